From an optimization exercise on the open Yosys and OpenROAD flow, aimed at small area; shortcuts taken in it are not production practice.
Only simulation tests tie the RTL to the original design; equivalence was not proved.
Order is by start time. A run may have started before the one above it ended, and the first run may already hold edits.
The series may have gaps, and a smaller design here may also do less where the tests do not look.
Power and IR drop assume default switching activity.

<file path="flow/design.v">
package kyber_pkg;
  localparam int KYBER_Q        = 3329;
  localparam int KYBER_ZETA_INV = 1175;
  localparam int KYBER_N        = 128;
  localparam int KYBER_W        = 12;
  localparam int KYBER_AW       = 7;
  function automatic logic [6:0] brv7(input logic [6:0] x);
    brv7 = {x[0], x[1], x[2], x[3], x[4], x[5], x[6]};
  endfunction
endpackage
module kyber_modmul_seq
(
  input  logic        clk,
  input  logic        reset,
  input  logic        i_go,
  input  logic [11:0] i_op,
  input  logic [11:0] i_const,
  output logic        o_ready,
  output logic [11:0] o_res
);
  localparam logic [12:0] Q13 = 13'(kyber_pkg::KYBER_Q);
  logic [11:0] r_a;
  logic [11:0] r_b;
  logic [11:0] r_c;
  logic [3:0]  r_cnt;
  logic        r_run;
  logic [12:0] w_dbl;
  logic [12:0] w_dmod;
  logic [12:0] w_add;
  logic [12:0] w_amod;
  logic        w_unused_msb;
  always_comb begin
    w_dbl  = {r_a, 1'b0};
    w_dmod = (w_dbl >= Q13) ? w_dbl - Q13 : w_dbl;
    w_add  = w_dmod + (r_c[11] ? {1'b0, r_b} : 13'd0);
    w_amod = (w_add >= Q13) ? w_add - Q13 : w_add;
  end
  assign o_res        = w_amod[11:0];
  assign w_unused_msb = w_amod[12];
  assign o_ready      = r_run && (r_cnt == 4'd11);
  always_ff @(posedge clk or posedge reset) begin
    if (reset) begin
      r_a   <= '0;
      r_b   <= '0;
      r_c   <= '0;
      r_cnt <= '0;
      r_run <= 1'b0;
    end else if (i_go) begin
      r_a   <= '0;
      r_b   <= i_op;
      r_c   <= i_const;
      r_cnt <= '0;
      r_run <= 1'b1;
    end else if (r_run) begin
      r_a   <= w_amod[11:0];
      r_c   <= {r_c[10:0], 1'b0};
      r_cnt <= r_cnt + 4'd1;
      if (r_cnt == 4'd11) r_run <= 1'b0;
    end
  end
endmodule
module kyber_zeta_inv_gen
(
  input  logic        clk,
  input  logic        reset,
  input  logic        start,
  output logic        busy,
  output logic        done,
  input  logic [6:0]  ad,
  input  logic        ce,
  input  logic        oce,
  output logic [11:0] dout
);
  localparam logic [10:0] LFSR_END = 11'd1077;
  logic [10:0] r_lfsr;
  logic        r_busy;
  logic        r_fin;
  logic        r_done;
  logic [6:0]  r_ad;
  logic        r_nz;
  logic [11:0] w_rom;
  logic        w_end;
  logic        w_acc;
  logic        w_unused_oce;
  assign w_unused_oce = oce;
  assign w_end = (r_lfsr == LFSR_END);
  assign w_acc = start && !r_busy && !r_fin;
  always_ff @(posedge clk) begin
    if (r_busy) r_lfsr <= {r_lfsr[9:0], ~(r_lfsr[10] ^ r_lfsr[8])};
    else        r_lfsr <= '0;
  end
  always_ff @(posedge clk or posedge reset) begin
    if (reset) begin
      r_busy <= 1'b0;
      r_fin  <= 1'b0;
      r_done <= 1'b0;
    end else begin
      r_busy <= w_acc || (r_busy && !w_end);
      r_fin  <= r_busy && w_end;
      r_done <= r_fin || (r_done && !w_acc);
    end
  end
  always_ff @(posedge clk) begin
    if (ce) r_ad <= ad;
  end
  always_ff @(posedge clk or posedge reset) begin
    if (reset)   r_nz <= 1'b0;
    else if (ce) r_nz <= !r_busy;
  end
  always_comb begin
    case (r_ad)
      7'd0: w_rom = 12'h001;
      7'd1: w_rom = 12'h640;
      7'd2: w_rom = 12'h028;
      7'd3: w_rom = 12'h2ED;
      7'd4: w_rom = 12'h9B1;
      7'd5: w_rom = 12'h598;
      7'd6: w_rom = 12'hA8B;
      7'd7: w_rom = 12'h2AF;
      7'd8: w_rom = 12'h62F;
      7'd9: w_rom = 12'hAC8;
      7'd10: w_rom = 12'h045;
      7'd11: w_rom = 12'h21F;
      7'd12: w_rom = 12'h9E4;
      7'd13: w_rom = 12'hC40;
      7'd14: w_rom = 12'h582;
      7'd15: w_rom = 12'h8DB;
      7'd16: w_rom = 12'h9CC;
      7'd17: w_rom = 12'h54B;
      7'd18: w_rom = 12'h1C2;
      7'd19: w_rom = 12'h3A8;
      7'd20: w_rom = 12'h1BF;
      7'd21: w_rom = 12'hAEA;
      7'd22: w_rom = 12'h4D3;
      7'd23: w_rom = 12'h76F;
      7'd24: w_rom = 12'h7CC;
      7'd25: w_rom = 12'h441;
      7'd26: w_rom = 12'hCC9;
      7'd27: w_rom = 12'h11B;
      7'd28: w_rom = 12'h73D;
      7'd29: w_rom = 12'h7C6;
      7'd30: w_rom = 12'h372;
      7'd31: w_rom = 12'hBD9;
      7'd32: w_rom = 12'h973;
      7'd33: w_rom = 12'h836;
      7'd34: w_rom = 12'h0DB;
      7'd35: w_rom = 12'h357;
      7'd36: w_rom = 12'hA79;
      7'd37: w_rom = 12'h738;
      7'd38: w_rom = 12'h2C8;
      7'd39: w_rom = 12'h2AA;
      7'd40: w_rom = 12'h39F;
      7'd41: w_rom = 12'h703;
      7'd42: w_rom = 12'h1CD;
      7'd43: w_rom = 12'h763;
      7'd44: w_rom = 12'hB3D;
      7'd45: w_rom = 12'h9DA;
      7'd46: w_rom = 12'h766;
      7'd47: w_rom = 12'h3F2;
      7'd48: w_rom = 12'h586;
      7'd49: w_rom = 12'h7D9;
      7'd50: w_rom = 12'hCE0;
      7'd51: w_rom = 12'h1D0;
      7'd52: w_rom = 12'hA89;
      7'd53: w_rom = 12'h330;
      7'd54: w_rom = 12'h548;
      7'd55: w_rom = 12'hA77;
      7'd56: w_rom = 12'h4FA;
      7'd57: w_rom = 12'h41C;
      7'd58: w_rom = 12'h401;
      7'd59: w_rom = 12'h854;
      7'd60: w_rom = 12'h625;
      7'd61: w_rom = 12'h04C;
      7'd62: w_rom = 12'hBB6;
      7'd63: w_rom = 12'hBE0;
      7'd64: w_rom = 12'h497;
      7'd65: w_rom = 12'h98C;
      7'd66: w_rom = 12'h18A;
      7'd67: w_rom = 12'h4C3;
      7'd68: w_rom = 12'h8FC;
      7'd69: w_rom = 12'h5AF;
      7'd70: w_rom = 12'h845;
      7'd71: w_rom = 12'h647;
      7'd72: w_rom = 12'h98B;
      7'd73: w_rom = 12'h22A;
      7'd74: w_rom = 12'h49B;
      7'd75: w_rom = 12'h88A;
      7'd76: w_rom = 12'h8FF;
      7'd77: w_rom = 12'hB6E;
      7'd78: w_rom = 12'h8BD;
      7'd79: w_rom = 12'h20D;
      7'd80: w_rom = 12'h2DF;
      7'd81: w_rom = 12'h35F;
      7'd82: w_rom = 12'hAD0;
      7'd83: w_rom = 12'h4CE;
      7'd84: w_rom = 12'hA0C;
      7'd85: w_rom = 12'h22C;
      7'd86: w_rom = 12'hBC2;
      7'd87: w_rom = 12'h8DA;
      7'd88: w_rom = 12'h694;
      7'd89: w_rom = 12'h4D7;
      7'd90: w_rom = 12'h30C;
      7'd91: w_rom = 12'hB8A;
      7'd92: w_rom = 12'h06D;
      7'd93: w_rom = 12'h50C;
      7'd94: w_rom = 12'h407;
      7'd95: w_rom = 12'h6D1;
      7'd96: w_rom = 12'hA80;
      7'd97: w_rom = 12'hBF5;
      7'd98: w_rom = 12'h3E0;
      7'd99: w_rom = 12'hA24;
      7'd100: w_rom = 12'h3AD;
      7'd101: w_rom = 12'h37C;
      7'd102: w_rom = 12'h3FD;
      7'd103: w_rom = 12'h956;
      7'd104: w_rom = 12'h282;
      7'd105: w_rom = 12'h74C;
      7'd106: w_rom = 12'h949;
      7'd107: w_rom = 12'h5CA;
      7'd108: w_rom = 12'h604;
      7'd109: w_rom = 12'h21C;
      7'd110: w_rom = 12'h68E;
      7'd111: w_rom = 12'h65A;
      7'd112: w_rom = 12'h117;
      7'd113: w_rom = 12'h13A;
      7'd114: w_rom = 12'h495;
      7'd115: w_rom = 12'hA0D;
      7'd116: w_rom = 12'hC18;
      7'd117: w_rom = 12'h030;
      7'd118: w_rom = 12'h29B;
      7'd119: w_rom = 12'h780;
      7'd120: w_rom = 12'h8B5;
      7'd121: w_rom = 12'h411;
      7'd122: w_rom = 12'hA2E;
      7'd123: w_rom = 12'h69C;
      7'd124: w_rom = 12'h2A8;
      7'd125: w_rom = 12'hABA;
      7'd126: w_rom = 12'h238;
      7'd127: w_rom = 12'hCF0;
      default: w_rom = 12'h000;
    endcase
  end
  assign busy = r_busy;
  assign done = r_done;
  assign dout = r_nz ? w_rom : 12'd0;
endmodule
</file>
<file path="flow/run.sh">
#!/bin/bash
# synth_recipe.tcl (not shown) runs the flow's synth.tcl, then flattens the netlist and writes it again
# the make line also repeats each setting of config.mk as NAME=value (left out here)
make -C /OpenROAD-flow-scripts/flow DESIGN_CONFIG=/design/flow/config.mk WORK_HOME=/design/flow/orfs CLKGATE_MAP_FILE= SYNTH_SCRIPT=/design/flow/synth_recipe.tcl finish
</file>
<file path="flow/config.mk">
export PLATFORM = sky130hd
export DESIGN_NAME = kyber_zeta_inv_gen
export DESIGN_NICKNAME = kyber_zeta_inv_gen
export VERILOG_FILES = /design/flow/design.v
export SDC_FILE = /design/flow/constraint.sdc
export NUM_CORES = 4
export LEC_CHECK = 0
export CAP_MARGIN = 20
export CORE_MARGIN = 2
export CORE_UTILIZATION = 45
export SLEW_MARGIN = 20
</file>
<file path="flow/constraint.sdc">
create_clock -name core_clock -period 6.0 [get_ports {clk}]
set_input_delay 1.2000 -clock core_clock [delete_from_list [all_inputs] [get_ports {clk}]]
set_output_delay 1.2000 -clock core_clock [all_outputs]
set_load 0.01 [all_outputs]
</file>
==> results list, run 1 <==
- Status: no timing/DRC/antenna violations
- Number of global-route vias before repair: 4106
- Vertical die dimension: 96.8 um
* Library cell with the largest summed area after synthesis: sky130_fd_sc_hd__dfxtp_1
- Arr. time, crit path: 4630 ps
- Row count: 33
- At the end of routability-driven placement, the weighted congestion stood at 1.02.
- In this run the worst setup path begins at ad[0].
* Max Fclk: 223 MHz
- Pre-antenna DRT Iters: 7
- RSZ-0062 raised after global routing: false
- #FFs+latches synth: 34
* TritonCTS clock tree: built
- Via-to-Cell Ratio: 7.17
- Counting flops with a built-in enable in the synthesized netlist gives 7.
- Fraction of synthesis flops using an asynchronous set or reset pin: 11.8%
- The initial antenna violation count was 0.
* Number of maximum-capacitance violations: 0
* Overall global routing resource usage: 30.4%
- For the pin with the worst max-slew slack, the measured transition is 907 ps.
- In this run the post-CTS setup repair buffer count came out at 0.
* Core Region: 8300 um2
- Final critical-path share of the clock period: 74.8%
* Insertion delay to the later sink of the worst-skew pair: 290 ps
- In the final timing run, aggregate negative setup slack is 0 ps.
* Cell count after synthesis: 536
* Iter 0 DRT Violations: 700
* Library cells used by synthesis: 69
* P per Cell Area: 249 nW/um2
- Clock tree buffer depth: 2
- The HPWL after detailed placement is 9980 um.
- After detailed routing, the average wire length per cell comes to 23.5 um.
- For this run, design rule violations remaining after detail routing come to 0.
- Of all nets on the critical path, the largest fanout is 19.
- Summing the sequential cell areas from Yosys gives 19.9% of the chip area.
- CTS built an H-tree with a depth of 2.
- Cell leakage power: 1.50 nW
- Number of instances on the worst hold path: 1
* Worst IR drop on VDD: 136 uV
- Wire length of the first global-routing pass: 22900 um
- The average instance in the mapped netlist occupies 7.23 um2.
* TritonCTS buffer count: 5
* Number of antenna cells inserted: 0
- Measured on the finished design, the core utilization comes to 50.5%.
* Ys flop type: sky130_fd_sc_hd__dfxtp_1
* Pin count of the biggest net entering global routing: 50
- The floorplan step defined a die boundary enclosing 9380 um2.
- Main area contributors after synthesis: sky130_fd_sc_hd__dfxtp_1 12%, sky130_fd_sc_hd__a21oi_1 5.8%, sky130_fd_sc_hd__ha_1 5.8%
- For this run, the number of Yosys warnings is 1.
* Clock input transition at the sequential cells of the worst setup and hold paths: 70 ps
- Cell Area, Synth: 3880 um2
- The worst setup path is launched from a primary input.
- For this design, the CTS-stage hold fixing added 0 buffers.
* Clock sink count: 34
- Capture instance of the worst register-to-register path: w_rom[1]
- Input/output buffers: 24
* Total global routing overflow: 0
- STA puts the critical path data required time at 6140 ps.
- Routed Wire Length: 14700 um
- The critical path ends at w_rom[1].
* Area share of the largest cell type after synthesis: 11.9%
- The detail route stage leaves a number of antenna-violating nets equal to 0.
- Synthesis produced a netlist with a net count of 566.
- For the final database, setup skew stands at 9.07 ps.
- The area growth from synthesis to layout is 8.03%.
- PostCTS Resize Cnt: 0
- The final layout contains 550 nets.
- The tree is rooted in a sky130_fd_sc_hd__clkbuf_8.
* Effective utilization at floorplan: 46.7%
* Element type at the critical path end: register
- Worst r2r src: r_ad[0]
- Measured in cells, the most critical reg-to-reg path has a length of 8.
* X dimension of the die: 96.8 um
- The post-route netlist has 7.49% of its cells at a drive strength greater than 1.
* Worst hold path class: reg -> reg
- The max-slew violation count is 0.
- Worst-case headroom to the max-slew limit: 39.5%
- Most instantiated cells after synthesis: 53 x sky130_fd_sc_hd__nand2_1, 45 x sky130_fd_sc_hd__a21oi_1, 40 x sky130_fd_sc_hd__nor2_1, 36 x sky130_fd_sc_hd__o21ai_0
- Crit Path Category: in -> reg
* Reg2reg setup slack: 2510 ps
- The detailed router placed 4489 vias in this run.
- Most common cell in the synthesized netlist: sky130_fd_sc_hd__nand2_1
* Final hold vios: 0
- The worst path in the final design needs a cycle of 4490 ps, including I/O delays and setup.
* I/O pin cnt: 26
* Number of setup violations in the final report: 0
==> cell families (layout without fill, tap and decap cells) <==
logic type               count (synthesis)  after routing  synth area share, %
buffers and inverters                   69             54                 8.26
AO/OA/AOI/OAI                          215            215                 37.8
AND/OR/NAND/NOR                        179            179                 22.0
XOR/XNOR                                 3              3                0.678
flip-flops                              34             34                 19.9
adder cells (fa/ha/maj)                 18             18                 5.81
multiplexers                            18             18                 5.61
==> final cells by class <==
| cell class | instances | area (um2) |
|---|---|---|
| timing repair buffer | 33 | 303 |
| clock inverter | 2 | 38.8 |
| multi-input combinational | 433 | 2800 |
| sequential | 34 | 771 |
| clock buffer | 6 | 93.8 |
| fill | 831 | 4110 |
| tap | 105 | 131 |
| inverter | 13 | 48.8 |
==> registers in the layout, indices dropped and copies added (netlist names) <==
name	cells
r_done	1
r_ad	7
r_fin	1
r_nz	1
r_lfsr	11
w_rom	12
r_busy	1
==> critical path, stage by stage <==
cell,delay (ps)
sky130_fd_sc_hd__clkdlybuf4s50_1,600
sky130_fd_sc_hd__mux2i_2,650
sky130_fd_sc_hd__ha_1,620
sky130_fd_sc_hd__nor2b_1,280
sky130_fd_sc_hd__o32ai_1,500
sky130_fd_sc_hd__a22oi_1,130
sky130_fd_sc_hd__nand3_1,110
sky130_fd_sc_hd__nand2_1,70
sky130_fd_sc_hd__o32ai_1,450
==> power breakdown <==
group	switching, mW	leakage [nW]	internal [mW]
Sequential	0.0334	0.310	0.297
Combinational	0.294	1.13	0.177
Clock	0.0915	0.0665	0.150
==> cell usage in the layout (no fill, tap or decap), types with 4 or more instances in the layout <==
master / instances
sky130_fd_sc_hd__o211ai_1: 15
sky130_fd_sc_hd__o2111ai_1: 7
sky130_fd_sc_hd__nor3_1: 15
sky130_fd_sc_hd__o32ai_1: 8
sky130_fd_sc_hd__a221oi_1: 7
sky130_fd_sc_hd__mux2_2: 4
sky130_fd_sc_hd__clkdlybuf4s50_1: 23
sky130_fd_sc_hd__ha_1: 18
sky130_fd_sc_hd__dfrtp_1: 4
sky130_fd_sc_hd__mux2i_1: 8
sky130_fd_sc_hd__o21a_1: 4
sky130_fd_sc_hd__and2_1: 26
sky130_fd_sc_hd__inv_1: 10
sky130_fd_sc_hd__clkbuf_8: 5
sky130_fd_sc_hd__o21ai_0: 36
sky130_fd_sc_hd__o22ai_1: 6
sky130_fd_sc_hd__a31oi_1: 19
sky130_fd_sc_hd__nand2b_1: 6
sky130_fd_sc_hd__nand2_1: 53
sky130_fd_sc_hd__a21oi_1: 45
sky130_fd_sc_hd__nor2b_1: 5
sky130_fd_sc_hd__nor2_1: 40
sky130_fd_sc_hd__edfxtp_1: 7
sky130_fd_sc_hd__o21ai_1: 7
sky130_fd_sc_hd__a211oi_1: 12
sky130_fd_sc_hd__a22oi_1: 4
sky130_fd_sc_hd__dfxtp_1: 23
sky130_fd_sc_hd__nand3_1: 18
sky130_fd_sc_hd__buf_4: 9
==> how the worst min path moves through the flow <==
| stage | from | endpoint | slack [ps] |
|---|---|---|---|
| 2_1_floorplan | r_lfsr[3] | r_fin | 390 |
| 3_3_place_gp | r_lfsr[1] | r_fin | 410 |
| 3_5_place_dp | r_lfsr[1] | r_fin | 420 |
| 4_1_cts | r_lfsr[1] | r_fin | 430 |
| 5_1_grt | r_lfsr[1] | r_fin | 450 |
| 6_report | r_lfsr[1] | r_fin | 430 |
==> through the flow <==
step / area [um2] / power [mW] / hold WS [ps] / setup WS, ps / cells
6_report: 4190 / 1.04 / 425 / 1510 / 626
5_1_grt: 4190 / 1.10 / 445 / 1430 / 626
4_1_cts: 4190 / 1.03 / 428 / 1620 / 626
3_5_place_dp: 4060 / 0.787 / 417 / 1350 / 618
3_3_place_gp: 4060 / 0.785 / 414 / 1370 / 618
2_1_floorplan: 3880 / 0.647 / 394 / 2520 / 536
==> layer usage <==
layer | up-vias | wire (um) | track usage [%]
li1 | 1989 | - | -
met1 | 2050 | 5820 | 41.0
met2 | 366 | 6070 | 43.9
met3 | 84 | 1890 | 7.59
met4 | 0 | 911 | 17.4
met5 | - | 0 | 0
==> inputs of run 2 (changes only) <==
==> flow/design.v (replaced) <==
package kyber_pkg;
  localparam int KYBER_Q        = 3329;
  localparam int KYBER_ZETA_INV = 1175;
  localparam int KYBER_N        = 128;
  localparam int KYBER_W        = 12;
  localparam int KYBER_AW       = 7;
  function automatic logic [6:0] brv7(input logic [6:0] x);
    brv7 = {x[0], x[1], x[2], x[3], x[4], x[5], x[6]};
  endfunction
endpackage
module kyber_modmul_seq
(
  input  logic        clk,
  input  logic        reset,
  input  logic        i_go,
  input  logic [11:0] i_op,
  input  logic [11:0] i_const,
  output logic        o_ready,
  output logic [11:0] o_res
);
  localparam logic [12:0] Q13 = 13'(kyber_pkg::KYBER_Q);
  logic [11:0] r_a;
  logic [11:0] r_b;
  logic [11:0] r_c;
  logic [3:0]  r_cnt;
  logic        r_run;
  logic [12:0] w_dbl;
  logic [12:0] w_dmod;
  logic [12:0] w_add;
  logic [12:0] w_amod;
  logic        w_unused_msb;
  always_comb begin
    w_dbl  = {r_a, 1'b0};
    w_dmod = (w_dbl >= Q13) ? w_dbl - Q13 : w_dbl;
    w_add  = w_dmod + (r_c[11] ? {1'b0, r_b} : 13'd0);
    w_amod = (w_add >= Q13) ? w_add - Q13 : w_add;
  end
  assign o_res        = w_amod[11:0];
  assign w_unused_msb = w_amod[12];
  assign o_ready      = r_run && (r_cnt == 4'd11);
  always_ff @(posedge clk or posedge reset) begin
    if (reset) begin
      r_a   <= '0;
      r_b   <= '0;
      r_c   <= '0;
      r_cnt <= '0;
      r_run <= 1'b0;
    end else if (i_go) begin
      r_a   <= '0;
      r_b   <= i_op;
      r_c   <= i_const;
      r_cnt <= '0;
      r_run <= 1'b1;
    end else if (r_run) begin
      r_a   <= w_amod[11:0];
      r_c   <= {r_c[10:0], 1'b0};
      r_cnt <= r_cnt + 4'd1;
      if (r_cnt == 4'd11) r_run <= 1'b0;
    end
  end
endmodule
module kyber_zeta_inv_gen
(
  input  logic        clk,
  input  logic        reset,
  input  logic        start,
  output logic        busy,
  output logic        done,
  input  logic [6:0]  ad,
  input  logic        ce,
  input  logic        oce,
  output logic [11:0] dout
);
  localparam logic [10:0] LFSR_END = 11'd1077;
  logic [10:0] r_lfsr;
  logic        r_busy;
  logic        r_fin;
  logic        r_done;
  logic [6:0]  r_ad;
  logic        r_nz;
  logic [6:0]  w_ra;
  logic        w_rnz;
  logic [11:0] w_rom;
  logic        w_end;
  logic        w_acc;
  logic        w_unused_oce;
  assign w_unused_oce = oce;
  assign w_end = (r_lfsr == LFSR_END);
  assign w_acc = start && !r_busy && !r_fin;
  always_ff @(posedge clk) begin
    if (r_busy) r_lfsr <= {r_lfsr[9:0], ~(r_lfsr[10] ^ r_lfsr[8])};
    else        r_lfsr <= '0;
  end
  always_ff @(posedge clk or posedge reset) begin
    if (reset) begin
      r_busy <= 1'b0;
      r_fin  <= 1'b0;
      r_done <= 1'b0;
    end else begin
      r_busy <= w_acc || (r_busy && !w_end);
      r_fin  <= r_busy && w_end;
      r_done <= r_fin || (r_done && !w_acc);
    end
  end
  always_ff @(posedge clk) begin
    if (ce) r_ad <= ad;
  end
  always_ff @(posedge clk or posedge reset) begin
    if (reset)   r_nz <= 1'b0;
    else if (ce) r_nz <= !r_busy;
  end
  assign w_ra  = r_ad;
  assign w_rnz = r_nz;
  logic rn_n21, rn_n22, rn_n23, rn_n24, rn_n25, rn_n26, rn_n27, rn_n28, rn_n29, rn_n30, rn_n31, rn_n32, rn_n33, rn_n34, rn_n35, rn_n36, rn_n37, rn_n38, rn_n39, rn_n40, rn_n41, rn_n42, rn_n43, rn_n44, rn_n45, rn_n46, rn_n47, rn_n48, rn_n49, rn_n50, rn_n51, rn_n52, rn_n53, rn_n54, rn_n55, rn_n56, rn_n57, rn_n58, rn_n59, rn_n60, rn_n61, rn_n62, rn_n63, rn_n64, rn_n65, rn_n66, rn_n67, rn_n68, rn_n69, rn_n70, rn_n71, rn_n72, rn_n73, rn_n74, rn_n75, rn_n76, rn_n77, rn_n78, rn_n79, rn_n80, rn_n81, rn_n82, rn_n83, rn_n84, rn_n85, rn_n86, rn_n87, rn_n88, rn_n89, rn_n90, rn_n91, rn_n92, rn_n93, rn_n94, rn_n95, rn_n96, rn_n97, rn_n99, rn_n100, rn_n101, rn_n102, rn_n103, rn_n104, rn_n105, rn_n106, rn_n107, rn_n108, rn_n109, rn_n110, rn_n111, rn_n112, rn_n113, rn_n114, rn_n115, rn_n116, rn_n117, rn_n118, rn_n119, rn_n120, rn_n121, rn_n122, rn_n123, rn_n124, rn_n125, rn_n126, rn_n127, rn_n128, rn_n129, rn_n130, rn_n131, rn_n132, rn_n133, rn_n134, rn_n135, rn_n136, rn_n137, rn_n138, rn_n139, rn_n140, rn_n141, rn_n142, rn_n144, rn_n145, rn_n146, rn_n147, rn_n148, rn_n149, rn_n150, rn_n151, rn_n152, rn_n153, rn_n154, rn_n155, rn_n156, rn_n157, rn_n158, rn_n159, rn_n160, rn_n161, rn_n162, rn_n163, rn_n164, rn_n165, rn_n166, rn_n167, rn_n168, rn_n169, rn_n170, rn_n172, rn_n173, rn_n174, rn_n175, rn_n176, rn_n177, rn_n178, rn_n179, rn_n180, rn_n181, rn_n182, rn_n183, rn_n184, rn_n185, rn_n186, rn_n187, rn_n188, rn_n189, rn_n190, rn_n191, rn_n192, rn_n193, rn_n194, rn_n195, rn_n196, rn_n197, rn_n199, rn_n200, rn_n201, rn_n202, rn_n203, rn_n204, rn_n205, rn_n206, rn_n207, rn_n208, rn_n209, rn_n210, rn_n211, rn_n212, rn_n213, rn_n214, rn_n215, rn_n217, rn_n218, rn_n219, rn_n220, rn_n221, rn_n222, rn_n223, rn_n224, rn_n225, rn_n226, rn_n227, rn_n228, rn_n229, rn_n230, rn_n231, rn_n232, rn_n233, rn_n234, rn_n236, rn_n237, rn_n238, rn_n239, rn_n240, rn_n241, rn_n242, rn_n243, rn_n244, rn_n245, rn_n246, rn_n247, rn_n248, rn_n249, rn_n250, rn_n251, rn_n252, rn_n253, rn_n254, rn_n256, rn_n257, rn_n258, rn_n259, rn_n260, rn_n261, rn_n262, rn_n263, rn_n264, rn_n265, rn_n266, rn_n267, rn_n268, rn_n269, rn_n270, rn_n271, rn_n272, rn_n273, rn_n274, rn_n276, rn_n277, rn_n278, rn_n279, rn_n280, rn_n281, rn_n282, rn_n283, rn_n284, rn_n285, rn_n286, rn_n287, rn_n288, rn_n289, rn_n290, rn_n291, rn_n292, rn_n293, rn_n295, rn_n296, rn_n297, rn_n298, rn_n299, rn_n300, rn_n301, rn_n302, rn_n303, rn_n304, rn_n305, rn_n306, rn_n307, rn_n308, rn_n309, rn_n311, rn_n312, rn_n313, rn_n314, rn_n315, rn_n316, rn_n317, rn_n318, rn_n319, rn_n320, rn_n321, rn_n322, rn_n323, rn_n324, rn_n325, rn_n326, rn_n328, rn_n329, rn_n330, rn_n331, rn_n332, rn_n333, rn_n334, rn_n335, rn_n336, rn_n337, rn_n338, rn_n339, rn_n340, rn_n341, rn_n342, rn_n343, rn_n344, rn_n345, rn_n346;
  assign rn_n21 = (~w_ra[0]);
  assign rn_n22 = (~w_ra[2]);
  assign rn_n23 = (~rn_n21&~rn_n22);
  assign rn_n24 = (~rn_n23);
  assign rn_n25 = (~w_ra[0]&~w_ra[2]);
  assign rn_n26 = (~w_ra[1]);
  assign rn_n27 = (~w_ra[2]&~rn_n26);
  assign rn_n28 = (~rn_n25&~rn_n27);
  assign rn_n29 = (~w_ra[1]&~rn_n24) | (~rn_n28);
  assign rn_n30 = (~w_ra[4]);
  assign rn_n31 = (~w_ra[1]&~w_ra[2]);
  assign rn_n32 = (~w_ra[3]&~rn_n31);
  assign rn_n33 = (~rn_n29&~rn_n30&~rn_n32) | (~w_ra[3]&~rn_n30&~rn_n32);
  assign rn_n34 = (~w_ra[3]);
  assign rn_n35 = (~rn_n26&~rn_n22);
  assign rn_n36 = (~rn_n34&~rn_n35);
  assign rn_n37 = (~w_ra[0]&~w_ra[1]);
  assign rn_n38 = (~rn_n37);
  assign rn_n39 = (~rn_n38) | (~rn_n22);
  assign rn_n40 = (~rn_n22&~rn_n38);
  assign rn_n41 = (~rn_n40);
  assign rn_n42 = (~w_ra[2]&~rn_n21);
  assign rn_n43 = (~rn_n42);
  assign rn_n44 = (~rn_n26&~rn_n43);
  assign rn_n45 = (~rn_n44);
  assign rn_n46 = (~rn_n45) | (~rn_n34);
  assign rn_n47 = (~rn_n39&~rn_n46) | (~rn_n41&~rn_n46);
  assign rn_n48 = (~w_ra[0]&~w_ra[4]&~rn_n47) | (~rn_n36&~w_ra[4]&~rn_n47);
  assign rn_n49 = (~w_ra[5]);
  assign rn_n50 = (~rn_n33&~rn_n48) | (~rn_n49);
  assign rn_n51 = (~w_ra[3]&~rn_n23);
  assign rn_n52 = (~rn_n25);
  assign rn_n53 = (~rn_n52) | (~rn_n26);
  assign rn_n54 = (~rn_n31);
  assign rn_n55 = (~rn_n34&~rn_n54);
  assign rn_n56 = (~rn_n51&~rn_n55) | (~rn_n53&~rn_n55);
  assign rn_n57 = (~w_ra[0]&~rn_n22);
  assign rn_n58 = (~w_ra[0]&~w_ra[3]);
  assign rn_n59 = (~rn_n58&~rn_n32);
  assign rn_n60 = (~rn_n57&~rn_n59);
  assign rn_n61 = (~rn_n34&~rn_n27);
  assign rn_n62 = (~rn_n61);
  assign rn_n63 = (~rn_n21&~rn_n34);
  assign rn_n64 = (~w_ra[4]&~rn_n63);
  assign rn_n65 = (~rn_n62) | (~rn_n64);
  assign rn_n66 = (~rn_n60&~rn_n65) | (~rn_n30&~rn_n56);
  assign rn_n67 = (~w_ra[6]);
  assign rn_n68 = (~rn_n66&~rn_n67) | (~w_ra[5]&~rn_n67);
  assign rn_n69 = (~w_rnz);
  assign rn_n70 = (~w_ra[1]&~rn_n21);
  assign rn_n71 = (~w_ra[0]&~rn_n26);
  assign rn_n72 = (~rn_n70&~rn_n71);
  assign rn_n73 = (~rn_n22&~rn_n72);
  assign rn_n74 = (~rn_n73);
  assign rn_n75 = (~rn_n74) | (~rn_n34) | (~rn_n28);
  assign rn_n76 = (~rn_n34&~rn_n23);
  assign rn_n77 = (~rn_n76);
  assign rn_n78 = (~rn_n35&~rn_n77);
  assign rn_n79 = (~rn_n31&~rn_n42);
  assign rn_n80 = (~rn_n78) | (~rn_n79);
  assign rn_n81 = (~rn_n78);
  assign rn_n82 = (~w_ra[3]&~rn_n35);
  assign rn_n83 = (~rn_n70);
  assign rn_n84 = (~rn_n82&~w_ra[4]) | (~rn_n83&~w_ra[4]);
  assign rn_n85 = (~rn_n75&~rn_n81) | (~rn_n75&~rn_n84) | (~rn_n80&~rn_n81) | (~w_ra[4]&~rn_n81) | (~rn_n80&~rn_n84) | (~w_ra[4]&~rn_n84);
  assign rn_n86 = (~rn_n21&~rn_n26);
  assign rn_n87 = (~rn_n34&~rn_n86);
  assign rn_n88 = (~rn_n87) | (~rn_n39);
  assign rn_n89 = (~rn_n29);
  assign rn_n90 = (~w_ra[3]&~rn_n89) | (~rn_n40&~rn_n88) | (~w_ra[4]);
  assign rn_n91 = (~rn_n82);
  assign rn_n92 = (~rn_n52) | (~w_ra[3]);
  assign rn_n93 = (~rn_n86&~rn_n92);
  assign rn_n94 = (~rn_n93);
  assign rn_n95 = (~rn_n72&~rn_n91) | (~rn_n30) | (~rn_n94);
  assign rn_n96 = (~rn_n90&~w_ra[5]) | (~rn_n95&~w_ra[5]);
  assign rn_n97 = (~rn_n85&~w_ra[6]&~rn_n96) | (~w_ra[5]&~w_ra[6]&~rn_n96);
  assign w_rom[0] = (~rn_n50&~rn_n69&~rn_n97) | (~rn_n68&~rn_n69&~rn_n97);
  assign rn_n99 = (~rn_n72);
  assign rn_n100 = (~w_ra[2]&~rn_n99);
  assign rn_n101 = (~rn_n100);
  assign rn_n102 = (~rn_n101) | (~rn_n36);
  assign rn_n103 = (~rn_n26&~rn_n24);
  assign rn_n104 = (~rn_n103);
  assign rn_n105 = (~rn_n104&~w_ra[4]) | (~rn_n34&~w_ra[4]);
  assign rn_n106 = (~rn_n102) | (~rn_n105);
  assign rn_n107 = (~rn_n32);
  assign rn_n108 = (~rn_n71);
  assign rn_n109 = (~rn_n22&~rn_n108);
  assign rn_n110 = (~rn_n22&~rn_n83);
  assign rn_n111 = (~rn_n63&~rn_n61);
  assign rn_n112 = (~rn_n110&~rn_n111) | (~rn_n107&~rn_n109) | (~w_ra[4]);
  assign rn_n113 = (~rn_n106) | (~w_ra[5]) | (~rn_n112);
  assign rn_n114 = (~w_ra[4]&~rn_n36&~rn_n60);
  assign rn_n115 = (~rn_n34&~rn_n109);
  assign rn_n116 = (~rn_n115) | (~rn_n43);
  assign rn_n117 = (~rn_n82) | (~rn_n79);
  assign rn_n118 = (~rn_n116&~rn_n30) | (~rn_n117&~rn_n30);
  assign rn_n119 = (~rn_n114&~rn_n118) | (~rn_n49);
  assign rn_n120 = (~rn_n113&~rn_n67) | (~rn_n119&~rn_n67);
  assign rn_n121 = (~w_ra[2]&~rn_n38);
  assign rn_n122 = (~rn_n121);
  assign rn_n123 = (~rn_n122) | (~w_ra[3]);
  assign rn_n124 = (~rn_n51);
  assign rn_n125 = (~rn_n26) | (~rn_n34);
  assign rn_n126 = (~rn_n124&~rn_n121) | (~rn_n125&~rn_n121);
  assign rn_n127 = (~rn_n30&~rn_n126);
  assign rn_n128 = (~rn_n109&~rn_n123) | (~rn_n127);
  assign rn_n129 = (~w_ra[1]&~rn_n22);
  assign rn_n130 = (~rn_n129&~rn_n57);
  assign rn_n131 = (~rn_n130);
  assign rn_n132 = (~rn_n131) | (~rn_n34);
  assign rn_n133 = (~rn_n80) | (~rn_n132) | (~rn_n30);
  assign rn_n134 = (~w_ra[4]&~rn_n82);
  assign rn_n135 = (~rn_n102&~w_ra[5]) | (~rn_n134&~w_ra[5]);
  assign rn_n136 = (~rn_n45) | (~w_ra[3]);
  assign rn_n137 = (~rn_n83) | (~rn_n34);
  assign rn_n138 = (~rn_n79&~rn_n137);
  assign rn_n139 = (~rn_n30&~rn_n138);
  assign rn_n140 = (~rn_n73&~rn_n136) | (~rn_n139);
  assign rn_n141 = (~w_ra[5]&~rn_n135) | (~w_ra[5]&~rn_n140) | (~rn_n128&~rn_n135) | (~rn_n133&~rn_n135) | (~rn_n128&~rn_n140) | (~rn_n133&~rn_n140);
  assign rn_n142 = (~w_ra[6]&~rn_n141) | (~w_rnz);
  assign w_rom[1] = (~rn_n120&~rn_n142);
  assign rn_n144 = (~rn_n30&~rn_n28);
  assign rn_n145 = (~rn_n86) | (~w_ra[3]);
  assign rn_n146 = (~rn_n145) | (~rn_n30) | (~rn_n52);
  assign rn_n147 = (~rn_n146) | (~w_ra[5]);
  assign rn_n148 = (~rn_n27);
  assign rn_n149 = (~w_ra[0]&~rn_n148);
  assign rn_n150 = (~rn_n149&~rn_n91);
  assign rn_n151 = (~rn_n30&~rn_n150);
  assign rn_n152 = (~rn_n87);
  assign rn_n153 = (~rn_n22&~rn_n151) | (~rn_n22&~rn_n152) | (~rn_n30&~rn_n151) | (~rn_n125&~rn_n151) | (~rn_n30&~rn_n152) | (~rn_n125&~rn_n152);
  assign rn_n154 = (~w_ra[5]&~rn_n153) | (~rn_n144&~rn_n147);
  assign rn_n155 = (~w_ra[3]&~rn_n42);
  assign rn_n156 = (~rn_n34&~rn_n42);
  assign rn_n157 = (~rn_n156);
  assign rn_n158 = (~rn_n157&~rn_n131) | (~rn_n127);
  assign rn_n159 = (~w_ra[4]&~rn_n63&~rn_n155) | (~w_ra[5]) | (~rn_n158);
  assign rn_n160 = (~rn_n129);
  assign rn_n161 = (~rn_n160) | (~w_ra[3]);
  assign rn_n162 = (~rn_n121&~rn_n161) | (~w_ra[4]);
  assign rn_n163 = (~w_ra[3]&~rn_n37);
  assign rn_n164 = (~rn_n163);
  assign rn_n165 = (~rn_n164&~rn_n103);
  assign rn_n166 = (~w_ra[4]&~rn_n58&~rn_n70);
  assign rn_n167 = (~rn_n35) | (~w_ra[3]);
  assign rn_n168 = (~rn_n166&~w_ra[5]) | (~rn_n167&~w_ra[5]);
  assign rn_n169 = (~rn_n162&~rn_n165) | (~rn_n168);
  assign rn_n170 = (~rn_n159&~w_ra[6]) | (~rn_n169&~w_ra[6]);
  assign w_rom[2] = (~w_ra[6]&~rn_n69&~rn_n170) | (~rn_n154&~rn_n69&~rn_n170);
  assign rn_n172 = (~rn_n35&~rn_n157);
  assign rn_n173 = (~rn_n79);
  assign rn_n174 = (~w_ra[3]&~rn_n173);
  assign rn_n175 = (~rn_n34&~rn_n31&~rn_n70);
  assign rn_n176 = (~rn_n175&~rn_n60) | (~w_ra[4]);
  assign rn_n177 = (~w_ra[4]&~rn_n172&~rn_n174) | (~w_ra[5]) | (~rn_n176);
  assign rn_n178 = (~rn_n125&~rn_n23);
  assign rn_n179 = (~rn_n31&~rn_n152);
  assign rn_n180 = (~rn_n178&~rn_n179) | (~rn_n30);
  assign rn_n181 = (~rn_n58&~rn_n93) | (~w_ra[4]) | (~rn_n38);
  assign rn_n182 = (~rn_n180) | (~rn_n181) | (~rn_n49);
  assign rn_n183 = (~rn_n34&~rn_n37);
  assign rn_n184 = (~rn_n183);
  assign rn_n185 = (~rn_n130) | (~rn_n61);
  assign rn_n186 = (~w_ra[3]&~rn_n57);
  assign rn_n187 = (~rn_n186) | (~rn_n43);
  assign rn_n188 = (~rn_n185&~rn_n30) | (~rn_n187&~rn_n30);
  assign rn_n189 = (~rn_n132&~rn_n49&~rn_n188) | (~rn_n30&~rn_n49&~rn_n188) | (~rn_n184&~rn_n49&~rn_n188);
  assign rn_n190 = (~w_ra[3]&~rn_n149);
  assign rn_n191 = (~rn_n190) | (~rn_n53);
  assign rn_n192 = (~rn_n191) | (~rn_n30);
  assign rn_n193 = (~rn_n55);
  assign rn_n194 = (~rn_n71&~rn_n30) | (~rn_n34&~rn_n30);
  assign rn_n195 = (~rn_n193) | (~rn_n167) | (~rn_n194);
  assign rn_n196 = (~rn_n192&~w_ra[5]) | (~rn_n195&~w_ra[5]);
  assign rn_n197 = (~rn_n67&~rn_n189&~rn_n196);
  assign w_rom[3] = (~rn_n67&~rn_n69&~rn_n197) | (~rn_n177&~rn_n69&~rn_n197) | (~rn_n182&~rn_n69&~rn_n197);
  assign rn_n199 = (~rn_n160) | (~rn_n34);
  assign rn_n200 = (~rn_n199) | (~rn_n30);
  assign rn_n201 = (~rn_n87&~rn_n200);
  assign rn_n202 = (~rn_n57);
  assign rn_n203 = (~rn_n145&~rn_n30) | (~rn_n202&~rn_n30);
  assign rn_n204 = (~rn_n115&~rn_n58) | (~rn_n79&~rn_n58);
  assign rn_n205 = (~rn_n71&~rn_n157) | (~rn_n134);
  assign rn_n206 = (~rn_n30&~rn_n204) | (~rn_n205);
  assign rn_n207 = (~rn_n206) | (~w_ra[5]);
  assign rn_n208 = (~w_ra[5]&~rn_n201&~rn_n203) | (~rn_n207);
  assign rn_n209 = (~rn_n193) | (~rn_n64) | (~rn_n164);
  assign rn_n210 = (~rn_n58&~rn_n148) | (~w_ra[4]) | (~rn_n130);
  assign rn_n211 = (~rn_n86) | (~rn_n34);
  assign rn_n212 = (~rn_n80) | (~w_ra[4]) | (~rn_n211);
  assign rn_n213 = (~rn_n84&~rn_n49) | (~rn_n77&~rn_n49);
  assign rn_n214 = (~rn_n49&~rn_n212) | (~rn_n49&~rn_n213) | (~rn_n209&~rn_n212) | (~rn_n210&~rn_n212) | (~rn_n209&~rn_n213) | (~rn_n210&~rn_n213);
  assign rn_n215 = (~rn_n67&~rn_n214) | (~w_rnz);
  assign w_rom[4] = (~rn_n208&~rn_n215) | (~rn_n67&~rn_n215);
  assign rn_n217 = (~rn_n52) | (~rn_n54);
  assign rn_n218 = (~rn_n63&~rn_n217&rn_n194);
  assign rn_n219 = (~rn_n72) | (~w_ra[2]);
  assign rn_n220 = (~w_ra[3]&~rn_n27);
  assign rn_n221 = (~rn_n219&~w_ra[4]&~rn_n183) | (~rn_n220&~w_ra[4]&~rn_n183);
  assign rn_n222 = (~rn_n152&~rn_n57) | (~rn_n26&~rn_n124);
  assign rn_n223 = (~rn_n149&~rn_n124) | (~rn_n35&~rn_n184) | (~w_ra[4]);
  assign rn_n224 = (~w_ra[4]&~rn_n222) | (~w_ra[5]) | (~rn_n223);
  assign rn_n225 = (~w_ra[5]&~rn_n218&~rn_n221) | (~rn_n224);
  assign rn_n226 = (~w_ra[4]&~rn_n49);
  assign rn_n227 = (~rn_n126) | (~rn_n226);
  assign rn_n228 = (~rn_n34&~rn_n57);
  assign rn_n229 = (~rn_n228) | (~rn_n83);
  assign rn_n230 = (~rn_n229) | (~rn_n199) | (~rn_n30) | (~rn_n49);
  assign rn_n231 = (~rn_n49&~rn_n63) | (~rn_n22);
  assign rn_n232 = (~w_ra[5]&~rn_n184) | (~w_ra[4]) | (~rn_n137) | (~rn_n231);
  assign rn_n233 = (~rn_n227) | (~w_ra[6]) | (~rn_n230) | (~rn_n232);
  assign rn_n234 = (~rn_n233) | (~w_rnz);
  assign w_rom[5] = (~rn_n225&~rn_n234) | (~rn_n67&~rn_n234);
  assign rn_n236 = (w_ra[3]&rn_n30&rn_n161) | (rn_n86&rn_n30&rn_n161) | (rn_n57&rn_n30&rn_n161);
  assign rn_n237 = (~rn_n74) | (~w_ra[3]) | (~rn_n28);
  assign rn_n238 = (~rn_n237&~rn_n30) | (~rn_n199&~rn_n30);
  assign rn_n239 = (~rn_n236&~rn_n238) | (~rn_n49);
  assign rn_n240 = (~rn_n91&~rn_n99) | (~rn_n30) | (~rn_n88);
  assign rn_n241 = (~rn_n22&~rn_n30&~rn_n145) | (~rn_n240);
  assign rn_n242 = (~rn_n241&~rn_n67) | (~w_ra[5]&~rn_n67);
  assign rn_n243 = (~rn_n76) | (~rn_n53);
  assign rn_n244 = (~rn_n155);
  assign rn_n245 = (~rn_n149&~rn_n243) | (~rn_n30) | (~rn_n244);
  assign rn_n246 = (~rn_n45) | (~w_ra[4]) | (~rn_n41);
  assign rn_n247 = (~rn_n245&~w_ra[5]) | (~rn_n246&~w_ra[5]);
  assign rn_n248 = (~rn_n30&~rn_n49);
  assign rn_n249 = (~w_ra[1]&~rn_n244) | (~rn_n248);
  assign rn_n250 = (~rn_n77&~rn_n100);
  assign rn_n251 = (~rn_n220) | (~w_ra[0]);
  assign rn_n252 = (~w_ra[1]&~rn_n77) | (~rn_n226) | (~rn_n251);
  assign rn_n253 = (~rn_n249&~rn_n250) | (~rn_n67) | (~rn_n252);
  assign rn_n254 = (~rn_n247&~rn_n253) | (~w_rnz);
  assign w_rom[6] = (~rn_n239&~rn_n254) | (~rn_n242&~rn_n254);
  assign rn_n256 = (~rn_n72&~rn_n77) | (~rn_n151);
  assign rn_n257 = (~rn_n256) | (~w_ra[5]);
  assign rn_n258 = (~w_ra[0]&~rn_n101&~w_ra[4]) | (~w_ra[0]&~rn_n115&~w_ra[4]) | (~rn_n32&~rn_n101&~w_ra[4]) | (~rn_n32&~rn_n115&~w_ra[4]);
  assign rn_n259 = (~rn_n26&~rn_n179) | (~rn_n34&~rn_n179) | (~rn_n52&~rn_n179);
  assign rn_n260 = (~w_ra[1]&~rn_n43);
  assign rn_n261 = (~rn_n260&~rn_n77) | (~rn_n134);
  assign rn_n262 = (~rn_n30&~rn_n259) | (~rn_n261);
  assign rn_n263 = (~rn_n262) | (~rn_n49);
  assign rn_n264 = (~rn_n257&~rn_n258) | (~rn_n263);
  assign rn_n265 = (~rn_n217&~w_ra[4]) | (~rn_n34&~w_ra[4]);
  assign rn_n266 = (~rn_n34&~rn_n89) | (~rn_n265);
  assign rn_n267 = (~rn_n23&~rn_n92);
  assign rn_n268 = (~rn_n30&~rn_n267);
  assign rn_n269 = (~rn_n129&~rn_n251) | (~rn_n268);
  assign rn_n270 = (~rn_n266) | (~rn_n49) | (~rn_n269);
  assign rn_n271 = (~rn_n36);
  assign rn_n272 = (~rn_n121&~rn_n271) | (~rn_n22&~rn_n164) | (~w_ra[4]);
  assign rn_n273 = (~w_ra[4]&~rn_n267&~rn_n150) | (~w_ra[5]) | (~rn_n272);
  assign rn_n274 = (~rn_n270&~w_ra[6]) | (~rn_n273&~w_ra[6]);
  assign w_rom[7] = (~rn_n264&~rn_n69&~rn_n274) | (~w_ra[6]&~rn_n69&~rn_n274);
  assign rn_n276 = (~rn_n228&~rn_n200);
  assign rn_n277 = (~rn_n183&~rn_n131&~rn_n30) | (~rn_n183&~rn_n163&~rn_n30) | (~rn_n217&~rn_n131&~rn_n30) | (~rn_n217&~rn_n163&~rn_n30);
  assign rn_n278 = (~rn_n276&~rn_n277) | (~rn_n49);
  assign rn_n279 = (~w_ra[3]&~rn_n110);
  assign rn_n280 = (~rn_n279);
  assign rn_n281 = (~rn_n100&~rn_n280) | (~rn_n226);
  assign rn_n282 = (~rn_n74) | (~rn_n174);
  assign rn_n283 = (~rn_n282&~w_ra[6]) | (~rn_n271&~w_ra[6]) | (~rn_n248&~w_ra[6]);
  assign rn_n284 = (~w_ra[4]&~rn_n138);
  assign rn_n285 = (~rn_n57&~rn_n35);
  assign rn_n286 = (~rn_n183) | (~rn_n22);
  assign rn_n287 = (~rn_n284) | (~rn_n285) | (~rn_n286);
  assign rn_n288 = (~rn_n62&~rn_n110) | (~rn_n59&~rn_n109) | (~w_ra[4]);
  assign rn_n289 = (~rn_n287&~w_ra[5]) | (~rn_n288&~w_ra[5]);
  assign rn_n290 = (~rn_n39) | (~w_ra[3]);
  assign rn_n291 = (~w_ra[4]&~rn_n284) | (~w_ra[4]&~rn_n290) | (~rn_n130&~rn_n284) | (~rn_n220&~rn_n284) | (~rn_n130&~rn_n290) | (~rn_n220&~rn_n290);
  assign rn_n292 = (~rn_n49&~rn_n291) | (~w_ra[6]);
  assign rn_n293 = (~rn_n289&~rn_n292) | (~w_rnz);
  assign w_rom[8] = (~rn_n278&~rn_n293) | (~rn_n281&~rn_n293) | (~rn_n283&~rn_n293);
  assign rn_n295 = (~rn_n34&~rn_n173);
  assign rn_n296 = (~rn_n35&~rn_n244) | (~rn_n30);
  assign rn_n297 = (~rn_n46&~rn_n23) | (~rn_n286&~rn_n23);
  assign rn_n298 = (~rn_n30&~rn_n297) | (~rn_n295&~rn_n296) | (~rn_n49);
  assign rn_n299 = (~rn_n36) | (~rn_n202);
  assign rn_n300 = (~rn_n51&~rn_n30) | (~rn_n53&~rn_n30);
  assign rn_n301 = (~rn_n295) | (~rn_n285);
  assign rn_n302 = (rn_n301&rn_n265) | (rn_n299&rn_n300) | (rn_n49);
  assign rn_n303 = (~rn_n298&~w_ra[6]) | (~rn_n302&~w_ra[6]);
  assign rn_n304 = (~rn_n44&~rn_n91) | (~rn_n185);
  assign rn_n305 = (~w_ra[4]&~rn_n105&~rn_n49) | (~w_ra[4]&~rn_n62&~rn_n49) | (~rn_n304&~rn_n105&~rn_n49) | (~rn_n304&~rn_n62&~rn_n49);
  assign rn_n306 = (~rn_n260&~rn_n77) | (~rn_n105);
  assign rn_n307 = (~rn_n94) | (~w_ra[4]) | (~rn_n211);
  assign rn_n308 = (~rn_n306&~w_ra[5]) | (~rn_n307&~w_ra[5]);
  assign rn_n309 = (~rn_n67&~rn_n305&~rn_n308);
  assign w_rom[9] = (~rn_n69&~rn_n303&~rn_n309);
  assign rn_n311 = (~rn_n35&~rn_n59);
  assign rn_n312 = (~rn_n26&~rn_n92) | (~w_ra[4]);
  assign rn_n313 = (~rn_n137) | (~rn_n30);
  assign rn_n314 = (~rn_n73&~rn_n123);
  assign rn_n315 = (~rn_n313&~rn_n314) | (~rn_n311&~rn_n312);
  assign rn_n316 = (~rn_n280) | (~rn_n116) | (~rn_n226);
  assign rn_n317 = (~rn_n217&~rn_n184) | (~rn_n71&~rn_n107) | (~rn_n248);
  assign rn_n318 = (~rn_n316) | (~rn_n67) | (~rn_n317);
  assign rn_n319 = (~rn_n49&~rn_n318) | (~rn_n315&~rn_n318);
  assign rn_n320 = (~rn_n124&~rn_n100);
  assign rn_n321 = (~rn_n31&~rn_n81) | (~w_ra[4]) | (~rn_n46);
  assign rn_n322 = (~rn_n65&~rn_n320) | (~rn_n49) | (~rn_n321);
  assign rn_n323 = (~rn_n190&~rn_n30) | (~rn_n219&~rn_n30);
  assign rn_n324 = (~rn_n157&~rn_n103) | (~rn_n323);
  assign rn_n325 = (~w_ra[4]&~rn_n92&~rn_n110) | (~w_ra[5]) | (~rn_n324);
  assign rn_n326 = (~rn_n322&~rn_n67) | (~rn_n325&~rn_n67);
  assign w_rom[10] = (~rn_n69&~rn_n319&~rn_n326);
  assign rn_n328 = (~rn_n44&~rn_n271) | (~rn_n323);
  assign rn_n329 = (~rn_n40&~rn_n107) | (~rn_n30) | (~rn_n161);
  assign rn_n330 = (~rn_n328&~rn_n49) | (~rn_n329&~rn_n49);
  assign rn_n331 = (~rn_n76&~rn_n186) | (~rn_n53&~rn_n186);
  assign rn_n332 = (~w_ra[4]&~rn_n331) | (~rn_n49);
  assign rn_n333 = (~rn_n61&~rn_n63) | (~rn_n104);
  assign rn_n334 = (~rn_n279) | (~rn_n122);
  assign rn_n335 = (~rn_n333&~rn_n30) | (~rn_n334&~rn_n30);
  assign rn_n336 = (~rn_n332&~rn_n335) | (~rn_n67);
  assign rn_n337 = (~rn_n330&~rn_n336) | (~w_rnz);
  assign rn_n338 = (~rn_n86&~rn_n107);
  assign rn_n339 = (~rn_n40&~rn_n46) | (~rn_n268);
  assign rn_n340 = (~rn_n65&~rn_n338) | (~rn_n339);
  assign rn_n341 = (~rn_n190) | (~rn_n285);
  assign rn_n342 = (~rn_n101) | (~w_ra[3]) | (~rn_n130);
  assign rn_n343 = (~w_ra[4]&~rn_n60);
  assign rn_n344 = (~w_ra[4]&~rn_n342) | (~w_ra[4]&~rn_n343) | (~rn_n136&~rn_n342) | (~rn_n341&~rn_n342) | (~rn_n136&~rn_n343) | (~rn_n341&~rn_n343);
  assign rn_n345 = (~w_ra[5]&~rn_n344) | (~w_ra[6]);
  assign rn_n346 = (~w_ra[5]&~rn_n345) | (~rn_n340&~rn_n345);
  assign w_rom[11] = (~rn_n337&~rn_n346);
  assign busy = r_busy;
  assign done = r_done;
  assign dout = w_rom;
endmodule
==> flow/flow/run.sh (new file) <==
#!/bin/bash
# Standard synthesis, then an area re-map of the combinational logic, then the
# standard layout steps with small port buffers and no CTS dummy loads.
set -euo pipefail
W=$PWD
F=$W/flow
R=$W/orfs/results/$FLOW_PLATFORM/kyber_zeta_inv_gen/base
LIB=$FLOW_HOME/platforms/$FLOW_PLATFORM/lib/sky130_fd_sc_hd__tt_025C_1v80.lib
YOSYS=$(command -v yosys || echo "$FLOW_HOME/../tools/install/yosys/bin/yosys")

bash standard.sh synth > $W/synth_std.log 2>&1
cp $R/1_2_yosys.v $W/std_netlist.v

sed -e "s#@LIB@#$LIB#g" -e "s#@IN@#$W/std_netlist.v#g" -e "s#@TOP@#$FLOW_TOP#g" \
    -e "s#@SCRIPT@#$F/myabc.script#g" -e "s#@OUT@#$W/reopt_netlist.v#g" \
    $F/reopt.ys > $W/reopt_run.ys
$YOSYS -q -l $W/reopt.log $W/reopt_run.ys > /dev/null 2>&1
cp $W/reopt_netlist.v $R/1_2_yosys.v
touch $R/1_2_yosys.v

bash standard.sh \
  "BUFFER_PORTS_ARGS=-buffer_cell sky130_fd_sc_hd__buf_1" \
  "CTS_ARGS=-sink_clustering_enable -repair_clock_nets -dont_use_dummy_load" \
  finish > $W/layout.log 2>&1
==> flow/flow/myabc.script (new file) <==
strash
balance -l; resub -K 6 -l; rewrite -l; resub -K 6 -N 2 -l; refactor -l; resub -K 8 -l; balance -l; resub -K 8 -N 2 -l; rewrite -l; resub -K 10 -l; rewrite -z -l; resub -K 10 -N 2 -l; balance -l; resub -K 12 -l; refactor -z -l; resub -K 12 -N 2 -l; rewrite -z -l; balance -l
balance -l; resub -K 6 -l; rewrite -l; resub -K 6 -N 2 -l; refactor -l; resub -K 8 -l; balance -l; resub -K 8 -N 2 -l; rewrite -l; resub -K 10 -l; rewrite -z -l; resub -K 10 -N 2 -l; balance -l; resub -K 12 -l; refactor -z -l; resub -K 12 -N 2 -l; rewrite -z -l; balance -l
dch -f
map -a
topo
==> flow/flow/reopt.ys (new file) <==
# Re-map the combinational logic of the standard synthesis netlist for area.
# Flip-flops keep their instance names and cell types; only the logic around
# them is re-optimised by ABC (script in myabc.script).
read_liberty -ignore_miss_func @LIB@
read_verilog @IN@
hierarchy -top @TOP@
setattr -mod -set keep_hierarchy 1 sky130_fd_sc_hd__df* sky130_fd_sc_hd__edf* sky130_fd_sc_hd__sdf* sky130_fd_sc_hd__dl*
flatten
opt_clean -purge
abc -liberty @LIB@ -dont_use *lpflow* -dont_use *probe* -script @SCRIPT@
opt_clean -purge
hilomap -singleton -hicell sky130_fd_sc_hd__conb_1 HI -locell sky130_fd_sc_hd__conb_1 LO
splitnets
opt_clean -purge
stat -liberty @LIB@
select @TOP@
write_verilog -noattr -noexpr -selected @OUT@
==> flow/standard.sh (new file) <==
#!/bin/bash
# synth_recipe.tcl (not shown) runs the flow's synth.tcl, then flattens the netlist and writes it again
# the make line also repeats each setting of config.mk as NAME=value (left out here)
make -C /OpenROAD-flow-scripts/flow DESIGN_CONFIG=/design/flow/config.mk WORK_HOME=/design/flow/orfs CLKGATE_MAP_FILE= SYNTH_SCRIPT=/design/flow/synth_recipe.tcl "${@:-finish}"
removed: flow/run.sh
==> run 2 against run 1 <==
  * Critical endpoint is now dout[11]
  * Global-route usage grew 8.7 points
  * Core utilization grew 2.4 points
  * First-iteration DRC count grew 47%
  * Non-clock buffer count grew 4
  * Final cell count shrank 18%
  * Largest cell class unchanged
  * Clock power shrank 62%
  * Sequential power shrank 38%
==> results list, run 2 <==
- Instance area at placement: 2640 um2
- Final GP Congestion: 1.02
- For the finished layout, the period the worst path requires is 4800 ps.
- Number of placed instances, taps included: 513
- Counting instances, the worst hold path has a depth of 2.
- Max Fclk: 208 MHz
- The floorplan step set the die height to 76.5 um.
- In the final design database the tool counted 460 nets.
- 0 antenna diodes ended up in the layout.
- The initial antenna violation count is 0.
- By instance count, the cell type seen most on the critical path is sky130_fd_sc_hd__nor2_1.
- The final-report hold violation count was 0.
- The critical path is of the reg -> out type.
- X dimension of the die: 76.5 um
* Cell Area, Synth: 2370 um2
- Measured slew at the worst slew-check pin: 925 ps
- The layout has 560 filler cells.
- Part of the power in the clock network: 15.1%
* TritonCTS buffer count: 3
* Clock tree buffer depth: 2
- In this run switching power makes up 47.4% of total power.
- H-tree depth: 1
- Origin of the worst min-delay path: r_lfsr[1]
* Library cell used as clock root buffer: sky130_fd_sc_hd__clkbuf_8
- Data required time of the worst path: 4800 ps
- The first global-routing pass estimated 17800 um of wire.
* Core Region: 5070 um2
- Signed area change from the synthesized netlist to the final layout: 13.4%
* Int Power: 317 uW
* Worst r2r src: r_busy
* Most frequent standard cell in the layout excluding fill and tap cells: sky130_fd_sc_hd__nor2_1
- The detailed router finished its first iteration with 1029 violations.
* I/O pin cnt: 26
- Cell Chain, Critical Path: buf_4 -> clkinv_1 -> buf_4 -> nor2_1 -> nor2_1 -> nor2_1 -> clkinv_1 -> nand2_1 -> o22ai_1 -> a32oi_1 -> nor3_1 -> a2111oi_0 -> buf_1
* Endpoint of the worst hold-timing path: r_lfsr[2]
- The final critical path takes up 80.0% of the cycle.
* Number of setup violations in the final report: 0
- Max FFs per register: 11
- The finished layout holds 516 standard cells, fillers aside.
- RSZ-0062 raised after global routing: false
- Total global routing overflow: 0
* Overall die area: 5850 um2
* PostCTS Resize Cnt: 0
* Number of global-route vias before repair: 3247
- Power spread over the standard cell area amounts to 225 nW/um2.
* Number of maximum-capacitance violations: 0
* Fraction of layout cells with a size suffix above 1: 3.59%
- Routed Wire Length: 11400 um
- The final route contains 3614 vias.
- Critical path's largest stage delay: 610 ps
- The worst pin sits at a relative slew slack of 36.7%.
- The number of setup buffers added after CTS is 0.
- Final critical-path setup slack: 1200 ps
- Synthesis produced 406 cells.
* Reg power frac: 34.2%
* DPL Wire Length: 8240 um
* Overall global routing resource usage: 39.1%
- Count of antenna-violating nets left after detailed routing: 0
- The max-slew violation count was 0.
- For this design, the CTS-stage hold fixing added 0 buffers.
- Of all nets on the critical path, the largest fanout is 16.
- Cells fill 52.9% of the core in the end.
- For flop-to-flop paths, the worst setup slack is 4970 ps.
- Final total negative setup slack: 0 ps
* Final Power: 603 uW
* Yosys warning total: 1
* Relative contribution of combinational cells to total power: 50.7%
- Net load switching power: 286 uW
* Input/output buffers: 24
- Effective utilization at floorplan: 46.6%
- Total nets after synthesis: 418
* Area of the multi-input gates: 1580 um2
- Arr. time, crit path: 3600 ps
* Setup skew after layout: 11.0 ps
- Setup Slack @ Placement: 1760 ps
- Syn_area_per_cell: 5.83 um2
- The first detailed-routing pass took 10 iterations.
- For the worst-skew pair, the clock arrives at the later sink with an insertion delay of 270 ps.
- Cell leakage power: 0.941 nW
- Pin count of the biggest net entering global routing: 31
* Clock sink count: 22
* Via-to-Cell Ratio: 7.00
- Seq. cell area: 531 um2
* Status: no timing/DRC/antenna violations
- In this run the core area contains 26 standard-cell rows.
- Dividing the detail-routed wire length by the instance count gives 22.1 um.
- Clock input transition at the sequential cells of the worst setup and hold paths: 80 ps
- STA classifies the critical path endpoint as an output port.
- On the final layout, the worst hold slack is 415 ps.
- TritonCTS clock tree: built
* Worst IR drop on VDD: 220 uV
* Finished layout cell area: 2680 um2
- After detailed routing, the number of remaining DRC violations is 0.
- In the layout the commonest cells are 110 x sky130_fd_sc_hd__nor2_1, 67 x sky130_fd_sc_hd__clkinv_1, 42 x sky130_fd_sc_hd__nand2_1.
* Worst hold path class: reg -> reg
* Capture instance of the worst register-to-register path: r_busy
* Critical Path Slowest Stage Cell: sky130_fd_sc_hd__nor2_1
- Cell count of the worst reg-to-reg path: 5
* Crit path launch type: register
-- run 2: routing by layer --
layer	vias to the layer above	routed length [um]	track usage, %
li1	1526	-	-
met1	1536	3910	51.0
met2	417	4350	54.9
met3	135	2100	15.2
met4	0	1040	21.6
met5	-	0	0.909
-- run 2: worst max-delay path, delay by kind of cell (launching register included) --
family,cells,cell delay [ps]
buffers and inverters,5,870
DFF,1,340
and+or+nand+nor,5,1450
AOI/OAI and AO/OA,3,660
-- run 2: final cells by class --
class                   instances  share of cell area (%)
flip-flops and latches         22                    19.8
repair buffers                 37                    7.00
clock buffers                   3                    1.54
inverters                      67                    9.38
multi-input cells             317                    59.0
well taps                      70                    3.26
-- run 2: worst max path at each step --
stage	slack, ps	depth (start not counted)	startpoint	endpoint
3_5_place_dp	1760	13	r_ad[0]	dout[11]
4_1_cts	1480	13	r_ad[0]	dout[11]
5_1_grt	1040	13	r_ad[0]	dout[11]
2_1_floorplan	1920	10	r_ad[1]	dout[11]
6_report	1200	13	r_ad[0]	dout[11]
3_3_place_gp	1750	13	r_ad[0]	dout[11]
-- run 2: power groups by stage --
stage	clock, mW	combinational (mW)	sequential [mW]
2_1_floorplan	0	0.180	0.211
3_3_place_gp	0	0.289	0.208
3_5_place_dp	0	0.283	0.208
4_1_cts	0.0908	0.284	0.205
5_1_grt	0.0983	0.326	0.208
6_report	0.0913	0.306	0.206
==> inputs of run 3 (changes only) <==
==> flow/design.v (replaced) <==
package kyber_pkg;
  localparam int KYBER_Q        = 3329;
  localparam int KYBER_ZETA_INV = 1175;
  localparam int KYBER_N        = 128;
  localparam int KYBER_W        = 12;
  localparam int KYBER_AW       = 7;
  function automatic logic [6:0] brv7(input logic [6:0] x);
    brv7 = {x[0], x[1], x[2], x[3], x[4], x[5], x[6]};
  endfunction
endpackage
module kyber_modmul_seq
(
  input  logic        clk,
  input  logic        reset,
  input  logic        i_go,
  input  logic [11:0] i_op,
  input  logic [11:0] i_const,
  output logic        o_ready,
  output logic [11:0] o_res
);
  localparam logic [12:0] Q13 = 13'(kyber_pkg::KYBER_Q);
  logic [11:0] r_a;
  logic [11:0] r_b;
  logic [11:0] r_c;
  logic [3:0]  r_cnt;
  logic        r_run;
  logic [12:0] w_dbl;
  logic [12:0] w_dmod;
  logic [12:0] w_add;
  logic [12:0] w_amod;
  logic        w_unused_msb;
  always_comb begin
    w_dbl  = {r_a, 1'b0};
    w_dmod = (w_dbl >= Q13) ? w_dbl - Q13 : w_dbl;
    w_add  = w_dmod + (r_c[11] ? {1'b0, r_b} : 13'd0);
    w_amod = (w_add >= Q13) ? w_add - Q13 : w_add;
  end
  assign o_res        = w_amod[11:0];
  assign w_unused_msb = w_amod[12];
  assign o_ready      = r_run && (r_cnt == 4'd11);
  always_ff @(posedge clk or posedge reset) begin
    if (reset) begin
      r_a   <= '0;
      r_b   <= '0;
      r_c   <= '0;
      r_cnt <= '0;
      r_run <= 1'b0;
    end else if (i_go) begin
      r_a   <= '0;
      r_b   <= i_op;
      r_c   <= i_const;
      r_cnt <= '0;
      r_run <= 1'b1;
    end else if (r_run) begin
      r_a   <= w_amod[11:0];
      r_c   <= {r_c[10:0], 1'b0};
      r_cnt <= r_cnt + 4'd1;
      if (r_cnt == 4'd11) r_run <= 1'b0;
    end
  end
endmodule
module kyber_g_a211oi_1 (input logic A1, A2, B1, C1, output logic Y);
  assign Y = (~A1&~B1&~C1) | (~A2&~B1&~C1);
endmodule
module kyber_g_a21oi_1 (input logic A1, A2, B1, output logic Y);
  assign Y = (~A1&~B1) | (~A2&~B1);
endmodule
module kyber_g_a221oi_1 (input logic A1, A2, B1, B2, C1, output logic Y);
  assign Y = (~A1&~B1&~C1) | (~A1&~B2&~C1) | (~A2&~B1&~C1) | (~A2&~B2&~C1);
endmodule
module kyber_g_a22oi_1 (input logic A1, A2, B1, B2, output logic Y);
  assign Y = (~A1&~B1) | (~A1&~B2) | (~A2&~B1) | (~A2&~B2);
endmodule
module kyber_g_a311oi_1 (input logic A1, A2, A3, B1, C1, output logic Y);
  assign Y = (~A1&~B1&~C1) | (~A2&~B1&~C1) | (~A3&~B1&~C1);
endmodule
module kyber_g_a31o_2 (input logic A1, A2, A3, B1, output logic X);
  assign X = (A1&A2&A3) | (B1);
endmodule
module kyber_g_a31oi_1 (input logic A1, A2, A3, B1, output logic Y);
  assign Y = (~A1&~B1) | (~A2&~B1) | (~A3&~B1);
endmodule
module kyber_g_a32o_1 (input logic A1, A2, A3, B1, B2, output logic X);
  assign X = (A1&A2&A3) | (B1&B2);
endmodule
module kyber_g_clkinv_1 (input logic A, output logic Y);
  assign Y = (~A);
endmodule
module kyber_g_nand2_1 (input logic A, B, output logic Y);
  assign Y = (~A) | (~B);
endmodule
module kyber_g_nand3_1 (input logic A, B, C, output logic Y);
  assign Y = (~A) | (~B) | (~C);
endmodule
module kyber_g_nand4_1 (input logic A, B, C, D, output logic Y);
  assign Y = (~A) | (~B) | (~C) | (~D);
endmodule
module kyber_g_nor2_1 (input logic A, B, output logic Y);
  assign Y = (~A&~B);
endmodule
module kyber_g_nor3_1 (input logic A, B, C, output logic Y);
  assign Y = (~A&~B&~C);
endmodule
module kyber_g_o211ai_1 (input logic A1, A2, B1, C1, output logic Y);
  assign Y = (~A1&~A2) | (~B1) | (~C1);
endmodule
module kyber_g_o21ai_0 (input logic A1, A2, B1, output logic Y);
  assign Y = (~A1&~A2) | (~B1);
endmodule
module kyber_g_o221ai_1 (input logic A1, A2, B1, B2, C1, output logic Y);
  assign Y = (~B1&~B2) | (~A1&~A2) | (~C1);
endmodule
module kyber_g_o22a_2 (input logic A1, A2, B1, B2, output logic X);
  assign X = (A1&B1) | (A2&B1) | (A1&B2) | (A2&B2);
endmodule
module kyber_g_o22ai_1 (input logic A1, A2, B1, B2, output logic Y);
  assign Y = (~B1&~B2) | (~A1&~A2);
endmodule
module kyber_g_o311ai_0 (input logic A1, A2, A3, B1, C1, output logic Y);
  assign Y = (~A1&~A2&~A3) | (~B1) | (~C1);
endmodule
module kyber_g_o31ai_1 (input logic A1, A2, A3, B1, output logic Y);
  assign Y = (~A1&~A2&~A3) | (~B1);
endmodule
module kyber_g_o32ai_1 (input logic A1, A2, A3, B1, B2, output logic Y);
  assign Y = (~A1&~A2&~A3) | (~B1&~B2);
endmodule
module kyber_g_o41ai_1 (input logic A1, A2, A3, A4, B1, output logic Y);
  assign Y = (~A1&~A2&~A3&~A4) | (~B1);
endmodule
module kyber_zeta_inv_gen
(
  input  logic        clk,
  input  logic        reset,
  input  logic        start,
  output logic        busy,
  output logic        done,
  input  logic [6:0]  ad,
  input  logic        ce,
  input  logic        oce,
  output logic [11:0] dout
);
  localparam logic [10:0] LFSR_END = 11'd1077;
  logic [10:0] r_lfsr;
  logic        r_busy;
  logic        r_fin;
  logic        r_done;
  logic [6:0]  r_ad;
  logic        r_nz;
  logic [6:0]  w_ra;
  logic        w_rnz;
  logic [11:0] w_rom;
  logic        w_end;
  logic        w_acc;
  logic        w_unused_oce;
  assign w_unused_oce = oce;
  assign w_end = (r_lfsr == LFSR_END);
  assign w_acc = start && !r_busy && !r_fin;
  always_ff @(posedge clk) begin
    if (r_busy) r_lfsr <= {r_lfsr[9:0], ~(r_lfsr[10] ^ r_lfsr[8])};
    else        r_lfsr <= '0;
  end
  always_ff @(posedge clk or posedge reset) begin
    if (reset) begin
      r_busy <= 1'b0;
      r_fin  <= 1'b0;
      r_done <= 1'b0;
    end else begin
      r_busy <= w_acc || (r_busy && !w_end);
      r_fin  <= r_busy && w_end;
      r_done <= r_fin || (r_done && !w_acc);
    end
  end
  always_ff @(posedge clk) begin
    if (ce) r_ad <= ad;
  end
  always_ff @(posedge clk or posedge reset) begin
    if (reset)   r_nz <= 1'b0;
    else if (ce) r_nz <= !r_busy;
  end
  assign w_ra  = r_ad;
  assign w_rnz = r_nz;
  logic rn_n21, rn_n22, rn_n23, rn_n24, rn_n25, rn_n26, rn_n27, rn_n28, rn_n29, rn_n30, rn_n31, rn_n32, rn_n33, rn_n34, rn_n35, rn_n36, rn_n37, rn_n38, rn_n39, rn_n40, rn_n41, rn_n42, rn_n43, rn_n44, rn_n45, rn_n46, rn_n47, rn_n48, rn_n49, rn_n50, rn_n51, rn_n52, rn_n53, rn_n54, rn_n55, rn_n56, rn_n57, rn_n58, rn_n59, rn_n60, rn_n61, rn_n62, rn_n63, rn_n64, rn_n65, rn_n66, rn_n67, rn_n68, rn_n69, rn_n70, rn_n71, rn_n72, rn_n73, rn_n74, rn_n75, rn_n76, rn_n77, rn_n78, rn_n79, rn_n80, rn_n81, rn_n82, rn_n83, rn_n84, rn_n85, rn_n86, rn_n87, rn_n88, rn_n89, rn_n90, rn_n91, rn_n92, rn_n93, rn_n94, rn_n95, rn_n96, rn_n98, rn_n99, rn_n100, rn_n101, rn_n102, rn_n103, rn_n104, rn_n105, rn_n106, rn_n107, rn_n108, rn_n109, rn_n110, rn_n111, rn_n112, rn_n113, rn_n114, rn_n115, rn_n116, rn_n117, rn_n118, rn_n119, rn_n120, rn_n121, rn_n122, rn_n123, rn_n124, rn_n125, rn_n126, rn_n127, rn_n128, rn_n129, rn_n130, rn_n131, rn_n132, rn_n133, rn_n135, rn_n136, rn_n137, rn_n138, rn_n139, rn_n140, rn_n141, rn_n142, rn_n143, rn_n144, rn_n145, rn_n146, rn_n147, rn_n148, rn_n149, rn_n150, rn_n151, rn_n152, rn_n153, rn_n154, rn_n156, rn_n157, rn_n158, rn_n159, rn_n160, rn_n161, rn_n162, rn_n163, rn_n164, rn_n165, rn_n166, rn_n167, rn_n168, rn_n169, rn_n170, rn_n171, rn_n172, rn_n173, rn_n174, rn_n175, rn_n176, rn_n177, rn_n178, rn_n179, rn_n180, rn_n181, rn_n182, rn_n183, rn_n184, rn_n185, rn_n187, rn_n188, rn_n189, rn_n190, rn_n191, rn_n192, rn_n193, rn_n194, rn_n195, rn_n196, rn_n197, rn_n198, rn_n199, rn_n200, rn_n201, rn_n203, rn_n204, rn_n205, rn_n206, rn_n207, rn_n208, rn_n209, rn_n210, rn_n211, rn_n212, rn_n213, rn_n214, rn_n215, rn_n216, rn_n217, rn_n218, rn_n219, rn_n220, rn_n221, rn_n222, rn_n223, rn_n224, rn_n225, rn_n226, rn_n227, rn_n228, rn_n229, rn_n231, rn_n232, rn_n233, rn_n234, rn_n235, rn_n236, rn_n237, rn_n238, rn_n239, rn_n240, rn_n241, rn_n242, rn_n244, rn_n245, rn_n246, rn_n247, rn_n248, rn_n249, rn_n250, rn_n251, rn_n252, rn_n253, rn_n254, rn_n255, rn_n256, rn_n257, rn_n258, rn_n259, rn_n260, rn_n261, rn_n263, rn_n264, rn_n265, rn_n266, rn_n267, rn_n268, rn_n269, rn_n270, rn_n271, rn_n272, rn_n273, rn_n274, rn_n275, rn_n276, rn_n277, rn_n278, rn_n279, rn_n281, rn_n282, rn_n283, rn_n284, rn_n285, rn_n286, rn_n287, rn_n288, rn_n289, rn_n290, rn_n291, rn_n292, rn_n293, rn_n294, rn_n296, rn_n297, rn_n298, rn_n299, rn_n300, rn_n301, rn_n302, rn_n303, rn_n304, rn_n305, rn_n306, rn_n307, rn_n309, rn_n310, rn_n311, rn_n312, rn_n313, rn_n314, rn_n315, rn_n316, rn_n317, rn_n318, rn_n319, rn_n320, rn_n321;
  kyber_g_clkinv_1 u_g0 (.A(w_ra[1]), .Y(rn_n21));
  kyber_g_clkinv_1 u_g1 (.A(w_ra[2]), .Y(rn_n22));
  kyber_g_nor2_1 u_g2 (.A(rn_n21), .B(rn_n22), .Y(rn_n23));
  kyber_g_clkinv_1 u_g3 (.A(w_ra[3]), .Y(rn_n24));
  kyber_g_nor2_1 u_g4 (.A(w_ra[0]), .B(rn_n24), .Y(rn_n25));
  kyber_g_clkinv_1 u_g5 (.A(w_ra[0]), .Y(rn_n26));
  kyber_g_nor2_1 u_g6 (.A(rn_n26), .B(rn_n22), .Y(rn_n27));
  kyber_g_nor2_1 u_g7 (.A(w_ra[0]), .B(rn_n21), .Y(rn_n28));
  kyber_g_nor2_1 u_g8 (.A(w_ra[1]), .B(rn_n26), .Y(rn_n29));
  kyber_g_nor2_1 u_g9 (.A(w_ra[2]), .B(rn_n29), .Y(rn_n30));
  kyber_g_clkinv_1 u_g10 (.A(rn_n30), .Y(rn_n31));
  kyber_g_nor2_1 u_g11 (.A(rn_n28), .B(rn_n31), .Y(rn_n32));
  kyber_g_nor2_1 u_g12 (.A(rn_n27), .B(rn_n32), .Y(rn_n33));
  kyber_g_nor2_1 u_g13 (.A(w_ra[2]), .B(rn_n21), .Y(rn_n34));
  kyber_g_nand2_1 u_g14 (.A(rn_n34), .B(rn_n25), .Y(rn_n35));
  kyber_g_clkinv_1 u_g15 (.A(w_ra[4]), .Y(rn_n36));
  kyber_g_nand2_1 u_g16 (.A(rn_n35), .B(rn_n36), .Y(rn_n37));
  kyber_g_clkinv_1 u_g17 (.A(rn_n37), .Y(rn_n38));
  kyber_g_o21ai_0 u_g18 (.A1(w_ra[3]), .A2(rn_n33), .B1(rn_n38), .Y(rn_n39));
  kyber_g_clkinv_1 u_g19 (.A(w_ra[5]), .Y(rn_n40));
  kyber_g_nor2_1 u_g20 (.A(w_ra[1]), .B(rn_n22), .Y(rn_n41));
  kyber_g_nor2_1 u_g21 (.A(rn_n26), .B(rn_n34), .Y(rn_n42));
  kyber_g_clkinv_1 u_g22 (.A(rn_n42), .Y(rn_n43));
  kyber_g_nor2_1 u_g23 (.A(w_ra[0]), .B(rn_n22), .Y(rn_n44));
  kyber_g_clkinv_1 u_g24 (.A(rn_n44), .Y(rn_n45));
  kyber_g_o21ai_0 u_g25 (.A1(rn_n41), .A2(rn_n43), .B1(rn_n45), .Y(rn_n46));
  kyber_g_nand2_1 u_g26 (.A(rn_n46), .B(w_ra[3]), .Y(rn_n47));
  kyber_g_nor2_1 u_g27 (.A(w_ra[1]), .B(w_ra[2]), .Y(rn_n48));
  kyber_g_clkinv_1 u_g28 (.A(rn_n48), .Y(rn_n49));
  kyber_g_nor2_1 u_g29 (.A(w_ra[3]), .B(rn_n49), .Y(rn_n50));
  kyber_g_clkinv_1 u_g30 (.A(rn_n50), .Y(rn_n51));
  kyber_g_nand3_1 u_g31 (.A(rn_n47), .B(w_ra[4]), .C(rn_n51), .Y(rn_n52));
  kyber_g_o311ai_0 u_g32 (.A1(rn_n23), .A2(rn_n25), .A3(rn_n39), .B1(rn_n40), .C1(rn_n52), .Y(rn_n53));
  kyber_g_nor2_1 u_g33 (.A(w_ra[3]), .B(rn_n41), .Y(rn_n54));
  kyber_g_nand2_1 u_g34 (.A(rn_n48), .B(w_ra[3]), .Y(rn_n55));
  kyber_g_nand2_1 u_g35 (.A(rn_n55), .B(w_ra[4]), .Y(rn_n56));
  kyber_g_a21oi_1 u_g36 (.A1(rn_n43), .A2(rn_n54), .B1(rn_n56), .Y(rn_n57));
  kyber_g_clkinv_1 u_g37 (.A(rn_n57), .Y(rn_n58));
  kyber_g_nor2_1 u_g38 (.A(w_ra[2]), .B(rn_n26), .Y(rn_n59));
  kyber_g_nor2_1 u_g39 (.A(rn_n59), .B(rn_n44), .Y(rn_n60));
  kyber_g_clkinv_1 u_g40 (.A(rn_n60), .Y(rn_n61));
  kyber_g_nor2_1 u_g41 (.A(rn_n26), .B(rn_n21), .Y(rn_n62));
  kyber_g_nor2_1 u_g42 (.A(w_ra[3]), .B(rn_n62), .Y(rn_n63));
  kyber_g_nand2_1 u_g43 (.A(rn_n61), .B(rn_n63), .Y(rn_n64));
  kyber_g_nand2_1 u_g44 (.A(rn_n64), .B(rn_n38), .Y(rn_n65));
  kyber_g_clkinv_1 u_g45 (.A(w_ra[6]), .Y(rn_n66));
  kyber_g_a31oi_1 u_g46 (.A1(rn_n58), .A2(w_ra[5]), .A3(rn_n65), .B1(rn_n66), .Y(rn_n67));
  kyber_g_nor2_1 u_g47 (.A(rn_n26), .B(rn_n41), .Y(rn_n68));
  kyber_g_nor2_1 u_g48 (.A(rn_n41), .B(rn_n34), .Y(rn_n69));
  kyber_g_nor2_1 u_g49 (.A(w_ra[0]), .B(rn_n69), .Y(rn_n70));
  kyber_g_nor2_1 u_g50 (.A(rn_n68), .B(rn_n70), .Y(rn_n71));
  kyber_g_nor2_1 u_g51 (.A(rn_n24), .B(rn_n71), .Y(rn_n72));
  kyber_g_nand2_1 u_g52 (.A(rn_n46), .B(rn_n24), .Y(rn_n73));
  kyber_g_clkinv_1 u_g53 (.A(rn_n73), .Y(rn_n74));
  kyber_g_o21ai_0 u_g54 (.A1(rn_n72), .A2(rn_n74), .B1(w_ra[4]), .Y(rn_n75));
  kyber_g_clkinv_1 u_g55 (.A(rn_n29), .Y(rn_n76));
  kyber_g_nand2_1 u_g56 (.A(rn_n45), .B(rn_n76), .Y(rn_n77));
  kyber_g_nand2_1 u_g57 (.A(rn_n77), .B(w_ra[3]), .Y(rn_n78));
  kyber_g_nor2_1 u_g58 (.A(w_ra[0]), .B(w_ra[1]), .Y(rn_n79));
  kyber_g_nor2_1 u_g59 (.A(rn_n79), .B(rn_n62), .Y(rn_n80));
  kyber_g_nor2_1 u_g60 (.A(w_ra[3]), .B(rn_n23), .Y(rn_n81));
  kyber_g_nand2_1 u_g61 (.A(rn_n80), .B(rn_n81), .Y(rn_n82));
  kyber_g_nand3_1 u_g62 (.A(rn_n78), .B(rn_n36), .C(rn_n82), .Y(rn_n83));
  kyber_g_clkinv_1 u_g63 (.A(rn_n69), .Y(rn_n84));
  kyber_g_nor2_1 u_g64 (.A(w_ra[3]), .B(rn_n60), .Y(rn_n85));
  kyber_g_clkinv_1 u_g65 (.A(rn_n85), .Y(rn_n86));
  kyber_g_nor2_1 u_g66 (.A(rn_n84), .B(rn_n86), .Y(rn_n87));
  kyber_g_nor2_1 u_g67 (.A(rn_n27), .B(rn_n87), .Y(rn_n88));
  kyber_g_clkinv_1 u_g68 (.A(rn_n23), .Y(rn_n89));
  kyber_g_nor2_1 u_g69 (.A(rn_n24), .B(rn_n89), .Y(rn_n90));
  kyber_g_nor2_1 u_g70 (.A(w_ra[4]), .B(rn_n90), .Y(rn_n91));
  kyber_g_nand2_1 u_g71 (.A(rn_n88), .B(rn_n91), .Y(rn_n92));
  kyber_g_a21oi_1 u_g72 (.A1(w_ra[3]), .A2(rn_n68), .B1(rn_n71), .Y(rn_n93));
  kyber_g_a21oi_1 u_g73 (.A1(rn_n93), .A2(rn_n57), .B1(rn_n40), .Y(rn_n94));
  kyber_g_a32o_1 u_g74 (.A1(rn_n75), .A2(rn_n40), .A3(rn_n83), .B1(rn_n92), .B2(rn_n94), .X(rn_n95));
  kyber_g_clkinv_1 u_g75 (.A(w_rnz), .Y(rn_n96));
  kyber_g_a221oi_1 u_g76 (.A1(rn_n53), .A2(rn_n67), .B1(rn_n95), .B2(rn_n66), .C1(rn_n96), .Y(w_rom[0]));
  kyber_g_clkinv_1 u_g77 (.A(rn_n62), .Y(rn_n98));
  kyber_g_nor2_1 u_g78 (.A(rn_n24), .B(rn_n98), .Y(rn_n99));
  kyber_g_nand2_1 u_g79 (.A(rn_n99), .B(rn_n22), .Y(rn_n100));
  kyber_g_nand2_1 u_g80 (.A(rn_n100), .B(rn_n78), .Y(rn_n101));
  kyber_g_clkinv_1 u_g81 (.A(rn_n41), .Y(rn_n102));
  kyber_g_nand2_1 u_g82 (.A(rn_n101), .B(rn_n102), .Y(rn_n103));
  kyber_g_o21ai_0 u_g83 (.A1(w_ra[0]), .A2(rn_n69), .B1(rn_n54), .Y(rn_n104));
  kyber_g_a21oi_1 u_g84 (.A1(rn_n103), .A2(rn_n104), .B1(rn_n36), .Y(rn_n105));
  kyber_g_nand2_1 u_g85 (.A(rn_n91), .B(rn_n64), .Y(rn_n106));
  kyber_g_nand2_1 u_g86 (.A(rn_n106), .B(rn_n40), .Y(rn_n107));
  kyber_g_nor2_1 u_g87 (.A(rn_n24), .B(rn_n69), .Y(rn_n108));
  kyber_g_a22oi_1 u_g88 (.A1(rn_n69), .A2(rn_n63), .B1(rn_n108), .B2(rn_n60), .Y(rn_n109));
  kyber_g_o21ai_0 u_g89 (.A1(rn_n36), .A2(rn_n109), .B1(w_ra[5]), .Y(rn_n110));
  kyber_g_nor2_1 u_g90 (.A(rn_n42), .B(rn_n70), .Y(rn_n111));
  kyber_g_nand2_1 u_g91 (.A(rn_n111), .B(w_ra[3]), .Y(rn_n112));
  kyber_g_clkinv_1 u_g92 (.A(rn_n112), .Y(rn_n113));
  kyber_g_o21ai_0 u_g93 (.A1(rn_n23), .A2(rn_n113), .B1(rn_n36), .Y(rn_n114));
  kyber_g_nor2_1 u_g94 (.A(rn_n63), .B(rn_n114), .Y(rn_n115));
  kyber_g_o22ai_1 u_g95 (.A1(rn_n105), .A2(rn_n107), .B1(rn_n110), .B2(rn_n115), .Y(rn_n116));
  kyber_g_clkinv_1 u_g96 (.A(rn_n25), .Y(rn_n117));
  kyber_g_nand2_1 u_g97 (.A(rn_n59), .B(rn_n24), .Y(rn_n118));
  kyber_g_nand2_1 u_g98 (.A(rn_n117), .B(rn_n118), .Y(rn_n119));
  kyber_g_nor2_1 u_g99 (.A(rn_n21), .B(rn_n119), .Y(rn_n120));
  kyber_g_nand2_1 u_g100 (.A(rn_n30), .B(w_ra[4]), .Y(rn_n121));
  kyber_g_o21ai_0 u_g101 (.A1(rn_n36), .A2(rn_n72), .B1(rn_n121), .Y(rn_n122));
  kyber_g_o21ai_0 u_g102 (.A1(rn_n31), .A2(rn_n120), .B1(rn_n122), .Y(rn_n123));
  kyber_g_nor3_1 u_g103 (.A(w_ra[3]), .B(rn_n80), .C(rn_n84), .Y(rn_n124));
  kyber_g_nor2_1 u_g104 (.A(rn_n36), .B(rn_n124), .Y(rn_n125));
  kyber_g_o21ai_0 u_g105 (.A1(rn_n84), .A2(rn_n117), .B1(rn_n125), .Y(rn_n126));
  kyber_g_nor2_1 u_g106 (.A(rn_n117), .B(rn_n69), .Y(rn_n127));
  kyber_g_clkinv_1 u_g107 (.A(rn_n63), .Y(rn_n128));
  kyber_g_nor2_1 u_g108 (.A(rn_n22), .B(rn_n128), .Y(rn_n129));
  kyber_g_o21ai_0 u_g109 (.A1(rn_n127), .A2(rn_n129), .B1(rn_n36), .Y(rn_n130));
  kyber_g_a21oi_1 u_g110 (.A1(rn_n126), .A2(rn_n130), .B1(rn_n40), .Y(rn_n131));
  kyber_g_a31oi_1 u_g111 (.A1(rn_n123), .A2(rn_n114), .A3(rn_n40), .B1(rn_n131), .Y(rn_n132));
  kyber_g_o21ai_0 u_g112 (.A1(w_ra[6]), .A2(rn_n132), .B1(w_rnz), .Y(rn_n133));
  kyber_g_a21oi_1 u_g113 (.A1(w_ra[6]), .A2(rn_n116), .B1(rn_n133), .Y(w_rom[1]));
  kyber_g_clkinv_1 u_g114 (.A(rn_n78), .Y(rn_n135));
  kyber_g_o22ai_1 u_g115 (.A1(rn_n69), .A2(rn_n117), .B1(rn_n28), .B2(rn_n135), .Y(rn_n136));
  kyber_g_nor3_1 u_g116 (.A(w_ra[3]), .B(rn_n34), .C(rn_n80), .Y(rn_n137));
  kyber_g_nor2_1 u_g117 (.A(rn_n24), .B(rn_n59), .Y(rn_n138));
  kyber_g_clkinv_1 u_g118 (.A(rn_n138), .Y(rn_n139));
  kyber_g_nor2_1 u_g119 (.A(w_ra[1]), .B(rn_n139), .Y(rn_n140));
  kyber_g_nor2_1 u_g120 (.A(rn_n137), .B(rn_n140), .Y(rn_n141));
  kyber_g_nor2_1 u_g121 (.A(rn_n36), .B(rn_n141), .Y(rn_n142));
  kyber_g_a31oi_1 u_g122 (.A1(rn_n136), .A2(rn_n91), .A3(rn_n128), .B1(rn_n142), .Y(rn_n143));
  kyber_g_o21ai_0 u_g123 (.A1(w_ra[4]), .A2(rn_n119), .B1(w_ra[5]), .Y(rn_n144));
  kyber_g_clkinv_1 u_g124 (.A(rn_n125), .Y(rn_n145));
  kyber_g_nor2_1 u_g125 (.A(rn_n101), .B(rn_n145), .Y(rn_n146));
  kyber_g_o22ai_1 u_g126 (.A1(w_ra[5]), .A2(rn_n143), .B1(rn_n144), .B2(rn_n146), .Y(rn_n147));
  kyber_g_nand2_1 u_g127 (.A(rn_n147), .B(rn_n66), .Y(rn_n148));
  kyber_g_nand2_1 u_g128 (.A(rn_n55), .B(rn_n36), .Y(rn_n149));
  kyber_g_o22ai_1 u_g129 (.A1(rn_n34), .A2(rn_n149), .B1(rn_n36), .B2(rn_n120), .Y(rn_n150));
  kyber_g_nor2_1 u_g130 (.A(w_ra[3]), .B(rn_n98), .Y(rn_n151));
  kyber_g_o21ai_0 u_g131 (.A1(rn_n77), .A2(rn_n151), .B1(rn_n36), .Y(rn_n152));
  kyber_g_a31oi_1 u_g132 (.A1(rn_n152), .A2(w_ra[5]), .A3(rn_n121), .B1(rn_n66), .Y(rn_n153));
  kyber_g_o21ai_0 u_g133 (.A1(w_ra[5]), .A2(rn_n150), .B1(rn_n153), .Y(rn_n154));
  kyber_g_a21oi_1 u_g134 (.A1(rn_n148), .A2(rn_n154), .B1(rn_n96), .Y(w_rom[2]));
  kyber_g_a21oi_1 u_g135 (.A1(w_ra[2]), .A2(rn_n25), .B1(rn_n108), .Y(rn_n156));
  kyber_g_clkinv_1 u_g136 (.A(rn_n156), .Y(rn_n157));
  kyber_g_o21ai_0 u_g137 (.A1(rn_n85), .A2(rn_n157), .B1(w_ra[4]), .Y(rn_n158));
  kyber_g_clkinv_1 u_g138 (.A(rn_n54), .Y(rn_n159));
  kyber_g_a21oi_1 u_g139 (.A1(rn_n79), .A2(w_ra[3]), .B1(w_ra[4]), .Y(rn_n160));
  kyber_g_o21ai_0 u_g140 (.A1(rn_n44), .A2(rn_n159), .B1(rn_n160), .Y(rn_n161));
  kyber_g_nand3_1 u_g141 (.A(rn_n158), .B(w_ra[5]), .C(rn_n161), .Y(rn_n162));
  kyber_g_nor2_1 u_g142 (.A(w_ra[3]), .B(rn_n28), .Y(rn_n163));
  kyber_g_nor3_1 u_g143 (.A(rn_n36), .B(rn_n163), .C(rn_n108), .Y(rn_n164));
  kyber_g_nor3_1 u_g144 (.A(w_ra[4]), .B(rn_n29), .C(rn_n104), .Y(rn_n165));
  kyber_g_o21ai_0 u_g145 (.A1(rn_n164), .A2(rn_n165), .B1(rn_n40), .Y(rn_n166));
  kyber_g_a21oi_1 u_g146 (.A1(rn_n162), .A2(rn_n166), .B1(rn_n66), .Y(rn_n167));
  kyber_g_nor2_1 u_g147 (.A(rn_n24), .B(rn_n33), .Y(rn_n168));
  kyber_g_nand2_1 u_g148 (.A(rn_n68), .B(w_ra[3]), .Y(rn_n169));
  kyber_g_nand3_1 u_g149 (.A(rn_n168), .B(rn_n35), .C(rn_n169), .Y(rn_n170));
  kyber_g_nand4_1 u_g150 (.A(rn_n170), .B(w_ra[4]), .C(rn_n55), .D(rn_n64), .Y(rn_n171));
  kyber_g_clkinv_1 u_g151 (.A(rn_n90), .Y(rn_n172));
  kyber_g_clkinv_1 u_g152 (.A(rn_n59), .Y(rn_n173));
  kyber_g_nand3_1 u_g153 (.A(rn_n172), .B(rn_n173), .C(rn_n51), .Y(rn_n174));
  kyber_g_a21oi_1 u_g154 (.A1(rn_n174), .A2(rn_n36), .B1(rn_n40), .Y(rn_n175));
  kyber_g_nor2_1 u_g155 (.A(rn_n79), .B(rn_n159), .Y(rn_n176));
  kyber_g_nor2_1 u_g156 (.A(rn_n176), .B(rn_n168), .Y(rn_n177));
  kyber_g_a31oi_1 u_g157 (.A1(rn_n177), .A2(rn_n36), .A3(rn_n76), .B1(w_ra[5]), .Y(rn_n178));
  kyber_g_nor2_1 u_g158 (.A(w_ra[3]), .B(rn_n102), .Y(rn_n179));
  kyber_g_clkinv_1 u_g159 (.A(rn_n179), .Y(rn_n180));
  kyber_g_nor2_1 u_g160 (.A(rn_n26), .B(rn_n180), .Y(rn_n181));
  kyber_g_nor3_1 u_g161 (.A(w_ra[1]), .B(rn_n149), .C(rn_n181), .Y(rn_n182));
  kyber_g_nor2_1 u_g162 (.A(rn_n36), .B(rn_n136), .Y(rn_n183));
  kyber_g_nor2_1 u_g163 (.A(rn_n182), .B(rn_n183), .Y(rn_n184));
  kyber_g_a221oi_1 u_g164 (.A1(rn_n171), .A2(rn_n175), .B1(rn_n178), .B2(rn_n184), .C1(w_ra[6]), .Y(rn_n185));
  kyber_g_nor3_1 u_g165 (.A(rn_n96), .B(rn_n167), .C(rn_n185), .Y(w_rom[3]));
  kyber_g_nor2_1 u_g166 (.A(w_ra[4]), .B(rn_n81), .Y(rn_n187));
  kyber_g_a21oi_1 u_g167 (.A1(rn_n161), .A2(rn_n45), .B1(rn_n187), .Y(rn_n188));
  kyber_g_nor2_1 u_g168 (.A(rn_n28), .B(rn_n139), .Y(rn_n189));
  kyber_g_clkinv_1 u_g169 (.A(rn_n187), .Y(rn_n190));
  kyber_g_nor2_1 u_g170 (.A(rn_n189), .B(rn_n190), .Y(rn_n191));
  kyber_g_clkinv_1 u_g171 (.A(rn_n151), .Y(rn_n192));
  kyber_g_nand2_1 u_g172 (.A(rn_n192), .B(w_ra[4]), .Y(rn_n193));
  kyber_g_nor2_1 u_g173 (.A(rn_n138), .B(rn_n43), .Y(rn_n194));
  kyber_g_nor3_1 u_g174 (.A(rn_n193), .B(rn_n194), .C(rn_n113), .Y(rn_n195));
  kyber_g_o21ai_0 u_g175 (.A1(rn_n191), .A2(rn_n195), .B1(w_ra[5]), .Y(rn_n196));
  kyber_g_o31ai_1 u_g176 (.A1(w_ra[5]), .A2(rn_n99), .A3(rn_n188), .B1(rn_n196), .Y(rn_n197));
  kyber_g_nor3_1 u_g177 (.A(rn_n36), .B(rn_n69), .C(rn_n60), .Y(rn_n198));
  kyber_g_o41ai_1 u_g178 (.A1(rn_n36), .A2(rn_n129), .A3(rn_n198), .A4(rn_n157), .B1(rn_n178), .Y(rn_n199));
  kyber_g_o221ai_1 u_g179 (.A1(rn_n127), .A2(rn_n193), .B1(w_ra[4]), .B2(rn_n88), .C1(w_ra[5]), .Y(rn_n200));
  kyber_g_a21oi_1 u_g180 (.A1(rn_n199), .A2(rn_n200), .B1(rn_n66), .Y(rn_n201));
  kyber_g_a211oi_1 u_g181 (.A1(rn_n197), .A2(rn_n66), .B1(rn_n96), .C1(rn_n201), .Y(w_rom[4]));
  kyber_g_nor3_1 u_g182 (.A(w_ra[3]), .B(rn_n27), .C(rn_n23), .Y(rn_n203));
  kyber_g_o21ai_0 u_g183 (.A1(rn_n203), .A2(rn_n137), .B1(rn_n49), .Y(rn_n204));
  kyber_g_nand2_1 u_g184 (.A(rn_n44), .B(w_ra[3]), .Y(rn_n205));
  kyber_g_nand2_1 u_g185 (.A(rn_n180), .B(rn_n205), .Y(rn_n206));
  kyber_g_nor2_1 u_g186 (.A(rn_n206), .B(rn_n193), .Y(rn_n207));
  kyber_g_a21oi_1 u_g187 (.A1(rn_n160), .A2(rn_n204), .B1(rn_n207), .Y(rn_n208));
  kyber_g_nand2_1 u_g188 (.A(rn_n44), .B(rn_n24), .Y(rn_n209));
  kyber_g_nand4_1 u_g189 (.A(rn_n109), .B(w_ra[4]), .C(rn_n173), .D(rn_n209), .Y(rn_n210));
  kyber_g_nand3_1 u_g190 (.A(rn_n210), .B(w_ra[5]), .C(rn_n172), .Y(rn_n211));
  kyber_g_nor3_1 u_g191 (.A(rn_n79), .B(rn_n159), .C(rn_n174), .Y(rn_n212));
  kyber_g_clkinv_1 u_g192 (.A(rn_n212), .Y(rn_n213));
  kyber_g_nand2_1 u_g193 (.A(rn_n213), .B(rn_n100), .Y(rn_n214));
  kyber_g_nor3_1 u_g194 (.A(rn_n63), .B(rn_n127), .C(rn_n214), .Y(rn_n215));
  kyber_g_nor3_1 u_g195 (.A(w_ra[4]), .B(rn_n28), .C(rn_n215), .Y(rn_n216));
  kyber_g_o22ai_1 u_g196 (.A1(w_ra[5]), .A2(rn_n208), .B1(rn_n211), .B2(rn_n216), .Y(rn_n217));
  kyber_g_nor3_1 u_g197 (.A(w_ra[3]), .B(w_ra[4]), .C(rn_n124), .Y(rn_n218));
  kyber_g_a21oi_1 u_g198 (.A1(rn_n24), .A2(rn_n29), .B1(rn_n138), .Y(rn_n219));
  kyber_g_o21ai_0 u_g199 (.A1(rn_n36), .A2(rn_n219), .B1(w_ra[5]), .Y(rn_n220));
  kyber_g_o21ai_0 u_g200 (.A1(rn_n54), .A2(rn_n152), .B1(rn_n40), .Y(rn_n221));
  kyber_g_clkinv_1 u_g201 (.A(rn_n206), .Y(rn_n222));
  kyber_g_nor2_1 u_g202 (.A(rn_n36), .B(rn_n90), .Y(rn_n223));
  kyber_g_clkinv_1 u_g203 (.A(rn_n223), .Y(rn_n224));
  kyber_g_a211oi_1 u_g204 (.A1(rn_n69), .A2(rn_n25), .B1(rn_n203), .C1(rn_n224), .Y(rn_n225));
  kyber_g_clkinv_1 u_g205 (.A(rn_n225), .Y(rn_n226));
  kyber_g_nor2_1 u_g206 (.A(rn_n222), .B(rn_n226), .Y(rn_n227));
  kyber_g_o22a_2 u_g207 (.A1(rn_n218), .A2(rn_n220), .B1(rn_n221), .B2(rn_n227), .X(rn_n228));
  kyber_g_o21ai_0 u_g208 (.A1(rn_n66), .A2(rn_n228), .B1(w_rnz), .Y(rn_n229));
  kyber_g_a21oi_1 u_g209 (.A1(rn_n217), .A2(rn_n66), .B1(rn_n229), .Y(w_rom[5]));
  kyber_g_nand2_1 u_g210 (.A(rn_n122), .B(rn_n159), .Y(rn_n231));
  kyber_g_a21oi_1 u_g211 (.A1(rn_n41), .A2(w_ra[3]), .B1(w_ra[4]), .Y(rn_n232));
  kyber_g_nand3_1 u_g212 (.A(rn_n192), .B(rn_n232), .C(rn_n209), .Y(rn_n233));
  kyber_g_nand3_1 u_g213 (.A(rn_n231), .B(rn_n40), .C(rn_n233), .Y(rn_n234));
  kyber_g_nand4_1 u_g214 (.A(rn_n213), .B(rn_n82), .C(rn_n35), .D(rn_n169), .Y(rn_n235));
  kyber_g_nand3_1 u_g215 (.A(rn_n235), .B(w_ra[5]), .C(rn_n224), .Y(rn_n236));
  kyber_g_o21ai_0 u_g216 (.A1(rn_n42), .A2(rn_n70), .B1(w_ra[3]), .Y(rn_n237));
  kyber_g_a311oi_1 u_g217 (.A1(rn_n237), .A2(rn_n36), .A3(rn_n118), .B1(w_ra[5]), .C1(rn_n198), .Y(rn_n238));
  kyber_g_o21ai_0 u_g218 (.A1(rn_n176), .A2(rn_n168), .B1(w_ra[4]), .Y(rn_n239));
  kyber_g_o21ai_0 u_g219 (.A1(rn_n138), .A2(rn_n43), .B1(rn_n160), .Y(rn_n240));
  kyber_g_a21oi_1 u_g220 (.A1(rn_n239), .A2(rn_n240), .B1(rn_n40), .Y(rn_n241));
  kyber_g_nor3_1 u_g221 (.A(w_ra[6]), .B(rn_n238), .C(rn_n241), .Y(rn_n242));
  kyber_g_a311oi_1 u_g222 (.A1(rn_n234), .A2(w_ra[6]), .A3(rn_n236), .B1(rn_n96), .C1(rn_n242), .Y(w_rom[6]));
  kyber_g_nor2_1 u_g223 (.A(rn_n44), .B(rn_n139), .Y(rn_n244));
  kyber_g_nand2_1 u_g224 (.A(rn_n213), .B(rn_n36), .Y(rn_n245));
  kyber_g_o211ai_1 u_g225 (.A1(rn_n244), .A2(rn_n245), .B1(w_ra[5]), .C1(rn_n226), .Y(rn_n246));
  kyber_g_nor2_1 u_g226 (.A(rn_n26), .B(rn_n48), .Y(rn_n247));
  kyber_g_nand2_1 u_g227 (.A(rn_n247), .B(rn_n24), .Y(rn_n248));
  kyber_g_nand2_1 u_g228 (.A(rn_n248), .B(rn_n36), .Y(rn_n249));
  kyber_g_clkinv_1 u_g229 (.A(rn_n249), .Y(rn_n250));
  kyber_g_nand3_1 u_g230 (.A(rn_n47), .B(rn_n209), .C(rn_n250), .Y(rn_n251));
  kyber_g_nor2_1 u_g231 (.A(rn_n41), .B(rn_n43), .Y(rn_n252));
  kyber_g_nor2_1 u_g232 (.A(rn_n36), .B(rn_n244), .Y(rn_n253));
  kyber_g_o21ai_0 u_g233 (.A1(w_ra[3]), .A2(rn_n252), .B1(rn_n253), .Y(rn_n254));
  kyber_g_nand3_1 u_g234 (.A(rn_n251), .B(rn_n254), .C(rn_n40), .Y(rn_n255));
  kyber_g_nand2_1 u_g235 (.A(rn_n237), .B(rn_n250), .Y(rn_n256));
  kyber_g_o21ai_0 u_g236 (.A1(rn_n120), .A2(rn_n140), .B1(w_ra[4]), .Y(rn_n257));
  kyber_g_a21oi_1 u_g237 (.A1(rn_n256), .A2(rn_n257), .B1(rn_n40), .Y(rn_n258));
  kyber_g_nor3_1 u_g238 (.A(rn_n30), .B(rn_n190), .C(rn_n206), .Y(rn_n259));
  kyber_g_a211oi_1 u_g239 (.A1(rn_n98), .A2(rn_n57), .B1(w_ra[5]), .C1(rn_n259), .Y(rn_n260));
  kyber_g_nor3_1 u_g240 (.A(rn_n66), .B(rn_n258), .C(rn_n260), .Y(rn_n261));
  kyber_g_a311oi_1 u_g241 (.A1(rn_n246), .A2(rn_n66), .A3(rn_n255), .B1(rn_n96), .C1(rn_n261), .Y(w_rom[7]));
  kyber_g_nor2_1 u_g242 (.A(rn_n119), .B(rn_n71), .Y(rn_n263));
  kyber_g_clkinv_1 u_g243 (.A(rn_n263), .Y(rn_n264));
  kyber_g_nand2_1 u_g244 (.A(rn_n264), .B(rn_n24), .Y(rn_n265));
  kyber_g_a21oi_1 u_g245 (.A1(rn_n265), .A2(rn_n172), .B1(rn_n36), .Y(rn_n266));
  kyber_g_nor2_1 u_g246 (.A(rn_n74), .B(rn_n245), .Y(rn_n267));
  kyber_g_o21ai_0 u_g247 (.A1(rn_n266), .A2(rn_n267), .B1(w_ra[5]), .Y(rn_n268));
  kyber_g_o21ai_0 u_g248 (.A1(rn_n24), .A2(rn_n102), .B1(rn_n98), .Y(rn_n269));
  kyber_g_a31oi_1 u_g249 (.A1(rn_n180), .A2(rn_n36), .A3(rn_n205), .B1(w_ra[5]), .Y(rn_n270));
  kyber_g_o21ai_0 u_g250 (.A1(rn_n269), .A2(rn_n226), .B1(rn_n270), .Y(rn_n271));
  kyber_g_a21oi_1 u_g251 (.A1(rn_n159), .A2(rn_n139), .B1(rn_n37), .Y(rn_n272));
  kyber_g_o21ai_0 u_g252 (.A1(rn_n50), .A2(rn_n145), .B1(w_ra[5]), .Y(rn_n273));
  kyber_g_a31oi_1 u_g253 (.A1(rn_n82), .A2(rn_n213), .A3(rn_n272), .B1(rn_n273), .Y(rn_n274));
  kyber_g_nand2_1 u_g254 (.A(rn_n108), .B(rn_n60), .Y(rn_n275));
  kyber_g_nand2_1 u_g255 (.A(rn_n275), .B(rn_n100), .Y(rn_n276));
  kyber_g_nor3_1 u_g256 (.A(rn_n36), .B(rn_n276), .C(rn_n87), .Y(rn_n277));
  kyber_g_a311oi_1 u_g257 (.A1(rn_n170), .A2(rn_n36), .A3(rn_n82), .B1(w_ra[5]), .C1(rn_n277), .Y(rn_n278));
  kyber_g_nor3_1 u_g258 (.A(rn_n66), .B(rn_n274), .C(rn_n278), .Y(rn_n279));
  kyber_g_a311oi_1 u_g259 (.A1(rn_n268), .A2(rn_n66), .A3(rn_n271), .B1(rn_n96), .C1(rn_n279), .Y(w_rom[8]));
  kyber_g_o21ai_0 u_g260 (.A1(rn_n163), .A2(rn_n108), .B1(rn_n191), .Y(rn_n281));
  kyber_g_o21ai_0 u_g261 (.A1(rn_n62), .A2(rn_n23), .B1(rn_n24), .Y(rn_n282));
  kyber_g_nand3_1 u_g262 (.A(rn_n156), .B(w_ra[4]), .C(rn_n282), .Y(rn_n283));
  kyber_g_nand3_1 u_g263 (.A(rn_n281), .B(w_ra[5]), .C(rn_n283), .Y(rn_n284));
  kyber_g_o22ai_1 u_g264 (.A1(rn_n43), .A2(rn_n190), .B1(rn_n135), .B2(rn_n193), .Y(rn_n285));
  kyber_g_a21oi_1 u_g265 (.A1(rn_n285), .A2(rn_n40), .B1(rn_n66), .Y(rn_n286));
  kyber_g_nand4_1 u_g266 (.A(rn_n222), .B(rn_n98), .C(rn_n89), .D(rn_n55), .Y(rn_n287));
  kyber_g_nand2_1 u_g267 (.A(rn_n287), .B(rn_n36), .Y(rn_n288));
  kyber_g_o21ai_0 u_g268 (.A1(rn_n58), .A2(rn_n276), .B1(rn_n288), .Y(rn_n289));
  kyber_g_nand2_1 u_g269 (.A(rn_n282), .B(rn_n173), .Y(rn_n290));
  kyber_g_nand2_1 u_g270 (.A(rn_n223), .B(rn_n248), .Y(rn_n291));
  kyber_g_o22ai_1 u_g271 (.A1(rn_n149), .A2(rn_n290), .B1(rn_n189), .B2(rn_n291), .Y(rn_n292));
  kyber_g_nor2_1 u_g272 (.A(w_ra[5]), .B(rn_n292), .Y(rn_n293));
  kyber_g_a21oi_1 u_g273 (.A1(rn_n289), .A2(w_ra[5]), .B1(rn_n293), .Y(rn_n294));
  kyber_g_a221oi_1 u_g274 (.A1(rn_n284), .A2(rn_n286), .B1(rn_n294), .B2(rn_n66), .C1(rn_n96), .Y(w_rom[9]));
  kyber_g_nand2_1 u_g275 (.A(rn_n223), .B(rn_n180), .Y(rn_n296));
  kyber_g_a31oi_1 u_g276 (.A1(rn_n76), .A2(rn_n89), .A3(rn_n117), .B1(rn_n296), .Y(rn_n297));
  kyber_g_nor3_1 u_g277 (.A(w_ra[4]), .B(rn_n219), .C(rn_n72), .Y(rn_n298));
  kyber_g_a21oi_1 u_g278 (.A1(rn_n101), .A2(rn_n102), .B1(rn_n181), .Y(rn_n299));
  kyber_g_nor2_1 u_g279 (.A(w_ra[4]), .B(rn_n299), .Y(rn_n300));
  kyber_g_o21ai_0 u_g280 (.A1(rn_n247), .A2(rn_n296), .B1(w_ra[5]), .Y(rn_n301));
  kyber_g_o32ai_1 u_g281 (.A1(w_ra[5]), .A2(rn_n297), .A3(rn_n298), .B1(rn_n300), .B2(rn_n301), .Y(rn_n302));
  kyber_g_o211ai_1 u_g282 (.A1(rn_n36), .A2(rn_n215), .B1(rn_n40), .C1(rn_n39), .Y(rn_n303));
  kyber_g_a31oi_1 u_g283 (.A1(rn_n169), .A2(rn_n36), .A3(rn_n205), .B1(rn_n40), .Y(rn_n304));
  kyber_g_o21ai_0 u_g284 (.A1(rn_n36), .A2(rn_n263), .B1(rn_n304), .Y(rn_n305));
  kyber_g_nand3_1 u_g285 (.A(rn_n303), .B(w_ra[6]), .C(rn_n305), .Y(rn_n306));
  kyber_g_nand2_1 u_g286 (.A(rn_n306), .B(w_rnz), .Y(rn_n307));
  kyber_g_a21oi_1 u_g287 (.A1(rn_n66), .A2(rn_n302), .B1(rn_n307), .Y(w_rom[10]));
  kyber_g_nand2_1 u_g288 (.A(rn_n209), .B(w_ra[4]), .Y(rn_n309));
  kyber_g_a31oi_1 u_g289 (.A1(rn_n112), .A2(rn_n64), .A3(rn_n232), .B1(w_ra[5]), .Y(rn_n310));
  kyber_g_o21ai_0 u_g290 (.A1(rn_n309), .A2(rn_n214), .B1(rn_n310), .Y(rn_n311));
  kyber_g_o21ai_0 u_g291 (.A1(rn_n69), .A2(rn_n86), .B1(rn_n253), .Y(rn_n312));
  kyber_g_a21oi_1 u_g292 (.A1(rn_n102), .A2(rn_n163), .B1(rn_n37), .Y(rn_n313));
  kyber_g_nor2_1 u_g293 (.A(rn_n40), .B(rn_n313), .Y(rn_n314));
  kyber_g_a21oi_1 u_g294 (.A1(rn_n312), .A2(rn_n314), .B1(rn_n66), .Y(rn_n315));
  kyber_g_nor3_1 u_g295 (.A(rn_n36), .B(rn_n61), .C(rn_n176), .Y(rn_n316));
  kyber_g_nand2_1 u_g296 (.A(rn_n170), .B(rn_n316), .Y(rn_n317));
  kyber_g_o21ai_0 u_g297 (.A1(rn_n41), .A2(rn_n259), .B1(rn_n250), .Y(rn_n318));
  kyber_g_a21oi_1 u_g298 (.A1(rn_n264), .A2(rn_n172), .B1(rn_n56), .Y(rn_n319));
  kyber_g_nor3_1 u_g299 (.A(rn_n40), .B(rn_n182), .C(rn_n319), .Y(rn_n320));
  kyber_g_a31o_2 u_g300 (.A1(rn_n40), .A2(rn_n317), .A3(rn_n318), .B1(rn_n320), .X(rn_n321));
  kyber_g_a221oi_1 u_g301 (.A1(rn_n311), .A2(rn_n315), .B1(rn_n321), .B2(rn_n66), .C1(rn_n96), .Y(w_rom[11]));
  assign busy = r_busy;
  assign done = r_done;
  assign dout = w_rom;
endmodule
==> flow/flow/run.sh (replaced) <==
#!/bin/bash
# Standard synthesis (hierarchical, so the generated table logic keeps its
# gate structure), then an area re-map of the flattened combinational logic
# (best of several ABC recipes; flip-flops untouched), then the standard
# layout steps with small port buffers and a small clock tree.
set -euo pipefail
W=$PWD
F=$W/flow
R=$W/orfs/results/$FLOW_PLATFORM/kyber_zeta_inv_gen/base
YOSYS=$(command -v yosys || echo "$FLOW_HOME/../tools/install/yosys/bin/yosys")

bash standard.sh synth > $W/synth_std.log 2>&1
cp $R/1_2_yosys.v $W/std_netlist.v

mkdir -p $W/reopt
cp $F/recipes.txt $W/reopt/recipes.txt
REOPT_LIB=$FLOW_HOME/platforms/$FLOW_PLATFORM/lib/sky130_fd_sc_hd__tt_025C_1v80.lib \
REOPT_TOP=$FLOW_TOP REOPT_DIR=$W/reopt REOPT_IN=$W/std_netlist.v REOPT_OUT=$W/reopt_netlist.v \
  $YOSYS -q -l $W/reopt.log -c $F/reopt.tcl > $W/reopt.out 2>&1
cp $W/reopt_netlist.v $R/1_2_yosys.v
touch $R/1_2_yosys.v

bash standard.sh \
  "BUFFER_PORTS_ARGS=-buffer_cell sky130_fd_sc_hd__buf_1" \
  "CTS_ARGS=-sink_clustering_enable -sink_clustering_size 30 -sink_clustering_max_diameter 400 -buf_list sky130_fd_sc_hd__clkbuf_4 -root_buf sky130_fd_sc_hd__clkbuf_4 -repair_clock_nets -dont_use_dummy_load" \
  finish > $W/layout.log 2>&1
==> flow/flow/recipes.txt (new file) <==
strash; dch -f; map -a; topo
strash; map -a; topo
strash; dch; map -a; topo
strash; dch -f; amap; topo
strash; balance -l; resub -K 6 -l; rewrite -l; resub -K 6 -N 2 -l; refactor -l; resub -K 8 -l; balance -l; resub -K 8 -N 2 -l; rewrite -l; resub -K 10 -l; rewrite -z -l; resub -K 10 -N 2 -l; balance -l; resub -K 12 -l; refactor -z -l; resub -K 12 -N 2 -l; rewrite -z -l; balance -l; dch -f; map -a; topo
strash; balance -l; resub -K 6 -l; rewrite -l; resub -K 6 -N 2 -l; refactor -l; resub -K 8 -l; balance -l; resub -K 8 -N 2 -l; rewrite -l; resub -K 10 -l; rewrite -z -l; resub -K 10 -N 2 -l; balance -l; resub -K 12 -l; refactor -z -l; resub -K 12 -N 2 -l; rewrite -z -l; balance -l; balance -l; resub -K 6 -l; rewrite -l; resub -K 6 -N 2 -l; refactor -l; resub -K 8 -l; balance -l; resub -K 8 -N 2 -l; rewrite -l; resub -K 10 -l; rewrite -z -l; resub -K 10 -N 2 -l; balance -l; resub -K 12 -l; refactor -z -l; resub -K 12 -N 2 -l; rewrite -z -l; balance -l; dch -f; map -a; strash; dch -f; map -a; topo
==> flow/flow/reopt.tcl (new file) <==
# Re-map the combinational logic of the standard synthesis netlist for area.
# Flip-flops keep their instance names and cell types. Several ABC recipes
# are tried on the same logic and the smallest mapping is kept.
yosys -import
set lib $::env(REOPT_LIB)
set top $::env(REOPT_TOP)
set dir $::env(REOPT_DIR)
read_liberty -ignore_miss_func $lib
read_verilog $::env(REOPT_IN)
hierarchy -top $top
setattr -mod -set keep_hierarchy 1 sky130_fd_sc_hd__df* sky130_fd_sc_hd__edf* sky130_fd_sc_hd__sdf* sky130_fd_sc_hd__dl*
flatten
opt_clean -purge
design -save base
set best -1
set bestarea 1e30
set fh [open $dir/recipes.txt r]
set recipes [split [string trim [read $fh]] "\n"]
close $fh
set k 0
foreach r $recipes {
  design -load base
  set sf $dir/recipe_$k.abc
  set o [open $sf w]
  puts $o [string map {"; " "\n"} $r]
  close $o
  abc -liberty $lib -dont_use *lpflow* -dont_use *probe* -script $sf
  opt_clean -purge
  tee -q -o $dir/stat_$k.txt stat -liberty $lib
  set f [open $dir/stat_$k.txt r]; set s [read $f]; close $f
  regexp "Chip area for module .\\\\$top.: (\[0-9.\]+)" $s -> area
  log "RECIPE $k AREA $area :: $r"
  if {$area < $bestarea} { set bestarea $area; set best $k }
  design -save r$k
  incr k
}
log "BEST $best AREA $bestarea"
design -load r$best
hilomap -singleton -hicell sky130_fd_sc_hd__conb_1 HI -locell sky130_fd_sc_hd__conb_1 LO
splitnets
opt_clean -purge
stat -liberty $lib
select $top
write_verilog -noattr -noexpr -selected $::env(REOPT_OUT)
--- a/flow/config.mk
+++ b/flow/config.mk
@@ -11 +11,2 @@
 export SLEW_MARGIN = 20
+export SYNTH_HIERARCHICAL = 1
removed: flow/flow/myabc.script
removed: flow/flow/reopt.ys
==> run 3 against run 2 <==
  * Die area fell by 11%
  * Still clean on timing, DRC and antenna
  * Largest cell class unchanged
  * Count of clock-buffer cells in the layout is the same
  * Routed wire length shrank 25%
  * Combinational power fell by 16%
  * Synthesized area is 11% lower
  * Cell area shrank 14%
  * Largest power group unchanged
  * Non-clock buffer count is 8 lower
  * Clock power fell by 32%
  * Highest routed layer unchanged
==> results list, run 3 <==
- In this run the static leakage power is 0.839 nW.
* Overall die area: 5230 um2
- Reg2reg setup slack: 4960 ps
* PostCTS Resize Cnt: 0
* Effective utilization at floorplan: 47.6%
* Library cell used as clock root buffer: sky130_fd_sc_hd__clkbuf_4
* Number of buffers inserted by post-CTS setup repair: 0
- Port buffering added 24 buffers.
- Arr. time, crit path: 3490 ps
* Core Region: 4410 um2
- TritonCTS built the clock tree.
- Number of maximum-capacitance violations: 0
- The number of global-route vias before repair is 2641.
* Crit path launch type: register
- Measured against its own limit, the worst slew margin works out to 47.2%.
- The initial antenna violation count is 0.
* Highest-count cells in the layout ignoring fill and taps: 81 x sky130_fd_sc_hd__nor2_1, 59 x sky130_fd_sc_hd__clkinv_1, 48 x sky130_fd_sc_hd__nand2_1
- The run finished with no timing, DRC or antenna violations.
- Vertical die dimension: 72.3 um
- Worst IR drop on VDD: 189 uV
* Critical path's largest stage delay: 620 ps
* Cell count of the worst reg-to-reg path: 5
- Pre-antenna DRT Iters: 7
* Via total after detailed routing: 2964
- The setup path with the least slack is of type reg -> out.
- I/O pin cnt: 26
- After detailed routing, the average wire length per cell comes to 19.5 um.
- X dimension of the die: 72.3 um
- Iter 0 DRT Violations: 673
- Total nets after synthesis: 366
- Cell Chain, Critical Path: nor2_1 -> buf_4 -> nor2_1 -> clkinv_1 -> nor2_1 -> clkinv_1 -> nor2_1 -> clkinv_1 -> nand4_1 -> o311ai_0 -> a221oi_1 -> buf_1
- The net count of the finished layout is 400.
- Data required time of the worst path: 4800 ps
- Measured slew at the worst slew-check pin: 788 ps
- Clock input transition at the sequential cells of the worst setup and hold paths: 120 ps
* Syn_area_per_cell: 5.94 um2
* Final total negative setup slack: 0 ps
- Critical path fanouts, max: 9
* Count of antenna-violating nets left after detailed routing: 0
- Yosys printed 7 warnings.
- After clock tree synthesis, the flow added hold-fix buffers numbering 0.
- For the worst-skew pair, the clock arrives at the later sink with an insertion delay of 300 ps.
* Final hold vios: 0
* Max Transition Viols Final: 0
* Final Power: 527 uW
* Capture instance of the worst register-to-register path: r_busy
- Clock sink count: 22
- In this run the number of H-tree levels came out at 1.
* Max FFs per register: 11
- Buffers inserted during clock tree synthesis total 3.
- Cell Area, Synth: 2100 um2
- Setup skew after layout: 16.7 ps
- On the critical path, the stage with the largest delay is an instance of sky130_fd_sc_hd__edfxtp_1.
* Critical path origin: r_ad[1]
- Global routing finished with a remaining overflow of 0.
- Static timing analysis puts the maximum clock frequency at 213 MHz.
- RSZ-0062 raised after global routing: false
- Worst hold path class: reg -> reg
* Pin count of the biggest net entering global routing: 32
- Element type at the critical path end: output port
- Global routing used 33.6% of the available tracks across all layers.
- Counting stages on the worst path, the most repeated cell is sky130_fd_sc_hd__nor2_1.
- Cell count after synthesis: 354
- P per Cell Area: 227 nW/um2
- The clock passes through at most 2 buffers.
- Relative to the synthesized area, the layout overhead comes to 10.2%.
* Via-to-Cell Ratio: 6.77
* Row count: 24
- The repair_antennas step left the layout with diodes totalling 0.
- Final critical-path share of the clock period: 78.2%
* DPL Wire Length: 6350 um
- Number of setup violations in the final report: 0
- Of the cells placed in the final design, the portion with a size suffix greater than 1 is 2.59%.
- Wire length of the first global-routing pass: 13500 um
- Hold timing on the final database bottoms out at a slack of 405 ps.
- Number of remaining DRC errors: 0
* Origin of the worst min-delay path: r_lfsr[6]
- Leaving out fill and tap cells, the most frequent cell in the layout is sky130_fd_sc_hd__nor2_1.
- For this block, the routed nets add up to 8520 um of wire.
* Final critical path time including I/O delays and setup: 4690 ps
* Worst r2r src: r_busy
* Crit path to: dout[11]
- Final GP Congestion: 1.07
run 3: critical path, delay by kind of cell, from the launching register on:
kind	cells	cell delay, ps
flops	1	620
compound gates	2	490
simple gates	5	1010
buf+inv	5	1060
run 3: cell type report:
class / instances / area [um2]
timing repair buffer: 29 / 128
fill: 447 / 2100
multi-input combinational: 273 / 1350
tap: 52 / 65.1
clock buffer: 3 / 22.5
inverter: 59 / 221
sequential: 22 / 531
run 3: routing by layer:
metal,part of all wire [%],track usage [%]
met1,38,44.0
met2,39,46.9
met3,17,13.8
met4,6.1,17.8
met5,0,0
run 3: worst min path at each step:
stage | endpoint | slack [ps] | cells past startpoint
2_1_floorplan | r_lfsr[1] | 400 | 2
4_1_cts | r_lfsr[7] | 400 | 2
5_1_grt | r_lfsr[7] | 430 | 2
3_5_place_dp | r_lfsr[4] | 400 | 2
6_report | r_lfsr[7] | 410 | 2
3_3_place_gp | r_lfsr[6] | 400 | 2
run 3: report_power, final:
part	switching, mW	total (mW)	internal (mW)
Clock	0.0391	0.0625	0.0234
Combinational	0.181	0.256	0.0754
Sequential	0.0219	0.208	0.186
run 3: metrics by stage:
stage | std cells | instance area (um2) | worst slack, ps | util [%]
CTS | 438 | 2320 | 1550 | 52.5
detailed placement | 435 | 2290 | 1880 | 52.0
finish | 438 | 2320 | 1310 | 52.5
global route | 438 | 2320 | 1200 | 52.5
global placement | 435 | 2290 | 1780 | 52.0
floorplan | 354 | 2100 | 2340 | -
==> inputs of run 4 (changes only) <==
--- a/flow/config.mk
+++ b/flow/config.mk
@@ -10,2 +10,4 @@
 export CORE_UTILIZATION = 45
+export GPL_TIMING_DRIVEN = 0
+export SETUP_SLACK_MARGIN = 0.4
 export SLEW_MARGIN = 20
==> run 4 against run 3 <==
  * Combinational power down 3%
  * Final cell count down 1.1%
  * Core utilization down 0.77 points
  * Highest routed layer is now met5
==> results list, run 4 <==
- After routing, the total negative slack on setup checks comes to 0 ps.
- DPL Wire Length: 6600 um
- Arr. time, crit path: 4060 ps
* Overall global routing resource usage: 34.9%
* TritonCTS buffer count: 3
- The register with the most flip-flops in the layout has 11 of them.
* Critical path origin: r_ad[3]
* Signed area change from the synthesized netlist to the final layout: 8.63%
* Worst r2r src: r_busy
* Worst-case headroom to the max-slew limit: 24.9%
* Measured slew at the worst slew-check pin: 1130 ps
- RSZ-0062 raised after global routing: false
- Cell count of the worst reg-to-reg path: 2
- The longest clock path from root to sink contains 2 buffers.
- CTS built an H-tree with a depth of 1.
- In this run switching power makes up 46.7% of total power.
- Cell repeated most along the worst path: sky130_fd_sc_hd__o21ai_0
- The first global-routing pass estimated 14000 um of wire.
* Row count: 24
* Final hold vios: 0
* Cell Chain, Critical Path: clkinvlp_4 -> nor2_1 -> clkinv_1 -> nor2_1 -> clkinv_1 -> o21ai_0 -> o21ai_0 -> nand4_1 -> nand3_1 -> a31oi_1 -> o21ai_0 -> buf_1
* Logic depth of the worst path, buffers included: 12
- Net total in the final layout: 395
- For this run, the top clock speed supported by timing is 190 MHz.
* Vertical die dimension: 72.3 um
* Status: no timing/DRC/antenna violations
- In this run the worst setup path terminates at dout[5].
- Instance area at placement: 2260 um2
- Syn_area_per_cell: 5.94 um2
- The share of total power dissipated in the clock network is 11.9%.
- The critical path contains buffers and inverters numbering 4 combined.
- The tree is rooted in a sky130_fd_sc_hd__clkbuf_4.
- For this run, the slowest stage of the critical path takes 910 ps.
- Via total after detailed routing: 2938
* X dimension of the die: 72.3 um
- Pre-antenna DRT Iters: 7
- Cell Area, Synth: 2100 um2
* Final critical-path setup slack: 743 ps
- Dividing the detail-routed via count by the number of cells gives 6.79.
* Reg2reg setup slack: 4930 ps
- Cell leakage power: 0.814 nW
- The clock net in this run drives a total of 22 sinks.
* Highest-count cells in the layout ignoring fill and taps: 81 x sky130_fd_sc_hd__nor2_1, 58 x sky130_fd_sc_hd__clkinv_1, 48 x sky130_fd_sc_hd__nand2_1
- Kind of cell adding the most delay to the critical path: buffers and inverters
* Finished layout cell area: 2280 um2
* Data required time of the worst path: 4800 ps
- In this run, flip-flops and latches consume 41.2% of the power.
* Crit path launch type: register
- In this run the worst hold path is classified as reg -> reg.
- TritonCTS built the clock tree.
* Final Power: 529 uW
- The smallest clock period supported by the final layout is computed as 5260 ps.
* Total global routing overflow: 0
* I/O pin cnt: 26
- Setup violations remaining at the end of the flow were counted as 0.
- Number of buffers inserted by post-CTS setup repair: 0
* Input/output buffers: 24
- Clock-pin slew was measured on the worst setup and hold paths at 120 ps.
* Max Transition Viols Final: 0
- Insertion delay to the later sink of the worst-skew pair: 310 ps
- The number of antenna diodes in the final layout is 0.
* Worst IR drop on VDD: 154 uV
- Summed over all layers, the routed wires come to 8910 um.
- Most frequent standard cell in the layout excluding fill and tap cells: sky130_fd_sc_hd__nor2_1
- Effective utilization at floorplan: 47.6%
* Number of maximum-capacitance violations: 0
* Count of antenna-violating nets left after detailed routing: 0
- The floorplan step defined a die boundary enclosing 5230 um2.
- Fraction of layout cells with a size suffix above 1: 1.57%
* Number of remaining DRC errors: 0
- Internal power comes to 282 uW.
- Yosys warning total: 7
- Entering global routing, the biggest net connects 32 pins.
- The floorplan step defined a core boundary enclosing 4410 um2.
- Per report_power, the combinational group accounts for 47.0% of the total.
* P per Cell Area: 232 nW/um2
- Cells fill 51.7% of the core in the end.
* Final GP Congestion: 1.06
- In this run, the number of DRC markers left after iteration 0 of detailed routing was 566.
- Element type at the critical path end: output port
- The endpoint identified for the worst register-to-register timing path is r_done.
- Net load switching power: 247 uW
- The initial antenna violation count came to 0.
* Setup Slack @ Placement: 1140 ps
- Number of global-route vias before repair: 2712
- Critical Path Slowest Stage Cell: sky130_fd_sc_hd__edfxtp_1
- After detailed routing, the average wire length per cell comes to 20.6 um.
* Critical path fanouts, max: 21
- Total nets after synthesis: 366
- Synthesis produced a netlist whose cell count is 354.
* Crit Path Category: reg -> out
- Setup skew after layout: 26.6 ps
* Final critical-path share of the clock period: 87.6%
-- run 4: cell count changes in the layout (fill, tap and decap cells not counted) --
cell                         change
sky130_fd_sc_hd__buf_4           -5
sky130_fd_sc_hd__clkinv_1        -1
sky130_fd_sc_hd__clkinvlp_4      +1
-- run 4: per-stage QoR --
stage               instances  hold slack [ps]
floorplan                 354              397
global placement          430              401
detailed placement        430              405
CTS                       433              424
global route              433              430
finish                    433              421
-- run 4: worst min-delay path: stages (launching register included) --
cell and delay [ps]:
sky130_fd_sc_hd__dfxtp_1 330, sky130_fd_sc_hd__clkinv_1 40, sky130_fd_sc_hd__nor2_1 30
-- run 4: power groups by stage --
stage / Sequential, mW / Combinational [mW] / Clock, mW
after floorplan: 0.209 / 0.165 / 0
after global placement: 0.219 / 0.236 / 0
after detailed placement: 0.219 / 0.233 / 0
after CTS: 0.216 / 0.234 / 0.0644
after global routing: 0.221 / 0.269 / 0.0693
final: 0.218 / 0.248 / 0.0628
-- run 4: per-layer routing --
metal	track usage (%)	share of wire, %	wire (um)	up-vias
li1	-	-	-	1305
met1	46.7	39	3450	1282
met2	49.5	39	3470	288
met3	13.2	16	1430	61
met4	15.5	6.0	534	2
met5	0	0.21	19	-
-- run 4: what timing repair did --
item	in CTS	in global routing
endpoints found under the setup margin	0	2
endpoints found under the hold margin	0	0
hold buffers	0	0
gates resized for setup	0	1
-- run 4: layout make-up --
class / count / area, um2
fillers: 453 / 2130
well taps: 52 / 65.1
repair buffers: 24 / 90.1
clock buffers: 3 / 22.5
multi-input cells: 273 / 1350
inverters: 59 / 225
flip-flops and latches: 22 / 531
-- run 4: worst min path at each step --
stage | start | endpoint | cells after the start
floorplan | r_lfsr[0] | r_lfsr[1] | 2
global placement | r_lfsr[4] | r_lfsr[5] | 2
detailed placement | r_lfsr[4] | r_lfsr[5] | 2
CTS | r_lfsr[4] | r_lfsr[5] | 2
global route | r_lfsr[7] | r_lfsr[8] | 2
finish | r_lfsr[4] | r_lfsr[5] | 2
==> inputs of run 5 (changes only) <==
--- a/flow/design.v
+++ b/flow/design.v
@@ -142,3 +142,3 @@
 );
-  localparam logic [10:0] LFSR_END = 11'd1077;
+  localparam logic [10:0] LFSR_END = 11'd2009;
   logic [10:0] r_lfsr;
@@ -159,3 +159,3 @@
   always_ff @(posedge clk) begin
-    if (r_busy) r_lfsr <= {r_lfsr[9:0], ~(r_lfsr[10] ^ r_lfsr[8])};
+    if (r_busy) r_lfsr <= {~r_lfsr[9:0], r_lfsr[10] ^ r_lfsr[8]};
     else        r_lfsr <= '0;
==> run 5 against run 4 <==
  * Still clean on timing, DRC and antenna
  * Combinational power about the same
  * First-iteration DRC count increased by 22%
  * Critical path depth fell by 3
  * Sequential power rose by 8%
  * Sequential share of layout area increased by 0.51 points
  * Power rose by 2.5%
  * Clock power decreased by 2%
  * Hold slack worse by 19 ps
  * Synthesized cell count is 3.4% lower
  * Core utilization shrank 0.76 points
  * Final cell count fell by 2.8%
==> results list, run 5 <==
- PostCTS Resize Cnt: 0
* Via-to-Cell Ratio: 6.88
* Overall die area: 5130 um2
- For the worst setup path, the data required time is 4800 ps.
- The smallest clock period supported by the final layout is computed as 5180 ps.
* Cell leakage power: 0.751 nW
- After floorplanning, the core was sized to cover 4380 um2.
- For the worst-skew pair, the clock arrives at the later sink with an insertion delay of 300 ps.
* H-tree depth: 1
- RSZ-0062 raised after global routing: false
- Iter 0 DRT Violations: 691
- The count of buffers added on input and output ports is 24.
* Setup skew after layout: 26.5 ps
* Yosys warning total: 7
* Syn_area_per_cell: 6.01 um2
* Max FFs per register: 11
- Max Fclk: 193 MHz
* Wire length of the first global-routing pass: 13000 um
* Routed Wire Length: 8170 um
- Number of setup violations in the final report: 0
- The placed instances occupy a cell area of 2210 um2.
- Dividing the detail-routed wire length by the instance count gives 19.4 um.
* Critical path fanouts, max: 22
- Signed area change from the synthesized netlist to the final layout: 8.64%
- Status: no timing/DRC/antenna violations
- Entering global routing, the biggest net connects 31 pins.
* P per Cell Area: 243 nW/um2
- Crit Path Category: reg -> out
- Clock sink count: 22
* Row count: 24
- Critical path's largest stage delay: 880 ps
* Arr. time, crit path: 3980 ps
- The final route contains 2898 vias.
* TritonCTS clock tree: built
* Crit path buf inv count: 3
* Number of antenna cells inserted: 0
* Most frequent standard cell in the layout excluding fill and tap cells: sky130_fd_sc_hd__nor2_1
- X dimension of the die: 71.6 um
- Clock-pin slew was measured on the worst setup and hold paths at 120 ps.
- Worst hold path class: reg -> reg
- On the critical path the largest part of the delay comes from buffers and inverters.
- Total nets after synthesis: 354
- Across the VDD grid, the largest voltage drop is 227 uV.
- Cell Area, Synth: 2060 um2
* Cell count after synthesis: 342
* Final total negative setup slack: 0 ps
- Final-layout fill cell count: 449
- Vertical die dimension: 71.6 um
- At the end of routability-driven placement, the weighted congestion stood at 1.09.
* Finished layout cell area: 2230 um2
- Number of global-route vias before repair: 2663
* Element type at the critical path end: output port
* Final worst hold slack: 402 ps
- Highest-count cells in the layout ignoring fill and taps: 90 x sky130_fd_sc_hd__nor2_1, 46 x sky130_fd_sc_hd__clkinv_1, 39 x sky130_fd_sc_hd__o21ai_0
- Area of the multi-input gates: 1350 um2
- Once detail routing completed, the nets flagged for antenna violations numbered 0.
* Pre-antenna DRT Iters: 6
* Clock tree buffer depth: 2
- Initial antenna violation count: 0
- TritonCTS buffer count: 3
- Worst-case headroom to the max-slew limit: 38.6%
* Number of remaining DRC errors: 0
- Final hold vios: 0
* Max Transition Viols Final: 0
- After layout, the design draws a total of 542 uW.
- Measured slew at the worst slew-check pin: 922 ps
- Buffers added to address setup during post-CTS repair amount to 0.
* I/O pin cnt: 26
- Seq. cell area: 531 um2
* Cell Chain, Critical Path: clkinv_1 -> nor2_1 -> clkinv_1 -> nor2_1 -> nor2_1 -> o21ai_0 -> o21ai_0 -> a2111oi_0 -> buf_1
- At the end of the flow, the number of nets in the layout was 383.
- The worst setup path is launched from a register.
- Total of hold buffers inserted after clock tree synthesis: 0
- Total global routing overflow: 0
- On the critical path, the stage with the largest delay is an instance of sky130_fd_sc_hd__edfxtp_1.
- Effective utilization at floorplan: 46.9%
* Library cell used as clock root buffer: sky130_fd_sc_hd__clkbuf_4
* Final critical-path share of the clock period: 86.3%
* Number of maximum-capacitance violations: 0
- Cell repeated most along the worst path: sky130_fd_sc_hd__nor2_1
- In the global route stage, overall resource usage came out at 32.6%.
- Final design utilization: 51.0%
- Summed over all nets, the half-perimeter wirelength after detailed placement is 6160 um.
* Fraction of layout cells with a size suffix above 1: 1.08%
run 5: metal layers:
layer | track usage [%] | part of all wire, % | up-vias
li1 | - | - | 1293
met1 | 42.2 | 37 | 1257
met2 | 47.6 | 41 | 271
met3 | 6.61 | 13 | 77
met4 | 24.7 | 9.6 | 0
met5 | 0 | 0 | -
run 5: area by class of cell:
class                      count  share of cell area (%)
inverter                      46                    7.73
tap                           52                    2.91
timing repair buffer          24                    4.03
sequential                    22                    23.7
clock buffer                   3                    1.01
multi-input combinational    274                    60.6
run 5: final timing paths:
kind | from | cells after the start | slack (ps) | to
worst max-delay path | r_ad[3] | 9 | 820 | dout[4]
worst min-delay path | r_lfsr[3] | 1 | 400 | r_lfsr[4]
worst max register to register | r_busy | 5 | 4630 | r_busy
worst min register to register | r_lfsr[3] | 1 | 400 | r_lfsr[4]
max in group asynchronous | reset | 2 | 5180 | r_fin
min in group asynchronous | reset | 2 | 700 | r_nz
run 5: where the power goes:
group	switching, mW	internal (mW)	total, mW
Sequential	0.0363	0.199	0.236
Combinational	0.169	0.0760	0.245
Clock	0.0382	0.0233	0.0615
Total	0.244	0.299	0.542
run 5: stage by stage:
step                      setup slack [ps]  cells
after global placement                1170    418
after global routing                   607    421
after detailed placement              1350    418
final                                  820    421
after CTS                             1020    421
after floorplan                       2190    342
==> run 6: too many edits to list; what changed since run 5 <==
flow/design.v: 489 -> 495 lines; modules unchanged: 20
  kyber_g_a21boi_0: new, 3 lines
  kyber_g_a21o_1: new, 3 lines
  kyber_g_a31o_1: new, 3 lines
  kyber_g_a32oi_1: new, 3 lines
  kyber_g_and2_0: new, 3 lines
  kyber_g_and3_1: new, 3 lines
  kyber_g_nand2b_1: new, 3 lines
  kyber_g_nand3b_1: new, 3 lines
  kyber_g_nor2b_1: new, 3 lines
  kyber_g_nor3b_1: new, 3 lines
  kyber_g_nor4_1: new, 3 lines
  kyber_g_o21a_1: new, 3 lines
  kyber_g_o22a_1: new, 3 lines
  kyber_g_o311a_1: new, 3 lines
  kyber_g_o31a_1: new, 3 lines
  kyber_g_o32a_1: new, 3 lines
  kyber_g_or3_1: new, 3 lines
  kyber_g_xnor2_1: new, 3 lines
  kyber_g_xor2_1: new, 3 lines
  kyber_zeta_inv_gen: edited, 359 -> 320 lines, shown in part
  removed: kyber_g_a31o_2, kyber_g_a32o_1, kyber_g_o22a_2, kyber_g_o41ai_1
==> module kyber_g_a21boi_0 as of run 6 <==
module kyber_g_a21boi_0 (input logic A1, A2, B1_N, output logic Y);
  assign Y = (~A1&B1_N) | (~A2&B1_N);
endmodule
==> module kyber_g_a21o_1 as of run 6 <==
module kyber_g_a21o_1 (input logic A1, A2, B1, output logic X);
  assign X = (A1&A2) | (B1);
endmodule
==> module kyber_g_a31o_1 as of run 6 <==
module kyber_g_a31o_1 (input logic A1, A2, A3, B1, output logic X);
  assign X = (A1&A2&A3) | (B1);
endmodule
==> module kyber_g_a32oi_1 as of run 6 <==
module kyber_g_a32oi_1 (input logic A1, A2, A3, B1, B2, output logic Y);
  assign Y = (~A1&~B1) | (~A1&~B2) | (~A2&~B1) | (~A3&~B1) | (~A2&~B2) | (~A3&~B2);
endmodule
==> module kyber_g_and2_0 as of run 6 <==
module kyber_g_and2_0 (input logic A, B, output logic X);
  assign X = (A&B);
endmodule
==> module kyber_g_and3_1 as of run 6 <==
module kyber_g_and3_1 (input logic A, B, C, output logic X);
  assign X = (A&B&C);
endmodule
==> module kyber_g_nand2b_1 as of run 6 <==
module kyber_g_nand2b_1 (input logic A_N, B, output logic Y);
  assign Y = (A_N) | (~B);
endmodule
==> module kyber_g_nand3b_1 as of run 6 <==
module kyber_g_nand3b_1 (input logic A_N, B, C, output logic Y);
  assign Y = (A_N) | (~B) | (~C);
endmodule
==> module kyber_g_nor2b_1 as of run 6 <==
module kyber_g_nor2b_1 (input logic A, B_N, output logic Y);
  assign Y = (~A&B_N);
endmodule
==> module kyber_g_nor3b_1 as of run 6 <==
module kyber_g_nor3b_1 (input logic A, B, C_N, output logic Y);
  assign Y = (~A&~B&C_N);
endmodule
==> module kyber_g_nor4_1 as of run 6 <==
module kyber_g_nor4_1 (input logic A, B, C, D, output logic Y);
  assign Y = (~A&~B&~C&~D);
endmodule
==> module kyber_g_o21a_1 as of run 6 <==
module kyber_g_o21a_1 (input logic A1, A2, B1, output logic X);
  assign X = (A1&B1) | (A2&B1);
endmodule
==> module kyber_g_o22a_1 as of run 6 <==
module kyber_g_o22a_1 (input logic A1, A2, B1, B2, output logic X);
  assign X = (A1&B1) | (A2&B1) | (A1&B2) | (A2&B2);
endmodule
==> module kyber_g_o311a_1 as of run 6 <==
module kyber_g_o311a_1 (input logic A1, A2, A3, B1, C1, output logic X);
  assign X = (A1&B1&C1) | (A2&B1&C1) | (A3&B1&C1);
endmodule
==> module kyber_g_o31a_1 as of run 6 <==
module kyber_g_o31a_1 (input logic A1, A2, A3, B1, output logic X);
  assign X = (A1&B1) | (A2&B1) | (A3&B1);
endmodule
==> module kyber_g_o32a_1 as of run 6 <==
module kyber_g_o32a_1 (input logic A1, A2, A3, B1, B2, output logic X);
  assign X = (A1&B1) | (A1&B2) | (A2&B1) | (A3&B1) | (A2&B2) | (A3&B2);
endmodule
==> module kyber_g_or3_1 as of run 6 <==
module kyber_g_or3_1 (input logic A, B, C, output logic X);
  assign X = (A) | (B) | (C);
endmodule
==> module kyber_g_xnor2_1 as of run 6 <==
module kyber_g_xnor2_1 (input logic A, B, output logic Y);
  assign Y = (~A&~B) | (A&B);
endmodule
==> module kyber_g_xor2_1 as of run 6 <==
module kyber_g_xor2_1 (input logic A, B, output logic X);
  assign X = (A&~B) | (~A&B);
endmodule
==> module kyber_zeta_inv_gen as of run 6, first 52 of 320 lines <==
module kyber_zeta_inv_gen
(
  input  logic        clk,
  input  logic        reset,
  input  logic        start,
  output logic        busy,
  output logic        done,
  input  logic [6:0]  ad,
  input  logic        ce,
  input  logic        oce,
  output logic [11:0] dout
);
  localparam logic [10:0] LFSR_END = 11'd2009;
  logic [10:0] r_lfsr;
  logic        r_busy;
  logic        r_fin;
  logic        r_done;
  logic [6:0]  r_ad;
  logic        r_nz;
  logic [6:0]  w_ra;
  logic        w_rnz;
  logic [11:0] w_rom;
  logic        w_end;
  logic        w_acc;
  logic        w_unused_oce;
  assign w_unused_oce = oce;
  assign w_end = (r_lfsr == LFSR_END);
  assign w_acc = start && !r_busy && !r_fin;
  always_ff @(posedge clk) begin
    if (r_busy) r_lfsr <= {~r_lfsr[9:0], r_lfsr[10] ^ r_lfsr[8]};
    else        r_lfsr <= '0;
  end
  always_ff @(posedge clk or posedge reset) begin
    if (reset) begin
      r_busy <= 1'b0;
      r_fin  <= 1'b0;
      r_done <= 1'b0;
    end else begin
      r_busy <= w_acc || (r_busy && !w_end);
      r_fin  <= r_busy && w_end;
      r_done <= r_fin || (r_done && !w_acc);
    end
  end
  always_ff @(posedge clk) begin
    if (ce) r_ad <= ad;
  end
  always_ff @(posedge clk or posedge reset) begin
    if (reset)   r_nz <= 1'b0;
    else if (ce) r_nz <= !r_busy;
  end
  assign w_ra  = r_ad;
  assign w_rnz = r_nz;
--- a/flow/flow/run.sh
+++ b/flow/flow/run.sh
@@ -15,3 +15,3 @@
 mkdir -p $W/reopt
-cp $F/recipes.txt $W/reopt/recipes.txt
+cp $F/recipes.txt $F/downsize.txt $F/seqcells.txt $W/reopt/
 REOPT_LIB=$FLOW_HOME/platforms/$FLOW_PLATFORM/lib/sky130_fd_sc_hd__tt_025C_1v80.lib \
==> flow/flow/downsize.txt (new file) <==
sky130_fd_sc_hd__a2111o_2 sky130_fd_sc_hd__a2111o_1
sky130_fd_sc_hd__a2111o_4 sky130_fd_sc_hd__a2111o_1
sky130_fd_sc_hd__a2111oi_1 sky130_fd_sc_hd__a2111oi_0
sky130_fd_sc_hd__a2111oi_2 sky130_fd_sc_hd__a2111oi_0
sky130_fd_sc_hd__a2111oi_4 sky130_fd_sc_hd__a2111oi_0
sky130_fd_sc_hd__a211o_2 sky130_fd_sc_hd__a211o_1
sky130_fd_sc_hd__a211o_4 sky130_fd_sc_hd__a211o_1
sky130_fd_sc_hd__a211oi_2 sky130_fd_sc_hd__a211oi_1
sky130_fd_sc_hd__a211oi_4 sky130_fd_sc_hd__a211oi_1
sky130_fd_sc_hd__a21bo_2 sky130_fd_sc_hd__a21bo_1
sky130_fd_sc_hd__a21bo_4 sky130_fd_sc_hd__a21bo_1
sky130_fd_sc_hd__a21boi_1 sky130_fd_sc_hd__a21boi_0
sky130_fd_sc_hd__a21boi_2 sky130_fd_sc_hd__a21boi_0
sky130_fd_sc_hd__a21boi_4 sky130_fd_sc_hd__a21boi_0
sky130_fd_sc_hd__a21o_2 sky130_fd_sc_hd__a21o_1
sky130_fd_sc_hd__a21o_4 sky130_fd_sc_hd__a21o_1
sky130_fd_sc_hd__a21oi_2 sky130_fd_sc_hd__a21oi_1
sky130_fd_sc_hd__a21oi_4 sky130_fd_sc_hd__a21oi_1
sky130_fd_sc_hd__a221o_2 sky130_fd_sc_hd__a221o_1
sky130_fd_sc_hd__a221o_4 sky130_fd_sc_hd__a221o_1
sky130_fd_sc_hd__a221oi_2 sky130_fd_sc_hd__a221oi_1
sky130_fd_sc_hd__a221oi_4 sky130_fd_sc_hd__a221oi_1
sky130_fd_sc_hd__a22o_2 sky130_fd_sc_hd__a22o_1
sky130_fd_sc_hd__a22o_4 sky130_fd_sc_hd__a22o_1
sky130_fd_sc_hd__a22oi_2 sky130_fd_sc_hd__a22oi_1
sky130_fd_sc_hd__a22oi_4 sky130_fd_sc_hd__a22oi_1
sky130_fd_sc_hd__a2bb2o_2 sky130_fd_sc_hd__a2bb2o_1
sky130_fd_sc_hd__a2bb2o_4 sky130_fd_sc_hd__a2bb2o_1
sky130_fd_sc_hd__a2bb2oi_2 sky130_fd_sc_hd__a2bb2oi_1
sky130_fd_sc_hd__a2bb2oi_4 sky130_fd_sc_hd__a2bb2oi_1
sky130_fd_sc_hd__a311o_2 sky130_fd_sc_hd__a311o_1
sky130_fd_sc_hd__a311o_4 sky130_fd_sc_hd__a311o_1
sky130_fd_sc_hd__a311oi_2 sky130_fd_sc_hd__a311oi_1
sky130_fd_sc_hd__a311oi_4 sky130_fd_sc_hd__a311oi_1
sky130_fd_sc_hd__a31o_2 sky130_fd_sc_hd__a31o_1
sky130_fd_sc_hd__a31o_4 sky130_fd_sc_hd__a31o_1
sky130_fd_sc_hd__a31oi_2 sky130_fd_sc_hd__a31oi_1
sky130_fd_sc_hd__a31oi_4 sky130_fd_sc_hd__a31oi_1
sky130_fd_sc_hd__a32o_2 sky130_fd_sc_hd__a32o_1
sky130_fd_sc_hd__a32o_4 sky130_fd_sc_hd__a32o_1
sky130_fd_sc_hd__a32oi_2 sky130_fd_sc_hd__a32oi_1
sky130_fd_sc_hd__a32oi_4 sky130_fd_sc_hd__a32oi_1
sky130_fd_sc_hd__a41o_2 sky130_fd_sc_hd__a41o_1
sky130_fd_sc_hd__a41o_4 sky130_fd_sc_hd__a41o_1
sky130_fd_sc_hd__a41oi_2 sky130_fd_sc_hd__a41oi_1
sky130_fd_sc_hd__a41oi_4 sky130_fd_sc_hd__a41oi_1
sky130_fd_sc_hd__and2_1 sky130_fd_sc_hd__and2_0
sky130_fd_sc_hd__and2_2 sky130_fd_sc_hd__and2_0
sky130_fd_sc_hd__and2_4 sky130_fd_sc_hd__and2_0
sky130_fd_sc_hd__and2b_2 sky130_fd_sc_hd__and2b_1
sky130_fd_sc_hd__and2b_4 sky130_fd_sc_hd__and2b_1
sky130_fd_sc_hd__and3_2 sky130_fd_sc_hd__and3_1
sky130_fd_sc_hd__and3_4 sky130_fd_sc_hd__and3_1
sky130_fd_sc_hd__and3b_2 sky130_fd_sc_hd__and3b_1
sky130_fd_sc_hd__and3b_4 sky130_fd_sc_hd__and3b_1
sky130_fd_sc_hd__and4_2 sky130_fd_sc_hd__and4_1
sky130_fd_sc_hd__and4_4 sky130_fd_sc_hd__and4_1
sky130_fd_sc_hd__and4b_2 sky130_fd_sc_hd__and4b_1
sky130_fd_sc_hd__and4b_4 sky130_fd_sc_hd__and4b_1
sky130_fd_sc_hd__and4bb_2 sky130_fd_sc_hd__and4bb_1
sky130_fd_sc_hd__and4bb_4 sky130_fd_sc_hd__and4bb_1
sky130_fd_sc_hd__fa_2 sky130_fd_sc_hd__fa_1
sky130_fd_sc_hd__fa_4 sky130_fd_sc_hd__fa_1
sky130_fd_sc_hd__ha_2 sky130_fd_sc_hd__ha_1
sky130_fd_sc_hd__ha_4 sky130_fd_sc_hd__ha_1
sky130_fd_sc_hd__maj3_2 sky130_fd_sc_hd__maj3_1
sky130_fd_sc_hd__maj3_4 sky130_fd_sc_hd__maj3_1
sky130_fd_sc_hd__mux2_2 sky130_fd_sc_hd__mux2_1
sky130_fd_sc_hd__mux2_4 sky130_fd_sc_hd__mux2_1
sky130_fd_sc_hd__mux2_8 sky130_fd_sc_hd__mux2_1
sky130_fd_sc_hd__mux2i_2 sky130_fd_sc_hd__mux2i_1
sky130_fd_sc_hd__mux2i_4 sky130_fd_sc_hd__mux2i_1
sky130_fd_sc_hd__mux4_4 sky130_fd_sc_hd__mux4_2
sky130_fd_sc_hd__mux4_1 sky130_fd_sc_hd__mux4_2
sky130_fd_sc_hd__nand2_2 sky130_fd_sc_hd__nand2_1
sky130_fd_sc_hd__nand2_4 sky130_fd_sc_hd__nand2_1
sky130_fd_sc_hd__nand2_8 sky130_fd_sc_hd__nand2_1
sky130_fd_sc_hd__nand2b_2 sky130_fd_sc_hd__nand2b_1
sky130_fd_sc_hd__nand2b_4 sky130_fd_sc_hd__nand2b_1
sky130_fd_sc_hd__nand3_2 sky130_fd_sc_hd__nand3_1
sky130_fd_sc_hd__nand3_4 sky130_fd_sc_hd__nand3_1
sky130_fd_sc_hd__nand3b_2 sky130_fd_sc_hd__nand3b_1
sky130_fd_sc_hd__nand3b_4 sky130_fd_sc_hd__nand3b_1
sky130_fd_sc_hd__nand4_2 sky130_fd_sc_hd__nand4_1
sky130_fd_sc_hd__nand4_4 sky130_fd_sc_hd__nand4_1
sky130_fd_sc_hd__nand4b_2 sky130_fd_sc_hd__nand4b_1
sky130_fd_sc_hd__nand4b_4 sky130_fd_sc_hd__nand4b_1
sky130_fd_sc_hd__nand4bb_2 sky130_fd_sc_hd__nand4bb_1
sky130_fd_sc_hd__nand4bb_4 sky130_fd_sc_hd__nand4bb_1
sky130_fd_sc_hd__nor2_2 sky130_fd_sc_hd__nor2_1
sky130_fd_sc_hd__nor2_4 sky130_fd_sc_hd__nor2_1
sky130_fd_sc_hd__nor2_8 sky130_fd_sc_hd__nor2_1
sky130_fd_sc_hd__nor2b_2 sky130_fd_sc_hd__nor2b_1
sky130_fd_sc_hd__nor2b_4 sky130_fd_sc_hd__nor2b_1
sky130_fd_sc_hd__nor3_2 sky130_fd_sc_hd__nor3_1
sky130_fd_sc_hd__nor3_4 sky130_fd_sc_hd__nor3_1
sky130_fd_sc_hd__nor3b_2 sky130_fd_sc_hd__nor3b_1
sky130_fd_sc_hd__nor3b_4 sky130_fd_sc_hd__nor3b_1
sky130_fd_sc_hd__nor4_2 sky130_fd_sc_hd__nor4_1
sky130_fd_sc_hd__nor4_4 sky130_fd_sc_hd__nor4_1
sky130_fd_sc_hd__nor4b_2 sky130_fd_sc_hd__nor4b_1
sky130_fd_sc_hd__nor4b_4 sky130_fd_sc_hd__nor4b_1
sky130_fd_sc_hd__nor4bb_2 sky130_fd_sc_hd__nor4bb_1
sky130_fd_sc_hd__nor4bb_4 sky130_fd_sc_hd__nor4bb_1
sky130_fd_sc_hd__o2111a_2 sky130_fd_sc_hd__o2111a_1
sky130_fd_sc_hd__o2111a_4 sky130_fd_sc_hd__o2111a_1
sky130_fd_sc_hd__o2111ai_2 sky130_fd_sc_hd__o2111ai_1
sky130_fd_sc_hd__o2111ai_4 sky130_fd_sc_hd__o2111ai_1
sky130_fd_sc_hd__o211a_2 sky130_fd_sc_hd__o211a_1
sky130_fd_sc_hd__o211a_4 sky130_fd_sc_hd__o211a_1
sky130_fd_sc_hd__o211ai_2 sky130_fd_sc_hd__o211ai_1
sky130_fd_sc_hd__o211ai_4 sky130_fd_sc_hd__o211ai_1
sky130_fd_sc_hd__o21a_2 sky130_fd_sc_hd__o21a_1
sky130_fd_sc_hd__o21a_4 sky130_fd_sc_hd__o21a_1
sky130_fd_sc_hd__o21ai_1 sky130_fd_sc_hd__o21ai_0
sky130_fd_sc_hd__o21ai_2 sky130_fd_sc_hd__o21ai_0
sky130_fd_sc_hd__o21ai_4 sky130_fd_sc_hd__o21ai_0
sky130_fd_sc_hd__o21ba_2 sky130_fd_sc_hd__o21ba_1
sky130_fd_sc_hd__o21ba_4 sky130_fd_sc_hd__o21ba_1
sky130_fd_sc_hd__o21bai_2 sky130_fd_sc_hd__o21bai_1
sky130_fd_sc_hd__o21bai_4 sky130_fd_sc_hd__o21bai_1
sky130_fd_sc_hd__o221a_2 sky130_fd_sc_hd__o221a_1
sky130_fd_sc_hd__o221a_4 sky130_fd_sc_hd__o221a_1
sky130_fd_sc_hd__o221ai_2 sky130_fd_sc_hd__o221ai_1
sky130_fd_sc_hd__o221ai_4 sky130_fd_sc_hd__o221ai_1
sky130_fd_sc_hd__o22a_2 sky130_fd_sc_hd__o22a_1
sky130_fd_sc_hd__o22a_4 sky130_fd_sc_hd__o22a_1
sky130_fd_sc_hd__o22ai_2 sky130_fd_sc_hd__o22ai_1
sky130_fd_sc_hd__o22ai_4 sky130_fd_sc_hd__o22ai_1
sky130_fd_sc_hd__o2bb2a_2 sky130_fd_sc_hd__o2bb2a_1
sky130_fd_sc_hd__o2bb2a_4 sky130_fd_sc_hd__o2bb2a_1
sky130_fd_sc_hd__o2bb2ai_2 sky130_fd_sc_hd__o2bb2ai_1
sky130_fd_sc_hd__o2bb2ai_4 sky130_fd_sc_hd__o2bb2ai_1
sky130_fd_sc_hd__o311a_2 sky130_fd_sc_hd__o311a_1
sky130_fd_sc_hd__o311a_4 sky130_fd_sc_hd__o311a_1
sky130_fd_sc_hd__o311ai_1 sky130_fd_sc_hd__o311ai_0
sky130_fd_sc_hd__o311ai_2 sky130_fd_sc_hd__o311ai_0
sky130_fd_sc_hd__o311ai_4 sky130_fd_sc_hd__o311ai_0
sky130_fd_sc_hd__o31a_2 sky130_fd_sc_hd__o31a_1
sky130_fd_sc_hd__o31a_4 sky130_fd_sc_hd__o31a_1
sky130_fd_sc_hd__o31ai_2 sky130_fd_sc_hd__o31ai_1
sky130_fd_sc_hd__o31ai_4 sky130_fd_sc_hd__o31ai_1
sky130_fd_sc_hd__o32a_2 sky130_fd_sc_hd__o32a_1
sky130_fd_sc_hd__o32a_4 sky130_fd_sc_hd__o32a_1
sky130_fd_sc_hd__o32ai_2 sky130_fd_sc_hd__o32ai_1
sky130_fd_sc_hd__o32ai_4 sky130_fd_sc_hd__o32ai_1
sky130_fd_sc_hd__o41a_2 sky130_fd_sc_hd__o41a_1
sky130_fd_sc_hd__o41a_4 sky130_fd_sc_hd__o41a_1
sky130_fd_sc_hd__o41ai_2 sky130_fd_sc_hd__o41ai_1
sky130_fd_sc_hd__o41ai_4 sky130_fd_sc_hd__o41ai_1
sky130_fd_sc_hd__or2_1 sky130_fd_sc_hd__or2_0
sky130_fd_sc_hd__or2_2 sky130_fd_sc_hd__or2_0
sky130_fd_sc_hd__or2_4 sky130_fd_sc_hd__or2_0
sky130_fd_sc_hd__or2b_2 sky130_fd_sc_hd__or2b_1
sky130_fd_sc_hd__or2b_4 sky130_fd_sc_hd__or2b_1
sky130_fd_sc_hd__or3_2 sky130_fd_sc_hd__or3_1
sky130_fd_sc_hd__or3_4 sky130_fd_sc_hd__or3_1
sky130_fd_sc_hd__or3b_2 sky130_fd_sc_hd__or3b_1
sky130_fd_sc_hd__or3b_4 sky130_fd_sc_hd__or3b_1
sky130_fd_sc_hd__or4_2 sky130_fd_sc_hd__or4_1
sky130_fd_sc_hd__or4_4 sky130_fd_sc_hd__or4_1
sky130_fd_sc_hd__or4b_2 sky130_fd_sc_hd__or4b_1
sky130_fd_sc_hd__or4b_4 sky130_fd_sc_hd__or4b_1
sky130_fd_sc_hd__or4bb_2 sky130_fd_sc_hd__or4bb_1
sky130_fd_sc_hd__or4bb_4 sky130_fd_sc_hd__or4bb_1
sky130_fd_sc_hd__xnor2_2 sky130_fd_sc_hd__xnor2_1
sky130_fd_sc_hd__xnor2_4 sky130_fd_sc_hd__xnor2_1
sky130_fd_sc_hd__xnor3_2 sky130_fd_sc_hd__xnor3_1
sky130_fd_sc_hd__xnor3_4 sky130_fd_sc_hd__xnor3_1
sky130_fd_sc_hd__xor2_2 sky130_fd_sc_hd__xor2_1
sky130_fd_sc_hd__xor2_4 sky130_fd_sc_hd__xor2_1
sky130_fd_sc_hd__xor3_2 sky130_fd_sc_hd__xor3_1
sky130_fd_sc_hd__xor3_4 sky130_fd_sc_hd__xor3_1
--- a/flow/flow/reopt.tcl
+++ b/flow/flow/reopt.tcl
@@ -10,2 +10,48 @@
 hierarchy -top $top
+
+# Candidate 0: the standard netlist as it is, with every logic cell at its
+# smallest drive strength (same function, no restructuring).
+design -save orig
+set fh [open $dir/downsize.txt r]
+foreach line [split [string trim [read $fh]] "\n"] {
+  lassign $line from to
+  chtype -map $from $to $top
+}
+close $fh
+opt_clean -purge
+tee -q -o $dir/stat_keep.txt stat -liberty $lib
+set f [open $dir/stat_keep.txt r]; set s [read $f]; close $f
+regexp "Chip area for module .\\\\$top.: (\[0-9.\]+)" $s -> keeparea
+log "KEEP AREA $keeparea"
+design -save keep
+
+# Candidate 1: the logic that feeds dout (the table) kept cell for cell as
+# in candidate 0; the rest of the logic re-mapped by ABC (first recipe).
+set fh [open $dir/seqcells.txt r]; set seqs [string trim [read $fh]]; close $fh
+select -set tbl o:dout %ci*:-$seqs
+select -set tblc @tbl c:* %i
+setattr -set keep_hierarchy 1 @tblc
+setattr -mod -set keep_hierarchy 1 sky130_fd_sc_hd__df* sky130_fd_sc_hd__edf*
+flatten
+opt_clean -purge
+set fh [open $dir/recipes.txt r]
+set r0 [lindex [split [string trim [read $fh]] "\n"] 0]
+close $fh
+set sf $dir/recipe_hyb.abc
+set o [open $sf w]
+puts $o [string map {"; " "\n"} $r0]
+close $o
+abc -liberty $lib -dont_use *lpflow* -dont_use *probe* -script $sf
+opt_clean -purge
+setattr -unset keep_hierarchy @tblc
+tee -q -o $dir/stat_hyb.txt stat -liberty $lib
+set f [open $dir/stat_hyb.txt r]; set s [read $f]; close $f
+regexp "Chip area for module .\\\\$top.: (\[0-9.\]+)" $s -> hybarea
+log "HYB AREA $hybarea"
+if {$hybarea < $keeparea} {
+  set keeparea $hybarea
+  design -save keep
+}
+design -load orig
+
 setattr -mod -set keep_hierarchy 1 sky130_fd_sc_hd__df* sky130_fd_sc_hd__edf* sky130_fd_sc_hd__sdf* sky130_fd_sc_hd__dl*
@@ -37,3 +83,8 @@
 log "BEST $best AREA $bestarea"
-design -load r$best
+if {$keeparea <= $bestarea} {
+  log "USING KEEP AREA $keeparea"
+  design -load keep
+} else {
+  design -load r$best
+}
 hilomap -singleton -hicell sky130_fd_sc_hd__conb_1 HI -locell sky130_fd_sc_hd__conb_1 LO
==> flow/flow/seqcells.txt (new file) <==
sky130_fd_sc_hd__dfbbn_1,sky130_fd_sc_hd__dfbbn_2,sky130_fd_sc_hd__dfbbp_1,sky130_fd_sc_hd__dfrbp_1,sky130_fd_sc_hd__dfrbp_2,sky130_fd_sc_hd__dfrtn_1,sky130_fd_sc_hd__dfrtp_1,sky130_fd_sc_hd__dfrtp_2,sky130_fd_sc_hd__dfrtp_4,sky130_fd_sc_hd__dfsbp_1,sky130_fd_sc_hd__dfsbp_2,sky130_fd_sc_hd__dfstp_1,sky130_fd_sc_hd__dfstp_2,sky130_fd_sc_hd__dfstp_4,sky130_fd_sc_hd__dfxbp_1,sky130_fd_sc_hd__dfxbp_2,sky130_fd_sc_hd__dfxtp_1,sky130_fd_sc_hd__dfxtp_2,sky130_fd_sc_hd__dfxtp_4,sky130_fd_sc_hd__dlclkp_1,sky130_fd_sc_hd__dlclkp_2,sky130_fd_sc_hd__dlclkp_4,sky130_fd_sc_hd__dlrbn_1,sky130_fd_sc_hd__dlrbn_2,sky130_fd_sc_hd__dlrbp_1,sky130_fd_sc_hd__dlrbp_2,sky130_fd_sc_hd__dlrtn_1,sky130_fd_sc_hd__dlrtn_2,sky130_fd_sc_hd__dlrtn_4,sky130_fd_sc_hd__dlrtp_1,sky130_fd_sc_hd__dlrtp_2,sky130_fd_sc_hd__dlrtp_4,sky130_fd_sc_hd__dlxbn_1,sky130_fd_sc_hd__dlxbn_2,sky130_fd_sc_hd__dlxbp_1,sky130_fd_sc_hd__dlxtn_1,sky130_fd_sc_hd__dlxtn_2,sky130_fd_sc_hd__dlxtn_4,sky130_fd_sc_hd__dlxtp_1,sky130_fd_sc_hd__dlygate4sd1_1,sky130_fd_sc_hd__dlygate4sd2_1,sky130_fd_sc_hd__dlygate4sd3_1,sky130_fd_sc_hd__dlymetal6s2s_1,sky130_fd_sc_hd__dlymetal6s4s_1,sky130_fd_sc_hd__dlymetal6s6s_1,sky130_fd_sc_hd__edfxbp_1,sky130_fd_sc_hd__edfxtp_1,sky130_fd_sc_hd__sdfbbn_1,sky130_fd_sc_hd__sdfbbn_2,sky130_fd_sc_hd__sdfbbp_1,sky130_fd_sc_hd__sdfrbp_1,sky130_fd_sc_hd__sdfrbp_2,sky130_fd_sc_hd__sdfrtn_1,sky130_fd_sc_hd__sdfrtp_1,sky130_fd_sc_hd__sdfrtp_2,sky130_fd_sc_hd__sdfrtp_4,sky130_fd_sc_hd__sdfsbp_1,sky130_fd_sc_hd__sdfsbp_2,sky130_fd_sc_hd__sdfstp_1,sky130_fd_sc_hd__sdfstp_2,sky130_fd_sc_hd__sdfstp_4,sky130_fd_sc_hd__sdfxbp_1,sky130_fd_sc_hd__sdfxbp_2,sky130_fd_sc_hd__sdfxtp_1,sky130_fd_sc_hd__sdfxtp_2,sky130_fd_sc_hd__sdfxtp_4,sky130_fd_sc_hd__sedfxbp_1,sky130_fd_sc_hd__sedfxbp_2,sky130_fd_sc_hd__sedfxtp_1,sky130_fd_sc_hd__sedfxtp_2,sky130_fd_sc_hd__sedfxtp_4
==> run 6 against run 5 <==
  * Cell area rose by 1.9%
  * Hold slack improved by 17 ps
  * Combinational power increased by 6%
  * Die area shrank 1.3%
  * Setup slack gained 260 ps
  * Sequential cell count stayed put
  * Synthesized cell count down 9.6%
  * Via count fell by 6.8%
  * First-iteration DRC count decreased by 25%
  * Core utilization increased by 1.3 points
  * Global-route usage is 1.9 points lower
==> results list, run 6 <==
- The Yosys step of the flow raised 7 warnings.
- In the global route stage, overall resource usage came out at 30.8%.
- After detailed routing, the number of vias per cell comes to 6.91.
- Broken down by cell family, the worst path's largest delay share belongs to simple AND/OR/NAND/NOR gates.
- Total global routing overflow: 0
- In this run, the clock network consumes 10.7% of the power.
- PostCTS Resize Cnt: 0
- The first global-routing pass estimated 12500 um of wire.
- Relative contribution of combinational cells to total power: 46.0%
- Clock tree buffer depth: 2
* Worst IR drop on VDD: 196 uV
* Count of antenna-violating nets left after detailed routing: 0
- The initial antenna violation count was 0.
* Reg2reg setup slack: 4940 ps
- The max-slew violation count is 0.
- The floorplan has 24 rows.
* Syn_area_per_cell: 6.57 um2
- Of the cells placed in the final design, the portion with a size suffix greater than 1 is 1.77%.
- X dimension of the die: 71.2 um
- Input/output buffers: 24
* P per Cell Area: 249 nW/um2
- Max Fclk: 203 MHz
- Final-layout fill cell count: 468
* Total nets after synthesis: 321
- In this run switching power makes up 43.0% of total power.
* Element type at the critical path end: output port
- RSZ-0062 raised after global routing: false
- In this run the post-CTS setup repair buffer count came out at 0.
- Final critical path time including I/O delays and setup: 4920 ps
* Cell Area, Synth: 2030 um2
- On the final layout, the worst clock skew is 4.39 ps.
* Clock input transition at the sequential cells of the worst setup and hold paths: 110 ps
- Pre-antenna DRT Iters: 7
- Data arrives at the worst endpoint at 3720 ps.
* Worst hold path class: reg -> reg
- Cell leakage power: 0.870 nW
- In this run the count of I/O pins placed on the die edge is 26.
* Number of remaining DRC errors: 0
- Crit path buf inv count: 1
- The library cell used most frequently in the layout, excluding fill and tap cells, is sky130_fd_sc_hd__nand2_1.
- From synthesis to final layout, the design area changed by 12.2%.
- The flow ran to the end and the layout has no timing, DRC or antenna violations.
* Via total after detailed routing: 2701
- In this run the power spent charging and discharging nets is 244 uW.
- The routed design has 7660 um of wire.
- For the worst-skew pair, the clock arrives at the later sink with an insertion delay of 290 ps.
* Crit Path Category: reg -> out
- Reg power frac: 43.3%
- The tool flagged a number of max-cap violations equal to 0.
- Final critical-path share of the clock period: 81.9%
* Crit path launch type: register
- Final design utilization: 52.3%
- Cell Chain, Critical Path: nand2_1 -> nor2b_1 -> nor2_1 -> or3_1 -> and3_1 -> nor2_1 -> or3_1 -> a31oi_1 -> o32ai_1 -> o21ai_0 -> a21oi_1 -> buf_1
- At the end of the flow, the number of nets in the layout was 353.
- In this run, the number of DRC markers left after iteration 0 of detailed routing was 518.
- Critical Path Slowest Stage Cell: sky130_fd_sc_hd__edfxtp_1
- Data required time of the worst path: 4800 ps
* Worst-case headroom to the max-slew limit: 43.1%
* Clock sink count: 22
* Final total negative setup slack: 0 ps
* Total of hold buffers inserted after clock tree synthesis: 0
- Measured slew at the worst slew-check pin: 853 ps
* H-tree depth: 1
- Critical path's largest stage delay: 730 ps
- Pin count of the biggest net entering global routing: 29
- Core Region: 4350 um2
* DPL Wire Length: 5540 um
- The floorplan step defined a die boundary enclosing 5060 um2.
* Final GP Congestion: 1.05
- TritonCTS buffer count: 3
- The number of global-route vias before repair was 2520.
* Cell count after synthesis: 309
* Int Power: 323 uW
- Library cell used as clock root buffer: sky130_fd_sc_hd__clkbuf_4
* Highest-count cells in the layout ignoring fill and taps: 61 x sky130_fd_sc_hd__nand2_1, 45 x sky130_fd_sc_hd__a21oi_1, 40 x sky130_fd_sc_hd__o21ai_0
* Max FFs per register: 11
* TritonCTS clock tree: built
- 0 antenna diodes ended up in the layout.
* Average wire per standard cell: 19.6 um
* Vertical die dimension: 71.2 um
- Final hold vios: 0
- Once the floorplan was initialized, standard cells occupied 46.6% of the core.
- Critical path fanouts, max: 17
* Number of setup violations in the final report: 0
==> run 6: cell count changes in the layout (fill, tap and decap cells not counted), moves of 5 or more <==
cell	delta
sky130_fd_sc_hd__nor2_1	-58
sky130_fd_sc_hd__clkinv_1	-46
sky130_fd_sc_hd__nand2_1	+31
sky130_fd_sc_hd__nor3_1	-13
sky130_fd_sc_hd__a21oi_1	+12
sky130_fd_sc_hd__nor2b_1	+11
sky130_fd_sc_hd__inv_1	+8
sky130_fd_sc_hd__a31oi_1	+6
sky130_fd_sc_hd__nand2b_1	+5
==> run 6: worst paths after layout <==
| path | start | to | depth (start not counted) |
|---|---|---|---|
| min reg2reg | r_lfsr[0] | r_lfsr[1] | 1 |
| min in group asynchronous | reset | r_done | 2 |
| max reg2reg | r_busy | r_busy | 2 |
| max in group asynchronous | reset | r_nz | 2 |
| max | r_ad[6] | dout[1] | 12 |
| min | r_lfsr[0] | r_lfsr[1] | 1 |
==> run 6: metal layers <==
metal | up-vias | track usage (%) | share of wire, %
met5 | - | 0 | 0
met4 | 0 | 17.8 | 6.2
met3 | 53 | 4.99 | 11
met2 | 221 | 48.7 | 44
met1 | 1197 | 39.5 | 38
li1 | 1230 | - | -
==> run 6: area by class of cell <==
class                           count  area [um2]  share of cell area (%)
Multi-Input combinational cell    278        1470                    64.3
Sequential cell                    22         531                    23.3
Timing Repair Buffer               27         160                    7.03
Tap cell                           52        65.1                    2.86
Inverter                            8        30.0                    1.32
Clock buffer                        3        22.5                   0.989
Buffer                              1        3.75                   0.165
==> run 6: power by group through the flow <==
stage          logic, mW  clock network [mW]  registers, mW
2_1_floorplan      0.173                   0          0.240
3_3_place_gp       0.235                   0          0.258
3_5_place_dp       0.250                   0          0.247
4_1_cts            0.251              0.0648          0.244
5_1_grt            0.285              0.0683          0.252
6_report           0.260              0.0609          0.245
==> run 6: metrics by stage <==
step	setup WS [ps]	area (um2)	power, mW	hold WS [ps]	instances
after global routing	910	2280	0.605	431	391
after global placement	1440	2180	0.493	406	385
after detailed placement	1560	2250	0.497	405	388
after floorplan	2340	2030	0.412	383	309
after CTS	1220	2280	0.560	423	391
final	1080	2280	0.566	419	391
==> inputs of run 7 (changes only) <==
--- a/flow/design.v
+++ b/flow/design.v
@@ -189,3 +189,3 @@
   logic [10:0] r_lfsr;
-  logic        r_busy;
+  logic        r_idle;
   logic        r_fin;
@@ -202,6 +202,6 @@
   assign w_end = (r_lfsr == LFSR_END);
-  assign w_acc = start && !r_busy && !r_fin;
+  assign w_acc = start && r_idle && !r_fin;
   always_ff @(posedge clk) begin
-    if (r_busy) r_lfsr <= {~r_lfsr[9:0], r_lfsr[10] ^ r_lfsr[8]};
-    else        r_lfsr <= '0;
+    if (!r_idle) r_lfsr <= {~r_lfsr[9:0], r_lfsr[10] ^ r_lfsr[8]};
+    else         r_lfsr <= '0;
   end
@@ -209,3 +209,3 @@
     if (reset) begin
-      r_busy <= 1'b0;
+      r_idle <= 1'b1;
       r_fin  <= 1'b0;
@@ -213,4 +213,4 @@
     end else begin
-      r_busy <= w_acc || (r_busy && !w_end);
-      r_fin  <= r_busy && w_end;
+      r_idle <= !(w_acc || (!r_idle && !w_end));
+      r_fin  <= !r_idle && w_end;
       r_done <= r_fin || (r_done && !w_acc);
@@ -223,3 +223,3 @@
     if (reset)   r_nz <= 1'b0;
-    else if (ce) r_nz <= !r_busy;
+    else if (ce) r_nz <= r_idle;
   end
@@ -491,3 +491,3 @@
   kyber_g_nor2_1 u_g262 (.A(rn_new_n278), .B(rn_new_n282), .Y(w_rom[11]));
-  assign busy = r_busy;
+  assign busy = !r_idle;
   assign done = r_done;
==> run 7 against run 6 <==
  * Still clean
  * Setup slack lost 95 ps
  * First-iteration DRC count grew 13%
  * Combinational power shrank 9.6%
  * Routed wire length grew 1.5%
  * Maximum frequency shrank 1.9%
  * Non-clock buffer count is the same
  * Core utilization shrank 0.71 points
  * Sequential cell count is the same
  * Critical path type unchanged
==> results list, run 7 <==
- The flow ran to the end and the layout has no timing, DRC or antenna violations.
* Critical Path Slowest Stage Cell: sky130_fd_sc_hd__edfxtp_1
* H-tree depth: 1
- Highest-count cells in the layout ignoring fill and taps: 62 x sky130_fd_sc_hd__nand2_1, 44 x sky130_fd_sc_hd__a21oi_1, 42 x sky130_fd_sc_hd__nor2_1
- Switching fraction of total power: 43.3%
- Walking the worst path, the cells encountered are inv_1 -> nor2_1 -> o21ai_0 -> nand2b_1 -> a21oi_1 -> nand3_1 -> nand2_1 -> o21ai_0 -> a21oi_1 -> buf_1.
* RSZ-0062 raised after global routing: false
* Input/output buffers: 24
* Max FFs per register: 11
* Clock sink count: 22
* Final critical-path setup slack: 989 ps
- Among cell families on the critical path, the largest total delay comes from simple AND/OR/NAND/NOR gates.
- Measured against its own limit, the worst slew margin works out to 40.2%.
- Routed Wire Length: 7780 um
- Measured slew at the worst slew-check pin: 897 ps
- The final layout contains 353 nets.
- After detailed placement, the design holds a cell count of 388.
- In the routed layout, each cell is associated on average with a via count of 6.93.
- Cell count of the worst reg-to-reg path: 1
- The startpoint identified for the worst register-to-register timing path is r_nz.
* Instance area at placement: 2210 um2
* Initial antenna violation count: 0
- The count of nets left with antenna violations once routing finished came out at 0.
- Of the cells placed in the final design, the portion with a size suffix greater than 1 is 2.36%.
- STA classifies the critical path startpoint as a register.
- The routed layout has 2710 vias.
- The floorplan has 24 rows.
* Cell count after synthesis: 309
- Number of antenna cells inserted: 0
- The worst register-to-register path has a setup slack of 4980 ps.
- In this run, the combinational gates consume 43.2% of the power.
* Logic depth of the worst path, buffers included: 10
* Core Region: 4320 um2
- Final design utilization: 51.6%
* Final worst hold slack: 419 ps
* Iter 0 DRT Violations: 583
- For the final routed database, the setup TNS stands at 0 ps.
* Setup Slack @ Placement: 1560 ps
- Vertical die dimension: 70.8 um
* PostCTS Resize Cnt: 0
- After clock tree synthesis, the clock-pin slew on the worst setup and hold paths is 100 ps.
- Entering global routing, the biggest net connects 29 pins.
* Syn_area_per_cell: 6.50 um2
* Part of the power in the clock network: 11.2%
- The finished cells cover 2230 um2.
- Once detailed placement completed, the half-perimeter wirelength came to 5530 um.
- The most critical setup path has its endpoint at dout[0].
- Leaving out fill and tap cells, the most frequent cell in the layout is sky130_fd_sc_hd__nand2_1.
- Signed area change from the synthesized netlist to the final layout: 11.1%
- Non-filler instance count after layout: 391
- The tool flagged a number of max-cap violations equal to 0.
- TritonCTS built the clock tree.
- Subtracting the final worst setup slack from the clock period gives 5010 ps.
- Critical path fanouts, max: 17
- Number of global-route vias before repair: 2431
* Crit path buf inv count: 2
- Dividing the detail-routed wire length by the instance count gives 19.9 um.
- Worst IR drop on VDD: 248 uV
* Number of setup violations in the final report: 0
- 26 I/O pins were placed.
* Cell leakage power: 0.866 nW
* Overall global routing resource usage: 31.0%
- Derived from the worst setup path, the maximum achievable clock frequency is 200 MHz.
- In this run the worst hold path is classified as reg -> reg.
- Data arrives at the worst endpoint at 3810 ps.
- Number of buffers inserted by post-CTS setup repair: 0
- Yosys printed 7 warnings.
- The final-report hold violation count is 0.
- Library cell used as clock root buffer: sky130_fd_sc_hd__clkbuf_4
* Final GP Congestion: 0.987
- Dividing total power by cell area gives a power density of 244 nW/um2.
- For this configuration, the core starts out at a cell density of 46.4%.
- Total of hold buffers inserted after clock tree synthesis: 0
- Data required time of the worst path: 4800 ps
* Max Transition Viols Final: 0
* Int Power: 308 uW
* Total global routing overflow: 0
- The share of total power dissipated in sequential elements is 45.6%.
* Total nets after synthesis: 321
- Number of remaining DRC errors: 0
- Final critical-path share of the clock period: 83.5%
- Summing internal, switching and leakage power gives 543 uW.
- Element type at the critical path end: output port
- For the worst-skew pair, the clock arrives at the later sink with an insertion delay of 290 ps.
* Critical path's largest stage delay: 750 ps
- The die covers 5010 um2.
- Critical path origin: r_ad[1]
* Capture instance of the worst register-to-register path: r_nz
- Counting along the longest clock path gives a buffer depth of 2.
* TritonCTS buffer count: 3
- The clock arrives with 4.56 ps of skew.
- In this run the power spent charging and discharging nets is 235 uW.
* X dimension of the die: 70.8 um
- In this run the cell area of the synthesized design comes to 2010 um2.
- Crit Path Category: reg -> out
- Wire length of the first global-routing pass: 12400 um
- Before antenna repair, the detailed router went through 5 iterations.
==> run 7: layout make-up <==
cell class	instances	area, um2
Multi-Input combinational cell	277	1440
Tap cell	52	65.1
Timing Repair Buffer	27	135
Inverter	9	33.8
Fill cell	453	2090
Clock buffer	3	22.5
Sequential cell	22	532
Buffer	1	5.00
==> run 7: worst min-delay path by stage <==
| stage | from | endpoint | slack, ps | cells after the start |
|---|---|---|---|---|
| floorplan | r_lfsr[2] | r_lfsr[3] | 380 | 1 |
| global placement | r_lfsr[3] | r_lfsr[4] | 390 | 1 |
| detailed placement | r_lfsr[3] | r_lfsr[4] | 400 | 1 |
| CTS | r_lfsr[1] | r_lfsr[2] | 420 | 1 |
| global route | r_lfsr[3] | r_lfsr[4] | 430 | 1 |
| finish | r_lfsr[3] | r_lfsr[4] | 420 | 1 |
==> run 7: power by group through the flow <==
stage          Clock [mW]  Combinational (mW)  Sequential [mW]
4_1_cts            0.0636               0.224            0.247
3_3_place_gp            0               0.215            0.257
3_5_place_dp            0               0.223            0.248
5_1_grt            0.0676               0.255            0.253
6_report           0.0609               0.235            0.248
2_1_floorplan           0               0.157            0.239
==> run 7: routing by layer <==
metal	share of wire [%]	up-vias	global-route usage, %
met5	0	-	0
met1	38	1184	40.0
li1	-	1232	-
met4	6.9	0	20.5
met3	11	56	4.70
met2	44	238	48.1
==> inputs of run 8 (changes only) <==
--- a/flow/design.v
+++ b/flow/design.v
@@ -97,2 +97,5 @@
 endmodule
+module kyber_g_buf_2 (input logic A, output logic X);
+  assign X = A;
+endmodule
 module kyber_g_clkinv_1 (input logic A, output logic Y);
@@ -227,3 +230,3 @@
   assign w_rnz = r_nz;
-  logic rn_new_n21, rn_new_n22, rn_new_n23, rn_new_n24, rn_new_n25, rn_new_n26, rn_new_n27, rn_new_n28, rn_new_n29, rn_new_n30, rn_new_n31, rn_new_n32, rn_new_n33, rn_new_n34, rn_new_n35, rn_new_n36, rn_new_n37, rn_new_n38, rn_new_n39, rn_new_n40, rn_new_n41, rn_new_n42, rn_new_n43, rn_new_n44, rn_new_n45, rn_new_n46, rn_new_n47, rn_new_n48, rn_new_n49, rn_new_n50, rn_new_n51, rn_new_n52, rn_new_n53, rn_new_n54, rn_new_n55, rn_new_n56, rn_new_n57, rn_new_n58, rn_new_n59, rn_new_n60, rn_new_n61, rn_new_n62, rn_new_n63, rn_new_n64, rn_new_n65, rn_new_n66, rn_new_n67, rn_new_n68, rn_new_n69, rn_new_n70, rn_new_n71, rn_new_n72, rn_new_n73, rn_new_n74, rn_new_n75, rn_new_n76, rn_new_n77, rn_new_n78, rn_new_n79, rn_new_n80, rn_new_n81, rn_new_n82, rn_new_n83, rn_new_n84, rn_new_n85, rn_new_n86, rn_new_n87, rn_new_n88, rn_new_n89, rn_new_n90, rn_new_n91, rn_new_n92, rn_new_n93, rn_new_n94, rn_new_n95, rn_new_n96, rn_new_n98, rn_new_n99, rn_new_n100, rn_new_n101, rn_new_n102, rn_new_n103, rn_new_n104, rn_new_n105, rn_new_n106, rn_new_n107, rn_new_n108, rn_new_n109, rn_new_n110, rn_new_n111, rn_new_n112, rn_new_n113, rn_new_n114, rn_new_n115, rn_new_n116, rn_new_n117, rn_new_n118, rn_new_n119, rn_new_n120, rn_new_n121, rn_new_n122, rn_new_n123, rn_new_n124, rn_new_n125, rn_new_n126, rn_new_n128, rn_new_n129, rn_new_n130, rn_new_n131, rn_new_n132, rn_new_n133, rn_new_n134, rn_new_n135, rn_new_n136, rn_new_n137, rn_new_n138, rn_new_n139, rn_new_n140, rn_new_n141, rn_new_n142, rn_new_n143, rn_new_n144, rn_new_n145, rn_new_n146, rn_new_n147, rn_new_n149, rn_new_n150, rn_new_n151, rn_new_n152, rn_new_n153, rn_new_n154, rn_new_n155, rn_new_n156, rn_new_n157, rn_new_n158, rn_new_n159, rn_new_n160, rn_new_n161, rn_new_n162, rn_new_n163, rn_new_n164, rn_new_n165, rn_new_n166, rn_new_n167, rn_new_n168, rn_new_n169, rn_new_n170, rn_new_n171, rn_new_n172, rn_new_n174, rn_new_n175, rn_new_n176, rn_new_n177, rn_new_n178, rn_new_n179, rn_new_n180, rn_new_n181, rn_new_n182, rn_new_n183, rn_new_n184, rn_new_n185, rn_new_n186, rn_new_n187, rn_new_n188, rn_new_n189, rn_new_n191, rn_new_n192, rn_new_n193, rn_new_n194, rn_new_n195, rn_new_n196, rn_new_n197, rn_new_n198, rn_new_n199, rn_new_n200, rn_new_n201, rn_new_n202, rn_new_n203, rn_new_n204, rn_new_n205, rn_new_n206, rn_new_n207, rn_new_n209, rn_new_n210, rn_new_n211, rn_new_n212, rn_new_n213, rn_new_n214, rn_new_n215, rn_new_n216, rn_new_n217, rn_new_n218, rn_new_n219, rn_new_n221, rn_new_n222, rn_new_n223, rn_new_n224, rn_new_n225, rn_new_n226, rn_new_n227, rn_new_n228, rn_new_n229, rn_new_n230, rn_new_n231, rn_new_n232, rn_new_n233, rn_new_n234, rn_new_n236, rn_new_n237, rn_new_n238, rn_new_n239, rn_new_n240, rn_new_n241, rn_new_n242, rn_new_n243, rn_new_n244, rn_new_n245, rn_new_n246, rn_new_n248, rn_new_n249, rn_new_n250, rn_new_n251, rn_new_n252, rn_new_n253, rn_new_n254, rn_new_n255, rn_new_n256, rn_new_n257, rn_new_n258, rn_new_n260, rn_new_n261, rn_new_n262, rn_new_n263, rn_new_n264, rn_new_n265, rn_new_n266, rn_new_n267, rn_new_n268, rn_new_n269, rn_new_n270, rn_new_n271, rn_new_n272, rn_new_n274, rn_new_n275, rn_new_n276, rn_new_n277, rn_new_n278, rn_new_n279, rn_new_n280, rn_new_n281, rn_new_n282;
+  logic rn_new_n21, rn_new_n22, rn_new_n23, rn_new_n24, rn_new_n25, rn_new_n26, rn_new_n27, rn_new_n28, rn_new_n29, rn_new_n30, rn_new_n31, rn_new_n32, rn_new_n33, rn_new_n34, rn_new_n35, rn_new_n36, rn_new_n37, rn_new_n38, rn_new_n39, rn_new_n40, rn_new_n41, rn_new_n42, rn_new_n43, rn_new_n44, rn_new_n45, rn_new_n46, rn_new_n47, rn_new_n48, rn_new_n49, rn_new_n50, rn_new_n51, rn_new_n52, rn_new_n53, rn_new_n54, rn_new_n55, rn_new_n56, rn_new_n57, rn_new_n58, rn_new_n59, rn_new_n60, rn_new_n61, rn_new_n62, rn_new_n63, rn_new_n64, rn_new_n65, rn_new_n66, rn_new_n67, rn_new_n68, rn_new_n69, rn_new_n70, rn_new_n71, rn_new_n72, rn_new_n73, rn_new_n74, rn_new_n75, rn_new_n76, rn_new_n77, rn_new_n78, rn_new_n79, rn_new_n80, rn_new_n81, rn_new_n82, rn_new_n83, rn_new_n84, rn_new_n85, rn_new_n86, rn_new_n87, rn_new_n88, rn_new_n89, rn_new_n90, rn_new_n91, rn_new_n92, rn_new_n93, rn_new_n94, rn_new_n95, rn_new_n96, rn_new_n98, rn_new_n99, rn_new_n100, rn_new_n101, rn_new_n102, rn_new_n103, rn_new_n104, rn_new_n105, rn_new_n106, rn_new_n107, rn_new_n108, rn_new_n109, rn_new_n110, rn_new_n111, rn_new_n112, rn_new_n113, rn_new_n114, rn_new_n115, rn_new_n116, rn_new_n117, rn_new_n118, rn_new_n119, rn_new_n120, rn_new_n121, rn_new_n122, rn_new_n123, rn_new_n124, rn_new_n125, rn_new_n126, rn_new_n128, rn_new_n129, rn_new_n130, rn_new_n131, rn_new_n132, rn_new_n133, rn_new_n134, rn_new_n135, rn_new_n136, rn_new_n137, rn_new_n138, rn_new_n139, rn_new_n140, rn_new_n141, rn_new_n142, rn_new_n143, rn_new_n144, rn_new_n145, rn_new_n146, rn_new_n147, rn_new_n149, rn_new_n150, rn_new_n151, rn_new_n152, rn_new_n153, rn_new_n154, rn_new_n155, rn_new_n156, rn_new_n157, rn_new_n158, rn_new_n159, rn_new_n160, rn_new_n161, rn_new_n162, rn_new_n163, rn_new_n164, rn_new_n165, rn_new_n166, rn_new_n167, rn_new_n168, rn_new_n169, rn_new_n170, rn_new_n171, rn_new_n172, rn_new_n174, rn_new_n175, rn_new_n176, rn_new_n177, rn_new_n178, rn_new_n179, rn_new_n180, rn_new_n181, rn_new_n182, rn_new_n183, rn_new_n184, rn_new_n185, rn_new_n186, rn_new_n187, rn_new_n188, rn_new_n189, rn_new_n191, rn_new_n192, rn_new_n193, rn_new_n194, rn_new_n195, rn_new_n196, rn_new_n197, rn_new_n198, rn_new_n199, rn_new_n200, rn_new_n201, rn_new_n202, rn_new_n203, rn_new_n204, rn_new_n205, rn_new_n206, rn_new_n207, rn_new_n209, rn_new_n210, rn_new_n211, rn_new_n212, rn_new_n213, rn_new_n214, rn_new_n215, rn_new_n216, rn_new_n217, rn_new_n218, rn_new_n219, rn_new_n221, rn_new_n222, rn_new_n223, rn_new_n224, rn_new_n225, rn_new_n226, rn_new_n227, rn_new_n228, rn_new_n229, rn_new_n230, rn_new_n231, rn_new_n232, rn_new_n233, rn_new_n234, rn_new_n236, rn_new_n237, rn_new_n238, rn_new_n239, rn_new_n240, rn_new_n241, rn_new_n242, rn_new_n243, rn_new_n244, rn_new_n245, rn_new_n246, rn_new_n248, rn_new_n249, rn_new_n250, rn_new_n251, rn_new_n252, rn_new_n253, rn_new_n254, rn_new_n255, rn_new_n256, rn_new_n257, rn_new_n258, rn_new_n260, rn_new_n261, rn_new_n262, rn_new_n263, rn_new_n264, rn_new_n265, rn_new_n266, rn_new_n267, rn_new_n268, rn_new_n269, rn_new_n270, rn_new_n271, rn_new_n272, rn_new_n274, rn_new_n275, rn_new_n276, rn_new_n277, rn_new_n278, rn_new_n279, rn_new_n280, rn_new_n281, rn_new_n282, rb_0, rb_1, rb_2;
   kyber_g_clkinv_1 u_g0 (.A(w_ra[0]), .Y(rn_new_n21));
@@ -258,3 +261,3 @@
   kyber_g_nand2_1 u_g29 (.A(rn_new_n43), .B(rn_new_n49), .Y(rn_new_n50));
-  kyber_g_nand2_1 u_g30 (.A(w_ra[4]), .B(rn_new_n50), .Y(rn_new_n51));
+  kyber_g_nand2_1 u_g30 (.A(rb_1), .B(rn_new_n50), .Y(rn_new_n51));
   kyber_g_a21oi_1 u_g31 (.A1(rn_new_n23), .A2(w_ra[6]), .B1(rn_new_n21), .Y(rn_new_n52));
@@ -269,3 +272,3 @@
   kyber_g_nor2_1 u_g40 (.A(w_ra[4]), .B(rn_new_n35), .Y(rn_new_n61));
-  kyber_g_nor3_1 u_g41 (.A(w_ra[4]), .B(rn_new_n58), .C(rn_new_n60), .Y(rn_new_n62));
+  kyber_g_nor3_1 u_g41 (.A(rb_1), .B(rn_new_n58), .C(rn_new_n60), .Y(rn_new_n62));
   kyber_g_a21oi_1 u_g42 (.A1(rn_new_n53), .A2(rn_new_n62), .B1(w_ra[3]), .Y(rn_new_n63));
@@ -285,6 +288,6 @@
   kyber_g_a21oi_1 u_g56 (.A1(rn_new_n38), .A2(rn_new_n76), .B1(w_ra[4]), .Y(rn_new_n77));
-  kyber_g_nand2_1 u_g57 (.A(w_ra[3]), .B(rn_new_n72), .Y(rn_new_n78));
+  kyber_g_nand2_1 u_g57 (.A(rb_0), .B(rn_new_n72), .Y(rn_new_n78));
   kyber_g_o21ai_0 u_g58 (.A1(rn_new_n77), .A2(rn_new_n78), .B1(rn_new_n64), .Y(rn_new_n79));
   kyber_g_nand3_1 u_g59 (.A(w_ra[0]), .B(rn_new_n43), .C(rn_new_n44), .Y(rn_new_n80));
-  kyber_g_nand2_1 u_g60 (.A(w_ra[4]), .B(rn_new_n80), .Y(rn_new_n81));
+  kyber_g_nand2_1 u_g60 (.A(rb_1), .B(rn_new_n80), .Y(rn_new_n81));
   kyber_g_nand4_1 u_g61 (.A(w_ra[4]), .B(rn_new_n32), .C(rn_new_n69), .D(rn_new_n80), .Y(rn_new_n82));
@@ -293,3 +296,3 @@
   kyber_g_o21ai_0 u_g64 (.A1(w_ra[0]), .A2(rn_new_n84), .B1(rn_new_n83), .Y(rn_new_n85));
-  kyber_g_o21ai_0 u_g65 (.A1(w_ra[4]), .A2(rn_new_n85), .B1(rn_new_n82), .Y(rn_new_n86));
+  kyber_g_o21ai_0 u_g65 (.A1(rb_1), .A2(rn_new_n85), .B1(rn_new_n82), .Y(rn_new_n86));
   kyber_g_nand2_1 u_g66 (.A(w_ra[0]), .B(rn_new_n47), .Y(rn_new_n87));
@@ -299,8 +302,8 @@
   kyber_g_nand4_1 u_g70 (.A(w_ra[0]), .B(rn_new_n43), .C(rn_new_n44), .D(rn_new_n46), .Y(rn_new_n91));
-  kyber_g_a22oi_1 u_g71 (.A1(rn_new_n66), .A2(rn_new_n90), .B1(rn_new_n91), .B2(w_ra[4]), .Y(rn_new_n92));
+  kyber_g_a22oi_1 u_g71 (.A1(rn_new_n66), .A2(rn_new_n90), .B1(rn_new_n91), .B2(rb_1), .Y(rn_new_n92));
   kyber_g_nand2_1 u_g72 (.A(rn_new_n29), .B(rn_new_n65), .Y(rn_new_n93));
   kyber_g_nor3b_1 u_g73 (.A(w_ra[3]), .B(rn_new_n92), .C_N(rn_new_n93), .Y(rn_new_n94));
-  kyber_g_a21oi_1 u_g74 (.A1(w_ra[3]), .A2(rn_new_n86), .B1(rn_new_n94), .Y(rn_new_n95));
+  kyber_g_a21oi_1 u_g74 (.A1(rb_0), .A2(rn_new_n86), .B1(rn_new_n94), .Y(rn_new_n95));
   kyber_g_o21ai_0 u_g75 (.A1(w_ra[5]), .A2(rn_new_n95), .B1(w_rnz), .Y(rn_new_n96));
-  kyber_g_a21oi_1 u_g76 (.A1(w_ra[5]), .A2(rn_new_n79), .B1(rn_new_n96), .Y(w_rom[0]));
+  kyber_g_a21oi_1 u_g76 (.A1(rb_2), .A2(rn_new_n79), .B1(rn_new_n96), .Y(w_rom[0]));
   kyber_g_nor2_1 u_g77 (.A(rn_new_n21), .B(rn_new_n54), .Y(rn_new_n98));
@@ -312,3 +315,3 @@
   kyber_g_o21ai_0 u_g83 (.A1(w_ra[1]), .A2(w_ra[2]), .B1(rn_new_n43), .Y(rn_new_n104));
-  kyber_g_o21ai_0 u_g84 (.A1(rn_new_n47), .A2(rn_new_n66), .B1(w_ra[4]), .Y(rn_new_n105));
+  kyber_g_o21ai_0 u_g84 (.A1(rn_new_n47), .A2(rn_new_n66), .B1(rb_1), .Y(rn_new_n105));
   kyber_g_clkinv_1 u_g85 (.A(rn_new_n105), .Y(rn_new_n106));
@@ -318,3 +321,3 @@
   kyber_g_a221oi_1 u_g89 (.A1(rn_new_n103), .A2(rn_new_n106), .B1(rn_new_n109), .B2(rn_new_n88), .C1(w_ra[3]), .Y(rn_new_n110));
-  kyber_g_a31oi_1 u_g90 (.A1(w_ra[3]), .A2(rn_new_n100), .A3(rn_new_n102), .B1(rn_new_n110), .Y(rn_new_n111));
+  kyber_g_a31oi_1 u_g90 (.A1(rb_0), .A2(rn_new_n100), .A3(rn_new_n102), .B1(rn_new_n110), .Y(rn_new_n111));
   kyber_g_nor2_1 u_g91 (.A(rn_new_n42), .B(rn_new_n48), .Y(rn_new_n112));
@@ -327,3 +330,3 @@
   kyber_g_a21oi_1 u_g98 (.A1(rn_new_n22), .A2(w_ra[2]), .B1(rn_new_n118), .Y(rn_new_n119));
-  kyber_g_o21ai_0 u_g99 (.A1(rn_new_n116), .A2(rn_new_n119), .B1(w_ra[4]), .Y(rn_new_n120));
+  kyber_g_o21ai_0 u_g99 (.A1(rn_new_n116), .A2(rn_new_n119), .B1(rb_1), .Y(rn_new_n120));
   kyber_g_nand2_1 u_g100 (.A(w_ra[3]), .B(rn_new_n120), .Y(rn_new_n121));
@@ -332,7 +335,7 @@
   kyber_g_a21oi_1 u_g103 (.A1(rn_new_n28), .A2(rn_new_n48), .B1(rn_new_n123), .Y(rn_new_n124));
-  kyber_g_o32ai_1 u_g104 (.A1(w_ra[3]), .A2(rn_new_n62), .A3(rn_new_n124), .B1(rn_new_n121), .B2(rn_new_n115), .Y(rn_new_n125));
+  kyber_g_o32ai_1 u_g104 (.A1(rb_0), .A2(rn_new_n62), .A3(rn_new_n124), .B1(rn_new_n121), .B2(rn_new_n115), .Y(rn_new_n125));
   kyber_g_o21ai_0 u_g105 (.A1(w_ra[5]), .A2(rn_new_n125), .B1(w_rnz), .Y(rn_new_n126));
-  kyber_g_a21oi_1 u_g106 (.A1(w_ra[5]), .A2(rn_new_n111), .B1(rn_new_n126), .Y(w_rom[1]));
+  kyber_g_a21oi_1 u_g106 (.A1(rb_2), .A2(rn_new_n111), .B1(rn_new_n126), .Y(w_rom[1]));
   kyber_g_a21oi_1 u_g107 (.A1(w_ra[1]), .A2(w_ra[2]), .B1(rn_new_n55), .Y(rn_new_n128));
-  kyber_g_o21ai_0 u_g108 (.A1(rn_new_n59), .A2(rn_new_n128), .B1(w_ra[4]), .Y(rn_new_n129));
+  kyber_g_o21ai_0 u_g108 (.A1(rn_new_n59), .A2(rn_new_n128), .B1(rb_1), .Y(rn_new_n129));
   kyber_g_o21ai_0 u_g109 (.A1(w_ra[2]), .A2(rn_new_n34), .B1(rn_new_n101), .Y(rn_new_n130));
@@ -341,7 +344,7 @@
   kyber_g_a21oi_1 u_g112 (.A1(rn_new_n26), .A2(rn_new_n37), .B1(w_ra[4]), .Y(rn_new_n133));
-  kyber_g_a311oi_1 u_g113 (.A1(w_ra[4]), .A2(rn_new_n68), .A3(rn_new_n132), .B1(rn_new_n133), .C1(w_ra[3]), .Y(rn_new_n134));
-  kyber_g_a31o_1 u_g114 (.A1(w_ra[3]), .A2(rn_new_n129), .A3(rn_new_n130), .B1(rn_new_n134), .X(rn_new_n135));
+  kyber_g_a311oi_1 u_g113 (.A1(rb_1), .A2(rn_new_n68), .A3(rn_new_n132), .B1(rn_new_n133), .C1(w_ra[3]), .Y(rn_new_n134));
+  kyber_g_a31o_1 u_g114 (.A1(rb_0), .A2(rn_new_n129), .A3(rn_new_n130), .B1(rn_new_n134), .X(rn_new_n135));
   kyber_g_o21ai_0 u_g115 (.A1(w_ra[0]), .A2(rn_new_n22), .B1(w_ra[4]), .Y(rn_new_n136));
   kyber_g_a21oi_1 u_g116 (.A1(w_ra[1]), .A2(rn_new_n29), .B1(rn_new_n55), .Y(rn_new_n137));
-  kyber_g_nor2_1 u_g117 (.A(w_ra[4]), .B(rn_new_n67), .Y(rn_new_n138));
+  kyber_g_nor2_1 u_g117 (.A(rb_1), .B(rn_new_n67), .Y(rn_new_n138));
   kyber_g_o21ai_0 u_g118 (.A1(w_ra[6]), .A2(rn_new_n44), .B1(rn_new_n138), .Y(rn_new_n139));
@@ -351,8 +354,8 @@
   kyber_g_nand2_1 u_g122 (.A(w_ra[4]), .B(rn_new_n34), .Y(rn_new_n143));
-  kyber_g_nand2b_1 u_g123 (.A_N(rn_new_n39), .B(w_ra[4]), .Y(rn_new_n144));
+  kyber_g_nand2b_1 u_g123 (.A_N(rn_new_n39), .B(rb_1), .Y(rn_new_n144));
   kyber_g_o311ai_0 u_g124 (.A1(w_ra[4]), .A2(rn_new_n31), .A3(rn_new_n116), .B1(rn_new_n144), .C1(w_ra[3]), .Y(rn_new_n145));
-  kyber_g_o21ai_0 u_g125 (.A1(w_ra[3]), .A2(rn_new_n142), .B1(rn_new_n145), .Y(rn_new_n146));
+  kyber_g_o21ai_0 u_g125 (.A1(rb_0), .A2(rn_new_n142), .B1(rn_new_n145), .Y(rn_new_n146));
   kyber_g_o21ai_0 u_g126 (.A1(w_ra[5]), .A2(rn_new_n146), .B1(w_rnz), .Y(rn_new_n147));
-  kyber_g_a21oi_1 u_g127 (.A1(w_ra[5]), .A2(rn_new_n135), .B1(rn_new_n147), .Y(w_rom[2]));
-  kyber_g_nor2_1 u_g128 (.A(w_ra[4]), .B(rn_new_n104), .Y(rn_new_n149));
+  kyber_g_a21oi_1 u_g127 (.A1(rb_2), .A2(rn_new_n135), .B1(rn_new_n147), .Y(w_rom[2]));
+  kyber_g_nor2_1 u_g128 (.A(rb_1), .B(rn_new_n104), .Y(rn_new_n149));
   kyber_g_and2_0 u_g129 (.A(rn_new_n101), .B(rn_new_n117), .X(rn_new_n150));
@@ -360,3 +363,3 @@
   kyber_g_o311ai_0 u_g131 (.A1(w_ra[1]), .A2(w_ra[6]), .A3(rn_new_n117), .B1(rn_new_n83), .C1(w_ra[4]), .Y(rn_new_n152));
-  kyber_g_nand3_1 u_g132 (.A(w_ra[4]), .B(rn_new_n83), .C(rn_new_n117), .Y(rn_new_n153));
+  kyber_g_nand3_1 u_g132 (.A(rb_1), .B(rn_new_n83), .C(rn_new_n117), .Y(rn_new_n153));
   kyber_g_o21ai_0 u_g133 (.A1(w_ra[4]), .A2(rn_new_n104), .B1(rn_new_n102), .Y(rn_new_n154));
@@ -366,3 +369,3 @@
   kyber_g_nand3_1 u_g137 (.A(rn_new_n83), .B(rn_new_n93), .C(rn_new_n103), .Y(rn_new_n158));
-  kyber_g_o21ai_0 u_g138 (.A1(rn_new_n47), .A2(rn_new_n158), .B1(w_ra[4]), .Y(rn_new_n159));
+  kyber_g_o21ai_0 u_g138 (.A1(rn_new_n47), .A2(rn_new_n158), .B1(rb_1), .Y(rn_new_n159));
   kyber_g_a21oi_1 u_g139 (.A1(rn_new_n26), .A2(rn_new_n37), .B1(rn_new_n98), .Y(rn_new_n160));
@@ -376,10 +379,10 @@
   kyber_g_o21ai_0 u_g147 (.A1(rn_new_n41), .A2(rn_new_n136), .B1(rn_new_n139), .Y(rn_new_n168));
-  kyber_g_o32a_1 u_g148 (.A1(rn_new_n124), .A2(rn_new_n167), .A3(rn_new_n168), .B1(rn_new_n156), .B2(w_ra[3]), .X(rn_new_n169));
+  kyber_g_o32a_1 u_g148 (.A1(rn_new_n124), .A2(rn_new_n167), .A3(rn_new_n168), .B1(rn_new_n156), .B2(rb_0), .X(rn_new_n169));
   kyber_g_a21oi_1 u_g149 (.A1(rn_new_n151), .A2(rn_new_n153), .B1(w_ra[3]), .Y(rn_new_n170));
-  kyber_g_a31oi_1 u_g150 (.A1(w_ra[3]), .A2(rn_new_n159), .A3(rn_new_n163), .B1(rn_new_n170), .Y(rn_new_n171));
+  kyber_g_a31oi_1 u_g150 (.A1(rb_0), .A2(rn_new_n159), .A3(rn_new_n163), .B1(rn_new_n170), .Y(rn_new_n171));
   kyber_g_o21ai_0 u_g151 (.A1(w_ra[5]), .A2(rn_new_n169), .B1(w_rnz), .Y(rn_new_n172));
-  kyber_g_a21oi_1 u_g152 (.A1(w_ra[5]), .A2(rn_new_n171), .B1(rn_new_n172), .Y(w_rom[3]));
+  kyber_g_a21oi_1 u_g152 (.A1(rb_2), .A2(rn_new_n171), .B1(rn_new_n172), .Y(w_rom[3]));
   kyber_g_nand2_1 u_g153 (.A(rn_new_n41), .B(rn_new_n45), .Y(rn_new_n174));
   kyber_g_nand3_1 u_g154 (.A(rn_new_n41), .B(rn_new_n45), .C(rn_new_n131), .Y(rn_new_n175));
-  kyber_g_o221ai_1 u_g155 (.A1(w_ra[0]), .A2(rn_new_n30), .B1(rn_new_n175), .B2(rn_new_n25), .C1(w_ra[4]), .Y(rn_new_n176));
+  kyber_g_o221ai_1 u_g155 (.A1(w_ra[0]), .A2(rn_new_n30), .B1(rn_new_n175), .B2(rn_new_n25), .C1(rb_1), .Y(rn_new_n176));
   kyber_g_nor4_1 u_g156 (.A(w_ra[4]), .B(rn_new_n35), .C(rn_new_n84), .D(rn_new_n140), .Y(rn_new_n177));
@@ -387,5 +390,5 @@
   kyber_g_a21oi_1 u_g158 (.A1(rn_new_n176), .A2(rn_new_n178), .B1(w_ra[5]), .Y(rn_new_n179));
-  kyber_g_o21a_1 u_g159 (.A1(rn_new_n24), .A2(rn_new_n107), .B1(w_ra[5]), .X(rn_new_n180));
+  kyber_g_o21a_1 u_g159 (.A1(rn_new_n24), .A2(rn_new_n107), .B1(rb_2), .X(rn_new_n180));
   kyber_g_a21oi_1 u_g160 (.A1(rn_new_n113), .A2(rn_new_n180), .B1(rn_new_n179), .Y(rn_new_n181));
-  kyber_g_nand2_1 u_g161 (.A(w_ra[4]), .B(rn_new_n38), .Y(rn_new_n182));
+  kyber_g_nand2_1 u_g161 (.A(rb_1), .B(rn_new_n38), .Y(rn_new_n182));
   kyber_g_a21oi_1 u_g162 (.A1(rn_new_n22), .A2(rn_new_n23), .B1(rn_new_n34), .Y(rn_new_n183));
@@ -395,6 +398,6 @@
   kyber_g_nand2_1 u_g166 (.A(rn_new_n37), .B(rn_new_n61), .Y(rn_new_n187));
-  kyber_g_a31o_1 u_g167 (.A1(w_ra[5]), .A2(rn_new_n186), .A3(rn_new_n187), .B1(rn_new_n184), .X(rn_new_n188));
+  kyber_g_a31o_1 u_g167 (.A1(rb_2), .A2(rn_new_n186), .A3(rn_new_n187), .B1(rn_new_n184), .X(rn_new_n188));
   kyber_g_o21ai_0 u_g168 (.A1(w_ra[3]), .A2(rn_new_n181), .B1(w_rnz), .Y(rn_new_n189));
-  kyber_g_a21oi_1 u_g169 (.A1(w_ra[3]), .A2(rn_new_n188), .B1(rn_new_n189), .Y(w_rom[4]));
-  kyber_g_nand2_1 u_g170 (.A(w_ra[4]), .B(rn_new_n109), .Y(rn_new_n191));
+  kyber_g_a21oi_1 u_g169 (.A1(rb_0), .A2(rn_new_n188), .B1(rn_new_n189), .Y(w_rom[4]));
+  kyber_g_nand2_1 u_g170 (.A(rb_1), .B(rn_new_n109), .Y(rn_new_n191));
   kyber_g_or3_1 u_g171 (.A(rn_new_n48), .B(rn_new_n98), .C(rn_new_n191), .X(rn_new_n192));
@@ -408,10 +411,10 @@
   kyber_g_nand2_1 u_g179 (.A(w_ra[3]), .B(rn_new_n197), .Y(rn_new_n200));
-  kyber_g_o22ai_1 u_g180 (.A1(w_ra[3]), .A2(rn_new_n199), .B1(rn_new_n200), .B2(rn_new_n196), .Y(rn_new_n201));
+  kyber_g_o22ai_1 u_g180 (.A1(rb_0), .A2(rn_new_n199), .B1(rn_new_n200), .B2(rn_new_n196), .Y(rn_new_n201));
   kyber_g_nand2_1 u_g181 (.A(rn_new_n69), .B(rn_new_n90), .Y(rn_new_n202));
-  kyber_g_a21oi_1 u_g182 (.A1(w_ra[4]), .A2(rn_new_n35), .B1(rn_new_n104), .Y(rn_new_n203));
+  kyber_g_a21oi_1 u_g182 (.A1(rb_1), .A2(rn_new_n35), .B1(rn_new_n104), .Y(rn_new_n203));
   kyber_g_o22a_1 u_g183 (.A1(rn_new_n41), .A2(rn_new_n105), .B1(rn_new_n130), .B2(rn_new_n47), .X(rn_new_n204));
   kyber_g_a21oi_1 u_g184 (.A1(rn_new_n202), .A2(rn_new_n203), .B1(w_ra[3]), .Y(rn_new_n205));
-  kyber_g_a21oi_1 u_g185 (.A1(w_ra[3]), .A2(rn_new_n204), .B1(rn_new_n205), .Y(rn_new_n206));
+  kyber_g_a21oi_1 u_g185 (.A1(rb_0), .A2(rn_new_n204), .B1(rn_new_n205), .Y(rn_new_n206));
   kyber_g_o21ai_0 u_g186 (.A1(w_ra[5]), .A2(rn_new_n206), .B1(w_rnz), .Y(rn_new_n207));
-  kyber_g_a21oi_1 u_g187 (.A1(w_ra[5]), .A2(rn_new_n201), .B1(rn_new_n207), .Y(w_rom[5]));
+  kyber_g_a21oi_1 u_g187 (.A1(rb_2), .A2(rn_new_n201), .B1(rn_new_n207), .Y(w_rom[5]));
   kyber_g_nor2_1 u_g188 (.A(rn_new_n141), .B(rn_new_n150), .Y(rn_new_n209));
@@ -420,4 +423,4 @@
   kyber_g_nor3_1 u_g191 (.A(w_ra[3]), .B(rn_new_n193), .C(rn_new_n211), .Y(rn_new_n212));
-  kyber_g_a31oi_1 u_g192 (.A1(w_ra[3]), .A2(rn_new_n152), .A3(rn_new_n210), .B1(rn_new_n212), .Y(rn_new_n213));
-  kyber_g_o22ai_1 u_g193 (.A1(rn_new_n104), .A2(rn_new_n123), .B1(rn_new_n160), .B2(w_ra[4]), .Y(rn_new_n214));
+  kyber_g_a31oi_1 u_g192 (.A1(rb_0), .A2(rn_new_n152), .A3(rn_new_n210), .B1(rn_new_n212), .Y(rn_new_n213));
+  kyber_g_o22ai_1 u_g193 (.A1(rn_new_n104), .A2(rn_new_n123), .B1(rn_new_n160), .B2(rb_1), .Y(rn_new_n214));
   kyber_g_a31oi_1 u_g194 (.A1(w_ra[0]), .A2(rn_new_n45), .A3(rn_new_n46), .B1(rn_new_n51), .Y(rn_new_n215));
@@ -425,11 +428,11 @@
   kyber_g_o21ai_0 u_g196 (.A1(w_ra[4]), .A2(rn_new_n216), .B1(w_ra[3]), .Y(rn_new_n217));
-  kyber_g_o22ai_1 u_g197 (.A1(w_ra[3]), .A2(rn_new_n214), .B1(rn_new_n215), .B2(rn_new_n217), .Y(rn_new_n218));
+  kyber_g_o22ai_1 u_g197 (.A1(rb_0), .A2(rn_new_n214), .B1(rn_new_n215), .B2(rn_new_n217), .Y(rn_new_n218));
   kyber_g_o21ai_0 u_g198 (.A1(w_ra[5]), .A2(rn_new_n218), .B1(w_rnz), .Y(rn_new_n219));
-  kyber_g_a21oi_1 u_g199 (.A1(w_ra[5]), .A2(rn_new_n213), .B1(rn_new_n219), .Y(w_rom[6]));
+  kyber_g_a21oi_1 u_g199 (.A1(rb_2), .A2(rn_new_n213), .B1(rn_new_n219), .Y(w_rom[6]));
   kyber_g_o32ai_1 u_g200 (.A1(w_ra[0]), .A2(rn_new_n84), .A3(rn_new_n112), .B1(rn_new_n177), .B2(rn_new_n101), .Y(rn_new_n221));
   kyber_g_a21oi_1 u_g201 (.A1(rn_new_n65), .A2(rn_new_n114), .B1(rn_new_n58), .Y(rn_new_n222));
-  kyber_g_nand2_1 u_g202 (.A(w_ra[4]), .B(rn_new_n222), .Y(rn_new_n223));
+  kyber_g_nand2_1 u_g202 (.A(rb_1), .B(rn_new_n222), .Y(rn_new_n223));
   kyber_g_o32a_1 u_g203 (.A1(rn_new_n174), .A2(rn_new_n182), .A3(rn_new_n183), .B1(rn_new_n42), .B2(w_ra[4]), .X(rn_new_n224));
   kyber_g_o21ai_0 u_g204 (.A1(w_ra[5]), .A2(rn_new_n224), .B1(w_ra[3]), .Y(rn_new_n225));
-  kyber_g_a31oi_1 u_g205 (.A1(w_ra[5]), .A2(rn_new_n221), .A3(rn_new_n223), .B1(rn_new_n225), .Y(rn_new_n226));
+  kyber_g_a31oi_1 u_g205 (.A1(rb_2), .A2(rn_new_n221), .A3(rn_new_n223), .B1(rn_new_n225), .Y(rn_new_n226));
   kyber_g_nand2_1 u_g206 (.A(rn_new_n32), .B(rn_new_n76), .Y(rn_new_n227));
@@ -437,7 +440,7 @@
   kyber_g_o21ai_0 u_g208 (.A1(rn_new_n182), .A2(rn_new_n227), .B1(rn_new_n228), .Y(rn_new_n229));
-  kyber_g_nand2_1 u_g209 (.A(w_ra[4]), .B(rn_new_n45), .Y(rn_new_n230));
+  kyber_g_nand2_1 u_g209 (.A(rb_1), .B(rn_new_n45), .Y(rn_new_n230));
   kyber_g_nand2_1 u_g210 (.A(rn_new_n30), .B(rn_new_n230), .Y(rn_new_n231));
   kyber_g_a221oi_1 u_g211 (.A1(rn_new_n75), .A2(rn_new_n154), .B1(rn_new_n231), .B2(rn_new_n91), .C1(w_ra[5]), .Y(rn_new_n232));
-  kyber_g_a21oi_1 u_g212 (.A1(w_ra[5]), .A2(rn_new_n229), .B1(rn_new_n232), .Y(rn_new_n233));
-  kyber_g_o21ai_0 u_g213 (.A1(w_ra[3]), .A2(rn_new_n233), .B1(w_rnz), .Y(rn_new_n234));
+  kyber_g_a21oi_1 u_g212 (.A1(rb_2), .A2(rn_new_n229), .B1(rn_new_n232), .Y(rn_new_n233));
+  kyber_g_o21ai_0 u_g213 (.A1(rb_0), .A2(rn_new_n233), .B1(w_rnz), .Y(rn_new_n234));
   kyber_g_nor2_1 u_g214 (.A(rn_new_n226), .B(rn_new_n234), .Y(w_rom[7]));
@@ -446,3 +449,3 @@
   kyber_g_a21oi_1 u_g217 (.A1(rn_new_n74), .A2(rn_new_n131), .B1(rn_new_n81), .Y(rn_new_n238));
-  kyber_g_nor3_1 u_g218 (.A(w_ra[3]), .B(rn_new_n162), .C(rn_new_n238), .Y(rn_new_n239));
+  kyber_g_nor3_1 u_g218 (.A(rb_0), .B(rn_new_n162), .C(rn_new_n238), .Y(rn_new_n239));
   kyber_g_nor2_1 u_g219 (.A(rn_new_n140), .B(rn_new_n203), .Y(rn_new_n240));
@@ -453,7 +456,7 @@
   kyber_g_a31oi_1 u_g224 (.A1(rn_new_n40), .A2(rn_new_n93), .A3(rn_new_n138), .B1(rn_new_n244), .Y(rn_new_n245));
-  kyber_g_o211ai_1 u_g225 (.A1(w_ra[3]), .A2(rn_new_n245), .B1(rn_new_n237), .C1(w_ra[5]), .Y(rn_new_n246));
-  kyber_g_o311a_1 u_g226 (.A1(w_ra[5]), .A2(rn_new_n239), .A3(rn_new_n243), .B1(rn_new_n246), .C1(w_rnz), .X(w_rom[8]));
-  kyber_g_nor2_1 u_g227 (.A(w_ra[4]), .B(rn_new_n109), .Y(rn_new_n248));
+  kyber_g_o211ai_1 u_g225 (.A1(rb_0), .A2(rn_new_n245), .B1(rn_new_n237), .C1(w_ra[5]), .Y(rn_new_n246));
+  kyber_g_o311a_1 u_g226 (.A1(rb_2), .A2(rn_new_n239), .A3(rn_new_n243), .B1(rn_new_n246), .C1(w_rnz), .X(w_rom[8]));
+  kyber_g_nor2_1 u_g227 (.A(rb_1), .B(rn_new_n109), .Y(rn_new_n248));
   kyber_g_a31oi_1 u_g228 (.A1(w_ra[4]), .A2(rn_new_n40), .A3(rn_new_n114), .B1(rn_new_n248), .Y(rn_new_n249));
-  kyber_g_nand2_1 u_g229 (.A(w_ra[4]), .B(rn_new_n175), .Y(rn_new_n250));
+  kyber_g_nand2_1 u_g229 (.A(rb_1), .B(rn_new_n175), .Y(rn_new_n250));
   kyber_g_o21ai_0 u_g230 (.A1(rn_new_n31), .A2(rn_new_n81), .B1(rn_new_n57), .Y(rn_new_n251));
@@ -462,7 +465,7 @@
   kyber_g_nor2_1 u_g233 (.A(w_ra[3]), .B(rn_new_n253), .Y(rn_new_n254));
-  kyber_g_a21oi_1 u_g234 (.A1(w_ra[3]), .A2(rn_new_n252), .B1(rn_new_n254), .Y(rn_new_n255));
+  kyber_g_a21oi_1 u_g234 (.A1(rb_0), .A2(rn_new_n252), .B1(rn_new_n254), .Y(rn_new_n255));
   kyber_g_nand3_1 u_g235 (.A(w_ra[3]), .B(rn_new_n209), .C(rn_new_n250), .Y(rn_new_n256));
-  kyber_g_o21ai_0 u_g236 (.A1(w_ra[3]), .A2(rn_new_n249), .B1(rn_new_n256), .Y(rn_new_n257));
+  kyber_g_o21ai_0 u_g236 (.A1(rb_0), .A2(rn_new_n249), .B1(rn_new_n256), .Y(rn_new_n257));
   kyber_g_o21ai_0 u_g237 (.A1(w_ra[5]), .A2(rn_new_n255), .B1(w_rnz), .Y(rn_new_n258));
-  kyber_g_a21oi_1 u_g238 (.A1(w_ra[5]), .A2(rn_new_n257), .B1(rn_new_n258), .Y(w_rom[9]));
+  kyber_g_a21oi_1 u_g238 (.A1(rb_2), .A2(rn_new_n257), .B1(rn_new_n258), .Y(w_rom[9]));
   kyber_g_nand2b_1 u_g239 (.A_N(rn_new_n101), .B(rn_new_n139), .Y(rn_new_n260));
@@ -470,3 +473,3 @@
   kyber_g_nor2_1 u_g241 (.A(w_ra[3]), .B(rn_new_n150), .Y(rn_new_n262));
-  kyber_g_nor3_1 u_g242 (.A(w_ra[3]), .B(rn_new_n31), .C(rn_new_n144), .Y(rn_new_n263));
+  kyber_g_nor3_1 u_g242 (.A(rb_0), .B(rn_new_n31), .C(rn_new_n144), .Y(rn_new_n263));
   kyber_g_a31oi_1 u_g243 (.A1(rn_new_n75), .A2(rn_new_n88), .A3(rn_new_n262), .B1(w_ra[5]), .Y(rn_new_n264));
@@ -474,13 +477,13 @@
   kyber_g_nor2_1 u_g245 (.A(rn_new_n49), .B(rn_new_n191), .Y(rn_new_n266));
-  kyber_g_nor3_1 u_g246 (.A(w_ra[3]), .B(rn_new_n260), .C(rn_new_n266), .Y(rn_new_n267));
-  kyber_g_nand2_1 u_g247 (.A(w_ra[4]), .B(rn_new_n117), .Y(rn_new_n268));
+  kyber_g_nor3_1 u_g246 (.A(rb_0), .B(rn_new_n260), .C(rn_new_n266), .Y(rn_new_n267));
+  kyber_g_nand2_1 u_g247 (.A(rb_1), .B(rn_new_n117), .Y(rn_new_n268));
   kyber_g_a211oi_1 u_g248 (.A1(w_ra[4]), .A2(rn_new_n107), .B1(rn_new_n118), .C1(rn_new_n160), .Y(rn_new_n269));
   kyber_g_o21ai_0 u_g249 (.A1(rn_new_n36), .A2(rn_new_n268), .B1(w_ra[3]), .Y(rn_new_n270));
-  kyber_g_o21ai_0 u_g250 (.A1(rn_new_n269), .A2(rn_new_n270), .B1(w_ra[5]), .Y(rn_new_n271));
+  kyber_g_o21ai_0 u_g250 (.A1(rn_new_n269), .A2(rn_new_n270), .B1(rb_2), .Y(rn_new_n271));
   kyber_g_o21ai_0 u_g251 (.A1(rn_new_n267), .A2(rn_new_n271), .B1(w_rnz), .Y(rn_new_n272));
   kyber_g_a21oi_1 u_g252 (.A1(rn_new_n264), .A2(rn_new_n265), .B1(rn_new_n272), .Y(w_rom[10]));
-  kyber_g_a32oi_1 u_g253 (.A1(w_ra[4]), .A2(rn_new_n83), .A3(rn_new_n99), .B1(rn_new_n260), .B2(rn_new_n93), .Y(rn_new_n274));
+  kyber_g_a32oi_1 u_g253 (.A1(rb_1), .A2(rn_new_n83), .A3(rn_new_n99), .B1(rn_new_n260), .B2(rn_new_n93), .Y(rn_new_n274));
   kyber_g_xor2_1 u_g254 (.A(rn_new_n60), .B(rn_new_n274), .X(rn_new_n275));
   kyber_g_a21oi_1 u_g255 (.A1(rn_new_n108), .A2(rn_new_n138), .B1(rn_new_n166), .Y(rn_new_n276));
-  kyber_g_o21ai_0 u_g256 (.A1(w_ra[3]), .A2(rn_new_n276), .B1(w_ra[5]), .Y(rn_new_n277));
+  kyber_g_o21ai_0 u_g256 (.A1(rb_0), .A2(rn_new_n276), .B1(w_ra[5]), .Y(rn_new_n277));
   kyber_g_a21oi_1 u_g257 (.A1(w_ra[3]), .A2(rn_new_n275), .B1(rn_new_n277), .Y(rn_new_n278));
@@ -489,4 +492,7 @@
   kyber_g_o31a_1 u_g260 (.A1(rn_new_n167), .A2(rn_new_n211), .A3(rn_new_n280), .B1(rn_new_n279), .X(rn_new_n281));
-  kyber_g_o21ai_0 u_g261 (.A1(w_ra[5]), .A2(rn_new_n281), .B1(w_rnz), .Y(rn_new_n282));
+  kyber_g_o21ai_0 u_g261 (.A1(rb_2), .A2(rn_new_n281), .B1(w_rnz), .Y(rn_new_n282));
   kyber_g_nor2_1 u_g262 (.A(rn_new_n278), .B(rn_new_n282), .Y(w_rom[11]));
+  kyber_g_buf_2 u_b1 (.A(w_ra[3]), .X(rb_0));
+  kyber_g_buf_2 u_b2 (.A(w_ra[4]), .X(rb_1));
+  kyber_g_buf_2 u_b3 (.A(w_ra[5]), .X(rb_2));
   assign busy = !r_idle;
--- a/flow/flow/downsize.txt
+++ b/flow/flow/downsize.txt
@@ -173 +173,4 @@
 sky130_fd_sc_hd__xor3_4 sky130_fd_sc_hd__xor3_1
+sky130_fd_sc_hd__buf_4 sky130_fd_sc_hd__buf_2
+sky130_fd_sc_hd__buf_6 sky130_fd_sc_hd__buf_2
+sky130_fd_sc_hd__buf_8 sky130_fd_sc_hd__buf_2
==> run 8 against run 7 <==
  * Die area up 0.71%
  * Clock skew decreased by 0.75 ps
  * Clock power is 1% higher
  * Hold slack worse by 4.1 ps
  * Still clean on timing, DRC and antenna
  * Setup slack better by 150 ps
  * Routed wire length fell by 0.48%
  * Non-clock buffer count unchanged
  * Sequential cell count is the same
  * Maximum frequency up 3.0%
  * Sequential power barely moved
==> results list, run 8 <==
* Status: no timing/DRC/antenna violations
* Int Power: 305 uW
- The tree is rooted in a sky130_fd_sc_hd__clkbuf_4.
* Crit path buf inv count: 2
- Broken down by cell family, the worst path's largest delay share belongs to simple AND/OR/NAND/NOR gates.
- For the pin with the worst max-slew slack, the measured transition is 862 ps.
- Data required time of the worst path: 4800 ps
* Relative contribution of combinational cells to total power: 42.8%
- Clock skew on the completed layout was measured at 3.81 ps.
- Yosys printed 7 warnings.
- TritonCTS built the clock tree.
- Timing would allow up to 206 MHz.
- 26 I/O pins were placed.
- Each instance of the synthesized netlist takes up on average 6.48 um2.
- The number of setup buffers added after CTS is 0.
* X dimension of the die: 71.1 um
- In this run the cell area of the synthesized design comes to 2020 um2.
* Worst IR drop on VDD: 236 uV
- Count of antenna-violating nets left after detailed routing: 0
- The first global-routing pass estimated 12300 um of wire.
* Overall die area: 5050 um2
- H-tree depth: 1
* Cell leakage power: 0.856 nW
- For the worst-skew pair, the clock arrives at the later sink with an insertion delay of 300 ps.
- For this run, design rule violations remaining after detail routing come to 0.
* Cell count after synthesis: 312
- Final-layout fill cell count: 461
- Origin of the worst min-delay path: r_lfsr[9]
- When the netlist entered floorplanning its net count stood at 324.
- Number of global-route vias before repair: 2500
- Element type at the critical path end: output port
* Crit Path Category: reg -> out
* Final GP Congestion: 1.05
- Detailed routing inserted a total of 2744 vias.
* Clock input transition at the sequential cells of the worst setup and hold paths: 100 ps
- RSZ-0062 raised after global routing: false
- Number of placed instances, taps included: 388
- Core Region: 4350 um2
- The initial antenna violation count came to 0.
- For this run, the slowest stage of the critical path takes 740 ps.
- Non-filler instance count after layout: 391
* Total of hold buffers inserted after clock tree synthesis: 0
- DPL Wire Length: 5530 um
- Number of setup violations in the final report: 0
* Clock sink count: 22
- Signed area change from the synthesized netlist to the final layout: 8.78%
- Final critical path time including I/O delays and setup: 4870 ps
* Average wire per standard cell: 19.8 um
- Iter 0 DRT Violations: 621
- Crit path launch type: register
- In this run the vertical extent of the chip is 71.1 um.
- Counting instances, the worst hold path has a depth of 1.
- The tightest min-delay check is of the reg -> reg type.
* Fraction of layout cells with a size suffix above 1: 2.36%
- Worst-case headroom to the max-slew limit: 42.5%
- The max-slew violation count is 0.
- After detailed routing, the total wire length is 7740 um.
* P per Cell Area: 245 nW/um2
- Effective utilization at floorplan: 46.5%
* Clock tree buffer depth: 2
* Pre-antenna DRT Iters: 5
* Instance area at placement: 2180 um2
* Final critical-path share of the clock period: 81.1%
- Final worst hold slack: 415 ps
- PostCTS Resize Cnt: 0
* Highest-count cells in the layout ignoring fill and taps: 62 x sky130_fd_sc_hd__nand2_1, 44 x sky130_fd_sc_hd__a21oi_1, 42 x sky130_fd_sc_hd__nor2_1
- Worst r2r src: r_nz
- The final-report hold violation count is 0.
* Net load switching power: 234 uW
* Critical Path Slowest Stage Cell: sky130_fd_sc_hd__edfxtp_1
- Row count: 24
* Total global routing overflow: 0
- Pin count of the biggest net entering global routing: 27
* Arr. time, crit path: 3670 ps
* Number of antenna cells inserted: 0
- Logic depth of the worst path, buffers included: 10
- Port buffering added 24 buffers.
* Finished layout cell area: 2200 um2
- Critical path origin: r_ad[1]
- Registers are responsible for 45.8% of the overall power.
- Adding up every negative setup slack in the final design gives 0 ps.
- The number of clock buffers added by TritonCTS is 3.
* Via-to-Cell Ratio: 7.02
- Part of the power in the clock network: 11.4%
* Cell Chain, Critical Path: inv_1 -> nor2_1 -> o21ai_0 -> nand2b_1 -> a21oi_1 -> nand3_1 -> nand2_1 -> o21ai_0 -> a21oi_1 -> buf_1
- Global routing consumed, over all layers together, 30.6% of the routing resources.
- The library cell used most frequently in the layout, excluding fill and tap cells, is sky130_fd_sc_hd__nand2_1.
- Net switching is 43.5% of the power.
- Number of maximum-capacitance violations: 0
- At the end of the flow, the number of nets in the layout was 353.
- For the worst flop-to-flop path, the logic depth is 1.
* Critical path fanouts, max: 17
* Max FFs per register: 11
run 8: layer usage:
| metal | vias to the layer above | routed length (um) | track usage [%] |
|---|---|---|---|
| li1 | 1225 | - | - |
| met1 | 1189 | 2820 | 39.0 |
| met4 | 0 | 709 | 23.1 |
| met5 | - | 0 | 0 |
| met3 | 74 | 967 | 4.27 |
| met2 | 256 | 3240 | 46.8 |
run 8: through the flow:
stage | utilization, % | total power, mW | setup WS (ps)
floorplan | - | 0.396 | 2370
global placement | 50.0 | 0.474 | 1480
detailed placement | 50.0 | 0.466 | 1620
CTS | 50.5 | 0.528 | 1320
global route | 50.5 | 0.571 | 987
finish | 50.5 | 0.539 | 1130
run 8: final cells by class:
type	instances	area [um2]	area share (%)
inverter	9	33.8	1.53
multi-input combinational	277	1440	65.3
tap	52	65.1	2.96
sequential	22	532	24.2
buffer	4	20.0	0.910
clock buffer	3	22.5	1.02
timing repair buffer	24	90.1	4.09
run 8: power groups by stage:
stage          clock [mW]  sequential, mW  combinational (mW)
4_1_cts            0.0640           0.245               0.218
6_report           0.0616           0.247               0.231
3_3_place_gp            0           0.251               0.224
2_1_floorplan           0           0.233               0.163
3_5_place_dp            0           0.249               0.217
5_1_grt            0.0696           0.253               0.249
run 8: worst paths after layout:
check	slack, ps	end
min reg2reg	410	r_lfsr[10]
min	410	r_lfsr[10]
max	1130	dout[0]
max in group asynchronous	5040	r_idle
min in group asynchronous	740	r_done
max reg2reg	5000	r_nz
==> inputs of run 9 (changes only) <==
--- a/flow/flow/run.sh
+++ b/flow/flow/run.sh
@@ -24,3 +24,3 @@
   "BUFFER_PORTS_ARGS=-buffer_cell sky130_fd_sc_hd__buf_1" \
-  "CTS_ARGS=-sink_clustering_enable -sink_clustering_size 30 -sink_clustering_max_diameter 400 -buf_list sky130_fd_sc_hd__clkbuf_4 -root_buf sky130_fd_sc_hd__clkbuf_4 -repair_clock_nets -dont_use_dummy_load" \
+  "CTS_ARGS=-sink_clustering_enable -sink_clustering_size 30 -sink_clustering_max_diameter 400 -buf_list sky130_fd_sc_hd__clkbuf_8 -root_buf sky130_fd_sc_hd__clkbuf_8 -repair_clock_nets -dont_use_dummy_load" \
   finish > $W/layout.log 2>&1
==> run 9 against run 8 <==
  * Global-route usage hardly changed
  * First-iteration DRC count grew 14%
  * Maximum frequency rose by 1.9%
  * Die area unchanged
  * Final cell count unchanged
  * Hold slack lost 6.4 ps
  * Sequential power hardly changed
  * Non-clock buffer count stayed put
  * Clock power rose by 37%
  * Via count increased by 1.6%
  * Setup slack better by 89 ps
  * Largest cell class unchanged
==> results list, run 9 <==
- The critical path is of the reg -> out type.
- The final-report hold violation count was 0.
- The clock net in this run drives a total of 22 sinks.
- 0 antenna diodes ended up in the layout.
* Data required time of the worst path: 4800 ps
- Pre-antenna DRT Iters: 7
* Signed area change from the synthesized netlist to the final layout: 9.71%
- Setup skew after layout: 1.01 ps
* Total nets after synthesis: 324
- Via-to-Cell Ratio: 7.13
* Yosys warning total: 7
- In the final design database the tool counted 353 nets.
- From left edge to right edge, the die measures 71.1 um.
- Instance area at placement: 2180 um2
- Final Power: 563 uW
* Library cell used as clock root buffer: sky130_fd_sc_hd__clkbuf_8
- Average wire per standard cell: 19.7 um
- Power spread over the standard cell area amounts to 254 nW/um2.
- Cell leakage power: 0.864 nW
* Final total negative setup slack: 0 ps
- After synthesis, the mean cell area works out to 6.48 um2.
* H-tree depth: 1
- Reg power frac: 44.0%
- After layout, the worst path uses 79.6% of the clock period.
- Overall die area: 5050 um2
- Number of buffers inserted by post-CTS setup repair: 0
- In the global route stage, met3 resource usage came out at 4.27%.
- TritonCTS clock tree: built
- The worst setup path is captured at an output port.
- The first global-routing pass estimated 12300 um of wire.
* Most frequent standard cell in the layout excluding fill and tap cells: sky130_fd_sc_hd__nand2_1
- The worst hold path begins at r_lfsr[9].
- At the later pin of the worst-skew pair, clock insertion delay measures 250 ps.
- Pin placement for this block handled 26 I/O pins.
- Count of antenna-violating nets left after detailed routing: 0
* Row count: 24
- Routability-driven placement finished with a final weighted congestion of 1.05.
* Max Transition Viols Final: 0
- RSZ-0062 raised after global routing: false
- The layer flagged by global routing as most heavily used is met2.
- STA puts the critical path data arrival time at 3580 ps.
- Setup Slack @ Placement: 1620 ps
- Worst IR drop on VDD: 224 uV
- DPL Wire Length: 5530 um
- Reg2reg setup slack: 5000 ps
* Overall global routing resource usage: 30.6%
* Worst r2r src: r_nz
* Capture instance of the worst register-to-register path: r_nz
* Part of the power in the clock network: 15.0%
* Int Power: 326 uW
- Measured along the y axis, the die boundary spans 71.1 um.
- TritonCTS buffer count: 3
- Max FFs per register: 11
- Counting along the longest clock path gives a buffer depth of 2.
* Clock input transition at the sequential cells of the worst setup and hold paths: 70 ps
- Along the worst hold path, the cell count comes to 1.
- Number of setup violations in the final report: 0
- Of the total power, combinational logic draws 41.0%.
- Along the worst path, the maximum fanout reaches 17.
- After the first detailed-routing iteration, the DRC count stood at 706.
- The initial antenna violation count came to 0.
- Counting every instance in the synthesized netlist gives 312.
- Via total after detailed routing: 2789
- Highest-count cells in the layout ignoring fill and taps: 62 x sky130_fd_sc_hd__nand2_1, 44 x sky130_fd_sc_hd__a21oi_1, 42 x sky130_fd_sc_hd__nor2_1
- The number of gates resized after CTS was 0.
* Status: no timing/DRC/antenna violations
- Input and output buffers added on the ports amount to 24.
* Final critical-path setup slack: 1220 ps
* Number of remaining DRC errors: 0
- Global routing usage on met2: 47.1%
* Worst-case headroom to the max-slew limit: 44.1%
- Once layout is done, the placed cells without fillers occupy 2220 um2.
- Switching fraction of total power: 42.0%
* Cell count of the worst reg-to-reg path: 1
- For this block, the routed nets add up to 7710 um of wire.
- The initial utilization of the core area, before any placement, comes to 46.5%.
- Of the cells placed in the final design, the portion with a size suffix greater than 1 is 2.36%.
- STA classifies the critical path startpoint as a register.
- For hold timing, the worst endpoint is r_lfsr[10].
- The tool flagged a number of max-cap violations equal to 0.
* Number of global-route vias before repair: 2511
- Total of hold buffers inserted after clock tree synthesis: 0
- Worst hold path class: reg -> reg
- Max Fclk: 209 MHz
* Met1 track utilization from global routing: 38.9%
- Entering global routing, the biggest net connects 27 pins.
- In this run the power spent charging and discharging nets is 237 uW.
- Total global routing overflow: 0
- Cell Area, Synth: 2020 um2
- Core Region: 4350 um2
* Measured slew at the worst slew-check pin: 838 ps
- Final critical path time including I/O delays and setup: 4780 ps
run 9: cell count changes in the layout (fill, tap and decap cells not counted):
cell	before	now
sky130_fd_sc_hd__clkbuf_8	0	3
sky130_fd_sc_hd__clkbuf_4	3	0
run 9: worst max path at each step:
stage                     endpoint    start  cells after the start  slack [ps]
after floorplan            dout[1]  r_ad[6]                     11        2370
after global routing       dout[1]  r_ad[6]                     12        1050
after detailed placement   dout[1]  r_ad[6]                     12        1620
final                      dout[0]  r_ad[1]                     10        1220
after CTS                  dout[1]  r_ad[6]                     12        1380
after global placement     dout[1]  r_ad[6]                     12        1480
run 9: layout make-up:
type | count | area, um2
fill | 455 | 2130
multi-input combinational | 277 | 1440
sequential | 22 | 532
timing repair buffer | 24 | 90.1
tap | 52 | 65.1
clock buffer | 3 | 41.3
inverter | 9 | 33.8
buffer | 4 | 20.0
run 9: per-layer routing:
| metal | vias to the layer above | share of wire [%] |
|---|---|---|
| met4 | 0 | 8.7 |
| li1 | 1231 | - |
| met2 | 283 | 42 |
| met5 | - | 0 |
| met1 | 1204 | 35 |
| met3 | 71 | 14 |
run 9: metrics by stage:
stage,hold WS [ps],util [%],std cells
floorplan,379,-,312
detailed placement,397,50.0,388
CTS,412,51.0,391
global route,431,51.0,391
global placement,397,50.0,388
finish,408,51.0,391
run 9: critical path, cell delays in order, from the launching register on:
cell	delay [ps]
sky130_fd_sc_hd__edfxtp_1	750
sky130_fd_sc_hd__inv_1	360
sky130_fd_sc_hd__nor2_1	540
sky130_fd_sc_hd__o21ai_0	420
sky130_fd_sc_hd__nand2b_1	340
sky130_fd_sc_hd__a21oi_1	330
sky130_fd_sc_hd__nand3_1	130
sky130_fd_sc_hd__nand2_1	70
sky130_fd_sc_hd__o21ai_0	80
sky130_fd_sc_hd__a21oi_1	150
sky130_fd_sc_hd__buf_1	160
run 9: power groups by stage:
| stage | Sequential [mW] | Combinational [mW] | Clock [mW] |
|---|---|---|---|
| final | 0.248 | 0.231 | 0.0842 |
| after global routing | 0.253 | 0.249 | 0.0931 |
| after CTS | 0.246 | 0.219 | 0.0869 |
| after detailed placement | 0.249 | 0.217 | 0 |
| after global placement | 0.251 | 0.224 | 0 |
| after floorplan | 0.233 | 0.163 | 0 |
==> inputs of run 10 (changes only) <==
==> flow/design.v (replaced) <==
package kyber_pkg;
  localparam int KYBER_Q        = 3329;
  localparam int KYBER_ZETA_INV = 1175;
  localparam int KYBER_N        = 128;
  localparam int KYBER_W        = 12;
  localparam int KYBER_AW       = 7;
  function automatic logic [6:0] brv7(input logic [6:0] x);
    brv7 = {x[0], x[1], x[2], x[3], x[4], x[5], x[6]};
  endfunction
endpackage
module kyber_modmul_seq
(
  input  logic        clk,
  input  logic        reset,
  input  logic        i_go,
  input  logic [11:0] i_op,
  input  logic [11:0] i_const,
  output logic        o_ready,
  output logic [11:0] o_res
);
  localparam logic [12:0] Q13 = 13'(kyber_pkg::KYBER_Q);
  logic [11:0] r_a;
  logic [11:0] r_b;
  logic [11:0] r_c;
  logic [3:0]  r_cnt;
  logic        r_run;
  logic [12:0] w_dbl;
  logic [12:0] w_dmod;
  logic [12:0] w_add;
  logic [12:0] w_amod;
  logic        w_unused_msb;
  always_comb begin
    w_dbl  = {r_a, 1'b0};
    w_dmod = (w_dbl >= Q13) ? w_dbl - Q13 : w_dbl;
    w_add  = w_dmod + (r_c[11] ? {1'b0, r_b} : 13'd0);
    w_amod = (w_add >= Q13) ? w_add - Q13 : w_add;
  end
  assign o_res        = w_amod[11:0];
  assign w_unused_msb = w_amod[12];
  assign o_ready      = r_run && (r_cnt == 4'd11);
  always_ff @(posedge clk or posedge reset) begin
    if (reset) begin
      r_a   <= '0;
      r_b   <= '0;
      r_c   <= '0;
      r_cnt <= '0;
      r_run <= 1'b0;
    end else if (i_go) begin
      r_a   <= '0;
      r_b   <= i_op;
      r_c   <= i_const;
      r_cnt <= '0;
      r_run <= 1'b1;
    end else if (r_run) begin
      r_a   <= w_amod[11:0];
      r_c   <= {r_c[10:0], 1'b0};
      r_cnt <= r_cnt + 4'd1;
      if (r_cnt == 4'd11) r_run <= 1'b0;
    end
  end
endmodule
module kyber_g_a211oi_1 (input logic A1, A2, B1, C1, output logic Y);
  assign Y = (~A1&~B1&~C1) | (~A2&~B1&~C1);
endmodule
module kyber_g_a21oi_1 (input logic A1, A2, B1, output logic Y);
  assign Y = (~A1&~B1) | (~A2&~B1);
endmodule
module kyber_g_a221oi_1 (input logic A1, A2, B1, B2, C1, output logic Y);
  assign Y = (~A1&~B1&~C1) | (~A1&~B2&~C1) | (~A2&~B1&~C1) | (~A2&~B2&~C1);
endmodule
module kyber_g_a22oi_1 (input logic A1, A2, B1, B2, output logic Y);
  assign Y = (~A1&~B1) | (~A1&~B2) | (~A2&~B1) | (~A2&~B2);
endmodule
module kyber_g_a2bb2oi_1 (input logic A1_N, A2_N, B1, B2, output logic Y);
  assign Y = (A1_N&~B1) | (A1_N&~B2) | (A2_N&~B1) | (A2_N&~B2);
endmodule
module kyber_g_a31oi_1 (input logic A1, A2, A3, B1, output logic Y);
  assign Y = (~A1&~B1) | (~A2&~B1) | (~A3&~B1);
endmodule
module kyber_g_a32oi_1 (input logic A1, A2, A3, B1, B2, output logic Y);
  assign Y = (~A1&~B1) | (~A1&~B2) | (~A2&~B1) | (~A3&~B1) | (~A2&~B2) | (~A3&~B2);
endmodule
module kyber_g_a41oi_1 (input logic A1, A2, A3, A4, B1, output logic Y);
  assign Y = (~A1&~B1) | (~A2&~B1) | (~A3&~B1) | (~A4&~B1);
endmodule
module kyber_g_and2_0 (input logic A, B, output logic X);
  assign X = (A&B);
endmodule
module kyber_g_and3_1 (input logic A, B, C, output logic X);
  assign X = (A&B&C);
endmodule
module kyber_g_buf_2 (input logic A, output logic X);
  assign X = A;
endmodule
module kyber_g_clkinv_1 (input logic A, output logic Y);
  assign Y = (~A);
endmodule
module kyber_g_nand2_1 (input logic A, B, output logic Y);
  assign Y = (~A) | (~B);
endmodule
module kyber_g_nand2b_1 (input logic A_N, B, output logic Y);
  assign Y = (A_N) | (~B);
endmodule
module kyber_g_nand3_1 (input logic A, B, C, output logic Y);
  assign Y = (~A) | (~B) | (~C);
endmodule
module kyber_g_nand3b_1 (input logic A_N, B, C, output logic Y);
  assign Y = (A_N) | (~B) | (~C);
endmodule
module kyber_g_nor2_1 (input logic A, B, output logic Y);
  assign Y = (~A&~B);
endmodule
module kyber_g_nor2b_1 (input logic A, B_N, output logic Y);
  assign Y = (~A&B_N);
endmodule
module kyber_g_nor3_1 (input logic A, B, C, output logic Y);
  assign Y = (~A&~B&~C);
endmodule
module kyber_g_o211a_1 (input logic A1, A2, B1, C1, output logic X);
  assign X = (A1&B1&C1) | (A2&B1&C1);
endmodule
module kyber_g_o211ai_1 (input logic A1, A2, B1, C1, output logic Y);
  assign Y = (~A1&~A2) | (~B1) | (~C1);
endmodule
module kyber_g_o21a_1 (input logic A1, A2, B1, output logic X);
  assign X = (A1&B1) | (A2&B1);
endmodule
module kyber_g_o21ai_0 (input logic A1, A2, B1, output logic Y);
  assign Y = (~A1&~A2) | (~B1);
endmodule
module kyber_g_o21bai_1 (input logic A1, A2, B1_N, output logic Y);
  assign Y = (~A1&~A2) | (B1_N);
endmodule
module kyber_g_o221ai_1 (input logic A1, A2, B1, B2, C1, output logic Y);
  assign Y = (~B1&~B2) | (~A1&~A2) | (~C1);
endmodule
module kyber_g_o22a_1 (input logic A1, A2, B1, B2, output logic X);
  assign X = (A1&B1) | (A2&B1) | (A1&B2) | (A2&B2);
endmodule
module kyber_g_o22ai_1 (input logic A1, A2, B1, B2, output logic Y);
  assign Y = (~B1&~B2) | (~A1&~A2);
endmodule
module kyber_g_o311a_1 (input logic A1, A2, A3, B1, C1, output logic X);
  assign X = (A1&B1&C1) | (A2&B1&C1) | (A3&B1&C1);
endmodule
module kyber_g_o311ai_0 (input logic A1, A2, A3, B1, C1, output logic Y);
  assign Y = (~A1&~A2&~A3) | (~B1) | (~C1);
endmodule
module kyber_g_o31ai_1 (input logic A1, A2, A3, B1, output logic Y);
  assign Y = (~A1&~A2&~A3) | (~B1);
endmodule
module kyber_g_or2_0 (input logic A, B, output logic X);
  assign X = (A) | (B);
endmodule
module kyber_g_or3_1 (input logic A, B, C, output logic X);
  assign X = (A) | (B) | (C);
endmodule
module kyber_g_or3b_1 (input logic A, B, C_N, output logic X);
  assign X = (A) | (B) | (~C_N);
endmodule
module kyber_g_xnor2_1 (input logic A, B, output logic Y);
  assign Y = (~A&~B) | (A&B);
endmodule
module kyber_zeta_inv_gen
(
  input  logic        clk,
  input  logic        reset,
  input  logic        start,
  output logic        busy,
  output logic        done,
  input  logic [6:0]  ad,
  input  logic        ce,
  input  logic        oce,
  output logic [11:0] dout
);
  localparam logic [10:0] LFSR_LOAD = 11'd118;
  logic [10:0] r_lfsr;
  logic        r_idle;
  logic        r_fin;
  logic        r_done;
  logic [6:0]  r_ad;
  logic        r_nz;
  logic [6:0]  w_ra;
  logic        w_rnz;
  logic [11:0] w_rom;
  logic        w_end;
  logic        w_acc;
  logic        w_unused_oce;
  assign w_unused_oce = oce;
  assign w_end = &r_lfsr;
  assign w_acc = start && r_idle && !r_fin;
  always_ff @(posedge clk) begin
    if (!r_idle) r_lfsr <= {~r_lfsr[9:0], r_lfsr[10] ^ r_lfsr[8]};
    else         r_lfsr <= LFSR_LOAD;
  end
  always_ff @(posedge clk or posedge reset) begin
    if (reset) begin
      r_idle <= 1'b1;
      r_fin  <= 1'b0;
      r_done <= 1'b0;
    end else begin
      r_idle <= !(w_acc || (!r_idle && !w_end));
      r_fin  <= !r_idle && w_end;
      r_done <= r_fin || (r_done && !w_acc);
    end
  end
  always_ff @(posedge clk) begin
    if (ce) r_ad <= ad;
  end
  always_ff @(posedge clk or posedge reset) begin
    if (reset)   r_nz <= 1'b0;
    else if (ce) r_nz <= r_idle;
  end
  assign w_ra  = r_ad;
  assign w_rnz = r_nz;
  logic rn_new_n21, rn_new_n22, rn_new_n23, rn_new_n24, rn_new_n25, rn_new_n26, rn_new_n27, rn_new_n28, rn_new_n29, rn_new_n30, rn_new_n31, rn_new_n32, rn_new_n33, rn_new_n34, rn_new_n35, rn_new_n36, rn_new_n37, rn_new_n38, rn_new_n39, rn_new_n40, rn_new_n41, rn_new_n42, rn_new_n43, rn_new_n44, rn_new_n45, rn_new_n46, rn_new_n47, rn_new_n48, rn_new_n49, rn_new_n50, rn_new_n51, rn_new_n52, rn_new_n53, rn_new_n54, rn_new_n55, rn_new_n56, rn_new_n57, rn_new_n58, rn_new_n59, rn_new_n60, rn_new_n61, rn_new_n62, rn_new_n63, rn_new_n64, rn_new_n65, rn_new_n66, rn_new_n67, rn_new_n68, rn_new_n69, rn_new_n70, rn_new_n71, rn_new_n72, rn_new_n73, rn_new_n74, rn_new_n75, rn_new_n76, rn_new_n77, rn_new_n78, rn_new_n79, rn_new_n80, rn_new_n81, rn_new_n82, rn_new_n83, rn_new_n84, rn_new_n85, rn_new_n86, rn_new_n87, rn_new_n88, rn_new_n89, rn_new_n90, rn_new_n91, rn_new_n92, rn_new_n93, rn_new_n94, rn_new_n95, rn_new_n96, rn_new_n97, rn_new_n98, rn_new_n99, rn_new_n100, rn_new_n101, rn_new_n103, rn_new_n104, rn_new_n105, rn_new_n106, rn_new_n107, rn_new_n108, rn_new_n109, rn_new_n110, rn_new_n111, rn_new_n112, rn_new_n113, rn_new_n114, rn_new_n115, rn_new_n116, rn_new_n117, rn_new_n118, rn_new_n119, rn_new_n120, rn_new_n121, rn_new_n122, rn_new_n123, rn_new_n124, rn_new_n126, rn_new_n127, rn_new_n128, rn_new_n129, rn_new_n130, rn_new_n131, rn_new_n132, rn_new_n133, rn_new_n134, rn_new_n135, rn_new_n136, rn_new_n137, rn_new_n138, rn_new_n139, rn_new_n140, rn_new_n141, rn_new_n142, rn_new_n143, rn_new_n144, rn_new_n146, rn_new_n147, rn_new_n148, rn_new_n149, rn_new_n150, rn_new_n151, rn_new_n152, rn_new_n153, rn_new_n154, rn_new_n155, rn_new_n156, rn_new_n157, rn_new_n158, rn_new_n159, rn_new_n160, rn_new_n161, rn_new_n162, rn_new_n163, rn_new_n164, rn_new_n165, rn_new_n167, rn_new_n168, rn_new_n169, rn_new_n170, rn_new_n171, rn_new_n172, rn_new_n173, rn_new_n174, rn_new_n175, rn_new_n176, rn_new_n177, rn_new_n178, rn_new_n179, rn_new_n181, rn_new_n182, rn_new_n183, rn_new_n184, rn_new_n185, rn_new_n186, rn_new_n187, rn_new_n188, rn_new_n189, rn_new_n190, rn_new_n191, rn_new_n192, rn_new_n193, rn_new_n195, rn_new_n196, rn_new_n197, rn_new_n198, rn_new_n199, rn_new_n200, rn_new_n201, rn_new_n202, rn_new_n203, rn_new_n204, rn_new_n205, rn_new_n206, rn_new_n207, rn_new_n208, rn_new_n209, rn_new_n210, rn_new_n212, rn_new_n213, rn_new_n214, rn_new_n215, rn_new_n216, rn_new_n217, rn_new_n218, rn_new_n219, rn_new_n220, rn_new_n221, rn_new_n222, rn_new_n223, rn_new_n224, rn_new_n225, rn_new_n226, rn_new_n228, rn_new_n229, rn_new_n230, rn_new_n231, rn_new_n232, rn_new_n233, rn_new_n234, rn_new_n235, rn_new_n236, rn_new_n237, rn_new_n239, rn_new_n240, rn_new_n241, rn_new_n242, rn_new_n243, rn_new_n244, rn_new_n245, rn_new_n246, rn_new_n247, rn_new_n248, rn_new_n249, rn_new_n251, rn_new_n252, rn_new_n253, rn_new_n254, rn_new_n255, rn_new_n256, rn_new_n257, rn_new_n258, rn_new_n259, rn_new_n261, rn_new_n262, rn_new_n263, rn_new_n264, rn_new_n265, rn_new_n266, rn_new_n267, rn_new_n268, rn_new_n269, rn_new_n270, rn_new_n271, rn_new_n272, rb_0, rb_1, rb_2, rb_3, rb_4;
  kyber_g_clkinv_1 u_g0 (.A(w_ra[0]), .Y(rn_new_n21));
  kyber_g_clkinv_1 u_g1 (.A(w_ra[1]), .Y(rn_new_n22));
  kyber_g_clkinv_1 u_g2 (.A(w_ra[2]), .Y(rn_new_n23));
  kyber_g_nand2b_1 u_g3 (.A_N(w_ra[4]), .B(w_ra[1]), .Y(rn_new_n24));
  kyber_g_nand2_1 u_g4 (.A(w_ra[5]), .B(rn_new_n24), .Y(rn_new_n25));
  kyber_g_nand2_1 u_g5 (.A(rn_new_n22), .B(w_ra[4]), .Y(rn_new_n26));
  kyber_g_and2_0 u_g6 (.A(rn_new_n24), .B(rn_new_n26), .X(rn_new_n27));
  kyber_g_nand2_1 u_g7 (.A(rn_new_n24), .B(rn_new_n26), .Y(rn_new_n28));
  kyber_g_nor2_1 u_g8 (.A(rn_new_n21), .B(w_ra[1]), .Y(rn_new_n29));
  kyber_g_nand2_1 u_g9 (.A(rb_0), .B(rn_new_n22), .Y(rn_new_n30));
  kyber_g_xnor2_1 u_g10 (.A(w_ra[0]), .B(w_ra[1]), .Y(rn_new_n31));
  kyber_g_nor2_1 u_g11 (.A(rn_new_n28), .B(rn_new_n31), .Y(rn_new_n32));
  kyber_g_nor2_1 u_g12 (.A(rn_new_n25), .B(rn_new_n32), .Y(rn_new_n33));
  kyber_g_nand2_1 u_g13 (.A(rb_0), .B(rn_new_n28), .Y(rn_new_n34));
  kyber_g_a21oi_1 u_g14 (.A1(rn_new_n21), .A2(w_ra[1]), .B1(rb_3), .Y(rn_new_n35));
  kyber_g_nand2_1 u_g15 (.A(rn_new_n34), .B(rn_new_n35), .Y(rn_new_n36));
  kyber_g_o21ai_0 u_g16 (.A1(rn_new_n25), .A2(rn_new_n32), .B1(rn_new_n36), .Y(rn_new_n37));
  kyber_g_or2_0 u_g17 (.A(w_ra[1]), .B(w_ra[4]), .X(rn_new_n38));
  kyber_g_nor2_1 u_g18 (.A(w_ra[0]), .B(w_ra[4]), .Y(rn_new_n39));
  kyber_g_nand2_1 u_g19 (.A(rb_0), .B(w_ra[1]), .Y(rn_new_n40));
  kyber_g_nor2_1 u_g20 (.A(rn_new_n22), .B(w_ra[5]), .Y(rn_new_n41));
  kyber_g_nor2_1 u_g21 (.A(rb_3), .B(rn_new_n40), .Y(rn_new_n42));
  kyber_g_nor2_1 u_g22 (.A(rb_1), .B(rn_new_n42), .Y(rn_new_n43));
  kyber_g_a211oi_1 u_g23 (.A1(rn_new_n22), .A2(rn_new_n39), .B1(rn_new_n42), .C1(w_ra[2]), .Y(rn_new_n44));
  kyber_g_nand2_1 u_g24 (.A(rn_new_n37), .B(rn_new_n44), .Y(rn_new_n45));
  kyber_g_o21ai_0 u_g25 (.A1(w_ra[5]), .A2(rn_new_n40), .B1(rb_1), .Y(rn_new_n46));
  kyber_g_nor2b_1 u_g26 (.A(w_ra[0]), .B_N(rb_3), .Y(rn_new_n47));
  kyber_g_nand2_1 u_g27 (.A(rn_new_n21), .B(w_ra[5]), .Y(rn_new_n48));
  kyber_g_nor2_1 u_g28 (.A(rn_new_n38), .B(rn_new_n48), .Y(rn_new_n49));
  kyber_g_nor2_1 u_g29 (.A(rb_0), .B(rn_new_n26), .Y(rn_new_n50));
  kyber_g_or3_1 u_g30 (.A(rn_new_n46), .B(rn_new_n49), .C(rn_new_n50), .X(rn_new_n51));
  kyber_g_nand3_1 u_g31 (.A(w_ra[3]), .B(rn_new_n45), .C(rn_new_n51), .Y(rn_new_n52));
  kyber_g_o21ai_0 u_g32 (.A1(rn_new_n22), .A2(rb_3), .B1(rn_new_n39), .Y(rn_new_n53));
  kyber_g_a21oi_1 u_g33 (.A1(rn_new_n34), .A2(rn_new_n53), .B1(w_ra[2]), .Y(rn_new_n54));
  kyber_g_nand2_1 u_g34 (.A(w_ra[5]), .B(rn_new_n29), .Y(rn_new_n55));
  kyber_g_nand2_1 u_g35 (.A(rb_1), .B(rn_new_n55), .Y(rn_new_n56));
  kyber_g_nor2_1 u_g36 (.A(rb_3), .B(rn_new_n29), .Y(rn_new_n57));
  kyber_g_nor2_1 u_g37 (.A(rn_new_n33), .B(rn_new_n57), .Y(rn_new_n58));
  kyber_g_nor2_1 u_g38 (.A(rn_new_n56), .B(rn_new_n58), .Y(rn_new_n59));
  kyber_g_o21bai_1 u_g39 (.A1(rn_new_n54), .A2(rn_new_n59), .B1_N(rb_2), .Y(rn_new_n60));
  kyber_g_a21oi_1 u_g40 (.A1(rn_new_n52), .A2(rn_new_n60), .B1(w_ra[6]), .Y(rn_new_n61));
  kyber_g_nand2_1 u_g41 (.A(rn_new_n26), .B(rn_new_n47), .Y(rn_new_n62));
  kyber_g_nand2_1 u_g42 (.A(w_ra[2]), .B(rn_new_n62), .Y(rn_new_n63));
  kyber_g_o21ai_0 u_g43 (.A1(w_ra[1]), .A2(w_ra[5]), .B1(w_ra[0]), .Y(rn_new_n64));
  kyber_g_o22ai_1 u_g44 (.A1(rb_0), .A2(rn_new_n26), .B1(rn_new_n64), .B2(w_ra[4]), .Y(rn_new_n65));
  kyber_g_nor2_1 u_g45 (.A(w_ra[4]), .B(rb_3), .Y(rn_new_n66));
  kyber_g_nor2b_1 u_g46 (.A(w_ra[4]), .B_N(w_ra[5]), .Y(rn_new_n67));
  kyber_g_nand2b_1 u_g47 (.A_N(w_ra[4]), .B(rb_3), .Y(rn_new_n68));
  kyber_g_a22oi_1 u_g48 (.A1(w_ra[0]), .A2(rn_new_n66), .B1(rn_new_n67), .B2(w_ra[1]), .Y(rn_new_n69));
  kyber_g_nand3_1 u_g49 (.A(rb_0), .B(w_ra[1]), .C(w_ra[5]), .Y(rn_new_n70));
  kyber_g_nand2_1 u_g50 (.A(w_ra[1]), .B(w_ra[4]), .Y(rn_new_n71));
  kyber_g_a21oi_1 u_g51 (.A1(w_ra[1]), .A2(w_ra[4]), .B1(w_ra[0]), .Y(rn_new_n72));
  kyber_g_nand2_1 u_g52 (.A(rn_new_n47), .B(rn_new_n71), .Y(rn_new_n73));
  kyber_g_and3_1 u_g53 (.A(rn_new_n69), .B(rn_new_n70), .C(rn_new_n73), .X(rn_new_n74));
  kyber_g_or2_0 u_g54 (.A(rn_new_n65), .B(rn_new_n74), .X(rn_new_n75));
  kyber_g_nor2_1 u_g55 (.A(rb_3), .B(rn_new_n24), .Y(rn_new_n76));
  kyber_g_nor2_1 u_g56 (.A(rn_new_n42), .B(rn_new_n76), .Y(rn_new_n77));
  kyber_g_a21oi_1 u_g57 (.A1(rn_new_n24), .A2(rn_new_n40), .B1(w_ra[5]), .Y(rn_new_n78));
  kyber_g_nand2_1 u_g58 (.A(rn_new_n75), .B(rn_new_n77), .Y(rn_new_n79));
  kyber_g_nor2b_1 u_g59 (.A(rb_3), .B_N(w_ra[4]), .Y(rn_new_n80));
  kyber_g_nor2_1 u_g60 (.A(rn_new_n67), .B(rn_new_n80), .Y(rn_new_n81));
  kyber_g_nand2b_1 u_g61 (.A_N(rn_new_n80), .B(rn_new_n68), .Y(rn_new_n82));
  kyber_g_a22oi_1 u_g62 (.A1(rn_new_n75), .A2(rn_new_n77), .B1(rn_new_n82), .B2(w_ra[1]), .Y(rn_new_n83));
  kyber_g_nand3b_1 u_g63 (.A_N(rn_new_n39), .B(rn_new_n34), .C(w_ra[5]), .Y(rn_new_n84));
  kyber_g_a21oi_1 u_g64 (.A1(rn_new_n83), .A2(rn_new_n84), .B1(rn_new_n63), .Y(rn_new_n85));
  kyber_g_nor2_1 u_g65 (.A(rb_0), .B(rn_new_n71), .Y(rn_new_n86));
  kyber_g_a21oi_1 u_g66 (.A1(w_ra[0]), .A2(rn_new_n25), .B1(rn_new_n86), .Y(rn_new_n87));
  kyber_g_nand2_1 u_g67 (.A(rb_3), .B(rn_new_n65), .Y(rn_new_n88));
  kyber_g_nand2_1 u_g68 (.A(rn_new_n87), .B(rn_new_n88), .Y(rn_new_n89));
  kyber_g_nand2_1 u_g69 (.A(rn_new_n27), .B(rn_new_n89), .Y(rn_new_n90));
  kyber_g_nand2_1 u_g70 (.A(rn_new_n35), .B(rn_new_n90), .Y(rn_new_n91));
  kyber_g_a31oi_1 u_g71 (.A1(rn_new_n23), .A2(rn_new_n84), .A3(rn_new_n91), .B1(rn_new_n85), .Y(rn_new_n92));
  kyber_g_nand2_1 u_g72 (.A(rb_1), .B(rn_new_n26), .Y(rn_new_n93));
  kyber_g_a21oi_1 u_g73 (.A1(rn_new_n22), .A2(w_ra[4]), .B1(rn_new_n25), .Y(rn_new_n94));
  kyber_g_a31oi_1 u_g74 (.A1(w_ra[2]), .A2(rn_new_n26), .A3(rn_new_n35), .B1(rn_new_n94), .Y(rn_new_n95));
  kyber_g_o31ai_1 u_g75 (.A1(rb_1), .A2(rn_new_n28), .A3(rn_new_n31), .B1(rn_new_n95), .Y(rn_new_n96));
  kyber_g_a21oi_1 u_g76 (.A1(rn_new_n31), .A2(rn_new_n80), .B1(w_ra[2]), .Y(rn_new_n97));
  kyber_g_nor2b_1 u_g77 (.A(rn_new_n96), .B_N(rn_new_n97), .Y(rn_new_n98));
  kyber_g_a22oi_1 u_g78 (.A1(rb_1), .A2(rn_new_n57), .B1(rn_new_n98), .B2(rn_new_n40), .Y(rn_new_n99));
  kyber_g_o21ai_0 u_g79 (.A1(w_ra[3]), .A2(rn_new_n92), .B1(rb_4), .Y(rn_new_n100));
  kyber_g_a21oi_1 u_g80 (.A1(rb_2), .A2(rn_new_n99), .B1(rn_new_n100), .Y(rn_new_n101));
  kyber_g_o21a_1 u_g81 (.A1(rn_new_n61), .A2(rn_new_n101), .B1(w_rnz), .X(w_rom[0]));
  kyber_g_a21oi_1 u_g82 (.A1(rb_0), .A2(rn_new_n25), .B1(rn_new_n66), .Y(rn_new_n103));
  kyber_g_nand2_1 u_g83 (.A(rn_new_n27), .B(rn_new_n47), .Y(rn_new_n104));
  kyber_g_a21oi_1 u_g84 (.A1(rn_new_n103), .A2(rn_new_n104), .B1(w_ra[2]), .Y(rn_new_n105));
  kyber_g_nand2_1 u_g85 (.A(w_ra[4]), .B(w_ra[5]), .Y(rn_new_n106));
  kyber_g_o21ai_0 u_g86 (.A1(w_ra[1]), .A2(rn_new_n106), .B1(rn_new_n69), .Y(rn_new_n107));
  kyber_g_nor2_1 u_g87 (.A(rn_new_n27), .B(rn_new_n107), .Y(rn_new_n108));
  kyber_g_nor3_1 u_g88 (.A(rn_new_n51), .B(rn_new_n94), .C(rn_new_n108), .Y(rn_new_n109));
  kyber_g_nor2_1 u_g89 (.A(rn_new_n105), .B(rn_new_n109), .Y(rn_new_n110));
  kyber_g_a31oi_1 u_g90 (.A1(w_ra[0]), .A2(w_ra[1]), .A3(rb_3), .B1(rb_1), .Y(rn_new_n111));
  kyber_g_nand2_1 u_g91 (.A(rn_new_n23), .B(rn_new_n70), .Y(rn_new_n112));
  kyber_g_nand2_1 u_g92 (.A(rn_new_n68), .B(rn_new_n111), .Y(rn_new_n113));
  kyber_g_nor2_1 u_g93 (.A(rn_new_n32), .B(rn_new_n113), .Y(rn_new_n114));
  kyber_g_nand3_1 u_g94 (.A(w_ra[2]), .B(rn_new_n38), .C(rn_new_n48), .Y(rn_new_n115));
  kyber_g_a21oi_1 u_g95 (.A1(w_ra[5]), .A2(rn_new_n29), .B1(rn_new_n115), .Y(rn_new_n116));
  kyber_g_o21ai_0 u_g96 (.A1(rn_new_n50), .A2(rn_new_n82), .B1(rn_new_n97), .Y(rn_new_n117));
  kyber_g_o221ai_1 u_g97 (.A1(rn_new_n87), .A2(rn_new_n93), .B1(rn_new_n113), .B2(rn_new_n32), .C1(w_ra[6]), .Y(rn_new_n118));
  kyber_g_nor2_1 u_g98 (.A(rb_4), .B(rn_new_n116), .Y(rn_new_n119));
  kyber_g_a21oi_1 u_g99 (.A1(rn_new_n117), .A2(rn_new_n119), .B1(w_ra[3]), .Y(rn_new_n120));
  kyber_g_a22oi_1 u_g100 (.A1(rb_1), .A2(rn_new_n37), .B1(rn_new_n44), .B2(rn_new_n88), .Y(rn_new_n121));
  kyber_g_o21ai_0 u_g101 (.A1(w_ra[6]), .A2(rn_new_n121), .B1(rb_2), .Y(rn_new_n122));
  kyber_g_a21oi_1 u_g102 (.A1(rb_4), .A2(rn_new_n110), .B1(rn_new_n122), .Y(rn_new_n123));
  kyber_g_a21oi_1 u_g103 (.A1(rn_new_n118), .A2(rn_new_n120), .B1(rn_new_n123), .Y(rn_new_n124));
  kyber_g_nor2b_1 u_g104 (.A(rn_new_n124), .B_N(w_rnz), .Y(w_rom[1]));
  kyber_g_nand2_1 u_g105 (.A(rn_new_n71), .B(rn_new_n106), .Y(rn_new_n126));
  kyber_g_a21oi_1 u_g106 (.A1(w_ra[2]), .A2(rn_new_n126), .B1(w_ra[3]), .Y(rn_new_n127));
  kyber_g_a21oi_1 u_g107 (.A1(rb_0), .A2(w_ra[1]), .B1(rb_2), .Y(rn_new_n128));
  kyber_g_o21ai_0 u_g108 (.A1(rb_3), .A2(rn_new_n30), .B1(rb_1), .Y(rn_new_n129));
  kyber_g_nand2_1 u_g109 (.A(rn_new_n40), .B(rn_new_n80), .Y(rn_new_n130));
  kyber_g_nor3_1 u_g110 (.A(w_ra[4]), .B(w_ra[5]), .C(rn_new_n40), .Y(rn_new_n131));
  kyber_g_or3b_1 u_g111 (.A(rn_new_n129), .B(rn_new_n131), .C_N(rn_new_n130), .X(rn_new_n132));
  kyber_g_a2bb2oi_1 u_g112 (.A1_N(rn_new_n127), .A2_N(rn_new_n128), .B1(rn_new_n132), .B2(rn_new_n65), .Y(rn_new_n133));
  kyber_g_o211ai_1 u_g113 (.A1(w_ra[0]), .A2(rn_new_n41), .B1(rn_new_n26), .C1(w_ra[2]), .Y(rn_new_n134));
  kyber_g_nor2_1 u_g114 (.A(rb_1), .B(rn_new_n76), .Y(rn_new_n135));
  kyber_g_nand2_1 u_g115 (.A(rn_new_n89), .B(rn_new_n135), .Y(rn_new_n136));
  kyber_g_nand2_1 u_g116 (.A(rn_new_n134), .B(rn_new_n136), .Y(rn_new_n137));
  kyber_g_a21oi_1 u_g117 (.A1(w_ra[3]), .A2(rn_new_n137), .B1(rn_new_n133), .Y(rn_new_n138));
  kyber_g_nand2_1 u_g118 (.A(w_ra[2]), .B(rn_new_n70), .Y(rn_new_n139));
  kyber_g_o221ai_1 u_g119 (.A1(rb_1), .A2(rn_new_n84), .B1(rn_new_n139), .B2(w_ra[4]), .C1(rn_new_n130), .Y(rn_new_n140));
  kyber_g_a21oi_1 u_g120 (.A1(rn_new_n24), .A2(rn_new_n35), .B1(rn_new_n112), .Y(rn_new_n141));
  kyber_g_nand2_1 u_g121 (.A(rn_new_n84), .B(rn_new_n141), .Y(rn_new_n142));
  kyber_g_a22oi_1 u_g122 (.A1(rb_2), .A2(rn_new_n140), .B1(rn_new_n142), .B2(rn_new_n127), .Y(rn_new_n143));
  kyber_g_o21ai_0 u_g123 (.A1(w_ra[6]), .A2(rn_new_n138), .B1(w_rnz), .Y(rn_new_n144));
  kyber_g_a21oi_1 u_g124 (.A1(rb_4), .A2(rn_new_n143), .B1(rn_new_n144), .Y(w_rom[2]));
  kyber_g_nand2_1 u_g125 (.A(rn_new_n44), .B(rn_new_n114), .Y(rn_new_n146));
  kyber_g_nand2_1 u_g126 (.A(rn_new_n134), .B(rn_new_n146), .Y(rn_new_n147));
  kyber_g_a21oi_1 u_g127 (.A1(w_ra[4]), .A2(rn_new_n147), .B1(rn_new_n49), .Y(rn_new_n148));
  kyber_g_a21oi_1 u_g128 (.A1(rn_new_n24), .A2(rn_new_n35), .B1(rn_new_n115), .Y(rn_new_n149));
  kyber_g_o211ai_1 u_g129 (.A1(rb_0), .A2(rn_new_n38), .B1(rn_new_n40), .C1(rn_new_n71), .Y(rn_new_n150));
  kyber_g_nand2_1 u_g130 (.A(w_ra[0]), .B(w_ra[4]), .Y(rn_new_n151));
  kyber_g_o21ai_0 u_g131 (.A1(rb_3), .A2(rn_new_n150), .B1(rn_new_n151), .Y(rn_new_n152));
  kyber_g_nor2_1 u_g132 (.A(w_ra[2]), .B(rn_new_n152), .Y(rn_new_n153));
  kyber_g_nand2_1 u_g133 (.A(w_ra[3]), .B(rn_new_n148), .Y(rn_new_n154));
  kyber_g_o311ai_0 u_g134 (.A1(rb_2), .A2(rn_new_n149), .A3(rn_new_n153), .B1(rn_new_n154), .C1(w_ra[6]), .Y(rn_new_n155));
  kyber_g_nand2_1 u_g135 (.A(rb_0), .B(rn_new_n82), .Y(rn_new_n156));
  kyber_g_o31ai_1 u_g136 (.A1(rn_new_n29), .A2(rn_new_n50), .A3(rn_new_n82), .B1(rn_new_n156), .Y(rn_new_n157));
  kyber_g_a21oi_1 u_g137 (.A1(rn_new_n51), .A2(rn_new_n106), .B1(rn_new_n56), .Y(rn_new_n158));
  kyber_g_a211oi_1 u_g138 (.A1(rn_new_n44), .A2(rn_new_n157), .B1(rn_new_n158), .C1(rn_new_n128), .Y(rn_new_n159));
  kyber_g_o21ai_0 u_g139 (.A1(w_ra[0]), .A2(w_ra[4]), .B1(rn_new_n30), .Y(rn_new_n160));
  kyber_g_a21oi_1 u_g140 (.A1(rn_new_n38), .A2(rn_new_n160), .B1(rb_1), .Y(rn_new_n161));
  kyber_g_o21ai_0 u_g141 (.A1(w_ra[5]), .A2(rn_new_n29), .B1(rn_new_n151), .Y(rn_new_n162));
  kyber_g_a21oi_1 u_g142 (.A1(w_ra[2]), .A2(rn_new_n162), .B1(rn_new_n161), .Y(rn_new_n163));
  kyber_g_nor2_1 u_g143 (.A(rn_new_n108), .B(rn_new_n163), .Y(rn_new_n164));
  kyber_g_nor2_1 u_g144 (.A(w_ra[3]), .B(rn_new_n164), .Y(rn_new_n165));
  kyber_g_o311a_1 u_g145 (.A1(rb_4), .A2(rn_new_n159), .A3(rn_new_n165), .B1(w_rnz), .C1(rn_new_n155), .X(w_rom[3]));
  kyber_g_o21ai_0 u_g146 (.A1(rn_new_n95), .A2(rn_new_n151), .B1(rn_new_n146), .Y(rn_new_n167));
  kyber_g_a21oi_1 u_g147 (.A1(rn_new_n47), .A2(rn_new_n71), .B1(rn_new_n132), .Y(rn_new_n168));
  kyber_g_o22ai_1 u_g148 (.A1(rn_new_n79), .A2(rn_new_n112), .B1(rn_new_n132), .B2(rn_new_n83), .Y(rn_new_n169));
  kyber_g_nand2b_1 u_g149 (.A_N(rb_2), .B(rn_new_n169), .Y(rn_new_n170));
  kyber_g_o21ai_0 u_g150 (.A1(rn_new_n167), .A2(rn_new_n168), .B1(w_ra[3]), .Y(rn_new_n171));
  kyber_g_a21oi_1 u_g151 (.A1(rb_1), .A2(rn_new_n151), .B1(rb_3), .Y(rn_new_n172));
  kyber_g_o22ai_1 u_g152 (.A1(rn_new_n23), .A2(rn_new_n24), .B1(rn_new_n106), .B2(rb_0), .Y(rn_new_n173));
  kyber_g_o21ai_0 u_g153 (.A1(w_ra[4]), .A2(rn_new_n64), .B1(rn_new_n104), .Y(rn_new_n174));
  kyber_g_o21ai_0 u_g154 (.A1(w_ra[5]), .A2(rn_new_n160), .B1(w_ra[2]), .Y(rn_new_n175));
  kyber_g_o21ai_0 u_g155 (.A1(rn_new_n25), .A2(rn_new_n32), .B1(rn_new_n43), .Y(rn_new_n176));
  kyber_g_o211ai_1 u_g156 (.A1(rn_new_n174), .A2(rn_new_n175), .B1(rn_new_n176), .C1(rb_2), .Y(rn_new_n177));
  kyber_g_o31ai_1 u_g157 (.A1(w_ra[3]), .A2(rn_new_n172), .A3(rn_new_n173), .B1(rn_new_n177), .Y(rn_new_n178));
  kyber_g_o21ai_0 u_g158 (.A1(w_ra[6]), .A2(rn_new_n178), .B1(w_rnz), .Y(rn_new_n179));
  kyber_g_a31oi_1 u_g159 (.A1(rb_4), .A2(rn_new_n170), .A3(rn_new_n171), .B1(rn_new_n179), .Y(w_rom[4]));
  kyber_g_o21ai_0 u_g160 (.A1(rn_new_n78), .A2(rn_new_n94), .B1(rn_new_n111), .Y(rn_new_n181));
  kyber_g_nor2_1 u_g161 (.A(rn_new_n46), .B(rn_new_n107), .Y(rn_new_n182));
  kyber_g_o21ai_0 u_g162 (.A1(rn_new_n46), .A2(rn_new_n107), .B1(rn_new_n115), .Y(rn_new_n183));
  kyber_g_o21ai_0 u_g163 (.A1(w_ra[0]), .A2(rn_new_n22), .B1(rn_new_n183), .Y(rn_new_n184));
  kyber_g_a21oi_1 u_g164 (.A1(rn_new_n181), .A2(rn_new_n184), .B1(w_ra[6]), .Y(rn_new_n185));
  kyber_g_o21ai_0 u_g165 (.A1(rn_new_n105), .A2(rn_new_n160), .B1(rb_4), .Y(rn_new_n186));
  kyber_g_a211oi_1 u_g166 (.A1(rn_new_n40), .A2(rn_new_n105), .B1(rn_new_n186), .C1(rn_new_n78), .Y(rn_new_n187));
  kyber_g_o21ai_0 u_g167 (.A1(rn_new_n46), .A2(rn_new_n89), .B1(rn_new_n162), .Y(rn_new_n188));
  kyber_g_nand3_1 u_g168 (.A(w_ra[6]), .B(rn_new_n68), .C(rn_new_n188), .Y(rn_new_n189));
  kyber_g_a21oi_1 u_g169 (.A1(rn_new_n72), .A2(rn_new_n81), .B1(rb_1), .Y(rn_new_n190));
  kyber_g_a21oi_1 u_g170 (.A1(rn_new_n156), .A2(rn_new_n190), .B1(rb_4), .Y(rn_new_n191));
  kyber_g_nand3_1 u_g171 (.A(rn_new_n30), .B(rn_new_n77), .C(rn_new_n191), .Y(rn_new_n192));
  kyber_g_o31ai_1 u_g172 (.A1(rb_2), .A2(rn_new_n185), .A3(rn_new_n187), .B1(w_rnz), .Y(rn_new_n193));
  kyber_g_a31oi_1 u_g173 (.A1(w_ra[3]), .A2(rn_new_n189), .A3(rn_new_n192), .B1(rn_new_n193), .Y(w_rom[5]));
  kyber_g_nand2_1 u_g174 (.A(rn_new_n26), .B(rn_new_n106), .Y(rn_new_n195));
  kyber_g_nor2_1 u_g175 (.A(rn_new_n83), .B(rn_new_n195), .Y(rn_new_n196));
  kyber_g_o21ai_0 u_g176 (.A1(rb_0), .A2(rn_new_n196), .B1(w_ra[2]), .Y(rn_new_n197));
  kyber_g_o21ai_0 u_g177 (.A1(rn_new_n25), .A2(rn_new_n31), .B1(rn_new_n44), .Y(rn_new_n198));
  kyber_g_nand2_1 u_g178 (.A(rn_new_n58), .B(rn_new_n82), .Y(rn_new_n199));
  kyber_g_a21oi_1 u_g179 (.A1(rn_new_n34), .A2(rn_new_n35), .B1(rn_new_n139), .Y(rn_new_n200));
  kyber_g_a21oi_1 u_g180 (.A1(rn_new_n23), .A2(rn_new_n199), .B1(rn_new_n200), .Y(rn_new_n201));
  kyber_g_a21oi_1 u_g181 (.A1(rn_new_n197), .A2(rn_new_n198), .B1(w_ra[6]), .Y(rn_new_n202));
  kyber_g_a21oi_1 u_g182 (.A1(rb_4), .A2(rn_new_n201), .B1(rn_new_n202), .Y(rn_new_n203));
  kyber_g_o21ai_0 u_g183 (.A1(rn_new_n78), .A2(rn_new_n196), .B1(rb_1), .Y(rn_new_n204));
  kyber_g_o21ai_0 u_g184 (.A1(rb_3), .A2(rn_new_n160), .B1(rn_new_n199), .Y(rn_new_n205));
  kyber_g_nand2_1 u_g185 (.A(rn_new_n111), .B(rn_new_n205), .Y(rn_new_n206));
  kyber_g_nor2_1 u_g186 (.A(rn_new_n56), .B(rn_new_n65), .Y(rn_new_n207));
  kyber_g_o22ai_1 u_g187 (.A1(w_ra[4]), .A2(w_ra[5]), .B1(rn_new_n54), .B2(rn_new_n207), .Y(rn_new_n208));
  kyber_g_a32oi_1 u_g188 (.A1(w_ra[6]), .A2(rn_new_n204), .A3(rn_new_n206), .B1(rn_new_n208), .B2(rn_new_n191), .Y(rn_new_n209));
  kyber_g_o21ai_0 u_g189 (.A1(rb_2), .A2(rn_new_n209), .B1(w_rnz), .Y(rn_new_n210));
  kyber_g_a21oi_1 u_g190 (.A1(w_ra[3]), .A2(rn_new_n203), .B1(rn_new_n210), .Y(w_rom[6]));
  kyber_g_o21ai_0 u_g191 (.A1(rn_new_n31), .A2(rn_new_n108), .B1(rn_new_n23), .Y(rn_new_n212));
  kyber_g_o211ai_1 u_g192 (.A1(rn_new_n132), .A2(rn_new_n174), .B1(rn_new_n212), .C1(rb_4), .Y(rn_new_n213));
  kyber_g_nand2_1 u_g193 (.A(rn_new_n23), .B(rn_new_n64), .Y(rn_new_n214));
  kyber_g_nand2_1 u_g194 (.A(w_ra[2]), .B(rn_new_n157), .Y(rn_new_n215));
  kyber_g_o21ai_0 u_g195 (.A1(rn_new_n157), .A2(rn_new_n214), .B1(rn_new_n215), .Y(rn_new_n216));
  kyber_g_o21ai_0 u_g196 (.A1(w_ra[6]), .A2(rn_new_n216), .B1(rn_new_n213), .Y(rn_new_n217));
  kyber_g_o21ai_0 u_g197 (.A1(rn_new_n27), .A2(rn_new_n107), .B1(rn_new_n207), .Y(rn_new_n218));
  kyber_g_o21ai_0 u_g198 (.A1(rn_new_n26), .A2(rn_new_n57), .B1(rn_new_n111), .Y(rn_new_n219));
  kyber_g_a21oi_1 u_g199 (.A1(w_ra[0]), .A2(w_ra[4]), .B1(rn_new_n94), .Y(rn_new_n220));
  kyber_g_nor2_1 u_g200 (.A(rn_new_n129), .B(rn_new_n220), .Y(rn_new_n221));
  kyber_g_nand2_1 u_g201 (.A(rn_new_n38), .B(rn_new_n103), .Y(rn_new_n222));
  kyber_g_a21oi_1 u_g202 (.A1(rn_new_n43), .A2(rn_new_n222), .B1(rn_new_n221), .Y(rn_new_n223));
  kyber_g_nor2_1 u_g203 (.A(rb_4), .B(rn_new_n223), .Y(rn_new_n224));
  kyber_g_a31oi_1 u_g204 (.A1(w_ra[6]), .A2(rn_new_n218), .A3(rn_new_n219), .B1(rn_new_n224), .Y(rn_new_n225));
  kyber_g_o21ai_0 u_g205 (.A1(rb_2), .A2(rn_new_n225), .B1(w_rnz), .Y(rn_new_n226));
  kyber_g_a21oi_1 u_g206 (.A1(w_ra[3]), .A2(rn_new_n217), .B1(rn_new_n226), .Y(w_rom[7]));
  kyber_g_o21ai_0 u_g207 (.A1(rn_new_n35), .A2(rn_new_n81), .B1(rn_new_n75), .Y(rn_new_n228));
  kyber_g_a21oi_1 u_g208 (.A1(rn_new_n97), .A2(rn_new_n150), .B1(rb_2), .Y(rn_new_n229));
  kyber_g_o21ai_0 u_g209 (.A1(rn_new_n97), .A2(rn_new_n228), .B1(rn_new_n229), .Y(rn_new_n230));
  kyber_g_o211ai_1 u_g210 (.A1(rb_1), .A2(rn_new_n196), .B1(rn_new_n129), .C1(w_ra[3]), .Y(rn_new_n231));
  kyber_g_o211ai_1 u_g211 (.A1(rn_new_n25), .A2(rn_new_n31), .B1(rn_new_n36), .C1(w_ra[2]), .Y(rn_new_n232));
  kyber_g_o31ai_1 u_g212 (.A1(rn_new_n33), .A2(rn_new_n80), .A3(rn_new_n112), .B1(rn_new_n232), .Y(rn_new_n233));
  kyber_g_o21ai_0 u_g213 (.A1(rn_new_n97), .A2(rn_new_n107), .B1(rn_new_n68), .Y(rn_new_n234));
  kyber_g_nand2_1 u_g214 (.A(rb_2), .B(rn_new_n234), .Y(rn_new_n235));
  kyber_g_o21ai_0 u_g215 (.A1(w_ra[3]), .A2(rn_new_n233), .B1(rn_new_n235), .Y(rn_new_n236));
  kyber_g_o21ai_0 u_g216 (.A1(rb_4), .A2(rn_new_n236), .B1(w_rnz), .Y(rn_new_n237));
  kyber_g_a31oi_1 u_g217 (.A1(w_ra[6]), .A2(rn_new_n230), .A3(rn_new_n231), .B1(rn_new_n237), .Y(w_rom[8]));
  kyber_g_nand2_1 u_g218 (.A(rb_0), .B(rn_new_n107), .Y(rn_new_n239));
  kyber_g_a221oi_1 u_g219 (.A1(rn_new_n22), .A2(rn_new_n201), .B1(rn_new_n239), .B2(rn_new_n43), .C1(rn_new_n86), .Y(rn_new_n240));
  kyber_g_nor2_1 u_g220 (.A(rb_2), .B(rn_new_n240), .Y(rn_new_n241));
  kyber_g_o21ai_0 u_g221 (.A1(rn_new_n56), .A2(rn_new_n66), .B1(w_ra[3]), .Y(rn_new_n242));
  kyber_g_a31oi_1 u_g222 (.A1(rn_new_n71), .A2(rn_new_n106), .A3(rn_new_n161), .B1(rn_new_n242), .Y(rn_new_n243));
  kyber_g_nor2_1 u_g223 (.A(rn_new_n241), .B(rn_new_n243), .Y(rn_new_n244));
  kyber_g_a21oi_1 u_g224 (.A1(rn_new_n162), .A2(rn_new_n182), .B1(rn_new_n98), .Y(rn_new_n245));
  kyber_g_o31ai_1 u_g225 (.A1(rn_new_n63), .A2(rn_new_n94), .A3(rn_new_n131), .B1(rn_new_n113), .Y(rn_new_n246));
  kyber_g_a21oi_1 u_g226 (.A1(rn_new_n130), .A2(rn_new_n246), .B1(rb_2), .Y(rn_new_n247));
  kyber_g_a21oi_1 u_g227 (.A1(w_ra[3]), .A2(rn_new_n245), .B1(rn_new_n247), .Y(rn_new_n248));
  kyber_g_nand2_1 u_g228 (.A(rb_4), .B(rn_new_n248), .Y(rn_new_n249));
  kyber_g_o211a_1 u_g229 (.A1(w_ra[6]), .A2(rn_new_n244), .B1(rn_new_n249), .C1(w_rnz), .X(w_rom[9]));
  kyber_g_a21oi_1 u_g230 (.A1(rn_new_n44), .A2(rn_new_n157), .B1(rn_new_n167), .Y(rn_new_n251));
  kyber_g_o221ai_1 u_g231 (.A1(rn_new_n81), .A2(rn_new_n232), .B1(rn_new_n251), .B2(rn_new_n47), .C1(rb_4), .Y(rn_new_n252));
  kyber_g_o22ai_1 u_g232 (.A1(rb_1), .A2(rn_new_n79), .B1(rn_new_n150), .B2(rn_new_n56), .Y(rn_new_n253));
  kyber_g_o21ai_0 u_g233 (.A1(w_ra[6]), .A2(rn_new_n253), .B1(rn_new_n252), .Y(rn_new_n254));
  kyber_g_o22a_1 u_g234 (.A1(rn_new_n23), .A2(rn_new_n90), .B1(rn_new_n113), .B2(rn_new_n57), .X(rn_new_n255));
  kyber_g_nand2_1 u_g235 (.A(rn_new_n74), .B(rn_new_n219), .Y(rn_new_n256));
  kyber_g_a41oi_1 u_g236 (.A1(rb_4), .A2(rn_new_n68), .A3(rn_new_n198), .A4(rn_new_n256), .B1(rb_2), .Y(rn_new_n257));
  kyber_g_o21ai_0 u_g237 (.A1(w_ra[6]), .A2(rn_new_n255), .B1(rn_new_n257), .Y(rn_new_n258));
  kyber_g_nand2_1 u_g238 (.A(w_rnz), .B(rn_new_n258), .Y(rn_new_n259));
  kyber_g_a21oi_1 u_g239 (.A1(w_ra[3]), .A2(rn_new_n254), .B1(rn_new_n259), .Y(w_rom[10]));
  kyber_g_o31ai_1 u_g240 (.A1(w_ra[0]), .A2(rn_new_n80), .A3(rn_new_n83), .B1(rn_new_n43), .Y(rn_new_n261));
  kyber_g_o21ai_0 u_g241 (.A1(rn_new_n47), .A2(rn_new_n205), .B1(w_ra[2]), .Y(rn_new_n262));
  kyber_g_nand3_1 u_g242 (.A(rb_4), .B(rn_new_n261), .C(rn_new_n262), .Y(rn_new_n263));
  kyber_g_a21oi_1 u_g243 (.A1(rn_new_n25), .A2(rn_new_n26), .B1(rn_new_n219), .Y(rn_new_n264));
  kyber_g_nor2_1 u_g244 (.A(w_ra[6]), .B(rn_new_n264), .Y(rn_new_n265));
  kyber_g_nand2_1 u_g245 (.A(rn_new_n96), .B(rn_new_n265), .Y(rn_new_n266));
  kyber_g_o21bai_1 u_g246 (.A1(rn_new_n59), .A2(rn_new_n80), .B1_N(rn_new_n175), .Y(rn_new_n267));
  kyber_g_a21oi_1 u_g247 (.A1(w_ra[1]), .A2(rn_new_n82), .B1(rn_new_n72), .Y(rn_new_n268));
  kyber_g_o21ai_0 u_g248 (.A1(rn_new_n63), .A2(rn_new_n268), .B1(rb_4), .Y(rn_new_n269));
  kyber_g_a21oi_1 u_g249 (.A1(rn_new_n161), .A2(rn_new_n228), .B1(rn_new_n269), .Y(rn_new_n270));
  kyber_g_a21oi_1 u_g250 (.A1(rn_new_n265), .A2(rn_new_n267), .B1(rn_new_n270), .Y(rn_new_n271));
  kyber_g_o21ai_0 u_g251 (.A1(rb_2), .A2(rn_new_n271), .B1(w_rnz), .Y(rn_new_n272));
  kyber_g_a31oi_1 u_g252 (.A1(w_ra[3]), .A2(rn_new_n263), .A3(rn_new_n266), .B1(rn_new_n272), .Y(w_rom[11]));
  kyber_g_buf_2 u_b1 (.A(w_ra[0]), .X(rb_0));
  kyber_g_buf_2 u_b2 (.A(w_ra[2]), .X(rb_1));
  kyber_g_buf_2 u_b3 (.A(w_ra[3]), .X(rb_2));
  kyber_g_buf_2 u_b4 (.A(w_ra[5]), .X(rb_3));
  kyber_g_buf_2 u_b5 (.A(w_ra[6]), .X(rb_4));
  assign busy = !r_idle;
  assign done = r_done;
  assign dout = w_rom;
endmodule
--- a/flow/flow/run.sh
+++ b/flow/flow/run.sh
@@ -24,3 +24,3 @@
   "BUFFER_PORTS_ARGS=-buffer_cell sky130_fd_sc_hd__buf_1" \
-  "CTS_ARGS=-sink_clustering_enable -sink_clustering_size 30 -sink_clustering_max_diameter 400 -buf_list sky130_fd_sc_hd__clkbuf_8 -root_buf sky130_fd_sc_hd__clkbuf_8 -repair_clock_nets -dont_use_dummy_load" \
+  "CTS_ARGS=-sink_clustering_enable -sink_clustering_size 30 -sink_clustering_max_diameter 400 -buf_list sky130_fd_sc_hd__clkbuf_4 -root_buf sky130_fd_sc_hd__clkbuf_4 -repair_clock_nets -dont_use_dummy_load" \
   finish > $W/layout.log 2>&1
==> run 10 against run 9 <==
  * Combinational power about the same
  * Die area is 2.0% lower
  * Critical endpoint unchanged
  * Sequential share of layout area up 0.61 points
  * Largest power group unchanged
  * Global-route usage up 2.9 points
==> results list, run 10 <==
* Average wire per standard cell: 19.6 um
* Cell Area, Synth: 1980 um2
- Number of maximum-capacitance violations: 0
* Final Power: 530 uW
- Data required time of the worst path: 4800 ps
- For the worst-skew pair, the clock arrives at the later sink with an insertion delay of 300 ps.
- Worst hold path class: reg -> reg
- Number of instances on the worst hold path: 1
- Number of global-route vias before repair: 2602
- The floorplan step defined a die boundary enclosing 4950 um2.
- Leaving out fill and tap cells, the most frequent cell in the layout is sky130_fd_sc_hd__nor2_1.
- Element type at the critical path end: output port
* Number of placed instances, taps included: 409
- Yosys warning total: 7
- Total nets after synthesis: 345
* Syn_area_per_cell: 5.95 um2
- The max-slew violation count is 0.
* Vertical die dimension: 70.3 um
* Cell count after synthesis: 333
- Routed Wire Length: 8090 um
* Count of antenna-violating nets left after detailed routing: 0
- Arr. time, crit path: 4250 ps
- Final critical path time including I/O delays and setup: 5450 ps
- For this run, the total global-route usage over all layers was measured as 33.5%.
- Max FFs per register: 11
- In this run the post-CTS setup repair buffer count came out at 0.
- In this run the deepest clock path goes through 2 buffers.
- RSZ-0062 raised after global routing: false
- Critical path origin: r_ad[0]
* Initial antenna violation count: 0
- Core Region: 4290 um2
- Final-layout fill cell count: 482
- Measured against its own limit, the worst slew margin works out to 52.3%.
* X dimension of the die: 70.3 um
- Cell count of the worst reg-to-reg path: 4
- Via-to-Cell Ratio: 6.61
- For the pin with the worst max-slew slack, the measured transition is 715 ps.
* Highest-count cells in the layout ignoring fill and taps: 77 x sky130_fd_sc_hd__nor2_1, 49 x sky130_fd_sc_hd__clkinv_1, 46 x sky130_fd_sc_hd__a21oi_1
- The first global-routing pass estimated 12900 um of wire.
* Pre-antenna DRT Iters: 6
* Pin count of the biggest net entering global routing: 21
- The run finished with no timing, DRC or antenna violations.
- Number of remaining DRC errors: 0
* Net total in the final layout: 374
* Via total after detailed routing: 2725
* Final critical-path share of the clock period: 90.8%
* Capture instance of the worst register-to-register path: r_idle
* Final total negative setup slack: 0 ps
- In this run the static leakage power is 0.776 nW.
- Iter 0 DRT Violations: 380
- In the final layout, the share of cells above drive strength 1 is 1.67%.
- Setup violations remaining at the end of the flow were counted as 0.
- Reg2reg setup slack: 4740 ps
- VDD sags by at most 196 uV.
* Crit path launch type: register
- After clock tree synthesis, the clock-pin slew on the worst setup and hold paths is 100 ps.
- Cells fill 50.4% of the core in the end.
* Endpoint of the worst hold-timing path: r_lfsr[2]
- Relative to the synthesized area, the layout overhead comes to 9.29%.
- Total global routing overflow: 0
- Clock sink count: 22
- I/O pin cnt: 26
* Setup Slack @ Placement: 973 ps
* Final GP Congestion: 1.09
- For this configuration, the core starts out at a cell density of 46.1%.
- CTS built an H-tree with a depth of 1.
* Crit Path Category: reg -> out
- Input/output buffers: 24
- Max Fclk: 184 MHz
- Setup skew after layout: 2.63 ps
* Critical path fanouts, max: 11
* Final hold vios: 0
- TritonCTS built the clock tree.
- Row count: 24
* Library cell used as clock root buffer: sky130_fd_sc_hd__clkbuf_4
- Across all setup checks in the final design, the least slack found is 552 ps.
* P per Cell Area: 245 nW/um2
* Origin of the worst min-delay path: r_lfsr[1]
* Number of antenna cells inserted: 0
- Detailed placement finished with a half-perimeter wire length of 6100 um.
- TritonCTS buffer count: 3
- Once layout is complete, the cells apart from fillers number 412.
* Worst r2r src: r_idle
## run 10: report_power, final
part / switching (mW) / internal, mW / leakage (nW) / total (mW)
Clock: 0.0385 / 0.0234 / 0.0138 / 0.0619
Sequential: 0.0384 / 0.199 / 0.211 / 0.238
Combinational: 0.162 / 0.0684 / 0.551 / 0.231
## run 10: area by class of cell
type / instances / area (um2) / area share, %
multi-input cells: 262 / 1270 / 58.7
repair buffers: 24 / 90.1 / 4.16
well taps: 52 / 65.1 / 3.01
inverters: 49 / 184 / 8.50
flip-flops and latches: 22 / 532 / 24.6
clock buffers: 3 / 22.5 / 1.04
## run 10: how the worst max path moves through the flow
stage / endpoint / slack, ps / cells past startpoint
final: dout[0] / 550 / 15
after global routing: dout[0] / 510 / 18
after CTS: dout[0] / 600 / 17
after detailed placement: dout[0] / 970 / 17
after global placement: dout[0] / 820 / 17
after floorplan: dout[0] / 1950 / 16
## run 10: worst max-delay path, stage by stage (launching register included)
cell and delay, ps:
sky130_fd_sc_hd__edfxtp_1 630, sky130_fd_sc_hd__clkinv_1 420, sky130_fd_sc_hd__nor2_1 460, sky130_fd_sc_hd__clkinv_1 260, sky130_fd_sc_hd__a21oi_2 340, sky130_fd_sc_hd__nor2_1 100, sky130_fd_sc_hd__nor2_1 260, sky130_fd_sc_hd__clkinv_1 150
sky130_fd_sc_hd__nand2_1 100, sky130_fd_sc_hd__nand2_1 60, sky130_fd_sc_hd__clkinv_1 90, sky130_fd_sc_hd__nor2_1 70, sky130_fd_sc_hd__o311ai_0 290, sky130_fd_sc_hd__a21oi_1 110, sky130_fd_sc_hd__o41ai_1 380, sky130_fd_sc_hd__buf_1 200
## run 10: metal layers
metal  part of all wire (%)  global-route usage, %
met5                      0                      0
met4                    8.3                   25.4
met3                     13                   5.19
met2                     43                   52.0
met1                     36                   41.2
## run 10: per-stage QoR
| stage | instance area [um2] | hold WS (ps) |
|---|---|---|
| floorplan | 1980 | 366 |
| finish | 2160 | 405 |
| global placement | 2140 | 373 |
| global route | 2160 | 412 |
| CTS | 2160 | 410 |
| detailed placement | 2140 | 377 |
## run 10: what timing repair did
| action | in CTS | in global routing |
|---|---|---|
| hold endpoints to repair | 0 | 0 |
| resized for setup | 0 | 2 |
| endpoints found under the setup margin | 0 | 3 |
| hold buffers | 0 | 0 |
==> inputs of run 11 (changes only) <==
==> flow/design.v (replaced) <==
package kyber_pkg;
  localparam int KYBER_Q        = 3329;
  localparam int KYBER_ZETA_INV = 1175;
  localparam int KYBER_N        = 128;
  localparam int KYBER_W        = 12;
  localparam int KYBER_AW       = 7;
  function automatic logic [6:0] brv7(input logic [6:0] x);
    brv7 = {x[0], x[1], x[2], x[3], x[4], x[5], x[6]};
  endfunction
endpackage
module kyber_modmul_seq
(
  input  logic        clk,
  input  logic        reset,
  input  logic        i_go,
  input  logic [11:0] i_op,
  input  logic [11:0] i_const,
  output logic        o_ready,
  output logic [11:0] o_res
);
  localparam logic [12:0] Q13 = 13'(kyber_pkg::KYBER_Q);
  logic [11:0] r_a;
  logic [11:0] r_b;
  logic [11:0] r_c;
  logic [3:0]  r_cnt;
  logic        r_run;
  logic [12:0] w_dbl;
  logic [12:0] w_dmod;
  logic [12:0] w_add;
  logic [12:0] w_amod;
  logic        w_unused_msb;
  always_comb begin
    w_dbl  = {r_a, 1'b0};
    w_dmod = (w_dbl >= Q13) ? w_dbl - Q13 : w_dbl;
    w_add  = w_dmod + (r_c[11] ? {1'b0, r_b} : 13'd0);
    w_amod = (w_add >= Q13) ? w_add - Q13 : w_add;
  end
  assign o_res        = w_amod[11:0];
  assign w_unused_msb = w_amod[12];
  assign o_ready      = r_run && (r_cnt == 4'd11);
  always_ff @(posedge clk or posedge reset) begin
    if (reset) begin
      r_a   <= '0;
      r_b   <= '0;
      r_c   <= '0;
      r_cnt <= '0;
      r_run <= 1'b0;
    end else if (i_go) begin
      r_a   <= '0;
      r_b   <= i_op;
      r_c   <= i_const;
      r_cnt <= '0;
      r_run <= 1'b1;
    end else if (r_run) begin
      r_a   <= w_amod[11:0];
      r_c   <= {r_c[10:0], 1'b0};
      r_cnt <= r_cnt + 4'd1;
      if (r_cnt == 4'd11) r_run <= 1'b0;
    end
  end
endmodule
module kyber_g_a2111oi_0 (input logic A1, A2, B1, C1, D1, output logic Y);
  assign Y = (~A1&~B1&~C1&~D1) | (~A2&~B1&~C1&~D1);
endmodule
module kyber_g_a211o_1 (input logic A1, A2, B1, C1, output logic X);
  assign X = (A1&A2) | (B1) | (C1);
endmodule
module kyber_g_a211oi_1 (input logic A1, A2, B1, C1, output logic Y);
  assign Y = (~A1&~B1&~C1) | (~A2&~B1&~C1);
endmodule
module kyber_g_a21boi_0 (input logic A1, A2, B1_N, output logic Y);
  assign Y = (~A1&B1_N) | (~A2&B1_N);
endmodule
module kyber_g_a21oi_1 (input logic A1, A2, B1, output logic Y);
  assign Y = (~A1&~B1) | (~A2&~B1);
endmodule
module kyber_g_a221o_1 (input logic A1, A2, B1, B2, C1, output logic X);
  assign X = (B1&B2) | (A1&A2) | (C1);
endmodule
module kyber_g_a221oi_1 (input logic A1, A2, B1, B2, C1, output logic Y);
  assign Y = (~A1&~B1&~C1) | (~A1&~B2&~C1) | (~A2&~B1&~C1) | (~A2&~B2&~C1);
endmodule
module kyber_g_a22oi_1 (input logic A1, A2, B1, B2, output logic Y);
  assign Y = (~A1&~B1) | (~A1&~B2) | (~A2&~B1) | (~A2&~B2);
endmodule
module kyber_g_a311oi_1 (input logic A1, A2, A3, B1, C1, output logic Y);
  assign Y = (~A1&~B1&~C1) | (~A2&~B1&~C1) | (~A3&~B1&~C1);
endmodule
module kyber_g_a31oi_1 (input logic A1, A2, A3, B1, output logic Y);
  assign Y = (~A1&~B1) | (~A2&~B1) | (~A3&~B1);
endmodule
module kyber_g_a32oi_1 (input logic A1, A2, A3, B1, B2, output logic Y);
  assign Y = (~A1&~B1) | (~A1&~B2) | (~A2&~B1) | (~A3&~B1) | (~A2&~B2) | (~A3&~B2);
endmodule
module kyber_g_and2_0 (input logic A, B, output logic X);
  assign X = (A&B);
endmodule
module kyber_g_and3_1 (input logic A, B, C, output logic X);
  assign X = (A&B&C);
endmodule
module kyber_g_buf_2 (input logic A, output logic X);
  assign X = A;
endmodule
module kyber_g_clkinv_1 (input logic A, output logic Y);
  assign Y = (~A);
endmodule
module kyber_g_nand2_1 (input logic A, B, output logic Y);
  assign Y = (~A) | (~B);
endmodule
module kyber_g_nand2b_1 (input logic A_N, B, output logic Y);
  assign Y = (A_N) | (~B);
endmodule
module kyber_g_nand3_1 (input logic A, B, C, output logic Y);
  assign Y = (~A) | (~B) | (~C);
endmodule
module kyber_g_nor2_1 (input logic A, B, output logic Y);
  assign Y = (~A&~B);
endmodule
module kyber_g_nor2b_1 (input logic A, B_N, output logic Y);
  assign Y = (~A&B_N);
endmodule
module kyber_g_nor3_1 (input logic A, B, C, output logic Y);
  assign Y = (~A&~B&~C);
endmodule
module kyber_g_nor3b_1 (input logic A, B, C_N, output logic Y);
  assign Y = (~A&~B&C_N);
endmodule
module kyber_g_o211ai_1 (input logic A1, A2, B1, C1, output logic Y);
  assign Y = (~A1&~A2) | (~B1) | (~C1);
endmodule
module kyber_g_o21a_1 (input logic A1, A2, B1, output logic X);
  assign X = (A1&B1) | (A2&B1);
endmodule
module kyber_g_o21ai_0 (input logic A1, A2, B1, output logic Y);
  assign Y = (~A1&~A2) | (~B1);
endmodule
module kyber_g_o21bai_1 (input logic A1, A2, B1_N, output logic Y);
  assign Y = (~A1&~A2) | (B1_N);
endmodule
module kyber_g_o22a_1 (input logic A1, A2, B1, B2, output logic X);
  assign X = (A1&B1) | (A2&B1) | (A1&B2) | (A2&B2);
endmodule
module kyber_g_o22ai_1 (input logic A1, A2, B1, B2, output logic Y);
  assign Y = (~B1&~B2) | (~A1&~A2);
endmodule
module kyber_g_o311ai_0 (input logic A1, A2, A3, B1, C1, output logic Y);
  assign Y = (~A1&~A2&~A3) | (~B1) | (~C1);
endmodule
module kyber_g_o31ai_1 (input logic A1, A2, A3, B1, output logic Y);
  assign Y = (~A1&~A2&~A3) | (~B1);
endmodule
module kyber_g_or2_0 (input logic A, B, output logic X);
  assign X = (A) | (B);
endmodule
module kyber_g_or3_1 (input logic A, B, C, output logic X);
  assign X = (A) | (B) | (C);
endmodule
module kyber_g_xnor2_1 (input logic A, B, output logic Y);
  assign Y = (~A&~B) | (A&B);
endmodule
module kyber_g_xor2_1 (input logic A, B, output logic X);
  assign X = (A&~B) | (~A&B);
endmodule
module kyber_zeta_inv_gen
(
  input  logic        clk,
  input  logic        reset,
  input  logic        start,
  output logic        busy,
  output logic        done,
  input  logic [6:0]  ad,
  input  logic        ce,
  input  logic        oce,
  output logic [11:0] dout
);
  localparam logic [10:0] LFSR_LOAD = 11'd118;
  logic [10:0] r_lfsr;
  logic        r_idle;
  logic        r_fin;
  logic        r_done;
  logic [6:0]  r_ad;
  logic        r_nz;
  logic [6:0]  w_ra;
  logic        w_rnz;
  logic [11:0] w_rom;
  logic        w_end;
  logic        w_acc;
  logic        w_unused_oce;
  assign w_unused_oce = oce;
  assign w_end = &r_lfsr;
  assign w_acc = start && r_idle && !r_fin;
  always_ff @(posedge clk) begin
    if (!r_idle) r_lfsr <= {~r_lfsr[9:0], r_lfsr[10] ^ r_lfsr[8]};
    else         r_lfsr <= LFSR_LOAD;
  end
  always_ff @(posedge clk or posedge reset) begin
    if (reset) begin
      r_idle <= 1'b1;
      r_fin  <= 1'b0;
      r_done <= 1'b0;
    end else begin
      r_idle <= !(w_acc || (!r_idle && !w_end));
      r_fin  <= !r_idle && w_end;
      r_done <= r_fin || (r_done && !w_acc);
    end
  end
  always_ff @(posedge clk) begin
    if (ce) r_ad <= ad;
  end
  always_ff @(posedge clk or posedge reset) begin
    if (reset)   r_nz <= 1'b0;
    else if (ce) r_nz <= r_idle;
  end
  assign w_ra  = r_ad;
  assign w_rnz = r_nz;
  logic rn_new_n21, rn_new_n22, rn_new_n23, rn_new_n24, rn_new_n25, rn_new_n26, rn_new_n27, rn_new_n28, rn_new_n29, rn_new_n30, rn_new_n31, rn_new_n32, rn_new_n33, rn_new_n34, rn_new_n35, rn_new_n36, rn_new_n37, rn_new_n38, rn_new_n39, rn_new_n40, rn_new_n41, rn_new_n42, rn_new_n43, rn_new_n44, rn_new_n45, rn_new_n46, rn_new_n47, rn_new_n48, rn_new_n49, rn_new_n50, rn_new_n51, rn_new_n52, rn_new_n53, rn_new_n54, rn_new_n55, rn_new_n56, rn_new_n57, rn_new_n58, rn_new_n59, rn_new_n60, rn_new_n61, rn_new_n62, rn_new_n63, rn_new_n64, rn_new_n65, rn_new_n66, rn_new_n67, rn_new_n68, rn_new_n69, rn_new_n70, rn_new_n71, rn_new_n72, rn_new_n73, rn_new_n74, rn_new_n75, rn_new_n76, rn_new_n77, rn_new_n78, rn_new_n79, rn_new_n80, rn_new_n81, rn_new_n82, rn_new_n83, rn_new_n84, rn_new_n85, rn_new_n86, rn_new_n87, rn_new_n89, rn_new_n90, rn_new_n91, rn_new_n92, rn_new_n93, rn_new_n94, rn_new_n95, rn_new_n96, rn_new_n97, rn_new_n98, rn_new_n99, rn_new_n100, rn_new_n101, rn_new_n102, rn_new_n103, rn_new_n104, rn_new_n105, rn_new_n106, rn_new_n107, rn_new_n108, rn_new_n109, rn_new_n110, rn_new_n111, rn_new_n112, rn_new_n113, rn_new_n114, rn_new_n116, rn_new_n117, rn_new_n118, rn_new_n119, rn_new_n120, rn_new_n121, rn_new_n122, rn_new_n123, rn_new_n124, rn_new_n125, rn_new_n126, rn_new_n127, rn_new_n128, rn_new_n129, rn_new_n130, rn_new_n131, rn_new_n132, rn_new_n133, rn_new_n135, rn_new_n136, rn_new_n137, rn_new_n138, rn_new_n139, rn_new_n140, rn_new_n141, rn_new_n142, rn_new_n143, rn_new_n144, rn_new_n145, rn_new_n146, rn_new_n147, rn_new_n148, rn_new_n149, rn_new_n150, rn_new_n151, rn_new_n152, rn_new_n153, rn_new_n154, rn_new_n155, rn_new_n156, rn_new_n157, rn_new_n158, rn_new_n159, rn_new_n160, rn_new_n162, rn_new_n163, rn_new_n164, rn_new_n165, rn_new_n166, rn_new_n167, rn_new_n168, rn_new_n169, rn_new_n170, rn_new_n171, rn_new_n172, rn_new_n173, rn_new_n174, rn_new_n175, rn_new_n176, rn_new_n177, rn_new_n179, rn_new_n180, rn_new_n181, rn_new_n182, rn_new_n183, rn_new_n184, rn_new_n185, rn_new_n186, rn_new_n187, rn_new_n188, rn_new_n189, rn_new_n190, rn_new_n191, rn_new_n192, rn_new_n193, rn_new_n194, rn_new_n196, rn_new_n197, rn_new_n198, rn_new_n199, rn_new_n200, rn_new_n201, rn_new_n202, rn_new_n203, rn_new_n204, rn_new_n205, rn_new_n206, rn_new_n207, rn_new_n208, rn_new_n210, rn_new_n211, rn_new_n212, rn_new_n213, rn_new_n214, rn_new_n215, rn_new_n216, rn_new_n217, rn_new_n218, rn_new_n219, rn_new_n220, rn_new_n221, rn_new_n223, rn_new_n224, rn_new_n225, rn_new_n226, rn_new_n227, rn_new_n228, rn_new_n229, rn_new_n230, rn_new_n231, rn_new_n232, rn_new_n234, rn_new_n235, rn_new_n236, rn_new_n237, rn_new_n238, rn_new_n239, rn_new_n240, rn_new_n241, rn_new_n242, rn_new_n243, rn_new_n245, rn_new_n246, rn_new_n247, rn_new_n248, rn_new_n249, rn_new_n250, rn_new_n251, rn_new_n252, rn_new_n253, rn_new_n254, rn_new_n256, rn_new_n257, rn_new_n258, rn_new_n259, rn_new_n260, rn_new_n261, rn_new_n262, rn_new_n263, rn_new_n264, rn_new_n265, rn_new_n266, rn_new_n267, rb_0, rb_1, rb_2, rb_3;
  kyber_g_clkinv_1 u_g0 (.A(w_ra[0]), .Y(rn_new_n21));
  kyber_g_clkinv_1 u_g1 (.A(w_ra[2]), .Y(rn_new_n22));
  kyber_g_clkinv_1 u_g2 (.A(w_ra[4]), .Y(rn_new_n23));
  kyber_g_clkinv_1 u_g3 (.A(w_ra[5]), .Y(rn_new_n24));
  kyber_g_clkinv_1 u_g4 (.A(w_rnz), .Y(rn_new_n25));
  kyber_g_nand2_1 u_g5 (.A(w_ra[0]), .B(w_ra[1]), .Y(rn_new_n26));
  kyber_g_nor2_1 u_g6 (.A(w_ra[0]), .B(w_ra[1]), .Y(rn_new_n27));
  kyber_g_nor2b_1 u_g7 (.A(w_ra[4]), .B_N(w_ra[1]), .Y(rn_new_n28));
  kyber_g_nand2_1 u_g8 (.A(w_ra[1]), .B(rn_new_n23), .Y(rn_new_n29));
  kyber_g_nor2_1 u_g9 (.A(w_ra[1]), .B(rn_new_n23), .Y(rn_new_n30));
  kyber_g_nand2b_1 u_g10 (.A_N(w_ra[1]), .B(w_ra[4]), .Y(rn_new_n31));
  kyber_g_nor2_1 u_g11 (.A(rn_new_n28), .B(rn_new_n30), .Y(rn_new_n32));
  kyber_g_nand2_1 u_g12 (.A(rn_new_n29), .B(rn_new_n31), .Y(rn_new_n33));
  kyber_g_nor2_1 u_g13 (.A(rn_new_n27), .B(rn_new_n33), .Y(rn_new_n34));
  kyber_g_nand2b_1 u_g14 (.A_N(w_ra[1]), .B(w_ra[0]), .Y(rn_new_n35));
  kyber_g_nand2_1 u_g15 (.A(rn_new_n24), .B(rn_new_n35), .Y(rn_new_n36));
  kyber_g_nand2_1 u_g16 (.A(rn_new_n30), .B(rn_new_n36), .Y(rn_new_n37));
  kyber_g_nand3_1 u_g17 (.A(w_ra[0]), .B(w_ra[1]), .C(rb_2), .Y(rn_new_n38));
  kyber_g_nand2_1 u_g18 (.A(rn_new_n22), .B(rn_new_n38), .Y(rn_new_n39));
  kyber_g_a21oi_1 u_g19 (.A1(rn_new_n30), .A2(rn_new_n36), .B1(rn_new_n39), .Y(rn_new_n40));
  kyber_g_nand2_1 u_g20 (.A(w_ra[5]), .B(rn_new_n29), .Y(rn_new_n41));
  kyber_g_a21boi_0 u_g21 (.A1(rn_new_n31), .A2(rn_new_n41), .B1_N(rn_new_n40), .Y(rn_new_n42));
  kyber_g_nor3_1 u_g22 (.A(rb_0), .B(rn_new_n34), .C(rn_new_n42), .Y(rn_new_n43));
  kyber_g_o21ai_0 u_g23 (.A1(rn_new_n22), .A2(rn_new_n36), .B1(w_ra[6]), .Y(rn_new_n44));
  kyber_g_a21oi_1 u_g24 (.A1(rn_new_n26), .A2(rn_new_n43), .B1(rn_new_n44), .Y(rn_new_n45));
  kyber_g_nor2b_1 u_g25 (.A(rb_2), .B_N(w_ra[1]), .Y(rn_new_n46));
  kyber_g_nor2_1 u_g26 (.A(w_ra[5]), .B(rn_new_n26), .Y(rn_new_n47));
  kyber_g_nor2_1 u_g27 (.A(rn_new_n22), .B(rn_new_n47), .Y(rn_new_n48));
  kyber_g_nor2_1 u_g28 (.A(w_ra[4]), .B(rb_2), .Y(rn_new_n49));
  kyber_g_o31ai_1 u_g29 (.A1(w_ra[0]), .A2(w_ra[1]), .A3(rn_new_n49), .B1(rn_new_n48), .Y(rn_new_n50));
  kyber_g_nor2b_1 u_g30 (.A(w_ra[0]), .B_N(w_ra[1]), .Y(rn_new_n51));
  kyber_g_nor2b_1 u_g31 (.A(rn_new_n51), .B_N(rn_new_n35), .Y(rn_new_n52));
  kyber_g_nand2b_1 u_g32 (.A_N(rn_new_n51), .B(rn_new_n35), .Y(rn_new_n53));
  kyber_g_nand2_1 u_g33 (.A(rn_new_n32), .B(rn_new_n53), .Y(rn_new_n54));
  kyber_g_nand3_1 u_g34 (.A(w_ra[5]), .B(rn_new_n29), .C(rn_new_n54), .Y(rn_new_n55));
  kyber_g_or3_1 u_g35 (.A(rb_2), .B(rn_new_n28), .C(rn_new_n51), .X(rn_new_n56));
  kyber_g_nor2_1 u_g36 (.A(rn_new_n21), .B(w_ra[4]), .Y(rn_new_n57));
  kyber_g_o21ai_0 u_g37 (.A1(rn_new_n53), .A2(rn_new_n57), .B1(rn_new_n36), .Y(rn_new_n58));
  kyber_g_nor2_1 u_g38 (.A(rn_new_n23), .B(w_ra[5]), .Y(rn_new_n59));
  kyber_g_nor2_1 u_g39 (.A(w_ra[4]), .B(rn_new_n24), .Y(rn_new_n60));
  kyber_g_nand2_1 u_g40 (.A(rn_new_n23), .B(rb_2), .Y(rn_new_n61));
  kyber_g_nor2_1 u_g41 (.A(rn_new_n59), .B(rn_new_n60), .Y(rn_new_n62));
  kyber_g_nor2_1 u_g42 (.A(rn_new_n58), .B(rn_new_n62), .Y(rn_new_n63));
  kyber_g_or2_0 u_g43 (.A(rn_new_n56), .B(rn_new_n63), .X(rn_new_n64));
  kyber_g_nand2_1 u_g44 (.A(rn_new_n55), .B(rn_new_n64), .Y(rn_new_n65));
  kyber_g_nor2_1 u_g45 (.A(w_ra[2]), .B(rn_new_n47), .Y(rn_new_n66));
  kyber_g_nor2_1 u_g46 (.A(w_ra[1]), .B(w_ra[4]), .Y(rn_new_n67));
  kyber_g_nor3_1 u_g47 (.A(w_ra[0]), .B(w_ra[1]), .C(w_ra[4]), .Y(rn_new_n68));
  kyber_g_nor3_1 u_g48 (.A(rb_0), .B(rn_new_n47), .C(rn_new_n68), .Y(rn_new_n69));
  kyber_g_nand2_1 u_g49 (.A(rn_new_n65), .B(rn_new_n69), .Y(rn_new_n70));
  kyber_g_a21oi_1 u_g50 (.A1(rn_new_n50), .A2(rn_new_n70), .B1(rb_3), .Y(rn_new_n71));
  kyber_g_o21ai_0 u_g51 (.A1(rn_new_n45), .A2(rn_new_n71), .B1(w_ra[3]), .Y(rn_new_n72));
  kyber_g_a21oi_1 u_g52 (.A1(rn_new_n21), .A2(w_ra[4]), .B1(rn_new_n46), .Y(rn_new_n73));
  kyber_g_nand2_1 u_g53 (.A(w_ra[0]), .B(rn_new_n41), .Y(rn_new_n74));
  kyber_g_a21oi_1 u_g54 (.A1(w_ra[0]), .A2(rn_new_n41), .B1(rn_new_n73), .Y(rn_new_n75));
  kyber_g_or3_1 u_g55 (.A(w_ra[2]), .B(rn_new_n34), .C(rn_new_n75), .X(rn_new_n76));
  kyber_g_nor2_1 u_g56 (.A(rb_0), .B(w_ra[5]), .Y(rn_new_n77));
  kyber_g_o21ai_0 u_g57 (.A1(w_ra[2]), .A2(rb_2), .B1(rn_new_n76), .Y(rn_new_n78));
  kyber_g_nor3_1 u_g58 (.A(w_ra[5]), .B(rn_new_n34), .C(rn_new_n51), .Y(rn_new_n79));
  kyber_g_nand2b_1 u_g59 (.A_N(rn_new_n79), .B(rn_new_n78), .Y(rn_new_n80));
  kyber_g_nor2_1 u_g60 (.A(w_ra[0]), .B(rn_new_n24), .Y(rn_new_n81));
  kyber_g_nand2_1 u_g61 (.A(rn_new_n31), .B(rn_new_n81), .Y(rn_new_n82));
  kyber_g_o311ai_0 u_g62 (.A1(w_ra[4]), .A2(rb_2), .A3(rn_new_n27), .B1(rn_new_n82), .C1(rb_0), .Y(rn_new_n83));
  kyber_g_nand2_1 u_g63 (.A(w_ra[2]), .B(rn_new_n58), .Y(rn_new_n84));
  kyber_g_a21oi_1 u_g64 (.A1(rn_new_n76), .A2(rn_new_n84), .B1(w_ra[6]), .Y(rn_new_n85));
  kyber_g_a311oi_1 u_g65 (.A1(rb_3), .A2(rn_new_n80), .A3(rn_new_n83), .B1(rn_new_n85), .C1(rb_1), .Y(rn_new_n86));
  kyber_g_nand2_1 u_g66 (.A(w_rnz), .B(rn_new_n72), .Y(rn_new_n87));
  kyber_g_nor2_1 u_g67 (.A(rn_new_n86), .B(rn_new_n87), .Y(w_rom[0]));
  kyber_g_nand2_1 u_g68 (.A(rn_new_n32), .B(rn_new_n81), .Y(rn_new_n89));
  kyber_g_a21oi_1 u_g69 (.A1(w_ra[0]), .A2(rn_new_n41), .B1(rn_new_n49), .Y(rn_new_n90));
  kyber_g_a21oi_1 u_g70 (.A1(rn_new_n89), .A2(rn_new_n90), .B1(rb_0), .Y(rn_new_n91));
  kyber_g_nor3_1 u_g71 (.A(w_ra[5]), .B(rn_new_n32), .C(rn_new_n57), .Y(rn_new_n92));
  kyber_g_nand2_1 u_g72 (.A(rb_2), .B(rn_new_n32), .Y(rn_new_n93));
  kyber_g_nor3b_1 u_g73 (.A(rn_new_n50), .B(rn_new_n92), .C_N(rn_new_n93), .Y(rn_new_n94));
  kyber_g_o21ai_0 u_g74 (.A1(rn_new_n91), .A2(rn_new_n94), .B1(w_ra[6]), .Y(rn_new_n95));
  kyber_g_nor2_1 u_g75 (.A(w_ra[1]), .B(w_ra[5]), .Y(rn_new_n96));
  kyber_g_o21ai_0 u_g76 (.A1(w_ra[1]), .A2(rb_2), .B1(rn_new_n57), .Y(rn_new_n97));
  kyber_g_o21ai_0 u_g77 (.A1(w_ra[0]), .A2(rn_new_n31), .B1(rn_new_n97), .Y(rn_new_n98));
  kyber_g_nand2_1 u_g78 (.A(w_ra[5]), .B(rn_new_n98), .Y(rn_new_n99));
  kyber_g_a221o_1 u_g79 (.A1(w_ra[2]), .A2(rn_new_n65), .B1(rn_new_n69), .B2(rn_new_n99), .C1(rb_3), .X(rn_new_n100));
  kyber_g_nor2_1 u_g80 (.A(rn_new_n39), .B(rn_new_n60), .Y(rn_new_n101));
  kyber_g_nand2_1 u_g81 (.A(rb_0), .B(rn_new_n31), .Y(rn_new_n102));
  kyber_g_nand2_1 u_g82 (.A(w_ra[4]), .B(rn_new_n51), .Y(rn_new_n103));
  kyber_g_and2_0 u_g83 (.A(rn_new_n74), .B(rn_new_n103), .X(rn_new_n104));
  kyber_g_nor2_1 u_g84 (.A(rn_new_n102), .B(rn_new_n104), .Y(rn_new_n105));
  kyber_g_a21oi_1 u_g85 (.A1(rn_new_n54), .A2(rn_new_n101), .B1(rn_new_n105), .Y(rn_new_n106));
  kyber_g_o21ai_0 u_g86 (.A1(rn_new_n24), .A2(rn_new_n35), .B1(w_ra[2]), .Y(rn_new_n107));
  kyber_g_clkinv_1 u_g87 (.A(rn_new_n107), .Y(rn_new_n108));
  kyber_g_nor2_1 u_g88 (.A(rn_new_n67), .B(rn_new_n81), .Y(rn_new_n109));
  kyber_g_a21oi_1 u_g89 (.A1(rn_new_n52), .A2(rn_new_n59), .B1(rb_0), .Y(rn_new_n110));
  kyber_g_o21ai_0 u_g90 (.A1(w_ra[0]), .A2(rn_new_n31), .B1(rn_new_n62), .Y(rn_new_n111));
  kyber_g_a221oi_1 u_g91 (.A1(rn_new_n108), .A2(rn_new_n109), .B1(rn_new_n110), .B2(rn_new_n111), .C1(w_ra[6]), .Y(rn_new_n112));
  kyber_g_a21oi_1 u_g92 (.A1(rb_3), .A2(rn_new_n106), .B1(rn_new_n112), .Y(rn_new_n113));
  kyber_g_nor2_1 u_g93 (.A(w_ra[3]), .B(rn_new_n113), .Y(rn_new_n114));
  kyber_g_a311oi_1 u_g94 (.A1(rb_1), .A2(rn_new_n95), .A3(rn_new_n100), .B1(rn_new_n114), .C1(rn_new_n25), .Y(w_rom[1]));
  kyber_g_nand2_1 u_g95 (.A(rn_new_n23), .B(rn_new_n38), .Y(rn_new_n116));
  kyber_g_a21oi_1 u_g96 (.A1(w_ra[2]), .A2(rn_new_n116), .B1(rn_new_n78), .Y(rn_new_n117));
  kyber_g_nand2_1 u_g97 (.A(rn_new_n26), .B(rn_new_n59), .Y(rn_new_n118));
  kyber_g_nand2_1 u_g98 (.A(w_ra[3]), .B(rn_new_n118), .Y(rn_new_n119));
  kyber_g_nor2_1 u_g99 (.A(rn_new_n23), .B(rn_new_n96), .Y(rn_new_n120));
  kyber_g_a32oi_1 u_g100 (.A1(rn_new_n38), .A2(rn_new_n56), .A3(rn_new_n78), .B1(rn_new_n120), .B2(rb_0), .Y(rn_new_n121));
  kyber_g_o22ai_1 u_g101 (.A1(rn_new_n117), .A2(rn_new_n119), .B1(rn_new_n121), .B2(rb_1), .Y(rn_new_n122));
  kyber_g_o21ai_0 u_g102 (.A1(rb_2), .A2(rn_new_n35), .B1(w_ra[2]), .Y(rn_new_n123));
  kyber_g_nor3_1 u_g103 (.A(w_ra[4]), .B(w_ra[5]), .C(rn_new_n26), .Y(rn_new_n124));
  kyber_g_nor2_1 u_g104 (.A(rn_new_n123), .B(rn_new_n124), .Y(rn_new_n125));
  kyber_g_nand2_1 u_g105 (.A(rn_new_n118), .B(rn_new_n125), .Y(rn_new_n126));
  kyber_g_nand2_1 u_g106 (.A(w_ra[0]), .B(w_ra[4]), .Y(rn_new_n127));
  kyber_g_a21oi_1 u_g107 (.A1(rn_new_n98), .A2(rn_new_n126), .B1(w_ra[3]), .Y(rn_new_n128));
  kyber_g_o21ai_0 u_g108 (.A1(rn_new_n102), .A2(rn_new_n127), .B1(rn_new_n128), .Y(rn_new_n129));
  kyber_g_nor3_1 u_g109 (.A(rn_new_n27), .B(rn_new_n81), .C(rn_new_n102), .Y(rn_new_n130));
  kyber_g_a211oi_1 u_g110 (.A1(rn_new_n99), .A2(rn_new_n104), .B1(rn_new_n124), .C1(rb_0), .Y(rn_new_n131));
  kyber_g_o21ai_0 u_g111 (.A1(rn_new_n130), .A2(rn_new_n131), .B1(rb_1), .Y(rn_new_n132));
  kyber_g_a21oi_1 u_g112 (.A1(rn_new_n129), .A2(rn_new_n132), .B1(w_ra[6]), .Y(rn_new_n133));
  kyber_g_a211oi_1 u_g113 (.A1(rb_3), .A2(rn_new_n122), .B1(rn_new_n133), .C1(rn_new_n25), .Y(w_rom[2]));
  kyber_g_and3_1 u_g114 (.A(rn_new_n54), .B(rn_new_n69), .C(rn_new_n101), .X(rn_new_n135));
  kyber_g_o21ai_0 u_g115 (.A1(rn_new_n130), .A2(rn_new_n135), .B1(w_ra[4]), .Y(rn_new_n136));
  kyber_g_nand2_1 u_g116 (.A(rb_2), .B(rn_new_n68), .Y(rn_new_n137));
  kyber_g_a21oi_1 u_g117 (.A1(w_ra[0]), .A2(w_ra[4]), .B1(w_ra[2]), .Y(rn_new_n138));
  kyber_g_o21ai_0 u_g118 (.A1(w_ra[0]), .A2(rn_new_n33), .B1(rn_new_n26), .Y(rn_new_n139));
  kyber_g_clkinv_1 u_g119 (.A(rn_new_n139), .Y(rn_new_n140));
  kyber_g_o21ai_0 u_g120 (.A1(w_ra[5]), .A2(rn_new_n139), .B1(rn_new_n138), .Y(rn_new_n141));
  kyber_g_a31oi_1 u_g121 (.A1(rb_0), .A2(rn_new_n56), .A3(rn_new_n109), .B1(w_ra[3]), .Y(rn_new_n142));
  kyber_g_nand2_1 u_g122 (.A(rn_new_n141), .B(rn_new_n142), .Y(rn_new_n143));
  kyber_g_nand3_1 u_g123 (.A(rb_1), .B(rn_new_n136), .C(rn_new_n137), .Y(rn_new_n144));
  kyber_g_nor3_1 u_g124 (.A(w_ra[0]), .B(rn_new_n59), .C(rn_new_n60), .Y(rn_new_n145));
  kyber_g_xnor2_1 u_g125 (.A(rn_new_n21), .B(rn_new_n62), .Y(rn_new_n146));
  kyber_g_o21ai_0 u_g126 (.A1(rb_2), .A2(rn_new_n57), .B1(rn_new_n93), .Y(rn_new_n147));
  kyber_g_clkinv_1 u_g127 (.A(rn_new_n147), .Y(rn_new_n148));
  kyber_g_nand2_1 u_g128 (.A(rn_new_n146), .B(rn_new_n147), .Y(rn_new_n149));
  kyber_g_nand2_1 u_g129 (.A(rn_new_n26), .B(rn_new_n149), .Y(rn_new_n150));
  kyber_g_nand2_1 u_g130 (.A(rn_new_n69), .B(rn_new_n150), .Y(rn_new_n151));
  kyber_g_a21oi_1 u_g131 (.A1(w_ra[0]), .A2(w_ra[1]), .B1(w_ra[3]), .Y(rn_new_n152));
  kyber_g_a21oi_1 u_g132 (.A1(rn_new_n37), .A2(rn_new_n50), .B1(rn_new_n107), .Y(rn_new_n153));
  kyber_g_nor2_1 u_g133 (.A(rn_new_n152), .B(rn_new_n153), .Y(rn_new_n154));
  kyber_g_o21ai_0 u_g134 (.A1(rn_new_n32), .A2(rn_new_n52), .B1(rn_new_n22), .Y(rn_new_n155));
  kyber_g_nand2_1 u_g135 (.A(rn_new_n36), .B(rn_new_n127), .Y(rn_new_n156));
  kyber_g_nand2_1 u_g136 (.A(w_ra[2]), .B(rn_new_n156), .Y(rn_new_n157));
  kyber_g_a21oi_1 u_g137 (.A1(rn_new_n155), .A2(rn_new_n157), .B1(rn_new_n92), .Y(rn_new_n158));
  kyber_g_nor2_1 u_g138 (.A(rb_1), .B(rn_new_n158), .Y(rn_new_n159));
  kyber_g_a211oi_1 u_g139 (.A1(rn_new_n151), .A2(rn_new_n154), .B1(rn_new_n159), .C1(w_ra[6]), .Y(rn_new_n160));
  kyber_g_a311oi_1 u_g140 (.A1(rb_3), .A2(rn_new_n143), .A3(rn_new_n144), .B1(rn_new_n160), .C1(rn_new_n25), .Y(w_rom[3]));
  kyber_g_nor2_1 u_g141 (.A(rn_new_n73), .B(rn_new_n145), .Y(rn_new_n162));
  kyber_g_o21ai_0 u_g142 (.A1(rn_new_n73), .A2(rn_new_n145), .B1(rb_0), .Y(rn_new_n163));
  kyber_g_nand2_1 u_g143 (.A(rn_new_n89), .B(rn_new_n97), .Y(rn_new_n164));
  kyber_g_o21ai_0 u_g144 (.A1(rn_new_n163), .A2(rn_new_n164), .B1(w_ra[3]), .Y(rn_new_n165));
  kyber_g_a21oi_1 u_g145 (.A1(rn_new_n55), .A2(rn_new_n66), .B1(rn_new_n165), .Y(rn_new_n166));
  kyber_g_and2_0 u_g146 (.A(w_ra[4]), .B(rn_new_n146), .X(rn_new_n167));
  kyber_g_a2111oi_0 u_g147 (.A1(w_ra[2]), .A2(rn_new_n28), .B1(rn_new_n77), .C1(rn_new_n167), .D1(rb_1), .Y(rn_new_n168));
  kyber_g_nand3_1 u_g148 (.A(w_ra[5]), .B(rn_new_n29), .C(rn_new_n53), .Y(rn_new_n169));
  kyber_g_o21a_1 u_g149 (.A1(rb_2), .A2(rn_new_n57), .B1(rn_new_n169), .X(rn_new_n170));
  kyber_g_o21ai_0 u_g150 (.A1(rn_new_n28), .A2(rn_new_n170), .B1(rn_new_n99), .Y(rn_new_n171));
  kyber_g_nor2_1 u_g151 (.A(rn_new_n63), .B(rn_new_n171), .Y(rn_new_n172));
  kyber_g_nand2_1 u_g152 (.A(rn_new_n29), .B(rn_new_n66), .Y(rn_new_n173));
  kyber_g_a211o_1 u_g153 (.A1(rn_new_n126), .A2(rn_new_n173), .B1(rn_new_n172), .C1(w_ra[3]), .X(rn_new_n174));
  kyber_g_a22oi_1 u_g154 (.A1(rn_new_n81), .A2(rn_new_n103), .B1(rn_new_n126), .B2(rn_new_n55), .Y(rn_new_n175));
  kyber_g_o21ai_0 u_g155 (.A1(rn_new_n135), .A2(rn_new_n175), .B1(rb_1), .Y(rn_new_n176));
  kyber_g_nor3_1 u_g156 (.A(w_ra[6]), .B(rn_new_n166), .C(rn_new_n168), .Y(rn_new_n177));
  kyber_g_a311oi_1 u_g157 (.A1(rb_3), .A2(rn_new_n174), .A3(rn_new_n176), .B1(rn_new_n177), .C1(rn_new_n25), .Y(w_rom[4]));
  kyber_g_xor2_1 u_g158 (.A(rn_new_n26), .B(rn_new_n91), .X(rn_new_n179));
  kyber_g_o21ai_0 u_g159 (.A1(w_ra[0]), .A2(rn_new_n23), .B1(rn_new_n46), .Y(rn_new_n180));
  kyber_g_a21oi_1 u_g160 (.A1(rn_new_n93), .A2(rn_new_n180), .B1(rn_new_n39), .Y(rn_new_n181));
  kyber_g_a21oi_1 u_g161 (.A1(rn_new_n56), .A2(rn_new_n109), .B1(rn_new_n147), .Y(rn_new_n182));
  kyber_g_nor2_1 u_g162 (.A(rn_new_n51), .B(rn_new_n182), .Y(rn_new_n183));
  kyber_g_a21oi_1 u_g163 (.A1(rb_0), .A2(rn_new_n183), .B1(rn_new_n181), .Y(rn_new_n184));
  kyber_g_a31oi_1 u_g164 (.A1(w_ra[6]), .A2(rn_new_n73), .A3(rn_new_n179), .B1(w_ra[3]), .Y(rn_new_n185));
  kyber_g_o21ai_0 u_g165 (.A1(rb_3), .A2(rn_new_n184), .B1(rn_new_n185), .Y(rn_new_n186));
  kyber_g_a21oi_1 u_g166 (.A1(rn_new_n103), .A2(rn_new_n146), .B1(w_ra[2]), .Y(rn_new_n187));
  kyber_g_nor2_1 u_g167 (.A(w_ra[6]), .B(rn_new_n187), .Y(rn_new_n188));
  kyber_g_nand3_1 u_g168 (.A(rn_new_n35), .B(rn_new_n180), .C(rn_new_n188), .Y(rn_new_n189));
  kyber_g_nand2_1 u_g169 (.A(rb_3), .B(rn_new_n61), .Y(rn_new_n190));
  kyber_g_nand2_1 u_g170 (.A(rb_0), .B(rn_new_n104), .Y(rn_new_n191));
  kyber_g_a21oi_1 u_g171 (.A1(rn_new_n156), .A2(rn_new_n191), .B1(rn_new_n190), .Y(rn_new_n192));
  kyber_g_nand2_1 u_g172 (.A(rb_1), .B(rn_new_n189), .Y(rn_new_n193));
  kyber_g_o21ai_0 u_g173 (.A1(rn_new_n192), .A2(rn_new_n193), .B1(rn_new_n186), .Y(rn_new_n194));
  kyber_g_nor2_1 u_g174 (.A(rn_new_n25), .B(rn_new_n194), .Y(w_rom[5]));
  kyber_g_o21ai_0 u_g175 (.A1(rn_new_n98), .A2(rn_new_n107), .B1(rn_new_n76), .Y(rn_new_n196));
  kyber_g_o21ai_0 u_g176 (.A1(w_ra[4]), .A2(w_ra[5]), .B1(rn_new_n196), .Y(rn_new_n197));
  kyber_g_nor2_1 u_g177 (.A(rn_new_n23), .B(rn_new_n46), .Y(rn_new_n198));
  kyber_g_o21bai_1 u_g178 (.A1(rn_new_n63), .A2(rn_new_n162), .B1_N(rn_new_n39), .Y(rn_new_n199));
  kyber_g_o21ai_0 u_g179 (.A1(rn_new_n172), .A2(rn_new_n198), .B1(rn_new_n29), .Y(rn_new_n200));
  kyber_g_nand2_1 u_g180 (.A(w_ra[2]), .B(rn_new_n200), .Y(rn_new_n201));
  kyber_g_a32oi_1 u_g181 (.A1(w_ra[6]), .A2(rn_new_n199), .A3(rn_new_n201), .B1(rn_new_n188), .B2(rn_new_n197), .Y(rn_new_n202));
  kyber_g_nand3_1 u_g182 (.A(rb_0), .B(rn_new_n38), .C(rn_new_n64), .Y(rn_new_n203));
  kyber_g_o21ai_0 u_g183 (.A1(w_ra[2]), .A2(rn_new_n63), .B1(rn_new_n203), .Y(rn_new_n204));
  kyber_g_nand2_1 u_g184 (.A(rb_3), .B(rn_new_n204), .Y(rn_new_n205));
  kyber_g_a221o_1 u_g185 (.A1(w_ra[0]), .A2(rb_0), .B1(rn_new_n69), .B2(rn_new_n169), .C1(w_ra[6]), .X(rn_new_n206));
  kyber_g_o21ai_0 u_g186 (.A1(rn_new_n94), .A2(rn_new_n206), .B1(rn_new_n205), .Y(rn_new_n207));
  kyber_g_o21ai_0 u_g187 (.A1(w_ra[3]), .A2(rn_new_n202), .B1(w_rnz), .Y(rn_new_n208));
  kyber_g_a21oi_1 u_g188 (.A1(rb_1), .A2(rn_new_n207), .B1(rn_new_n208), .Y(w_rom[6]));
  kyber_g_nor2_1 u_g189 (.A(rn_new_n138), .B(rn_new_n150), .Y(rn_new_n210));
  kyber_g_a21oi_1 u_g190 (.A1(rn_new_n22), .A2(rn_new_n150), .B1(rn_new_n210), .Y(rn_new_n211));
  kyber_g_o21ai_0 u_g191 (.A1(rn_new_n52), .A2(rn_new_n92), .B1(rn_new_n22), .Y(rn_new_n212));
  kyber_g_o211ai_1 u_g192 (.A1(rn_new_n126), .A2(rn_new_n164), .B1(rn_new_n212), .C1(rb_3), .Y(rn_new_n213));
  kyber_g_o21ai_0 u_g193 (.A1(w_ra[6]), .A2(rn_new_n211), .B1(rn_new_n213), .Y(rn_new_n214));
  kyber_g_nor3_1 u_g194 (.A(rn_new_n92), .B(rn_new_n98), .C(rn_new_n107), .Y(rn_new_n215));
  kyber_g_o21ai_0 u_g195 (.A1(w_ra[1]), .A2(w_ra[4]), .B1(rn_new_n90), .Y(rn_new_n216));
  kyber_g_a21oi_1 u_g196 (.A1(rn_new_n93), .A2(rn_new_n127), .B1(rn_new_n123), .Y(rn_new_n217));
  kyber_g_a211o_1 u_g197 (.A1(rn_new_n66), .A2(rn_new_n216), .B1(rn_new_n217), .C1(rb_3), .X(rn_new_n218));
  kyber_g_o21ai_0 u_g198 (.A1(rn_new_n40), .A2(rn_new_n215), .B1(w_ra[6]), .Y(rn_new_n219));
  kyber_g_nand2_1 u_g199 (.A(rn_new_n218), .B(rn_new_n219), .Y(rn_new_n220));
  kyber_g_o21ai_0 u_g200 (.A1(w_ra[3]), .A2(rn_new_n220), .B1(w_rnz), .Y(rn_new_n221));
  kyber_g_a21oi_1 u_g201 (.A1(rb_1), .A2(rn_new_n214), .B1(rn_new_n221), .Y(w_rom[7]));
  kyber_g_o21ai_0 u_g202 (.A1(rn_new_n172), .A2(rn_new_n198), .B1(rn_new_n22), .Y(rn_new_n223));
  kyber_g_nor3_1 u_g203 (.A(rn_new_n47), .B(rn_new_n102), .C(rn_new_n145), .Y(rn_new_n224));
  kyber_g_a21oi_1 u_g204 (.A1(rn_new_n110), .A2(rn_new_n140), .B1(rn_new_n224), .Y(rn_new_n225));
  kyber_g_o21ai_0 u_g205 (.A1(w_ra[3]), .A2(rn_new_n225), .B1(rb_3), .Y(rn_new_n226));
  kyber_g_a31oi_1 u_g206 (.A1(rb_1), .A2(rn_new_n123), .A3(rn_new_n223), .B1(rn_new_n226), .Y(rn_new_n227));
  kyber_g_nand3_1 u_g207 (.A(w_ra[2]), .B(rn_new_n64), .C(rn_new_n169), .Y(rn_new_n228));
  kyber_g_nor2_1 u_g208 (.A(rn_new_n39), .B(rn_new_n59), .Y(rn_new_n229));
  kyber_g_a21oi_1 u_g209 (.A1(rn_new_n55), .A2(rn_new_n229), .B1(w_ra[3]), .Y(rn_new_n230));
  kyber_g_o21ai_0 u_g210 (.A1(rn_new_n110), .A2(rn_new_n148), .B1(rn_new_n61), .Y(rn_new_n231));
  kyber_g_a221oi_1 u_g211 (.A1(rn_new_n228), .A2(rn_new_n230), .B1(rn_new_n231), .B2(rb_1), .C1(w_ra[6]), .Y(rn_new_n232));
  kyber_g_nor3_1 u_g212 (.A(rn_new_n25), .B(rn_new_n227), .C(rn_new_n232), .Y(w_rom[8]));
  kyber_g_a31oi_1 u_g213 (.A1(rn_new_n35), .A2(rn_new_n74), .A3(rn_new_n191), .B1(rb_3), .Y(rn_new_n234));
  kyber_g_o21ai_0 u_g214 (.A1(w_ra[1]), .A2(rn_new_n204), .B1(rn_new_n234), .Y(rn_new_n235));
  kyber_g_nand3_1 u_g215 (.A(rb_0), .B(rn_new_n82), .C(rn_new_n93), .Y(rn_new_n236));
  kyber_g_nor2_1 u_g216 (.A(rn_new_n124), .B(rn_new_n236), .Y(rn_new_n237));
  kyber_g_o21ai_0 u_g217 (.A1(rn_new_n101), .A2(rn_new_n237), .B1(rn_new_n118), .Y(rn_new_n238));
  kyber_g_a21oi_1 u_g218 (.A1(w_ra[6]), .A2(rn_new_n238), .B1(w_ra[3]), .Y(rn_new_n239));
  kyber_g_a31oi_1 u_g219 (.A1(rn_new_n48), .A2(rn_new_n147), .A3(rn_new_n156), .B1(rn_new_n43), .Y(rn_new_n240));
  kyber_g_o22a_1 u_g220 (.A1(rn_new_n49), .A2(rn_new_n107), .B1(rn_new_n120), .B2(rn_new_n155), .X(rn_new_n241));
  kyber_g_o21ai_0 u_g221 (.A1(rb_3), .A2(rn_new_n241), .B1(rb_1), .Y(rn_new_n242));
  kyber_g_a21oi_1 u_g222 (.A1(w_ra[6]), .A2(rn_new_n240), .B1(rn_new_n242), .Y(rn_new_n243));
  kyber_g_a211oi_1 u_g223 (.A1(rn_new_n235), .A2(rn_new_n239), .B1(rn_new_n243), .C1(rn_new_n25), .Y(w_rom[9]));
  kyber_g_a21oi_1 u_g224 (.A1(rn_new_n136), .A2(rn_new_n151), .B1(rn_new_n81), .Y(rn_new_n245));
  kyber_g_nand2_1 u_g225 (.A(rn_new_n66), .B(rn_new_n171), .Y(rn_new_n246));
  kyber_g_o21ai_0 u_g226 (.A1(rn_new_n107), .A2(rn_new_n139), .B1(rn_new_n246), .Y(rn_new_n247));
  kyber_g_o21ai_0 u_g227 (.A1(rn_new_n62), .A2(rn_new_n228), .B1(rb_3), .Y(rn_new_n248));
  kyber_g_o22ai_1 u_g228 (.A1(w_ra[6]), .A2(rn_new_n247), .B1(rn_new_n248), .B2(rn_new_n245), .Y(rn_new_n249));
  kyber_g_a21oi_1 u_g229 (.A1(rn_new_n69), .A2(rn_new_n169), .B1(rn_new_n190), .Y(rn_new_n250));
  kyber_g_o21ai_0 u_g230 (.A1(rn_new_n40), .A2(rn_new_n170), .B1(rn_new_n250), .Y(rn_new_n251));
  kyber_g_a32oi_1 u_g231 (.A1(w_ra[2]), .A2(rn_new_n34), .A3(rn_new_n38), .B1(rn_new_n101), .B2(rn_new_n36), .Y(rn_new_n252));
  kyber_g_o21ai_0 u_g232 (.A1(rb_3), .A2(rn_new_n252), .B1(rn_new_n251), .Y(rn_new_n253));
  kyber_g_o21ai_0 u_g233 (.A1(w_ra[3]), .A2(rn_new_n253), .B1(w_rnz), .Y(rn_new_n254));
  kyber_g_a21oi_1 u_g234 (.A1(rb_1), .A2(rn_new_n249), .B1(rn_new_n254), .Y(w_rom[10]));
  kyber_g_o21ai_0 u_g235 (.A1(rn_new_n111), .A2(rn_new_n164), .B1(rb_0), .Y(rn_new_n256));
  kyber_g_o31ai_1 u_g236 (.A1(rn_new_n79), .A2(rn_new_n155), .A3(rn_new_n167), .B1(w_ra[6]), .Y(rn_new_n257));
  kyber_g_a21oi_1 u_g237 (.A1(rn_new_n22), .A2(rn_new_n245), .B1(rn_new_n257), .Y(rn_new_n258));
  kyber_g_nand2_1 u_g238 (.A(rn_new_n256), .B(rn_new_n258), .Y(rn_new_n259));
  kyber_g_nor2_1 u_g239 (.A(rb_3), .B(rn_new_n42), .Y(rn_new_n260));
  kyber_g_nor3_1 u_g240 (.A(rb_2), .B(rn_new_n51), .C(rn_new_n102), .Y(rn_new_n261));
  kyber_g_o21ai_0 u_g241 (.A1(w_ra[2]), .A2(rn_new_n54), .B1(rn_new_n93), .Y(rn_new_n262));
  kyber_g_o21ai_0 u_g242 (.A1(rn_new_n261), .A2(rn_new_n262), .B1(rn_new_n260), .Y(rn_new_n263));
  kyber_g_a21oi_1 u_g243 (.A1(rn_new_n35), .A2(rn_new_n237), .B1(rn_new_n257), .Y(rn_new_n264));
  kyber_g_o21bai_1 u_g244 (.A1(rn_new_n58), .A2(rn_new_n59), .B1_N(rn_new_n163), .Y(rn_new_n265));
  kyber_g_a21oi_1 u_g245 (.A1(rn_new_n260), .A2(rn_new_n265), .B1(rn_new_n264), .Y(rn_new_n266));
  kyber_g_o21ai_0 u_g246 (.A1(w_ra[3]), .A2(rn_new_n266), .B1(w_rnz), .Y(rn_new_n267));
  kyber_g_a31oi_1 u_g247 (.A1(rb_1), .A2(rn_new_n259), .A3(rn_new_n263), .B1(rn_new_n267), .Y(w_rom[11]));
  kyber_g_buf_2 u_b1 (.A(w_ra[2]), .X(rb_0));
  kyber_g_buf_2 u_b2 (.A(w_ra[3]), .X(rb_1));
  kyber_g_buf_2 u_b3 (.A(w_ra[5]), .X(rb_2));
  kyber_g_buf_2 u_b4 (.A(w_ra[6]), .X(rb_3));
  assign busy = !r_idle;
  assign done = r_done;
  assign dout = w_rom;
endmodule
--- a/flow/flow/reopt.tcl
+++ b/flow/flow/reopt.tcl
@@ -27,29 +27,2 @@
 
-# Candidate 1: the logic that feeds dout (the table) kept cell for cell as
-# in candidate 0; the rest of the logic re-mapped by ABC (first recipe).
-set fh [open $dir/seqcells.txt r]; set seqs [string trim [read $fh]]; close $fh
-select -set tbl o:dout %ci*:-$seqs
-select -set tblc @tbl c:* %i
-setattr -set keep_hierarchy 1 @tblc
-setattr -mod -set keep_hierarchy 1 sky130_fd_sc_hd__df* sky130_fd_sc_hd__edf*
-flatten
-opt_clean -purge
-set fh [open $dir/recipes.txt r]
-set r0 [lindex [split [string trim [read $fh]] "\n"] 0]
-close $fh
-set sf $dir/recipe_hyb.abc
-set o [open $sf w]
-puts $o [string map {"; " "\n"} $r0]
-close $o
-abc -liberty $lib -dont_use *lpflow* -dont_use *probe* -script $sf
-opt_clean -purge
-setattr -unset keep_hierarchy @tblc
-tee -q -o $dir/stat_hyb.txt stat -liberty $lib
-set f [open $dir/stat_hyb.txt r]; set s [read $f]; close $f
-regexp "Chip area for module .\\\\$top.: (\[0-9.\]+)" $s -> hybarea
-log "HYB AREA $hybarea"
-if {$hybarea < $keeparea} {
-  set keeparea $hybarea
-  design -save keep
-}
 design -load orig
@@ -68,8 +41,23 @@
   design -load base
-  set sf $dir/recipe_$k.abc
-  set o [open $sf w]
-  puts $o [string map {"; " "\n"} $r]
-  close $o
-  abc -liberty $lib -dont_use *lpflow* -dont_use *probe* -script $sf
-  opt_clean -purge
+  # A recipe is one ABC script, or several joined by " || " that are run
+  # one after another, the logic re-flattened to gates in between.
+  set parts [split [string map [list " || " "\x01"] $r] "\x01"]
+  set first 1
+  set j 0
+  foreach p $parts {
+    if {!$first} {
+      read_liberty -nooverwrite -ignore_miss_func $lib
+      setattr -mod -set keep_hierarchy 1 sky130_fd_sc_hd__df* sky130_fd_sc_hd__edf*
+      flatten
+      opt_clean -purge
+    }
+    set sf $dir/recipe_${k}_$j.abc
+    set o [open $sf w]
+    puts $o [string map {"; " "\n"} $p]
+    close $o
+    abc -liberty $lib -dont_use *lpflow* -dont_use *probe* -script $sf
+    opt_clean -purge
+    set first 0
+    incr j
+  }
   tee -q -o $dir/stat_$k.txt stat -liberty $lib
@@ -77,3 +65,3 @@
   regexp "Chip area for module .\\\\$top.: (\[0-9.\]+)" $s -> area
-  log "RECIPE $k AREA $area :: $r"
+  log "RECIPE $k AREA $area :: [string range $r 0 80]"
   if {$area < $bestarea} { set bestarea $area; set best $k }
==> run 11 against run 10 <==
  * Still clean on timing, DRC and antenna
  * Cell area down 2.2%
  * Hold slack worse by 4.6 ps
  * Setup slack better by 570 ps
  * Power down 2.4%
  * Register-to-register slack better by 130 ps
  * Combinational power down 7%
  * Sequential share of layout area up 0.55 points
  * Routed wire length down 5.0%
  * Core utilization up 1.4 points
  * Critical endpoint is now dout[4]
  * Largest power group unchanged
  * Highest routed layer unchanged
==> results list, run 11 <==
* Total of hold buffers inserted after clock tree synthesis: 0
* Max Fclk: 205 MHz
- Critical Path Slowest Stage Cell: sky130_fd_sc_hd__edfxtp_1
- Arr. time, crit path: 3670 ps
* Worst r2r src: r_idle
- For this configuration, the core starts out at a cell density of 47.5%.
- Final hold vios: 0
- Across the run, the number of max-cap violations was 0.
- Crit path launch type: register
- In this run the static leakage power is 0.813 nW.
- Number of placed instances, taps included: 372
- Clock tree synthesis found a total of 22 sinks.
* Final design utilization: 51.8%
- Most frequent standard cell in the layout excluding fill and tap cells: sky130_fd_sc_hd__o21ai_0
- Max Transition Viols Final: 0
- Clock skew on the completed layout was measured at 10.2 ps.
- The die covers 4860 um2.
- The worst register-to-register path ends at r_idle.
- Via-to-Cell Ratio: 7.05
- Library cell used as clock root buffer: sky130_fd_sc_hd__clkbuf_4
- The detailed router placed 2645 vias in this run.
- When the netlist entered floorplanning its net count stood at 310.
* Final GP Congestion: 1.07
- TritonCTS buffer count: 3
* Critical path's largest stage delay: 760 ps
* Worst-case headroom to the max-slew limit: 38.1%
- In this run the number of H-tree levels came out at 1.
* Data required time of the worst path: 4800 ps
- Vertical die dimension: 69.7 um
- Initial antenna violation count: 0
- Clock tree buffer depth: 2
- Critical path origin: r_ad[4]
- The first routing iteration left 586 violations.
* Max FFs per register: 11
* Net total in the final layout: 339
- The number of global-route vias before repair came to 2458.
- TritonCTS built the clock tree.
- Number of antenna cells inserted: 0
- The flow ran to the end and the layout has no timing, DRC or antenna violations.
- The cell count after synthesis came out at 298.
- Overall global routing resource usage: 31.9%
- Measured slew at the worst slew-check pin: 919 ps
- Average wire per standard cell: 20.5 um
* Number of setup violations in the final report: 0
* Critical path fanouts, max: 18
- The library cells used most frequently in the layout, excluding fill and tap cells, are 50 x sky130_fd_sc_hd__o21ai_0, 48 x sky130_fd_sc_hd__nand2_1, 42 x sky130_fd_sc_hd__nor2_1.
- Walking the worst path, the cells encountered are inv_1 -> nor2_1 -> nor2_1 -> xnor2_1 -> and2_0 -> a2111oi_0 -> nor3_1 -> a311oi_1 -> buf_1.
- Final critical-path setup slack: 1130 ps
- Input/output buffers: 24
- Worst IR drop on VDD: 194 uV
- Row count: 23
* P per Cell Area: 245 nW/um2
- Number of buffers inserted by post-CTS setup repair: 0
* RSZ-0062 raised after global routing: false
- Final Power: 518 uW
- The number of cells on the worst reg-to-reg path is 3.
- The critical path in this run is classified as reg -> out.
* Core Region: 4090 um2
- Pre-antenna DRT Iters: 6
- The count of nets left with antenna violations once routing finished came out at 0.
- Cell Area, Synth: 1940 um2
- Pin count of the biggest net entering global routing: 22
* Final critical-path share of the clock period: 81.2%
- For the worst-skew pair, the clock arrives at the later sink with an insertion delay of 290 ps.
* Element type at the critical path end: output port
- After clock tree synthesis, the clock-pin slew on the worst setup and hold paths is 100 ps.
- In this run the worst setup path terminates at dout[4].
- Excluding fillers, the count of instances in the completed layout stands at 375.
- From synthesis to final layout, the design area changed by 9.02%.
- The routed design has 7680 um of wire.
- Number of remaining DRC errors: 0
- After global routing the overflow that remains totals 0.
- X dimension of the die: 69.7 um
- Setup Slack @ Placement: 1720 ps
- Final total negative setup slack: 0 ps
- After clock tree synthesis, the repair step resized 0 gates.
* Cell repeated most along the worst path: sky130_fd_sc_hd__nor2_1
- The worst register-to-register path has a setup slack of 4870 ps.
- The average instance in the mapped netlist occupies 6.52 um2.
- Wire length of the first global-routing pass: 12500 um
- For this run, the number of Yosys warnings is 7.
* I/O pin cnt: 26
- In this run the worst hold path is classified as reg -> reg.
- Final critical path time including I/O delays and setup: 4870 ps
* Fraction of layout cells with a size suffix above 1: 2.77%
- The HPWL after detailed placement is 5500 um.
[run 11: layer usage]
metal | part of all wire (%) | wire length (um) | track usage [%] | vias up
met4 | 6.8 | 520 | 19.2 | 0
met5 | 0 | 0 | 0 | -
li1 | - | - | - | 1162
met3 | 13 | 1010 | 4.80 | 64
met2 | 43 | 3300 | 48.9 | 246
met1 | 37 | 2860 | 42.1 | 1173
[run 11: report_power, final]
group          internal, mW  leakage [nW]  switching [mW]
Sequential            0.200         0.213          0.0444
Combinational        0.0721         0.586           0.142
Clock                0.0233        0.0138          0.0354
Total                 0.296         0.813           0.222
[run 11: metrics by stage]
| step | cell area, um2 | hold slack, ps |
|---|---|---|
| 3_5_place_dp | 2090 | 379 |
| 2_1_floorplan | 1940 | 366 |
| 6_report | 2120 | 401 |
| 5_1_grt | 2120 | 423 |
| 3_3_place_gp | 2090 | 380 |
| 4_1_cts | 2120 | 406 |
[run 11: how the worst min path moves through the flow]
stage                    from   endpoint  slack [ps]  cells past startpoint
finish              r_lfsr[4]  r_lfsr[5]         400                      1
global route        r_lfsr[4]  r_lfsr[5]         420                      1
CTS                 r_lfsr[4]  r_lfsr[5]         410                      1
detailed placement  r_lfsr[4]  r_lfsr[5]         380                      1
global placement    r_lfsr[4]  r_lfsr[5]         380                      1
floorplan           r_lfsr[1]  r_lfsr[2]         370                      1
[run 11: area by class of cell]
| cell class | count | area [um2] |
|---|---|---|
| Tap cell | 50 | 62.6 |
| Inverter | 10 | 37.5 |
| Sequential cell | 22 | 532 |
| Timing Repair Buffer | 24 | 90.1 |
| Clock buffer | 3 | 22.5 |
| Buffer | 5 | 25.0 |
| Fill cell | 425 | 1970 |
| Multi-Input combinational cell | 261 | 1350 |
[run 11: critical path: cells and delay by family (launching register included)]
kind | cells | cell delay [ps]
buffers and inverters | 2 | 510
XOR/XNOR | 1 | 230
AO/OA/AOI/OAI | 2 | 820
flip-flops | 1 | 760
AND/OR/NAND/NOR | 4 | 1080
==> inputs of run 12 (changes only) <==
--- a/flow/flow/recipes.txt
+++ b/flow/flow/recipes.txt
@@ -6 +6,2 @@
 strash; balance -l; resub -K 6 -l; rewrite -l; resub -K 6 -N 2 -l; refactor -l; resub -K 8 -l; balance -l; resub -K 8 -N 2 -l; rewrite -l; resub -K 10 -l; rewrite -z -l; resub -K 10 -N 2 -l; balance -l; resub -K 12 -l; refactor -z -l; resub -K 12 -N 2 -l; rewrite -z -l; balance -l; balance -l; resub -K 6 -l; rewrite -l; resub -K 6 -N 2 -l; refactor -l; resub -K 8 -l; balance -l; resub -K 8 -N 2 -l; rewrite -l; resub -K 10 -l; rewrite -z -l; resub -K 10 -N 2 -l; balance -l; resub -K 12 -l; refactor -z -l; resub -K 12 -N 2 -l; rewrite -z -l; balance -l; dch -f; map -a; strash; dch -f; map -a; topo
+KEEP || strash; &get -n; &dc2; &put; balance; &get -n; &dc2; &put; dch; map -a; strash; &get -n; &dc2; &put; dch -f; map -a; topo || strash; dch -f; map -a; strash; rewrite; dch; map -a; topo || strash; rewrite; &get -n; &dc2; &put; dch -f; map -a; topo || strash; dch -f; map -a; strash; resub -K 12 -N 2; rewrite -z; dch; map -a; topo || strash; dch -f; map -a; strash; resub -K 8 -N 2; rewrite -z; rewrite; &get -n; &dc2; &put; dch -f; map -a; topo
--- a/flow/flow/reopt.tcl
+++ b/flow/flow/reopt.tcl
@@ -45,2 +45,8 @@
   set first 1
+  # A recipe that starts with KEEP starts from candidate 0 instead.
+  if {[lindex $parts 0] eq "KEEP"} {
+    design -load keep
+    set parts [lrange $parts 1 end]
+    set first 0
+  }
   set j 0
==> run 12 against run 11 <==
  * Still clean
  * Power fell by 3.1%
  * First-iteration DRC count up 9.6%
  * Hold slack better by 4.2 ps
  * Cell area decreased by 1.9%
  * Setup slack worse by 300 ps
  * Critical path type unchanged
  * Largest power group unchanged
==> results list, run 12 <==
- The register with the most flip-flops in the layout has 11 of them.
* Final hold vios: 0
- Routed Wire Length: 7910 um
* Pre-antenna DRT Iters: 12
- Total nets after synthesis: 325
- Critical Path Slowest Stage Cell: sky130_fd_sc_hd__nor2_1
- STA classifies the critical path startpoint as a register.
- Dividing the detail-routed via count by the number of cells gives 6.84.
- At the end of the flow, the number of nets in the layout was 354.
- The longest clock path from root to sink contains 2 buffers.
- During synthesis, Yosys emitted a total of 7 warnings.
* Setup skew after layout: 15.6 ps
- Via total after detailed routing: 2668
- Final GP Congestion: 1.09
- In this run the worst path has a maximum fanout of 10.
- TritonCTS clock tree: built
* Number of global-route vias before repair: 2448
* Input/output buffers: 24
* TritonCTS buffer count: 3
- The smallest clock period supported by the final layout is computed as 5170 ps.
- In the routed design, unresolved DRC markers number 0.
- Max Transition Viols Final: 0
- The number of antenna diodes in the final layout is 0.
- Row count: 23
* Highest-count cells in the layout ignoring fill and taps: 80 x sky130_fd_sc_hd__nor2_1, 42 x sky130_fd_sc_hd__nand2_1, 40 x sky130_fd_sc_hd__clkinv_1
* Instance area at placement: 2050 um2
- Measured slew at the worst slew-check pin: 856 ps
- The region available for standard cell placement spans 4030 um2.
- Clock sink count: 22
* Kind of cell adding the most delay to the critical path: simple AND/OR/NAND/NOR gates
- The run finished with no timing, DRC or antenna violations.
- For this design, the CTS-stage hold fixing added 0 buffers.
* RSZ-0062 raised after global routing: false
- Critical path's largest stage delay: 780 ps
- DPL Wire Length: 5870 um
* Worst hold path class: reg -> reg
* Arr. time, crit path: 3970 ps
- Crit path buf inv count: 2
- The worst-case IR drop observed on VDD is 216 uV.
* Cell leakage power: 0.732 nW
- The critical path is of the reg -> out type.
- Setup violations remaining at the end of the flow were counted as 0.
* Wire length of the first global-routing pass: 12500 um
- Entering global routing, the biggest net connects 26 pins.
- The cell count after synthesis came out at 313.
- Number of buffers inserted by post-CTS setup repair: 0
- Vertical die dimension: 69.0 um
- CTS built an H-tree with a depth of 1.
- Final design utilization: 51.6%
* Overall global routing resource usage: 32.8%
* Max Fclk: 193 MHz
- Cell repeated most along the worst path: sky130_fd_sc_hd__nor2_1
- Measured along the x axis, the die boundary spans 69.0 um.
* Initial antenna violation count: 0
- Once detail routing completed, the nets flagged for antenna violations numbered 0.
* Final critical-path setup slack: 825 ps
* Fraction of layout cells with a size suffix above 1: 1.47%
- Syn_area_per_cell: 6.08 um2
- Relative to the synthesized area, the layout overhead comes to 9.21%.
- The worst path uses 86.2% of the clock period.
- P per Cell Area: 242 nW/um2
* Final total negative setup slack: 0 ps
- Headroom to the max-slew limit came out at 42.7%.
* Library cell used as clock root buffer: sky130_fd_sc_hd__clkbuf_4
- In this run the count of I/O pins placed on the die edge is 26.
- The detailed router finished its first iteration with 642 violations.
- Setup Slack @ Placement: 1460 ps
- STA classifies the critical path endpoint as an output port.
* Total global routing overflow: 0
- The tool flagged a number of max-cap violations equal to 0.
* Average wire per standard cell: 20.3 um
- Cell Area, Synth: 1900 um2
* Finished layout cell area: 2080 um2
- The library cell used most frequently in the layout, excluding fill and tap cells, is sky130_fd_sc_hd__nor2_1.
- Clock input transition at the sequential cells of the worst setup and hold paths: 110 ps
- PostCTS Resize Cnt: 0
- Final Power: 502 uW
- Data required time of the worst path: 4800 ps
* Insertion delay to the later sink of the worst-skew pair: 300 ps
- Cell Chain, Critical Path: clkinv_1 -> nor2_1 -> nor2_1 -> nor2_1 -> nor2_1 -> nor2_1 -> nor2_1 -> o21ai_0 -> o2111ai_1 -> a21oi_1 -> buf_1
- Effective utilization at floorplan: 47.2%
- The floorplan step defined a die boundary enclosing 4760 um2.
## run 12: path summary, 6_finish.rpt
kind                              to  cells after the start  slack (ps)  startpoint
setup / recovery            dout[11]                     11         830     r_ad[4]
hold / removal             r_lfsr[4]                      1         400   r_lfsr[3]
setup reg to reg              r_idle                      4        4750      r_idle
hold reg to reg            r_lfsr[4]                      1         400   r_lfsr[3]
max in group asynchronous     r_idle                      2        5080       reset
min in group asynchronous     r_done                      2         710       reset
## run 12: metrics by stage
step                hold slack, ps  std cells
finish                         405        390
global route                   425        390
CTS                            408        390
detailed placement             380        387
global placement               378        387
floorplan                      366        313
## run 12: layout make-up
| type | instances | area (um2) |
|---|---|---|
| well taps | 50 | 62.6 |
| clock buffers | 3 | 22.5 |
| repair buffers | 24 | 90.1 |
| multi-input cells | 251 | 1220 |
| flip-flops and latches | 22 | 532 |
| fillers | 445 | 1950 |
| inverters | 40 | 150 |
## run 12: power by group
group | total (mW) | internal [mW] | leakage [nW] | switching [mW]
registers | 0.234 | 0.199 | 0.211 | 0.0348
logic | 0.207 | 0.0583 | 0.507 | 0.149
clock network | 0.0602 | 0.0233 | 0.0138 | 0.0369
## run 12: per-layer routing
metal | up-vias | routed length [um] | track usage (%)
li1 | 1166 | - | -
met1 | 1125 | 2820 | 39.8
met2 | 283 | 3200 | 49.7
met3 | 94 | 1080 | 9.21
met4 | 0 | 813 | 22.9
met5 | - | 0 | 0
==> inputs of run 13 (changes only) <==
==> flow/flow/recipes.txt (replaced) <==
strash; dch -f; map -a; topo
strash; map -a; topo
strash; dch; map -a; topo
strash; dch -f; amap; topo
strash; balance -l; resub -K 6 -l; rewrite -l; resub -K 6 -N 2 -l; refactor -l; resub -K 8 -l; balance -l; resub -K 8 -N 2 -l; rewrite -l; resub -K 10 -l; rewrite -z -l; resub -K 10 -N 2 -l; balance -l; resub -K 12 -l; refactor -z -l; resub -K 12 -N 2 -l; rewrite -z -l; balance -l; dch -f; map -a; topo
strash; balance -l; resub -K 6 -l; rewrite -l; resub -K 6 -N 2 -l; refactor -l; resub -K 8 -l; balance -l; resub -K 8 -N 2 -l; rewrite -l; resub -K 10 -l; rewrite -z -l; resub -K 10 -N 2 -l; balance -l; resub -K 12 -l; refactor -z -l; resub -K 12 -N 2 -l; rewrite -z -l; balance -l; balance -l; resub -K 6 -l; rewrite -l; resub -K 6 -N 2 -l; refactor -l; resub -K 8 -l; balance -l; resub -K 8 -N 2 -l; rewrite -l; resub -K 10 -l; rewrite -z -l; resub -K 10 -N 2 -l; balance -l; resub -K 12 -l; refactor -z -l; resub -K 12 -N 2 -l; rewrite -z -l; balance -l; dch -f; map -a; strash; dch -f; map -a; topo
KEEP || strash; &get -n; &dc2; &put; balance; &get -n; &dc2; &put; dch; map -a; strash; &get -n; &dc2; &put; dch -f; map -a; topo || strash; dch -f; map -a; strash; rewrite; dch; map -a; topo || strash; rewrite; &get -n; &dc2; &put; dch -f; map -a; topo || strash; dch -f; map -a; strash; resub -K 12 -N 2; rewrite -z; dch; map -a; topo || strash; dch -f; map -a; strash; resub -K 8 -N 2; rewrite -z; rewrite; &get -n; &dc2; &put; dch -f; map -a; topo || strash; &get -n; &if -K 6 -a; &put; strash; dch -f; map -a; strash; refactor; rewrite; dch -f; map -a; topo
==> run 13 against run 12 <==
  * Setup slack worse by 290 ps
  * Non-clock buffer count stayed put
  * Clock skew is 13 ps lower
  * Critical path type unchanged
==> results list, run 13 <==
- For this run, the slowest stage of the critical path takes 820 ps.
- The die is 68.9 um wide.
* Relative contribution of combinational cells to total power: 41.4%
- Sequential cells burn 46.5% of the power.
- Cell Chain, Critical Path: clkinv_1 -> nor2_1 -> nor2_1 -> nor2_1 -> nor2_1 -> nor2_1 -> nor2_1 -> o21ai_0 -> o2111ai_1 -> a221oi_1 -> buf_1
* Non-filler instance count after layout: 387
- Final total negative setup slack: 0 ps
- Leaving out fill and tap cells, the most frequent cell in the layout is sky130_fd_sc_hd__nor2_1.
- Across the run, the number of max-cap violations was 0.
- Clock tree buffer depth: 2
* Final critical-path setup slack: 535 ps
- Vertical die dimension: 68.9 um
* Average wire per standard cell: 20.4 um
- From synthesis to final layout, the design area changed by 9.39%.
- I/O pin cnt: 26
* Worst-case headroom to the max-slew limit: 41.6%
* Insertion delay to the later sink of the worst-skew pair: 300 ps
* Iter 0 DRT Violations: 721
* Instance area at placement: 2050 um2
* Switching fraction of total power: 44.1%
- Once the clock tree was built, the resizer swapped 0 gates to a different size.
* Int Power: 282 uW
- Overall die area: 4740 um2
- Final critical path time including I/O delays and setup: 5460 ps
- Power spread over the standard cell area amounts to 244 nW/um2.
- In the final layout, the multi-input gates occupy 1200 um2.
- The worst setup path is captured at an output port.
- The cell count after synthesis came out at 310.
* Total global routing overflow: 0
* Critical path origin: r_ad[4]
- The flow ran to the end and the layout has no timing, DRC or antenna violations.
- The library cells used most frequently in the layout, excluding fill and tap cells, are 86 x sky130_fd_sc_hd__nor2_1, 44 x sky130_fd_sc_hd__clkinv_1, 37 x sky130_fd_sc_hd__o21ai_0.
- Summed over all nets, the switching power comes to 222 uW.
* Cell repeated most along the worst path: sky130_fd_sc_hd__nor2_1
- Final design utilization: 51.4%
- Number of placed instances, taps included: 384
- In this run the core area contains 23 standard-cell rows.
- The routed design has 7900 um of wire.
* Part of the power in the clock network: 12.1%
- Setup skew after layout: 2.79 ps
* Worst hold path class: reg -> reg
* H-tree depth: 1
- At the end of the flow, the number of nets in the layout was 351.
* Max layer used: met4
- In this run the standard cell core region covers 4030 um2.
* Met2 wire length: 3240 um
* Pre-antenna DRT Iters: 12
- Via total after detailed routing: 2649
- Final-layout fill cell count: 418
- The critical path in this run is classified as reg -> out.
- Final critical-path share of the clock period: 91.1%
* Overall global routing resource usage: 36.2%
- Syn_area_per_cell: 6.11 um2
- Crit path launch type: register
- Critical Path Slowest Stage Cell: sky130_fd_sc_hd__nor2_1
- Finished layout cell area: 2070 um2
- The max-slew violation count was 0.
- Via-to-Cell Ratio: 6.84
* Yosys warning total: 7
* Post-Route M1 WL: 2720 um
- Critical path fanouts, max: 10
- Clock sink count: 22
- The initial antenna violation count was 0.
- The congestion estimate from routability-driven global placement came to 1.10.
- Setup repair after global routing left no endpoint under its margin.
- Setup violations remaining at the end of the flow were counted as 0.
- The routed design uses 1220 um of met3 wire.
- Arr. time, crit path: 4260 ps
- STA puts the critical path data required time at 4800 ps.
- In this run the cell area of the synthesized design comes to 1890 um2.
- Number of global-route vias before repair: 2307
- Worst r2r src: r_idle
- Number of antenna cells inserted: 0
- Pin count of the biggest net entering global routing: 25
- Cells with a size suffix above 1 make up 1.48% of the layout.
- The count of buffers added on input and output ports is 24.
- TritonCTS built the clock tree.
- The analysis attributes to cell leakage a power of 0.723 nW.
- Final hold vios: 0
* Wire length of the first global-routing pass: 12200 um
* Total nets after synthesis: 322
* Final Power: 504 uW
- Number of remaining DRC errors: 0
- Number of buffers inserted by post-CTS setup repair: 0
- Worst IR drop on VDD: 250 uV
* Final worst hold slack: 406 ps
* Measured slew at the worst slew-check pin: 872 ps
* Max FFs per register: 11
- Clock-pin slew was measured on the worst setup and hold paths at 100 ps.
* Count of antenna-violating nets left after detailed routing: 0
- TritonCTS buffer count: 3
* Setup Slack @ Placement: 1130 ps
- Seq. cell area: 532 um2
- Max Fclk: 183 MHz
- Library cell used as clock root buffer: sky130_fd_sc_hd__clkbuf_4
- Total of hold buffers inserted after clock tree synthesis: 0
- Effective utilization at floorplan: 47.0%
* Origin of the worst min-delay path: r_lfsr[0]
- The HPWL after detailed placement is 5740 um.
[run 13: changes by cell type in the layout (fill, tap and decap cells not counted), moves of 3 or more]
cell	previous run	this run
sky130_fd_sc_hd__nor2_1	80	86
sky130_fd_sc_hd__o211ai_1	9	3
sky130_fd_sc_hd__a31oi_1	8	5
sky130_fd_sc_hd__a221oi_1	2	6
sky130_fd_sc_hd__clkinv_1	40	44
sky130_fd_sc_hd__nand2_1	42	30
[run 13: path summary, 6_finish.rpt]
| path | cells past startpoint | endpoint | slack (ps) |
|---|---|---|---|
| max in group asynchronous | 2 | r_idle | 5070 |
| worst max register to register | 4 | r_idle | 4730 |
| worst max-delay path | 11 | dout[11] | 540 |
| min in group asynchronous | 2 | r_fin | 720 |
| worst min-delay path | 1 | r_lfsr[1] | 410 |
| worst min register to register | 1 | r_lfsr[1] | 410 |
[run 13: final cells by class]
| cell class | instances | share of cell area [%] |
|---|---|---|
| inverter | 44 | 7.98 |
| sequential | 22 | 25.7 |
| clock buffer | 3 | 1.09 |
| multi-input combinational | 244 | 57.9 |
| timing repair buffer | 24 | 4.35 |
| tap | 50 | 3.02 |
[run 13: worst max-delay path: cells and delay by family (launching register included)]
kind            cells  cell delay [ps]
simple gates        6             1870
flops               1              540
compound gates      3              880
buf+inv             2              670
[run 13: power groups by stage]
stage          sequential [mW]  combinational (mW)  clock (mW)
3_5_place_dp             0.236               0.192           0
5_1_grt                  0.240               0.224      0.0693
2_1_floorplan            0.226               0.138           0
3_3_place_gp             0.236               0.198           0
6_report                 0.234               0.209      0.0610
4_1_cts                  0.233               0.192      0.0644
[run 13: layer usage]
layer	up-vias	track usage, %
met1	1099	44.6
li1	1151	-
met4	0	27.5
met2	296	53.0
met3	103	10.2
met5	-	0

re-timing with driven ports:
The flow's constraints put no driver on any port. The routed layouts listed below were extracted and timed again, unchanged, in two steps. Step 1 assumes that a clkbuf_16 drives the clock port and a buf_2 every other input. Step 2 adds t to the input delays and takes it off the output delays; t is the mean of the earliest and latest rising clock arrival at the registers after step 1. Input paths then give back, and output paths get back, about the clock's delay inside the block. a / b / c = ideal ports / drivers / drivers and shift; a / b = the first two.
run | t, ns | setup WS [ns] | worst register clock-pin slew, ns | cell pins on the clock port's net
run 1 | 0.325 | 1.510 / 1.524 / 1.199 | 0.08 / 0.08 | 1
run 2 | 0.288 | 1.198 / 1.172 / 1.460 | 0.08 / 0.08 | 1
run 3 | 0.314 | 1.307 / 1.285 / 1.599 | 0.12 / 0.12 | 1
run 4 | 0.317 | 0.743 / 0.722 / 1.039 | 0.12 / 0.12 | 1
run 5 | 0.311 | 0.820 / 0.799 / 1.110 | 0.12 / 0.12 | 1
run 6 | 0.309 | 1.084 / 1.061 / 1.370 | 0.11 / 0.11 | 1
run 7 | 0.309 | 0.989 / 0.968 / 1.277 | 0.10 / 0.10 | 1
run 8 | 0.315 | 1.135 / 1.114 / 1.429 | 0.10 / 0.10 | 1
run 9 | 0.271 | 1.224 / 1.201 / 1.472 | 0.07 / 0.07 | 1
run 10 | 0.317 | 0.552 / 0.531 / 0.848 | 0.10 / 0.10 | 1
run 11 | 0.305 | 1.126 / 1.106 / 1.411 | 0.10 / 0.10 | 1
run 12 | 0.308 | 0.825 / 0.805 / 1.113 | 0.11 / 0.11 | 1
run 13 | 0.314 | 0.535 / 0.518 / 0.831 | 0.10 / 0.10 | 1
After both steps setup and hold are still met in every run listed. For run 1, which loses most, drivers alone change the setup slack by +0.014 ns; drivers and shift together by -0.311 ns.
